From an optimization exercise on the open Yosys and OpenROAD flow, aimed at small area, a short achievable clock period and few clock cycles; shortcuts taken in it are not production practice. Where RTL was checked, it was by simulation tests only, not by an equivalence proof against the original. The runs stand in the order in which they began. Some may have run side by side, so a run need not build on the results above it, and the first need not be the original design. Some runs may be left out. An edit can pass the tests and still lose a function that they never use. The RTL of runs 4 to 10, 15, 16 and 18 to 23 was laid out without a check of its function. No activity file was given, so power comes from the tool's default toggle rates.

<file path="flow/run.sh">
#!/bin/bash
# synth_recipe.tcl (not shown) runs the flow's synth.tcl, then flattens the netlist and writes it again
# the make line also repeats each setting of config.mk as NAME=value (left out here)
make -C /OpenROAD-flow-scripts/flow DESIGN_CONFIG=/design/flow/config.mk WORK_HOME=/design/flow/orfs CLKGATE_MAP_FILE= SYNTH_SCRIPT=/design/flow/synth_recipe.tcl finish
</file>
<file path="flow/config.mk">
export PLATFORM = sky130hd
export DESIGN_NAME = laser_stripe_center_extract
export DESIGN_NICKNAME = laser_stripe_center_extract
export VERILOG_FILES = /design/flow/design.v
export SDC_FILE = /design/flow/constraint.sdc
export NUM_CORES = 4
export LEC_CHECK = 0
export CAP_MARGIN = 20
export CORE_MARGIN = 2
export CORE_UTILIZATION = 40
export SLEW_MARGIN = 20
</file>
<file path="flow/constraint.sdc">
create_clock -name core_clock -period 8.0 [get_ports {clk}]
set_input_delay 1.6000 -clock core_clock [delete_from_list [all_inputs] [get_ports {clk}]]
set_output_delay 1.6000 -clock core_clock [all_outputs]
set_load 0.01 [all_outputs]
</file>
<file path="flow/design.v">
package lsce_pkg;
  localparam int MAX_COLUMNS = 4096;
  localparam int MAX_ROWS    = 4096;
  localparam int COL_W       = 12;
  localparam int CNT_W       = 13;
  localparam int ROW_W       = 12;
  localparam int GRAD_W      = 9;
  localparam int CENTRE_W    = 20;
  localparam logic [1:0] REG_GRAD_THRESHOLD = 2'd0;
  localparam logic [1:0] REG_WIDTH_MIN      = 2'd1;
  localparam logic [1:0] REG_WIDTH_MAX      = 2'd2;
endpackage
module lsce_front (
  input  logic        clk,
  input  logic        rst_n,
  input  logic        in_push,
  output logic        in_full,
  input  logic [7:0]  in_pixel,
  input  logic        in_row_end,
  input  logic        in_frame_end,
  input  logic [8:0]  thr,
  input  logic signed [12:0] wmin,
  input  logic signed [12:0] wmax,
  input  logic        job_ready,
  input  logic        job_ready_nxt,
  output logic        job_valid,
  output logic [8:0]  job_x,
  output logic [8:0]  job_u,
  output logic [9:0]  job_a,
  output logic [9:0]  job_b,
  output logic [12:0] job_s1,
  output logic        job_found,
  output logic        job_last
);
  logic       in_full_r;
  logic       v_r, re_r, fe_r;
  logic [7:0] px_r;
  logic [7:0]  pd0_r, pd1_r;
  logic [12:0] col_r;
  logic signed [8:0] prev_r, pk1_r, tr1_r;
  logic [8:0]  x_r, y_r, u_r, w_r;
  logic        ppend_r, tpend_r;
  logic [11:0] pkc_r, trc_r;
  logic        fin_r, fin_n1_r, fin_last_r;
  logic accept, hold, go, take, first, in_room;
  logic signed [8:0] g;
  logic cap_p, cap_t;
  logic [12:0] col_n;
  logic fin_n, v_n, re_n;
  assign in_full = in_full_r;
  assign accept  = in_push && !in_full_r;
  assign in_room = !col_r[12];
  assign hold    = v_r && fin_r && !job_ready && (re_r || col_r != '0);
  assign go      = v_r && !hold;
  assign take    = go && in_room && col_r != '0;
  assign first   = col_r == 13'd1;
  assign g       = first ? 9'sd0 : $signed({1'b0, px_r}) - $signed({1'b0, pd1_r});
  assign cap_p   = first || g >= pk1_r;
  assign cap_t   = first || g < tr1_r;
  always_comb begin
    col_n = col_r;
    if (go) begin
      if (re_r) col_n = '0;
      else if (in_room) col_n = col_r + 13'd1;
    end
    fin_n = (fin_r && !job_ready) || (go && re_r);
    v_n   = hold ? 1'b1 : accept;
    re_n  = hold ? re_r : in_row_end;
  end
  always_ff @(posedge clk) begin
    if (!rst_n) begin
      in_full_r <= 1'b0;
      v_r <= 1'b0;
      col_r <= '0;
      fin_r <= 1'b0;
    end else begin
      in_full_r <= v_n && fin_n && !job_ready_nxt && (re_n || col_n != '0);
      v_r <= v_n;
      col_r <= col_n;
      fin_r <= fin_n;
    end
  end
  always_ff @(posedge clk) begin
    if (!hold) begin
      px_r <= in_pixel;
      re_r <= in_row_end;
      fe_r <= in_frame_end;
    end
    if (go && !re_r && in_room) begin
      pd1_r <= pd0_r;
      pd0_r <= px_r;
    end
    if (go && re_r) begin
      fin_n1_r <= col_r == '0;
      fin_last_r <= fe_r;
    end
    if (take) begin
      prev_r <= g;
      if (ppend_r) y_r <= 9'(pk1_r - g);
      if (tpend_r) w_r <= 9'(g - tr1_r);
      ppend_r <= cap_p;
      tpend_r <= cap_t;
      if (cap_p) begin
        pk1_r <= g;
        x_r <= first ? 9'd0 : 9'(g - prev_r);
        pkc_r <= col_r[11:0];
      end
      if (cap_t) begin
        tr1_r <= g;
        u_r <= first ? 9'd0 : 9'(prev_r - g);
        trc_r <= col_r[11:0];
      end
    end
  end
  logic fcap_p, fcap_t, pass;
  logic [8:0] y_f, w_f;
  logic signed [10:0] thr_s;
  logic signed [12:0] wid;
  always_comb begin
    fcap_p = pk1_r <= 9'sd0;
    fcap_t = tr1_r > 9'sd0;
    y_f = ppend_r ? 9'(pk1_r) : y_r;
    w_f = tpend_r ? 9'(-tr1_r) : w_r;
    thr_s = $signed({2'b00, thr});
    wid = $signed({1'b0, trc_r}) - $signed({1'b0, pkc_r});
    pass = !fin_n1_r && !fcap_p && !fcap_t
           && (11'(pk1_r) >= thr_s) && (11'(tr1_r) <= -thr_s)
           && (wid >= wmin) && (wid <= wmax)
           && (pkc_r != 12'd1) && (trc_r != 12'd1);
  end
  assign job_valid = fin_r;
  assign job_x     = x_r;
  assign job_u     = u_r;
  assign job_a     = {1'b0, x_r} + {1'b0, y_f};
  assign job_b     = {1'b0, u_r} + {1'b0, w_f};
  assign job_s1    = {1'b0, pkc_r} + {1'b0, trc_r} - 13'd3;
  assign job_found = pass;
  assign job_last  = fin_last_r;
endmodule
module lsce_mul (
  input  logic        clk,
  input  logic        rst_n,
  input  logic        load,
  input  logic [8:0]  ld_x,
  input  logic [8:0]  ld_u,
  input  logic [9:0]  ld_a,
  input  logic [9:0]  ld_b,
  input  logic [12:0] ld_s1,
  input  logic        ld_found,
  input  logic        ld_last,
  input  logic        take,
  output logic        valid,
  output logic        done,
  output logic        valid_nxt,
  output logic [19:0] d,
  output logic [19:0] e,
  output logic [12:0] s1,
  output logic        found,
  output logic        last
);
  logic        valid_r, done_r;
  logic [2:0]  cnt_r;
  logic [8:0]  x_r;
  logic [9:0]  a_r;
  logic [19:0] pd_r;    
  logic [20:0] pe_r;    
  logic [11:0] sum_d;
  logic [12:0] sum_e;
  logic [1:0]  bd, ud;
  assign bd = pd_r[1:0];
  assign ud = pe_r[1:0];
  assign sum_d = {2'b00, pd_r[19:10]} + (bd[0] ? {2'b00, a_r} : 12'd0)
                 + (bd[1] ? {1'b0, a_r, 1'b0} : 12'd0);
  assign sum_e = {2'b00, pe_r[20:10]} + (bd[0] ? {4'b0, x_r} : 13'd0)
                 + (bd[1] ? {3'b0, x_r, 1'b0} : 13'd0)
                 + (ud[0] ? {3'b0, a_r} : 13'd0) + (ud[1] ? {2'b0, a_r, 1'b0} : 13'd0);
  assign valid = valid_r;
  assign done  = done_r;
  assign valid_nxt = load || (valid_r && !take);
  assign d = pd_r;
  assign e = pe_r[19:0];
  always_ff @(posedge clk) begin
    if (!rst_n) begin
      valid_r <= 1'b0;
      done_r <= 1'b0;
    end else if (load) begin
      valid_r <= 1'b1;
      done_r <= !ld_found;
    end else if (take) begin
      valid_r <= 1'b0;
      done_r <= 1'b0;
    end else if (valid_r && !done_r && cnt_r == 3'd4) begin
      done_r <= 1'b1;
    end
  end
  always_ff @(posedge clk) begin
    if (load) begin
      x_r <= ld_x;
      a_r <= ld_a;
      pd_r <= {10'd0, ld_b};
      pe_r <= {11'd0, 1'b0, ld_u};
      s1 <= ld_s1;
      found <= ld_found;
      last <= ld_last;
      cnt_r <= '0;
    end else if (valid_r && !done_r) begin
      pd_r <= {sum_d[11:2], sum_d[1:0], pd_r[9:2]};
      pe_r <= {sum_e[12:2], sum_e[1:0], pe_r[9:2]};
      cnt_r <= cnt_r + 3'd1;
    end
  end
endmodule
module lsce_back (
  input  logic        clk,
  input  logic        rst_n,
  input  logic        job_done,
  input  logic [19:0] job_d,
  input  logic [19:0] job_e,
  input  logic [12:0] job_s1,
  input  logic        job_found,
  input  logic        job_last,
  output logic        take,
  output logic        out_empty,
  input  logic        out_pop,
  output logic        out_found,
  output logic [19:0] out_centre_q8,
  output logic        out_last
);
  logic        valid_r, done_r;
  logic [2:0]  cnt_r;
  logic [19:0] r_r;
  logic [19:0] d_r;
  logic [7:0]  q_r;
  logic [12:0] s1_r;
  logic        pop;
  logic        q8;
  logic [20:0] t, diff, diff0;
  logic        qb;
  logic [19:0] c0, c1;
  assign pop  = out_pop && done_r;
  assign take = job_done && (!valid_r || pop);
  assign out_empty = !done_r;
  assign out_centre_q8 = r_r;
  assign diff0 = {1'b0, job_e} - {1'b0, job_d};
  assign q8 = !diff0[20];
  assign t = {r_r, 1'b0};
  assign diff = t - {1'b0, d_r};
  assign qb = !diff[20];
  assign c0 = {s1_r, q_r[6:0]} + {12'd0, q_r[7], 7'd0};
  assign c1 = c0 + 20'd1;
  always_ff @(posedge clk) begin
    if (!rst_n) begin
      valid_r <= 1'b0;
      done_r <= 1'b0;
    end else if (take) begin
      valid_r <= 1'b1;
      done_r <= !job_found;
    end else if (pop) begin
      valid_r <= 1'b0;
      done_r <= 1'b0;
    end else if (valid_r && !done_r && cnt_r == 3'd7) begin
      done_r <= 1'b1;
    end
  end
  always_ff @(posedge clk) begin
    if (take) begin
      d_r <= job_d;
      s1_r <= job_s1;
      out_found <= job_found;
      out_last <= job_last;
      q_r <= {7'd0, q8};
      r_r <= !job_found ? 20'd0 : (q8 ? diff0[19:0] : job_e);
      cnt_r <= '0;
    end else if (valid_r && !done_r) begin
      cnt_r <= cnt_r + 3'd1;
      if (cnt_r == 3'd7) begin
        r_r <= qb ? c1 : c0;
      end else begin
        r_r <= qb ? diff[19:0] : t[19:0];
        q_r <= {q_r[6:0], qb};
      end
    end
  end
endmodule
module laser_stripe_center_extract (
  input  logic                clk,
  input  logic                rst_n,
  input  logic                in_push,
  output logic                in_full,
  input  logic [7:0]          in_pixel,
  input  logic                in_row_end,
  input  logic                in_frame_end,
  output logic                out_empty,
  input  logic                out_pop,
  output logic [lsce_pkg::ROW_W-1:0]    out_row_number,
  output logic                out_found,
  output logic [lsce_pkg::CENTRE_W-1:0] out_centre_q8,
  output logic                out_last,
  input  logic                cfg_valid,
  output logic                cfg_ready,
  input  logic [1:0]          cfg_index,
  input  logic [12:0]         cfg_data
);
  logic [8:0]         thr_r;
  logic signed [12:0] wmin_r, wmax_r;
  logic [11:0]        row_r;
  logic        job_valid, job_found, job_last;
  logic [8:0]  job_x, job_u;
  logic [9:0]  job_a, job_b;
  logic [12:0] job_s1;
  logic        mul_valid, mul_done, mul_valid_nxt, mul_found, mul_last, mul_take;
  logic [19:0] mul_d, mul_e;
  logic [12:0] mul_s1;
  assign cfg_ready = 1'b1;
  always_ff @(posedge clk) begin
    if (!rst_n) begin
      thr_r <= 9'd35;
      wmin_r <= 13'sd1;
      wmax_r <= 13'sd20;
    end else if (cfg_valid) begin
      case (cfg_index)
        lsce_pkg::REG_GRAD_THRESHOLD: thr_r <= cfg_data[8:0];
        lsce_pkg::REG_WIDTH_MIN:      wmin_r <= $signed(cfg_data);
        lsce_pkg::REG_WIDTH_MAX:      wmax_r <= $signed(cfg_data);
        default: begin
        end
      endcase
    end
  end
  always_ff @(posedge clk) begin
    if (!rst_n) begin
      row_r <= '0;
    end else if (out_pop && !out_empty) begin
      if (out_last) row_r <= '0;
      else if (row_r != 12'hfff) row_r <= row_r + 12'd1;
    end
  end
  assign out_row_number = row_r;
  lsce_front u_front (
    .clk          (clk),
    .rst_n        (rst_n),
    .in_push      (in_push),
    .in_full      (in_full),
    .in_pixel     (in_pixel),
    .in_row_end   (in_row_end),
    .in_frame_end (in_frame_end),
    .thr          (thr_r),
    .wmin         (wmin_r),
    .wmax         (wmax_r),
    .job_ready    (!mul_valid),
    .job_ready_nxt(!mul_valid_nxt),
    .job_valid    (job_valid),
    .job_x        (job_x),
    .job_u        (job_u),
    .job_a        (job_a),
    .job_b        (job_b),
    .job_s1       (job_s1),
    .job_found    (job_found),
    .job_last     (job_last)
  );
  lsce_mul u_mul (
    .clk       (clk),
    .rst_n     (rst_n),
    .load      (job_valid && !mul_valid),
    .ld_x      (job_x),
    .ld_u      (job_u),
    .ld_a      (job_a),
    .ld_b      (job_b),
    .ld_s1     (job_s1),
    .ld_found  (job_found),
    .ld_last   (job_last),
    .take      (mul_take),
    .valid     (mul_valid),
    .done      (mul_done),
    .valid_nxt (mul_valid_nxt),
    .d         (mul_d),
    .e         (mul_e),
    .s1        (mul_s1),
    .found     (mul_found),
    .last      (mul_last)
  );
  lsce_back u_back (
    .clk           (clk),
    .rst_n         (rst_n),
    .job_done      (mul_done),
    .job_d         (mul_d),
    .job_e         (mul_e),
    .job_s1        (mul_s1),
    .job_found     (mul_found),
    .job_last      (mul_last),
    .take          (mul_take),
    .out_empty     (out_empty),
    .out_pop       (out_pop),
    .out_found     (out_found),
    .out_centre_q8 (out_centre_q8),
    .out_last      (out_last)
  );
endmodule
</file>
==> results of run 1 <==
[path summary, 6_finish.rpt]
| path | endpoint | slack, ns | cells past startpoint |
|---|---|---|---|
| max | u_mul.pe_r[20]$_SDFFE_PP0P_ | 2.78 | 19 |
| max reg2reg | u_mul.pe_r[20]$_SDFFE_PP0P_ | 2.78 | 19 |
| min reg2reg | u_back.s1_r[10]$_DFFE_PP_ | 0.41 | 0 |
| min | u_back.s1_r[10]$_DFFE_PP_ | 0.41 | 0 |
[sequential cells by signal, summed over array words and instances, names as in the netlist, 13 cells and up]
signal         flops
u_back.d_r        20
u_back.r_r        20
u_back.s1_r       13
u_front.col_r     13
u_mul.pd_r        20
u_mul.pe_r        21
u_mul.s1          13
wmax_r            13
wmin_r            13
[per-stage QoR]
step / utilization / total power [mW]
CTS: 0.4558 / 5.922
finish: 0.4558 / 5.868
global placement: 0.4314 / 4.027
floorplan: - / 3.563
global route: 0.4558 / 6.255
detailed placement: 0.4314 / 4.062
[Yosys cell counts (6+ instances only)]
cell type / n / area share
and2_1: 59 / 0.017
edfxtp_1: 225 / 0.31
a31oi_1: 10 / 0.0029
a211oi_2: 6 / 0.0034
mux2_2: 20 / 0.010
xor2_1: 70 / 0.028
ha_1: 233 / 0.13
dfxtp_1: 103 / 0.094
nor2b_1: 44 / 0.013
o21ai_0: 94 / 0.022
o31ai_1: 10 / 0.0034
a21boi_0: 8 / 0.0027
xnor2_1: 114 / 0.046
nand4_1: 25 / 0.0072
nor2_1: 134 / 0.023
a21o_1: 46 / 0.016
nand3_1: 40 / 0.0092
nor4_1: 15 / 0.0043
and3_1: 21 / 0.0060
o21a_1: 17 / 0.0058
a211oi_1: 12 / 0.0041
o21bai_1: 27 / 0.0093
inv_1: 242 / 0.042
buf_1: 7 / 0.0012
a21oi_1: 164 / 0.038
nor3_1: 25 / 0.0057
mux2i_1: 26 / 0.012
o22ai_1: 15 / 0.0043
nor4b_1: 8 / 0.0032
o211ai_1: 8 / 0.0027
clkbuf_1: 47 / 0.0081
fa_1: 33 / 0.030
nand2_1: 208 / 0.036
nand2b_1: 32 / 0.0092
[cell type report]
class                   instances  area, sq um
clock buffers                  46         1002
repair buffers                 76        733.2
clock inverters                24        309.0
fillers                      5086        29350
multi-input cells            1616        11920
well taps                     696        870.8
inverters                     245        919.6
flip-flops and latches        328         8818
[layer usage]
metal	GRT usage	vias up	share of wire
met5	0	-	0
met4	0.05965	0	0.026
met3	0.02048	67	0.034
met2	0.3145	276	0.46
met1	0.2567	7661	0.48
li1	-	7977	-
[cell usage in the layout, fill, tap and decap left out, drive strengths merged, types with 33 or more instances in the layout]
cell           instances
xor2                  70
and2                  59
nand2                209
edfxtp               225
a21oi                165
inv                  245
xnor2                114
ha                   233
a21o                  46
clkbuf                46
nand3                 40
nor2b                 44
clkdlybuf4s50         65
fa                    33
dfxtp                103
o21ai                 96
nor2                 134
[logic make-up (layout without fill, tap and decap cells)]
kind of cell,count (synthesis),count (layout)
flops,328,328
compound gates,476,476
mux,48,48
xor+xnor,184,184
simple gates,637,637
fa+ha+maj,270,270
other cells,1,1
buf+inv,305,391
[power by group]
part           internal (mW)  total (mW)  switching (mW)
logic                  0.814        1.93            1.12
registers               1.96        2.10           0.134
clock network           1.12        1.84           0.712
==> parameters.txt, run 1 <==
Parameter                              Value

Die
  Die ar.    56,550 sq um
  Die Span X    237.8 microns
  Initial Utilization    0.4055
  Total core area    53,920 sq um
  Std-Cell Rows    85
  Ports    67
  Chip Height    237.8 microns

Timing
  Worst slew pin tran    1.041 ns
  Hold violation count in the final report    0
  Hold WS    0.4138 ns
  Clock Skews    0.01451 ns
  Crit share post-route    0.6520
  Highest attainable clock frequency    0.1917 GHz
  Count of pins over their slew limit    0
  Final setup margin    2.784 ns
  Total Negative Setup Slacks    0 ns
  Worst slew margin relative to its limit    0.3036
  Setup-violating endpoint count in the final report    0
  RSZ-0062 raised after global routing    false
  Clock period minus final worst setup slack    5.216 ns

Clock tree
  CTS tree    done
  Clk pin slew, worst setup/hold paths    0.06 ns
  Clock insertion delay at the later pin of the skew report    0.55 ns
  Quantity of hold-fixing buffers added after cts    0
  Clock Path Buffers    3
  Number of clock sinks    328
  Number of gates resized after cts    0
  Num CTS Buffers    39
  Number of post-CTS setup repair buffers    0
  Cell at the root of the clock tree    clkbuf_16
  H-tree levels    2

Global route
  Via count of the first global-routing pass    15.98k
  Maximum number of pins on one net before global-route repair    62
  Total grt overflow    0
  Antenna violations before repair    0
  Global-route wire length before repair    85.46 mm
  Total global-route track usage    0.1884

Critical path
  Sort of element at the start of the critical path    flip-flop
  Slowest stage cell, crit path    edfxtp_1
  RR Startpoint    u_mul.pd_r[0]$_DFFE_PP_
  Arrival time worst endpoint    5.65 ns
  Crit path max fanout    21
  Crit path required time    8.44 ns
  Max incr delay on CP    0.63 ns
  Family with the most delay on the worst path    adder cells
  Sequence of cells on the critical path    and2_1, ha_1, fa_1, a21oi_1, nor2_1, nor2_1, o21bai_1, a21oi_1, xnor2_1, fa_1, fa_1, ha_1, a21boi_0, o21ai_0, a21boi_0, o21ai_0, a21boi_0, o21ai_0, o311ai_0
  Kind of critical path    flip-flop to flip-flop
  Worst path bufs/invs    0
  Crit. Startpoint    u_mul.pd_r[0]$_DFFE_PP_
  Worst Setup End Kind    flip-flop

Routing
  Total wire length    52.37 mm
  Vias per std cell    5.273
  Initial detailed-routing violation count    932
  Number of nets with antenna violations after routing    0
  DR vias    15.98k
  Number of iterations in the first detailed-routing pass    5
  Routed WL per cell    17.28 microns
  DRC Markers    0

Placed design
  Number of input and output port buffers inserted    65
  Post-detailed-placement half-perimeter wirelength    41.02 mm
  Placed Cells incl. Taps    2,961
  Dpl cell area    23,260 sq um
  Final GP Congestion    0.8886
  Pre-CTS setup slack    2.752 ns

Run status
  Result of the run  no timing/DRC/antenna violations

Power
  Pleak    10.10 nW
  Peak supply drop    0.0001462 V
  Power density relative to cell area    238.8 nW/um^2

Synth
  Flip-flop and latch count after synthesis    328
  Arithmetic-cell share of the synthesized area counting full adders, half adders and majority gates    0.1654
  XOR/XNOR share of the synthesized area    0.07370
  Number of flops mapped to enable cells by yosys    225
  Synthesized area    21,870 sq um
  Multiplexer area fraction after synthesis    0.02386
  Share of flip-flops with an asynchronous set or reset    0
  Main flop type after synthesis    edfxtp_1
  Area fraction in and, or, nand and nor cells after synthesis    0.1421
  Mapped Cells    2,249
  Complex-gate fraction of the synthesized area    0.1383
  Yosys warning total    4
  Post-synthesis area per instance    9.723 sq um
  Dominant combinational cell family by area after synthesis    adder cells
  Sequential cell area fraction in the yosys report    0.4033
  Net Count, Synth    2,545
  Yosys cell types    84

Layout
  Post-route non-filler standard cell count    3,031
  Final Instance Area    24,570 sq um
  Growth of design area from synthesis to finish    12.38%
  Final net count    2,602
  Final antenna diode count    0
  Share of cells above drive strength 1    0.05054

Run
  Number of maximum-capacitance violations    0

Min path
  Beginning of the worst hold path    u_mul.s1[10]$_DFFE_PP_
  Class of the most critical hold timing path    flip-flop to flip-flop
Testbench counts, summed over its fixed seeds: cycles 35,415.
==> inputs of run 2 (changes only) <==
--- a/flow/config.mk
+++ b/flow/config.mk
@@ -5,7 +5,9 @@
 export SDC_FILE = /design/flow/constraint.sdc
 export NUM_CORES = 4
 export LEC_CHECK = 0
+export ABC_CLOCK_PERIOD_IN_PS = 3000
 export CAP_MARGIN = 20
 export CORE_MARGIN = 2
 export CORE_UTILIZATION = 40
+export SETUP_SLACK_MARGIN = 4.5
 export SLEW_MARGIN = 20
==> parameters.txt, run 2 <==
Parameter                              Value

Run status
  Result of the run  no timing/DRC/antenna violations

Clock tree
  Clock Path Buffers    3
  Clk pin slew, worst setup/hold paths    0.06 ns
  Number of clock sinks    328
  Clock insertion delay at the later pin of the skew report    0.57 ns
  CTS tree    done
  Cell at the root of the clock tree    clkbuf_16
  Quantity of hold-fixing buffers added after cts    0
  Num CTS Buffers    38
  H-tree levels    2

Synth
  Synthesized area    21,870 sq um
  Most frequently used cell type in the post-synthesis netlist    inv_1
  Post-synthesis area per instance    9.723 sq um
  Share of flip-flops with an asynchronous set or reset    0
  Number of flops mapped to enable cells by yosys    225
  Net Count, Synth    2,545
  Yosys warning total    4
  Main flop type after synthesis    edfxtp_1
  Sequential cell area fraction in the yosys report    0.4033
  Flip-flop and latch count after synthesis    328
  Yosys cell types    84
  Largest cells by area after synthesis    edfxtp_1, ha_1, dfxtp_1
  Mapped Cells    2,249
  Synth top area share    0.3090
  Synth cell count leaders    inv_1, ha_1, edfxtp_1, nand2_1, a21oi_1
  Top cell type by total area after synthesis    edfxtp_1

Die
  Total core area    53,920 sq um
  Std-Cell Rows    85
  Initial Utilization    0.4055
  Ports    67
  Chip Height    237.8 microns
  Die Span X    237.8 microns
  Die ar.    56,550 sq um

Power
  Peak supply drop    0.0001532 V
  Pleak    10.91 nW
  Power density relative to cell area    235.2 nW/um^2

Placed design
  Post-detailed-placement half-perimeter wirelength    41.99 mm
  Final GP Congestion    0.8667
  Number of input and output port buffers inserted    65

Routing
  DRC Markers    0
  DR vias    16.75k
  Initial detailed-routing violation count    1,206
  Routed WL per cell    18.44 microns
  Total wire length    58.06 mm
  Number of iterations in the first detailed-routing pass    5
  Number of nets with antenna violations after routing    0
  Vias per std cell    5.320

Timing
  Count of pins over their slew limit    0
  Worst slew pin tran    0.9482 ns
  Total Negative Setup Slacks    0 ns
  Clock Skews    0.02682 ns
  Worst slew margin relative to its limit    0.3639
  Clock period minus final worst setup slack    4.339 ns
  Setup-violating endpoint count in the final report    0
  Hold violation count in the final report    0
  RSZ-0062 raised after global routing    true
  Highest attainable clock frequency    0.2305 GHz
  Crit share post-route    0.5424

Global route
  Met2 Use GR    0.3313
  Met1 Use GR    0.2744
  Total grt overflow    0
  Maximum number of pins on one net before global-route repair    61
  Total global-route track usage    0.2011
  Via count of the first global-routing pass    16.49k
  Most utilized layer in the global route result    met2
  Global-route wire length before repair    89.68 mm
  Met3 usage    0.02140
  Antenna violations before repair    0

Layout
  Largest register FFs    21
  Number of fill cells    4,786
  Share of cells above drive strength 1    0.1814
  Share of the core filled with cells in the final layout    0.5005
  Highest-count cells in the layout ignoring fill and taps    edfxtp_1, inv_1, nand2_1, ha_1, nor2_1
  Growth of design area from synthesis to finish    23.41%
  Most flops, register    u_mul.pe_r
  Final net count    2,721
  Final antenna diode count    0
  Most common cell after layout, fill and taps aside    edfxtp_1

Critical path
  Sequence of cells on the critical path    and2_4, ha_4, fa_2, a21oi_2, nor2_1, nor2_1, o21bai_1, a21oi_2, xnor2_2, fa_1, fa_1, ha_4, a21boi_4, o21ai_4, a21boi_4, o21ai_2, a21boi_2, o21ai_2, o311ai_1
  RR Startpoint    u_mul.pd_r[0]$_DFFE_PP_
  R2R depth    19
  Crit path max fanout    4
  Max incr delay on CP    0.52 ns
  Crit path required time    8.45 ns
  Kind of critical path    flip-flop to flip-flop
  Worst Setup End Kind    flip-flop
  Sort of element at the start of the critical path    flip-flop
  Worst R2R End    u_mul.pe_r[20]$_SDFFE_PP0P_
  Slowest stage cell, crit path    fa_1
  Arrival time worst endpoint    4.79 ns
  Internal reg-to-reg setup slack    3.66 ns

Min path
  Beginning of the worst hold path    u_front.fe_r$_DFFE_PN_
  Class of the most critical hold timing path    flip-flop to flip-flop
  Endpoint of the worst hold-timing path    u_front.fin_last_r$_DFFE_PP_
  Number of cells on the worst hold path    0

Run
  Number of maximum-capacitance violations    0
[run 2: cell types whose count changed in the layout (fill, tap and decap cells not counted), sizes merged]
cell / before / now
clkbuf: 46 / 44
a21oi: 165 / 166
buf: 11 / 126
clkinvlp: 3 / 6
inv: 245 / 246
clkinv: 14 / 17
bufinv: 7 / 3
a31oi: 11 / 12
[run 2: worst max path at each step]
| stage | startpoint | end | slack (ns) | cells past startpoint |
|---|---|---|---|---|
| after global routing | u_mul.pd_r[0]$_DFFE_PP_ | u_mul.pe_r[20]$_SDFFE_PP0P_ | 3.45 | 19 |
| final | u_mul.pd_r[0]$_DFFE_PP_ | u_mul.pe_r[20]$_SDFFE_PP0P_ | 3.66 | 19 |
| after detailed placement | out_pop | u_back.r_r[10]$_DFFE_PP_ | 3.19 | 11 |
| after floorplan | u_mul.pd_r[0]$_DFFE_PP_ | u_mul.pe_r[20]$_SDFFE_PP0P_ | 3.68 | 21 |
| after global placement | out_pop | u_back.r_r[11]$_DFFE_PP_ | 3.33 | 10 |
| after CTS | u_mul.pd_r[0]$_DFFE_PP_ | u_mul.pe_r[20]$_SDFFE_PP0P_ | 3.67 | 19 |
[run 2: report_power, final]
group	internal [mW]	leakage (nW)	switching, mW	total (mW)
Sequential	1.96	2.89	0.143	2.11
Combinational	1.15	7.45	1.37	2.52
Clock	0.979	0.577	0.742	1.72
Total	4.09	10.9	2.25	6.35
[run 2: final cells by class]
cell class / count / area [sq um] / share of cell area
sequential: 328 / 8822 / 0.3269
timing repair inverter: 1 / 6.256 / 0.0002318
clock buffer: 42 / 965.9 / 0.03579
tap: 696 / 870.8 / 0.03227
timing repair buffer: 193 / 1838 / 0.06811
clock inverter: 26 / 250.2 / 0.009273
multi-input combinational: 1618 / 13290 / 0.4924
inverter: 245 / 944.7 / 0.03500
[run 2: cells by family (layout without fill, tap and decap cells)]
| group | count (synthesis) | count (layout) | share of synthesized area |
|---|---|---|---|
| AO/OA/AOI/OAI | 476 | 478 | 0.1383 |
| other | 1 | 1 | 0.0001715 |
| AND/OR/NAND/NOR | 637 | 637 | 0.1421 |
| multiplexers | 48 | 48 | 0.02386 |
| adder cells (fa/ha/maj) | 270 | 270 | 0.1654 |
| XOR/XNOR | 184 | 184 | 0.07370 |
| flip-flops | 328 | 328 | 0.4033 |
| buffers and inverters | 305 | 507 | 0.05321 |
[run 2: stage by stage]
step	power [mW]	instances	area, sq um	hold slack, ns	setup WS, ns
2_1_floorplan	3.631	2249	22050	0.4003	3.676
3_3_place_gp	4.125	2960	23410	0.4017	3.325
3_5_place_dp	4.167	2961	23420	0.4045	3.187
4_1_cts	6.118	3113	26040	0.4150	3.674
5_1_grt	6.734	3149	26990	0.4254	3.454
6_report	6.347	3149	26990	0.4132	3.661
[run 2: timing repair]
item,in CTS,in global routing
cloned,4,2
resized for setup,144,124
setup buffers,80,34
endpoints found under the setup margin,108,102
pin swaps,74,98
[run 2: layer usage]
layer / vias up / wire [microns]
met2: 341 / 27120
li1: 8230 / -
met3: 95 / 2108
met5: - / 0
met4: 0 / 1819
met1: 8086 / 27010
[run 2: worst max-delay path, delay by kind of cell (launching register included)]
family,cells,cell delay (ns)
xor gates and xnor gates,1,0.14
AOI/OAI and AO/OA,10,1.50
adders and majority gates,5,1.80
DFF,1,0.43
and+or+nand+nor,3,0.35
==> inputs of run 3 (changes only) <==
--- a/flow/config.mk
+++ b/flow/config.mk
@@ -5,7 +5,6 @@
 export SDC_FILE = /design/flow/constraint.sdc
 export NUM_CORES = 4
 export LEC_CHECK = 0
-export ABC_CLOCK_PERIOD_IN_PS = 3000
 export CAP_MARGIN = 20
 export CORE_MARGIN = 2
 export CORE_UTILIZATION = 40
==> parameters.txt, run 3 <==
Parameter                              Value

Synth
  Flip-flop and latch count after synthesis    328
  Number of flops mapped to enable cells by yosys    225
  Share of flip-flops with an asynchronous set or reset    0
  Most frequently used cell type in the post-synthesis netlist    inv_1
  Synth top area share    0.3090
  Top cell type by total area after synthesis    edfxtp_1
  Yosys cell types    84
  Mapped Cells    2,249
  Net Count, Synth    2,545
  Main flop type after synthesis    edfxtp_1
  Post-synthesis area per instance    9.723 sq um
  Synth cell count leaders    inv_1, ha_1, edfxtp_1, nand2_1, a21oi_1
  Yosys warning total    4
  Synthesized area    21,870 sq um
  Largest cells by area after synthesis    edfxtp_1, ha_1, dfxtp_1
  Sequential cell area fraction in the yosys report    0.4033

Critical path
  Kind of critical path    flip-flop to flip-flop
  Worst Setup End Kind    flip-flop
  Arrival time worst endpoint    4.79 ns
  Crit path required time    8.45 ns
  Sort of element at the start of the critical path    flip-flop
  Slowest stage cell, crit path    fa_1
  Max incr delay on CP    0.52 ns
  Family with the most delay on the worst path    adder cells
  Sequence of cells on the critical path    and2_4, ha_4, fa_2, a21oi_2, nor2_1, nor2_1, o21bai_1, a21oi_2, xnor2_2, fa_1, fa_1, ha_4, a21boi_4, o21ai_4, a21boi_4, o21ai_2, a21boi_2, o21ai_2, o311ai_1
  Crit path max fanout    4
  Worst path bufs/invs    0

Clock tree
  Clk pin slew, worst setup/hold paths    0.06 ns
  Number of clock sinks    328
  Num CTS Buffers    38
  Quantity of hold-fixing buffers added after cts    0
  H-tree levels    2
  Cell at the root of the clock tree    clkbuf_16
  CTS tree    done
  Clock Path Buffers    3
  Clock insertion delay at the later pin of the skew report    0.57 ns

Die
  Die ar.    56,550 sq um
  Die Span X    237.8 microns
  Initial Utilization    0.4055
  Total core area    53,920 sq um
  Chip Height    237.8 microns
  Std-Cell Rows    85
  Ports    67

Routing
  Vias per std cell    5.320
  Number of iterations in the first detailed-routing pass    5
  DRC Markers    0
  Number of nets with antenna violations after routing    0
  Total wire length    58.06 mm
  Initial detailed-routing violation count    1,206
  DR vias    16.75k
  Routed WL per cell    18.44 microns

Min path
  Class of the most critical hold timing path    flip-flop to flip-flop

Timing
  Clock period minus final worst setup slack    4.339 ns
  RSZ-0062 raised after global routing    true
  Worst slew pin tran    0.9482 ns
  Count of pins over their slew limit    0
  Highest attainable clock frequency    0.2305 GHz
  Clock Skews    0.02682 ns
  Setup-violating endpoint count in the final report    0
  Total Negative Setup Slacks    0 ns
  Worst slew margin relative to its limit    0.3639
  Hold violation count in the final report    0
  Crit share post-route    0.5424

Layout
  Final Instance Area    26,990 sq um
  Sequential standard cell area    8822 sq um
  Final antenna diode count    0
  Area occupied by multi-input gates    13,290 sq um
  Share of cells above drive strength 1    0.1814
  Most common cell after layout, fill and taps aside    edfxtp_1
  Number of fill cells    4,786
  Highest-count cells in the layout ignoring fill and taps    edfxtp_1, inv_1, nand2_1, ha_1, nor2_1
  Growth of design area from synthesis to finish    23.41%
  Largest register FFs    21
  Most flops, register    u_mul.pe_r
  Final net count    2,721
  Share of the core filled with cells in the final layout    0.5005

Run status
  Result of the run  no timing/DRC/antenna violations

Global route
  Via count of the first global-routing pass    16.49k
  Maximum number of pins on one net before global-route repair    61
  Global-route wire length before repair    89.68 mm
  Antenna violations before repair    0
  Total global-route track usage    0.2011
  Total grt overflow    0

Placed design
  Post-detailed-placement half-perimeter wirelength    41.99 mm
  Final GP Congestion    0.8667
  Dpl cell area    23,420 sq um
  Number of input and output port buffers inserted    65

Power
  Peak supply drop    0.0001532 V
  Power density relative to cell area    235.2 nW/um^2
  Pleak    10.91 nW

Run
  Number of maximum-capacitance violations    0
==> run 3: cell counts in the layout (fill, tap and decap cells not counted) <==
No cell type changed its count.
==> run 3: layout make-up <==
type                       count  share of cell area
tap                          696             0.03227
multi-input combinational   1618              0.4924
clock buffer                  42             0.03579
clock inverter                26            0.009273
sequential                   328              0.3269
inverter                     245             0.03500
timing repair buffer         193             0.06811
timing repair inverter         1           0.0002318
==> run 3: final timing paths <==
kind                                start                      endpoint  slack [ns]  cells after the start
setup / recovery  u_mul.pd_r[0]$_DFFE_PP_   u_mul.pe_r[20]$_SDFFE_PP0P_        3.66                     19
hold / removal     u_front.fe_r$_DFFE_PN_  u_front.fin_last_r$_DFFE_PP_        0.41                      0
setup reg to reg  u_mul.pd_r[0]$_DFFE_PP_   u_mul.pe_r[20]$_SDFFE_PP0P_        3.66                     19
hold reg to reg    u_front.fe_r$_DFFE_PN_  u_front.fin_last_r$_DFFE_PP_        0.41                      0
==> run 3: per-stage QoR <==
step	std cells	setup WS (ns)	hold WS (ns)	total power [mW]
2_1_floorplan	2249	3.676	0.4003	3.631
5_1_grt	3149	3.454	0.4254	6.734
6_report	3149	3.661	0.4132	6.347
4_1_cts	3113	3.674	0.4150	6.118
3_5_place_dp	2961	3.187	0.4045	4.167
3_3_place_gp	2960	3.325	0.4017	4.125
==> run 3: what timing repair did <==
| item | in CTS | in global routing |
|---|---|---|
| gates cloned | 4 | 2 |
| resized for setup | 144 | 124 |
| endpoints found under the hold margin | 0 | 0 |
| pin swaps | 74 | 98 |
| setup buffers | 80 | 34 |
| setup endpoints to repair | 108 | 102 |
==> run 3: cell families after synthesis <==
kind of cell,Yosys count,share of synthesized area
muxes,48,0.02386
AOI/OAI and AO/OA,476,0.1383
DFF,328,0.4033
xor gates and xnor gates,184,0.07370
adders and majority gates,270,0.1654
and+or+nand+nor,637,0.1421
buffers and inverters,305,0.05321
other,1,0.0001715
==> run 3: report_power, final <==
| group | total [mW] | leakage, nW | internal, mW | switching, mW |
|---|---|---|---|---|
| Clock | 1.72 | 0.577 | 0.979 | 0.742 |
| Combinational | 2.52 | 7.45 | 1.15 | 1.37 |
| Sequential | 2.11 | 2.89 | 1.96 | 0.143 |
| Total | 6.35 | 10.9 | 4.09 | 2.25 |
==> run 3: worst reg2reg max path: cells and delay by family, from the launching register on <==
family	cells	cell delay (ns)
AO/OA/AOI/OAI	10	1.50
XOR/XNOR	1	0.15
adder cells (fa/ha/maj)	5	1.80
flip-flops	1	0.43
AND/OR/NAND/NOR	3	0.35
==> run 3: metal layers <==
layer | share of wire | vias up | track usage
met5 | 0 | - | 0
met4 | 0.031 | 0 | 0.07223
met3 | 0.036 | 95 | 0.02140
met2 | 0.47 | 341 | 0.3313
met1 | 0.47 | 8086 | 0.2744
li1 | - | 8230 | -
==> inputs of run 4 (changes only) <==
--- a/flow/design.v
+++ b/flow/design.v
@@ -25,7 +25,7 @@
   input  logic        job_ready_nxt,
   output logic        job_valid,
   output logic [8:0]  job_x,
-  output logic [8:0]  job_u,
+  output logic [8:0]  job_uq,
   output logic [9:0]  job_a,
   output logic [9:0]  job_b,
   output logic [12:0] job_s1,
@@ -38,12 +38,13 @@
   logic [7:0]  pd0_r, pd1_r;
   logic [12:0] col_r;
   logic signed [8:0] prev_r, pk1_r, tr1_r;
-  logic [8:0]  x_r, y_r, u_r, w_r;
+  logic [8:0]  x_r, yq_r, uq_r, w_r;
   logic        ppend_r, tpend_r;
   logic [11:0] pkc_r, trc_r;
   logic        fin_r, fin_n1_r, fin_last_r;
   logic accept, hold, go, take, first, in_room;
   logic signed [8:0] g;
+  logic signed [9:0] dp, dt, dg;
   logic cap_p, cap_t;
   logic [12:0] col_n;
   logic fin_n, v_n, re_n;
@@ -55,8 +56,11 @@
   assign take    = go && in_room && col_r != '0;
   assign first   = col_r == 13'd1;
   assign g       = first ? 9'sd0 : $signed({1'b0, px_r}) - $signed({1'b0, pd1_r});
-  assign cap_p   = first || g >= pk1_r;
-  assign cap_t   = first || g < tr1_r;
+  assign dp      = $signed({2'b00, px_r}) - $signed({2'b00, pd1_r}) - 10'(pk1_r);
+  assign dt      = $signed({2'b00, px_r}) - $signed({2'b00, pd1_r}) - 10'(tr1_r);
+  assign dg      = $signed({2'b00, px_r}) - $signed({2'b00, pd1_r}) - 10'(prev_r);
+  assign cap_p   = first || !dp[9];
+  assign cap_t   = first || dt[9];
   always_comb begin
     col_n = col_r;
     if (go) begin
@@ -96,43 +100,41 @@
     end
     if (take) begin
       prev_r <= g;
-      if (ppend_r) y_r <= 9'(pk1_r - g);
-      if (tpend_r) w_r <= 9'(g - tr1_r);
       ppend_r <= cap_p;
       tpend_r <= cap_t;
+      if (ppend_r) yq_r <= ~dp[8:0];
+      if (tpend_r) w_r <= dt[8:0];
       if (cap_p) begin
         pk1_r <= g;
-        x_r <= first ? 9'd0 : 9'(g - prev_r);
+        x_r <= first ? 9'd0 : dg[8:0];
         pkc_r <= col_r[11:0];
       end
       if (cap_t) begin
         tr1_r <= g;
-        u_r <= first ? 9'd0 : 9'(prev_r - g);
+        uq_r <= ~dg[8:0];
         trc_r <= col_r[11:0];
       end
     end
   end
-  logic fcap_p, fcap_t, pass;
-  logic [8:0] y_f, w_f;
+  logic pass;
   logic signed [10:0] thr_s;
-  logic signed [12:0] wid;
+  logic signed [13:0] wlo, whi;
+  logic signed [10:0] tlo, thi;
   always_comb begin
-    fcap_p = pk1_r <= 9'sd0;
-    fcap_t = tr1_r > 9'sd0;
-    y_f = ppend_r ? 9'(pk1_r) : y_r;
-    w_f = tpend_r ? 9'(-tr1_r) : w_r;
     thr_s = $signed({2'b00, thr});
-    wid = $signed({1'b0, trc_r}) - $signed({1'b0, pkc_r});
-    pass = !fin_n1_r && !fcap_p && !fcap_t
-           && (11'(pk1_r) >= thr_s) && (11'(tr1_r) <= -thr_s)
-           && (wid >= wmin) && (wid <= wmax)
+    wlo = $signed({2'b00, trc_r}) - $signed({2'b00, pkc_r}) - 14'(wmin);    
+    whi = 14'(wmax) - $signed({2'b00, trc_r}) + $signed({2'b00, pkc_r});    
+    tlo = 11'(pk1_r) - thr_s;                                               
+    thi = 11'sd0 - 11'(tr1_r) - thr_s;                                             
+    pass = !fin_n1_r && (pk1_r > 9'sd0) && (tr1_r <= 9'sd0)
+           && !tlo[10] && !thi[10] && !wlo[13] && !whi[13]
            && (pkc_r != 12'd1) && (trc_r != 12'd1);
   end
   assign job_valid = fin_r;
   assign job_x     = x_r;
-  assign job_u     = u_r;
-  assign job_a     = {1'b0, x_r} + {1'b0, y_f};
-  assign job_b     = {1'b0, u_r} + {1'b0, w_f};
+  assign job_uq    = uq_r;
+  assign job_a     = {1'b0, x_r} + {1'b0, ppend_r ? pk1_r : yq_r} + {9'd0, !ppend_r};
+  assign job_b     = {1'b0, uq_r} + {1'b0, tpend_r ? ~tr1_r : w_r} + {8'd0, tpend_r, !tpend_r};
   assign job_s1    = {1'b0, pkc_r} + {1'b0, trc_r} - 13'd3;
   assign job_found = pass;
   assign job_last  = fin_last_r;
@@ -142,7 +144,7 @@
   input  logic        rst_n,
   input  logic        load,
   input  logic [8:0]  ld_x,
-  input  logic [8:0]  ld_u,
+  input  logic [8:0]  ld_uq,
   input  logic [9:0]  ld_a,
   input  logic [9:0]  ld_b,
   input  logic [12:0] ld_s1,
@@ -162,23 +164,31 @@
   logic [2:0]  cnt_r;
   logic [8:0]  x_r;
   logic [9:0]  a_r;
-  logic [19:0] pd_r;    
-  logic [20:0] pe_r;    
-  logic [11:0] sum_d;
-  logic [12:0] sum_e;
-  logic [1:0]  bd, ud;
-  assign bd = pd_r[1:0];
-  assign ud = pe_r[1:0];
-  assign sum_d = {2'b00, pd_r[19:10]} + (bd[0] ? {2'b00, a_r} : 12'd0)
-                 + (bd[1] ? {1'b0, a_r, 1'b0} : 12'd0);
-  assign sum_e = {2'b00, pe_r[20:10]} + (bd[0] ? {4'b0, x_r} : 13'd0)
-                 + (bd[1] ? {3'b0, x_r, 1'b0} : 13'd0)
-                 + (ud[0] ? {3'b0, a_r} : 13'd0) + (ud[1] ? {2'b0, a_r, 1'b0} : 13'd0);
+  logic signed [10:0] accd_r;
+  logic signed [11:0] acce_r;
+  logic [11:0] bq_r, uq_r;    
+  logic [2:0]  db_r, du_r;      
+  function automatic logic [2:0] booth(input logic b1, input logic b0, input logic bm);
+    booth[0] = b0 ^ bm;
+    booth[1] = (b1 & ~b0 & ~bm) | (~b1 & b0 & bm);
+    booth[2] = b1 & ~(b0 & bm);
+  endfunction
+  logic [11:0] ma, mx, mxa;
+  logic signed [12:0] sum_d;
+  logic signed [13:0] sum_e;
+  always_comb begin
+    ma  = db_r[0] ? {2'b0, a_r} : db_r[1] ? {1'b0, a_r, 1'b0} : 12'd0;
+    mx  = db_r[0] ? {3'b0, x_r} : db_r[1] ? {2'b0, x_r, 1'b0} : 12'd0;
+    mxa = du_r[0] ? {2'b0, a_r} : du_r[1] ? {1'b0, a_r, 1'b0} : 12'd0;
+    sum_d = 13'(accd_r) + (db_r[2] ? ~{1'b0, ma} : {1'b0, ma}) + 13'(db_r[2]);
+    sum_e = 14'(acce_r) + (db_r[2] ? ~{2'b0, mx} : {2'b0, mx})
+            + (du_r[2] ? ~{2'b0, mxa} : {2'b0, mxa}) + 14'(db_r[2]) + 14'(du_r[2]);
+  end
   assign valid = valid_r;
   assign done  = done_r;
   assign valid_nxt = load || (valid_r && !take);
-  assign d = pd_r;
-  assign e = pe_r[19:0];
+  assign d = {accd_r[7:0], bq_r};
+  assign e = {acce_r[7:0], uq_r};
   always_ff @(posedge clk) begin
     if (!rst_n) begin
       valid_r <= 1'b0;
@@ -189,7 +199,7 @@
     end else if (take) begin
       valid_r <= 1'b0;
       done_r <= 1'b0;
-    end else if (valid_r && !done_r && cnt_r == 3'd4) begin
+    end else if (valid_r && !done_r && cnt_r == 3'd5) begin
       done_r <= 1'b1;
     end
   end
@@ -197,15 +207,23 @@
     if (load) begin
       x_r <= ld_x;
       a_r <= ld_a;
-      pd_r <= {10'd0, ld_b};
-      pe_r <= {11'd0, 1'b0, ld_u};
+      accd_r <= '0;
+      acce_r <= 12'(ld_a);
+      bq_r <= {2'b0, ld_b};
+      uq_r <= {3'b0, ld_uq};
+      db_r <= booth(ld_b[1], ld_b[0], 1'b0);
+      du_r <= booth(ld_uq[1], ld_uq[0], 1'b0);
       s1 <= ld_s1;
       found <= ld_found;
       last <= ld_last;
       cnt_r <= '0;
     end else if (valid_r && !done_r) begin
-      pd_r <= {sum_d[11:2], sum_d[1:0], pd_r[9:2]};
-      pe_r <= {sum_e[12:2], sum_e[1:0], pe_r[9:2]};
+      accd_r <= sum_d[12:2];
+      acce_r <= sum_e[13:2];
+      bq_r <= {sum_d[1:0], bq_r[11:2]};
+      uq_r <= {sum_e[1:0], uq_r[11:2]};
+      db_r <= booth(bq_r[3], bq_r[2], bq_r[1]);
+      du_r <= booth(uq_r[3], uq_r[2], uq_r[1]);
       cnt_r <= cnt_r + 3'd1;
     end
   end
@@ -227,23 +245,21 @@
   output logic        out_last
 );
   logic        valid_r, done_r;
-  logic [2:0]  cnt_r;
+  logic [3:0]  cnt_r;
   logic [19:0] r_r;
+  logic        sb_r;
   logic [19:0] d_r;
   logic [7:0]  q_r;
   logic [12:0] s1_r;
   logic        pop;
-  logic        q8;
-  logic [20:0] t, diff, diff0;
+  logic [20:0] t, diff;
   logic        qb;
   logic [19:0] c0, c1;
   assign pop  = out_pop && done_r;
   assign take = job_done && (!valid_r || pop);
   assign out_empty = !done_r;
   assign out_centre_q8 = r_r;
-  assign diff0 = {1'b0, job_e} - {1'b0, job_d};
-  assign q8 = !diff0[20];
-  assign t = {r_r, 1'b0};
+  assign t = {r_r, sb_r};
   assign diff = t - {1'b0, d_r};
   assign qb = !diff[20];
   assign c0 = {s1_r, q_r[6:0]} + {12'd0, q_r[7], 7'd0};
@@ -258,7 +274,7 @@
     end else if (pop) begin
       valid_r <= 1'b0;
       done_r <= 1'b0;
-    end else if (valid_r && !done_r && cnt_r == 3'd7) begin
+    end else if (valid_r && !done_r && cnt_r == 4'd8) begin
       done_r <= 1'b1;
     end
   end
@@ -268,12 +284,13 @@
       s1_r <= job_s1;
       out_found <= job_found;
       out_last <= job_last;
-      q_r <= {7'd0, q8};
-      r_r <= !job_found ? 20'd0 : (q8 ? diff0[19:0] : job_e);
+      r_r <= job_found ? {1'b0, job_e[19:1]} : 20'd0;
+      sb_r <= job_e[0];
       cnt_r <= '0;
     end else if (valid_r && !done_r) begin
-      cnt_r <= cnt_r + 3'd1;
-      if (cnt_r == 3'd7) begin
+      cnt_r <= cnt_r + 4'd1;
+      sb_r <= 1'b0;
+      if (cnt_r == 4'd8) begin
         r_r <= qb ? c1 : c0;
       end else begin
         r_r <= qb ? diff[19:0] : t[19:0];
@@ -305,7 +322,7 @@
   logic signed [12:0] wmin_r, wmax_r;
   logic [11:0]        row_r;
   logic        job_valid, job_found, job_last;
-  logic [8:0]  job_x, job_u;
+  logic [8:0]  job_x, job_uq;
   logic [9:0]  job_a, job_b;
   logic [12:0] job_s1;
   logic        mul_valid, mul_done, mul_valid_nxt, mul_found, mul_last, mul_take;
@@ -351,7 +368,7 @@
     .job_ready_nxt(!mul_valid_nxt),
     .job_valid    (job_valid),
     .job_x        (job_x),
-    .job_u        (job_u),
+    .job_uq        (job_uq),
     .job_a        (job_a),
     .job_b        (job_b),
     .job_s1       (job_s1),
@@ -363,7 +380,7 @@
     .rst_n     (rst_n),
     .load      (job_valid && !mul_valid),
     .ld_x      (job_x),
-    .ld_u      (job_u),
+    .ld_uq     (job_uq),
     .ld_a      (job_a),
     .ld_b      (job_b),
     .ld_s1     (job_s1),
--- a/flow/config.mk
+++ b/flow/config.mk
@@ -8,5 +8,5 @@
 export CAP_MARGIN = 20
 export CORE_MARGIN = 2
 export CORE_UTILIZATION = 40
-export SETUP_SLACK_MARGIN = 4.5
+export SETUP_SLACK_MARGIN = 5
 export SLEW_MARGIN = 20
==> parameters.txt, run 4 <==
Parameter                              Value

Timing
  Total Negative Setup Slacks    0 ns
  Hold violation count in the final report    0
  Count of pins over their slew limit    0
  Setup-violating endpoint count in the final report    0
  Highest attainable clock frequency    0.2656 GHz
  Crit share post-route    0.4707
  RSZ-0062 raised after global routing    true
  Clock Skews    0.02658 ns
  Worst slew margin relative to its limit    0.3387
  Clock period minus final worst setup slack    3.766 ns
  Hold WS    0.4173 ns
  Worst slew pin tran    0.9883 ns

Routing
  Number of iterations in the first detailed-routing pass    5
  Number of nets with antenna violations after routing    0
  DRC Markers    0
  Total wire length    56.69 mm
  Initial detailed-routing violation count    1,232
  Routed WL per cell    18.92 microns
  Vias per std cell    5.328
  DR vias    15.96k

Min path
  Endpoint of the worst hold-timing path    u_back.s1_r[6]$_DFFE_PP_
  Beginning of the worst hold path    u_mul.s1[6]$_DFFE_PP_
  Class of the most critical hold timing path    flip-flop to flip-flop
  Number of cells on the worst hold path    0

Synth
  Synth cell count leaders    edfxtp_1, inv_1, nand2_1, ha_1, a21oi_1
  Yosys warning total    4
  Post-synthesis area per instance    10.16 sq um
  Number of flops mapped to enable cells by yosys    249
  Top cell type by total area after synthesis    edfxtp_1
  Mapped Cells    2,044
  Main flop type after synthesis    edfxtp_1
  Yosys cell types    83
  Sequential cell area fraction in the yosys report    0.4497
  Share of flip-flops with an asynchronous set or reset    0
  Most frequently used cell type in the post-synthesis netlist    edfxtp_1
  Net Count, Synth    2,299
  Flip-flop and latch count after synthesis    342
  Largest cells by area after synthesis    edfxtp_1, ha_1, dfxtp_1
  Synth top area share    0.3600
  Synthesized area    20,770 sq um

Critical path
  RR Startpoint    u_front.trc_r[1]$_DFFE_PP_
  Crit path required time    8.48 ns
  R2R depth    18
  Slowest stage cell, crit path    edfxtp_1
  Worst Setup End Kind    flip-flop
  Internal reg-to-reg setup slack    4.23 ns
  Arrival time worst endpoint    4.25 ns
  Kind of critical path    flip-flop to flip-flop
  Max incr delay on CP    0.48 ns
  Sort of element at the start of the critical path    flip-flop
  Cell seen most often among critical-path stages    a21oi_2
  Crit path max fanout    3
  Sequence of cells on the critical path    ha_1, inv_2, o21bai_4, a21oi_2, o21bai_1, a21oi_2, o21ba_4, o41a_1, a21oi_2, xnor2_2, ha_1, a211oi_2, mux2i_2, a2111oi_2, o21ai_1, nand3_2, a21oi_4, a211oi_2
  Worst R2R End    u_mul.done_r$_SDFFE_PN0P_

Layout
  Number of fill cells    4,487
  Share of the core filled with cells in the final layout    0.5217
  Growth of design area from synthesis to finish    28.88%
  Share of cells above drive strength 1    0.2340
  Final antenna diode count    0
  Final net count    2,541
  Highest-count cells in the layout ignoring fill and taps    edfxtp_1, inv_1, nand2_1, ha_1, nor2_1
  Most common cell after layout, fill and taps aside    edfxtp_1
  Largest registers in the final layout    u_back.d_r: 20 flops, u_back.r_r: 20 flops

Power
  Peak supply drop    0.0001244 V
  Pleak    10.73 nW
  Power density relative to cell area    197.9 nW/um^2

Run
  Number of maximum-capacitance violations    0

Global route
  Antenna violations before repair    0
  Maximum number of pins on one net before global-route repair    58
  Via count of the first global-routing pass    15.67k
  Global-route wire length before repair    85.65 mm
  Total grt overflow    0
  Total global-route track usage    0.2027

Clock tree
  CTS tree    done
  Num CTS Buffers    40
  Clock insertion delay at the later pin of the skew report    0.56 ns
  Number of clock sinks    342
  Clk pin slew, worst setup/hold paths    0.06 ns
  Clock Path Buffers    3
  Cell at the root of the clock tree    clkbuf_16
  H-tree levels    2

Placed design
  Number of input and output port buffers inserted    65
  Post-detailed-placement half-perimeter wirelength    38.54 mm
  Final GP Congestion    0.9358

Die
  Std-Cell Rows    83
  Ports    67
  Initial Utilization    0.4048
  Die ar.    53,760 sq um
  Die Span X    231.9 microns
  Chip Height    231.9 microns
  Total core area    51,300 sq um

Run status
  Result of the run  no timing/DRC/antenna violations
[run 4: repair_timing]
action,4_1_cts,5_1_grt
hold buffers,0,0
cloned,6,6
endpoints found under the setup margin,273,176
pin swaps,113,130
endpoints found under the hold margin,0,0
setup buffers,120,52
gates resized for setup,268,168
[run 4: cell type report]
cell class,count,area (sq um),share of cell area
sequential,342,9345,0.3492
timing repair inverter,5,40.04,0.001496
multi-input combinational,1419,11910,0.4449
timing repair buffer,253,2470,0.09228
inverter,225,888.4,0.03319
clock inverter,18,167.7,0.006264
clock buffer,54,1095,0.04091
tap,680,850.8,0.03179
[run 4: kinds of logic after synthesis]
kind of cell | count (synthesis) | synth area share
other | 1 | 0.0001806
multiplexers | 24 | 0.01259
AND/OR/NAND/NOR | 548 | 0.1259
buffers and inverters | 284 | 0.05302
AO/OA/AOI/OAI | 444 | 0.1355
XOR/XNOR | 175 | 0.07447
flip-flops | 342 | 0.4497
adder cells (fa/ha/maj) | 226 | 0.1487
[run 4: stage by stage]
stage	setup slack (ns)	power (mW)	instance area, sq um	cells
CTS	4.208	5.129	25510	2938
global route	4.040	5.547	26760	2996
global placement	3.567	3.101	22280	2740
finish	4.234	5.296	26760	2996
floorplan	4.510	2.884	20970	2044
detailed placement	3.510	3.131	22280	2740
[run 4: worst max path at each step]
stage	from	to	depth (start not counted)
after floorplan	u_front.px_r[0]$_DFFE_PN_	u_front.pk1_r[0]$_DFFE_PP_	14
after global placement	out_pop	u_back.r_r[17]$_DFFE_PP_	9
after detailed placement	out_pop	u_back.r_r[13]$_DFFE_PP_	9
after CTS	u_front.trc_r[1]$_DFFE_PP_	u_mul.done_r$_SDFFE_PN0P_	18
after global routing	u_front.trc_r[1]$_DFFE_PP_	u_mul.done_r$_SDFFE_PN0P_	18
final	u_front.trc_r[1]$_DFFE_PP_	u_mul.done_r$_SDFFE_PN0P_	18
[run 4: power by group]
part / internal (mW) / switching, mW / leakage [nW]
Clock: 1.06 / 0.726 / 0.624
Sequential: 2.05 / 0.0856 / 3.05
Combinational: 0.676 / 0.705 / 7.06
Total: 3.78 / 1.52 / 10.7
[run 4: worst max-delay path, delay by kind of cell, from the launching register on]
kind	cells	cell delay, ns
and+or+nand+nor	1	0.12
adders and majority gates	2	0.62
xor gates and xnor gates	1	0.15
DFF	1	0.48
muxes	1	0.12
AOI/OAI and AO/OA	12	2.15
buffers and inverters	1	0.06
[run 4: per-layer routing]
layer	up-vias	GRT usage	share of wire	routed length [microns]
met1	7694	0.2650	0.43	24600
li1	7694	-	-	-
met2	434	0.3342	0.47	26510
met4	0	0.07732	0.043	2416
met3	140	0.03610	0.056	3162
met5	-	0	0	0
==> inputs of run 5 (changes only) <==
--- a/flow/config.mk
+++ b/flow/config.mk
@@ -8,5 +8,5 @@
 export CAP_MARGIN = 20
 export CORE_MARGIN = 2
 export CORE_UTILIZATION = 40
-export SETUP_SLACK_MARGIN = 5
+export SETUP_SLACK_MARGIN = 4
 export SLEW_MARGIN = 20
==> parameters.txt, run 5 <==
Parameter                              Value

Critical path
  Sequence of cells on the critical path    inv_1, ha_1, nor4b_1, ha_1, ha_1, o22ai_1, nor4_1, o311ai_0, a2111oi_0, o221ai_1, a21oi_1, nand3_1, a21oi_4, a211oi_1
  Slowest stage cell, crit path    a2111oi_0
  Family with the most delay on the worst path    compound AO/OA/AOI/OAI gates
  Cell seen most often among critical-path stages    ha_1
  Crit path required time    8.40 ns
  Kind of critical path    flip-flop to flip-flop
  Worst Setup End Kind    flip-flop
  Max incr delay on CP    0.62 ns
  Crit path max fanout    5
  Worst path bufs/invs    1
  Arrival time worst endpoint    4.28 ns
  Sort of element at the start of the critical path    flip-flop

Clock tree
  Clock Path Buffers    3
  Clk pin slew, worst setup/hold paths    0.06 ns
  Clock insertion delay at the later pin of the skew report    0.55 ns
  H-tree levels    2
  Num CTS Buffers    40
  CTS tree    done
  Number of clock sinks    342
  Cell at the root of the clock tree    clkbuf_16
  Quantity of hold-fixing buffers added after cts    0

Synth
  Post-synthesis area per instance    10.16 sq um
  Synth top area share    0.3600
  Complex-gate fraction of the synthesized area    0.1355
  Synthesized area    20,770 sq um
  Largest cells by area after synthesis    edfxtp_1, ha_1, dfxtp_1
  Most frequently used cell type in the post-synthesis netlist    edfxtp_1
  Sequential cell area fraction in the yosys report    0.4497
  XOR/XNOR share of the synthesized area    0.07447
  Synth cell count leaders    edfxtp_1, inv_1, nand2_1, ha_1, a21oi_1
  Flip-flop and latch count after synthesis    342
  Multiplexer area fraction after synthesis    0.01259
  Mapped Cells    2,044
  Arithmetic-cell share of the synthesized area counting full adders, half adders and majority gates    0.1487
  Net Count, Synth    2,299
  Dominant combinational cell family by area after synthesis    adder cells
  Yosys cell types    83
  Main flop type after synthesis    edfxtp_1
  Share of flip-flops with an asynchronous set or reset    0
  Area fraction in and, or, nand and nor cells after synthesis    0.1259
  Number of flops mapped to enable cells by yosys    249
  Yosys warning total    4
  Top cell type by total area after synthesis    edfxtp_1

Placed design
  Final GP Congestion    0.9328
  Post-detailed-placement half-perimeter wirelength    38.30 mm
  Pre-CTS setup slack    3.509 ns
  Number of input and output port buffers inserted    65

Timing
  Setup-violating endpoint count in the final report    0
  Count of pins over their slew limit    0
  RSZ-0062 raised after global routing    true
  Worst slew pin tran    1.033 ns
  Clock Skews    0.01536 ns
  Highest attainable clock frequency    0.2574 GHz
  Worst slew margin relative to its limit    0.3090
  Total Negative Setup Slacks    0 ns
  Final setup margin    4.115 ns
  Crit share post-route    0.4856
  Hold violation count in the final report    0
  Clock period minus final worst setup slack    3.885 ns

Die
  Die ar.    53,760 sq um
  Initial Utilization    0.4048
  Die Span X    231.9 microns
  Total core area    51,300 sq um
  Chip Height    231.9 microns
  Std-Cell Rows    83
  Ports    67

Global route
  Total global-route track usage    0.1909
  Antenna violations before repair    0
  Global-route wire length before repair    80.56 mm
  Maximum number of pins on one net before global-route repair    59
  Total grt overflow    0
  Via count of the first global-routing pass    14.63k

Power
  Power density relative to cell area    207.1 nW/um^2
  Overall power consumption    4.924 mW
  Peak supply drop    0.0001408 V
  Pleak    9.433 nW

Run status
  Result of the run  no timing/DRC/antenna violations

Run
  Number of maximum-capacitance violations    0

Layout
  Share of cells above drive strength 1    0.07004
  Most common cell after layout, fill and taps aside    edfxtp_1
  Highest-count cells in the layout ignoring fill and taps    edfxtp_1, inv_1, nand2_1, ha_1, a21oi_1
  Largest registers in the final layout    u_back.d_r: 20 flops, u_back.r_r: 20 flops
  Final antenna diode count    0
  Share of the core filled with cells in the final layout    0.4635
  Final net count    2,384
  Growth of design area from synthesis to finish    14.50%

Routing
  Vias per std cell    5.274
  Routed WL per cell    18.08 microns
  DR vias    14.96k
  DRC Markers    0
  Initial detailed-routing violation count    1,031
  Number of nets with antenna violations after routing    0
  Total wire length    51.28 mm
  Number of iterations in the first detailed-routing pass    5

Min path
  Class of the most critical hold timing path    flip-flop to flip-flop
==> run 5: changes by cell type in the layout (fill, tap and decap cells not counted), sizes merged <==
| cell | before | now |
|---|---|---|
| buf | 188 | 36 |
| clkbuf | 57 | 60 |
| clkdlybuf4s50 | 29 | 65 |
| clkinv | 15 | 6 |
| clkinvlp | 4 | 1 |
| dlygate4sd2 | 33 | 0 |
| inv | 226 | 224 |
==> run 5: kinds of logic after synthesis <==
kind of cell,after synthesis
other,1
multiplexers,24
XOR/XNOR,175
flip-flops,342
AO/OA/AOI/OAI,444
adder cells (fa/ha/maj),226
AND/OR/NAND/NOR,548
buffers and inverters,284
==> run 5: cell type report <==
| class | instances | area (sq um) |
|---|---|---|
| well taps | 680 | 850.8 |
| clock inverters | 9 | 118.9 |
| clock buffers | 60 | 1170 |
| flip-flops and latches | 342 | 9339 |
| repair buffers | 101 | 934.6 |
| inverters | 225 | 847.1 |
| fillers | 4826 | 27520 |
| multi-input cells | 1419 | 10520 |
==> run 5: power breakdown <==
group / switching, mW / leakage (nW) / internal [mW]
sequential: 0.0854 / 3.05 / 2.05
combinational: 0.545 / 5.77 / 0.431
clock: 0.714 / 0.623 / 1.10
total: 1.34 / 9.43 / 3.58
==> run 5: path summary, 6_finish.rpt <==
| path | startpoint | to | slack (ns) | cells after the start |
|---|---|---|---|---|
| worst max-delay path | u_front.tr1_r[1]$_DFFE_PP_ | u_mul.done_r$_SDFFE_PN0P_ | 4.12 | 14 |
| worst max register to register | u_front.tr1_r[1]$_DFFE_PP_ | u_mul.done_r$_SDFFE_PN0P_ | 4.12 | 14 |
| worst min register to register | u_mul.s1[12]$_DFFE_PP_ | u_back.s1_r[12]$_DFFE_PP_ | 0.41 | 0 |
| worst min-delay path | u_mul.s1[12]$_DFFE_PP_ | u_back.s1_r[12]$_DFFE_PP_ | 0.41 | 0 |
==> run 5: what timing repair did <==
action                     4_1_cts  5_1_grt
setup buffers                    4       21
cloned                           1        0
pin swaps                        2        6
resized for setup                7       26
setup endpoints to repair       72       79
==> run 5: routing by layer <==
layer | track usage | part of all wire | vias up | wire [microns]
li1 | - | - | 7375 | -
met1 | 0.2596 | 0.47 | 7143 | 23910
met2 | 0.3139 | 0.46 | 351 | 23600
met3 | 0.02296 | 0.044 | 88 | 2263
met4 | 0.06631 | 0.029 | 0 | 1506
met5 | 0 | 0 | - | 0
==> run 5: through the flow <==
step                      std cells  cell area, sq um  hold slack (ns)
after floorplan                2044             20790           0.4003
after global placement         2741             22140           0.4043
after detailed placement       2741             22140           0.4070
after CTS                      2815             23520           0.4178
after global routing           2836             23780           0.4252
final                          2836             23780           0.4100
==> inputs of run 6 (changes only) <==
--- a/flow/design.v
+++ b/flow/design.v
@@ -41,17 +41,17 @@
   logic [8:0]  x_r, yq_r, uq_r, w_r;
   logic        ppend_r, tpend_r;
   logic [11:0] pkc_r, trc_r;
-  logic        fin_r, fin_n1_r, fin_last_r;
+  logic        fin1_r, fin2_r, fin_n1_r, fin_last_r, pass_r;
   logic accept, hold, go, take, first, in_room;
   logic signed [8:0] g;
   logic signed [9:0] dp, dt, dg;
   logic cap_p, cap_t;
   logic [12:0] col_n;
-  logic fin_n, v_n, re_n;
+  logic fin1_n, fin2_n, v_n, re_n;
   assign in_full = in_full_r;
   assign accept  = in_push && !in_full_r;
   assign in_room = !col_r[12];
-  assign hold    = v_r && fin_r && !job_ready && (re_r || col_r != '0);
+  assign hold    = v_r && (fin1_r || (fin2_r && !job_ready)) && (re_r || col_r != '0);
   assign go      = v_r && !hold;
   assign take    = go && in_room && col_r != '0;
   assign first   = col_r == 13'd1;
@@ -67,7 +67,8 @@
       if (re_r) col_n = '0;
       else if (in_room) col_n = col_r + 13'd1;
     end
-    fin_n = (fin_r && !job_ready) || (go && re_r);
+    fin1_n = go && re_r;
+    fin2_n = fin1_r || (fin2_r && !job_ready);
     v_n   = hold ? 1'b1 : accept;
     re_n  = hold ? re_r : in_row_end;
   end
@@ -76,12 +77,14 @@
       in_full_r <= 1'b0;
       v_r <= 1'b0;
       col_r <= '0;
-      fin_r <= 1'b0;
+      fin1_r <= 1'b0;
+      fin2_r <= 1'b0;
     end else begin
-      in_full_r <= v_n && fin_n && !job_ready_nxt && (re_n || col_n != '0);
+      in_full_r <= v_n && (fin1_n || (fin2_n && !job_ready_nxt)) && (re_n || col_n != '0);
       v_r <= v_n;
       col_r <= col_n;
-      fin_r <= fin_n;
+      fin1_r <= fin1_n;
+      fin2_r <= fin2_n;
     end
   end
   always_ff @(posedge clk) begin
@@ -98,6 +101,9 @@
       fin_n1_r <= col_r == '0;
       fin_last_r <= fe_r;
     end
+    if (fin1_r) begin
+      pass_r <= pass;
+    end
     if (take) begin
       prev_r <= g;
       ppend_r <= cap_p;
@@ -130,13 +136,13 @@
            && !tlo[10] && !thi[10] && !wlo[13] && !whi[13]
            && (pkc_r != 12'd1) && (trc_r != 12'd1);
   end
-  assign job_valid = fin_r;
+  assign job_valid = fin2_r;
   assign job_x     = x_r;
   assign job_uq    = uq_r;
   assign job_a     = {1'b0, x_r} + {1'b0, ppend_r ? pk1_r : yq_r} + {9'd0, !ppend_r};
   assign job_b     = {1'b0, uq_r} + {1'b0, tpend_r ? ~tr1_r : w_r} + {8'd0, tpend_r, !tpend_r};
   assign job_s1    = {1'b0, pkc_r} + {1'b0, trc_r} - 13'd3;
-  assign job_found = pass;
+  assign job_found = pass_r;
   assign job_last  = fin_last_r;
 endmodule
 module lsce_mul (
--- a/flow/config.mk
+++ b/flow/config.mk
@@ -8,5 +8,5 @@
 export CAP_MARGIN = 20
 export CORE_MARGIN = 2
 export CORE_UTILIZATION = 40
-export SETUP_SLACK_MARGIN = 4
+export SETUP_SLACK_MARGIN = 5
 export SLEW_MARGIN = 20
==> parameters.txt, run 6 <==
Parameter                              Value

Run status
  Result of the run  no timing/DRC/antenna violations

Clock tree
  Clock insertion delay at the later pin of the skew report    0.57 ns
  Num CTS Buffers    40
  CTS tree    done
  Clk pin slew, worst setup/hold paths    0.06 ns
  Number of clock sinks    344
  Quantity of hold-fixing buffers added after cts    0
  Clock Path Buffers    3
  Cell at the root of the clock tree    clkbuf_16
  H-tree levels    2

Synth
  Share of flip-flops with an asynchronous set or reset    0
  Sequential cell area fraction in the yosys report    0.4514
  Main flop type after synthesis    edfxtp_1
  Most frequently used cell type in the post-synthesis netlist    edfxtp_1
  Synthesized area    20,800 sq um
  Post-synthesis area per instance    10.09 sq um
  Number of flops mapped to enable cells by yosys    250
  Synth cell count leaders    edfxtp_1, nand2_1, inv_1, ha_1, nor2_1
  Synth top area share    0.3609
  Yosys cell types    75
  Largest cells by area after synthesis    edfxtp_1, ha_1, dfxtp_1
  Yosys warning total    4
  Top cell type by total area after synthesis    edfxtp_1
  Flip-flop and latch count after synthesis    344
  Mapped Cells    2,061
  Net Count, Synth    2,315

Die
  Chip Height    232.0 microns
  Initial Utilization    0.4046
  Die Span X    232.0 microns
  Std-Cell Rows    83
  Ports    67
  Total core area    51,410 sq um
  Die ar.    53,840 sq um

Timing
  Worst slew margin relative to its limit    0.4694
  Clock Skews    0.02307 ns
  Total Negative Setup Slacks    0 ns
  Highest attainable clock frequency    0.2767 GHz
  Hold violation count in the final report    0
  Clock period minus final worst setup slack    3.614 ns
  Setup-violating endpoint count in the final report    0
  Worst slew pin tran    0.7935 ns
  RSZ-0062 raised after global routing    true
  Crit share post-route    0.4517
  Count of pins over their slew limit    0

Routing
  Initial detailed-routing violation count    1,090
  Number of nets with antenna violations after routing    0
  DRC Markers    0
  Number of iterations in the first detailed-routing pass    5
  Total wire length    55.93 mm
  DR vias    15.96k
  Vias per std cell    5.317
  Routed WL per cell    18.63 microns

Placed design
  Post-detailed-placement half-perimeter wirelength    38.87 mm
  Number of input and output port buffers inserted    65
  Dpl cell area    22,280 sq um
  Final GP Congestion    0.9144

Run
  Number of maximum-capacitance violations    0

Global route
  Via count of the first global-routing pass    15.69k
  Total grt overflow    0
  Antenna violations before repair    0
  Total global-route track usage    0.2038
  Maximum number of pins on one net before global-route repair    56
  Global-route wire length before repair    85.84 mm

Critical path
  Sort of element at the start of the critical path    flip-flop
  Crit path required time    8.39 ns
  Worst Setup End Kind    flip-flop
  Crit path max fanout    2
  Kind of critical path    flip-flop to flip-flop
  Arrival time worst endpoint    4.00 ns

Layout
  Final Instance Area    26,450 sq um
  Highest-count cells in the layout ignoring fill and taps    edfxtp_1, nand2_1, inv_1, ha_1, nor2_1
  Growth of design area from synthesis to finish    27.15%
  Most common cell after layout, fill and taps aside    edfxtp_1
  Share of cells above drive strength 1    0.2110
  Final net count    2,545
  Final antenna diode count    0
  Largest registers in the final layout    u_back.d_r: 20 flops, u_back.r_r: 20 flops

Power
  Power density relative to cell area    194.6 nW/um^2
  Pleak    10.63 nW
  Overall power consumption    5.146 mW
  Peak supply drop    0.0001552 V

Min path
  Class of the most critical hold timing path    flip-flop to flip-flop
-- run 6: changes by cell type in the layout (fill, tap and decap cells not counted), sizes merged, moves of 7 or more --
cell,delta
nor2b,+8
a21boi,+27
a21oi,-26
clkdlybuf4s50,-37
a22oi,-8
dlygate4sd2,+35
buf,+139
nor3,+13
and3,+9
nand2,+24
xnor2,-9
nand3,+7
-- run 6: final cells by class --
cell class / instances / area, sq um
fillers: 4519 / 24960
multi-input cells: 1444 / 11670
flip-flops and latches: 344 / 9397
repair buffers: 241 / 2350
clock buffers: 60 / 1159
well taps: 680 / 850.8
inverters: 219 / 847.1
clock inverters: 13 / 161.4
repair inverters: 1 / 11.26
-- run 6: power breakdown --
| part | leakage (nW) | total [mW] | switching [mW] | internal [mW] |
|---|---|---|---|---|
| Clock | 0.638 | 1.84 | 0.741 | 1.10 |
| Combinational | 6.97 | 1.18 | 0.620 | 0.563 |
| Sequential | 3.03 | 2.12 | 0.0773 | 2.04 |
-- run 6: final timing paths --
path | startpoint | end | slack [ns] | cells after the start
max | u_front.pkc_r[0]$_DFFE_PP_ | u_front.pass_r$_DFFE_PP_ | 4.39 | 19
min | u_mul.s1[3]$_DFFE_PP_ | u_back.s1_r[3]$_DFFE_PP_ | 0.42 | 0
max reg2reg | u_front.pkc_r[0]$_DFFE_PP_ | u_front.pass_r$_DFFE_PP_ | 4.39 | 19
min reg2reg | u_mul.s1[3]$_DFFE_PP_ | u_back.s1_r[3]$_DFFE_PP_ | 0.42 | 0
-- run 6: logic make-up (layout without fill, tap and decap cells) --
kind of cell	count (synthesis)	in the layout	share of synthesized area
buffers and inverters	276	534	0.05041
AO/OA/AOI/OAI	423	425	0.1292
multiplexers	26	26	0.01402
AND/OR/NAND/NOR	593	594	0.1334
XOR/XNOR	172	172	0.07309
adder cells (fa/ha/maj)	226	226	0.1483
flip-flops	344	344	0.4514
other	1	1	0.0001803
-- run 6: worst max-delay path, cell delays in order, from the launching register on --
cell	delay, ns
edfxtp_1	0.43
ha_4	0.20
fa_2	0.38
o21bai_4	0.13
a21oi_2	0.08
o21bai_1	0.16
a21oi_2	0.09
o21bai_1	0.17
a21oi_2	0.09
o21bai_1	0.22
a211o_1	0.18
o221ai_2	0.08
ha_1	0.30
nand2b_4	0.13
o221ai_2	0.09
a21oi_2	0.11
nand4_1	0.10
a21oi_2	0.13
o311ai_1	0.10
a211oi_1	0.26
-- run 6: repair_timing --
item | in CTS | in global routing
resized for setup | 209 | 152
cloned | 11 | 2
setup endpoints to repair | 250 | 131
pin swaps | 107 | 120
setup buffers | 102 | 55
-- run 6: routing by layer --
layer | vias to the layer above | global-route usage | routed length [microns]
met5 | - | 0 | 0
met4 | 0 | 0.08193 | 2359
met2 | 476 | 0.3424 | 26610
met1 | 7684 | 0.2647 | 23940
met3 | 134 | 0.02836 | 3022
li1 | 7668 | - | -
-- run 6: through the flow --
stage	worst slack (ns)	cells	hold slack, ns	utilization
CTS	4.408	2945	0.4182	0.4919
finish	4.386	3002	0.4169	0.5145
detailed placement	3.836	2759	0.4045	0.4335
floorplan	4.327	2061	0.4003	-
global placement	3.931	2759	0.4044	0.4335
global route	4.220	3002	0.4222	0.5145
==> inputs of run 7 (changes only) <==
--- a/flow/config.mk
+++ b/flow/config.mk
@@ -8,5 +8,5 @@
 export CAP_MARGIN = 20
 export CORE_MARGIN = 2
 export CORE_UTILIZATION = 40
-export SETUP_SLACK_MARGIN = 5
+export SETUP_SLACK_MARGIN = 4.5
 export SLEW_MARGIN = 20
==> parameters.txt, run 7 <==
Parameter                              Value

Routing
  Initial detailed-routing violation count    829
  DRC Markers    0
  Total wire length    50.87 mm
  DR vias    15.03k
  Routed WL per cell    17.60 microns
  Vias per std cell    5.201
  Number of iterations in the first detailed-routing pass    5
  Number of nets with antenna violations after routing    0

Clock tree
  CTS tree    done
  Num CTS Buffers    41
  Clk pin slew, worst setup/hold paths    0.06 ns
  Number of clock sinks    344
  Clock insertion delay at the later pin of the skew report    0.56 ns
  Cell at the root of the clock tree    clkbuf_16
  H-tree levels    2
  Clock Path Buffers    3

Synth
  Top cell type by total area after synthesis    edfxtp_1
  Yosys warning total    4
  Synth cell count leaders    edfxtp_1, nand2_1, inv_1, ha_1, nor2_1
  Sequential cell area fraction in the yosys report    0.4514
  Main flop type after synthesis    edfxtp_1
  Share of flip-flops with an asynchronous set or reset    0
  Yosys cell types    75
  Flip-flop and latch count after synthesis    344
  Mapped Cells    2,061
  Number of flops mapped to enable cells by yosys    250
  Most frequently used cell type in the post-synthesis netlist    edfxtp_1
  Net Count, Synth    2,315
  Largest cells by area after synthesis    edfxtp_1, ha_1, dfxtp_1
  Synthesized area    20,800 sq um
  Post-synthesis area per instance    10.09 sq um
  Synth top area share    0.3609

Power
  Power density relative to cell area    201.4 nW/um^2
  Pleak    9.727 nW
  Peak supply drop    0.0001744 V

Timing
  Worst slew margin relative to its limit    0.2688
  Setup-violating endpoint count in the final report    0
  RSZ-0062 raised after global routing    true
  Count of pins over their slew limit    0
  Highest attainable clock frequency    0.2781 GHz
  Worst slew pin tran    1.092 ns
  Crit share post-route    0.4494
  Hold violation count in the final report    0
  Clock period minus final worst setup slack    3.596 ns
  Total Negative Setup Slacks    0 ns
  Clock Skews    0.01536 ns

Critical path
  RR Startpoint    u_mul.db_r[0]$_DFFE_PP_
  Arrival time worst endpoint    3.89 ns
  Crit path required time    8.30 ns
  Worst Setup End Kind    flip-flop
  Worst R2R End    u_mul.acce_r[8]$_DFFE_PP_
  R2R depth    14
  Crit. Startpoint    u_mul.db_r[0]$_DFFE_PP_
  Crit path max fanout    7
  CP Capture Point    u_mul.acce_r[8]$_DFFE_PP_
  Internal reg-to-reg setup slack    4.40 ns
  Kind of critical path    flip-flop to flip-flop
  Sort of element at the start of the critical path    flip-flop

Layout
  Highest-count cells in the layout ignoring fill and taps    edfxtp_1, nand2_1, inv_1, ha_1, nor2_1
  Post-route non-filler standard cell count    2,890
  Growth of design area from synthesis to finish    18.12%
  Largest registers in the final layout    u_back.d_r: 20 flops, u_back.r_r: 20 flops
  Final net count    2,434
  Share of cells above drive strength 1    0.1140
  Most common cell after layout, fill and taps aside    edfxtp_1
  Final antenna diode count    0
  Number of fill cells    4,720

Die
  Chip Height    232.0 microns
  Die ar.    53,840 sq um
  Std-Cell Rows    83
  Initial Utilization    0.4046
  Total core area    51,410 sq um
  Ports    67
  Die Span X    232.0 microns

Global route
  Met3 usage    0.02763
  Global-route wire length before repair    80.26 mm
  Via count of the first global-routing pass    14.83k
  Met1 Use GR    0.2542
  Total global-route track usage    0.1893
  Total grt overflow    0
  Met2 Use GR    0.3094
  Maximum number of pins on one net before global-route repair    56
  Antenna violations before repair    0
  Most utilized layer in the global route result    met2

Placed design
  Placed Cells incl. Taps    2,760
  Final GP Congestion    0.9056
  Number of input and output port buffers inserted    65
  Post-detailed-placement half-perimeter wirelength    37.52 mm

Run
  Number of maximum-capacitance violations    0

Min path
  Class of the most critical hold timing path    flip-flop to flip-flop

Run status
  Result of the run  no timing/DRC/antenna violations
-- run 7: cell types whose count changed in the layout (fill, tap and decap cells not counted), moves of 9 or more --
cell | before | now
a21oi_1 | 81 | 101
a21oi_2 | 38 | 17
buf_4 | 121 | 54
buf_6 | 35 | 5
clkdlybuf4s50_1 | 28 | 65
dlygate4sd2_1 | 35 | 0
ha_1 | 165 | 181
ha_4 | 16 | 7
o21ai_0 | 60 | 83
o21ai_1 | 24 | 12
o21ai_2 | 13 | 4
xnor2_1 | 89 | 101
xnor2_2 | 14 | 5
-- run 7: kinds of logic (layout without fill, tap and decap cells) --
kind of cell    count (synthesis)  in the layout  synth area share
other cells                     1              1         0.0001803
fa+ha+maj                     226            226            0.1483
buf+inv                       276            423           0.05041
mux                            26             26           0.01402
simple gates                  593            593            0.1334
xor+xnor                      172            172           0.07309
compound gates                423            425            0.1292
flops                         344            344            0.4514
-- run 7: cell type report --
class / count / area, sq um / area share
Clock inverter: 25 / 250.2 / 0.01018
Sequential cell: 344 / 9389 / 0.3821
Inverter: 219 / 840.8 / 0.03422
Clock buffer: 48 / 1052 / 0.04283
Timing Repair Buffer: 131 / 1250 / 0.05087
Multi-Input combinational cell: 1443 / 10940 / 0.4451
Tap cell: 680 / 850.8 / 0.03463
-- run 7: report_power, final --
group          total, mW  switching [mW]  internal (mW)
clock network       1.83           0.731           1.10
registers           2.12          0.0745           2.04
logic              0.997           0.548          0.448
total               4.95            1.35           3.59
-- run 7: worst min path at each step --
| stage | startpoint | to | slack, ns | cells after the start |
|---|---|---|---|---|
| after floorplan | u_mul.bq_r[0]$_DFFE_PP_ | u_back.d_r[0]$_DFFE_PP_ | 0.40 | 0 |
| after global placement | u_front.pd0_r[1]$_DFFE_PP_ | u_front.pd1_r[1]$_DFFE_PP_ | 0.40 | 0 |
| after detailed placement | u_mul.s1[4]$_DFFE_PP_ | u_back.s1_r[4]$_DFFE_PP_ | 0.40 | 0 |
| after CTS | u_mul.bq_r[0]$_DFFE_PP_ | u_back.d_r[0]$_DFFE_PP_ | 0.42 | 0 |
| after global routing | u_mul.bq_r[0]$_DFFE_PP_ | u_back.d_r[0]$_DFFE_PP_ | 0.42 | 0 |
| final | u_mul.bq_r[0]$_DFFE_PP_ | u_back.d_r[0]$_DFFE_PP_ | 0.41 | 0 |
-- run 7: metal layers --
| metal | vias up | wire length [microns] |
|---|---|---|
| met3 | 99 | 2297 |
| met1 | 7160 | 23340 |
| met4 | 0 | 1855 |
| li1 | 7452 | - |
| met2 | 319 | 23380 |
| met5 | - | 0 |
-- run 7: through the flow --
stage | utilization | worst slack, ns | hold WS (ns) | power, mW | cell area, sq um
floorplan | - | 4.324 | 0.4003 | 2.807 | 20890
global placement | 0.4325 | 3.394 | 0.4036 | 3.016 | 22230
detailed placement | 0.4331 | 3.301 | 0.4045 | 3.044 | 22270
CTS | 0.4680 | 4.370 | 0.4161 | 4.927 | 24060
global route | 0.4780 | 4.218 | 0.4194 | 5.201 | 24570
finish | 0.4780 | 4.404 | 0.4128 | 4.947 | 24570
-- run 7: timing repair --
item	4_1_cts	5_1_grt
setup buffers	29	24
hold buffers	0	0
resized for setup	45	67
pin swaps	26	40
endpoints found under the setup margin	123	122
cloned	2	2
-- run 7: worst max-delay path: stages (launching register included) --
cell      delay [ns]
edfxtp_1        0.45
buf_6           0.17
a22oi_2         0.21
xnor2_2         0.15
fa_1            0.50
fa_2            0.42
a21o_1          0.17
a21oi_2         0.16
o21bai_1        0.09
a21oi_2         0.20
o21bai_2        0.10
a41oi_2         0.21
nor2b_4         0.19
xnor2_2         0.06
mux2_2          0.26
==> inputs of run 8 (changes only) <==
--- a/flow/config.mk
+++ b/flow/config.mk
@@ -7,6 +7,6 @@
 export LEC_CHECK = 0
 export CAP_MARGIN = 20
 export CORE_MARGIN = 2
-export CORE_UTILIZATION = 40
+export CORE_UTILIZATION = 65
 export SETUP_SLACK_MARGIN = 4.5
 export SLEW_MARGIN = 20
==> parameters.txt, run 8 <==
Parameter                              Value

Timing
  Clock period minus final worst setup slack    3.725 ns
  Total Negative Setup Slacks    0 ns
  Worst slew margin relative to its limit    0.3922
  Hold violation count in the final report    0
  Worst slew pin tran    0.9084 ns
  Crit share post-route    0.4656
  Setup-violating endpoint count in the final report    0
  Count of pins over their slew limit    0
  Clock Skews    0.02570 ns
  RSZ-0062 raised after global routing    true
  Highest attainable clock frequency    0.2685 GHz

Synth
  Net Count, Synth    2,315
  Yosys warning total    4
  Top cell type by total area after synthesis    edfxtp_1
  Synthesized area    20,800 sq um
  Yosys cell types    75
  Synth top area share    0.3609
  Flip-flop and latch count after synthesis    344
  Main flop type after synthesis    edfxtp_1
  Post-synthesis area per instance    10.09 sq um
  Share of flip-flops with an asynchronous set or reset    0
  Largest cells by area after synthesis    edfxtp_1, ha_1, dfxtp_1
  Most frequently used cell type in the post-synthesis netlist    edfxtp_1
  Synth cell count leaders    edfxtp_1, nand2_1, inv_1, ha_1, nor2_1
  Sequential cell area fraction in the yosys report    0.4514
  Number of flops mapped to enable cells by yosys    250
  Mapped Cells    2,061

Layout
  Final antenna diode count    0
  Largest registers in the final layout    u_back.d_r: 20 flops, u_back.r_r: 20 flops
  Share of cells above drive strength 1    0.1095
  Growth of design area from synthesis to finish    15.83%
  Area occupied by multi-input gates    10,850 sq um
  Share of the core filled with cells in the final layout    0.7635
  Sequential standard cell area    9389 sq um
  Number of fill cells    2,101
  Most common cell after layout, fill and taps aside    edfxtp_1
  Highest-count cells in the layout ignoring fill and taps    edfxtp_1, nand2_1, inv_1, ha_1, nor2_1
  Post-route non-filler standard cell count    2,602
  Final net count    2,425

Run
  Number of maximum-capacitance violations    0

Clock tree
  Number of clock sinks    344
  Clock Path Buffers    3
  Clk pin slew, worst setup/hold paths    0.06 ns
  Num CTS Buffers    39
  Clock insertion delay at the later pin of the skew report    0.53 ns
  Cell at the root of the clock tree    clkbuf_16
  H-tree levels    2
  CTS tree    done

Critical path
  Worst R2R End    u_mul.acce_r[8]$_DFFE_PP_
  Internal reg-to-reg setup slack    4.27 ns
  Sort of element at the start of the critical path    flip-flop
  Kind of critical path    flip-flop to flip-flop
  Crit path max fanout    8
  Arrival time worst endpoint    3.98 ns
  Crit path required time    8.26 ns
  Worst Setup End Kind    flip-flop
  R2R depth    15
  RR Startpoint    u_mul.db_r[0]$_DFFE_PP_

Power
  Peak supply drop    0.0001754 V
  Power density relative to cell area    203.9 nW/um^2
  Pleak    9.662 nW

Global route
  Via count of the first global-routing pass    15.29k
  Antenna violations before repair    1
  Total grt overflow    0
  Maximum number of pins on one net before global-route repair    57
  Global-route wire length before repair    81.70 mm
  Total global-route track usage    0.3147

Run status
  Result of the run  no timing/DRC/antenna violations

Routing
  Total wire length    52.27 mm
  Vias per std cell    5.987
  DRC Markers    0
  Routed WL per cell    20.09 microns
  Number of iterations in the first detailed-routing pass    6
  Number of nets with antenna violations after routing    0
  DR vias    15.58k
  Initial detailed-routing violation count    1,390

Placed design
  Post-detailed-placement half-perimeter wirelength    37.50 mm
  Final GP Congestion    0.8965
  Number of input and output port buffers inserted    65
  Placed Cells incl. Taps    2,480

Min path
  Class of the most critical hold timing path    flip-flop to flip-flop
  Beginning of the worst hold path    u_mul.s1[0]$_DFFE_PP_
  Endpoint of the worst hold-timing path    u_back.s1_r[0]$_DFFE_PP_
  Number of cells on the worst hold path    0

Die
  Die Span X    182.9 microns
  Std-Cell Rows    65
  Chip Height    182.9 microns
  Total core area    31,560 sq um
  Die ar.    33,450 sq um
  Initial Utilization    0.6592
  Ports    67
==> run 8: cell count changes in the layout (fill, tap and decap cells not counted), sizes merged <==
| cell | change |
|---|---|
| clkinvlp | +7 |
| bufinv | -2 |
| clkinv | -7 |
| buf | -6 |
| clkbuf | -2 |
==> run 8: logic make-up after synthesis <==
kind of cell	share of synthesized area
AOI/OAI and AO/OA	0.1292
adders and majority gates	0.1483
buffers and inverters	0.05041
other	0.0001803
DFF	0.4514
xor gates and xnor gates	0.07309
muxes	0.01402
and+or+nand+nor	0.1334
==> run 8: how the worst max path moves through the flow <==
stage	startpoint	endpoint	slack, ns	cells past startpoint
2_1_floorplan	u_mul.db_r[0]$_DFFE_PP_	u_mul.acce_r[8]$_DFFE_PP_	4.32	17
4_1_cts	u_front.pkc_r[0]$_DFFE_PP_	u_front.pass_r$_DFFE_PP_	4.29	19
3_5_place_dp	out_pop	u_back.r_r[17]$_DFFE_PP_	3.49	9
5_1_grt	u_front.trc_r[0]$_DFFE_PP_	u_front.pass_r$_DFFE_PP_	4.12	20
3_3_place_gp	out_pop	u_back.r_r[0]$_DFFE_PP_	3.62	8
6_report	u_mul.db_r[0]$_DFFE_PP_	u_mul.acce_r[8]$_DFFE_PP_	4.27	15
==> run 8: routing by layer <==
metal,vias to the layer above,track usage,share of wire
met2,594,0.5291,0.47
li1,7423,-,-
met1,7413,0.4152,0.42
met4,2,0.1386,0.046
met3,146,0.03634,0.061
met5,-,0,0.00025
==> run 8: area by class of cell <==
type	count	share of cell area
repair buffers	124	0.05012
clock buffers	47	0.04477
inverters	219	0.03495
multi-input cells	1443	0.4504
well taps	402	0.02088
clock inverters	23	0.009140
flip-flops and latches	344	0.3897
==> run 8: worst max-delay path, stage by stage (launching register included) <==
cell,delay [ns]
edfxtp_1,0.42
nor2b_1,0.16
buf_6,0.15
a22oi_2,0.07
xnor2_2,0.15
fa_1,0.55
fa_2,0.42
a21o_1,0.18
a21oi_2,0.17
o21bai_1,0.10
a21oi_2,0.18
o21bai_2,0.10
a41oi_2,0.26
nor2b_4,0.21
xnor2_2,0.08
mux2_4,0.27
==> run 8: power breakdown <==
| group | switching (mW) | internal, mW |
|---|---|---|
| combinational | 0.549 | 0.441 |
| clock | 0.736 | 1.06 |
| sequential | 0.0793 | 2.04 |
| total | 1.36 | 3.55 |
==> run 8: repair_timing <==
| item | 4_1_cts | 5_1_grt |
|---|---|---|
| hold buffers | 0 | 0 |
| cloned | 3 | 0 |
| pin swaps | 29 | 41 |
| setup buffers | 32 | 16 |
| gates resized for setup | 42 | 58 |
| setup endpoints to repair | 116 | 110 |
==> run 8: stage by stage <==
| stage | cell area (sq um) | hold slack, ns | power (mW) | worst slack (ns) |
|---|---|---|---|---|
| 2_1_floorplan | 20890 | 0.4003 | 2.807 | 4.324 |
| 3_3_place_gp | 21880 | 0.4007 | 2.997 | 3.618 |
| 3_5_place_dp | 21880 | 0.4052 | 3.036 | 3.488 |
| 4_1_cts | 23710 | 0.4199 | 4.854 | 4.289 |
| 5_1_grt | 24090 | 0.4338 | 5.105 | 4.115 |
| 6_report | 24090 | 0.4212 | 4.913 | 4.275 |
==> inputs of run 9 (changes only) <==
--- a/flow/config.mk
+++ b/flow/config.mk
@@ -7,6 +7,6 @@
 export LEC_CHECK = 0
 export CAP_MARGIN = 20
 export CORE_MARGIN = 2
-export CORE_UTILIZATION = 65
-export SETUP_SLACK_MARGIN = 4.5
+export CORE_UTILIZATION = 40
+export SETUP_SLACK_MARGIN = 4.2
 export SLEW_MARGIN = 20
==> parameters.txt, run 9 <==
Parameter                              Value

Run status
  Result of the run  no timing/DRC/antenna violations

Critical path
  Internal reg-to-reg setup slack    4.33 ns
  Worst Setup End Kind    flip-flop
  R2R depth    14
  RR Startpoint    u_mul.db_r[0]$_DFFE_PP_
  Sort of element at the start of the critical path    flip-flop
  Kind of critical path    flip-flop to flip-flop
  Crit path required time    8.30 ns
  Arrival time worst endpoint    3.98 ns
  Worst R2R End    u_mul.acce_r[9]$_DFFE_PP_
  Crit path max fanout    5

Synth
  Sequential cell area fraction in the yosys report    0.4514
  Number of flops mapped to enable cells by yosys    250
  Synth top area share    0.3609
  Largest cells by area after synthesis    edfxtp_1, ha_1, dfxtp_1
  Post-synthesis area per instance    10.09 sq um
  Top cell type by total area after synthesis    edfxtp_1
  Synth cell count leaders    edfxtp_1, nand2_1, inv_1, ha_1, nor2_1
  Mapped Cells    2,061
  Yosys cell types    75
  Share of flip-flops with an asynchronous set or reset    0
  Flip-flop and latch count after synthesis    344
  Synthesized area    20,800 sq um
  Most frequently used cell type in the post-synthesis netlist    edfxtp_1
  Net Count, Synth    2,315
  Main flop type after synthesis    edfxtp_1
  Yosys warning total    4

Power
  Peak supply drop    0.0001589 V
  Overall power consumption    4.914 mW
  Pleak    9.548 nW
  Power density relative to cell area    204.2 nW/um^2

Timing
  Count of pins over their slew limit    0
  Worst slew pin tran    1.007 ns
  Crit share post-route    0.4592
  Highest attainable clock frequency    0.2722 GHz
  Worst slew margin relative to its limit    0.3261
  Total Negative Setup Slacks    0 ns
  Hold violation count in the final report    0
  Clock period minus final worst setup slack    3.673 ns
  RSZ-0062 raised after global routing    true
  Hold WS    0.4167 ns
  Clock Skews    0.01932 ns
  Setup-violating endpoint count in the final report    0
  Final setup margin    4.327 ns

Global route
  Antenna violations before repair    1
  Total global-route track usage    0.1926
  Via count of the first global-routing pass    14.97k
  Maximum number of pins on one net before global-route repair    57
  Total grt overflow    0
  Global-route wire length before repair    81.65 mm

Placed design
  Final GP Congestion    0.9037
  Post-detailed-placement half-perimeter wirelength    38.51 mm
  Number of input and output port buffers inserted    65
  Dpl cell area    22,210 sq um
  Pre-CTS setup slack    3.110 ns

Routing
  Total wire length    51.51 mm
  WL met1    23.98 mm
  Met3 routed wirelength    1.995 mm
  Initial detailed-routing violation count    972
  Routed WL per cell    17.95 microns
  DRC Markers    0
  Vias per std cell    5.259
  Total met2 wirelength after detailed routing    24.16 mm
  DR vias    15.09k
  Number of nets with antenna violations after routing    0
  Number of iterations in the first detailed-routing pass    6
  Highest routed layer    met4

Die
  Chip Height    232.0 microns
  Total core area    51,410 sq um
  Die ar.    53,840 sq um
  Die Span X    232.0 microns
  Initial Utilization    0.4046
  Ports    67
  Std-Cell Rows    83

Clock tree
  Clock Path Buffers    3
  Number of clock sinks    344
  Cell at the root of the clock tree    clkbuf_16
  Clock insertion delay at the later pin of the skew report    0.57 ns
  Num CTS Buffers    41
  CTS tree    done
  H-tree levels    2
  Quantity of hold-fixing buffers added after cts    0
  Clk pin slew, worst setup/hold paths    0.06 ns

Layout
  Final antenna diode count    0
  Largest registers in the final layout    u_back.d_r: 20 flops, u_back.r_r: 20 flops
  Share of cells above drive strength 1    0.08771
  Most common cell after layout, fill and taps aside    edfxtp_1
  Highest-count cells in the layout ignoring fill and taps    edfxtp_1, nand2_1, inv_1, ha_1, nor2_1
  Growth of design area from synthesis to finish    15.69%
  Final Instance Area    24,060 sq um
  Final net count    2,411

Min path
  Beginning of the worst hold path    u_mul.s1[4]$_DFFE_PP_
  Endpoint of the worst hold-timing path    u_back.s1_r[4]$_DFFE_PP_
  Class of the most critical hold timing path    flip-flop to flip-flop
  Number of cells on the worst hold path    0

Run
  Number of maximum-capacitance violations    0
-- run 9: report_power, final --
group / leakage (nW) / switching (mW) / internal, mW
clock network: 0.661 / 0.754 / 1.12
logic: 5.86 / 0.515 / 0.406
registers: 3.02 / 0.0735 / 2.04
-- run 9: cells by family (layout without fill, tap and decap cells) --
kind of cell | count (synthesis) | count (layout) | share of synthesized area
xor+xnor | 172 | 172 | 0.07309
flops | 344 | 344 | 0.4514
mux | 26 | 26 | 0.01402
buf+inv | 276 | 403 | 0.05041
other cells | 1 | 1 | 0.0001803
simple gates | 593 | 593 | 0.1334
fa+ha+maj | 226 | 226 | 0.1483
compound gates | 423 | 424 | 0.1292
-- run 9: through the flow --
step	instances	utilization
floorplan	2061	-
global placement	2760	0.4320
detailed placement	2760	0.4320
CTS	2849	0.4617
global route	2869	0.4681
finish	2869	0.4681
-- run 9: what timing repair did --
item / in CTS / in global routing
cloned: 1 / 0
endpoints found under the setup margin: 56 / 77
pin swaps: 6 / 23
setup buffers: 13 / 20
resized for setup: 14 / 42
-- run 9: layout make-up --
cell class              count  area [sq um]
fillers                  4852         27340
multi-input cells        1442         10630
flip-flops and latches    344          9389
clock buffers              53          1124
repair buffers            109          1015
well taps                 680         850.8
inverters                 219         835.8
clock inverters            22         215.2
-- run 9: worst max-delay path by stage --
stage / to / slack [ns] / startpoint
global placement: u_mul.acce_r[9]$_DFFE_PP_ / 3.21 / u_mul.db_r[0]$_DFFE_PP_
CTS: u_front.uq_r[4]$_DFFE_PP_ / 4.21 / u_front.px_r[0]$_DFFE_PN_
finish: u_mul.acce_r[9]$_DFFE_PP_ / 4.33 / u_mul.db_r[0]$_DFFE_PP_
detailed placement: u_mul.acce_r[9]$_DFFE_PP_ / 3.11 / u_mul.db_r[0]$_DFFE_PP_
floorplan: u_mul.acce_r[8]$_DFFE_PP_ / 4.21 / u_mul.db_r[0]$_DFFE_PP_
global route: u_front.pass_r$_DFFE_PP_ / 4.11 / u_front.pkc_r[0]$_DFFE_PP_
-- run 9: critical path, cell delays in order, from the launching register on --
cell and delay, ns:
edfxtp_1 0.46, buf_4 0.18, buf_4 0.15, a22oi_1 0.20
xnor2_1 0.12, fa_1 0.63, ha_4 0.23, a21oi_2 0.16
o21bai_1 0.08, a21o_1 0.21, a21oi_2 0.18, o21ai_1 0.14
o41ai_2 0.40, xor2_1 0.18, a21oi_1 0.08
-- run 9: layer usage --
| layer | global-route usage | vias up |
|---|---|---|
| met2 | 0.3239 | 287 |
| met3 | 0.02382 | 79 |
| met5 | 0 | - |
| met1 | 0.2587 | 7308 |
| li1 | - | 7414 |
| met4 | 0.05909 | 0 |
==> inputs of run 10 (changes only) <==
--- a/flow/design.v
+++ b/flow/design.v
@@ -34,16 +34,17 @@
 );
   logic       in_full_r;
   logic       v_r, re_r, fe_r;
-  logic [7:0] px_r;
-  logic [7:0]  pd0_r, pd1_r;
+  logic signed [8:0] g_r;
+  logic [7:0] ip0_r, ip1_r;    
+  logic [1:0] pos_r;           
   logic [12:0] col_r;
   logic signed [8:0] prev_r, pk1_r, tr1_r;
   logic [8:0]  x_r, yq_r, uq_r, w_r;
   logic        ppend_r, tpend_r;
   logic [11:0] pkc_r, trc_r;
-  logic        fin1_r, fin2_r, fin_n1_r, fin_last_r, pass_r;
+  logic        fin1_r, fin2_r, fin_n1_r, fin_last_r;
+  logic        pass_a_r, pass_lo_r, pass_hi_r;
   logic accept, hold, go, take, first, in_room;
-  logic signed [8:0] g;
   logic signed [9:0] dp, dt, dg;
   logic cap_p, cap_t;
   logic [12:0] col_n;
@@ -55,10 +56,9 @@
   assign go      = v_r && !hold;
   assign take    = go && in_room && col_r != '0;
   assign first   = col_r == 13'd1;
-  assign g       = first ? 9'sd0 : $signed({1'b0, px_r}) - $signed({1'b0, pd1_r});
-  assign dp      = $signed({2'b00, px_r}) - $signed({2'b00, pd1_r}) - 10'(pk1_r);
-  assign dt      = $signed({2'b00, px_r}) - $signed({2'b00, pd1_r}) - 10'(tr1_r);
-  assign dg      = $signed({2'b00, px_r}) - $signed({2'b00, pd1_r}) - 10'(prev_r);
+  assign dp      = 10'(g_r) - 10'(pk1_r);
+  assign dt      = 10'(g_r) - 10'(tr1_r);
+  assign dg      = 10'(g_r) - 10'(prev_r);
   assign cap_p   = first || !dp[9];
   assign cap_t   = first || dt[9];
   always_comb begin
@@ -76,12 +76,14 @@
     if (!rst_n) begin
       in_full_r <= 1'b0;
       v_r <= 1'b0;
+      pos_r <= '0;
       col_r <= '0;
       fin1_r <= 1'b0;
       fin2_r <= 1'b0;
     end else begin
       in_full_r <= v_n && (fin1_n || (fin2_n && !job_ready_nxt)) && (re_n || col_n != '0);
       v_r <= v_n;
+      if (accept) pos_r <= in_row_end ? 2'd0 : (pos_r == 2'd0 ? 2'd1 : 2'd2);
       col_r <= col_n;
       fin1_r <= fin1_n;
       fin2_r <= fin2_n;
@@ -89,40 +91,42 @@
   end
   always_ff @(posedge clk) begin
     if (!hold) begin
-      px_r <= in_pixel;
+      g_r <= pos_r[1] ? $signed({1'b0, in_pixel}) - $signed({1'b0, ip1_r}) : 9'sd0;
       re_r <= in_row_end;
       fe_r <= in_frame_end;
     end
-    if (go && !re_r && in_room) begin
-      pd1_r <= pd0_r;
-      pd0_r <= px_r;
+    if (accept) begin
+      ip1_r <= ip0_r;
+      ip0_r <= in_pixel;
     end
     if (go && re_r) begin
       fin_n1_r <= col_r == '0;
       fin_last_r <= fe_r;
     end
     if (fin1_r) begin
-      pass_r <= pass;
+      pass_a_r <= pass_a;
+      pass_lo_r <= !wlo[13];
+      pass_hi_r <= !whi[13];
     end
     if (take) begin
-      prev_r <= g;
+      prev_r <= g_r;
       ppend_r <= cap_p;
       tpend_r <= cap_t;
       if (ppend_r) yq_r <= ~dp[8:0];
       if (tpend_r) w_r <= dt[8:0];
       if (cap_p) begin
-        pk1_r <= g;
+        pk1_r <= g_r;
         x_r <= first ? 9'd0 : dg[8:0];
         pkc_r <= col_r[11:0];
       end
       if (cap_t) begin
-        tr1_r <= g;
+        tr1_r <= g_r;
         uq_r <= ~dg[8:0];
         trc_r <= col_r[11:0];
       end
     end
   end
-  logic pass;
+  logic pass_a;
   logic signed [10:0] thr_s;
   logic signed [13:0] wlo, whi;
   logic signed [10:0] tlo, thi;
@@ -131,10 +135,9 @@
     wlo = $signed({2'b00, trc_r}) - $signed({2'b00, pkc_r}) - 14'(wmin);    
     whi = 14'(wmax) - $signed({2'b00, trc_r}) + $signed({2'b00, pkc_r});    
     tlo = 11'(pk1_r) - thr_s;                                               
-    thi = 11'sd0 - 11'(tr1_r) - thr_s;                                             
-    pass = !fin_n1_r && (pk1_r > 9'sd0) && (tr1_r <= 9'sd0)
-           && !tlo[10] && !thi[10] && !wlo[13] && !whi[13]
-           && (pkc_r != 12'd1) && (trc_r != 12'd1);
+    thi = 11'sd0 - 11'(tr1_r) - thr_s;                                      
+    pass_a = !fin_n1_r && (pk1_r > 9'sd0) && (tr1_r <= 9'sd0)
+             && !tlo[10] && !thi[10] && (pkc_r != 12'd1) && (trc_r != 12'd1);
   end
   assign job_valid = fin2_r;
   assign job_x     = x_r;
@@ -142,7 +145,7 @@
   assign job_a     = {1'b0, x_r} + {1'b0, ppend_r ? pk1_r : yq_r} + {9'd0, !ppend_r};
   assign job_b     = {1'b0, uq_r} + {1'b0, tpend_r ? ~tr1_r : w_r} + {8'd0, tpend_r, !tpend_r};
   assign job_s1    = {1'b0, pkc_r} + {1'b0, trc_r} - 13'd3;
-  assign job_found = pass_r;
+  assign job_found = pass_a_r && pass_lo_r && pass_hi_r;
   assign job_last  = fin_last_r;
 endmodule
 module lsce_mul (
@@ -166,29 +169,35 @@
   output logic        found,
   output logic        last
 );
-  logic        valid_r, done_r;
+  logic        valid_r, done_r, prep_r;
   logic [2:0]  cnt_r;
   logic [8:0]  x_r;
   logic [9:0]  a_r;
   logic signed [10:0] accd_r;
   logic signed [11:0] acce_r;
   logic [11:0] bq_r, uq_r;    
-  logic [2:0]  db_r, du_r;      
+  logic [2:0]  db_r;          
+  logic        nu_r;          
+  logic signed [12:0] pe_r;   
   function automatic logic [2:0] booth(input logic b1, input logic b0, input logic bm);
     booth[0] = b0 ^ bm;
     booth[1] = (b1 & ~b0 & ~bm) | (~b1 & b0 & bm);
     booth[2] = b1 & ~(b0 & bm);
   endfunction
+  logic [2:0] dbn, dun;
   logic [11:0] ma, mx, mxa;
-  logic signed [12:0] sum_d;
+  logic signed [12:0] sum_d, pe_n;
   logic signed [13:0] sum_e;
   always_comb begin
+    dbn = prep_r ? booth(bq_r[1], bq_r[0], 1'b0) : booth(bq_r[3], bq_r[2], bq_r[1]);
+    dun = prep_r ? booth(uq_r[1], uq_r[0], 1'b0) : booth(uq_r[3], uq_r[2], uq_r[1]);
+    mx  = dbn[0] ? {3'b0, x_r} : dbn[1] ? {2'b0, x_r, 1'b0} : 12'd0;
+    mxa = dun[0] ? {2'b0, a_r} : dun[1] ? {1'b0, a_r, 1'b0} : 12'd0;
+    pe_n = (dbn[2] ? ~{1'b0, mx} : {1'b0, mx}) + (dun[2] ? ~{1'b0, mxa} : {1'b0, mxa})
+           + 13'(dbn[2]);
     ma  = db_r[0] ? {2'b0, a_r} : db_r[1] ? {1'b0, a_r, 1'b0} : 12'd0;
-    mx  = db_r[0] ? {3'b0, x_r} : db_r[1] ? {2'b0, x_r, 1'b0} : 12'd0;
-    mxa = du_r[0] ? {2'b0, a_r} : du_r[1] ? {1'b0, a_r, 1'b0} : 12'd0;
     sum_d = 13'(accd_r) + (db_r[2] ? ~{1'b0, ma} : {1'b0, ma}) + 13'(db_r[2]);
-    sum_e = 14'(acce_r) + (db_r[2] ? ~{2'b0, mx} : {2'b0, mx})
-            + (du_r[2] ? ~{2'b0, mxa} : {2'b0, mxa}) + 14'(db_r[2]) + 14'(du_r[2]);
+    sum_e = 14'(acce_r) + 14'(pe_r) + 14'(nu_r);
   end
   assign valid = valid_r;
   assign done  = done_r;
@@ -205,11 +214,14 @@
     end else if (take) begin
       valid_r <= 1'b0;
       done_r <= 1'b0;
-    end else if (valid_r && !done_r && cnt_r == 3'd5) begin
+    end else if (valid_r && !done_r && !prep_r && cnt_r == 3'd5) begin
       done_r <= 1'b1;
     end
   end
   always_ff @(posedge clk) begin
+    db_r <= dbn;
+    nu_r <= dun[2];
+    pe_r <= pe_n;
     if (load) begin
       x_r <= ld_x;
       a_r <= ld_a;
@@ -217,20 +229,20 @@
       acce_r <= 12'(ld_a);
       bq_r <= {2'b0, ld_b};
       uq_r <= {3'b0, ld_uq};
-      db_r <= booth(ld_b[1], ld_b[0], 1'b0);
-      du_r <= booth(ld_uq[1], ld_uq[0], 1'b0);
       s1 <= ld_s1;
       found <= ld_found;
       last <= ld_last;
       cnt_r <= '0;
+      prep_r <= 1'b1;
     end else if (valid_r && !done_r) begin
-      accd_r <= sum_d[12:2];
-      acce_r <= sum_e[13:2];
-      bq_r <= {sum_d[1:0], bq_r[11:2]};
-      uq_r <= {sum_e[1:0], uq_r[11:2]};
-      db_r <= booth(bq_r[3], bq_r[2], bq_r[1]);
-      du_r <= booth(uq_r[3], uq_r[2], uq_r[1]);
-      cnt_r <= cnt_r + 3'd1;
+      prep_r <= 1'b0;
+      if (!prep_r) begin
+        accd_r <= sum_d[12:2];
+        acce_r <= sum_e[13:2];
+        bq_r <= {sum_d[1:0], bq_r[11:2]};
+        uq_r <= {sum_e[1:0], uq_r[11:2]};
+        cnt_r <= cnt_r + 3'd1;
+      end
     end
   end
 endmodule
--- a/flow/config.mk
+++ b/flow/config.mk
@@ -8,5 +8,5 @@
 export CAP_MARGIN = 20
 export CORE_MARGIN = 2
 export CORE_UTILIZATION = 40
-export SETUP_SLACK_MARGIN = 4.2
+export SETUP_SLACK_MARGIN = 4.5
 export SLEW_MARGIN = 20
==> parameters.txt, run 10 <==
Parameter                              Value

Clock tree
  Clock insertion delay at the later pin of the skew report    0.56 ns
  Clock Path Buffers    3
  Num CTS Buffers    40
  CTS tree    done
  Clk pin slew, worst setup/hold paths    0.06 ns
  Quantity of hold-fixing buffers added after cts    0
  Cell at the root of the clock tree    clkbuf_16
  Number of clock sinks    361
  H-tree levels    2

Run status
  Result of the run  no timing/DRC/antenna violations

Routing
  DR vias    15.60k
  Routed WL per cell    17.08 microns
  Vias per std cell    5.213
  DRC Markers    0
  Number of iterations in the first detailed-routing pass    5
  Number of nets with antenna violations after routing    0
  Initial detailed-routing violation count    935
  Total wire length    51.10 mm

Critical path
  Sequence of cells on the critical path    inv_1, ha_1, fa_1, o21bai_1, a21o_1, a21oi_1, o21bai_1, a21oi_1, o21bai_1, xnor2_1, ha_1, a211o_1, a21oi_1, o21ai_0, o2111ai_1, a21oi_1
  Kind of critical path    flip-flop to flip-flop
  Cell seen most often among critical-path stages    a21oi_1
  Internal reg-to-reg setup slack    4.52 ns
  Slowest stage cell, crit path    fa_1
  Worst Setup End Kind    flip-flop
  RR Startpoint    u_front.trc_r[0]$_DFFE_PP_
  Worst R2R End    u_front.pass_lo_r$_DFFE_PP_
  Max incr delay on CP    0.43 ns
  Crit path max fanout    3
  Crit path required time    8.29 ns
  Worst path bufs/invs    1
  Family with the most delay on the worst path    compound AO/OA/AOI/OAI gates
  R2R depth    16
  Arrival time worst endpoint    3.77 ns
  Sort of element at the start of the critical path    flip-flop

Synth
  Top cell type by total area after synthesis    edfxtp_1
  Synth cell count leaders    edfxtp_1, inv_1, nand2_1, ha_1, a21oi_1
  Net Count, Synth    2,425
  Post-synthesis area per instance    9.923 sq um
  Synthesized area    21,530 sq um
  Share of flip-flops with an asynchronous set or reset    0
  Main flop type after synthesis    edfxtp_1
  Number of flops mapped to enable cells by yosys    247
  Yosys cell types    76
  Flip-flop and latch count after synthesis    361
  Yosys warning total    4
  Sequential cell area fraction in the yosys report    0.4504
  Mapped Cells    2,170
  Synth top area share    0.3445
  Largest cells by area after synthesis    edfxtp_1, ha_1, dfxtp_1
  Most frequently used cell type in the post-synthesis netlist    edfxtp_1

Placed design
  Post-detailed-placement half-perimeter wirelength    38.21 mm
  Number of input and output port buffers inserted    65
  Final GP Congestion    0.8676

Die
  Total core area    53,500 sq um
  Std-Cell Rows    85
  Ports    67
  Die Span X    236.0 microns
  Chip Height    236.0 microns
  Die ar.    55,710 sq um
  Initial Utilization    0.4025

Min path
  Number of cells on the worst hold path    0
  Beginning of the worst hold path    u_mul.s1[5]$_DFFE_PP_
  Class of the most critical hold timing path    flip-flop to flip-flop
  Endpoint of the worst hold-timing path    u_back.s1_r[5]$_DFFE_PP_

Power
  Power density relative to cell area    220.2 nW/um^2
  Pleak    10.04 nW
  Overall power consumption    5.469 mW
  Peak supply drop    0.0001689 V

Global route
  Via count of the first global-routing pass    15.04k
  Maximum number of pins on one net before global-route repair    57
  Antenna violations before repair    0
  Total global-route track usage    0.1807
  Total grt overflow    0
  Global-route wire length before repair    80.12 mm

Layout
  Largest registers in the final layout    u_back.d_r: 20 flops, u_back.r_r: 20 flops
  Share of cells above drive strength 1    0.08275
  Final net count    2,522
  Most common cell after layout, fill and taps aside    edfxtp_1
  Highest-count cells in the layout ignoring fill and taps    edfxtp_1, inv_1, nand2_1, ha_1, a21oi_1
  Final antenna diode count    0
  Number of fill cells    4,926
  Growth of design area from synthesis to finish    15.36%

Timing
  Worst slew margin relative to its limit    0.3402
  RSZ-0062 raised after global routing    true
  Count of pins over their slew limit    0
  Worst slew pin tran    0.9873 ns
  Clock Skews    0.01750 ns
  Clock period minus final worst setup slack    3.482 ns
  Total Negative Setup Slacks    0 ns
  Setup-violating endpoint count in the final report    0
  Hold violation count in the final report    0
  Hold WS    0.4145 ns
  Crit share post-route    0.4353
  Highest attainable clock frequency    0.2872 GHz

Run
  Number of maximum-capacitance violations    0
## run 10: layer usage
| layer | wire length, microns | vias up | global-route usage |
|---|---|---|---|
| met4 | 1304 | 0 | 0.05868 |
| met5 | 0 | - | 0 |
| li1 | - | 7801 | - |
| met1 | 24070 | 7382 | 0.2466 |
| met3 | 2281 | 71 | 0.02458 |
| met2 | 23440 | 344 | 0.2966 |
## run 10: layout make-up
| type | count | area (sq um) | share of cell area |
|---|---|---|---|
| inverter | 239 | 913.4 | 0.03677 |
| clock inverter | 21 | 162.7 | 0.006548 |
| sequential | 361 | 9701 | 0.3905 |
| timing repair buffer | 112 | 1074 | 0.04322 |
| tap | 696 | 870.8 | 0.03506 |
| multi-input combinational | 1513 | 11050 | 0.4448 |
| clock buffer | 50 | 1070 | 0.04307 |
## run 10: how the worst max path moves through the flow
| stage | start | end | slack [ns] | cells past startpoint |
|---|---|---|---|---|
| final | u_front.trc_r[0]$_DFFE_PP_ | u_front.pass_lo_r$_DFFE_PP_ | 4.52 | 16 |
| after global routing | u_front.trc_r[0]$_DFFE_PP_ | u_front.pass_lo_r$_DFFE_PP_ | 4.31 | 16 |
| after CTS | u_front.tpend_r$_DFFE_PP_ | u_mul.bq_r[9]$_DFFE_PP_ | 4.50 | 13 |
| after detailed placement | out_pop | u_back.r_r[18]$_DFFE_PP_ | 3.66 | 7 |
| after global placement | out_pop | u_back.r_r[16]$_DFFE_PP_ | 3.76 | 7 |
| after floorplan | u_mul.uq_r[1]$_DFFE_PP_ | u_mul.pe_r[12]$_DFF_P_ | 4.53 | 16 |
## run 10: worst register-to-register path, stage by stage (launching register included)
cell	delay, ns
edfxtp_1	0.37
inv_1	0.09
ha_1	0.26
fa_1	0.43
o21bai_1	0.15
a21o_1	0.17
a21oi_1	0.07
o21bai_1	0.20
a21oi_1	0.11
o21bai_1	0.24
xnor2_1	0.13
ha_1	0.21
a211o_1	0.30
a21oi_1	0.11
o21ai_0	0.11
o2111ai_1	0.12
a21oi_1	0.15
## run 10: where the power goes
| part | switching, mW | leakage (nW) | internal [mW] |
|---|---|---|---|
| clock network | 0.750 | 0.604 | 1.01 |
| logic | 0.755 | 6.22 | 0.669 |
| registers | 0.113 | 3.22 | 2.17 |
## run 10: timing repair
action,in CTS,in global routing
gates resized for setup,31,40
setup endpoints to repair,115,95
pin swaps,4,15
cloned,3,0
setup buffers,17,20
## run 10: logic make-up after synthesis
group           after synthesis  synth area share
simple gates                622            0.1371
compound gates              441            0.1266
flops                       361            0.4504
buf+inv                     298           0.05282
fa+ha+maj                   228            0.1408
xor+xnor                    184           0.07484
mux                          35           0.01720
other cells                   1         0.0001742
## run 10: through the flow
step | setup WS [ns] | area [sq um] | util | std cells
2_1_floorplan | 4.528 | 21590 | - | 2170
3_3_place_gp | 3.757 | 22970 | 0.4293 | 2881
3_5_place_dp | 3.657 | 22970 | 0.4293 | 2881
4_1_cts | 4.495 | 24530 | 0.4586 | 2972
5_1_grt | 4.305 | 24840 | 0.4643 | 2992
6_report | 4.518 | 24840 | 0.4643 | 2992
==> inputs of run 11 (changes only) <==
--- a/flow/design.v
+++ b/flow/design.v
@@ -169,35 +169,29 @@
   output logic        found,
   output logic        last
 );
-  logic        valid_r, done_r, prep_r;
+  logic        valid_r, done_r;
   logic [2:0]  cnt_r;
   logic [8:0]  x_r;
   logic [9:0]  a_r;
   logic signed [10:0] accd_r;
   logic signed [11:0] acce_r;
   logic [11:0] bq_r, uq_r;    
-  logic [2:0]  db_r;          
-  logic        nu_r;          
-  logic signed [12:0] pe_r;   
+  logic [2:0]  db_r, du_r;      
   function automatic logic [2:0] booth(input logic b1, input logic b0, input logic bm);
     booth[0] = b0 ^ bm;
     booth[1] = (b1 & ~b0 & ~bm) | (~b1 & b0 & bm);
     booth[2] = b1 & ~(b0 & bm);
   endfunction
-  logic [2:0] dbn, dun;
   logic [11:0] ma, mx, mxa;
-  logic signed [12:0] sum_d, pe_n;
+  logic signed [12:0] sum_d;
   logic signed [13:0] sum_e;
   always_comb begin
-    dbn = prep_r ? booth(bq_r[1], bq_r[0], 1'b0) : booth(bq_r[3], bq_r[2], bq_r[1]);
-    dun = prep_r ? booth(uq_r[1], uq_r[0], 1'b0) : booth(uq_r[3], uq_r[2], uq_r[1]);
-    mx  = dbn[0] ? {3'b0, x_r} : dbn[1] ? {2'b0, x_r, 1'b0} : 12'd0;
-    mxa = dun[0] ? {2'b0, a_r} : dun[1] ? {1'b0, a_r, 1'b0} : 12'd0;
-    pe_n = (dbn[2] ? ~{1'b0, mx} : {1'b0, mx}) + (dun[2] ? ~{1'b0, mxa} : {1'b0, mxa})
-           + 13'(dbn[2]);
     ma  = db_r[0] ? {2'b0, a_r} : db_r[1] ? {1'b0, a_r, 1'b0} : 12'd0;
+    mx  = db_r[0] ? {3'b0, x_r} : db_r[1] ? {2'b0, x_r, 1'b0} : 12'd0;
+    mxa = du_r[0] ? {2'b0, a_r} : du_r[1] ? {1'b0, a_r, 1'b0} : 12'd0;
     sum_d = 13'(accd_r) + (db_r[2] ? ~{1'b0, ma} : {1'b0, ma}) + 13'(db_r[2]);
-    sum_e = 14'(acce_r) + 14'(pe_r) + 14'(nu_r);
+    sum_e = 14'(acce_r) + (db_r[2] ? ~{2'b0, mx} : {2'b0, mx})
+            + (du_r[2] ? ~{2'b0, mxa} : {2'b0, mxa}) + 14'(db_r[2]) + 14'(du_r[2]);
   end
   assign valid = valid_r;
   assign done  = done_r;
@@ -214,14 +208,11 @@
     end else if (take) begin
       valid_r <= 1'b0;
       done_r <= 1'b0;
-    end else if (valid_r && !done_r && !prep_r && cnt_r == 3'd5) begin
+    end else if (valid_r && !done_r && cnt_r == 3'd5) begin
       done_r <= 1'b1;
     end
   end
   always_ff @(posedge clk) begin
-    db_r <= dbn;
-    nu_r <= dun[2];
-    pe_r <= pe_n;
     if (load) begin
       x_r <= ld_x;
       a_r <= ld_a;
@@ -229,20 +220,20 @@
       acce_r <= 12'(ld_a);
       bq_r <= {2'b0, ld_b};
       uq_r <= {3'b0, ld_uq};
+      db_r <= booth(ld_b[1], ld_b[0], 1'b0);
+      du_r <= booth(ld_uq[1], ld_uq[0], 1'b0);
       s1 <= ld_s1;
       found <= ld_found;
       last <= ld_last;
       cnt_r <= '0;
-      prep_r <= 1'b1;
     end else if (valid_r && !done_r) begin
-      prep_r <= 1'b0;
-      if (!prep_r) begin
-        accd_r <= sum_d[12:2];
-        acce_r <= sum_e[13:2];
-        bq_r <= {sum_d[1:0], bq_r[11:2]};
-        uq_r <= {sum_e[1:0], uq_r[11:2]};
-        cnt_r <= cnt_r + 3'd1;
-      end
+      accd_r <= sum_d[12:2];
+      acce_r <= sum_e[13:2];
+      bq_r <= {sum_d[1:0], bq_r[11:2]};
+      uq_r <= {sum_e[1:0], uq_r[11:2]};
+      db_r <= booth(bq_r[3], bq_r[2], bq_r[1]);
+      du_r <= booth(uq_r[3], uq_r[2], uq_r[1]);
+      cnt_r <= cnt_r + 3'd1;
     end
   end
 endmodule
==> parameters.txt, run 11 <==
Parameter                              Value

Placed design
  Post-detailed-placement half-perimeter wirelength    36.11 mm
  Number of input and output port buffers inserted    65
  Final GP Congestion    0.8941

Clock tree
  Cell at the root of the clock tree    clkbuf_16
  Num CTS Buffers    41
  CTS tree    done
  Clock insertion delay at the later pin of the skew report    0.56 ns
  Clk pin slew, worst setup/hold paths    0.06 ns
  Number of clock sinks    349
  H-tree levels    2
  Clock Path Buffers    3
  Quantity of hold-fixing buffers added after cts    0

Critical path
  Max incr delay on CP    0.37 ns
  Arrival time worst endpoint    3.71 ns
  Crit path max fanout    10
  Internal reg-to-reg setup slack    4.60 ns
  Slowest stage cell, crit path    edfxtp_1
  Crit path required time    8.31 ns
  Worst Setup End Kind    flip-flop
  Sort of element at the start of the critical path    flip-flop
  Cell seen most often among critical-path stages    a21o_1
  Kind of critical path    flip-flop to flip-flop
  Sequence of cells on the critical path    ha_2, fa_2, nand2b_4, a21o_1, a211o_1, a21o_1, a211oi_4, buf_6, buf_4, clkbuf_16, mux2i_2, nor2_1, a221o_1

Timing
  Setup-violating endpoint count in the final report    0
  Worst slew margin relative to its limit    0.3312
  RSZ-0062 raised after global routing    true
  Count of pins over their slew limit    0
  Crit share post-route    0.4253
  Worst slew pin tran    1.003 ns
  Clock period minus final worst setup slack    3.403 ns
  Clock Skews    0.01868 ns
  Highest attainable clock frequency    0.2939 GHz
  Total Negative Setup Slacks    0 ns
  Hold violation count in the final report    0

Die
  Initial Utilization    0.4068
  Total core area    51,510 sq um
  Die ar.    54,240 sq um
  Chip Height    232.9 microns
  Std-Cell Rows    83
  Die Span X    232.9 microns
  Ports    67

Routing
  Met3 routed wirelength    1.943 mm
  DR vias    14.86k
  WL met1    23.50 mm
  Number of nets with antenna violations after routing    0
  Number of iterations in the first detailed-routing pass    5
  Total met2 wirelength after detailed routing    22.01 mm
  Total wire length    48.74 mm
  Vias per std cell    5.173
  Initial detailed-routing violation count    1,138
  Routed WL per cell    16.97 microns
  Highest routed layer    met4
  DRC Markers    0

Synth
  Flip-flop and latch count after synthesis    349
  Top cell type by total area after synthesis    edfxtp_1
  Synth top area share    0.3626
  Largest cells by area after synthesis    edfxtp_1, ha_1, dfxtp_1
  Synthesized area    20,960 sq um
  Yosys warning total    4
  Most frequently used cell type in the post-synthesis netlist    edfxtp_1
  Main flop type after synthesis    edfxtp_1
  Yosys cell types    72
  Synth cell count leaders    edfxtp_1, inv_1, nand2_1, ha_1, nor2_1
  Sequential cell area fraction in the yosys report    0.4543
  Number of flops mapped to enable cells by yosys    253
  Mapped Cells    2,048
  Net Count, Synth    2,302
  Post-synthesis area per instance    10.23 sq um
  Share of flip-flops with an asynchronous set or reset    0

Global route
  Total global-route track usage    0.1798
  Maximum number of pins on one net before global-route repair    59
  Via count of the first global-routing pass    14.53k
  Global-route wire length before repair    77.38 mm
  Antenna violations before repair    0
  Total grt overflow    0

Power
  Overall power consumption    4.932 mW
  Peak supply drop    0.0001447 V
  Pleak    9.962 nW
  Power density relative to cell area    200.9 nW/um^2

Run
  Number of maximum-capacitance violations    0

Layout
  Share of cells above drive strength 1    0.09439
  Number of fill cells    4,794
  Largest registers in the final layout    u_back.d_r: 20 flops, u_back.r_r: 20 flops
  Final antenna diode count    0
  Sequential standard cell area    9523 sq um
  Area occupied by multi-input gates    10,630 sq um
  Growth of design area from synthesis to finish    17.17%
  Most common cell after layout, fill and taps aside    edfxtp_1
  Share of the core filled with cells in the final layout    0.4767
  Highest-count cells in the layout ignoring fill and taps    edfxtp_1, inv_1, nand2_1, ha_1, nor2_1
  Final net count    2,414

Run status
  Result of the run  no timing/DRC/antenna violations

Min path
  Class of the most critical hold timing path    flip-flop to flip-flop
## run 11: changes by cell type after synthesis, moves of 11 or more
cell      before  now
o21ai_0       95   76
xnor2_1      124  101
dfxtp_1      114   96
ha_1         200  189
a21oi_1      165  113
nor2_1       152  127
a21boi_0       5   30
xor2_1        60   72
## run 11: cell families after synthesis
group,count (synthesis),synth area share
muxes,35,0.01779
AOI/OAI and AO/OA,408,0.1278
buffers and inverters,292,0.05290
other,1,0.0001790
xor gates and xnor gates,173,0.07231
adders and majority gates,225,0.1468
DFF,349,0.4543
and+or+nand+nor,565,0.1280
## run 11: path summary, 6_finish.rpt
check	start	to	cells after the start
worst max-delay path	u_back.d_r[0]$_DFFE_PP_	u_back.r_r[16]$_DFFE_PP_	13
worst min-delay path	u_front.ip0_r[3]$_DFFE_PP_	u_front.ip1_r[3]$_DFFE_PP_	0
worst max register to register	u_back.d_r[0]$_DFFE_PP_	u_back.r_r[16]$_DFFE_PP_	13
worst min register to register	u_front.ip0_r[3]$_DFFE_PP_	u_front.ip1_r[3]$_DFFE_PP_	0
## run 11: layout make-up
type                            count  area share
Multi-Input combinational cell   1407      0.4331
Inverter                          239     0.03735
Timing Repair Buffer              122     0.04800
Clock inverter                     20     0.01243
Sequential cell                   349      0.3878
Tap cell                          680     0.03465
Clock buffer                       56     0.04663
## run 11: timing repair
item	4_1_cts	5_1_grt
gates cloned	1	2
gates resized for setup	23	55
endpoints found under the setup margin	50	86
setup buffers	17	29
pin swaps	4	20
## run 11: report_power, final
part / internal (mW) / switching [mW]
registers: 2.05 / 0.0720
logic: 0.365 / 0.432
clock network: 1.26 / 0.748
## run 11: per-stage QoR
step | setup slack (ns) | hold WS [ns] | area, sq um | cells
floorplan | 4.554 | 0.4003 | 20970 | 2048
global placement | 3.752 | 0.4020 | 22320 | 2747
detailed placement | 3.613 | 0.4054 | 22320 | 2747
CTS | 4.461 | 0.4187 | 24030 | 2841
global route | 4.405 | 0.4211 | 24550 | 2873
finish | 4.597 | 0.4165 | 24550 | 2873
## run 11: worst max-delay path: cells and delay by family, from the launching register on
family | cells | cell delay (ns)
mux | 1 | 0.22
buf+inv | 3 | 0.48
simple gates | 2 | 0.23
fa+ha+maj | 2 | 0.57
flops | 1 | 0.37
compound gates | 5 | 1.29
## run 11: routing by layer
metal / vias up / global-route usage
met2: 317 / 0.2894
met4: 0 / 0.05275
li1: 7383 / -
met3: 75 / 0.02770
met5: - / 0
met1: 7087 / 0.2498
Testbench counts for the RTL of run 11, summed over its fixed seeds: cycles 36,155.
==> inputs of run 12 (changes only) <==
--- a/flow/design.v
+++ b/flow/design.v
@@ -38,6 +38,7 @@
   logic [7:0] ip0_r, ip1_r;    
   logic [1:0] pos_r;           
   logic [12:0] col_r;
+  logic        colnz_r, first_r;    
   logic signed [8:0] prev_r, pk1_r, tr1_r;
   logic [8:0]  x_r, yq_r, uq_r, w_r;
   logic        ppend_r, tpend_r;
@@ -48,14 +49,14 @@
   logic signed [9:0] dp, dt, dg;
   logic cap_p, cap_t;
   logic [12:0] col_n;
-  logic fin1_n, fin2_n, v_n, re_n;
+  logic fin1_n, fin2_n, v_n, re_n, colnz_n;
   assign in_full = in_full_r;
   assign accept  = in_push && !in_full_r;
   assign in_room = !col_r[12];
-  assign hold    = v_r && (fin1_r || (fin2_r && !job_ready)) && (re_r || col_r != '0);
+  assign hold    = v_r && (fin1_r || (fin2_r && !job_ready)) && (re_r || colnz_r);
   assign go      = v_r && !hold;
-  assign take    = go && in_room && col_r != '0;
-  assign first   = col_r == 13'd1;
+  assign take    = go && in_room && colnz_r;
+  assign first   = first_r;
   assign dp      = 10'(g_r) - 10'(pk1_r);
   assign dt      = 10'(g_r) - 10'(tr1_r);
   assign dg      = 10'(g_r) - 10'(prev_r);
@@ -67,6 +68,7 @@
       if (re_r) col_n = '0;
       else if (in_room) col_n = col_r + 13'd1;
     end
+    colnz_n = go ? !re_r : colnz_r;
     fin1_n = go && re_r;
     fin2_n = fin1_r || (fin2_r && !job_ready);
     v_n   = hold ? 1'b1 : accept;
@@ -78,13 +80,17 @@
       v_r <= 1'b0;
       pos_r <= '0;
       col_r <= '0;
+      colnz_r <= 1'b0;
+      first_r <= 1'b0;
       fin1_r <= 1'b0;
       fin2_r <= 1'b0;
     end else begin
-      in_full_r <= v_n && (fin1_n || (fin2_n && !job_ready_nxt)) && (re_n || col_n != '0);
+      in_full_r <= v_n && (fin1_n || (fin2_n && !job_ready_nxt)) && (re_n || colnz_n);
       v_r <= v_n;
       if (accept) pos_r <= in_row_end ? 2'd0 : (pos_r == 2'd0 ? 2'd1 : 2'd2);
       col_r <= col_n;
+      colnz_r <= colnz_n;
+      if (go) first_r <= !re_r && !colnz_r;
       fin1_r <= fin1_n;
       fin2_r <= fin2_n;
     end
@@ -100,7 +106,7 @@
       ip0_r <= in_pixel;
     end
     if (go && re_r) begin
-      fin_n1_r <= col_r == '0;
+      fin_n1_r <= !colnz_r;
       fin_last_r <= fe_r;
     end
     if (fin1_r) begin
@@ -263,7 +269,7 @@
   logic        pop;
   logic [20:0] t, diff;
   logic        qb;
-  logic [19:0] c0, c1;
+  logic [19:0] c0, c1, r1, r0;
   assign pop  = out_pop && done_r;
   assign take = job_done && (!valid_r || pop);
   assign out_empty = !done_r;
@@ -273,6 +279,8 @@
   assign qb = !diff[20];
   assign c0 = {s1_r, q_r[6:0]} + {12'd0, q_r[7], 7'd0};
   assign c1 = c0 + 20'd1;
+  assign r1 = cnt_r == 4'd8 ? c1 : diff[19:0];
+  assign r0 = cnt_r == 4'd8 ? c0 : t[19:0];
   always_ff @(posedge clk) begin
     if (!rst_n) begin
       valid_r <= 1'b0;
@@ -299,12 +307,8 @@
     end else if (valid_r && !done_r) begin
       cnt_r <= cnt_r + 4'd1;
       sb_r <= 1'b0;
-      if (cnt_r == 4'd8) begin
-        r_r <= qb ? c1 : c0;
-      end else begin
-        r_r <= qb ? diff[19:0] : t[19:0];
-        q_r <= {q_r[6:0], qb};
-      end
+      r_r <= qb ? r1 : r0;
+      if (cnt_r != 4'd8) q_r <= {q_r[6:0], qb};
     end
   end
 endmodule
==> parameters.txt, run 12 <==
Parameter                              Value

Critical path
  Sort of element at the start of the critical path    flip-flop
  Crit path max fanout    30
  Crit path required time    8.22 ns
  Worst R2R End    u_front.uq_r[7]$_DFFE_PP_
  Cell seen most often among critical-path stages    o21ai_0
  Max incr delay on CP    0.50 ns
  Sequence of cells on the critical path    inv_1, ha_1, nor2b_1, o21ai_0, a21boi_0, o21ai_0, a21boi_0, o21a_1, o21ai_0, a221o_1, and2_1, buf_6
  Slowest stage cell, crit path    edfxtp_1
  Crit. Startpoint    u_front.tr1_r[1]$_DFFE_PP_
  Arrival time worst endpoint    3.60 ns
  Kind of critical path    flip-flop to flip-flop
  CP Capture Point    u_front.uq_r[7]$_DFFE_PP_
  RR Startpoint    u_front.tr1_r[1]$_DFFE_PP_
  Internal reg-to-reg setup slack    4.62 ns
  Worst Setup End Kind    flip-flop
  R2R depth    12

Timing
  Clock Skews    0.01727 ns
  Final setup margin    4.621 ns
  Count of pins over their slew limit    0
  RSZ-0062 raised after global routing    true
  Total Negative Setup Slacks    0 ns
  Worst slew pin tran    0.9501 ns
  Highest attainable clock frequency    0.2960 GHz
  Worst slew margin relative to its limit    0.3666
  Crit share post-route    0.4223
  Setup-violating endpoint count in the final report    0
  Clock period minus final worst setup slack    3.379 ns
  Hold violation count in the final report    0

Placed design
  Final GP Congestion    0.9011
  Number of input and output port buffers inserted    65
  Pre-CTS setup slack    3.543 ns
  Dpl cell area    22,630 sq um
  Post-detailed-placement half-perimeter wirelength    37.12 mm

Clock tree
  H-tree levels    2
  Number of clock sinks    351
  Clock Path Buffers    3
  Clk pin slew, worst setup/hold paths    0.06 ns
  Num CTS Buffers    41
  Cell at the root of the clock tree    clkbuf_16
  Quantity of hold-fixing buffers added after cts    0
  Clock insertion delay at the later pin of the skew report    0.56 ns
  CTS tree    done

Routing
  Routed WL per cell    16.73 microns
  DR vias    15.14k
  Total wire length    49.33 mm
  Number of iterations in the first detailed-routing pass    5
  Initial detailed-routing violation count    1,031
  Number of nets with antenna violations after routing    0
  DRC Markers    0
  Vias per std cell    5.137

Global route
  Maximum number of pins on one net before global-route repair    64
  Global-route wire length before repair    78.60 mm
  Total global-route track usage    0.1815
  Via count of the first global-routing pass    14.82k
  Antenna violations before repair    0
  Total grt overflow    0

Layout
  Most common cell after layout, fill and taps aside    edfxtp_1
  Final Instance Area    24,360 sq um
  Final antenna diode count    0
  Share of cells above drive strength 1    0.07965
  Final net count    2,481
  Largest registers in the final layout    u_back.d_r: 20 flops, u_back.r_r: 20 flops
  Growth of design area from synthesis to finish    14.67%
  Highest-count cells in the layout ignoring fill and taps    edfxtp_1, inv_1, nand2_1, ha_1, a21oi_1

Synth
  Yosys warning total    4
  Top cell type by total area after synthesis    edfxtp_1
  Net Count, Synth    2,393
  Synth cell count leaders    edfxtp_1, inv_1, nand2_1, ha_1, o21ai_0
  Mapped Cells    2,140
  Synthesized area    21,240 sq um
  Sequential cell area fraction in the yosys report    0.4501
  Number of flops mapped to enable cells by yosys    253
  Flip-flop and latch count after synthesis    351
  Synth top area share    0.3577
  Yosys cell types    64
  Share of flip-flops with an asynchronous set or reset    0
  Post-synthesis area per instance    9.925 sq um
  Most frequently used cell type in the post-synthesis netlist    edfxtp_1
  Main flop type after synthesis    edfxtp_1
  Largest cells by area after synthesis    edfxtp_1, ha_1, dfxtp_1

Run
  Number of maximum-capacitance violations    0

Power
  Overall power consumption    4.706 mW
  Pleak    9.759 nW
  Peak supply drop    0.0001384 V
  Power density relative to cell area    193.2 nW/um^2

Die
  Ports    67
  Die Span X    234.4 microns
  Std-Cell Rows    84
  Chip Height    234.4 microns
  Total core area    52,550 sq um
  Die ar.    54,960 sq um
  Initial Utilization    0.4042

Min path
  Beginning of the worst hold path    u_mul.s1[3]$_DFFE_PP_
  Class of the most critical hold timing path    flip-flop to flip-flop

Run status
  Result of the run  no timing/DRC/antenna violations
[run 12: per-layer routing]
layer / wire length [microns] / track usage / up-vias
met5: 0 / 0 / -
met4: 1313 / 0.05955 / 0
met3: 1757 / 0.02095 / 80
met2: 22360 / 0.2984 / 287
met1: 23900 / 0.2500 / 7142
li1: - / - / 7635
[run 12: layout make-up]
cell class / count / area, sq um
clock buffers: 51 / 1126
clock inverters: 24 / 183.9
fillers: 4925 / 28190
inverters: 247 / 949.7
multi-input cells: 1476 / 10680
flip-flops and latches: 351 / 9559
well taps: 688 / 860.8
repair buffers: 111 / 999.7
[run 12: power by group]
part	switching [mW]	leakage (nW)	total (mW)	internal [mW]
Sequential	0.0756	3.14	2.13	2.06
Clock	0.749	0.640	1.82	1.07
Combinational	0.424	5.98	0.758	0.334
Total	1.25	9.76	4.71	3.46
[run 12: kinds of logic (layout without fill, tap and decap cells)]
logic type | count (synthesis) | after routing | synth area share
XOR/XNOR | 161 | 161 | 0.06639
buffers and inverters | 313 | 433 | 0.05573
multiplexers | 24 | 24 | 0.01237
flip-flops | 351 | 351 | 0.4501
other | 1 | 1 | 0.0001766
adder cells (fa/ha/maj) | 223 | 223 | 0.1437
AND/OR/NAND/NOR | 599 | 599 | 0.1325
AO/OA/AOI/OAI | 468 | 468 | 0.1390
[run 12: worst min-delay path by stage]
stage                                       endpoint  slack, ns  depth (start not counted)
after floorplan              u_back.d_r[0]$_DFFE_PP_       0.40                          0
after global placement       u_back.d_r[0]$_DFFE_PP_       0.40                          0
after detailed placement    u_back.s1_r[0]$_DFFE_PP_       0.40                          0
after CTS                   u_back.s1_r[3]$_DFFE_PP_       0.42                          0
after global routing      u_front.ip1_r[0]$_DFFE_PP_       0.42                          0
final                       u_back.s1_r[3]$_DFFE_PP_       0.42                          0
[run 12: repair_timing]
item	in CTS	in global routing
pin swaps	1	9
setup buffers	14	14
gates resized for setup	11	44
cloned	0	1
endpoints found under the setup margin	71	104
hold endpoints to repair	0	0
[run 12: critical path, delay by kind of cell (launching register included)]
| family | cells | cell delay, ns |
|---|---|---|
| and+or+nand+nor | 2 | 0.26 |
| adders and majority gates | 1 | 0.32 |
| buffers and inverters | 2 | 0.48 |
| DFF | 1 | 0.50 |
| AOI/OAI and AO/OA | 7 | 1.48 |
[run 12: metrics by stage]
| stage | instances | hold slack (ns) | utilization |
|---|---|---|---|
| finish | 2948 | 0.4160 | 0.4635 |
| floorplan | 2140 | 0.4003 | - |
| detailed placement | 2844 | 0.4045 | 0.4307 |
| global route | 2948 | 0.4206 | 0.4635 |
| CTS | 2933 | 0.4174 | 0.4582 |
| global placement | 2843 | 0.4030 | 0.4306 |
Testbench counts for the RTL of run 12, summed over its fixed seeds: cycles 36,155.
==> inputs of run 13 (changes only) <==
==> flow/design.v: back to that of run 11 <==
--- a/flow/config.mk
+++ b/flow/config.mk
@@ -8,5 +8,8 @@
 export CAP_MARGIN = 20
 export CORE_MARGIN = 2
 export CORE_UTILIZATION = 40
+export CTS_BUF_LIST = sky130_fd_sc_hd__clkbuf_8
+export CTS_CLUSTER_DIAMETER = 80
+export CTS_CLUSTER_SIZE = 16
 export SETUP_SLACK_MARGIN = 4.5
 export SLEW_MARGIN = 20
==> parameters.txt, run 13 <==
Parameter                              Value

Min path
  Class of the most critical hold timing path    flip-flop to flip-flop
  Beginning of the worst hold path    u_mul.s1[8]$_DFFE_PP_
  Endpoint of the worst hold-timing path    u_back.s1_r[8]$_DFFE_PP_
  Number of cells on the worst hold path    0

Critical path
  Worst R2R End    u_back.r_r[19]$_SDFFCE_PP0P_
  Worst Setup End Kind    flip-flop
  Crit path required time    8.35 ns
  Arrival time worst endpoint    3.80 ns
  R2R depth    12
  Sort of element at the start of the critical path    flip-flop
  Kind of critical path    flip-flop to flip-flop
  Family with the most delay on the worst path    compound AO/OA/AOI/OAI gates
  Crit path max fanout    5
  Internal reg-to-reg setup slack    4.56 ns
  Sequence of cells on the critical path    ha_2, fa_2, nand2b_4, a21o_1, a211o_1, a21o_1, a211oi_4, buf_12, buf_12, nand4b_1, xnor2_1, o22ai_1
  Slowest stage cell, crit path    xnor2_1
  Max incr delay on CP    0.48 ns
  Worst path bufs/invs    2
  RR Startpoint    u_back.d_r[0]$_DFFE_PP_

Synth
  Yosys cell types    72
  Yosys warning total    4
  Main flop type after synthesis    edfxtp_1
  Synth cell count leaders    edfxtp_1, inv_1, nand2_1, ha_1, nor2_1
  Largest cells by area after synthesis    edfxtp_1, ha_1, dfxtp_1
  Mapped Cells    2,048
  Most frequently used cell type in the post-synthesis netlist    edfxtp_1
  Post-synthesis area per instance    10.23 sq um
  Net Count, Synth    2,302
  Flip-flop and latch count after synthesis    349
  Sequential cell area fraction in the yosys report    0.4543
  Top cell type by total area after synthesis    edfxtp_1
  Synth top area share    0.3626
  Share of flip-flops with an asynchronous set or reset    0
  Synthesized area    20,960 sq um
  Number of flops mapped to enable cells by yosys    253

Global route
  Met2 Use GR    0.2917
  Most utilized layer in the global route result    met2
  Global-route wire length before repair    76.94 mm
  Antenna violations before repair    1
  Total global-route track usage    0.1766
  Total grt overflow    0
  Met1 Use GR    0.2496
  Via count of the first global-routing pass    14.48k
  Maximum number of pins on one net before global-route repair    59
  Met3 usage    0.01936

Routing
  Routed WL per cell    16.90 microns
  Number of nets with antenna violations after routing    0
  Number of iterations in the first detailed-routing pass    6
  Total wire length    48.26 mm
  Initial detailed-routing violation count    1,006
  DR vias    14.76k
  DRC Markers    0
  Vias per std cell    5.168

Timing
  RSZ-0062 raised after global routing    true
  Setup-violating endpoint count in the final report    0
  Total Negative Setup Slacks    0 ns
  Clock period minus final worst setup slack    3.441 ns
  Worst slew pin tran    1.027 ns
  Worst slew margin relative to its limit    0.3155
  Clock Skews    0.03137 ns
  Count of pins over their slew limit    0
  Hold violation count in the final report    0
  Crit share post-route    0.4302
  Highest attainable clock frequency    0.2906 GHz

Layout
  Sequential standard cell area    9523 sq um
  Most common cell after layout, fill and taps aside    edfxtp_1
  Area occupied by multi-input gates    10,660 sq um
  Growth of design area from synthesis to finish    13.27%
  Number of fill cells    4,867
  Largest registers in the final layout    u_back.d_r: 20 flops, u_back.r_r: 20 flops
  Final net count    2,406
  Share of cells above drive strength 1    0.09016
  Final Instance Area    23,740 sq um
  Highest-count cells in the layout ignoring fill and taps    edfxtp_1, inv_1, nand2_1, ha_1, nor2_1

Clock tree
  Clock insertion delay at the later pin of the skew report    0.63 ns
  Number of clock sinks    349
  Clk pin slew, worst setup/hold paths    0.10 ns
  Clock Path Buffers    3
  CTS tree    done
  Num CTS Buffers    29
  H-tree levels    1
  Quantity of hold-fixing buffers added after cts    0
  Cell at the root of the clock tree    clkbuf_8

Die
  Ports    67
  Die ar.    54,240 sq um
  Std-Cell Rows    83
  Initial Utilization    0.4068
  Die Span X    232.9 microns
  Chip Height    232.9 microns
  Total core area    51,510 sq um

Placed design
  Post-detailed-placement half-perimeter wirelength    36.11 mm
  Number of input and output port buffers inserted    65
  Final GP Congestion    0.8941
  Dpl cell area    22,320 sq um

Power
  Power density relative to cell area    165.9 nW/um^2
  Pleak    9.610 nW
  Peak supply drop    0.0001308 V

Run
  Number of maximum-capacitance violations    0

Run status
  Result of the run  no timing/DRC/antenna violations
-- run 13: worst reg2reg max path, cell delays in order (launching register included) --
cell      delay (ns)
edfxtp_1        0.39
ha_2            0.22
fa_2            0.35
nand2b_4        0.16
a21o_1          0.20
a211o_1         0.36
a21o_1          0.22
a211oi_4        0.27
buf_12          0.16
buf_12          0.12
nand4b_1        0.12
xnor2_1         0.48
o22ai_1         0.14
-- run 13: layout make-up --
cell class	instances	area share
multi-input cells	1407	0.4492
flip-flops and latches	349	0.4012
repair buffers	126	0.05171
inverters	239	0.03827
well taps	680	0.03584
clock buffers	29	0.01682
clock inverters	24	0.006747
diodes	2	0.0002108
-- run 13: cell families after synthesis --
logic type,after synthesis,synth area share
multiplexers,35,0.01779
AO/OA/AOI/OAI,408,0.1278
flip-flops,349,0.4543
buffers and inverters,292,0.05290
adder cells (fa/ha/maj),225,0.1468
AND/OR/NAND/NOR,565,0.1280
XOR/XNOR,173,0.07231
other,1,0.0001790
-- run 13: worst max-delay path by stage --
stage | start | end | slack, ns | cells after the start
floorplan | u_mul.du_r[0]$_DFFE_PP_ | u_mul.acce_r[8]$_DFFE_PP_ | 4.55 | 15
global placement | out_pop | u_back.r_r[16]$_DFFE_PP_ | 3.75 | 7
detailed placement | u_mul.db_r[2]$_DFFE_PP_ | u_mul.acce_r[11]$_SDFFE_PP0P_ | 3.61 | 13
CTS | u_mul.db_r[0]$_DFFE_PP_ | u_mul.acce_r[11]$_SDFFE_PP0P_ | 4.47 | 14
global route | u_mul.du_r[0]$_DFFE_PP_ | u_mul.acce_r[11]$_SDFFE_PP0P_ | 4.40 | 14
finish | u_back.d_r[0]$_DFFE_PP_ | u_back.r_r[19]$_SDFFCE_PP0P_ | 4.56 | 12
-- run 13: per-layer routing --
layer / wire (microns) / vias to the layer above
li1: - / 7337
met1: 23210 / 7044
met2: 22060 / 313
met3: 1815 / 67
met4: 1175 / 0
met5: 0 / -
-- run 13: report_power, final --
group,leakage [nW],switching (mW),internal (mW),total [mW]
sequential,3.12,0.0723,2.05,2.12
clock,0.329,0.628,0.387,1.01
combinational,6.17,0.434,0.367,0.801
-- run 13: through the flow --
stage               power (mW)  instances  hold WS [ns]  setup WS, ns    util
finish                   3.937       2856        0.4111         4.559  0.4608
global route             4.151       2855        0.4193         4.401  0.4608
CTS                      3.933       2821        0.4110         4.468  0.4501
detailed placement       2.900       2747        0.4054         3.613  0.4334
global placement         2.871       2747        0.4020         3.752  0.4334
floorplan                2.714       2048        0.4003         4.554       -
-- run 13: repair_timing --
item / 4_1_cts / 5_1_grt
endpoints found under the setup margin: 50 / 89
cloned: 1 / 2
setup buffers: 20 / 30
resized for setup: 29 / 55
pin swaps: 4 / 24
Testbench counts for the RTL of run 13, summed over its fixed seeds: cycles 36,155.
==> inputs of run 14 (changes only) <==
==> flow/design.v: back to that of run 12 <==
--- a/flow/config.mk
+++ b/flow/config.mk
@@ -8,8 +8,5 @@
 export CAP_MARGIN = 20
 export CORE_MARGIN = 2
 export CORE_UTILIZATION = 40
-export CTS_BUF_LIST = sky130_fd_sc_hd__clkbuf_8
-export CTS_CLUSTER_DIAMETER = 80
-export CTS_CLUSTER_SIZE = 16
-export SETUP_SLACK_MARGIN = 4.5
+export SETUP_SLACK_MARGIN = 4.8
 export SLEW_MARGIN = 20
==> parameters.txt, run 14 <==
Parameter                              Value

Synth
  Sequential cell area fraction in the yosys report    0.4501
  Top cell type by total area after synthesis    edfxtp_1
  Share of flip-flops with an asynchronous set or reset    0
  Synthesized area    21,240 sq um
  Main flop type after synthesis    edfxtp_1
  Synth top area share    0.3577
  Most frequently used cell type in the post-synthesis netlist    edfxtp_1
  Yosys cell types    64
  Flip-flop and latch count after synthesis    351
  Yosys warning total    4
  Number of flops mapped to enable cells by yosys    253
  Largest cells by area after synthesis    edfxtp_1, ha_1, dfxtp_1
  Post-synthesis area per instance    9.925 sq um
  Synth cell count leaders    edfxtp_1, inv_1, nand2_1, ha_1, o21ai_0
  Mapped Cells    2,140
  Net Count, Synth    2,393

Timing
  Crit share post-route    0.4156
  Worst slew pin tran    0.9225 ns
  Clock Skews    0.02659 ns
  Highest attainable clock frequency    0.3008 GHz
  Total Negative Setup Slacks    0 ns
  Hold violation count in the final report    0
  Setup-violating endpoint count in the final report    0
  Worst slew margin relative to its limit    0.3850
  RSZ-0062 raised after global routing    true
  Clock period minus final worst setup slack    3.324 ns
  Count of pins over their slew limit    0

Layout
  Growth of design area from synthesis to finish    18.78%
  Most common cell after layout, fill and taps aside    edfxtp_1
  Highest-count cells in the layout ignoring fill and taps    edfxtp_1, nand2_1, inv_1, ha_1, nor2_1
  Final net count    2,520
  Share of cells above drive strength 1    0.1315
  Largest registers in the final layout    u_back.d_r: 20 flops, u_back.r_r: 20 flops
  Post-route non-filler standard cell count    2,985
  Number of fill cells    4,877
  Final antenna diode count    0
  Share of the core filled with cells in the final layout    0.4801

Critical path
  Worst path depth    16
  Slowest stage cell, crit path    edfxtp_1
  Kind of critical path    flip-flop to flip-flop
  Family with the most delay on the worst path    compound AO/OA/AOI/OAI gates
  Sort of element at the start of the critical path    flip-flop
  Arrival time worst endpoint    3.62 ns
  Worst Setup End Kind    flip-flop
  Internal reg-to-reg setup slack    4.68 ns
  Max incr delay on CP    0.47 ns
  RR Startpoint    u_front.pkc_r[1]$_DFFE_PP_
  Cell seen most often among critical-path stages    o21bai_1
  Worst path bufs/invs    1
  Crit path required time    8.29 ns
  Crit path max fanout    3
  Worst R2R End    u_front.pass_lo_r$_DFFE_PP_
  Sequence of cells on the critical path    buf_6, fa_2, o21bai_1, a21o_1, a21oi_1, o21bai_1, a21oi_2, o21ai_2, a31oi_4, o21bai_1, a21oi_1, ha_2, a2111oi_2, o21ai_1, o21ai_1, a31oi_1
  R2R depth    16

Die
  Die ar.    54,960 sq um
  Chip Height    234.4 microns
  Std-Cell Rows    84
  Ports    67
  Die Span X    234.4 microns
  Initial Utilization    0.4042
  Total core area    52,550 sq um

Placed design
  Post-detailed-placement half-perimeter wirelength    36.82 mm
  Number of input and output port buffers inserted    65
  Final GP Congestion    0.8838
  Placed Cells incl. Taps    2,843

Min path
  Class of the most critical hold timing path    flip-flop to flip-flop
  Beginning of the worst hold path    u_front.ip0_r[6]$_DFFE_PP_
  Endpoint of the worst hold-timing path    u_front.ip1_r[6]$_DFFE_PP_
  Number of cells on the worst hold path    0

Routing
  Met3 routed wirelength    2.200 mm
  Routed WL per cell    17.13 microns
  Highest routed layer    met4
  Number of iterations in the first detailed-routing pass    5
  Total wire length    51.12 mm
  DR vias    15.51k
  Vias per std cell    5.197
  DRC Markers    0
  Total met2 wirelength after detailed routing    23.47 mm
  WL met1    24.17 mm
  Initial detailed-routing violation count    815
  Number of nets with antenna violations after routing    0

Clock tree
  Num CTS Buffers    40
  H-tree levels    2
  CTS tree    done
  Number of clock sinks    351
  Cell at the root of the clock tree    clkbuf_16
  Clock Path Buffers    3
  Clock insertion delay at the later pin of the skew report    0.56 ns
  Quantity of hold-fixing buffers added after cts    0
  Clk pin slew, worst setup/hold paths    0.06 ns

Global route
  Total grt overflow    0
  Global-route wire length before repair    80.81 mm
  Via count of the first global-routing pass    15.02k
  Maximum number of pins on one net before global-route repair    64
  Antenna violations before repair    0
  Total global-route track usage    0.1863

Power
  Pleak    10.12 nW
  Peak supply drop    0.0001784 V
  Power density relative to cell area    188.6 nW/um^2
  Overall power consumption    4.757 mW

Run status
  Result of the run  no timing/DRC/antenna violations

Run
  Number of maximum-capacitance violations    0
run 14: cell count changes after synthesis, moves of 9 or more:
cell	previous run	this run
o21ai_0	76	125
nand2_1	205	240
a21oi_1	113	124
xor2_1	72	53
mux2i_1	17	6
a211oi_1	9	18
nor2_1	127	116
run 14: timing repair:
action                                  in CTS  in global routing
endpoints found under the hold margin        0                  0
gates cloned                                 3                  2
resized for setup                           69                129
pin swaps                                   29                 73
endpoints found under the setup margin     157                106
setup buffers                               40                 25
run 14: worst max-delay path by stage:
stage	startpoint	end	slack, ns
detailed placement	out_pop	u_back.r_r[17]$_DFFE_PP_	3.54
finish	u_front.pkc_r[1]$_DFFE_PP_	u_front.pass_lo_r$_DFFE_PP_	4.68
global placement	out_pop	u_back.r_r[17]$_DFFE_PP_	3.54
global route	u_mul.db_r[0]$_DFFE_PP_	u_mul.acce_r[9]$_DFFE_PP_	4.50
floorplan	u_mul.db_r[0]$_DFFE_PP_	u_mul.acce_r[7]$_DFFE_PP_	4.76
CTS	u_front.trc_r[1]$_DFFE_PP_	u_front.pass_lo_r$_DFFE_PP_	4.72
run 14: through the flow:
step	area, sq um	hold slack [ns]	setup WS, ns
after floorplan	21310	0.4003	4.764
after global routing	25230	0.4216	4.503
after detailed placement	22680	0.4106	3.536
after global placement	22670	0.4041	3.544
final	25230	0.4182	4.676
after CTS	24500	0.4224	4.718
run 14: logic make-up after synthesis:
logic type | after synthesis | synth area share
other | 1 | 0.0001766
muxes | 24 | 0.01237
AOI/OAI and AO/OA | 468 | 0.1390
and+or+nand+nor | 599 | 0.1325
adders and majority gates | 223 | 0.1437
xor gates and xnor gates | 161 | 0.06639
DFF | 351 | 0.4501
buffers and inverters | 313 | 0.05573
run 14: where the power goes:
group / total [mW] / switching (mW) / internal [mW]
Clock: 1.79 / 0.722 / 1.07
Sequential: 2.13 / 0.0772 / 2.06
Combinational: 0.829 / 0.454 / 0.375
Total: 4.76 / 1.25 / 3.50
run 14: worst register-to-register path, delay by kind of cell (launching register included):
family | cells | cell delay (ns)
flops | 1 | 0.47
fa+ha+maj | 2 | 0.58
compound gates | 13 | 1.83
buf+inv | 1 | 0.17
run 14: per-layer routing:
layer | global-route usage | vias to the layer above
li1 | - | 7708
met1 | 0.2574 | 7401
met2 | 0.3043 | 326
met3 | 0.02725 | 77
met4 | 0.05346 | 0
met5 | 0 | -
run 14: area by class of cell:
class	count	area, sq um	area share
Clock buffer	59	1125	0.04459
Tap cell	688	860.8	0.03412
Timing Repair Buffer	148	1366	0.05416
Clock inverter	13	143.9	0.005704
Multi-Input combinational cell	1476	11190	0.4437
Sequential cell	351	9560	0.3790
Timing Repair inverter	3	26.28	0.001042
Inverter	247	952.2	0.03774
Testbench counts for the RTL of run 14, summed over its fixed seeds: cycles 36,155.
==> inputs of run 15 (changes only) <==
--- a/flow/design.v
+++ b/flow/design.v
@@ -122,7 +122,7 @@
       if (tpend_r) w_r <= dt[8:0];
       if (cap_p) begin
         pk1_r <= g_r;
-        x_r <= first ? 9'd0 : dg[8:0];
+        x_r <= dg[8:0];
         pkc_r <= col_r[11:0];
       end
       if (cap_t) begin
--- a/flow/config.mk
+++ b/flow/config.mk
@@ -8,5 +8,8 @@
 export CAP_MARGIN = 20
 export CORE_MARGIN = 2
 export CORE_UTILIZATION = 40
-export SETUP_SLACK_MARGIN = 4.8
+export CTS_BUF_LIST = sky130_fd_sc_hd__clkbuf_8
+export CTS_CLUSTER_DIAMETER = 70
+export CTS_CLUSTER_SIZE = 12
+export SETUP_SLACK_MARGIN = 4.5
 export SLEW_MARGIN = 20
==> parameters.txt, run 15 <==
Parameter                              Value

Run status
  Result of the run  no timing/DRC/antenna violations

Timing
  Worst slew pin tran    0.9121 ns
  Clock period minus final worst setup slack    3.469 ns
  Worst slew margin relative to its limit    0.3901
  Clock Skews    0.03606 ns
  RSZ-0062 raised after global routing    true
  Count of pins over their slew limit    0
  Hold WS    0.4208 ns
  Hold violation count in the final report    0
  Setup-violating endpoint count in the final report    0
  Crit share post-route    0.4337
  Total Negative Setup Slacks    0 ns
  Highest attainable clock frequency    0.2882 GHz
  Final setup margin    4.531 ns

Routing
  Total wire length    50.42 mm
  Vias per std cell    5.188
  Routed WL per cell    17.10 microns
  Number of iterations in the first detailed-routing pass    5
  Initial detailed-routing violation count    832
  DR vias    15.30k
  Number of nets with antenna violations after routing    0
  DRC Markers    0

Power
  Portion of total power attributed to the clock network    0.281
  Net Sw Frac    0.2816
  Overall power consumption    3.998 mW
  Sequential group share of total power    0.532
  Peak supply drop    0.00009421 V
  Gate power share    0.187
  Switching power total    1.126 mW
  Pleak    9.877 nW
  Power density relative to cell area    165.2 nW/um^2
  Cell Int Power    2.872 mW

Clock tree
  Num CTS Buffers    36
  Cell at the root of the clock tree    clkbuf_8
  CTS tree    done
  Number of clock sinks    351
  Clock insertion delay at the later pin of the skew report    0.61 ns
  Clock Path Buffers    3
  H-tree levels    2
  Clk pin slew, worst setup/hold paths    0.09 ns
  Quantity of hold-fixing buffers added after cts    0

Synth
  Largest cells by area after synthesis    edfxtp_1, ha_1, dfxtp_1
  Top cell type by total area after synthesis    edfxtp_1
  Yosys warning total    4
  Mapped Cells    2,124
  Net Count, Synth    2,378
  Number of flops mapped to enable cells by yosys    253
  Yosys cell types    79
  Sequential cell area fraction in the yosys report    0.4474
  Synth top area share    0.3556
  Synthesized area    21,370 sq um
  Main flop type after synthesis    edfxtp_1
  Share of flip-flops with an asynchronous set or reset    0
  Synth cell count leaders    edfxtp_1, inv_1, nand2_1, ha_1, a21oi_1
  Flip-flop and latch count after synthesis    351
  Most frequently used cell type in the post-synthesis netlist    edfxtp_1
  Post-synthesis area per instance    10.06 sq um

Layout
  Share of the core filled with cells in the final layout    0.4597
  Largest registers in the final layout    u_back.d_r: 20 flops, u_back.r_r: 20 flops
  Final Instance Area    24,210 sq um
  Final net count    2,485
  Share of cells above drive strength 1    0.09606
  Growth of design area from synthesis to finish    13.30%
  Post-route non-filler standard cell count    2,949
  Most common cell after layout, fill and taps aside    inv_1
  Highest-count cells in the layout ignoring fill and taps    inv_1, edfxtp_1, nand2_1, ha_1, a21oi_1

Global route
  Antenna violations before repair    1
  Total global-route track usage    0.1788
  Most utilized layer in the global route result    met2
  Maximum number of pins on one net before global-route repair    70
  Via count of the first global-routing pass    15.08k
  Met1 Use GR    0.2457
  Global-route wire length before repair    79.68 mm
  Total grt overflow    0
  Met3 usage    0.02181
  Met2 Use GR    0.2905

Critical path
  Slowest stage cell, crit path    edfxtp_1
  Arrival time worst endpoint    3.83 ns
  Worst Setup End Kind    flip-flop
  Internal reg-to-reg setup slack    4.53 ns
  Sort of element at the start of the critical path    flip-flop
  Family with the most delay on the worst path    compound AO/OA/AOI/OAI gates
  R2R depth    16
  Kind of critical path    flip-flop to flip-flop
  Worst R2R End    u_front.pass_lo_r$_DFFE_PP_
  Max incr delay on CP    0.51 ns
  Crit path required time    8.36 ns
  Crit. Startpoint    u_front.trc_r[1]$_DFFE_PP_
  Crit path max fanout    3
  RR Startpoint    u_front.trc_r[1]$_DFFE_PP_
  Sequence of cells on the critical path    ha_4, inv_4, o21bai_4, a21oi_2, o21bai_1, a21oi_2, o21ba_4, o41ai_4, nor2_1, xnor2_1, ha_1, a21o_1, a21o_1, a21oi_2, o21a_1, a21oi_2
  Worst path bufs/invs    1
  Cell seen most often among critical-path stages    a21oi_2

Die
  Ports    67
  Chip Height    235.1 microns
  Total core area    52,660 sq um
  Die Span X    235.1 microns
  Die ar.    55,280 sq um
  Initial Utilization    0.4058
  Std-Cell Rows    84

Min path
  Number of cells on the worst hold path    0
  Class of the most critical hold timing path    flip-flop to flip-flop
  Beginning of the worst hold path    u_mul.bq_r[0]$_DFFE_PP_
  Endpoint of the worst hold-timing path    u_back.d_r[0]$_DFFE_PP_

Run
  Number of maximum-capacitance violations    0

Placed design
  Final GP Congestion    0.8868
  Placed Cells incl. Taps    2,827
  Pre-CTS setup slack    3.528 ns
  Dpl cell area    22,750 sq um
  Post-detailed-placement half-perimeter wirelength    37.67 mm
  Number of input and output port buffers inserted    65
## run 15: changes by cell type in the layout (fill, tap and decap cells not counted), moves of 18 or more
cell and change:
clkbuf_16 -42, inv_1 +35, clkbuf_8 +38, o21ai_1 +49, o21ai_0 -65, ha_1 +18
nor2_1 -31
## run 15: power groups by stage
stage	combinational, mW	clock (mW)	sequential, mW
after floorplan	0.545	0	2.14
after global placement	0.669	0	2.17
after detailed placement	0.690	0	2.17
after CTS	0.718	1.16	2.13
after global routing	0.840	1.23	2.14
final	0.748	1.12	2.13
## run 15: worst max-delay path by stage
stage,end,slack [ns],cells after the start
3_5_place_dp,u_back.r_r[8]$_DFFE_PP_,3.53,8
3_3_place_gp,u_back.r_r[6]$_DFFE_PP_,3.62,8
2_1_floorplan,u_mul.acce_r[7]$_DFFE_PP_,4.50,17
5_1_grt,u_front.pass_lo_r$_DFFE_PP_,4.37,18
4_1_cts,u_mul.acce_r[7]$_DFFE_PP_,4.46,16
6_report,u_front.pass_lo_r$_DFFE_PP_,4.53,16
## run 15: cells by family (layout without fill, tap and decap cells)
kind of cell | count (synthesis) | count (layout) | synth area share
flip-flops | 351 | 351 | 0.4474
multiplexers | 34 | 34 | 0.01774
AND/OR/NAND/NOR | 556 | 556 | 0.1239
XOR/XNOR | 160 | 160 | 0.06559
other | 1 | 3 | 0.0001755
AO/OA/AOI/OAI | 472 | 472 | 0.1433
adder cells (fa/ha/maj) | 226 | 226 | 0.1444
buffers and inverters | 324 | 459 | 0.05751
## run 15: final cells by class
type | count | area (sq um)
fill | 4862 | 28450
multi-input combinational | 1449 | 10950
sequential | 351 | 9559
timing repair buffer | 133 | 1162
inverter | 260 | 993.5
tap | 688 | 860.8
clock buffer | 39 | 536.8
clock inverter | 27 | 140.1
antenna | 2 | 5.005
## run 15: worst register-to-register path, stage by stage, from the launching register on
cell and delay [ns]:
edfxtp_1 0.51, ha_4 0.33, inv_4 0.04, o21bai_4 0.12, a21oi_2 0.07, o21bai_1 0.16
a21oi_2 0.09, o21ba_4 0.24, o41ai_4 0.37, nor2_1 0.11, xnor2_1 0.21, ha_1 0.28
a21o_1 0.18, a21o_1 0.18, a21oi_2 0.12, o21a_1 0.15, a21oi_2 0.07
## run 15: what timing repair did
item	CTS	global route
hold endpoints to repair	0	0
setup endpoints to repair	46	41
gates resized for setup	39	45
pin swaps	25	58
setup buffers	25	28
## run 15: metal layers
layer	up-vias	share of wire
met5	-	0
met4	0	0.030
met3	87	0.034
met2	300	0.46
met1	7305	0.48
li1	7607	-
==> inputs of run 16 (changes only) <==
--- a/flow/config.mk
+++ b/flow/config.mk
@@ -5,11 +5,11 @@
 export SDC_FILE = /design/flow/constraint.sdc
 export NUM_CORES = 4
 export LEC_CHECK = 0
-export CAP_MARGIN = 20
+export CAP_MARGIN = 5
 export CORE_MARGIN = 2
 export CORE_UTILIZATION = 40
 export CTS_BUF_LIST = sky130_fd_sc_hd__clkbuf_8
 export CTS_CLUSTER_DIAMETER = 70
 export CTS_CLUSTER_SIZE = 12
 export SETUP_SLACK_MARGIN = 4.5
-export SLEW_MARGIN = 20
+export SLEW_MARGIN = 5
==> parameters.txt, run 16 <==
Parameter                              Value

Power
  Cell Int Power    2.887 mW
  Pleak    9.898 nW
  Net Sw Frac    0.2833
  Peak supply drop    0.00008442 V
  Portion of total power attributed to the clock network    0.284
  Gate power share    0.188
  Power density relative to cell area    166.5 nW/um^2
  Switching power total    1.141 mW
  Sequential group share of total power    0.528

Global route
  Total grt overflow    0
  Maximum number of pins on one net before global-route repair    70
  Antenna violations before repair    1
  Via count of the first global-routing pass    15.10k
  Met2 Use GR    0.2951
  Global-route wire length before repair    79.77 mm
  Total global-route track usage    0.1792
  Met3 usage    0.02146
  Met1 Use GR    0.2455
  Most utilized layer in the global route result    met2

Synth
  Post-synthesis area per instance    10.06 sq um
  Synthesized area    21,370 sq um
  Yosys warning total    4
  Number of flops mapped to enable cells by yosys    253
  Share of flip-flops with an asynchronous set or reset    0
  Top cell type by total area after synthesis    edfxtp_1
  Net Count, Synth    2,378
  Most frequently used cell type in the post-synthesis netlist    edfxtp_1
  Sequential cell area fraction in the yosys report    0.4474
  Flip-flop and latch count after synthesis    351
  Synth cell count leaders    edfxtp_1, inv_1, nand2_1, ha_1, a21oi_1
  Synth top area share    0.3556
  Yosys cell types    79
  Largest cells by area after synthesis    edfxtp_1, ha_1, dfxtp_1
  Mapped Cells    2,124
  Main flop type after synthesis    edfxtp_1

Layout
  Post-route non-filler standard cell count    2,949
  Share of cells above drive strength 1    0.09690
  Most common cell after layout, fill and taps aside    inv_1
  Growth of design area from synthesis to finish    13.27%
  Highest-count cells in the layout ignoring fill and taps    inv_1, edfxtp_1, nand2_1, ha_1, a21oi_1
  Area occupied by multi-input gates    10,930 sq um
  Final net count    2,487
  Number of fill cells    4,873
  Largest registers in the final layout    u_back.d_r: 20 flops, u_back.r_r: 20 flops
  Sequential standard cell area    9559 sq um
  Final Instance Area    24,200 sq um

Routing
  Routed WL per cell    17.23 microns
  Number of nets with antenna violations after routing    0
  DR vias    15.41k
  Initial detailed-routing violation count    853
  Total wire length    50.82 mm
  Vias per std cell    5.225
  Number of iterations in the first detailed-routing pass    5
  DRC Markers    0

Critical path
  Crit. Startpoint    u_front.trc_r[1]$_DFFE_PP_
  RR Startpoint    u_front.trc_r[1]$_DFFE_PP_
  Slowest stage cell, crit path    edfxtp_1
  Max incr delay on CP    0.49 ns
  Crit path max fanout    4
  Arrival time worst endpoint    3.84 ns
  Kind of critical path    flip-flop to flip-flop
  Sort of element at the start of the critical path    flip-flop
  Family with the most delay on the worst path    compound AO/OA/AOI/OAI gates
  Worst R2R End    u_front.pass_lo_r$_DFFE_PP_
  Worst path bufs/invs    1
  Sequence of cells on the critical path    ha_1, inv_2, o21bai_1, a21oi_2, o21bai_1, a21oi_2, o21ba_4, o41ai_4, o41ai_2, xnor2_1, ha_1, and3_1, a31o_2, o31ai_4, o21a_1, a21oi_2
  Crit path required time    8.36 ns
  Worst Setup End Kind    flip-flop
  R2R depth    16
  Internal reg-to-reg setup slack    4.52 ns
  Cell seen most often among critical-path stages    a21oi_2

Timing
  Count of pins over their slew limit    0
  Total Negative Setup Slacks    0 ns
  Crit share post-route    0.4345
  Setup-violating endpoint count in the final report    0
  Highest attainable clock frequency    0.2877 GHz
  Clock period minus final worst setup slack    3.476 ns
  Hold violation count in the final report    0
  Clock Skews    0.03600 ns
  Worst slew pin tran    1.232 ns
  RSZ-0062 raised after global routing    true
  Worst slew margin relative to its limit    0.1722
  Final setup margin    4.524 ns

Placed design
  Final GP Congestion    0.8868
  Post-detailed-placement half-perimeter wirelength    37.72 mm
  Placed Cells incl. Taps    2,827
  Dpl cell area    22,740 sq um
  Number of input and output port buffers inserted    65
  Pre-CTS setup slack    3.519 ns

Clock tree
  Cell at the root of the clock tree    clkbuf_8
  Num CTS Buffers    36
  H-tree levels    2
  Quantity of hold-fixing buffers added after cts    0
  Clk pin slew, worst setup/hold paths    0.09 ns
  Clock insertion delay at the later pin of the skew report    0.62 ns
  Number of clock sinks    351
  CTS tree    done
  Clock Path Buffers    3

Min path
  Number of cells on the worst hold path    0
  Endpoint of the worst hold-timing path    u_back.s1_r[9]$_DFFE_PP_
  Beginning of the worst hold path    u_mul.s1[9]$_DFFE_PP_
  Class of the most critical hold timing path    flip-flop to flip-flop

Die
  Chip Height    235.1 microns
  Die ar.    55,280 sq um
  Total core area    52,660 sq um
  Std-Cell Rows    84
  Ports    67
  Initial Utilization    0.4058
  Die Span X    235.1 microns

Run
  Number of maximum-capacitance violations    0

Run status
  Result of the run  no timing/DRC/antenna violations
## run 16: per-stage QoR
step	util	hold slack, ns	total power [mW]
final	0.4596	0.4229	4.028
after global routing	0.4596	0.4281	4.234
after CTS	0.4519	0.4241	4.025
after detailed placement	0.4319	0.4045	2.860
after global placement	0.4319	0.4037	2.836
after floorplan	-	0.4003	2.683
## run 16: routing by layer
layer / up-vias / part of all wire
li1: 7614 / -
met1: 7403 / 0.47
met2: 307 / 0.46
met3: 84 / 0.035
met4: 0 / 0.027
met5: - / 0
## run 16: worst max path at each step
stage                                        endpoint  slack (ns)  depth (start not counted)
after detailed placement      u_back.r_r[8]$_DFFE_PP_        3.52                          8
after floorplan             u_mul.acce_r[7]$_DFFE_PP_        4.50                         17
final                     u_front.pass_lo_r$_DFFE_PP_        4.52                         16
after global routing      u_front.pass_lo_r$_DFFE_PP_        4.37                         17
after CTS                   u_mul.acce_r[7]$_DFFE_PP_        4.41                         16
after global placement        u_back.r_r[6]$_DFFE_PP_        3.62                          8
## run 16: cells by family (layout without fill, tap and decap cells)
logic type                 Yosys count  count (layout)  share of synthesized area
muxes                               34              34                    0.01774
buffers and inverters              324             460                    0.05751
other                                1               2                  0.0001755
DFF                                351             351                     0.4474
AOI/OAI and AO/OA                  472             472                     0.1433
xor gates and xnor gates           160             160                    0.06559
and+or+nand+nor                    556             556                     0.1239
adders and majority gates          226             226                     0.1444
## run 16: final cells by class
cell class                      count  area share
Timing Repair Buffer              135     0.04855
Sequential cell                   351      0.3950
Inverter                          260     0.04095
Multi-Input combinational cell   1449      0.4516
Clock buffer                       40     0.02275
Clock inverter                     25    0.005532
Tap cell                          688     0.03557
Antenna cell                        1   0.0001034
## run 16: power groups by stage
| stage | clock network [mW] | logic, mW | registers (mW) |
|---|---|---|---|
| final | 1.14 | 0.757 | 2.13 |
| after global placement | 0 | 0.669 | 2.17 |
| after detailed placement | 0 | 0.689 | 2.17 |
| after floorplan | 0 | 0.545 | 2.14 |
| after CTS | 1.18 | 0.717 | 2.13 |
| after global routing | 1.24 | 0.851 | 2.14 |
## run 16: repair_timing
item                                    in CTS  in global routing
endpoints found under the setup margin      46                 60
setup buffers                               24                 32
resized for setup                           37                 45
pin swaps                                   22                 52
==> inputs of run 17 (changes only) <==
--- a/flow/design.v
+++ b/flow/design.v
@@ -122,7 +122,7 @@
       if (tpend_r) w_r <= dt[8:0];
       if (cap_p) begin
         pk1_r <= g_r;
-        x_r <= dg[8:0];
+        x_r <= first ? 9'd0 : dg[8:0];
         pkc_r <= col_r[11:0];
       end
       if (cap_t) begin
--- a/flow/config.mk
+++ b/flow/config.mk
@@ -5,11 +5,11 @@
 export SDC_FILE = /design/flow/constraint.sdc
 export NUM_CORES = 4
 export LEC_CHECK = 0
-export CAP_MARGIN = 5
+export CAP_MARGIN = 20
 export CORE_MARGIN = 2
 export CORE_UTILIZATION = 40
 export CTS_BUF_LIST = sky130_fd_sc_hd__clkbuf_8
 export CTS_CLUSTER_DIAMETER = 70
 export CTS_CLUSTER_SIZE = 12
 export SETUP_SLACK_MARGIN = 4.5
-export SLEW_MARGIN = 5
+export SLEW_MARGIN = 20
==> parameters.txt, run 17 <==
Parameter                              Value

Layout
  Growth of design area from synthesis to finish    12.07%
  Post-route non-filler standard cell count    2,946
  Share of cells above drive strength 1    0.07709
  Highest-count cells in the layout ignoring fill and taps    inv_1, edfxtp_1, nand2_1, ha_1, a21oi_1
  Largest registers in the final layout    u_back.d_r: 20 flops, u_back.r_r: 20 flops
  Most common cell after layout, fill and taps aside    inv_1
  Final net count    2,481

Placed design
  Placed Cells incl. Taps    2,844
  Post-detailed-placement half-perimeter wirelength    37.12 mm
  Final GP Congestion    0.9011
  Number of input and output port buffers inserted    65
  Pre-CTS setup slack    3.543 ns

Synth
  Top cell type by total area after synthesis    edfxtp_1
  Most frequently used cell type in the post-synthesis netlist    edfxtp_1
  Synthesized area    21,240 sq um
  Synth cell count leaders    edfxtp_1, inv_1, nand2_1, ha_1, o21ai_0
  Share of flip-flops with an asynchronous set or reset    0
  Main flop type after synthesis    edfxtp_1
  Sequential cell area fraction in the yosys report    0.4501
  Largest cells by area after synthesis    edfxtp_1, ha_1, dfxtp_1
  Number of flops mapped to enable cells by yosys    253
  Yosys cell types    64
  Flip-flop and latch count after synthesis    351
  Synth top area share    0.3577
  Yosys warning total    4
  Net Count, Synth    2,393
  Post-synthesis area per instance    9.925 sq um
  Mapped Cells    2,140

Critical path
  CP Capture Point    u_mul.acce_r[9]$_DFFE_PP_
  Crit path required time    8.33 ns
  Crit. Startpoint    u_mul.db_r[0]$_DFFE_PP_
  RR Startpoint    u_mul.db_r[0]$_DFFE_PP_
  Worst R2R End    u_mul.acce_r[9]$_DFFE_PP_
  Sequence of cells on the critical path    buf_6, a22oi_2, xnor2_2, fa_1, inv_1, ha_4, a21o_1, a21oi_2, o21a_1, o21ai_2, a41oi_2, a21oi_2, xnor2_2, a21oi_1
  Arrival time worst endpoint    3.74 ns
  Kind of critical path    flip-flop to flip-flop
  Max incr delay on CP    0.60 ns
  Worst Setup End Kind    flip-flop
  Crit path max fanout    4
  Sort of element at the start of the critical path    flip-flop
  R2R depth    14
  Internal reg-to-reg setup slack    4.59 ns
  Slowest stage cell, crit path    fa_1

Timing
  Setup-violating endpoint count in the final report    0
  Hold WS    0.4165 ns
  Total Negative Setup Slacks    0 ns
  Count of pins over their slew limit    0
  Clock Skews    0.01897 ns
  Crit share post-route    0.4267
  Highest attainable clock frequency    0.2930 GHz
  Clock period minus final worst setup slack    3.413 ns
  Final setup margin    4.587 ns
  RSZ-0062 raised after global routing    true
  Worst slew pin tran    1.083 ns
  Hold violation count in the final report    0
  Worst slew margin relative to its limit    0.2751

Die
  Initial Utilization    0.4042
  Die Span X    234.4 microns
  Ports    67
  Std-Cell Rows    84
  Total core area    52,550 sq um
  Die ar.    54,960 sq um
  Chip Height    234.4 microns

Routing
  Initial detailed-routing violation count    1,084
  Number of nets with antenna violations after routing    0
  Total met2 wirelength after detailed routing    22.44 mm
  DRC Markers    0
  Routed WL per cell    16.80 microns
  Vias per std cell    5.165
  WL met1    23.67 mm
  DR vias    15.22k
  Total wire length    49.48 mm
  Number of iterations in the first detailed-routing pass    5
  Highest routed layer    met4
  Met3 routed wirelength    2.018 mm

Clock tree
  H-tree levels    2
  Num CTS Buffers    37
  Quantity of hold-fixing buffers added after cts    0
  Number of clock sinks    351
  Clock Path Buffers    3
  CTS tree    done
  Clk pin slew, worst setup/hold paths    0.08 ns
  Clock insertion delay at the later pin of the skew report    0.61 ns
  Cell at the root of the clock tree    clkbuf_8

Power
  Pleak    9.573 nW
  Power density relative to cell area    168.8 nW/um^2
  Overall power consumption    4.018 mW
  Peak supply drop    0.0001051 V

Global route
  Maximum number of pins on one net before global-route repair    64
  Via count of the first global-routing pass    14.65k
  Total grt overflow    0
  Total global-route track usage    0.1807
  Antenna violations before repair    1
  Global-route wire length before repair    78.16 mm

Run
  Number of maximum-capacitance violations    0

Min path
  Class of the most critical hold timing path    flip-flop to flip-flop

Run status
  Result of the run  no timing/DRC/antenna violations
## run 17: changes by cell type after synthesis, moves of 9 or more
cell | previous run | this run
a21o_1 | 46 | 35
a21boi_0 | 18 | 33
a21boi_1 | 14 | 0
o21bai_1 | 29 | 17
o21ai_1 | 67 | 2
and3_1 | 23 | 14
nor2_1 | 85 | 116
nand3_1 | 35 | 47
o21ai_0 | 41 | 125
## run 17: stage by stage
step	util	area [sq um]
floorplan	-	21250
global placement	0.4306	22630
detailed placement	0.4307	22630
CTS	0.4458	23430
global route	0.4530	23800
finish	0.4530	23800
## run 17: power breakdown
group | switching, mW | total (mW) | internal (mW)
registers | 0.0755 | 2.13 | 2.05
logic | 0.425 | 0.761 | 0.336
clock network | 0.648 | 1.13 | 0.480
## run 17: worst min path at each step
stage,slack [ns],start,to,depth (start not counted)
floorplan,0.40,u_mul.bq_r[0]$_DFFE_PP_,u_back.d_r[0]$_DFFE_PP_,0
global placement,0.40,u_mul.bq_r[0]$_DFFE_PP_,u_back.d_r[0]$_DFFE_PP_,0
detailed placement,0.40,u_mul.s1[0]$_DFFE_PP_,u_back.s1_r[0]$_DFFE_PP_,0
CTS,0.42,u_mul.s1[3]$_DFFE_PP_,u_back.s1_r[3]$_DFFE_PP_,0
global route,0.43,u_front.ip0_r[0]$_DFFE_PP_,u_front.ip1_r[0]$_DFFE_PP_,0
finish,0.42,u_mul.s1[3]$_DFFE_PP_,u_back.s1_r[3]$_DFFE_PP_,0
## run 17: kinds of logic after synthesis
family          after synthesis  synth area share
simple gates                599            0.1325
mux                          24           0.01237
xor+xnor                    161           0.06639
compound gates              468            0.1390
buf+inv                     313           0.05573
other cells                   1         0.0001766
fa+ha+maj                   223            0.1437
flops                       351            0.4501
## run 17: worst max-delay path: cells and delay by family, from the launching register on
family / cells / cell delay [ns]
AOI/OAI and AO/OA: 8 / 1.31
xor gates and xnor gates: 2 / 0.26
adders and majority gates: 2 / 0.87
buffers and inverters: 2 / 0.25
DFF: 1 / 0.45
## run 17: cell type report
type / instances / area (sq um)
diodes: 1 / 2.502
inverters: 247 / 949.7
multi-input cells: 1476 / 10710
flip-flops and latches: 351 / 9559
repair inverters: 1 / 8.758
clock buffers: 41 / 564.3
clock inverters: 27 / 126.4
fillers: 4997 / 28750
well taps: 688 / 860.8
repair buffers: 114 / 1025
## run 17: what timing repair did
action,CTS,global route
pin swaps,1,18
endpoints found under the setup margin,71,84
cloned,0,2
setup buffers,11,20
resized for setup,9,56
## run 17: routing by layer
layer / track usage / vias to the layer above
met5: 0 / -
met4: 0.05562 / 0
met3: 0.02544 / 84
met2: 0.2948 / 323
met1: 0.2492 / 7187
li1: - / 7622
Testbench counts for the RTL of run 17, summed over its fixed seeds: cycles 36,155.
==> inputs of run 18 (changes only) <==
--- a/flow/design.v
+++ b/flow/design.v
@@ -29,7 +29,7 @@
   output logic [9:0]  job_a,
   output logic [9:0]  job_b,
   output logic [12:0] job_s1,
-  output logic        job_found,
+  output logic [2:0]  job_found,    
   output logic        job_last
 );
   logic       in_full_r;
@@ -43,17 +43,16 @@
   logic [8:0]  x_r, yq_r, uq_r, w_r;
   logic        ppend_r, tpend_r;
   logic [11:0] pkc_r, trc_r;
-  logic        fin1_r, fin2_r, fin_n1_r, fin_last_r;
-  logic        pass_a_r, pass_lo_r, pass_hi_r;
+  logic        fin_r, fin_n1_r, fin_last_r;
   logic accept, hold, go, take, first, in_room;
   logic signed [9:0] dp, dt, dg;
   logic cap_p, cap_t;
   logic [12:0] col_n;
-  logic fin1_n, fin2_n, v_n, re_n, colnz_n;
+  logic fin_n, v_n, re_n, colnz_n;
   assign in_full = in_full_r;
   assign accept  = in_push && !in_full_r;
   assign in_room = !col_r[12];
-  assign hold    = v_r && (fin1_r || (fin2_r && !job_ready)) && (re_r || colnz_r);
+  assign hold    = v_r && fin_r && !job_ready && (re_r || colnz_r);
   assign go      = v_r && !hold;
   assign take    = go && in_room && colnz_r;
   assign first   = first_r;
@@ -69,8 +68,7 @@
       else if (in_room) col_n = col_r + 13'd1;
     end
     colnz_n = go ? !re_r : colnz_r;
-    fin1_n = go && re_r;
-    fin2_n = fin1_r || (fin2_r && !job_ready);
+    fin_n = (fin_r && !job_ready) || (go && re_r);
     v_n   = hold ? 1'b1 : accept;
     re_n  = hold ? re_r : in_row_end;
   end
@@ -82,17 +80,15 @@
       col_r <= '0;
       colnz_r <= 1'b0;
       first_r <= 1'b0;
-      fin1_r <= 1'b0;
-      fin2_r <= 1'b0;
+      fin_r <= 1'b0;
     end else begin
-      in_full_r <= v_n && (fin1_n || (fin2_n && !job_ready_nxt)) && (re_n || colnz_n);
+      in_full_r <= v_n && fin_n && !job_ready_nxt && (re_n || colnz_n);
       v_r <= v_n;
       if (accept) pos_r <= in_row_end ? 2'd0 : (pos_r == 2'd0 ? 2'd1 : 2'd2);
       col_r <= col_n;
       colnz_r <= colnz_n;
       if (go) first_r <= !re_r && !colnz_r;
-      fin1_r <= fin1_n;
-      fin2_r <= fin2_n;
+      fin_r <= fin_n;
     end
   end
   always_ff @(posedge clk) begin
@@ -109,11 +105,6 @@
       fin_n1_r <= !colnz_r;
       fin_last_r <= fe_r;
     end
-    if (fin1_r) begin
-      pass_a_r <= pass_a;
-      pass_lo_r <= !wlo[13];
-      pass_hi_r <= !whi[13];
-    end
     if (take) begin
       prev_r <= g_r;
       ppend_r <= cap_p;
@@ -122,7 +113,7 @@
       if (tpend_r) w_r <= dt[8:0];
       if (cap_p) begin
         pk1_r <= g_r;
-        x_r <= first ? 9'd0 : dg[8:0];
+        x_r <= dg[8:0];
         pkc_r <= col_r[11:0];
       end
       if (cap_t) begin
@@ -145,13 +136,13 @@
     pass_a = !fin_n1_r && (pk1_r > 9'sd0) && (tr1_r <= 9'sd0)
              && !tlo[10] && !thi[10] && (pkc_r != 12'd1) && (trc_r != 12'd1);
   end
-  assign job_valid = fin2_r;
+  assign job_valid = fin_r;
   assign job_x     = x_r;
   assign job_uq    = uq_r;
   assign job_a     = {1'b0, x_r} + {1'b0, ppend_r ? pk1_r : yq_r} + {9'd0, !ppend_r};
   assign job_b     = {1'b0, uq_r} + {1'b0, tpend_r ? ~tr1_r : w_r} + {8'd0, tpend_r, !tpend_r};
   assign job_s1    = {1'b0, pkc_r} + {1'b0, trc_r} - 13'd3;
-  assign job_found = pass_a_r && pass_lo_r && pass_hi_r;
+  assign job_found = {pass_a, !wlo[13], !whi[13]};
   assign job_last  = fin_last_r;
 endmodule
 module lsce_mul (
@@ -163,7 +154,7 @@
   input  logic [9:0]  ld_a,
   input  logic [9:0]  ld_b,
   input  logic [12:0] ld_s1,
-  input  logic        ld_found,
+  input  logic [2:0]  ld_found,
   input  logic        ld_last,
   input  logic        take,
   output logic        valid,
@@ -176,6 +167,7 @@
   output logic        last
 );
   logic        valid_r, done_r;
+  logic [2:0]  found_r;
   logic [2:0]  cnt_r;
   logic [8:0]  x_r;
   logic [9:0]  a_r;
@@ -199,6 +191,7 @@
     sum_e = 14'(acce_r) + (db_r[2] ? ~{2'b0, mx} : {2'b0, mx})
             + (du_r[2] ? ~{2'b0, mxa} : {2'b0, mxa}) + 14'(db_r[2]) + 14'(du_r[2]);
   end
+  assign found = &found_r;
   assign valid = valid_r;
   assign done  = done_r;
   assign valid_nxt = load || (valid_r && !take);
@@ -210,15 +203,19 @@
       done_r <= 1'b0;
     end else if (load) begin
       valid_r <= 1'b1;
-      done_r <= !ld_found;
+      done_r <= 1'b0;
     end else if (take) begin
       valid_r <= 1'b0;
       done_r <= 1'b0;
-    end else if (valid_r && !done_r && cnt_r == 3'd5) begin
+    end else if (valid_r && !done_r && (!found || cnt_r == 3'd5)) begin
       done_r <= 1'b1;
     end
   end
   always_ff @(posedge clk) begin
+    db_r <= load ? booth(ld_b[1], ld_b[0], 1'b0) : booth(bq_r[3], bq_r[2], bq_r[1]);
+    du_r <= load ? booth(ld_uq[1], ld_uq[0], 1'b0) : booth(uq_r[3], uq_r[2], uq_r[1]);
+  end
+  always_ff @(posedge clk) begin
     if (load) begin
       x_r <= ld_x;
       a_r <= ld_a;
@@ -226,10 +223,8 @@
       acce_r <= 12'(ld_a);
       bq_r <= {2'b0, ld_b};
       uq_r <= {3'b0, ld_uq};
-      db_r <= booth(ld_b[1], ld_b[0], 1'b0);
-      du_r <= booth(ld_uq[1], ld_uq[0], 1'b0);
       s1 <= ld_s1;
-      found <= ld_found;
+      found_r <= ld_found;
       last <= ld_last;
       cnt_r <= '0;
     end else if (valid_r && !done_r) begin
@@ -237,8 +232,6 @@
       acce_r <= sum_e[13:2];
       bq_r <= {sum_d[1:0], bq_r[11:2]};
       uq_r <= {sum_e[1:0], uq_r[11:2]};
-      db_r <= booth(bq_r[3], bq_r[2], bq_r[1]);
-      du_r <= booth(uq_r[3], uq_r[2], uq_r[1]);
       cnt_r <= cnt_r + 3'd1;
     end
   end
@@ -334,7 +327,8 @@
   logic [8:0]         thr_r;
   logic signed [12:0] wmin_r, wmax_r;
   logic [11:0]        row_r;
-  logic        job_valid, job_found, job_last;
+  logic        job_valid, job_last;
+  logic [2:0]  job_found;
   logic [8:0]  job_x, job_uq;
   logic [9:0]  job_a, job_b;
   logic [12:0] job_s1;
==> parameters.txt, run 18 <==
Parameter                              Value

Synth
  Share of flip-flops with an asynchronous set or reset    0
  XOR/XNOR share of the synthesized area    0.06722
  Net Count, Synth    2,395
  Synth cell count leaders    inv_1, edfxtp_1, nand2_1, ha_1, nor2_1
  Most frequently used cell type in the post-synthesis netlist    inv_1
  Top cell type by total area after synthesis    edfxtp_1
  Synth top area share    0.3457
  Post-synthesis area per instance    9.970 sq um
  Yosys cell types    80
  Dominant combinational cell family by area after synthesis    adder cells
  Synthesized area    21,370 sq um
  Mapped Cells    2,143
  Number of flops mapped to enable cells by yosys    246
  Flip-flop and latch count after synthesis    349
  Area fraction in and, or, nand and nor cells after synthesis    0.1328
  Yosys warning total    4
  Main flop type after synthesis    edfxtp_1
  Multiplexer area fraction after synthesis    0.02155
  Sequential cell area fraction in the yosys report    0.4422
  Arithmetic-cell share of the synthesized area counting full adders, half adders and majority gates    0.1428
  Complex-gate fraction of the synthesized area    0.1361
  Largest cells by area after synthesis    edfxtp_1, ha_1, dfxtp_1

Layout
  Final antenna diode count    0
  Highest-count cells in the layout ignoring fill and taps    inv_1, edfxtp_1, nand2_1, ha_1, nor2_1
  Final net count    2,488
  Area occupied by multi-input gates    10,820 sq um
  Number of fill cells    4,979
  Growth of design area from synthesis to finish    11.83%
  Largest registers in the final layout    u_back.d_r: 20 flops, u_back.r_r: 20 flops
  Share of cells above drive strength 1    0.07509
  Post-route non-filler standard cell count    2,952
  Sequential standard cell area    9464 sq um
  Most common cell after layout, fill and taps aside    inv_1

Die
  Std-Cell Rows    84
  Die ar.    55,280 sq um
  Chip Height    235.1 microns
  Total core area    52,660 sq um
  Die Span X    235.1 microns
  Initial Utilization    0.4058
  Ports    67

Global route
  Total grt overflow    0
  Antenna violations before repair    0
  Via count of the first global-routing pass    14.87k
  Global-route wire length before repair    79.47 mm
  Maximum number of pins on one net before global-route repair    62
  Total global-route track usage    0.1785

Timing
  Worst slew pin tran    0.9323 ns
  Setup-violating endpoint count in the final report    0
  Count of pins over their slew limit    0
  Worst slew margin relative to its limit    0.3770
  RSZ-0062 raised after global routing    true
  Clock Skews    0.03092 ns
  Clock period minus final worst setup slack    3.411 ns
  Highest attainable clock frequency    0.2932 GHz
  Hold WS    0.4234 ns
  Total Negative Setup Slacks    0 ns
  Crit share post-route    0.4263
  Hold violation count in the final report    0

Critical path
  Arrival time worst endpoint    3.79 ns
  Sequence of cells on the critical path    ha_2, fa_2, and2b_1, o31ai_1, a211o_1, a211o_4, a21oi_4, or2_4, clkinv_8, mux2_4, a221o_1
  Slowest stage cell, crit path    fa_2
  RR Startpoint    u_back.d_r[0]$_DFFE_PP_
  Worst path depth    11
  Family with the most delay on the worst path    compound AO/OA/AOI/OAI gates
  Sort of element at the start of the critical path    flip-flop
  R2R depth    11
  Crit path max fanout    7
  Worst R2R End    u_back.r_r[6]$_DFFE_PP_
  Max incr delay on CP    0.40 ns
  Crit. Startpoint    u_back.d_r[0]$_DFFE_PP_
  Crit path required time    8.38 ns
  Worst Setup End Kind    flip-flop
  CP Capture Point    u_back.r_r[6]$_DFFE_PP_
  Internal reg-to-reg setup slack    4.59 ns
  Kind of critical path    flip-flop to flip-flop
  Worst path bufs/invs    1

Clock tree
  CTS tree    done
  H-tree levels    2
  Number of clock sinks    349
  Cell at the root of the clock tree    clkbuf_8
  Quantity of hold-fixing buffers added after cts    0
  Clock Path Buffers    3
  Num CTS Buffers    37
  Clock insertion delay at the later pin of the skew report    0.61 ns
  Clk pin slew, worst setup/hold paths    0.10 ns

Power
  Power density relative to cell area    187.5 nW/um^2
  Peak supply drop    0.0001177 V
  Pleak    9.757 nW
  Overall power consumption    4.481 mW

Routing
  Vias per std cell    5.250
  Number of nets with antenna violations after routing    0
  Number of iterations in the first detailed-routing pass    5
  Routed WL per cell    17.16 microns
  DRC Markers    0
  DR vias    15.50k
  Total wire length    50.65 mm
  Initial detailed-routing violation count    884

Run
  Number of maximum-capacitance violations    0

Placed design
  Placed Cells incl. Taps    2,851
  Number of input and output port buffers inserted    65
  Final GP Congestion    0.8841
  Post-detailed-placement half-perimeter wirelength    38.57 mm

Run status
  Result of the run  no timing/DRC/antenna violations

Min path
  Class of the most critical hold timing path    flip-flop to flip-flop
-- run 18: cell count changes after synthesis, moves of 10 or more --
| cell | delta |
|---|---|
| inv_1 | +13 |
| and2_1 | -13 |
| a211oi_1 | -10 |
| a21oi_1 | -10 |
| o21ai_0 | -11 |
| nand2_1 | -15 |
| and3_1 | +10 |
-- run 18: layout make-up --
class	count	area share
Timing Repair Buffer	112	0.04336
Clock inverter	26	0.006074
Sequential cell	349	0.3961
Clock buffer	41	0.02362
Tap cell	688	0.03602
Timing Repair inverter	1	0.0003665
Inverter	260	0.04158
Multi-Input combinational cell	1475	0.4529
-- run 18: how the worst min path moves through the flow --
stage	start	endpoint	slack (ns)	depth (start not counted)
after global placement	u_mul.s1[9]$_DFFE_PP_	u_back.s1_r[9]$_DFFE_PP_	0.40	0
after detailed placement	u_mul.s1[2]$_DFFE_PP_	u_back.s1_r[2]$_DFFE_PP_	0.41	0
after CTS	u_mul.s1[5]$_DFFE_PP_	u_back.s1_r[5]$_DFFE_PP_	0.42	0
after floorplan	u_mul.bq_r[0]$_DFFE_PP_	u_back.d_r[0]$_DFFE_PP_	0.40	0
final	u_mul.s1[8]$_DFFE_PP_	u_back.s1_r[8]$_DFFE_PP_	0.42	0
after global routing	u_mul.s1[6]$_DFFE_PP_	u_back.s1_r[6]$_DFFE_PP_	0.43	0
-- run 18: timing repair --
item                                    4_1_cts  5_1_grt
pin swaps                                     4        6
hold endpoints to repair                      0        0
endpoints found under the setup margin       47       49
cloned                                        0        1
resized for setup                            12       32
setup buffers                                 7       26
-- run 18: cell families (layout without fill, tap and decap cells) --
family | after synthesis | count (layout)
mux | 38 | 38
fa+ha+maj | 223 | 223
other cells | 1 | 1
compound gates | 453 | 453
buf+inv | 319 | 440
xor+xnor | 164 | 164
simple gates | 596 | 596
flops | 349 | 349
-- run 18: through the flow --
| step | utilization | setup slack (ns) | area [sq um] |
|---|---|---|---|
| global route | 0.4538 | 4.473 | 23900 |
| finish | 0.4538 | 4.589 | 23900 |
| global placement | 0.4321 | 3.602 | 22750 |
| floorplan | - | 4.566 | 21380 |
| detailed placement | 0.4321 | 3.502 | 22750 |
| CTS | 0.4473 | 4.490 | 23550 |
-- run 18: where the power goes --
part / switching, mW / total [mW] / leakage, nW / internal (mW)
Sequential: 0.106 / 2.19 / 3.14 / 2.08
Combinational: 0.616 / 1.12 / 6.19 / 0.507
Clock: 0.661 / 1.17 / 0.430 / 0.511
-- run 18: layer usage --
metal	track usage	wire length (microns)	vias to the layer above
li1	-	-	7659
met1	0.2484	24150	7401
met2	0.2871	22890	339
met3	0.02087	1981	99
met4	0.06406	1618	0
met5	0	0	-
==> inputs of run 19 (changes only) <==
--- a/flow/design.v
+++ b/flow/design.v
@@ -254,26 +254,22 @@
 );
   logic        valid_r, done_r;
   logic [3:0]  cnt_r;
-  logic [19:0] r_r;
-  logic        sb_r;
-  logic [19:0] d_r;
-  logic [7:0]  q_r;
+  logic [20:0] r_r;      
+  logic [20:0] d2_r;     
+  logic [8:0]  qd_r;     
   logic [12:0] s1_r;
   logic        pop;
-  logic [20:0] t, diff;
+  logic [20:0] e1;
+  logic [21:0] t, diff;
   logic        qb;
-  logic [19:0] c0, c1, r1, r0;
   assign pop  = out_pop && done_r;
   assign take = job_done && (!valid_r || pop);
   assign out_empty = !done_r;
-  assign out_centre_q8 = r_r;
-  assign t = {r_r, sb_r};
-  assign diff = t - {1'b0, d_r};
-  assign qb = !diff[20];
-  assign c0 = {s1_r, q_r[6:0]} + {12'd0, q_r[7], 7'd0};
-  assign c1 = c0 + 20'd1;
-  assign r1 = cnt_r == 4'd8 ? c1 : diff[19:0];
-  assign r0 = cnt_r == 4'd8 ? c0 : t[19:0];
+  assign out_centre_q8 = {s1_r, qd_r[6:0]};
+  assign e1 = {1'b0, job_e} + {9'd0, job_d[19:8]};
+  assign t = {r_r, qd_r[8]};
+  assign diff = t - {1'b0, d2_r};
+  assign qb = !diff[21];
   always_ff @(posedge clk) begin
     if (!rst_n) begin
       valid_r <= 1'b0;
@@ -290,18 +286,18 @@
   end
   always_ff @(posedge clk) begin
     if (take) begin
-      d_r <= job_d;
-      s1_r <= job_s1;
+      d2_r <= {job_d, 1'b0};
+      s1_r <= job_found ? job_s1 : 13'd0;
       out_found <= job_found;
       out_last <= job_last;
-      r_r <= job_found ? {1'b0, job_e[19:1]} : 20'd0;
-      sb_r <= job_e[0];
+      r_r <= {1'b0, e1[20:1]};
+      qd_r <= job_found ? {e1[0], job_d[7:0]} : 9'd0;
       cnt_r <= '0;
     end else if (valid_r && !done_r) begin
       cnt_r <= cnt_r + 4'd1;
-      sb_r <= 1'b0;
-      r_r <= qb ? r1 : r0;
-      if (cnt_r != 4'd8) q_r <= {q_r[6:0], qb};
+      r_r <= qb ? diff[20:0] : t[20:0];
+      qd_r <= {qd_r[7:0], qb};
+      if (cnt_r == 4'd2) s1_r <= s1_r + {11'd0, qd_r[1:0]};
     end
   end
 endmodule
==> parameters.txt, run 19 <==
Parameter                              Value

Run status
  Result of the run  no timing/DRC/antenna violations

Routing
  Number of nets with antenna violations after routing    0
  Number of iterations in the first detailed-routing pass    5
  Initial detailed-routing violation count    978
  Total wire length    48.37 mm
  DRC Markers    0
  DR vias    15.06k
  Vias per std cell    5.124
  Routed WL per cell    16.45 microns

Die
  Std-Cell Rows    84
  Total core area    52,660 sq um
  Initial Utilization    0.4050
  Ports    67
  Die ar.    55,180 sq um
  Die Span X    234.9 microns
  Chip Height    234.9 microns

Clock tree
  Quantity of hold-fixing buffers added after cts    0
  Cell at the root of the clock tree    clkbuf_8
  Clk pin slew, worst setup/hold paths    0.08 ns
  Clock insertion delay at the later pin of the skew report    0.62 ns
  Number of clock sinks    350
  H-tree levels    2
  Clock Path Buffers    3
  Num CTS Buffers    36
  CTS tree    done

Synth
  Post-synthesis area per instance    9.947 sq um
  Top cell type by total area after synthesis    edfxtp_1
  Most frequently used cell type in the post-synthesis netlist    inv_1
  Flip-flop and latch count after synthesis    350
  Dominant combinational cell family by area after synthesis    adder cells
  Multiplexer area fraction after synthesis    0.01203
  Net Count, Synth    2,410
  Complex-gate fraction of the synthesized area    0.1304
  Share of flip-flops with an asynchronous set or reset    0
  Synthesized area    21,330 sq um
  Main flop type after synthesis    edfxtp_1
  Sequential cell area fraction in the yosys report    0.4440
  XOR/XNOR share of the synthesized area    0.07070
  Largest cells by area after synthesis    edfxtp_1, ha_1, dfxtp_1
  Arithmetic-cell share of the synthesized area counting full adders, half adders and majority gates    0.1529
  Yosys cell types    78
  Synth top area share    0.3464
  Number of flops mapped to enable cells by yosys    246
  Synth cell count leaders    inv_1, edfxtp_1, nand2_1, ha_1, xnor2_1
  Mapped Cells    2,144
  Yosys warning total    4
  Area fraction in and, or, nand and nor cells after synthesis    0.1302

Power
  Peak supply drop    0.0001178 V
  Sequential group share of total power    0.475
  Net Sw Frac    0.3199
  Pleak    9.829 nW
  Switching power total    1.495 mW
  Power density relative to cell area    196.3 nW/um^2
  Portion of total power attributed to the clock network    0.234
  Gate power share    0.292
  Cell Int Power    3.178 mW

Critical path
  Cell seen most often among critical-path stages    a21oi_1
  Worst Setup End Kind    flip-flop
  Crit path max fanout    3
  Arrival time worst endpoint    3.73 ns
  Internal reg-to-reg setup slack    4.62 ns
  Family with the most delay on the worst path    compound AO/OA/AOI/OAI gates
  Max incr delay on CP    0.49 ns
  Kind of critical path    flip-flop to flip-flop
  Sequence of cells on the critical path    buf_4, fa_1, o21ba_2, o21bai_2, a21oi_1, o21bai_1, a21oi_1, o21bai_1, a221oi_2, o21bai_1, a21oi_1, ha_1, nand2_1, a211oi_1, a21oi_1
  Slowest stage cell, crit path    edfxtp_1
  Crit path required time    8.34 ns
  Sort of element at the start of the critical path    flip-flop
  Worst path bufs/invs    1

Layout
  Area occupied by multi-input gates    10,850 sq um
  Most common cell after layout, fill and taps aside    inv_1
  Largest register FFs    21
  Final Instance Area    23,800 sq um
  Number of fill cells    4,941
  Final net count    2,488
  Highest-count cells in the layout ignoring fill and taps    inv_1, edfxtp_1, nand2_1, ha_1, xnor2_1
  Sequential standard cell area    9483 sq um
  Share of cells above drive strength 1    0.07426
  Most flops, register    u_back.r_r
  Growth of design area from synthesis to finish    11.60%
  Largest registers in the final layout    u_back.r_r: 21 flops, u_back.d2_r: 20 flops

Timing
  Highest attainable clock frequency    0.2954 GHz
  Hold WS    0.4264 ns
  Clock Skews    0.03618 ns
  RSZ-0062 raised after global routing    true
  Crit share post-route    0.4231
  Hold violation count in the final report    0
  Worst slew margin relative to its limit    0.3159
  Setup-violating endpoint count in the final report    0
  Count of pins over their slew limit    0
  Worst slew pin tran    1.022 ns
  Total Negative Setup Slacks    0 ns
  Clock period minus final worst setup slack    3.385 ns

Global route
  Global-route wire length before repair    77.40 mm
  Via count of the first global-routing pass    14.62k
  Total global-route track usage    0.1723
  Maximum number of pins on one net before global-route repair    62
  Total grt overflow    0
  Antenna violations before repair    2

Placed design
  Final GP Congestion    0.8719
  Number of input and output port buffers inserted    65
  Post-detailed-placement half-perimeter wirelength    35.67 mm
  Dpl cell area    22,660 sq um

Run
  Number of maximum-capacitance violations    0

Min path
  Class of the most critical hold timing path    flip-flop to flip-flop
-- run 19: cell types whose count changed after synthesis, sizes merged, moves of 8 or more --
| cell | previous run | this run |
|---|---|---|
| and2 | 9 | 17 |
| nand2 | 225 | 239 |
| ha | 187 | 199 |
| xnor2 | 110 | 122 |
| mux2 | 22 | 13 |
| nand3 | 42 | 57 |
-- run 19: metrics by stage --
step | power, mW | setup WS (ns) | instances | utilization
after detailed placement | 3.474 | 3.800 | 2843 | 0.4304
final | 4.672 | 4.615 | 2940 | 0.4520
after floorplan | 3.199 | 4.520 | 2144 | -
after CTS | 4.650 | 4.503 | 2926 | 0.4465
after global routing | 4.967 | 4.447 | 2939 | 0.4520
after global placement | 3.441 | 3.945 | 2843 | 0.4304
-- run 19: cells by family after synthesis --
kind of cell,count (synthesis)
AOI/OAI and AO/OA,439
xor gates and xnor gates,170
adders and majority gates,239
buffers and inverters,327
DFF,350
muxes,24
other,1
and+or+nand+nor,594
-- run 19: metal layers --
layer,routed length [microns],track usage,up-vias
met5,0,0,-
met4,1014,0.04814,0
met3,2133,0.02444,73
met2,21300,0.2687,272
met1,23920,0.2493,7172
li1,-,-,7547
-- run 19: layout make-up --
class                   instances  area share
multi-input cells            1469      0.4558
inverters                     257     0.04069
diodes                          3   0.0003154
clock inverters                27    0.004941
flip-flops and latches        350      0.3984
clock buffers                  38     0.02197
well taps                     688     0.03617
repair buffers                108     0.04174
-- run 19: worst paths after layout --
kind | from | endpoint | depth (start not counted)
min reg2reg | u_front.ip0_r[6]$_DFFE_PP_ | u_front.ip1_r[6]$_DFFE_PP_ | 0
min | u_front.ip0_r[6]$_DFFE_PP_ | u_front.ip1_r[6]$_DFFE_PP_ | 0
max | u_front.pkc_r[1]$_DFFE_PP_ | u_mul.found_r[1]$_DFFE_PP_ | 15
max reg2reg | u_front.pkc_r[1]$_DFFE_PP_ | u_mul.found_r[1]$_DFFE_PP_ | 15
-- run 19: worst reg2reg max path: cells and delay by family (launching register included) --
family | cells | cell delay [ns]
adders and majority gates | 2 | 0.73
AOI/OAI and AO/OA | 11 | 1.64
DFF | 1 | 0.49
buffers and inverters | 1 | 0.19
and+or+nand+nor | 1 | 0.08
-- run 19: repair_timing --
item	4_1_cts	5_1_grt
setup endpoints to repair	35	82
gates resized for setup	17	45
setup buffers	17	10
pin swaps	5	22
gates cloned	1	1
-- run 19: power by group through the flow --
stage	combinational (mW)	sequential [mW]	clock [mW]
global route	1.53	2.23	1.20
floorplan	0.993	2.21	0
CTS	1.29	2.22	1.14
finish	1.36	2.22	1.09
detailed placement	1.22	2.26	0
global placement	1.19	2.25	0
==> inputs of run 20 (changes only) <==
--- a/flow/config.mk
+++ b/flow/config.mk
@@ -11,5 +11,5 @@
 export CTS_BUF_LIST = sky130_fd_sc_hd__clkbuf_8
 export CTS_CLUSTER_DIAMETER = 70
 export CTS_CLUSTER_SIZE = 12
-export SETUP_SLACK_MARGIN = 4.5
+export SETUP_SLACK_MARGIN = 4.65
 export SLEW_MARGIN = 20
==> parameters.txt, run 20 <==
Parameter                              Value

Synth
  Synth cell count leaders    inv_1, edfxtp_1, nand2_1, ha_1, xnor2_1
  Flip-flop and latch count after synthesis    350
  Largest cells by area after synthesis    edfxtp_1, ha_1, dfxtp_1
  Post-synthesis area per instance    9.947 sq um
  Main flop type after synthesis    edfxtp_1
  Mapped Cells    2,144
  Yosys cell types    78
  Sequential cell area fraction in the yosys report    0.4440
  Net Count, Synth    2,410
  Synthesized area    21,330 sq um
  Yosys warning total    4
  Share of flip-flops with an asynchronous set or reset    0
  Top cell type by total area after synthesis    edfxtp_1
  Number of flops mapped to enable cells by yosys    246
  Synth top area share    0.3464
  Most frequently used cell type in the post-synthesis netlist    inv_1

Layout
  Largest registers in the final layout    u_back.r_r: 21 flops, u_back.d2_r: 20 flops
  Share of the core filled with cells in the final layout    0.4551
  Most common cell after layout, fill and taps aside    inv_1
  Highest-count cells in the layout ignoring fill and taps    inv_1, edfxtp_1, nand2_1, ha_1, xnor2_1
  Most flops, register    u_back.r_r
  Largest register FFs    21
  Share of cells above drive strength 1    0.08359
  Number of fill cells    4,902
  Growth of design area from synthesis to finish    12.37%
  Final net count    2,498
  Post-route non-filler standard cell count    2,938
  Final Instance Area    23,960 sq um

Power
  Overall power consumption    4.669 mW
  Pleak    9.872 nW
  Peak supply drop    0.0001394 V
  Power density relative to cell area    194.8 nW/um^2

Routing
  Vias per std cell    5.153
  Initial detailed-routing violation count    949
  DR vias    15.14k
  DRC Markers    0
  Number of iterations in the first detailed-routing pass    5
  Total wire length    48.85 mm
  Routed WL per cell    16.63 microns
  Number of nets with antenna violations after routing    0

Timing
  Worst slew margin relative to its limit    0.2792
  Highest attainable clock frequency    0.3011 GHz
  Total Negative Setup Slacks    0 ns
  Count of pins over their slew limit    0
  RSZ-0062 raised after global routing    true
  Worst slew pin tran    1.077 ns
  Hold violation count in the final report    0
  Clock Skews    0.02779 ns
  Crit share post-route    0.4152
  Final setup margin    4.678 ns
  Clock period minus final worst setup slack    3.322 ns
  Hold WS    0.4252 ns
  Setup-violating endpoint count in the final report    0

Die
  Die Span X    234.9 microns
  Die ar.    55,180 sq um
  Total core area    52,660 sq um
  Std-Cell Rows    84
  Ports    67
  Chip Height    234.9 microns
  Initial Utilization    0.4050

Critical path
  Worst Setup End Kind    flip-flop
  Kind of critical path    flip-flop to flip-flop
  Slowest stage cell, crit path    edfxtp_1
  Max incr delay on CP    0.45 ns
  Sort of element at the start of the critical path    flip-flop
  Crit path required time    8.33 ns
  Crit path max fanout    2
  Family with the most delay on the worst path    compound AO/OA/AOI/OAI gates
  Worst path bufs/invs    2
  Arrival time worst endpoint    3.65 ns
  Sequence of cells on the critical path    ha_4, fa_2, o21ba_4, o21bai_4, a21oi_2, o21bai_1, a21oi_1, o21bai_1, buf_4, buf_4, xnor2_1, ha_1, a21o_1, a211oi_2, a21oi_2

Placed design
  Placed Cells incl. Taps    2,840
  Pre-CTS setup slack    3.990 ns
  Final GP Congestion    0.8471
  Post-detailed-placement half-perimeter wirelength    35.79 mm
  Number of input and output port buffers inserted    65
  Dpl cell area    22,650 sq um

Clock tree
  H-tree levels    2
  Num CTS Buffers    35
  Number of clock sinks    350
  Clock Path Buffers    3
  Clock insertion delay at the later pin of the skew report    0.60 ns
  Cell at the root of the clock tree    clkbuf_8
  Quantity of hold-fixing buffers added after cts    0
  CTS tree    done
  Clk pin slew, worst setup/hold paths    0.09 ns

Global route
  Antenna violations before repair    2
  Global-route wire length before repair    77.65 mm
  Maximum number of pins on one net before global-route repair    73
  Total grt overflow    0
  Total global-route track usage    0.1729
  Via count of the first global-routing pass    14.64k

Min path
  Class of the most critical hold timing path    flip-flop to flip-flop

Run status
  Result of the run  no timing/DRC/antenna violations

Run
  Number of maximum-capacitance violations    0
run 20: logic make-up (layout without fill, tap and decap cells):
kind of cell	after synthesis	count (layout)	share of synthesized area
mux	24	24	0.01203
buf+inv	327	430	0.05955
xor+xnor	170	171	0.07070
simple gates	594	594	0.1302
fa+ha+maj	239	239	0.1529
flops	350	350	0.4440
other cells	1	2	0.0001758
compound gates	439	440	0.1304
run 20: repair_timing:
action,in CTS,in global routing
setup endpoints to repair,66,133
setup buffers,18,23
resized for setup,31,57
pin swaps,6,31
cloned,1,1
run 20: area by class of cell:
type,count,area [sq um],share of cell area
antenna,1,2.502,0.0001044
clock inverter,17,93.84,0.003916
multi-input combinational,1469,10930,0.4559
inverter,257,968.4,0.04041
timing repair buffer,119,1117,0.04662
tap,688,860.8,0.03592
clock buffer,37,509.2,0.02125
sequential,350,9487,0.3959
run 20: worst reg2reg max path: stages (launching register included):
cell      delay, ns
edfxtp_1       0.45
ha_4           0.22
fa_2           0.38
o21ba_4        0.24
o21bai_4       0.14
a21oi_2        0.07
o21bai_1       0.20
a21oi_1        0.10
o21bai_1       0.24
buf_4          0.16
buf_4          0.10
xnor2_1        0.07
ha_1           0.18
a21o_1         0.18
a211oi_2       0.24
a21oi_2        0.09
run 20: where the power goes:
group	total [mW]	internal (mW)	switching [mW]
Sequential	2.22	2.10	0.120
Combinational	1.37	0.643	0.724
Clock	1.08	0.457	0.625
run 20: final timing paths:
check | from | endpoint | slack [ns] | depth (start not counted)
setup / recovery | u_front.pkc_r[0]$_DFFE_PP_ | u_mul.found_r[1]$_DFFE_PP_ | 4.68 | 15
hold / removal | u_front.ip0_r[1]$_DFFE_PP_ | u_front.ip1_r[1]$_DFFE_PP_ | 0.43 | 0
setup reg to reg | u_front.pkc_r[0]$_DFFE_PP_ | u_mul.found_r[1]$_DFFE_PP_ | 4.68 | 15
hold reg to reg | u_front.ip0_r[1]$_DFFE_PP_ | u_front.ip1_r[1]$_DFFE_PP_ | 0.43 | 0
run 20: metal layers:
layer / part of all wire / track usage
met5: 0 / 0
met4: 0.020 / 0.04756
met3: 0.045 / 0.02549
met2: 0.44 / 0.2664
met1: 0.49 / 0.2526
==> inputs of run 21 (changes only) <==
--- a/flow/config.mk
+++ b/flow/config.mk
@@ -11,5 +11,5 @@
 export CTS_BUF_LIST = sky130_fd_sc_hd__clkbuf_8
 export CTS_CLUSTER_DIAMETER = 70
 export CTS_CLUSTER_SIZE = 12
-export SETUP_SLACK_MARGIN = 4.65
+export SETUP_SLACK_MARGIN = 4.3
 export SLEW_MARGIN = 20
==> parameters.txt, run 21 <==
Parameter                              Value

Synth
  Share of flip-flops with an asynchronous set or reset    0
  Largest cells by area after synthesis    edfxtp_1, ha_1, dfxtp_1
  Sequential cell area fraction in the yosys report    0.4440
  Net Count, Synth    2,410
  Top cell type by total area after synthesis    edfxtp_1
  Synth cell count leaders    inv_1, edfxtp_1, nand2_1, ha_1, xnor2_1
  Yosys warning total    4
  Yosys cell types    78
  Synth top area share    0.3464
  Flip-flop and latch count after synthesis    350
  Mapped Cells    2,144
  Synthesized area    21,330 sq um
  Main flop type after synthesis    edfxtp_1
  Post-synthesis area per instance    9.947 sq um
  Most frequently used cell type in the post-synthesis netlist    inv_1
  Number of flops mapped to enable cells by yosys    246

Layout
  Sequential standard cell area    9479 sq um
  Area occupied by multi-input gates    10,700 sq um
  Highest-count cells in the layout ignoring fill and taps    inv_1, edfxtp_1, nand2_1, ha_1, xnor2_1
  Growth of design area from synthesis to finish    10.77%
  Most common cell after layout, fill and taps aside    inv_1
  Largest registers in the final layout    u_back.r_r: 21 flops, u_back.d2_r: 20 flops
  Share of the core filled with cells in the final layout    0.4486
  Post-route non-filler standard cell count    2,932
  Final Instance Area    23,620 sq um
  Share of cells above drive strength 1    0.05840
  Most flops, register    u_back.r_r
  Largest register FFs    21
  Final net count    2,482
  Number of fill cells    4,899

Placed design
  Placed Cells incl. Taps    2,843
  Post-detailed-placement half-perimeter wirelength    35.32 mm
  Number of input and output port buffers inserted    65
  Final GP Congestion    0.8728
  Dpl cell area    22,660 sq um
  Pre-CTS setup slack    3.840 ns

Power
  Switching power total    1.465 mW
  Power density relative to cell area    196.1 nW/um^2
  Pleak    9.811 nW
  Sequential group share of total power    0.479
  Gate power share    0.279
  Net Sw Frac    0.3162
  Overall power consumption    4.633 mW
  Peak supply drop    0.0001022 V
  Portion of total power attributed to the clock network    0.242
  Cell Int Power    3.168 mW

Global route
  Antenna violations before repair    1
  Total grt overflow    0
  Met1 Use GR    0.2462
  Met3 usage    0.02502
  Maximum number of pins on one net before global-route repair    62
  Met2 Use GR    0.2631
  Most utilized layer in the global route result    met2
  Global-route wire length before repair    76.22 mm
  Total global-route track usage    0.1693
  Via count of the first global-routing pass    14.40k

Critical path
  Kind of critical path    flip-flop to flip-flop
  Sort of element at the start of the critical path    flip-flop
  Crit path max fanout    12
  Crit path required time    8.47 ns
  Worst Setup End Kind    flip-flop
  Arrival time worst endpoint    3.98 ns

Timing
  Highest attainable clock frequency    0.2851 GHz
  Count of pins over their slew limit    0
  Hold WS    0.4244 ns
  Final setup margin    4.492 ns
  Setup-violating endpoint count in the final report    0
  Clock period minus final worst setup slack    3.508 ns
  Total Negative Setup Slacks    0 ns
  Hold violation count in the final report    0
  RSZ-0062 raised after global routing    true
  Worst slew margin relative to its limit    0.2690
  Clock Skews    0.02360 ns
  Worst slew pin tran    1.092 ns
  Crit share post-route    0.4385

Run status
  Result of the run  no timing/DRC/antenna violations

Clock tree
  CTS tree    done
  Clock insertion delay at the later pin of the skew report    0.60 ns
  Number of clock sinks    350
  Clk pin slew, worst setup/hold paths    0.09 ns
  Cell at the root of the clock tree    clkbuf_8
  Clock Path Buffers    3
  Num CTS Buffers    36
  H-tree levels    2
  Quantity of hold-fixing buffers added after cts    0

Die
  Die ar.    55,180 sq um
  Total core area    52,660 sq um
  Die Span X    234.9 microns
  Std-Cell Rows    84
  Initial Utilization    0.4050
  Chip Height    234.9 microns
  Ports    67

Routing
  Routed WL per cell    16.05 microns
  DRC Markers    0
  Number of nets with antenna violations after routing    0
  Initial detailed-routing violation count    1,037
  Total wire length    47.06 mm
  Number of iterations in the first detailed-routing pass    5
  DR vias    14.89k
  Vias per std cell    5.078

Min path
  Class of the most critical hold timing path    flip-flop to flip-flop

Run
  Number of maximum-capacitance violations    0
[run 21: cell counts after synthesis]
Identical to the previous run, type by type.
[run 21: timing repair]
item	in CTS	in global routing
resized for setup	10	16
gates cloned	1	0
setup buffers	2	20
endpoints found under the setup margin	18	57
pin swaps	2	4
[run 21: kinds of logic after synthesis]
kind of cell | Yosys count | share of synthesized area
flops | 350 | 0.4440
compound gates | 439 | 0.1304
buf+inv | 327 | 0.05955
mux | 24 | 0.01203
other cells | 1 | 0.0001758
fa+ha+maj | 239 | 0.1529
simple gates | 594 | 0.1302
xor+xnor | 170 | 0.07070
[run 21: cell type report]
cell class | count | share of cell area
Sequential cell | 350 | 0.4013
Inverter | 257 | 0.04100
Clock inverter | 27 | 0.006038
Clock buffer | 38 | 0.02214
Timing Repair Buffer | 103 | 0.04015
Tap cell | 688 | 0.03644
Multi-Input combinational cell | 1468 | 0.4529
Antenna cell | 1 | 0.0001059
[run 21: power by group through the flow]
stage               logic, mW  clock network [mW]  registers (mW)
CTS                      1.26                1.17            2.22
global route             1.45                1.24            2.23
finish                   1.29                1.12            2.22
detailed placement       1.22                   0            2.26
floorplan               0.993                   0            2.21
global placement         1.19                   0            2.25
[run 21: worst paths after layout]
check | start | cells past startpoint | slack (ns) | to
max | u_mul.db_r[0]$_DFF_P_ | 16 | 4.49 | u_mul.acce_r[11]$_SDFFE_PP0P_
min | u_front.ip0_r[6]$_DFFE_PP_ | 0 | 0.42 | u_front.ip1_r[6]$_DFFE_PP_
max reg2reg | u_mul.db_r[0]$_DFF_P_ | 16 | 4.49 | u_mul.acce_r[11]$_SDFFE_PP0P_
min reg2reg | u_front.ip0_r[6]$_DFFE_PP_ | 0 | 0.42 | u_front.ip1_r[6]$_DFFE_PP_
[run 21: worst max-delay path, cell delays in order (launching register included)]
cell	delay (ns)
dfxtp_4	0.42
nor2b_1	0.07
buf_6	0.14
a22oi_1	0.20
xnor2_1	0.12
fa_1	0.48
inv_1	0.07
ha_1	0.27
nor2b_1	0.12
o21ai_0	0.12
a21boi_1	0.22
o21ai_1	0.12
a211oi_2	0.30
nand2b_1	0.11
a31oi_2	0.22
a21oi_1	0.10
a311o_1	0.32
[run 21: per-layer routing]
metal | share of wire | wire length (microns) | vias up
met5 | 0 | 0 | -
met2 | 0.44 | 20610 | 302
met1 | 0.50 | 23470 | 6983
met4 | 0.021 | 982 | 0
met3 | 0.042 | 1998 | 68
li1 | - | - | 7537
==> inputs of run 22 (changes only) <==
--- a/flow/config.mk
+++ b/flow/config.mk
@@ -11,5 +11,5 @@
 export CTS_BUF_LIST = sky130_fd_sc_hd__clkbuf_8
 export CTS_CLUSTER_DIAMETER = 70
 export CTS_CLUSTER_SIZE = 12
-export SETUP_SLACK_MARGIN = 4.3
+export SETUP_SLACK_MARGIN = 4.8
 export SLEW_MARGIN = 20
==> parameters.txt, run 22 <==
Parameter                              Value

Run status
  Result of the run  no timing/DRC/antenna violations

Timing
  Worst slew margin relative to its limit    0.3263
  Hold violation count in the final report    0
  Hold WS    0.4250 ns
  Count of pins over their slew limit    0
  Worst slew pin tran    1.007 ns
  Crit share post-route    0.4057
  Final setup margin    4.754 ns
  Total Negative Setup Slacks    0 ns
  Highest attainable clock frequency    0.3081 GHz
  Setup-violating endpoint count in the final report    0
  Clock Skews    0.02441 ns
  Clock period minus final worst setup slack    3.246 ns
  RSZ-0062 raised after global routing    true

Critical path
  Crit path max fanout    3
  Kind of critical path    flip-flop to flip-flop
  Crit path required time    8.34 ns
  Sort of element at the start of the critical path    flip-flop
  Arrival time worst endpoint    3.59 ns
  R2R depth    15
  Worst Setup End Kind    flip-flop

Layout
  Highest-count cells in the layout ignoring fill and taps    inv_1, edfxtp_1, nand2_1, ha_1, xnor2_1
  Post-route non-filler standard cell count    2,992
  Share of cells above drive strength 1    0.1268
  Final net count    2,548
  Most flops, register    u_back.r_r
  Final Instance Area    24,740 sq um
  Most common cell after layout, fill and taps aside    inv_1
  Largest registers in the final layout    u_back.r_r: 21 flops, u_back.d2_r: 20 flops
  Number of fill cells    4,801
  Growth of design area from synthesis to finish    16.01%
  Largest register FFs    21

Synth
  Dominant combinational cell family by area after synthesis    adder cells
  XOR/XNOR share of the synthesized area    0.07070
  Flip-flop and latch count after synthesis    350
  Share of flip-flops with an asynchronous set or reset    0
  Sequential cell area fraction in the yosys report    0.4440
  Area fraction in and, or, nand and nor cells after synthesis    0.1302
  Post-synthesis area per instance    9.947 sq um
  Mapped Cells    2,144
  Yosys cell types    78
  Most frequently used cell type in the post-synthesis netlist    inv_1
  Number of flops mapped to enable cells by yosys    246
  Main flop type after synthesis    edfxtp_1
  Synth cell count leaders    inv_1, edfxtp_1, nand2_1, ha_1, xnor2_1
  Top cell type by total area after synthesis    edfxtp_1
  Synthesized area    21,330 sq um
  Yosys warning total    4
  Largest cells by area after synthesis    edfxtp_1, ha_1, dfxtp_1
  Synth top area share    0.3464
  Net Count, Synth    2,410
  Multiplexer area fraction after synthesis    0.01203
  Complex-gate fraction of the synthesized area    0.1304
  Arithmetic-cell share of the synthesized area counting full adders, half adders and majority gates    0.1529

Die
  Die Span X    234.9 microns
  Chip Height    234.9 microns
  Std-Cell Rows    84
  Ports    67
  Initial Utilization    0.4050
  Die ar.    55,180 sq um
  Total core area    52,660 sq um

Global route
  Total global-route track usage    0.1735
  Maximum number of pins on one net before global-route repair    62
  Total grt overflow    0
  Antenna violations before repair    1
  Via count of the first global-routing pass    14.78k
  Global-route wire length before repair    78.20 mm

Power
  Pleak    10.28 nW
  Power density relative to cell area    196.9 nW/um^2
  Peak supply drop    0.0001105 V

Min path
  Number of cells on the worst hold path    0
  Class of the most critical hold timing path    flip-flop to flip-flop

Placed design
  Number of input and output port buffers inserted    65
  Dpl cell area    22,670 sq um
  Placed Cells incl. Taps    2,840
  Post-detailed-placement half-perimeter wirelength    35.15 mm
  Final GP Congestion    0.8416
  Pre-CTS setup slack    3.687 ns

Clock tree
  Number of clock sinks    350
  H-tree levels    2
  Clock insertion delay at the later pin of the skew report    0.61 ns
  Clock Path Buffers    3
  Clk pin slew, worst setup/hold paths    0.08 ns
  Cell at the root of the clock tree    clkbuf_8
  Num CTS Buffers    36
  CTS tree    done

Routing
  Number of nets with antenna violations after routing    0
  Initial detailed-routing violation count    995
  Routed WL per cell    16.72 microns
  Vias per std cell    5.152
  DRC Markers    0
  DR vias    15.42k
  Total wire length    50.02 mm
  Number of iterations in the first detailed-routing pass    7

Run
  Number of maximum-capacitance violations    0
run 22: cell counts after synthesis:
Identical to the previous run, type by type.
run 22: final timing paths:
kind                              startpoint                    endpoint  slack, ns
setup / recovery  u_front.pkc_r[1]$_DFFE_PP_  u_mul.found_r[1]$_DFFE_PP_       4.75
hold / removal    u_front.ip0_r[1]$_DFFE_PP_  u_front.ip1_r[1]$_DFFE_PP_       0.42
setup reg to reg  u_front.pkc_r[1]$_DFFE_PP_  u_mul.found_r[1]$_DFFE_PP_       4.75
hold reg to reg   u_front.ip0_r[1]$_DFFE_PP_  u_front.ip1_r[1]$_DFFE_PP_       0.42
run 22: logic make-up after synthesis:
logic type                 count (synthesis)
xor gates and xnor gates                 170
muxes                                     24
and+or+nand+nor                          594
buffers and inverters                    327
other                                      1
DFF                                      350
adders and majority gates                239
AOI/OAI and AO/OA                        439
run 22: power by group:
part,total (mW),internal (mW),switching [mW]
combinational,1.55,0.758,0.796
clock,1.10,0.463,0.641
sequential,2.21,2.10,0.115
run 22: critical path, stage by stage (launching register included):
cell and delay [ns]:
edfxtp_1 0.52, inv_2 0.14, ha_4 0.21, inv_4 0.06, o21bai_1 0.06, a21oi_1 0.20, o21bai_1 0.12, a21oi_2 0.19
o21bai_1 0.10, a221o_1 0.34, nor2_1 0.12, xnor2_1 0.15, ha_1 0.29, a21o_1 0.18, a211oi_2 0.23, a21oi_2 0.08
run 22: cell type report:
type / instances / area [sq um] / area share
Antenna cell: 1 / 2.502 / 0.0001011
Clock buffer: 37 / 509.2 / 0.02058
Clock inverter: 22 / 116.4 / 0.004703
Inverter: 257 / 983.4 / 0.03975
Multi-Input combinational cell: 1471 / 11250 / 0.4546
Sequential cell: 350 / 9497 / 0.3838
Tap cell: 688 / 860.8 / 0.03479
Timing Repair Buffer: 166 / 1525 / 0.06165
run 22: through the flow:
step | util | total power [mW]
final | 0.4699 | 4.872
after global placement | 0.4304 | 3.442
after detailed placement | 0.4304 | 3.479
after global routing | 0.4699 | 5.156
after CTS | 0.4565 | 4.753
after floorplan | - | 3.210
run 22: metal layers:
layer	global-route usage	up-vias	wire length [microns]
li1	-	7672	-
met1	0.2500	7345	24200
met2	0.2753	331	22670
met3	0.02115	67	2115
met4	0.04641	0	1031
met5	0	-	0
run 22: what timing repair did:
| action | in CTS | in global routing |
|---|---|---|
| hold buffers | 0 | 0 |
| pin swaps | 34 | 76 |
| resized for setup | 73 | 113 |
| setup endpoints to repair | 128 | 161 |
| gates cloned | 2 | 3 |
| setup buffers | 62 | 25 |
==> inputs of run 23 (changes only) <==
--- a/flow/config.mk
+++ b/flow/config.mk
@@ -11,5 +11,5 @@
 export CTS_BUF_LIST = sky130_fd_sc_hd__clkbuf_8
 export CTS_CLUSTER_DIAMETER = 70
 export CTS_CLUSTER_SIZE = 12
-export SETUP_SLACK_MARGIN = 4.8
+export SETUP_SLACK_MARGIN = 5.0
 export SLEW_MARGIN = 20
==> parameters.txt, run 23 <==
Parameter                              Value

Layout
  Largest register FFs    21
  Final Instance Area    25,380 sq um
  Number of fill cells    4,798
  Share of cells above drive strength 1    0.1593
  Highest-count cells in the layout ignoring fill and taps    inv_1, edfxtp_1, nand2_1, ha_1, xnor2_1
  Most common cell after layout, fill and taps aside    inv_1
  Growth of design area from synthesis to finish    18.99%
  Final antenna diode count    0
  Final net count    2,589
  Most flops, register    u_back.r_r
  Largest registers in the final layout    u_back.r_r: 21 flops, u_back.d2_r: 20 flops
  Post-route non-filler standard cell count    3,036
  Share of the core filled with cells in the final layout    0.4819

Routing
  Number of iterations in the first detailed-routing pass    5
  Initial detailed-routing violation count    980
  DR vias    15.61k
  DRC Markers    0
  Routed WL per cell    16.83 microns
  Number of nets with antenna violations after routing    0
  Highest routed layer    met4
  Total met2 wirelength after detailed routing    23.16 mm
  Vias per std cell    5.140
  Met3 routed wirelength    2.274 mm
  WL met1    24.80 mm
  Total wire length    51.09 mm

Die
  Die ar.    55,180 sq um
  Ports    67
  Initial Utilization    0.4050
  Die Span X    234.9 microns
  Chip Height    234.9 microns
  Std-Cell Rows    84
  Total core area    52,660 sq um

Timing
  Setup-violating endpoint count in the final report    0
  Total Negative Setup Slacks    0 ns
  Highest attainable clock frequency    0.2916 GHz
  Worst slew margin relative to its limit    0.2913
  Worst slew pin tran    1.058 ns
  Clock period minus final worst setup slack    3.429 ns
  RSZ-0062 raised after global routing    true
  Hold violation count in the final report    0
  Final setup margin    4.571 ns
  Count of pins over their slew limit    0
  Hold WS    0.4128 ns
  Clock Skews    0.01800 ns
  Crit share post-route    0.4287

Clock tree
  CTS tree    done
  H-tree levels    2
  Number of clock sinks    350
  Clk pin slew, worst setup/hold paths    0.09 ns
  Cell at the root of the clock tree    clkbuf_8
  Num CTS Buffers    36
  Clock insertion delay at the later pin of the skew report    0.60 ns
  Clock Path Buffers    3

Synth
  Post-synthesis area per instance    9.947 sq um
  Main flop type after synthesis    edfxtp_1
  Number of flops mapped to enable cells by yosys    246
  Complex-gate fraction of the synthesized area    0.1304
  Mapped Cells    2,144
  Dominant combinational cell family by area after synthesis    adder cells
  Arithmetic-cell share of the synthesized area counting full adders, half adders and majority gates    0.1529
  Multiplexer area fraction after synthesis    0.01203
  Synthesized area    21,330 sq um
  Area fraction in and, or, nand and nor cells after synthesis    0.1302
  XOR/XNOR share of the synthesized area    0.07070
  Top cell type by total area after synthesis    edfxtp_1
  Flip-flop and latch count after synthesis    350
  Yosys cell types    78
  Net Count, Synth    2,410
  Synth top area share    0.3464
  Largest cells by area after synthesis    edfxtp_1, ha_1, dfxtp_1
  Sequential cell area fraction in the yosys report    0.4440
  Synth cell count leaders    inv_1, edfxtp_1, nand2_1, ha_1, xnor2_1
  Most frequently used cell type in the post-synthesis netlist    inv_1
  Yosys warning total    4
  Share of flip-flops with an asynchronous set or reset    0

Critical path
  Kind of critical path    flip-flop to flip-flop
  Crit path max fanout    3
  Sort of element at the start of the critical path    flip-flop
  Crit path required time    8.34 ns
  Arrival time worst endpoint    3.77 ns
  Worst Setup End Kind    flip-flop

Run status
  Result of the run  no timing/DRC/antenna violations

Power
  Net Sw Frac    0.3210
  Portion of total power attributed to the clock network    0.217
  Pleak    10.59 nW
  Power density relative to cell area    197.1 nW/um^2
  Gate power share    0.338
  Sequential group share of total power    0.444
  Overall power consumption    5.002 mW
  Switching power total    1.606 mW
  Cell Int Power    3.396 mW
  Peak supply drop    0.0001102 V

Placed design
  Final GP Congestion    0.8380
  Number of input and output port buffers inserted    65
  Pre-CTS setup slack    4.037 ns
  Placed Cells incl. Taps    2,842
  Dpl cell area    22,770 sq um
  Post-detailed-placement half-perimeter wirelength    35.40 mm

Global route
  Maximum number of pins on one net before global-route repair    62
  Antenna violations before repair    0
  Global-route wire length before repair    81.27 mm
  Via count of the first global-routing pass    15.30k
  Total global-route track usage    0.1806
  Total grt overflow    0

Run
  Number of maximum-capacitance violations    0

Min path
  Class of the most critical hold timing path    flip-flop to flip-flop
## run 23: cell counts after synthesis
No cell type changed its count.
## run 23: cell families after synthesis
family,after synthesis
and+or+nand+nor,594
other,1
adders and majority gates,239
muxes,24
xor gates and xnor gates,170
buffers and inverters,327
AOI/OAI and AO/OA,439
DFF,350
## run 23: what timing repair did
item / CTS / global route
cloned: 4 / 6
hold buffers: 0 / 0
gates resized for setup: 148 / 116
endpoints found under the hold margin: 0 / 0
endpoints found under the setup margin: 206 / 194
setup buffers: 76 / 45
pin swaps: 70 / 90
## run 23: final cells by class
| class | instances | area (sq um) | area share |
|---|---|---|---|
| clock buffers | 38 | 523.0 | 0.02061 |
| clock inverters | 25 | 107.6 | 0.004240 |
| well taps | 688 | 860.8 | 0.03392 |
| repair buffers | 204 | 1857 | 0.07317 |
| inverters | 257 | 993.5 | 0.03915 |
| flip-flops and latches | 350 | 9492 | 0.3740 |
| multi-input cells | 1474 | 11540 | 0.4549 |
## run 23: critical path: stages, from the launching register on
cell,delay [ns]
edfxtp_1,0.51
buf_6,0.17
buf_6,0.11
inv_6,0.05
ha_4,0.19
inv_4,0.07
buf_12,0.10
ha_4,0.14
inv_2,0.04
fa_2,0.33
maj3_2,0.31
maj3_2,0.34
nor2_1,0.11
o21a_1,0.18
o21ai_2,0.08
a21oi_2,0.15
o21a_1,0.13
nor2_1,0.05
xnor2_1,0.12
## run 23: path summary, 6_finish.rpt
check / start / end / slack (ns) / cells after the start
setup / recovery: u_front.pkc_r[1]$_DFFE_PP_ / u_mul.s1[11]$_DFFE_PP_ / 4.57 / 18
hold / removal: u_mul.last$_DFFE_PP_ / u_back.out_last$_DFFE_PP_ / 0.41 / 0
setup reg to reg: u_front.pkc_r[1]$_DFFE_PP_ / u_mul.s1[11]$_DFFE_PP_ / 4.57 / 18
hold reg to reg: u_mul.last$_DFFE_PP_ / u_back.out_last$_DFFE_PP_ / 0.41 / 0
## run 23: metal layers
metal / vias to the layer above / global-route usage
met3: 58 / 0.02444
li1: 7765 / -
met5: - / 0
met1: 7488 / 0.2614
met4: 0 / 0.04162
met2: 295 / 0.2862
## run 23: power groups by stage
stage	Clock, mW	Combinational [mW]	Sequential [mW]
after global placement	0	1.21	2.26
after detailed placement	0	1.24	2.26
after global routing	1.19	1.88	2.24
after floorplan	0	1.02	2.21
final	1.09	1.69	2.22
after CTS	1.13	1.49	2.22
==> inputs of run 24 (changes only) <==
--- a/flow/design.v
+++ b/flow/design.v
@@ -44,6 +44,7 @@
   logic        ppend_r, tpend_r;
   logic [11:0] pkc_r, trc_r;
   logic        fin_r, fin_n1_r, fin_last_r;
+  logic [2:0]  pf_r;    
   logic accept, hold, go, take, first, in_room;
   logic signed [9:0] dp, dt, dg;
   logic cap_p, cap_t;
@@ -105,6 +106,7 @@
       fin_n1_r <= !colnz_r;
       fin_last_r <= fe_r;
     end
+    pf_r <= {pass_a, !wlo[13], !whi[13]};
     if (take) begin
       prev_r <= g_r;
       ppend_r <= cap_p;
@@ -142,7 +144,7 @@
   assign job_a     = {1'b0, x_r} + {1'b0, ppend_r ? pk1_r : yq_r} + {9'd0, !ppend_r};
   assign job_b     = {1'b0, uq_r} + {1'b0, tpend_r ? ~tr1_r : w_r} + {8'd0, tpend_r, !tpend_r};
   assign job_s1    = {1'b0, pkc_r} + {1'b0, trc_r} - 13'd3;
-  assign job_found = {pass_a, !wlo[13], !whi[13]};
+  assign job_found = pf_r;    
   assign job_last  = fin_last_r;
 endmodule
 module lsce_mul (
@@ -168,6 +170,7 @@
 );
   logic        valid_r, done_r;
   logic [2:0]  found_r;
+  logic        new_r;    
   logic [2:0]  cnt_r;
   logic [8:0]  x_r;
   logic [9:0]  a_r;
@@ -207,7 +210,7 @@
     end else if (take) begin
       valid_r <= 1'b0;
       done_r <= 1'b0;
-    end else if (valid_r && !done_r && (!found || cnt_r == 3'd5)) begin
+    end else if (valid_r && !done_r && ((!new_r && !found) || cnt_r == 3'd5)) begin
       done_r <= 1'b1;
     end
   end
@@ -216,6 +219,10 @@
     du_r <= load ? booth(ld_uq[1], ld_uq[0], 1'b0) : booth(uq_r[3], uq_r[2], uq_r[1]);
   end
   always_ff @(posedge clk) begin
+    new_r <= load;
+    if (new_r) found_r <= ld_found;
+  end
+  always_ff @(posedge clk) begin
     if (load) begin
       x_r <= ld_x;
       a_r <= ld_a;
@@ -224,7 +231,6 @@
       bq_r <= {2'b0, ld_b};
       uq_r <= {3'b0, ld_uq};
       s1 <= ld_s1;
-      found_r <= ld_found;
       last <= ld_last;
       cnt_r <= '0;
     end else if (valid_r && !done_r) begin
--- a/flow/config.mk
+++ b/flow/config.mk
@@ -11,5 +11,5 @@
 export CTS_BUF_LIST = sky130_fd_sc_hd__clkbuf_8
 export CTS_CLUSTER_DIAMETER = 70
 export CTS_CLUSTER_SIZE = 12
-export SETUP_SLACK_MARGIN = 5.0
+export SETUP_SLACK_MARGIN = 4.8
 export SLEW_MARGIN = 20
==> parameters.txt, run 24 <==
Parameter                              Value

Placed design
  Number of input and output port buffers inserted    65
  Post-detailed-placement half-perimeter wirelength    36.23 mm
  Placed Cells incl. Taps    2,878
  Final GP Congestion    0.8342
  Dpl cell area    22,920 sq um

Critical path
  Internal reg-to-reg setup slack    4.68 ns
  Arrival time worst endpoint    3.67 ns
  Worst R2R End    u_mul.acce_r[8]$_DFFE_PP_
  Family with the most delay on the worst path    adder cells
  Worst path depth    14
  Sort of element at the start of the critical path    flip-flop
  Crit path required time    8.35 ns
  Worst Setup End Kind    flip-flop
  RR Startpoint    u_mul.a_r[1]$_DFFE_PP_
  R2R depth    14
  Crit path max fanout    3
  Worst path bufs/invs    1
  Slowest stage cell, crit path    fa_1
  Kind of critical path    flip-flop to flip-flop
  Sequence of cells on the critical path    nand2_1, o21ai_1, xnor2_1, fa_1, inv_2, fa_2, a21o_1, a21oi_2, o21ba_4, o21ai_4, a41oi_2, nand2b_1, xor2_1, mux2_2
  Max incr delay on CP    0.55 ns

Min path
  Endpoint of the worst hold-timing path    u_mul.found_r[1]$_DFFE_PP_
  Number of cells on the worst hold path    0
  Class of the most critical hold timing path    flip-flop to flip-flop
  Beginning of the worst hold path    u_front.pf_r[1]$_DFF_P_

Power
  Switching power total    1.587 mW
  Cell Int Power    3.332 mW
  Peak supply drop    0.0001118 V
  Pleak    10.22 nW
  Portion of total power attributed to the clock network    0.244
  Gate power share    0.302
  Sequential group share of total power    0.454
  Net Sw Frac    0.3226
  Power density relative to cell area    199.4 nW/um^2

Global route
  Total global-route track usage    0.1774
  Antenna violations before repair    0
  Global-route wire length before repair    79.80 mm
  Maximum number of pins on one net before global-route repair    62
  Total grt overflow    0
  Via count of the first global-routing pass    15.11k

Timing
  Setup-violating endpoint count in the final report    0
  Hold WS    0.4125 ns
  Highest attainable clock frequency    0.3010 GHz
  Clock period minus final worst setup slack    3.322 ns
  Crit share post-route    0.4153
  Worst slew margin relative to its limit    0.2551
  Clock Skews    0.02741 ns
  Worst slew pin tran    1.113 ns
  Count of pins over their slew limit    0
  RSZ-0062 raised after global routing    true
  Total Negative Setup Slacks    0 ns
  Hold violation count in the final report    0

Layout
  Most common cell after layout, fill and taps aside    inv_1
  Most flops, register    u_back.r_r
  Number of fill cells    5,013
  Final antenna diode count    0
  Final Instance Area    24,670 sq um
  Growth of design area from synthesis to finish    14.43%
  Share of cells above drive strength 1    0.1112
  Largest registers in the final layout    u_back.r_r: 21 flops, u_back.d2_r: 20 flops
  Highest-count cells in the layout ignoring fill and taps    inv_1, nand2_1, edfxtp_1, ha_1, xnor2_1
  Post-route non-filler standard cell count    3,016
  Final net count    2,567
  Largest register FFs    21
  Share of the core filled with cells in the final layout    0.4602

Clock tree
  Cell at the root of the clock tree    clkbuf_8
  H-tree levels    2
  Clk pin slew, worst setup/hold paths    0.08 ns
  Quantity of hold-fixing buffers added after cts    0
  CTS tree    done
  Num CTS Buffers    38
  Clock Path Buffers    3
  Number of clock sinks    354
  Clock insertion delay at the later pin of the skew report    0.61 ns

Synth
  Synthesized area    21,560 sq um
  Post-synthesis area per instance    9.930 sq um
  Share of flip-flops with an asynchronous set or reset    0
  Number of flops mapped to enable cells by yosys    246
  Most frequently used cell type in the post-synthesis netlist    inv_1
  Synth top area share    0.3427
  Flip-flop and latch count after synthesis    354
  Top cell type by total area after synthesis    edfxtp_1
  Net Count, Synth    2,439
  Largest cells by area after synthesis    edfxtp_1, ha_1, dfxtp_1
  Yosys cell types    80
  Synth cell count leaders    inv_1, nand2_1, edfxtp_1, ha_1, o21ai_0
  Main flop type after synthesis    edfxtp_1
  Sequential cell area fraction in the yosys report    0.4429
  Yosys warning total    4
  Mapped Cells    2,171

Die
  Die Span X    236.2 microns
  Die ar.    55,770 sq um
  Total core area    53,600 sq um
  Chip Height    236.2 microns
  Ports    67
  Initial Utilization    0.4022
  Std-Cell Rows    85

Routing
  Vias per std cell    5.173
  DR vias    15.60k
  Total wire length    50.86 mm
  Initial detailed-routing violation count    1,004
  Routed WL per cell    16.86 microns
  DRC Markers    0
  Number of nets with antenna violations after routing    0
  Number of iterations in the first detailed-routing pass    5

Run status
  Result of the run  no timing/DRC/antenna violations

Run
  Number of maximum-capacitance violations    0
run 24: cell count changes after synthesis, sizes merged, moves of 5 or more:
cell	previous run	this run
nor2	115	90
o31ai	1	6
xnor2	122	117
a21o	42	32
o21ai	118	127
nand3b	5	11
inv	256	267
nand2	239	263
buf	14	21
clkbuf	56	44
run 24: layer usage:
layer  routed length, microns  vias to the layer above  share of wire  track usage
met4                     1628                        0          0.032      0.06157
met3                     2159                       92          0.042      0.02282
li1                         -                     7744              -            -
met2                    22650                      341           0.45       0.2799
met5                        0                        -              0            0
met1                    24410                     7425           0.48       0.2514
run 24: area by class of cell:
class | count | area, sq um | area share
multi-input cells | 1487 | 11170 | 0.4528
clock buffers | 39 | 536.8 | 0.02176
repair buffers | 149 | 1338 | 0.05422
inverters | 269 | 1015 | 0.04113
well taps | 696 | 870.8 | 0.03530
flip-flops and latches | 354 | 9575 | 0.3882
clock inverters | 22 | 163.9 | 0.006644
run 24: metrics by stage:
step / worst slack, ns / power (mW)
after floorplan: 4.756 / 3.223
final: 4.678 / 4.919
after global routing: 4.567 / 5.209
after global placement: 3.631 / 3.481
after detailed placement: 3.556 / 3.518
after CTS: 4.634 / 4.805
run 24: cell families (layout without fill, tap and decap cells):
kind of cell,after synthesis,in the layout,synth area share
and+or+nand+nor,602,602,0.1317
AOI/OAI and AO/OA,448,451,0.1318
DFF,354,354,0.4429
buffers and inverters,334,479,0.06001
adders and majority gates,239,239,0.1515
xor gates and xnor gates,165,166,0.06790
muxes,28,28,0.01399
other,1,1,0.0001739
run 24: power groups by stage:
stage          Clock, mW  Sequential, mW  Combinational [mW]
4_1_cts             1.24            2.24                1.33
2_1_floorplan          0            2.22                1.00
3_3_place_gp           0            2.28                1.20
6_report            1.20            2.24                1.48
5_1_grt             1.31            2.25                1.65
3_5_place_dp           0            2.28                1.24
run 24: worst reg2reg max path, stage by stage (launching register included):
cell      delay, ns
edfxtp_1       0.45
nand2_1        0.10
o21ai_1        0.08
xnor2_1        0.16
fa_1           0.55
inv_2          0.07
fa_2           0.36
a21o_1         0.18
a21oi_2        0.19
o21ba_4        0.17
o21ai_4        0.07
a41oi_2        0.22
nand2b_1       0.09
xor2_1         0.15
mux2_2         0.26
run 24: worst max-delay path by stage:
stage | start | endpoint | slack, ns
finish | u_mul.a_r[1]$_DFFE_PP_ | u_mul.acce_r[8]$_DFFE_PP_ | 4.68
global route | u_mul.a_r[1]$_DFFE_PP_ | u_mul.acce_r[8]$_DFFE_PP_ | 4.57
CTS | u_front.ppend_r$_DFFE_PP_ | u_mul.acce_r[8]$_DFFE_PP_ | 4.63
detailed placement | u_mul.db_r[0]$_DFF_P_ | u_mul.acce_r[8]$_DFFE_PP_ | 3.56
global placement | u_mul.db_r[0]$_DFF_P_ | u_mul.acce_r[8]$_DFFE_PP_ | 3.63
floorplan | u_mul.db_r[0]$_DFF_P_ | u_mul.acce_r[8]$_DFFE_PP_ | 4.76
run 24: what timing repair did:
item / CTS / global route
endpoints found under the setup margin: 165 / 174
setup buffers: 36 / 37
gates resized for setup: 70 / 68
endpoints found under the hold margin: 0 / 0
cloned: 3 / 1
pin swaps: 22 / 32
Testbench counts for the RTL of run 24, summed over its fixed seeds: cycles 35,831.
==> inputs of run 25 (changes only) <==
--- a/flow/config.mk
+++ b/flow/config.mk
@@ -11,5 +11,5 @@
 export CTS_BUF_LIST = sky130_fd_sc_hd__clkbuf_8
 export CTS_CLUSTER_DIAMETER = 70
 export CTS_CLUSTER_SIZE = 12
-export SETUP_SLACK_MARGIN = 4.8
+export SETUP_SLACK_MARGIN = 4.65
 export SLEW_MARGIN = 20
==> parameters.txt, run 25 <==
Parameter                              Value

Timing
  Final setup margin    4.759 ns
  Worst slew pin tran    0.9434 ns
  Clock Skews    0.02911 ns
  Highest attainable clock frequency    0.3085 GHz
  Worst slew margin relative to its limit    0.3662
  Setup-violating endpoint count in the final report    0
  RSZ-0062 raised after global routing    true
  Hold violation count in the final report    0
  Count of pins over their slew limit    0
  Total Negative Setup Slacks    0 ns
  Crit share post-route    0.4051
  Hold WS    0.4090 ns
  Clock period minus final worst setup slack    3.241 ns

Power
  Pleak    9.902 nW
  Power density relative to cell area    196.5 nW/um^2
  Overall power consumption    4.749 mW
  Peak supply drop    0.0001157 V

Synth
  Net Count, Synth    2,439
  XOR/XNOR share of the synthesized area    0.06790
  Main flop type after synthesis    edfxtp_1
  Sequential cell area fraction in the yosys report    0.4429
  Synth top area share    0.3427
  Flip-flop and latch count after synthesis    354
  Area fraction in and, or, nand and nor cells after synthesis    0.1317
  Synthesized area    21,560 sq um
  Share of flip-flops with an asynchronous set or reset    0
  Largest cells by area after synthesis    edfxtp_1, ha_1, dfxtp_1
  Top cell type by total area after synthesis    edfxtp_1
  Complex-gate fraction of the synthesized area    0.1318
  Dominant combinational cell family by area after synthesis    adder cells
  Multiplexer area fraction after synthesis    0.01399
  Synth cell count leaders    inv_1, nand2_1, edfxtp_1, ha_1, o21ai_0
  Most frequently used cell type in the post-synthesis netlist    inv_1
  Yosys warning total    4
  Mapped Cells    2,171
  Post-synthesis area per instance    9.930 sq um
  Number of flops mapped to enable cells by yosys    246
  Yosys cell types    80
  Arithmetic-cell share of the synthesized area counting full adders, half adders and majority gates    0.1515

Clock tree
  CTS tree    done
  H-tree levels    2
  Clock Path Buffers    3
  Cell at the root of the clock tree    clkbuf_8
  Quantity of hold-fixing buffers added after cts    0
  Clk pin slew, worst setup/hold paths    0.08 ns
  Clock insertion delay at the later pin of the skew report    0.62 ns
  Num CTS Buffers    37
  Number of clock sinks    354

Routing
  Number of nets with antenna violations after routing    0
  Initial detailed-routing violation count    978
  DRC Markers    0
  Routed WL per cell    16.34 microns
  Vias per std cell    5.103
  Total wire length    48.62 mm
  Number of iterations in the first detailed-routing pass    6
  DR vias    15.19k

Placed design
  Post-detailed-placement half-perimeter wirelength    35.93 mm
  Dpl cell area    22,920 sq um
  Pre-CTS setup slack    3.532 ns
  Final GP Congestion    0.8296
  Number of input and output port buffers inserted    65
  Placed Cells incl. Taps    2,879

Layout
  Share of the core filled with cells in the final layout    0.4508
  Final Instance Area    24,160 sq um
  Highest-count cells in the layout ignoring fill and taps    inv_1, nand2_1, edfxtp_1, ha_1
  Largest register FFs    21
  Most common cell after layout, fill and taps aside    inv_1
  Most flops, register    u_back.r_r
  Number of fill cells    5,117
  Sequential standard cell area    9568 sq um
  Area occupied by multi-input gates    10,950 sq um
  Growth of design area from synthesis to finish    12.08%
  Share of cells above drive strength 1    0.07723
  Final net count    2,524
  Largest registers in the final layout    u_back.r_r: 21 flops, u_back.d2_r: 20 flops
  Post-route non-filler standard cell count    2,976

Global route
  Met1 Use GR    0.2499
  Via count of the first global-routing pass    14.87k
  Maximum number of pins on one net before global-route repair    62
  Total grt overflow    0
  Met3 usage    0.03066
  Global-route wire length before repair    78.32 mm
  Antenna violations before repair    1
  Met2 Use GR    0.2708
  Most utilized layer in the global route result    met2
  Total global-route track usage    0.1742

Critical path
  Max incr delay on CP    0.58 ns
  Sort of element at the start of the critical path    flip-flop
  Crit path max fanout    6
  Slowest stage cell, crit path    clkdlybuf4s50_1
  Worst Setup End Kind    primary output
  Arrival time worst endpoint    1.64 ns
  Kind of critical path    flip-flop to primary output
  Family with the most delay on the worst path    buffers and inverters
  Worst path bufs/invs    1
  Sequence of cells on the critical path    clkdlybuf4s50_1
  Crit path required time    6.40 ns

Die
  Chip Height    236.2 microns
  Ports    67
  Initial Utilization    0.4022
  Die ar.    55,770 sq um
  Std-Cell Rows    85
  Total core area    53,600 sq um
  Die Span X    236.2 microns

Run status
  Result of the run  no timing/DRC/antenna violations

Min path
  Class of the most critical hold timing path    flip-flop to flip-flop

Run
  Number of maximum-capacitance violations    0
run 25: cell counts after synthesis:
No cell type changed its count.
run 25: metal layers:
layer / routed length [microns] / share of wire / vias up
met2: 21550 / 0.44 / 251
met1: 23880 / 0.49 / 7203
met4: 1199 / 0.025 / 0
li1: - / - / 7663
met3: 1988 / 0.041 / 69
met5: 0 / 0 / -
run 25: worst paths after layout:
| check | endpoint | slack, ns | startpoint | cells after the start |
|---|---|---|---|---|
| setup reg to reg | u_mul.acce_r[8]$_DFFE_PP_ | 4.77 | u_mul.x_r[1]$_DFFE_PP_ | 13 |
| setup / recovery | out_centre_q8[12] | 4.76 | u_back.s1_r[5]$_DFFE_PP_ | 1 |
| hold reg to reg | u_mul.found_r[1]$_DFFE_PP_ | 0.41 | u_front.pf_r[1]$_DFF_P_ | 0 |
| hold / removal | u_mul.found_r[1]$_DFFE_PP_ | 0.41 | u_front.pf_r[1]$_DFF_P_ | 0 |
run 25: kinds of logic after synthesis:
family	count (synthesis)
flip-flops	354
adder cells (fa/ha/maj)	239
multiplexers	28
other	1
AND/OR/NAND/NOR	602
AO/OA/AOI/OAI	448
buffers and inverters	334
XOR/XNOR	165
run 25: repair_timing:
item                                   CTS  global route
gates resized for setup                 26            32
pin swaps                                3            19
setup endpoints to repair              104            62
setup buffers                           15            17
endpoints found under the hold margin    0             0
gates cloned                             1             0
run 25: final cells by class:
class                           count  area share
Inverter                          269     0.04199
Timing Repair Buffer              110     0.04370
Multi-Input combinational cell   1484      0.4531
Antenna cell                        1   0.0001036
Sequential cell                   354      0.3960
Clock buffer                       39     0.02221
Tap cell                          696     0.03604
Clock inverter                     23    0.006835
run 25: where the power goes:
part,internal (mW),switching [mW],total [mW]
clock,0.523,0.663,1.19
sequential,2.12,0.120,2.24
combinational,0.599,0.729,1.33
total,3.24,1.51,4.75
==> inputs of run 26 (changes only) <==
--- a/flow/config.mk
+++ b/flow/config.mk
@@ -7,7 +7,7 @@
 export LEC_CHECK = 0
 export CAP_MARGIN = 20
 export CORE_MARGIN = 2
-export CORE_UTILIZATION = 40
+export CORE_UTILIZATION = 45
 export CTS_BUF_LIST = sky130_fd_sc_hd__clkbuf_8
 export CTS_CLUSTER_DIAMETER = 70
 export CTS_CLUSTER_SIZE = 12
==> parameters.txt, run 26 <==
Parameter                              Value

Die
  Die ar.    49,670 sq um
  Std-Cell Rows    80
  Die Span X    222.9 microns
  Chip Height    222.9 microns
  Ports    67
  Initial Utilization    0.4534
  Total core area    47,550 sq um

Timing
  Crit share post-route    0.4094
  Total Negative Setup Slacks    0 ns
  RSZ-0062 raised after global routing    true
  Count of pins over their slew limit    0
  Worst slew pin tran    1.042 ns
  Clock period minus final worst setup slack    3.275 ns
  Highest attainable clock frequency    0.3054 GHz
  Hold violation count in the final report    0
  Clock Skews    0.02249 ns
  Final setup margin    4.725 ns
  Worst slew margin relative to its limit    0.3023
  Setup-violating endpoint count in the final report    0

Synth
  Flip-flop and latch count after synthesis    354
  Yosys warning total    4
  Main flop type after synthesis    edfxtp_1
  Top cell type by total area after synthesis    edfxtp_1
  Largest cells by area after synthesis    edfxtp_1, ha_1, dfxtp_1
  Synth top area share    0.3427
  Net Count, Synth    2,439
  Synthesized area    21,560 sq um
  Synth cell count leaders    inv_1, nand2_1, edfxtp_1, ha_1, o21ai_0
  Most frequently used cell type in the post-synthesis netlist    inv_1
  Mapped Cells    2,171
  Yosys cell types    80
  Sequential cell area fraction in the yosys report    0.4429
  Number of flops mapped to enable cells by yosys    246
  Share of flip-flops with an asynchronous set or reset    0
  Post-synthesis area per instance    9.930 sq um

Global route
  Maximum number of pins on one net before global-route repair    70
  Via count of the first global-routing pass    15.12k
  Total grt overflow    0
  Total global-route track usage    0.1964
  Global-route wire length before repair    78.20 mm
  Antenna violations before repair    1

Routing
  Initial detailed-routing violation count    897
  Total wire length    48.68 mm
  DRC Markers    0
  Number of nets with antenna violations after routing    0
  Number of iterations in the first detailed-routing pass    5
  DR vias    15.32k
  Vias per std cell    5.286
  Routed WL per cell    16.79 microns

Clock tree
  Cell at the root of the clock tree    clkbuf_8
  Num CTS Buffers    37
  Clock insertion delay at the later pin of the skew report    0.61 ns
  CTS tree    done
  Clk pin slew, worst setup/hold paths    0.08 ns
  H-tree levels    2
  Quantity of hold-fixing buffers added after cts    0
  Clock Path Buffers    3
  Number of clock sinks    354

Layout
  Share of the core filled with cells in the final layout    0.5055
  Most flops, register    u_back.r_r
  Largest registers in the final layout    u_back.r_r: 21 flops, u_back.d2_r: 20 flops
  Growth of design area from synthesis to finish    11.49%
  Highest-count cells in the layout ignoring fill and taps    inv_1, nand2_1, edfxtp_1, ha_1, xnor2_1
  Final antenna diode count    0
  Sequential standard cell area    9568 sq um
  Area occupied by multi-input gates    10,980 sq um
  Final Instance Area    24,040 sq um
  Final net count    2,529
  Largest register FFs    21
  Most common cell after layout, fill and taps aside    inv_1
  Share of cells above drive strength 1    0.08056
  Number of fill cells    4,360

Critical path
  Max incr delay on CP    0.49 ns
  Cell seen most often among critical-path stages    inv_1
  Arrival time worst endpoint    3.60 ns
  Worst path bufs/invs    3
  Crit path max fanout    5
  Slowest stage cell, crit path    fa_1
  Family with the most delay on the worst path    compound AO/OA/AOI/OAI gates
  Worst Setup End Kind    flip-flop
  Sequence of cells on the critical path    nor2b_4, buf_4, a22oi_1, xnor2_1, fa_1, inv_1, ha_1, inv_1, o21ba_2, o31ai_4, a41oi_2, a211oi_2, and2_1, o31ai_1
  Sort of element at the start of the critical path    flip-flop
  Kind of critical path    flip-flop to flip-flop
  Crit path required time    8.33 ns

Run status
  Result of the run  no timing/DRC/antenna violations

Placed design
  Post-detailed-placement half-perimeter wirelength    35.73 mm
  Final GP Congestion    0.8496
  Number of input and output port buffers inserted    65
  Dpl cell area    22,830 sq um
  Pre-CTS setup slack    3.422 ns

Power
  Net Sw Frac    0.3223
  Sequential group share of total power    0.474
  Pleak    9.897 nW
  Power density relative to cell area    196.5 nW/um^2
  Gate power share    0.286
  Cell Int Power    3.200 mW
  Switching power total    1.522 mW
  Peak supply drop    0.0001256 V
  Portion of total power attributed to the clock network    0.241

Run
  Number of maximum-capacitance violations    0

Min path
  Class of the most critical hold timing path    flip-flop to flip-flop
[run 26: changes by cell type in the layout (fill, tap and decap cells not counted), sizes merged]
cell	change
a21boi	+1
buf	+4
bufinv	-1
clkbuf	-2
clkinv	+3
diode	-1
[run 26: final timing paths]
kind                                               from                         end  slack [ns]  depth (start not counted)
worst max register to register    u_mul.db_r[0]$_DFF_P_   u_mul.acce_r[9]$_DFFE_PP_        4.73                         14
worst min register to register  u_front.pf_r[2]$_DFF_P_  u_mul.found_r[2]$_DFFE_PP_        0.42                          0
worst min-delay path            u_front.pf_r[2]$_DFF_P_  u_mul.found_r[2]$_DFFE_PP_        0.42                          0
worst max-delay path              u_mul.db_r[0]$_DFF_P_   u_mul.acce_r[9]$_DFFE_PP_        4.73                         14
[run 26: timing repair]
item	CTS	global route
setup endpoints to repair	101	95
setup buffers	12	24
pin swaps	3	26
gates cloned	2	0
gates resized for setup	19	45
[run 26: kinds of logic after synthesis]
| logic type | count (synthesis) | share of synthesized area |
|---|---|---|
| xor+xnor | 165 | 0.06790 |
| mux | 28 | 0.01399 |
| buf+inv | 334 | 0.06001 |
| flops | 354 | 0.4429 |
| compound gates | 448 | 0.1318 |
| fa+ha+maj | 239 | 0.1515 |
| simple gates | 602 | 0.1317 |
| other cells | 1 | 0.0001739 |
[run 26: power groups by stage]
stage	clock network, mW	logic, mW	registers [mW]
2_1_floorplan	0	0.997	2.22
3_3_place_gp	0	1.20	2.28
3_5_place_dp	0	1.23	2.28
4_1_cts	1.18	1.26	2.24
5_1_grt	1.24	1.53	2.25
6_report	1.14	1.35	2.24
[run 26: worst register-to-register path, cell delays in order, from the launching register on]
cell and delay [ns]:
dfxtp_4 0.38, nor2b_4 0.20, buf_4 0.14, a22oi_1 0.07, xnor2_1 0.15, fa_1 0.50, inv_1 0.05, ha_1 0.30
inv_1 0.07, o21ba_2 0.24, o31ai_4 0.21, a41oi_2 0.18, a211oi_2 0.25, and2_1 0.19, o31ai_1 0.08
[run 26: final cells by class]
class	instances	share of cell area
sequential	354	0.3981
tap	615	0.03201
clock inverter	25	0.006039
inverter	269	0.04222
multi-input combinational	1485	0.4567
timing repair buffer	114	0.04373
clock buffer	37	0.02119
[run 26: stage by stage]
stage / instances / power [mW] / hold WS [ns]
after CTS: 2875 / 4.677 / 0.4180
after global routing: 2899 / 5.020 / 0.4335
after detailed placement: 2799 / 3.511 / 0.3982
after floorplan: 2171 / 3.218 / 0.3855
final: 2899 / 4.722 / 0.4194
after global placement: 2798 / 3.477 / 0.3894
[run 26: layer usage]
metal	wire, microns	GRT usage
met2	21610	0.3097
met5	0	0
met4	1506	0.06387
met3	1930	0.02950
met1	23630	0.2781
==> inputs of run 27 (changes only) <==
--- a/flow/design.v
+++ b/flow/design.v
@@ -106,7 +106,9 @@
       fin_n1_r <= !colnz_r;
       fin_last_r <= fe_r;
     end
-    pf_r <= {pass_a, !wlo[13], !whi[13]};
+    pf_r <= {pass_a,
+             !sign3(op_trc, ~op_pkc, ~op_wmin, 1'b1),     
+             !sign3(op_wmax, ~op_trc, op_pkc, 1'b0)};     
     if (take) begin
       prev_r <= g_r;
       ppend_r <= cap_p;
@@ -125,14 +127,30 @@
       end
     end
   end
+  function automatic logic sign3(input logic [13:0] a, input logic [13:0] b, input logic [13:0] c,
+                                 input logic two);
+    logic [13:0] s, k;
+    logic cy;
+    s = a ^ b ^ c;
+    k = (a & b) | (a & c) | (b & c);
+    cy = two ? 1'b0 : s[0];
+    for (int i = 1; i < 13; i++) begin
+      logic bi;
+      bi = (i == 1) ? two : 1'b0;
+      cy = (s[i] & k[i-1]) | (cy & (s[i] ^ k[i-1])) | (bi & (s[i] | k[i-1] | cy));
+    end
+    sign3 = s[13] ^ k[12] ^ cy;
+  endfunction
   logic pass_a;
   logic signed [10:0] thr_s;
-  logic signed [13:0] wlo, whi;
+  logic [13:0] op_trc, op_pkc, op_wmin, op_wmax;
   logic signed [10:0] tlo, thi;
   always_comb begin
     thr_s = $signed({2'b00, thr});
-    wlo = $signed({2'b00, trc_r}) - $signed({2'b00, pkc_r}) - 14'(wmin);    
-    whi = 14'(wmax) - $signed({2'b00, trc_r}) + $signed({2'b00, pkc_r});    
+    op_trc = {2'b00, trc_r};
+    op_pkc = {2'b00, pkc_r};
+    op_wmin = 14'(wmin);
+    op_wmax = 14'(wmax);
     tlo = 11'(pk1_r) - thr_s;                                               
     thi = 11'sd0 - 11'(tr1_r) - thr_s;                                      
     pass_a = !fin_n1_r && (pk1_r > 9'sd0) && (tr1_r <= 9'sd0)
--- a/flow/config.mk
+++ b/flow/config.mk
@@ -7,9 +7,9 @@
 export LEC_CHECK = 0
 export CAP_MARGIN = 20
 export CORE_MARGIN = 2
-export CORE_UTILIZATION = 45
+export CORE_UTILIZATION = 40
 export CTS_BUF_LIST = sky130_fd_sc_hd__clkbuf_8
 export CTS_CLUSTER_DIAMETER = 70
 export CTS_CLUSTER_SIZE = 12
-export SETUP_SLACK_MARGIN = 4.65
+export SETUP_SLACK_MARGIN = 4.55
 export SLEW_MARGIN = 20
==> parameters.txt, run 27 <==
Parameter                              Value

Run status
  Result of the run  no timing/DRC/antenna violations

Routing
  Total wire length    46.67 mm
  Initial detailed-routing violation count    956
  Vias per std cell    5.089
  Number of iterations in the first detailed-routing pass    5
  DRC Markers    0
  Routed WL per cell    16.47 microns
  DR vias    14.42k
  Number of nets with antenna violations after routing    0

Timing
  Final setup margin    4.628 ns
  Total Negative Setup Slacks    0 ns
  Clock Skews    0.02032 ns
  Worst slew pin tran    1.066 ns
  Clock period minus final worst setup slack    3.372 ns
  Count of pins over their slew limit    0
  Hold violation count in the final report    0
  Worst slew margin relative to its limit    0.2865
  RSZ-0062 raised after global routing    true
  Highest attainable clock frequency    0.2966 GHz
  Crit share post-route    0.4215
  Setup-violating endpoint count in the final report    0

Layout
  Final antenna diode count    0
  Final net count    2,398
  Area occupied by multi-input gates    10,590 sq um
  Number of fill cells    4,820
  Final Instance Area    23,570 sq um
  Growth of design area from synthesis to finish    12.51%
  Largest registers in the final layout    u_back.r_r: 21 flops, u_back.d2_r: 20 flops
  Largest register FFs    21
  Most flops, register    u_back.r_r
  Share of cells above drive strength 1    0.07803
  Highest-count cells in the layout ignoring fill and taps    edfxtp_1, nand2_1, inv_1, ha_1, o21ai_0
  Most common cell after layout, fill and taps aside    edfxtp_1
  Sequential standard cell area    9564 sq um
  Share of the core filled with cells in the final layout    0.4576

Synth
  Synth cell count leaders    edfxtp_1, nand2_1, inv_1, ha_1, o21ai_0
  Most frequently used cell type in the post-synthesis netlist    edfxtp_1
  Synth top area share    0.3526
  Share of flip-flops with an asynchronous set or reset    0
  Top cell type by total area after synthesis    edfxtp_1
  Yosys cell types    71
  Net Count, Synth    2,304
  Flip-flop and latch count after synthesis    354
  Number of flops mapped to enable cells by yosys    246
  Post-synthesis area per instance    10.29 sq um
  Mapped Cells    2,036
  Largest cells by area after synthesis    edfxtp_1, ha_1, dfxtp_1
  Yosys warning total    4
  Main flop type after synthesis    edfxtp_1
  Sequential cell area fraction in the yosys report    0.4558
  Synthesized area    20,950 sq um

Placed design
  Final GP Congestion    0.8643
  Pre-CTS setup slack    3.243 ns
  Dpl cell area    22,310 sq um
  Number of input and output port buffers inserted    65
  Post-detailed-placement half-perimeter wirelength    33.97 mm

Die
  Chip Height    232.9 microns
  Total core area    51,510 sq um
  Die Span X    232.9 microns
  Std-Cell Rows    83
  Initial Utilization    0.4067
  Ports    67
  Die ar.    54,220 sq um

Critical path
  Kind of critical path    flip-flop to flip-flop
  Sort of element at the start of the critical path    flip-flop
  Arrival time worst endpoint    3.69 ns
  Max incr delay on CP    0.49 ns
  Crit path max fanout    7
  Crit path required time    8.32 ns
  Slowest stage cell, crit path    fa_1
  Worst path bufs/invs    1
  Family with the most delay on the worst path    compound AO/OA/AOI/OAI gates
  Worst Setup End Kind    flip-flop
  Sequence of cells on the critical path    nor2b_4, buf_4, a22oi_1, xnor2_1, fa_1, ha_4, a21o_1, a21oi_2, o21ba_2, o21ai_2, a21o_1, a41oi_2, nor2b_4, xor2_1, a21oi_1

Power
  Pleak    9.647 nW
  Peak supply drop    0.0001235 V
  Power density relative to cell area    199.2 nW/um^2

Clock tree
  H-tree levels    2
  CTS tree    done
  Clk pin slew, worst setup/hold paths    0.08 ns
  Clock Path Buffers    3
  Number of clock sinks    354
  Num CTS Buffers    37
  Cell at the root of the clock tree    clkbuf_8
  Clock insertion delay at the later pin of the skew report    0.61 ns

Global route
  Total global-route track usage    0.1738
  Antenna violations before repair    0
  Global-route wire length before repair    75.18 mm
  Total grt overflow    0
  Via count of the first global-routing pass    14.18k
  Maximum number of pins on one net before global-route repair    77

Run
  Number of maximum-capacitance violations    0

Min path
  Class of the most critical hold timing path    flip-flop to flip-flop
-- run 27: cell types whose count changed in the layout (fill, tap and decap cells not counted), moves of 7 or more --
cell / delta
nand2b_1: -7
inv_1: -55
nand3b_1: -7
fa_1: +12
ha_1: -12
xnor2_1: -17
nor2_1: +14
nand2_1: -32
xor2_1: +13
-- run 27: area by class of cell --
| cell class | count | area share |
|---|---|---|
| clock inverters | 23 | 0.005627 |
| clock buffers | 39 | 0.02277 |
| inverters | 210 | 0.03344 |
| flip-flops and latches | 354 | 0.4058 |
| well taps | 680 | 0.03610 |
| multi-input cells | 1409 | 0.4493 |
| repair buffers | 118 | 0.04698 |
-- run 27: logic make-up after synthesis --
kind of cell / synth area share
multiplexers: 0.01601
buffers and inverters: 0.05094
AND/OR/NAND/NOR: 0.1235
flip-flops: 0.4558
other: 0.0001790
AO/OA/AOI/OAI: 0.1255
adder cells (fa/ha/maj): 0.1598
XOR/XNOR: 0.06820
-- run 27: power breakdown --
group	switching, mW	leakage [nW]	internal (mW)
Combinational	0.687	6.09	0.627
Clock	0.657	0.394	0.488
Sequential	0.124	3.17	2.11
-- run 27: path summary, 6_finish.rpt --
kind / start / end / slack, ns / cells past startpoint
worst min-delay path: u_front.pf_r[0]$_DFF_P_ / u_mul.found_r[0]$_DFFE_PP_ / 0.41 / 0
worst max register to register: u_mul.db_r[0]$_DFF_P_ / u_mul.acce_r[8]$_DFFE_PP_ / 4.63 / 15
worst max-delay path: u_mul.db_r[0]$_DFF_P_ / u_mul.acce_r[8]$_DFFE_PP_ / 4.63 / 15
worst min register to register: u_front.pf_r[0]$_DFF_P_ / u_mul.found_r[0]$_DFFE_PP_ / 0.41 / 0
-- run 27: worst register-to-register path, cell delays in order, from the launching register on --
cell	delay (ns)
dfxtp_4	0.41
nor2b_4	0.05
buf_4	0.13
a22oi_1	0.20
xnor2_1	0.17
fa_1	0.49
ha_4	0.28
a21o_1	0.19
a21oi_2	0.17
o21ba_2	0.16
o21ai_2	0.07
a21o_1	0.19
a41oi_2	0.17
nor2b_4	0.17
xor2_1	0.15
a21oi_1	0.09
-- run 27: repair_timing --
action                                 in CTS  in global routing
setup endpoints to repair                  56                 51
gates cloned                                2                  0
pin swaps                                   4                 16
setup buffers                              10                 25
gates resized for setup                    24                 42
endpoints found under the hold margin       0                  0
hold buffers                                0                  0
-- run 27: metrics by stage --
step | total power [mW] | hold WS, ns | instances
floorplan | 3.153 | 0.3855 | 2036
global placement | 3.388 | 0.3906 | 2734
detailed placement | 3.423 | 0.3887 | 2734
CTS | 4.637 | 0.4105 | 2808
global route | 4.986 | 0.4247 | 2833
finish | 4.695 | 0.4078 | 2833
-- run 27: metal layers --
metal,part of all wire,GRT usage
met3,0.041,0.02181
met4,0.015,0.04299
met1,0.49,0.2499
met2,0.45,0.2773
met5,0,0
Testbench counts for the RTL of run 27, summed over its fixed seeds: cycles 35,831.
==> inputs of run 28 (changes only) <==
--- a/flow/config.mk
+++ b/flow/config.mk
@@ -11,5 +11,5 @@
 export CTS_BUF_LIST = sky130_fd_sc_hd__clkbuf_8
 export CTS_CLUSTER_DIAMETER = 70
 export CTS_CLUSTER_SIZE = 12
-export SETUP_SLACK_MARGIN = 4.55
+export SETUP_SLACK_MARGIN = 4.75
 export SLEW_MARGIN = 20
==> parameters.txt, run 28 <==
Parameter                              Value

Routing
  Initial detailed-routing violation count    923
  DR vias    14.56k
  Total met2 wirelength after detailed routing    21.09 mm
  Vias per std cell    5.102
  Total wire length    47.23 mm
  WL met1    23.13 mm
  Met3 routed wirelength    2.023 mm
  Highest routed layer    met4
  Number of nets with antenna violations after routing    0
  Number of iterations in the first detailed-routing pass    5
  DRC Markers    0
  Routed WL per cell    16.55 microns

Power
  Net Sw Frac    0.3088
  Sequential group share of total power    0.471
  Switching power total    1.463 mW
  Power density relative to cell area    198.9 nW/um^2
  Cell Int Power    3.275 mW
  Gate power share    0.291
  Portion of total power attributed to the clock network    0.238
  Overall power consumption    4.738 mW
  Peak supply drop    0.0001105 V
  Pleak    9.826 nW

Die
  Chip Height    232.9 microns
  Std-Cell Rows    83
  Die ar.    54,220 sq um
  Initial Utilization    0.4067
  Die Span X    232.9 microns
  Ports    67
  Total core area    51,510 sq um

Layout
  Post-route non-filler standard cell count    2,854
  Largest registers in the final layout    u_back.r_r: 21 flops, u_back.d2_r: 20 flops
  Share of cells above drive strength 1    0.09894
  Final net count    2,418
  Number of fill cells    4,880
  Largest register FFs    21
  Growth of design area from synthesis to finish    13.72%
  Final Instance Area    23,830 sq um
  Share of the core filled with cells in the final layout    0.4625
  Most common cell after layout, fill and taps aside    edfxtp_1
  Highest-count cells in the layout ignoring fill and taps    edfxtp_1, nand2_1, inv_1, ha_1, a21oi_1
  Most flops, register    u_back.r_r

Timing
  Worst slew margin relative to its limit    0.3206
  Clock Skews    0.02231 ns
  Clock period minus final worst setup slack    3.288 ns
  Total Negative Setup Slacks    0 ns
  Highest attainable clock frequency    0.3042 GHz
  Worst slew pin tran    1.012 ns
  Setup-violating endpoint count in the final report    0
  Hold WS    0.4096 ns
  Final setup margin    4.712 ns
  Count of pins over their slew limit    0
  RSZ-0062 raised after global routing    true
  Hold violation count in the final report    0
  Crit share post-route    0.4110

Critical path
  Kind of critical path    flip-flop to flip-flop
  Arrival time worst endpoint    3.64 ns
  RR Startpoint    u_back.r_r[5]$_DFFE_PP_
  Sort of element at the start of the critical path    flip-flop
  Crit path required time    8.35 ns
  Sequence of cells on the critical path    ha_4, a21o_1, or3_1, o21a_2, a211o_4, o2111ai_4, a311oi_4, buf_4, xor2_4, buf_6, buf_12, mux2i_1, mux2_4
  R2R depth    13
  Internal reg-to-reg setup slack    4.71 ns
  Crit path max fanout    6
  Worst R2R End    u_back.r_r[1]$_DFFE_PP_
  Max incr delay on CP    0.44 ns
  Crit. Startpoint    u_back.r_r[5]$_DFFE_PP_
  CP Capture Point    u_back.r_r[1]$_DFFE_PP_
  Worst Setup End Kind    flip-flop
  Family with the most delay on the worst path    compound AO/OA/AOI/OAI gates
  Slowest stage cell, crit path    edfxtp_1
  Worst path bufs/invs    3
  Worst path depth    13

Synth
  Synth cell count leaders    edfxtp_1, nand2_1, inv_1, ha_1, o21ai_0
  Largest cells by area after synthesis    edfxtp_1, ha_1, dfxtp_1
  Number of flops mapped to enable cells by yosys    246
  Yosys warning total    4
  Net Count, Synth    2,304
  Post-synthesis area per instance    10.29 sq um
  Share of flip-flops with an asynchronous set or reset    0
  Yosys cell types    71
  Sequential cell area fraction in the yosys report    0.4558
  Synthesized area    20,950 sq um
  Top cell type by total area after synthesis    edfxtp_1
  Most frequently used cell type in the post-synthesis netlist    edfxtp_1
  Main flop type after synthesis    edfxtp_1
  Mapped Cells    2,036
  Flip-flop and latch count after synthesis    354
  Synth top area share    0.3526

Clock tree
  Clk pin slew, worst setup/hold paths    0.09 ns
  Number of clock sinks    354
  CTS tree    done
  H-tree levels    2
  Clock insertion delay at the later pin of the skew report    0.60 ns
  Clock Path Buffers    3
  Num CTS Buffers    36
  Cell at the root of the clock tree    clkbuf_8

Global route
  Total global-route track usage    0.1747
  Global-route wire length before repair    75.02 mm
  Maximum number of pins on one net before global-route repair    65
  Antenna violations before repair    1
  Total grt overflow    0
  Via count of the first global-routing pass    14.14k

Min path
  Class of the most critical hold timing path    flip-flop to flip-flop

Placed design
  Dpl cell area    22,340 sq um
  Number of input and output port buffers inserted    65
  Placed Cells incl. Taps    2,734
  Post-detailed-placement half-perimeter wirelength    34.23 mm
  Pre-CTS setup slack    3.476 ns
  Final GP Congestion    0.8830

Run
  Number of maximum-capacitance violations    0

Run status
  Result of the run  no timing/DRC/antenna violations
[run 28: cell counts after synthesis]
No cell type changed its count.
[run 28: how the worst min path moves through the flow]
stage / startpoint / to / cells past startpoint
after global routing: u_front.pf_r[0]$_DFF_P_ / u_mul.found_r[0]$_DFFE_PP_ / 0
after global placement: u_front.pf_r[0]$_DFF_P_ / u_mul.found_r[0]$_DFFE_PP_ / 0
final: u_front.pf_r[0]$_DFF_P_ / u_mul.found_r[0]$_DFFE_PP_ / 0
after floorplan: u_front.pf_r[0]$_DFF_P_ / u_mul.found_r[0]$_DFFE_PP_ / 0
after CTS: u_front.pf_r[0]$_DFF_P_ / u_mul.found_r[0]$_DFFE_PP_ / 0
after detailed placement: u_front.pf_r[0]$_DFF_P_ / u_mul.found_r[0]$_DFFE_PP_ / 0
[run 28: cells by family (layout without fill, tap and decap cells)]
kind of cell | count (synthesis) | after routing | synth area share
and+or+nand+nor | 557 | 557 | 0.1235
AOI/OAI and AO/OA | 418 | 418 | 0.1255
DFF | 354 | 354 | 0.4558
buffers and inverters | 274 | 410 | 0.05094
adders and majority gates | 239 | 239 | 0.1598
xor gates and xnor gates | 161 | 162 | 0.06820
muxes | 32 | 32 | 0.01601
other | 1 | 2 | 0.0001790
[run 28: layout make-up]
class / instances / area (sq um) / area share
clock inverters: 21 / 112.6 / 0.004726
repair buffers: 139 / 1313 / 0.05509
flip-flops and latches: 354 / 9577 / 0.4020
well taps: 680 / 850.8 / 0.03571
multi-input cells: 1409 / 10630 / 0.4462
inverters: 210 / 788.3 / 0.03308
diodes: 1 / 2.502 / 0.0001050
clock buffers: 40 / 550.5 / 0.02311
[run 28: power by group through the flow]
stage	Sequential (mW)	Clock [mW]	Combinational, mW
global route	2.25	1.24	1.53
detailed placement	2.28	0	1.17
global placement	2.27	0	1.14
CTS	2.23	1.18	1.29
floorplan	2.22	0	0.949
finish	2.23	1.13	1.38
[run 28: routing by layer]
metal,GRT usage,up-vias
met5,0,-
met1,0.2523,6941
met3,0.02341,58
met2,0.2719,284
li1,-,7277
met4,0.05255,0
[run 28: worst register-to-register path, delay by kind of cell, from the launching register on]
family,cells,cell delay (ns)
compound gates,5,1.08
xor+xnor,1,0.16
fa+ha+maj,1,0.24
buf+inv,3,0.45
flops,1,0.44
mux,2,0.37
simple gates,1,0.30
[run 28: repair_timing]
action,CTS,global route
resized for setup,55,64
hold buffers,0,0
pin swaps,17,25
endpoints found under the setup margin,89,86
cloned,2,1
setup buffers,31,24
endpoints found under the hold margin,0,0
==> inputs of run 29 (changes only) <==
--- a/flow/config.mk
+++ b/flow/config.mk
@@ -11,5 +11,5 @@
 export CTS_BUF_LIST = sky130_fd_sc_hd__clkbuf_8
 export CTS_CLUSTER_DIAMETER = 70
 export CTS_CLUSTER_SIZE = 12
-export SETUP_SLACK_MARGIN = 4.75
+export SETUP_SLACK_MARGIN = 4.65
 export SLEW_MARGIN = 20
==> parameters.txt, run 29 <==
Parameter                              Value

Run status
  Result of the run  no timing/DRC/antenna violations

Min path
  Beginning of the worst hold path    u_front.ip0_r[6]$_DFFE_PP_
  Class of the most critical hold timing path    flip-flop to flip-flop

Timing
  Worst slew margin relative to its limit    0.2793
  Highest attainable clock frequency    0.3043 GHz
  Clock Skews    0.01710 ns
  Setup-violating endpoint count in the final report    0
  Total Negative Setup Slacks    0 ns
  Worst slew pin tran    1.054 ns
  Hold violation count in the final report    0
  Count of pins over their slew limit    0
  Clock period minus final worst setup slack    3.286 ns
  RSZ-0062 raised after global routing    true
  Crit share post-route    0.4107

Global route
  Via count of the first global-routing pass    14.19k
  Antenna violations before repair    0
  Maximum number of pins on one net before global-route repair    77
  Total global-route track usage    0.1748
  Global-route wire length before repair    75.01 mm
  Total grt overflow    0

Clock tree
  H-tree levels    2
  Quantity of hold-fixing buffers added after cts    0
  Clock Path Buffers    3
  Num CTS Buffers    36
  CTS tree    done
  Number of clock sinks    354
  Cell at the root of the clock tree    clkbuf_8
  Clk pin slew, worst setup/hold paths    0.09 ns
  Clock insertion delay at the later pin of the skew report    0.61 ns

Synth
  Synth cell count leaders    edfxtp_1, nand2_1, inv_1, ha_1, o21ai_0
  Complex-gate fraction of the synthesized area    0.1255
  Mapped Cells    2,036
  XOR/XNOR share of the synthesized area    0.06820
  Top cell type by total area after synthesis    edfxtp_1
  Arithmetic-cell share of the synthesized area counting full adders, half adders and majority gates    0.1598
  Dominant combinational cell family by area after synthesis    adder cells
  Yosys warning total    4
  Share of flip-flops with an asynchronous set or reset    0
  Most frequently used cell type in the post-synthesis netlist    edfxtp_1
  Yosys cell types    71
  Net Count, Synth    2,304
  Flip-flop and latch count after synthesis    354
  Synth top area share    0.3526
  Synthesized area    20,950 sq um
  Multiplexer area fraction after synthesis    0.01601
  Largest cells by area after synthesis    edfxtp_1, ha_1, dfxtp_1
  Post-synthesis area per instance    10.29 sq um
  Main flop type after synthesis    edfxtp_1
  Sequential cell area fraction in the yosys report    0.4558
  Number of flops mapped to enable cells by yosys    246
  Area fraction in and, or, nand and nor cells after synthesis    0.1235

Die
  Die ar.    54,220 sq um
  Chip Height    232.9 microns
  Die Span X    232.9 microns
  Std-Cell Rows    83
  Total core area    51,510 sq um
  Initial Utilization    0.4067
  Ports    67

Critical path
  Slowest stage cell, crit path    edfxtp_1
  Family with the most delay on the worst path    compound AO/OA/AOI/OAI gates
  Worst Setup End Kind    flip-flop
  Max incr delay on CP    0.45 ns
  Arrival time worst endpoint    3.63 ns
  RR Startpoint    u_back.r_r[5]$_DFFE_PP_
  Internal reg-to-reg setup slack    4.71 ns
  Crit path max fanout    6
  Worst path bufs/invs    2
  Kind of critical path    flip-flop to flip-flop
  Sort of element at the start of the critical path    flip-flop
  Crit. Startpoint    u_back.r_r[5]$_DFFE_PP_
  Crit path required time    8.34 ns
  Sequence of cells on the critical path    ha_4, a21o_1, or3_1, o21a_2, a211o_4, o2111ai_4, a311oi_4, buf_6, xor2_4, clkbuf_16, mux2i_1, o21ai_0

Routing
  Met3 routed wirelength    2.104 mm
  Initial detailed-routing violation count    726
  Vias per std cell    5.087
  Number of nets with antenna violations after routing    0
  Total wire length    47.01 mm
  WL met1    23.03 mm
  Routed WL per cell    16.55 microns
  DR vias    14.45k
  DRC Markers    0
  Number of iterations in the first detailed-routing pass    5
  Highest routed layer    met4
  Total met2 wirelength after detailed routing    20.71 mm

Layout
  Final antenna diode count    0
  Post-route non-filler standard cell count    2,840
  Largest register FFs    21
  Growth of design area from synthesis to finish    12.76%
  Highest-count cells in the layout ignoring fill and taps    edfxtp_1, nand2_1, inv_1, ha_1
  Final net count    2,407
  Most flops, register    u_back.r_r
  Share of cells above drive strength 1    0.08380
  Largest registers in the final layout    u_back.r_r: 21 flops, u_back.d2_r: 20 flops
  Most common cell after layout, fill and taps aside    edfxtp_1

Power
  Pleak    9.701 nW
  Power density relative to cell area    197.9 nW/um^2
  Peak supply drop    0.0001169 V

Placed design
  Final GP Congestion    0.8549
  Number of input and output port buffers inserted    65
  Post-detailed-placement half-perimeter wirelength    34.21 mm
  Placed Cells incl. Taps    2,734

Run
  Number of maximum-capacitance violations    0
==> run 29: cell counts after synthesis <==
No cell type changed its count.
==> run 29: final cells by class <==
cell class | count | area (sq um)
clock buffer | 38 | 523.0
clock inverter | 21 | 117.6
fill | 4862 | 27890
inverter | 210 | 788.3
multi-input combinational | 1409 | 10590
sequential | 354 | 9565
tap | 680 | 850.8
timing repair buffer | 128 | 1184
==> run 29: logic make-up after synthesis <==
| group | Yosys count |
|---|---|
| buffers and inverters | 274 |
| AO/OA/AOI/OAI | 418 |
| adder cells (fa/ha/maj) | 239 |
| multiplexers | 32 |
| AND/OR/NAND/NOR | 557 |
| flip-flops | 354 |
| XOR/XNOR | 161 |
| other | 1 |
==> run 29: what timing repair did <==
item	in CTS	in global routing
gates cloned	2	0
pin swaps	11	23
endpoints found under the setup margin	35	65
gates resized for setup	28	44
setup buffers	14	31
==> run 29: metrics by stage <==
| stage | total power, mW | area, sq um | utilization | hold WS [ns] | setup WS, ns |
|---|---|---|---|---|---|
| finish | 4.675 | 23620 | 0.4586 | 0.4228 | 4.714 |
| global route | 4.965 | 23620 | 0.4586 | 0.4386 | 4.557 |
| CTS | 4.653 | 23220 | 0.4508 | 0.4233 | 4.635 |
| detailed placement | 3.440 | 22330 | 0.4334 | 0.4037 | 3.876 |
| global placement | 3.405 | 22320 | 0.4333 | 0.3912 | 3.940 |
| floorplan | 3.162 | 21010 | - | 0.3855 | 4.577 |
==> run 29: final timing paths <==
| path | endpoint | depth (start not counted) |
|---|---|---|
| worst max-delay path | u_back.r_r[5]$_DFFE_PP_ | 12 |
| worst min-delay path | u_front.ip1_r[6]$_DFFE_PP_ | 0 |
| worst max register to register | u_back.r_r[5]$_DFFE_PP_ | 12 |
| worst min register to register | u_front.ip1_r[6]$_DFFE_PP_ | 0 |
==> run 29: routing by layer <==
metal | vias to the layer above | GRT usage
li1 | 7267 | -
met1 | 6859 | 0.2485
met2 | 244 | 0.2717
met3 | 78 | 0.03015
met4 | 0 | 0.05255
met5 | - | 0
==> run 29: power breakdown <==
part | switching, mW | internal (mW)
combinational | 0.690 | 0.630
clock | 0.643 | 0.474
sequential | 0.127 | 2.11
total | 1.46 | 3.22

port drivers added, routing unchanged:
The flow's constraints put no driver on any port. The routed layouts listed below were extracted and timed again, unchanged, in two steps.
Step 1 sets driving cells, clkbuf_16 on the clock port and buf_2 on the other inputs (assumed; they add their load-dependent delay and slew).
Step 2 times the ports against the registers' clock, not the clock port: input delays grow and output delays shrink by t, the midpoint of the rising clock arrivals with the driver on.
Slacks: ideal ports / drivers / drivers and shift; pairs: ideal ports / drivers.
run | t, ns | slack for setup (ns) | hold WS [ns] | worst setup path after step 2 | pins driven straight from the clock port
run 1 | 0.607 | 2.784 / 2.784 / 2.784 | 0.414 / 0.414 / 0.414 | register to register | 1
run 2 | 0.609 | 3.661 / 3.661 / 3.661 | 0.413 / 0.413 / 0.413 | register to register | 1
run 3 | 0.609 | 3.661 / 3.661 / 3.661 | 0.413 / 0.413 / 0.413 | register to register | 1
run 4 | 0.607 | 4.234 / 4.234 / 4.234 | 0.417 / 0.417 / 0.417 | register to register | 1
run 5 | 0.599 | 4.115 / 4.115 / 3.850 | 0.410 / 0.410 / 0.410 | input to register | 1
run 6 | 0.613 | 4.386 / 4.386 / 4.386 | 0.417 / 0.417 / 0.417 | register to register | 1
run 7 | 0.599 | 4.404 / 4.404 / 4.120 | 0.413 / 0.413 / 0.413 | input to register | 1
run 8 | 0.575 | 4.275 / 4.275 / 4.137 | 0.421 / 0.421 / 0.421 | input to register | 1
run 9 | 0.616 | 4.327 / 4.327 / 3.811 | 0.417 / 0.417 / 0.417 | input to register | 1
run 10 | 0.609 | 4.518 / 4.518 / 4.086 | 0.414 / 0.414 / 0.414 | input to register | 1
run 11 | 0.611 | 4.597 / 4.597 / 4.028 | 0.416 / 0.416 / 0.416 | input to register | 1
run 12 | 0.605 | 4.621 / 4.621 / 4.135 | 0.416 / 0.416 / 0.416 | input to register | 1
run 13 | 0.665 | 4.559 / 4.559 / 4.007 | 0.411 / 0.411 / 0.411 | input to register | 1
run 14 | 0.603 | 4.676 / 4.643 / 4.404 | 0.418 / 0.418 / 0.418 | input to register | 1
run 15 | 0.643 | 4.531 / 4.531 / 4.026 | 0.421 / 0.421 / 0.421 | input to register | 1
run 16 | 0.655 | 4.524 / 4.524 / 4.055 | 0.423 / 0.423 / 0.423 | input to register | 1
run 17 | 0.652 | 4.587 / 4.587 / 3.993 | 0.417 / 0.417 / 0.417 | input to register | 1
run 18 | 0.652 | 4.589 / 4.586 / 4.022 | 0.423 / 0.423 / 0.423 | input to register | 1
run 19 | 0.659 | 4.615 / 4.615 / 4.080 | 0.426 / 0.426 / 0.426 | input to register | 1
run 20 | 0.643 | 4.678 / 4.678 / 4.185 | 0.425 / 0.425 / 0.425 | input to register | 1
run 21 | 0.643 | 4.492 / 4.492 / 3.983 | 0.424 / 0.424 / 0.424 | input to register | 1
run 22 | 0.643 | 4.754 / 4.754 / 4.309 | 0.425 / 0.425 / 0.425 | input to register | 1
run 23 | 0.643 | 4.571 / 4.571 / 4.363 | 0.413 / 0.413 / 0.413 | input to register | 1
run 24 | 0.648 | 4.678 / 4.678 / 4.282 | 0.412 / 0.412 / 0.412 | input to register | 1
run 25 | 0.661 | 4.759 / 4.702 / 4.150 | 0.409 / 0.409 / 0.409 | input to register | 1
run 26 | 0.647 | 4.725 / 4.686 / 4.121 | 0.419 / 0.419 / 0.419 | input to register | 1
run 27 | 0.649 | 4.628 / 4.628 / 4.054 | 0.408 / 0.408 / 0.408 | input to register | 1
run 28 | 0.641 | 4.712 / 4.712 / 4.345 | 0.410 / 0.410 / 0.410 | input to register | 1
run 29 | 0.653 | 4.714 / 4.702 / 4.127 | 0.423 / 0.423 / 0.423 | input to register | 1
After both steps every run listed still meets setup and hold. The setup slack of run 25, which loses most, moves by -0.057 ns with the drivers and by -0.609 ns with both steps.
